This is an optimization exercise on Yosys and OpenROAD, whose aim is small area, a short achievable clock period and few clock cycles, not a production implementation. RTL that was checked went through simulation tests only; none was proved equivalent to the original. The runs stand in the order in which they began. Some may have run side by side, so a run need not build on the results above it, and the first need not be the original design. Not every run is shown, and edits may drop behaviour that the tests do not exercise. Function not checked in runs 3, 4, 6, 8, 13, 15 to 17, 19 and 29 to 31: the RTL went through the layout flow alone. No activity file was given, so power comes from the tool's default toggle rates.

$ cat flow/config.mk
export PLATFORM = sky130hd
export DESIGN_NAME = mem_subsystem
export DESIGN_NICKNAME = mem_subsystem
export VERILOG_FILES = /design/flow/design.v
export SDC_FILE = /design/flow/constraint.sdc
export NUM_CORES = 4
export LEC_CHECK = 0
export CAP_MARGIN = 20
export CORE_MARGIN = 2
export CORE_UTILIZATION = 40
export SLEW_MARGIN = 20
$ cat flow/design.v
`timescale 1ns/1ps
package mem_req_pkg;
    typedef logic [31:0] addr_t;
    typedef logic [31:0] word_t;
    typedef logic [3:0] tag_t;
    typedef logic [1:0] access_len_t;
    localparam access_len_t LEN_BYTE = 2'd0;
    localparam access_len_t LEN_HALF = 2'd1;
    localparam access_len_t LEN_WORD = 2'd3;
    typedef struct packed {
        addr_t       addr;
        access_len_t len;
        logic        sext;
        tag_t        tag;
    } load_req_t;
    typedef struct packed {
        addr_t       addr;
        word_t       data;
        access_len_t len;
    } store_req_t;
endpackage
`timescale 1ns/1ps
package icache_pkg;
    localparam int OFFSET_BITS = $clog2(8);
    localparam int INDEX_BITS = $clog2(16);
    localparam int TAG_BITS = 18 - INDEX_BITS - OFFSET_BITS;
    typedef logic [8*8-1:0] line_t;
    typedef logic [INDEX_BITS-1:0] index_t;
    typedef logic [TAG_BITS-1:0] cache_tag_t;
endpackage
`timescale 1ns/1ps
module req_queue #(
    parameter int WIDTH = 39,
    parameter int DEPTH = 2
) (
    input  logic             clk_in,
    input  logic             rst_in,
    input  logic             rdy_in,
    input  logic             push,
    input  logic [WIDTH-1:0] push_data,
    output logic             full,
    input  logic             pop,
    output logic [WIDTH-1:0] head,
    output logic             not_empty
);
    localparam int PTR_BITS = (DEPTH > 1) ? $clog2(DEPTH) : 1;
    logic [WIDTH-1:0]    entries [DEPTH];
    logic [PTR_BITS-1:0] rd_ptr;
    logic [PTR_BITS-1:0] wr_ptr;
    logic [PTR_BITS:0]   count;
    localparam logic [PTR_BITS-1:0] LAST_PTR = PTR_BITS'(DEPTH - 1);
    localparam logic [PTR_BITS:0]   FULL_COUNT = DEPTH;
    function automatic logic [PTR_BITS-1:0] next_ptr(input logic [PTR_BITS-1:0] ptr);
        next_ptr = (ptr == LAST_PTR) ? '0 : ptr + 1'b1;
    endfunction
    assign full = (count == FULL_COUNT);
    assign not_empty = (count != '0);
    assign head = entries[rd_ptr];
    always_ff @(posedge clk_in) begin
        if (rst_in) begin
            rd_ptr <= '0;
            wr_ptr <= '0;
            count <= '0;
        end else if (rdy_in) begin
            if (push) begin
                wr_ptr <= next_ptr(wr_ptr);
            end
            if (pop) begin
                rd_ptr <= next_ptr(rd_ptr);
            end
            if (push && !pop) begin
                count <= count + 1'b1;
            end else if (pop && !push) begin
                count <= count - 1'b1;
            end
        end
    end
    always_ff @(posedge clk_in) begin
        if (rdy_in && push) begin
            entries[wr_ptr] <= push_data;
        end
    end
endmodule
`timescale 1ns/1ps
import mem_req_pkg::*;
import icache_pkg::*;
module mem_ctrl (
    input  logic       clk_in,
    input  logic       rst_in,
    input  logic       rdy_in,
    input  logic       io_buffer_full,
    input  mem_req_pkg::store_req_t st_head,
    input  logic       st_pending,
    output logic       st_pop,
    input  mem_req_pkg::load_req_t  ld_head,
    input  logic       ld_pending,
    output logic       ld_pop,
    input  logic       fill_req,
    input  mem_req_pkg::addr_t      fill_addr,
    output logic       fill_done,
    output icache_pkg::line_t      fill_line,
    output logic       ld_done,
    output mem_req_pkg::word_t      ld_data,
    output mem_req_pkg::tag_t       ld_tag,
    output logic       st_done,
    input  logic [7:0] mem_din,
    output logic [7:0] mem_dout,
    output mem_req_pkg::addr_t      mem_a,
    output logic       mem_wr
);
    localparam int CNT_BITS = $clog2(8) + 1;
    typedef enum logic [1:0] {IDLE, READ, WRITE} state_t;
    state_t                 state;
    logic [CNT_BITS-1:0]    cnt;
    logic [CNT_BITS-1:0]    last_q;
    logic                   fill_q;
    logic                   mem_wr_q;
    logic [23:0]            wdata_q;
    icache_pkg::line_t                  asm_q;
    mem_req_pkg::access_len_t            len_q;
    logic                   sext_q;
    logic                   st_blocked;
    logic                   st_go;
    logic                   ld_go;
    logic                   fill_go;
    logic [OFFSET_BITS-1:0] rx_idx;
    function automatic mem_req_pkg::word_t extend(input mem_req_pkg::word_t raw, input mem_req_pkg::access_len_t len, input logic sext);
        case (len)
            LEN_BYTE: extend = {{24{sext & raw[7]}}, raw[7:0]};
            LEN_HALF: extend = {{16{sext & raw[15]}}, raw[15:0]};
            default:  extend = raw;
        endcase
    endfunction
    assign st_blocked = (st_head.addr[18-1 -: 2] == 2'b11) && io_buffer_full;
    assign st_go = (state == IDLE) && st_pending && !st_blocked;
    assign ld_go = (state == IDLE) && !st_go && ld_pending;
    assign fill_go = (state == IDLE) && !st_go && !ld_pending && fill_req && !fill_done;
    assign st_pop = st_go && rdy_in;
    assign ld_pop = ld_go && rdy_in;
    assign rx_idx = cnt[OFFSET_BITS-1:0] - 1'b1;
    assign mem_wr = mem_wr_q && rdy_in;
    assign fill_line = asm_q;
    assign ld_data = extend(asm_q[31:0], len_q, sext_q);
    always_ff @(posedge clk_in) begin
        if (rst_in) begin
            state <= IDLE;
            cnt <= '0;
            mem_wr_q <= 1'b0;
            ld_done <= 1'b0;
            st_done <= 1'b0;
            fill_done <= 1'b0;
            mem_a <= '0;
            mem_dout <= '0;
        end else if (rdy_in) begin
            ld_done <= 1'b0;
            st_done <= 1'b0;
            fill_done <= 1'b0;
            case (state)
                IDLE: begin
                    cnt <= '0;
                    if (st_go) begin
                        state <= WRITE;
                        mem_a <= st_head.addr;
                        mem_dout <= st_head.data[7:0];
                        wdata_q <= st_head.data[31:8];
                        last_q <= CNT_BITS'(st_head.len);
                        mem_wr_q <= 1'b1;
                    end else if (ld_go) begin
                        state <= READ;
                        fill_q <= 1'b0;
                        mem_a <= ld_head.addr;
                        last_q <= CNT_BITS'(ld_head.len);
                        len_q <= ld_head.len;
                        sext_q <= ld_head.sext;
                        ld_tag <= ld_head.tag;
                    end else if (fill_go) begin
                        state <= READ;
                        fill_q <= 1'b1;
                        mem_a <= fill_addr;
                        last_q <= CNT_BITS'(8 - 1);
                    end
                end
                READ: begin
                    if (cnt < last_q) begin
                        mem_a <= mem_a + 32'd1;
                    end
                    if (cnt != '0) begin
                        asm_q[rx_idx*8 +: 8] <= mem_din;
                    end
                    if (cnt == last_q + 1'b1) begin
                        state <= IDLE;
                        ld_done <= !fill_q;
                        fill_done <= fill_q;
                    end else begin
                        cnt <= cnt + 1'b1;
                    end
                end
                WRITE: begin
                    if (cnt == last_q) begin
                        state <= IDLE;
                        mem_wr_q <= 1'b0;
                        st_done <= 1'b1;
                    end else begin
                        mem_a <= mem_a + 32'd1;
                        mem_dout <= wdata_q[7:0];
                        wdata_q <= wdata_q >> 8;
                        cnt <= cnt + 1'b1;
                    end
                end
                default: state <= IDLE;
            endcase
        end
    end
endmodule
`timescale 1ns/1ps
import mem_req_pkg::*;
import icache_pkg::*;
module icache (
    input  logic  clk_in,
    input  logic  rst_in,
    input  logic  rdy_in,
    input  mem_req_pkg::addr_t fetch_addr,
    output logic  fetch_hit,
    output mem_req_pkg::word_t fetch_inst,
    output logic  fill_req,
    output mem_req_pkg::addr_t fill_addr,
    input  logic  fill_done,
    input  icache_pkg::line_t fill_line
);
    logic [16-1:0] valid_q;
    icache_pkg::cache_tag_t               tag_arr [16];
    icache_pkg::line_t                    line_arr [16];
    icache_pkg::index_t                   fetch_idx;
    icache_pkg::index_t                   fill_idx;
    icache_pkg::cache_tag_t               fetch_tag;
    logic [OFFSET_BITS-3:0]   word_sel;
    logic                     pend_q;
    mem_req_pkg::addr_t                    pend_addr_q;
    logic                     start_fill;
    assign fetch_idx = fetch_addr[OFFSET_BITS +: INDEX_BITS];
    assign fetch_tag = fetch_addr[18-1 -: TAG_BITS];
    assign word_sel = fetch_addr[OFFSET_BITS-1:2];
    assign fill_idx = pend_addr_q[OFFSET_BITS +: INDEX_BITS];
    assign fetch_hit = valid_q[fetch_idx] && (tag_arr[fetch_idx] == fetch_tag);
    assign fetch_inst = line_arr[fetch_idx][word_sel*32 +: 32];
    assign start_fill = !pend_q && !fetch_hit;
    assign fill_req = pend_q;
    assign fill_addr = pend_addr_q;
    always_ff @(posedge clk_in) begin
        if (rst_in) begin
            valid_q <= '0;
            pend_q <= 1'b0;
        end else if (rdy_in) begin
            if (pend_q && fill_done) begin
                valid_q[fill_idx] <= 1'b1;
                pend_q <= 1'b0;
            end else if (start_fill) begin
                pend_q <= 1'b1;
            end
        end
    end
    always_ff @(posedge clk_in) begin
        if (rdy_in) begin
            if (start_fill) begin
                pend_addr_q <= {fetch_addr[31:OFFSET_BITS], {OFFSET_BITS{1'b0}}};
            end
            if (pend_q && fill_done) begin
                tag_arr[fill_idx] <= pend_addr_q[18-1 -: TAG_BITS];
                line_arr[fill_idx] <= fill_line;
            end
        end
    end
endmodule
`timescale 1ns/1ps
import mem_req_pkg::*;
import icache_pkg::*;
module mem_subsystem (
    input  logic        clk_in,
    input  logic        rst_in,
    input  logic        rdy_in,
    input  logic [31:0] fetch_addr,
    output logic        fetch_hit,
    output logic [31:0] fetch_inst,
    input  logic        ld_valid,
    input  logic [31:0] ld_addr,
    input  logic [1:0]  ld_len,
    input  logic        ld_sext,
    input  logic [3:0]  ld_tag_in,
    output logic        ld_full,
    output logic        ld_done,
    output logic [31:0] ld_data,
    output logic [3:0]  ld_tag,
    input  logic        st_valid,
    input  logic [31:0] st_addr,
    input  logic [31:0] st_data,
    input  logic [1:0]  st_len,
    output logic        st_full,
    output logic        st_done,
    input  logic        io_buffer_full,
    input  logic [7:0]  mem_din,
    output logic [7:0]  mem_dout,
    output mem_req_pkg::addr_t       mem_a,
    output logic        mem_wr
);
    mem_req_pkg::load_req_t  ld_req;
    mem_req_pkg::load_req_t  ld_head;
    mem_req_pkg::store_req_t st_req;
    mem_req_pkg::store_req_t st_head;
    logic       ld_pending;
    logic       ld_pop;
    logic       st_pending;
    logic       st_pop;
    logic       fill_req;
    logic       fill_done;
    mem_req_pkg::addr_t      fill_addr;
    icache_pkg::line_t      fill_line;
    assign ld_req = {ld_addr, ld_len, ld_sext, ld_tag_in};
    assign st_req = {st_addr, st_data, st_len};
    req_queue #(.WIDTH(39)) load_queue (
        .clk_in(clk_in),
        .rst_in(rst_in),
        .rdy_in(rdy_in),
        .push(ld_valid && !ld_full),
        .push_data(ld_req),
        .full(ld_full),
        .pop(ld_pop),
        .head(ld_head),
        .not_empty(ld_pending)
    );
    req_queue #(.WIDTH(66)) store_queue (
        .clk_in(clk_in),
        .rst_in(rst_in),
        .rdy_in(rdy_in),
        .push(st_valid && !st_full),
        .push_data(st_req),
        .full(st_full),
        .pop(st_pop),
        .head(st_head),
        .not_empty(st_pending)
    );
    icache icache_i (
        .clk_in(clk_in),
        .rst_in(rst_in),
        .rdy_in(rdy_in),
        .fetch_addr(fetch_addr),
        .fetch_hit(fetch_hit),
        .fetch_inst(fetch_inst),
        .fill_req(fill_req),
        .fill_addr(fill_addr),
        .fill_done(fill_done),
        .fill_line(fill_line)
    );
    mem_ctrl mem_ctrl_i (
        .clk_in(clk_in),
        .rst_in(rst_in),
        .rdy_in(rdy_in),
        .io_buffer_full(io_buffer_full),
        .st_head(st_head),
        .st_pending(st_pending),
        .st_pop(st_pop),
        .ld_head(ld_head),
        .ld_pending(ld_pending),
        .ld_pop(ld_pop),
        .fill_req(fill_req),
        .fill_addr(fill_addr),
        .fill_done(fill_done),
        .fill_line(fill_line),
        .ld_done(ld_done),
        .ld_data(ld_data),
        .ld_tag(ld_tag),
        .st_done(st_done),
        .mem_din(mem_din),
        .mem_dout(mem_dout),
        .mem_a(mem_a),
        .mem_wr(mem_wr)
    );
endmodule
$ cat flow/run.sh
#!/bin/bash
# synth_recipe.tcl (not shown) runs the flow's synth.tcl, then flattens the netlist and writes it again
# the make line also repeats each setting of config.mk as NAME=value (left out here)
make -C /OpenROAD-flow-scripts/flow DESIGN_CONFIG=/design/flow/config.mk WORK_HOME=/design/flow/orfs CLKGATE_MAP_FILE= SYNTH_SCRIPT=/design/flow/synth_recipe.tcl finish
$ cat flow/constraint.sdc
create_clock -name core_clock -period 7.0 [get_ports {clk_in}]
set_input_delay 1.4000 -clock core_clock [delete_from_list [all_inputs] [get_ports {clk_in}]]
set_output_delay 1.4000 -clock core_clock [all_outputs]
set_load 0.01 [all_outputs]
==> notes.md, run 1 <==
Count leader, synth -> edfxtp_1
Top cells by area in the synthesized netlist -> edfxtp_1 (73%), mux4_2 (13%), dfxtp_1 (2.4%), mux2i_1 (1.8%), a22o_1 (0.91%)
Seq cells post-synth -> 1615
Via density -> 5.59
Die ar. -> 0.162 mm2
Area share of the largest cell type after synthesis -> 72.8%
Worst hold stages -> 2
Clock buffer depth -> 3
Wire length per cell -> 27.4 um
Die Span Y -> 402 um
Worst R2R Path Depth -> 7
Die W -> 402 um
Netlist Area Pre-Place -> 0.0634 mm2
Synth top cells by count -> edfxtp_1 (1538), mux4_2 (365), nor2_1 (133)
Final wirelength -> 156000 um
Root Buffer -> clkbuf_16
Tot GR Track Use -> 19.2%
Fin crit share -> 85.1%
Register area share after synthesis -> 75.3%
Power Dens Cells -> 294 mW/mm2
Std cell rows -> 146
Remaining global-route overflow -> 0
Post-synthesis cell type count -> 63
Final ANT Viol Nets -> 0
Initial core utilization -> 40.2%
Area growth, synth to finish -> 16.8%
Top_reg_cell synth -> edfxtp_1
Most frequent CP cell -> mux4_2
Final Hold Fails -> 0
Buffers on Ports -> 262
First-pass GRT wire length -> 226000 um
Final Total Pwr -> 21800 uW
Gates resized, CTS repair -> 0
Leakage power -> 0.0232 uW
Net load switching power -> 5180 uW
Placed insts -> 5360
Via count of the routed design -> 31800
TritonRoute pass-1 iters -> 7
Final setup viols -> 0
Final cell count without fillers -> 5681
CP peak stage delay -> 0.61 ns
Fin nets -> 3636
Worst slew margin -> 28.0%
CP arrival -> 4.56 ns
Comb pwr share -> 10.3%
Clock latency on the worst-skew pair -> 0.80 ns
Req. time, crit path -> 5.60 ns
Max-slew violations -> 0
CTS H-tree lvls -> 4
CP Max Fanout -> 64
CP bufs+invs -> 3
CTS Hold Bufs -> 0
Hpwl dp -> 85600 um
Syn avg cell area -> 20.1 um2
GPL Wtd Cong -> 0.787
Critical path class -> primary input to primary output
Number of global-route vias before repair -> 32300
Crit. path cell count -> 6
Top Ports -> 265
Share of layout cells above drive strength 1 -> 20.7%
Status -> no timing/DRC/antenna violations
P_int -> 16600 uW
Number of synthesized flops with an enable pin -> 1538
Cells after synthesis -> 3151
Detailed Route Iter0 Violations -> 2782
Fmax -> 168 MHz
Maximum vdd ir drop -> 0.263 mV
Flop pwr share -> 50.2%
CP Capture Type -> primary output
Hold Crit Class -> register to register
Async set-reset flop share out of synthesis -> 0%
Largest net degree at the start of global routing -> 76
Skew final -> 0.0354 ns
Clock share of power -> 39.5%
Initial antenna violation count -> 17
Switch share -> 23.8%
RSZ-0062 raised after global routing -> no
Least-Margin Pin Slew -> 1.08 ns
Clock transition at path regs -> 0.06 ns
CP Launch Type -> primary input
CTS sink cnt -> 1615
Crit-path slowest cell -> mux4_2
CP delay by family, top -> multiplexers
CTS buffer count -> 169
Post-CTS Setup Inserts -> 0
Core box area -> 0.158 mm2
Final worst path period need -> 5.96 ns
TritonCTS clock tree -> done
Setup TNS -> 0 ns
Worst-path cell chain -> buf_8, buf_12, mux4_2, mux4_2, mux2_2, clkdlybuf4s50_1
Reported max-cap violation count -> 0
Drc violations -> 0
Synth area leader -> edfxtp_1
YS warnings -> 4
[stage by stage]
stage | setup WS (ns) | utilization [%] | area [um2] | hold slack, ns
floorplan | 1.09 | - | 63400 | 0.431
global placement | 0.979 | 43.5 | 68700 | 0.444
detailed placement | 0.997 | 43.5 | 68700 | 0.457
CTS | 0.980 | 46.9 | 74000 | 0.470
global route | 0.827 | 46.9 | 74000 | 0.500
finish | 1.04 | 46.9 | 74100 | 0.470
[power by group through the flow]
stage | clock network (uW) | registers, uW | logic [uW]
finish | 8590 | 10900 | 2230
global route | 9180 | 11000 | 2430
CTS | 8790 | 10900 | 2270
detailed placement | 0 | 11100 | 2260
global placement | 0 | 11100 | 2250
floorplan | 0 | 11100 | 1380
[state kept, by name, summed over array words and instances (netlist names), 8 cells and up, named ones only]
name / cells
mem_ctrl_i.mem_dout: 8
mem_ctrl_i.wdata_q: 24
store_queue.entries: 132
mem_ctrl_i.asm_q: 64
load_queue.entries: 78
icache_i.valid_q: 16
icache_i.line_arr: 1024
mem_ctrl_i.mem_a: 32
icache_i.pend_addr_q: 29
icache_i.tag_arr: 176
[layout make-up]
cell class              count  area, um2
diodes                      8       20.0
inverters                  32        125
repair buffers            327       3430
fillers                 13200      83800
multi-input cells        1315      14900
flip-flops and latches   1615      47700
clock buffers             223       4480
well taps                2072       2590
clock inverters            89        821
[placed cells by master (no fill, tap or decap), drive strengths merged, types with 18 or more instances in the layout]
cell type,instances
buf,70
nand3,22
ha,25
a22o,66
dfxtp,77
inv,41
o21ai,75
nor2,133
a21oi,81
a211oi,39
clkdlybuf4s50,257
edfxtp,1538
mux2,48
a21o,22
clkinv,67
clkbuf,223
mux2i,113
nor3,29
mux4,365
xnor2,18
nand2,111
[logic make-up (layout without fill, tap and decap cells)]
| group | count (synthesis) | count (layout) | share of synthesized area (%) |
|---|---|---|---|
| buffers and inverters | 221 | 671 | 1.71 |
| other | 0 | 8 | 0 |
| AO/OA/AOI/OAI | 359 | 359 | 3.81 |
| multiplexers | 526 | 526 | 15.6 |
| AND/OR/NAND/NOR | 373 | 373 | 2.69 |
| XOR/XNOR | 32 | 32 | 0.442 |
| flip-flops | 1615 | 1615 | 75.3 |
| adder cells (fa/ha/maj) | 25 | 25 | 0.493 |
[tightest hold or removal path, stage by stage (launching register included)]
cell and delay [ns]:
dfxtp_1 0.31, nand2_1 0.05, a21oi_1 0.05
[worst paths after layout]
| check | to | slack, ns | startpoint |
|---|---|---|---|
| setup / recovery | fetch_inst[19] | 1.04 | fetch_addr[3] |
| hold / removal | mem_ctrl_i.ld_done$_SDFFE_PP0P_ | 0.47 | mem_ctrl_i.ld_done$_SDFFE_PP0P_ |
| setup reg to reg | mem_ctrl_i.asm_q[34]$_DFFE_PP_ | 3.01 | mem_ctrl_i.cnt[0]$_SDFFE_PP0P_ |
| hold reg to reg | mem_ctrl_i.ld_done$_SDFFE_PP0P_ | 0.47 | mem_ctrl_i.ld_done$_SDFFE_PP0P_ |
[per-layer routing]
layer  track usage, %  vias up  wire, um
li1                 -    13600         -
met1             26.4    16800     65500
met2             30.2     1078     73500
met3             5.89      240     13600
met4             4.48       24      2990
met5                0        -       168
Testbench counts, summed over its fixed seeds: cycles 27,938.
==> run 2: changes to the inputs <==
==> flow/design.v (replaced) <==
`timescale 1ns/1ps
package mem_req_pkg;
    typedef logic [31:0] addr_t;
    typedef logic [31:0] word_t;
    typedef logic [3:0] tag_t;
    typedef logic [1:0] access_len_t;
    localparam access_len_t LEN_BYTE = 2'd0;
    localparam access_len_t LEN_HALF = 2'd1;
    localparam access_len_t LEN_WORD = 2'd3;
    typedef struct packed {
        addr_t       addr;
        access_len_t len;
        logic        sext;
        tag_t        tag;
    } load_req_t;
    typedef struct packed {
        addr_t       addr;
        word_t       data;
        access_len_t len;
    } store_req_t;
endpackage
`timescale 1ns/1ps
package icache_pkg;
    localparam int OFFSET_BITS = $clog2(8);
    localparam int INDEX_BITS = $clog2(16);
    localparam int TAG_BITS = 18 - INDEX_BITS - OFFSET_BITS;
    typedef logic [8*8-1:0] line_t;
    typedef logic [INDEX_BITS-1:0] index_t;
    typedef logic [TAG_BITS-1:0] cache_tag_t;
endpackage
`timescale 1ns/1ps
module mem_subsystem (
    input  logic        clk_in,
    input  logic        rst_in,
    input  logic        rdy_in,
    input  logic [31:0] fetch_addr,
    output logic        fetch_hit,
    output logic [31:0] fetch_inst,
    input  logic        ld_valid,
    input  logic [31:0] ld_addr,
    input  logic [1:0]  ld_len,
    input  logic        ld_sext,
    input  logic [3:0]  ld_tag_in,
    output logic        ld_full,
    output logic        ld_done,
    output logic [31:0] ld_data,
    output logic [3:0]  ld_tag,
    input  logic        st_valid,
    input  logic [31:0] st_addr,
    input  logic [31:0] st_data,
    input  logic [1:0]  st_len,
    output logic        st_full,
    output logic        st_done,
    input  logic        io_buffer_full,
    input  logic [7:0]  mem_din,
    output logic [7:0]  mem_dout,
    output logic [31:0] mem_a,
    output logic        mem_wr
);
    localparam logic [1:0] M_FETCH = 2'd0;
    localparam logic [1:0] M_LOAD  = 2'd1;
    localparam logic [1:0] M_STORE = 2'd2;
    logic [1:0]  mode;
    logic [17:0] ma;       
    logic [31:0] w;        
    logic [15:0] sa;       
    logic [1:0]  n;        
    logic        dv;       
    logic [2:0]  k;        
    logic [1:0]  last;     
    logic        sext_q;
    logic        wr_q;
    logic        st_done_q;
    logic        fetch_mode;
    logic        ld_acc;
    logic        st_acc;
    logic        addr_match;
    logic [31:0] raw;
    assign fetch_mode = (mode == M_FETCH);
    assign ld_full = !fetch_mode;
    assign st_full = !fetch_mode || ld_valid;
    assign ld_acc = ld_valid && fetch_mode;
    assign st_acc = st_valid && fetch_mode && !ld_valid;
    assign addr_match = (fetch_addr[17:2] == sa);
    assign fetch_hit = fetch_mode && dv && (n == 2'd3) && addr_match;
    assign fetch_inst = {mem_din, w[23:0]};
    assign mem_a = {14'd0, ma};
    assign mem_wr = wr_q;
    assign mem_dout = w[7:0];
    assign st_done = st_done_q;
    assign ld_done = (mode == M_LOAD) && (k == {1'b0, last} + 3'd1);
    always_comb begin
        case (last)
            2'd0: raw = {{24{sext_q & mem_din[7]}}, mem_din};
            2'd1: raw = {{16{sext_q & mem_din[7]}}, mem_din, w[7:0]};
            default: raw = {mem_din, w[23:0]};
        endcase
    end
    assign ld_data = raw;
    always_ff @(posedge clk_in) begin
        if (rst_in) begin
            mode <= M_FETCH;
            n <= 2'd0;
            dv <= 1'b0;
            wr_q <= 1'b0;
            st_done_q <= 1'b0;
            sa <= fetch_addr[17:2];
            ma <= {fetch_addr[17:2], 2'b00};
        end else if (rdy_in) begin
            st_done_q <= 1'b0;
            case (mode)
                M_FETCH: begin
                    if (ld_acc) begin
                        mode <= M_LOAD;
                        ma <= ld_addr[17:0];
                        k <= 3'd0;
                        last <= ld_len;
                        sext_q <= ld_sext;
                        ld_tag <= ld_tag_in;
                    end else if (st_acc) begin
                        mode <= M_STORE;
                        ma <= st_addr[17:0];
                        w <= st_data;
                        k <= 3'd0;
                        last <= st_len;
                        wr_q <= !(st_addr[17:16] == 2'b11 && io_buffer_full);
                    end else if (!addr_match) begin
                        sa <= fetch_addr[17:2];
                        ma <= {fetch_addr[17:2], 2'b00};
                        n <= 2'd0;
                        dv <= 1'b0;
                    end else begin
                        ma <= ma + 18'd1;
                        dv <= 1'b1;
                        if (dv) begin
                            w[n*8 +: 8] <= mem_din;
                            n <= n + 2'd1;
                            if (n == 2'd3) begin
                                sa <= ma[17:2];
                            end
                        end
                    end
                    if (ld_acc || st_acc) begin
                        n <= 2'd0;
                        dv <= 1'b0;
                    end
                end
                M_LOAD: begin
                    k <= k + 3'd1;
                    if (k != 3'd0 && k <= {1'b0, last}) begin
                        w[(k[1:0] - 2'd1)*8 +: 8] <= mem_din;
                    end
                    if (k == {1'b0, last}) begin
                        sa <= fetch_addr[17:2];
                        ma <= {fetch_addr[17:2], 2'b00};
                    end else if (k < {1'b0, last}) begin
                        ma <= ma + 18'd1;
                    end else begin
                        mode <= M_FETCH;
                        n <= 2'd0;
                        dv <= 1'b1;
                        ma <= ma + 18'd1;
                    end
                end
                default: begin
                    if (wr_q) begin
                        if (k[1:0] == last) begin
                            mode <= M_FETCH;
                            wr_q <= 1'b0;
                            st_done_q <= 1'b1;
                            sa <= fetch_addr[17:2];
                            ma <= {fetch_addr[17:2], 2'b00};
                            n <= 2'd0;
                            dv <= 1'b0;
                        end else begin
                            k <= k + 3'd1;
                            ma <= ma + 18'd1;
                            w <= {8'd0, w[31:8]};
                        end
                    end else begin
                        wr_q <= !io_buffer_full;
                    end
                end
            endcase
        end
    end
endmodule
==> run 2 against run 1 <==
Compared with the run above:
- register-to-register slack gained 0.51 ns
- clock power shrank 94%
- synthesized cell count shrank 73%
- sequential share of layout area shrank 39 points
- critical endpoint is now fetch_hit
- via count shrank 77%
- maximum frequency grew 13%
- non-clock buffer count shrank 111
- highest routed layer is now met4
==> notes.md, run 2 <==
Least-Margin Pin Slew -> 1.18 ns (+0.107 ns)
Root Buffer -> clkbuf_16
Initial antenna violation count -> 0 (-17)
Max-slew violations -> 0 (unchanged)
Async set-reset flop share out of synthesis -> 0% (unchanged)
Clock buffer depth -> 2 (-1)
Initial core utilization -> 40.5% (+0.32 points)
Power Dens Cells -> 180 mW/mm2 (-39%)
Reported max-cap violation count -> 0 (unchanged)
Seq cells post-synth -> 83 (-95%)
Worst slew margin -> 20.9% (-7.1 points)
Commonest cells after routing, fill and taps aside -> clkdlybuf4s50_1 (206), a21oi_1 (108), edfxtp_1 (74)
Count leader, synth -> a21oi_1
Fillers -> 1697 (-87%)
Worst hold stages -> 2 (unchanged)
CP arrival -> 3.88 ns (-0.68 ns)
Die W -> 138 um (-66%)
Wire length per cell -> 21.5 um (-22%)
Post-CTS Setup Inserts -> 0 (unchanged)
Max FFs per register -> 32 (-97%)
Drc violations -> 0 (unchanged)
Post-synthesis cell type count -> 68 (+7.9%)
Via density -> 5.86 (+4.9%)
Die Span Y -> 138 um (-66%)
Cells after synthesis -> 855 (-73%)
Synth top cells by count -> a21oi_1 (108), edfxtp_1 (74), nand2_1 (73)
# diodes -> 0 (-8)
Hold Crit Class -> register to register
Area growth, synth to finish -> 30.3%
Register area share after synthesis -> 33.2% (-42 points)
Final worst path period need -> 5.28 ns (-0.674 ns)
Share of layout cells above drive strength 1 -> 6.46% (-14 points)
Leakage power -> 0.00342 uW (-85%)
Net load switching power -> 546 uW (-89%)
Maximum vdd ir drop -> 0.114 mV (-57%)
Remaining global-route overflow -> 0 (unchanged)
Final wirelength -> 26300 um (-83%)
Flop pwr share -> 37.2% (-13 points)
Die ar. -> 0.0192 mm2 (-88%)
Area share of the largest cell type after synthesis -> 30.8% (-42 points)
Final Hold Fails -> 0 (unchanged)
Synth area leader -> edfxtp_1
Fin nets -> 1153 (-68%)
Critical path class -> primary input to primary output
GPL Wtd Cong -> 0.899 (+14%)
CTS buffer count -> 9 (-95%)
Pre-CTS setup slack -> 1.65 ns (+0.653 ns)
CTS Hold Bufs -> 0 (unchanged)
Top cells by area in the synthesized netlist -> edfxtp_1 (31%), a21oi_1 (7.5%), buf_4 (5.6%), nor2b_1 (5.0%), nand2_1 (3.8%)
RSZ-0062 raised after global routing -> no
Number of global-route vias before repair -> 6723 (-79%)
TritonCTS clock tree -> done
Status -> no timing/DRC/antenna violations
Fmax -> 189 MHz (+13%)
First-pass GRT wire length -> 40400 um (-82%)
Final setup viols -> 0 (unchanged)
TritonRoute pass-1 iters -> 5 (-2)
Biggest register -> w
Syn avg cell area -> 8.45 um2 (-58%)
P_int -> 1150 uW (-93%)
Switch share -> 32.2% (+8.4 points)
Buffers on Ports -> 206 (-21%)
Netlist Area Pre-Place -> 0.00723 mm2 (-89%)
Clock latency on the worst-skew pair -> 0.36 ns (-0.44 ns)
CP Launch Type -> primary input
Number of synthesized flops with an enable pin -> 74 (-95%)
Tot GR Track Use -> 26.7% (+7.4 points)
Worst R2R Path Depth -> 8 (+1)
Fin crit share -> 75.5% (-9.6 points)
Reg2Reg Setup Slack -> 3.52 ns (+0.51 ns)
Detailed Route Iter0 Violations -> 625 (-78%)
Gates resized, CTS repair -> 0 (unchanged)
Final ANT Viol Nets -> 0 (unchanged)
Clock transition at path regs -> 0.07 ns (about the same)
Top Ports -> 265 (unchanged)
Largest net degree at the start of global routing -> 81 (+6.6%)
Most common cell after layout, fill and taps aside -> clkdlybuf4s50_1
Top Registers -> w (32), ma (18), sa (16)
CTS sink cnt -> 83 (-95%)
Top_reg_cell synth -> edfxtp_1
Comb pwr share -> 30.7% (+20 points)
Core box area -> 0.0178 mm2 (-89%)
Std cell rows -> 49 (-66%)
Hpwl dp -> 18700 um (-78%)
Skew final -> 0.00712 ns (-0.0282 ns)
Setup ws final -> 1.72 ns (+0.674 ns)
CTS H-tree lvls -> 3 (-1)
Req. time, crit path -> 5.60 ns (about the same)
CP Max Fanout -> 7 (-89%)
Clock share of power -> 32.1% (-7.4 points)
Via count of the routed design -> 7153 (-77%)
Setup TNS -> 0 ns (unchanged)
CP Capture Type -> primary output
YS warnings -> 1 (-3)
==> run 2: cell types whose count changed after synthesis, sizes merged, moves of 37 or more <==
| cell | change |
|---|---|
| mux2i | -102 |
| nor2b | +41 |
| a22o | -51 |
| clkbuf | -45 |
| dfxtp | -68 |
| mux4 | -365 |
| nor2 | -88 |
| nand2 | -37 |
| edfxtp | -1464 |
==> run 2: layout make-up <==
type / instances / area [um2] / share of cell area [%]
clock inverters: 7 / 98.8 / 1.05
flip-flops and latches: 83 / 2400 / 25.5
repair buffers: 216 / 2140 / 22.7
multi-input cells: 652 / 4180 / 44.3
well taps: 229 / 287 / 3.04
inverters: 24 / 90.1 / 0.957
clock buffers: 9 / 225 / 2.39
==> run 2: path summary, 6_finish.rpt <==
path	startpoint	to
max	fetch_addr[8]	fetch_hit
min	st_done_q$_SDFFE_PP0P_	st_done_q$_SDFFE_PP0P_
min reg2reg	st_done_q$_SDFFE_PP0P_	st_done_q$_SDFFE_PP0P_
max reg2reg	k[0]$_SDFFCE_PN0P_	w[25]$_DFFE_PP_
==> run 2: logic make-up (layout without fill, tap and decap cells) <==
logic type                 after synthesis  after routing  share of synthesized area (%)
muxes                                   29             29                           4.80
other                                    1             14                         0.0519
DFF                                     83             83                           33.2
adders and majority gates               16             16                           2.77
buffers and inverters                  133            256                           10.1
xor gates and xnor gates                37             37                           4.59
AOI/OAI and AO/OA                      304            304                           26.6
and+or+nand+nor                        252            252                           17.8
==> run 2: power by group through the flow <==
stage,logic (uW),clock network (uW),registers [uW]
6_report,519,544,630
3_3_place_gp,510,0,641
3_5_place_dp,513,0,640
4_1_cts,516,548,630
2_1_floorplan,294,0,633
5_1_grt,561,564,635
==> run 2: metal layers <==
layer	up-vias	GRT usage (%)	routed length (um)
met3	33	3.39	2030
li1	3353	-	-
met1	3393	36.6	11200
met4	0	8.00	486
met5	-	0	0
met2	374	44.2	12500
==> run 2: critical path, cell delays in order <==
cell,delay [ns]
clkdlybuf4s50_1,0.57
xnor2_2,0.29
nand4_1,0.22
nor4_4,0.39
and2_1,0.23
and3_1,0.22
clkdlybuf4s50_1,0.55
==> run 2: per-stage QoR <==
stage / total power [uW] / hold WS (ns) / area (um2) / cells / utilization, %
5_1_grt: 1760 / 0.487 / 9420 / 1220 / 52.8
6_report: 1690 / 0.456 / 9420 / 1220 / 52.8
2_1_floorplan: 927 / 0.476 / 7270 / 868 / -
4_1_cts: 1690 / 0.461 / 9400 / 1219 / 52.7
3_3_place_gp: 1150 / 0.448 / 9080 / 1203 / 50.9
3_5_place_dp: 1150 / 0.451 / 9080 / 1203 / 50.9
Testbench counts for the RTL of run 2, summed over its fixed seeds: cycles 26,444.
==> run 3: changes to the inputs <==
==> flow/design.v (replaced) <==
`timescale 1ns/1ps
package mem_req_pkg;
    typedef logic [31:0] addr_t;
    typedef logic [31:0] word_t;
    typedef logic [3:0] tag_t;
    typedef logic [1:0] access_len_t;
    localparam access_len_t LEN_BYTE = 2'd0;
    localparam access_len_t LEN_HALF = 2'd1;
    localparam access_len_t LEN_WORD = 2'd3;
    typedef struct packed {
        addr_t       addr;
        access_len_t len;
        logic        sext;
        tag_t        tag;
    } load_req_t;
    typedef struct packed {
        addr_t       addr;
        word_t       data;
        access_len_t len;
    } store_req_t;
endpackage
`timescale 1ns/1ps
package icache_pkg;
    localparam int OFFSET_BITS = $clog2(8);
    localparam int INDEX_BITS = $clog2(16);
    localparam int TAG_BITS = 18 - INDEX_BITS - OFFSET_BITS;
    typedef logic [8*8-1:0] line_t;
    typedef logic [INDEX_BITS-1:0] index_t;
    typedef logic [TAG_BITS-1:0] cache_tag_t;
endpackage
`timescale 1ns/1ps
module mem_subsystem (
    input  logic        clk_in,
    input  logic        rst_in,
    input  logic        rdy_in,
    input  logic [31:0] fetch_addr,
    output logic        fetch_hit,
    output logic [31:0] fetch_inst,
    input  logic        ld_valid,
    input  logic [31:0] ld_addr,
    input  logic [1:0]  ld_len,
    input  logic        ld_sext,
    input  logic [3:0]  ld_tag_in,
    output logic        ld_full,
    output logic        ld_done,
    output logic [31:0] ld_data,
    output logic [3:0]  ld_tag,
    input  logic        st_valid,
    input  logic [31:0] st_addr,
    input  logic [31:0] st_data,
    input  logic [1:0]  st_len,
    output logic        st_full,
    output logic        st_done,
    input  logic        io_buffer_full,
    input  logic [7:0]  mem_din,
    output logic [7:0]  mem_dout,
    output logic [31:0] mem_a,
    output logic        mem_wr
);
    localparam logic [1:0] M_FETCH = 2'd0;
    localparam logic [1:0] M_LOAD  = 2'd1;
    localparam logic [1:0] M_STORE = 2'd2;
    logic [1:0]  mode;
    logic [17:0] ma;       
    logic [31:0] w;        
    logic [15:0] sa;       
    logic [1:0]  n;        
    logic        dv;       
    logic [1:0]  k;        
    logic [1:0]  last;     
    logic        sext_q;
    logic        st_done_q;
    logic        io_ok;    
    logic        fetch_mode;
    logic        st_io;
    logic        ld_acc;
    logic        st_acc;
    logic        addr_match;
    logic        cap;
    logic        wide_acc;
    logic [1:0]  n_cap;
    logic [1:0]  n_keep;
    logic [17:0] ma_inc;
    logic [17:0] resume;
    logic [31:0] raw;
    assign fetch_mode = (mode == M_FETCH);
    assign st_io = (st_addr[17:16] == 2'b11);
    assign ld_full = !fetch_mode;
    assign st_full = !fetch_mode || ld_valid || (st_io && !io_ok);
    assign ld_acc = fetch_mode && ld_valid;
    assign st_acc = fetch_mode && st_valid && !ld_valid && (io_ok || !st_io);
    assign wide_acc = (ld_acc && ld_len != 2'd0) || (st_acc && st_len != 2'd0);
    assign addr_match = (fetch_addr[17:2] == sa);
    assign cap = dv && addr_match;
    assign fetch_hit = fetch_mode && cap && (n == 2'd3);
    assign fetch_inst = {mem_din, w[23:0]};
    assign n_cap = n + {1'b0, cap};
    assign n_keep = (n_cap == 2'd0 || (cap && n == 2'd3)) ? 2'd0 : 2'd1;
    assign mem_a = {14'd0, ld_acc ? ld_addr[17:0] : st_acc ? st_addr[17:0] : ma};
    assign ma_inc = mem_a[17:0] + 18'd1;
    assign mem_wr = (mode == M_STORE) || st_acc;
    assign mem_dout = fetch_mode ? st_data[7:0] : w[15:8];
    assign st_done = st_done_q;
    assign resume = {fetch_addr[17:2], addr_match ? n : 2'd0};
    assign ld_done = (mode == M_LOAD) && (k == last);
    always_comb begin
        case (last)
            2'd0: raw = {{24{sext_q & mem_din[7]}}, mem_din};
            2'd1: raw = {{16{sext_q & mem_din[7]}}, mem_din, w[31:24]};
            default: raw = {mem_din, w[31:8]};
        endcase
    end
    assign ld_data = raw;
    always_ff @(posedge clk_in) begin
        if (rdy_in) begin
            io_ok <= !io_buffer_full;
        end
    end
    always_ff @(posedge clk_in) begin
        if (rst_in) begin
            mode <= M_FETCH;
            n <= 2'd0;
            dv <= 1'b0;
            st_done_q <= 1'b0;
            sa <= fetch_addr[17:2];
            ma <= {fetch_addr[17:2], 2'b00};
        end else if (rdy_in) begin
            st_done_q <= 1'b0;
            case (mode)
                M_FETCH: begin
                    if (!addr_match) begin
                        sa <= fetch_addr[17:2];
                        n <= 2'd0;
                        dv <= 1'b0;
                        ma <= {fetch_addr[17:2], 2'b00};
                    end else begin
                        if (cap) begin
                            w[n*8 +: 8] <= mem_din;
                            n <= n + 2'd1;
                            if (n == 2'd3) begin
                                sa <= ma[17:2];
                            end
                        end
                        if (ld_acc || st_acc) begin
                            dv <= 1'b0;
                        end else begin
                            dv <= 1'b1;
                            ma <= ma_inc;
                        end
                        if (wide_acc) begin
                            n <= n_keep;
                            if (cap && n == 2'd3) begin
                                sa <= ma[17:2];
                            end
                        end
                    end
                    if (ld_acc) begin
                        mode <= M_LOAD;
                        k <= 2'd0;
                        last <= ld_len;
                        sext_q <= ld_sext;
                        ld_tag <= ld_tag_in;
                        if (ld_len != 2'd0) begin
                            ma <= ma_inc;
                        end
                    end else if (st_acc) begin
                        if (st_len != 2'd0) begin
                            mode <= M_STORE;
                            ma <= ma_inc;
                            w[31:8] <= st_data[31:8];
                            k <= 2'd1;
                            last <= st_len;
                        end else begin
                            st_done_q <= 1'b1;
                        end
                    end
                end
                M_LOAD: begin
                    if (k == last) begin
                        mode <= M_FETCH;
                        if (!addr_match) begin
                            sa <= fetch_addr[17:2];
                            n <= 2'd0;
                            dv <= 1'b0;
                            ma <= {fetch_addr[17:2], 2'b00};
                        end else begin
                            dv <= 1'b1;
                            ma <= ma_inc;
                        end
                    end else begin
                        k <= k + 2'd1;
                        w[31:8] <= {mem_din, w[31:16]};
                        if (k + 2'd1 == last) begin
                            sa <= fetch_addr[17:2];
                            n <= resume[1:0];
                            ma <= resume;
                        end else begin
                            ma <= ma_inc;
                        end
                    end
                end
                default: begin
                    if (k == last) begin
                        mode <= M_FETCH;
                        st_done_q <= 1'b1;
                        sa <= fetch_addr[17:2];
                        n <= resume[1:0];
                        ma <= resume;
                    end else begin
                        k <= k + 2'd1;
                        ma <= ma_inc;
                        w[31:8] <= {8'd0, w[31:16]};
                    end
                end
            endcase
        end
    end
endmodule
==> flow/flow/run.sh (new file) <==
#!/bin/bash
# Standard layout, with the port buffers made from the smallest buffer cell.
export BUFFER_PORTS_ARGS="-buffer_cell sky130_fd_sc_hd__buf_1"
bash standard.sh > standard.log 2>&1
==> flow/standard.sh (new file) <==
#!/bin/bash
# synth_recipe.tcl (not shown) runs the flow's synth.tcl, then flattens the netlist and writes it again
# the make line also repeats each setting of config.mk as NAME=value (left out here)
make -C /OpenROAD-flow-scripts/flow DESIGN_CONFIG=/design/flow/config.mk WORK_HOME=/design/flow/orfs CLKGATE_MAP_FILE= SYNTH_SCRIPT=/design/flow/synth_recipe.tcl "${@:-finish}"
--- a/flow/config.mk
+++ b/flow/config.mk
@@ -8,4 +8,5 @@
 export CAP_MARGIN = 20
 export CORE_MARGIN = 2
 export CORE_UTILIZATION = 40
+export SETUP_SLACK_MARGIN = 3
 export SLEW_MARGIN = 20
removed: flow/run.sh
==> run 3 against run 2 <==
Compared with the run above:
- still clean
- worst hold slack gained 0.076 ns
- combinational power rose by 22%
- clock skew grew 0.0041 ns
- clock power fell by 7.4%
- clock-buffer cell count did not move
- final cell count increased by 11%
- largest power group unchanged
- flip-flop and latch count fell by 1
- die area grew 3.2%
- area after synthesis increased by 3.3%
==> notes.md, run 3 <==
Async set-reset flop share out of synthesis -> 0% (unchanged)
Fmax -> 234 MHz (+24%)
Fillers -> 1753 (+3.3%)
Min Hold Slack -> 0.531 ns (+0.0756 ns)
Remaining global-route overflow -> 0 (unchanged)
Largest net degree at the start of global routing -> 45 (-44%)
CP Capture Type -> primary output
Status -> no timing/DRC/antenna violations
Req. time, crit path -> 5.60 ns (about the same)
Share of layout cells above drive strength 1 -> 19.5% (+13 points)
Die Span Y -> 141 um (+1.6%)
Hpwl dp -> 19400 um (+4.2%)
Clock latency on the worst-skew pair -> 0.36 ns (about the same)
CP Max Fanout -> 6 (-1)
Synth top cells by count -> nand2_1 (126), nor2_1 (90), o21ai_0 (86)
Die W -> 141 um (+1.6%)
Max FFs per register -> 32 (unchanged)
Placed insts -> 1279 (+6.3%)
Maximum vdd ir drop -> 0.168 mV (+48%)
Clock transition at path regs -> 0.07 ns (about the same)
CP arrival -> 2.87 ns (-1.01 ns)
CTS sink cnt -> 82 (-1.2%)
Max-slew violations -> 0 (unchanged)
Met2 Usage GRT -> 45.7% (+1.6 points)
Top Ports -> 265 (unchanged)
Synth area leader -> edfxtp_1
Area growth, synth to finish -> 28.1%
Netlist Area Pre-Place -> 0.00746 mm2 (+3.3%)
Post-synthesis cell type count -> 70 (+2.9%)
Number of synthesized flops with an enable pin -> 74 (unchanged)
Std cell rows -> 49 (unchanged)
Met3 usage -> 4.65% (+1.3 points)
Final cell count without fillers -> 1360 (+11%)
Detailed Route Iter0 Violations -> 729 (+17%)
Setup TNS -> 0 ns (unchanged)
Final worst path period need -> 4.27 ns (-1.01 ns)
Post-synthesis xor/xnor area fraction -> 4.33% (-0.26 points)
Worst slew margin -> 37.5% (+17 points)
CP Launch Type -> primary input
Least-Margin Pin Slew -> 0.937 ns (-0.246 ns)
First-pass GRT wire length -> 42800 um (+6.0%)
Top Usage Layer GRT -> met2
Post-synthesis simple-gate area fraction -> 22.2% (+4.4 points)
Root Buffer -> clkbuf_16
GPL Wtd Cong -> 0.952 (+5.8%)
Post-synthesis compound-gate area fraction -> 25.8% (-0.81 points)
Area share of the largest cell type after synthesis -> 29.8% (-0.97 points)
Die ar. -> 0.0198 mm2 (+3.2%)
TritonRoute pass-1 iters -> 5 (unchanged)
Count leader, synth -> nand2_1
Final design utilization -> 52.6% (-0.13 points)
Final Hold Fails -> 0 (unchanged)
Most common cell after layout, fill and taps aside -> buf_1
Initial antenna violation count -> 1 (+1)
Reported max-cap violation count -> 0 (unchanged)
Via density -> 6.15 (+4.9%)
Register area share after synthesis -> 31.9% (-1.3 points)
Final instance area -> 0.00955 mm2 (+1.5%)
Cells after synthesis -> 939 (+9.8%)
Via count of the routed design -> 8368 (+17%)
Adder-cell share of the synthesized area -> 1.01% (-1.8 points)
Syn avg cell area -> 7.95 um2 (-6.0%)
CTS buffer count -> 9 (unchanged)
Final setup viols -> 0 (unchanged)
Final ANT Viol Nets -> 0 (unchanged)
Skew final -> 0.0112 ns (+0.00413 ns)
Top cells by area in the synthesized netlist -> edfxtp_1 (30%), nand2_1 (6.3%), o21ai_0 (5.8%), buf_4 (4.8%), nor2_1 (4.5%)
Drc violations -> 0 (unchanged)
Critical path class -> primary input to primary output
Hold Crit Class -> register to register
Commonest cells after routing, fill and taps aside -> buf_1 (171), nand2_1 (123), nor2_1 (86)
Global routing usage on met1 -> 36.6% (-0.078 points)
Largest family of logic cells by synthesized area -> compound AO/OA/AOI/OAI gates
Post-DP Area -> 0.00813 mm2 (-10%)
Seq cells post-synth -> 82 (-1.2%)
Fin crit share -> 61.0% (-14 points)
Mux cell area share after synthesis -> 3.89% (-0.91 points)
Top Registers -> w (32), ma (18), sa (16)
Number of global-route vias before repair -> 7449 (+11%)
YS warnings -> 1 (unchanged)
Final wirelength -> 29400 um (+12%)
Clock buffer depth -> 2 (unchanged)
TritonCTS clock tree -> done
CTS H-tree lvls -> 3 (unchanged)
Wire length per cell -> 21.7 um (+0.63%)
Power Dens Cells -> 185 mW/mm2 (+3.1%)
Tot GR Track Use -> 27.8% (+1.1 points)
Fin nets -> 1281 (+11%)
RSZ-0062 raised after global routing -> yes
Biggest register -> w
Initial core utilization -> 41.1% (+0.61 points)
Buffers on Ports -> 206 (unchanged)
Leakage power -> 0.00380 uW (+11%)
Top_reg_cell synth -> edfxtp_1
Core box area -> 0.0181 mm2 (+1.7%)
[run 3: cell count changes after synthesis, sizes merged, moves of 19 or more]
cell    change
nor2       +46
o21ai      +35
a21oi      -48
nand2      +53
a221o      +23
clkbuf     +19
nor2b      -53
[run 3: worst max-delay path, cell delays in order]
cell and delay [ns]:
buf_4 0.14, xor2_1 0.15, nor4_2 0.36, and4_4 0.29, buf_12 0.12, nand2_8 0.06
inv_8 0.07, nand2_8 0.05, nor2_4 0.12, buf_6 0.11
[run 3: power by group]
part | total (uW) | leakage, uW | internal [uW] | switching (uW)
clock | 504 | 0.000140 | 280 | 224
combinational | 633 | 0.00288 | 256 | 378
sequential | 634 | 0.000789 | 582 | 51.8
[run 3: metal layers]
layer / vias to the layer above / share of wire, %
li1: 3784 / -
met1: 3940 / 40
met2: 546 / 48
met3: 98 / 8.9
met4: 0 / 3.8
met5: - / 0
[run 3: cell type report]
type	count	area, um2	area share (%)
Tap cell	229	287	3.00
Multi-Input combinational cell	720	4890	51.2
Timing Repair Buffer	280	1550	16.2
Clock buffer	9	225	2.36
Inverter	31	134	1.40
Antenna cell	2	5.00	0.0524
Sequential cell	82	2390	25.0
Clock inverter	7	77.6	0.812
[run 3: worst paths after layout]
path                                             start                endpoint  slack (ns)  depth (start not counted)
worst min register to register  st_done_q$_SDFFE_PP0P_  st_done_q$_SDFFE_PP0P_        0.53                          2
worst max-delay path                    fetch_addr[10]               fetch_hit        2.73                         10
worst min-delay path            st_done_q$_SDFFE_PP0P_  st_done_q$_SDFFE_PP0P_        0.53                          2
worst max register to register    mode[1]$_SDFFE_PP0P_        ma[10]$_DFFE_PN_        3.15                         16
[run 3: cell families (layout without fill, tap and decap cells)]
| kind of cell | count (synthesis) | in the layout |
|---|---|---|
| compound gates | 291 | 291 |
| other cells | 1 | 16 |
| mux | 29 | 29 |
| xor+xnor | 36 | 36 |
| buf+inv | 155 | 327 |
| simple gates | 339 | 344 |
| flops | 82 | 82 |
| fa+ha+maj | 6 | 6 |
[run 3: through the flow]
step	total power, uW	setup slack [ns]
floorplan	992	2.77
global placement	1140	1.90
detailed placement	1150	1.87
CTS	1700	2.70
global route	1840	2.63
finish	1770	2.73
[run 3: timing repair]
| action | 4_1_cts | 5_1_grt |
|---|---|---|
| setup buffers | 33 | 24 |
| resized for setup | 79 | 83 |
| setup endpoints to repair | 54 | 45 |
| gates cloned | 6 | 0 |
| pin swaps | 18 | 27 |
| hold buffers | 0 | 0 |
==> run 4: changes to the inputs <==
==> flow/run.sh (new file) <==
#!/bin/bash
# synth_recipe.tcl (not shown) runs the flow's synth.tcl, then flattens the netlist and writes it again
# the make line also repeats each setting of config.mk as NAME=value (left out here)
make -C /OpenROAD-flow-scripts/flow DESIGN_CONFIG=/design/flow/config.mk WORK_HOME=/design/flow/orfs CLKGATE_MAP_FILE= SYNTH_SCRIPT=/design/flow/synth_recipe.tcl finish
removed: flow/flow/run.sh
removed: flow/standard.sh
==> run 4 against run 3 <==
Compared with the run above:
- critical path depth rose by 1
- worst hold slack got worse by 0.024 ns
- critical path type unchanged
- area after synthesis unchanged
- clock skew up 0.0055 ns
- critical endpoint is now mem_a[14]
- final cell count rose by 5.6%
- register-to-register slack better by 0.11 ns
- global-route usage is 3.9 points higher
- wire length increased by 13%
- highest routed layer unchanged
==> notes.md, run 4 <==
Root Buffer -> clkbuf_16
Number of global-route vias before repair -> 8229 (+10%)
Final worst path period need -> 4.20 ns (-0.0670 ns)
Final design utilization -> 64.2% (+12 points)
Final Total Pwr -> 1920 uW (+8.1%)
# diodes -> 0 (-2)
Share of layout cells above drive strength 1 -> 28.8% (+9.3 points)
CP Launch Type -> primary input
GPL Wtd Cong -> 0.892 (-6.3%)
Biggest register -> w
Adder-cell share of the synthesized area -> 1.01% (unchanged)
Max FFs per register -> 32 (unchanged)
Remaining global-route overflow -> 0 (unchanged)
CP Capture Type -> primary output
Via count of the routed design -> 8885 (+6.2%)
Synth top cells by count -> nand2_1 (126), nor2_1 (90), o21ai_0 (86)
Final Hold Fails -> 0 (unchanged)
Buffers on Ports -> 206 (unchanged)
YS warnings -> 1 (unchanged)
Critical path class -> primary input to primary output
Clock transition at path regs -> 0.08 ns (about the same)
Post-synthesis compound-gate area fraction -> 25.8% (unchanged)
Netlist Area Pre-Place -> 0.00746 mm2 (unchanged)
Top_reg_cell synth -> edfxtp_1
Most common cell after layout, fill and taps aside -> clkdlybuf4s50_1
Maximum vdd ir drop -> 0.131 mV (-22%)
Top Ports -> 265 (unchanged)
Fin crit share -> 60.0% (-0.96 points)
RSZ-0062 raised after global routing -> yes
Die W -> 141 um (unchanged)
CTS sink cnt -> 82 (unchanged)
TritonCTS clock tree -> done
Cells after synthesis -> 939 (unchanged)
Largest net degree at the start of global routing -> 47 (+4.4%)
Post-synthesis xor/xnor area fraction -> 4.33% (unchanged)
Req. time, crit path -> 5.60 ns (about the same)
TritonRoute pass-1 iters -> 6 (+1)
CP arrival -> 2.80 ns (-0.07 ns)
Via density -> 6.19 (+0.56%)
Commonest cells after routing, fill and taps aside -> clkdlybuf4s50_1 (132), nand2_1 (122), buf_4 (102)
Post-DP Area -> 0.00943 mm2 (+16%)
Status -> no timing/DRC/antenna violations
Fmax -> 238 MHz (+1.6%)
Leakage power -> 0.00483 uW (+27%)
Least-Margin Pin Slew -> 0.901 ns (-0.0361 ns)
Detailed Route Iter0 Violations -> 1006 (+38%)
Max-slew violations -> 0 (unchanged)
Die ar. -> 0.0198 mm2 (unchanged)
Clock latency on the worst-skew pair -> 0.36 ns (about the same)
Worst slew margin -> 39.8% (+2.3 points)
Die Span Y -> 141 um (unchanged)
Tot GR Track Use -> 31.7% (+3.9 points)
Initial core utilization -> 41.1% (unchanged)
Storage element area -> 0.00238 mm2 (-0.16%)
Number of synthesized flops with an enable pin -> 74 (unchanged)
Top Registers -> w (32), ma (18), sa (16)
Setup TNS -> 0 ns (unchanged)
Multi-input gate area -> 0.00507 mm2 (+3.7%)
Mux cell area share after synthesis -> 3.89% (unchanged)
CTS Hold Bufs -> 0 (unchanged)
Initial antenna violation count -> 0 (-1)
Wire length per cell -> 23.2 um (+7.3%)
CP Max Fanout -> 5 (-1)
Reported max-cap violation count -> 0 (unchanged)
Core box area -> 0.0181 mm2 (unchanged)
Final ANT Viol Nets -> 0 (unchanged)
Final setup viols -> 0 (unchanged)
Min Hold Slack -> 0.507 ns (-0.0241 ns)
Final instance area -> 0.0117 mm2 (+22%)
CTS H-tree lvls -> 3 (unchanged)
Skew final -> 0.0167 ns (+0.00546 ns)
Hold Crit Class -> register to register
CTS buffer count -> 9 (unchanged)
Synth area leader -> edfxtp_1
Top cells by area in the synthesized netlist -> edfxtp_1 (30%), nand2_1 (6.3%), o21ai_0 (5.8%), buf_4 (4.8%), nor2_1 (4.5%)
First-pass GRT wire length -> 48500 um (+13%)
Hpwl dp -> 21100 um (+8.7%)
Final wirelength -> 33400 um (+13%)
Syn avg cell area -> 7.95 um2 (unchanged)
Area share of the largest cell type after synthesis -> 29.8% (unchanged)
Fillers -> 1556 (-11%)
Power Dens Cells -> 164 mW/mm2 (-11%)
Async set-reset flop share out of synthesis -> 0% (unchanged)
Largest family of logic cells by synthesized area -> compound AO/OA/AOI/OAI gates
Drc violations -> 0 (unchanged)
Register area share after synthesis -> 31.9% (unchanged)
Seq cells post-synth -> 82 (unchanged)
Post-synthesis simple-gate area fraction -> 22.2% (unchanged)
Fin nets -> 1359 (+6.1%)
Count leader, synth -> nand2_1
Clock buffer depth -> 2 (unchanged)
Post-synthesis cell type count -> 70 (unchanged)
Area growth, synth to finish -> 56.3%
Std cell rows -> 49 (unchanged)
==> run 4: cell types whose count changed in the layout (fill, tap and decap cells not counted), sizes merged, moves of 3 or more <==
| cell | previous run | this run |
|---|---|---|
| clkdlybuf4s15 | 0 | 10 |
| clkbuf | 15 | 12 |
| dlygate4sd2 | 0 | 12 |
| buf | 273 | 201 |
| clkdlybuf4s50 | 0 | 132 |
==> run 4: cell families (layout without fill, tap and decap cells) <==
| logic type | Yosys count | in the layout |
|---|---|---|
| adders and majority gates | 6 | 6 |
| xor gates and xnor gates | 36 | 36 |
| AOI/OAI and AO/OA | 291 | 291 |
| muxes | 29 | 29 |
| buffers and inverters | 155 | 407 |
| DFF | 82 | 82 |
| and+or+nand+nor | 339 | 342 |
| other | 1 | 14 |
==> run 4: critical path, stage by stage <==
cell     delay (ns)
buf_6          0.10
and3b_2        0.25
buf_12         0.15
nor2_4         0.17
buf_6          0.12
buf_6          0.08
buf_6          0.08
o22ai_2        0.07
a21o_1         0.20
inv_2          0.09
buf_6          0.10
==> run 4: per-layer routing <==
metal	track usage [%]	up-vias	part of all wire, %
li1	-	3940	-
met1	40.1	4188	38
met2	53.9	611	49
met3	5.37	146	8.7
met4	13.4	0	4.8
met5	0	-	0
==> run 4: metrics by stage <==
stage | setup slack, ns | std cells
2_1_floorplan | 2.77 | 952
4_1_cts | 2.85 | 1410
3_5_place_dp | 1.08 | 1281
3_3_place_gp | 1.12 | 1281
6_report | 2.80 | 1436
5_1_grt | 2.78 | 1436
==> run 4: worst paths after layout <==
path / slack [ns] / startpoint / cells after the start / end
max: 2.80 / st_addr[16] / 11 / mem_a[14]
min reg2reg: 0.51 / st_done_q$_SDFFE_PP0P_ / 2 / st_done_q$_SDFFE_PP0P_
min: 0.51 / st_done_q$_SDFFE_PP0P_ / 2 / st_done_q$_SDFFE_PP0P_
max reg2reg: 3.26 / mode[1]$_SDFFE_PP0P_ / 13 / ma[7]$_DFFE_PN_
==> run 4: cell type report <==
type                    instances  area share (%)
well taps                     229            2.46
clock buffers                   9            1.93
flip-flops and latches         82            20.4
clock inverters                 7           0.440
multi-input cells             718            43.5
repair buffers                360            30.0
inverters                      31            1.24
==> run 4: repair_timing <==
action,CTS,global route
gates resized for setup,394,100
endpoints found under the setup margin,96,79
endpoints found under the hold margin,0,0
cloned,6,2
pin swaps,53,47
setup buffers,107,24
==> run 4: where the power goes <==
| part | internal, uW | switching, uW | total, uW |
|---|---|---|---|
| Clock | 242 | 225 | 467 |
| Combinational | 392 | 419 | 812 |
| Sequential | 582 | 53.8 | 636 |
| Total | 1220 | 699 | 1920 |
==> run 5: changes to the inputs <==
==> flow/design.v (replaced) <==
`timescale 1ns/1ps
package mem_req_pkg;
    typedef logic [31:0] addr_t;
    typedef logic [31:0] word_t;
    typedef logic [3:0] tag_t;
    typedef logic [1:0] access_len_t;
    localparam access_len_t LEN_BYTE = 2'd0;
    localparam access_len_t LEN_HALF = 2'd1;
    localparam access_len_t LEN_WORD = 2'd3;
    typedef struct packed {
        addr_t       addr;
        access_len_t len;
        logic        sext;
        tag_t        tag;
    } load_req_t;
    typedef struct packed {
        addr_t       addr;
        word_t       data;
        access_len_t len;
    } store_req_t;
endpackage
`timescale 1ns/1ps
package icache_pkg;
    localparam int OFFSET_BITS = $clog2(8);
    localparam int INDEX_BITS = $clog2(16);
    localparam int TAG_BITS = 18 - INDEX_BITS - OFFSET_BITS;
    typedef logic [8*8-1:0] line_t;
    typedef logic [INDEX_BITS-1:0] index_t;
    typedef logic [TAG_BITS-1:0] cache_tag_t;
endpackage
`timescale 1ns/1ps
module mem_subsystem (
    input  logic        clk_in,
    input  logic        rst_in,
    input  logic        rdy_in,
    input  logic [31:0] fetch_addr,
    output logic        fetch_hit,
    output logic [31:0] fetch_inst,
    input  logic        ld_valid,
    input  logic [31:0] ld_addr,
    input  logic [1:0]  ld_len,
    input  logic        ld_sext,
    input  logic [3:0]  ld_tag_in,
    output logic        ld_full,
    output logic        ld_done,
    output logic [31:0] ld_data,
    output logic [3:0]  ld_tag,
    input  logic        st_valid,
    input  logic [31:0] st_addr,
    input  logic [31:0] st_data,
    input  logic [1:0]  st_len,
    output logic        st_full,
    output logic        st_done,
    input  logic        io_buffer_full,
    input  logic [7:0]  mem_din,
    output logic [7:0]  mem_dout,
    output logic [31:0] mem_a,
    output logic        mem_wr
);
    localparam logic [1:0] M_FETCH = 2'd0;
    localparam logic [1:0] M_LOAD  = 2'd1;
    localparam logic [1:0] M_STORE = 2'd2;
    logic [1:0]  mode;
    logic [15:0] ra;
    logic [2:0]  rb;
    logic        dv;       
    logic [23:0] w;
    logic [1:0]  k;        
    logic [1:0]  last;     
    logic        sext_q;
    logic        st_done_q;
    logic        io_ok;    
    logic        fetch_mode;
    logic        st_io;
    logic        ld_acc;
    logic        st_acc;
    logic        acc;
    logic        wide;
    logic        match;
    logic        cap;
    logic        restart;
    logic [17:0] port_a;
    logic [2:0]  rb_next;
    logic [31:0] raw;
    assign fetch_mode = (mode == M_FETCH);
    assign st_io = (st_addr[17:16] == 2'b11);
    assign ld_full = !fetch_mode;
    assign st_full = !fetch_mode || ld_valid || (st_io && !io_ok);
    assign ld_acc = fetch_mode && ld_valid;
    assign st_acc = fetch_mode && st_valid && !ld_valid && (io_ok || !st_io);
    assign acc = ld_acc || st_acc;
    assign wide = ld_valid ? (ld_len != 2'd0) : (st_len != 2'd0);
    assign match = (fetch_addr[17:2] == ra);
    assign cap = dv && match;
    assign fetch_hit = fetch_mode && cap && rb[2];
    assign fetch_inst = {mem_din, w};
    assign restart = !match || (rb[2] && !dv);
    assign port_a = ld_acc ? ld_addr[17:0] : st_acc ? st_addr[17:0] : {ra + {15'd0, rb[2]}, rb[1:0]};
    assign rb_next = {1'b0, port_a[1:0]} + 3'd1;
    assign mem_a = {14'd0, port_a};
    assign mem_wr = (mode == M_STORE) || st_acc;
    assign mem_dout = fetch_mode ? st_data[7:0] : w[7:0];
    assign st_done = st_done_q;
    assign ld_done = (mode == M_LOAD) && (k == last);
    always_comb begin
        case (last)
            2'd0: raw = {{24{sext_q & mem_din[7]}}, mem_din};
            2'd1: raw = {{16{sext_q & mem_din[7]}}, mem_din, w[23:16]};
            default: raw = {mem_din, w};
        endcase
    end
    assign ld_data = raw;
    always_ff @(posedge clk_in) begin
        if (rdy_in) begin
            io_ok <= !io_buffer_full;
        end
    end
    always_ff @(posedge clk_in) begin
        if (rst_in) begin
            mode <= M_FETCH;
            dv <= 1'b0;
            st_done_q <= 1'b0;
            ra <= fetch_addr[17:2];
            rb <= 3'd0;
        end else if (rdy_in) begin
            st_done_q <= 1'b0;
            case (mode)
                M_FETCH: begin
                    if (cap && !rb[2]) begin
                        w <= {mem_din, w[23:8]};
                    end
                    if (acc) begin
                        dv <= 1'b0;
                        k <= 2'd0;
                        if (ld_acc) begin
                            mode <= M_LOAD;
                            last <= ld_len;
                            sext_q <= ld_sext;
                            ld_tag <= ld_tag_in;
                        end else if (wide) begin
                            mode <= M_STORE;
                            k <= 2'd1;
                            last <= st_len;
                            w <= st_data[31:8];
                        end else begin
                            st_done_q <= 1'b1;
                        end
                        if (wide) begin
                            ra <= port_a[17:2];
                            rb <= rb_next;
                        end
                    end else if (restart) begin
                        ra <= fetch_addr[17:2];
                        rb <= 3'd0;
                        dv <= 1'b0;
                    end else begin
                        ra <= port_a[17:2];
                        rb <= rb_next;
                        dv <= 1'b1;
                    end
                end
                M_LOAD: begin
                    if (k == last) begin
                        mode <= M_FETCH;
                        if (restart) begin
                            ra <= fetch_addr[17:2];
                            rb <= 3'd0;
                            dv <= 1'b0;
                        end else begin
                            ra <= port_a[17:2];
                            rb <= rb_next;
                            dv <= 1'b1;
                        end
                    end else begin
                        k <= k + 2'd1;
                        w <= {mem_din, w[23:8]};
                        if (k + 2'd1 == last) begin
                            ra <= fetch_addr[17:2];
                            rb <= 3'd0;
                        end else begin
                            ra <= port_a[17:2];
                            rb <= rb_next;
                        end
                    end
                end
                default: begin
                    if (k == last) begin
                        mode <= M_FETCH;
                        st_done_q <= 1'b1;
                        ra <= fetch_addr[17:2];
                        rb <= 3'd0;
                        dv <= 1'b0;
                    end else begin
                        k <= k + 2'd1;
                        w <= {8'd0, w[23:8]};
                        ra <= port_a[17:2];
                        rb <= rb_next;
                    end
                end
            endcase
        end
    end
endmodule
==> flow/flow/run.sh (new file) <==
#!/bin/bash
# Standard layout, with the port buffers made from the smallest buffer cell.
export BUFFER_PORTS_ARGS="-buffer_cell sky130_fd_sc_hd__buf_1"
bash standard.sh > standard.log 2>&1
==> flow/standard.sh (new file) <==
#!/bin/bash
# synth_recipe.tcl (not shown) runs the flow's synth.tcl, then flattens the netlist and writes it again
# the make line also repeats each setting of config.mk as NAME=value (left out here)
make -C /OpenROAD-flow-scripts/flow DESIGN_CONFIG=/design/flow/config.mk WORK_HOME=/design/flow/orfs CLKGATE_MAP_FILE= SYNTH_SCRIPT=/design/flow/synth_recipe.tcl "${@:-finish}"
removed: flow/run.sh
==> run 5 against run 4 <==
Compared with the run above:
- still clean on timing, DRC and antenna
- core utilization fell by 11 points
- synthesized cell count fell by 47%
- cell area fell by 51%
- wire length fell by 53%
- clock power fell by 42%
- total power fell by 44%
- global-route usage fell by 6.5 points
- non-clock buffer count fell by 130
- sequential share of layout area rose by 8.0 points
- critical endpoint is now mem_a[17]
- highest routed layer unchanged
==> notes.md, run 5 <==
Status -> no timing/DRC/antenna violations
Synth top cells by count -> nand2_1 (93), edfxtp_1 (50), o21ai_0 (27)
Drc violations -> 0 (unchanged)
CP Launch Type -> primary input
Final setup viols -> 0 (unchanged)
Die Span Y -> 110 um (-22%)
CTS buffer count -> 9 (unchanged)
Post-synthesis cell type count -> 58 (-17%)
Fin crit share -> 57.8% (-2.2 points)
Fin nets -> 857 (-37%)
Area growth, synth to finish -> 29.0%
Critical path class -> primary input to primary output
Number of synthesized flops with an enable pin -> 50 (-32%)
Remaining global-route overflow -> 0 (unchanged)
Setup TNS -> 0 ns (unchanged)
Final ANT Viol Nets -> 0 (unchanged)
Final Hold Fails -> 0 (unchanged)
CTS H-tree lvls -> 3 (unchanged)
Top_reg_cell synth -> edfxtp_1
Via count of the routed design -> 4823 (-46%)
Via density -> 5.69 (-8.0%)
Req. time, crit path -> 5.60 ns (about the same)
Hold Crit Class -> register to register
Root Buffer -> clkbuf_8
Maximum vdd ir drop -> 0.131 mV (about the same)
Hpwl dp -> 11200 um (-47%)
Final instance area -> 0.00577 mm2 (-51%)
Die W -> 110 um (-22%)
CP arrival -> 2.65 ns (-0.15 ns)
Commonest cells after routing, fill and taps aside -> buf_1 (189), nand2_1 (92), edfxtp_1 (50)
Worst R2R Path Depth -> 6 (-7)
Biggest register -> w
Syn avg cell area -> 8.96 um2 (+13%)
Tot GR Track Use -> 25.2% (-6.5 points)
Post-DP Area -> 0.00520 mm2 (-45%)
CTS sink cnt -> 57 (-30%)
# diodes -> 0 (unchanged)
Cells after synthesis -> 499 (-47%)
RSZ-0062 raised after global routing -> yes
Reported max-cap violation count -> 0 (unchanged)
YS warnings -> 1 (unchanged)
Netlist Area Pre-Place -> 0.00447 mm2 (-40%)
Skew final -> 0.0128 ns (-0.00392 ns)
Die ar. -> 0.0120 mm2 (-39%)
Final wirelength -> 15700 um (-53%)
Largest net degree at the start of global routing -> 45 (-4.3%)
Async set-reset flop share out of synthesis -> 0% (unchanged)
CTS Hold Bufs -> 0 (unchanged)
Synth area leader -> edfxtp_1
Clock latency on the worst-skew pair -> 0.35 ns (about the same)
Placed insts -> 812 (-37%)
Final worst path period need -> 4.05 ns (-0.156 ns)
Crit Reg-Reg Startpoint -> last[1]$_DFFE_PP_
Top cells by area in the synthesized netlist -> edfxtp_1 (34%), nand2_1 (7.8%), xor2_1 (4.7%), buf_4 (3.9%), a221o_1 (3.8%)
Hold path endpoint -> rb[1]$_SDFFE_PP0P_
Leakage power -> 0.00215 uW (-56%)
CP Capture Type -> primary output
Seq cells post-synth -> 57 (-30%)
CP Max Fanout -> 4 (-1)
Share of layout cells above drive strength 1 -> 14.0% (-15 points)
Number of global-route vias before repair -> 4361 (-47%)
Initial antenna violation count -> 0 (unchanged)
Worst R2R End -> ra[4]$_DFFE_PP_
Buffers on Ports -> 206 (unchanged)
Top Registers -> w (24), ra (16), ld_tag (4)
TritonCTS clock tree -> done
Fmax -> 247 MHz (+3.9%)
Area share of the largest cell type after synthesis -> 33.6% (+3.8 points)
Count leader, synth -> nand2_1
Top Ports -> 265 (unchanged)
First-pass GRT wire length -> 23000 um (-53%)
Least-Margin Pin Slew -> 0.918 ns (+0.0162 ns)
Hold path start -> rb[1]$_SDFFE_PP0P_
Max-slew violations -> 0 (unchanged)
Power Dens Cells -> 185 mW/mm2 (+13%)
Clock transition at path regs -> 0.06 ns (-0.02 ns)
Most common cell after layout, fill and taps aside -> buf_1
Initial core utilization -> 41.1% (-0.042 points)
Worst hold stages -> 2 (unchanged)
Clock buffer depth -> 2 (unchanged)
Register area share after synthesis -> 36.7% (+4.8 points)
Wire length per cell -> 18.5 um (-20%)
Worst slew margin -> 38.6% (-1.1 points)
Final cell count without fillers -> 847 (-41%)
Detailed Route Iter0 Violations -> 363 (-64%)
Core box area -> 0.0109 mm2 (-40%)
Reg2Reg Setup Slack -> 3.79 ns (+0.53 ns)
Max FFs per register -> 24 (-25%)
GPL Wtd Cong -> 0.846 (-5.1%)
TritonRoute pass-1 iters -> 6 (unchanged)
Std cell rows -> 38 (-22%)
-- run 5: final cells by class --
cell class	instances	area [um2]
clock buffer	9	124
clock inverter	6	36.3
fill	1086	5120
inverter	14	56.3
multi-input combinational	390	2680
sequential	57	1640
tap	140	175
timing repair buffer	230	1050
timing repair inverter	1	5.00
-- run 5: kinds of logic after synthesis --
logic type	Yosys count	synth area share, %
compound gates	119	20.1
xor+xnor	34	6.66
fa+ha+maj	3	0.839
buf+inv	65	8.34
flops	57	36.7
mux	26	6.32
other cells	1	0.0839
simple gates	194	21.0
-- run 5: report_power, final --
group          switching (uW)  internal, uW
Sequential               40.8           409
Combinational             202           148
Clock                     146           124
-- run 5: how the worst max path moves through the flow --
| stage | slack [ns] | from | to |
|---|---|---|---|
| 6_report | 2.95 | st_addr[16] | mem_a[17] |
| 3_5_place_dp | 1.67 | ld_valid | mem_a[17] |
| 3_3_place_gp | 1.68 | ld_valid | mem_a[17] |
| 2_1_floorplan | 3.04 | ld_valid | mem_a[7] |
| 5_1_grt | 2.91 | st_addr[16] | mem_a[17] |
| 4_1_cts | 2.78 | st_addr[17] | mem_a[17] |
-- run 5: metrics by stage --
stage	hold WS, ns	setup slack (ns)	power [uW]	utilization [%]
final	0.479	2.95	1070	53.0
after global routing	0.498	2.91	1120	53.0
after CTS	0.486	2.78	1050	51.7
after detailed placement	0.474	1.67	762	47.8
after global placement	0.451	1.68	758	47.8
after floorplan	0.441	3.04	656	-
-- run 5: repair_timing --
action / CTS / global route
pin swaps: 7 / 6
endpoints found under the setup margin: 60 / 19
setup buffers: 14 / 5
gates cloned: 1 / 0
gates resized for setup: 41 / 39
-- run 5: worst max-delay path: stages --
cell	delay, ns
buf_6	0.07
nand3b_1	0.11
buf_6	0.16
a21oi_4	0.13
or4b_1	0.44
and3_4	0.17
inv_2	0.06
buf_6	0.09
-- run 5: layer usage --
| layer | vias to the layer above | track usage (%) | part of all wire, % |
|---|---|---|---|
| li1 | 2226 | - | - |
| met1 | 2316 | 32.4 | 41 |
| met2 | 252 | 42.6 | 48 |
| met3 | 29 | 5.16 | 8.7 |
| met4 | 0 | 7.78 | 1.9 |
| met5 | - | 0 | 0 |
Testbench counts for the RTL of run 5, summed over its fixed seeds: cycles 24,672.
==> run 6: changes to the inputs <==
--- a/flow/design.v
+++ b/flow/design.v
@@ -70,6 +70,7 @@
     logic        sext_q;
     logic        st_done_q;
     logic        io_ok;    
+    logic        hr;       
     logic        fetch_mode;
     logic        st_io;
     logic        ld_acc;
@@ -92,7 +93,7 @@
     assign wide = ld_valid ? (ld_len != 2'd0) : (st_len != 2'd0);
     assign match = (fetch_addr[17:2] == ra);
     assign cap = dv && match;
-    assign fetch_hit = fetch_mode && cap && rb[2];
+    assign fetch_hit = hr && match;
     assign fetch_inst = {mem_din, w};
     assign restart = !match || (rb[2] && !dv);
     assign port_a = ld_acc ? ld_addr[17:0] : st_acc ? st_addr[17:0] : {ra + {15'd0, rb[2]}, rb[1:0]};
@@ -119,11 +120,13 @@
         if (rst_in) begin
             mode <= M_FETCH;
             dv <= 1'b0;
+            hr <= 1'b0;
             st_done_q <= 1'b0;
             ra <= fetch_addr[17:2];
             rb <= 3'd0;
         end else if (rdy_in) begin
             st_done_q <= 1'b0;
+            hr <= 1'b0;
             case (mode)
                 M_FETCH: begin
                     if (cap && !rb[2]) begin
@@ -157,6 +160,7 @@
                         ra <= port_a[17:2];
                         rb <= rb_next;
                         dv <= 1'b1;
+                        hr <= (port_a[1:0] == 2'd3);
                     end
                 end
                 M_LOAD: begin
@@ -170,6 +174,7 @@
                             ra <= port_a[17:2];
                             rb <= rb_next;
                             dv <= 1'b1;
+                            hr <= (port_a[1:0] == 2'd3);
                         end
                     end else begin
                         k <= k + 2'd1;
==> run 6 against run 5 <==
Compared with the run above:
- global-route usage up 1.5 points
- combinational power up 33%
- synthesized cell count up 16%
- via count up 18%
- clock power up 89%
- total power up 34%
- worst hold slack worse by 0.0060 ns
- cell area up 18%
- core utilization up 3.4 points
- sequential power up 3%
- first-iteration DRC count up 64%
- register-to-register slack worse by 0.10 ns
- critical endpoint is now mem_a[9]
==> notes.md, run 6 <==
Status -> no timing/DRC/antenna violations
Post-synthesis simple-gate area fraction -> 21.2% (+0.20 points)
TritonCTS clock tree -> done
Power Dens Cells -> 210 mW/mm2 (+13%)
Top cells by area in the synthesized netlist -> edfxtp_1 (30%), nand2_1 (8.8%), o21ai_0 (4.5%), buf_4 (3.6%), o22ai_1 (3.5%)
Post-synthesis cell type count -> 73 (+26%)
Setup TNS -> 0 ns (unchanged)
Final ANT Viol Nets -> 0 (unchanged)
Biggest register -> w
Cells after synthesis -> 580 (+16%)
Adder-cell share of the synthesized area -> 0.752% (-0.087 points)
CP Capture Type -> primary output
Buffers on Ports -> 206 (unchanged)
Number of synthesized flops with an enable pin -> 50 (unchanged)
Top_reg_cell synth -> edfxtp_1
TritonRoute pass-1 iters -> 5 (-1)
# diodes -> 0 (unchanged)
Drc violations -> 0 (unchanged)
Max-slew violations -> 0 (unchanged)
Syn avg cell area -> 8.61 um2 (-4.0%)
Root Buffer -> clkbuf_16
Remaining global-route overflow -> 0 (unchanged)
Storage element area -> 0.00166 mm2 (+1.2%)
GPL Wtd Cong -> 0.928 (+9.7%)
CP arrival -> 2.79 ns (+0.14 ns)
CTS sink cnt -> 58 (+1.8%)
Netlist Area Pre-Place -> 0.00499 mm2 (+12%)
Fmax -> 238 MHz (-3.5%)
Placed insts -> 913 (+12%)
Detailed Route Iter0 Violations -> 594 (+64%)
Maximum vdd ir drop -> 0.124 mV (-5.0%)
CP Max Fanout -> 4 (unchanged)
Std cell rows -> 40 (+5.3%)
Largest family of logic cells by synthesized area -> compound AO/OA/AOI/OAI gates
Top Registers -> w (24), ra (16), ld_tag (4)
Seq cells post-synth -> 58 (+1.8%)
Core box area -> 0.0121 mm2 (+11%)
Final setup viols -> 0 (unchanged)
Final Hold Fails -> 0 (unchanged)
Area growth, synth to finish -> 37.0%
Synth top cells by count -> nand2_1 (117), edfxtp_1 (50), o21ai_0 (45)
Number of global-route vias before repair -> 5000 (+15%)
Area share of the largest cell type after synthesis -> 30.1% (-3.5 points)
Req. time, crit path -> 5.60 ns (about the same)
Die W -> 116 um (+5.4%)
Critical path class -> primary input to primary output
Post-synthesis compound-gate area fraction -> 26.7% (+6.6 points)
Initial core utilization -> 41.2% (+0.14 points)
First-pass GRT wire length -> 27400 um (+19%)
Post-synthesis xor/xnor area fraction -> 5.36% (-1.3 points)
Commonest cells after routing, fill and taps aside -> buf_1 (185), nand2_1 (114), edfxtp_1 (50)
Fin nets -> 965 (+13%)
Die Span Y -> 116 um (+5.4%)
Final worst path period need -> 4.19 ns (+0.148 ns)
Hpwl dp -> 12800 um (+14%)
Final cell count without fillers -> 983 (+16%)
Wire length per cell -> 19.1 um (+3.1%)
Async set-reset flop share out of synthesis -> 0% (unchanged)
Multi-input gate area -> 0.00322 mm2 (+20%)
Count leader, synth -> nand2_1
CTS H-tree lvls -> 3 (unchanged)
Fin crit share -> 59.9% (+2.1 points)
Clock buffer depth -> 2 (unchanged)
CTS buffer count -> 9 (unchanged)
Max FFs per register -> 24 (unchanged)
Least-Margin Pin Slew -> 1.09 ns (+0.177 ns)
CTS Hold Bufs -> 0 (unchanged)
Most common cell after layout, fill and taps aside -> buf_1
Largest net degree at the start of global routing -> 46 (+2.2%)
Skew final -> 0.00511 ns (-0.00768 ns)
Register area share after synthesis -> 33.3% (-3.4 points)
CP Launch Type -> primary input
Reported max-cap violation count -> 0 (unchanged)
Via density -> 5.77 (+1.4%)
Leakage power -> 0.00265 uW (+24%)
YS warnings -> 1 (unchanged)
Final wirelength -> 18800 um (+20%)
Initial antenna violation count -> 0 (unchanged)
Via count of the routed design -> 5673 (+18%)
Die ar. -> 0.0134 mm2 (+11%)
RSZ-0062 raised after global routing -> yes
Worst slew margin -> 27.0% (-12 points)
Mux cell area share after synthesis -> 4.74% (-1.6 points)
Clock latency on the worst-skew pair -> 0.33 ns (-0.02 ns)
Min Hold Slack -> 0.473 ns (-0.00595 ns)
Fillers -> 1118 (+2.9%)
Share of layout cells above drive strength 1 -> 20.9% (+6.9 points)
Hold Crit Class -> register to register
Clock transition at path regs -> 0.05 ns (about the same)
Tot GR Track Use -> 26.7% (+1.5 points)
Synth area leader -> edfxtp_1
Top Ports -> 265 (unchanged)
==> run 6: changes by cell type after synthesis, sizes merged, moves of 8 or more <==
cell / before / now
o21ai: 28 / 47
nor3: 6 / 17
nor2: 22 / 33
a221o: 17 / 7
o22ai: 4 / 28
a221oi: 1 / 10
a22o: 0 / 9
clkbuf: 16 / 24
nand2: 94 / 117
o221a: 16 / 1
a2bb2oi: 0 / 20
and3: 12 / 1
nand2b: 16 / 2
==> run 6: timing repair <==
action                                  CTS  global route
pin swaps                                18            24
endpoints found under the setup margin   50            19
resized for setup                        56            45
cloned                                    1             0
setup buffers                            41            13
==> run 6: cell type report <==
class / instances / share of cell area [%]
inverters: 16 / 0.878
clock buffers: 9 / 3.29
well taps: 168 / 3.07
flip-flops and latches: 58 / 24.3
repair buffers: 265 / 19.7
multi-input cells: 461 / 47.1
clock inverters: 6 / 1.56
==> run 6: cell families (layout without fill, tap and decap cells) <==
family,Yosys count,in the layout
and+or+nand+nor,216,217
AOI/OAI and AO/OA,179,179
buffers and inverters,75,296
DFF,58,58
xor gates and xnor gates,28,28
muxes,20,20
adders and majority gates,3,3
other,1,14
==> run 6: metal layers <==
layer  up-vias  part of all wire (%)  GRT usage, %  wire, um
met3        52                   9.3          5.54      1760
met5         -                     0             0         0
met4         0                   2.4          8.57       452
met2       377                    47          41.2      8750
li1       2578                     -             -         -
met1      2666                    42          37.7      7840
==> run 6: worst max-delay path, stage by stage <==
cell and delay, ns:
buf_12 0.11, or3_4 0.35, buf_6 0.13, nor3_4 0.25, buf_4 0.16, nor3_2 0.04, o21ai_2 0.18, buf_2 0.17
==> run 6: worst paths after layout <==
| path | slack, ns | end | cells after the start | startpoint |
|---|---|---|---|---|
| hold reg to reg | 0.47 | hr$_SDFFE_PP0P_ | 2 | hr$_SDFFE_PP0P_ |
| setup reg to reg | 3.69 | ra[7]$_DFFE_PP_ | 14 | rb[2]$_SDFFE_PP0P_ |
| setup / recovery | 2.81 | mem_a[9] | 8 | ld_valid |
| hold / removal | 0.47 | hr$_SDFFE_PP0P_ | 2 | hr$_SDFFE_PP0P_ |
==> run 6: stage by stage <==
| step | util [%] | power, uW | setup slack, ns | cell area (um2) |
|---|---|---|---|---|
| floorplan | - | 718 | 3.02 | 5060 |
| global placement | 47.5 | 831 | 2.10 | 5750 |
| detailed placement | 47.5 | 837 | 2.11 | 5750 |
| CTS | 54.4 | 1400 | 2.82 | 6590 |
| global route | 56.4 | 1490 | 2.77 | 6840 |
| finish | 56.4 | 1430 | 2.81 | 6840 |
==> run 6: report_power, final <==
part / internal [uW] / switching [uW]
Combinational: 204 / 261
Sequential: 416 / 45.6
Clock: 344 / 164
Total: 963 / 471
==> run 7: changes to the inputs <==
--- a/flow/design.v
+++ b/flow/design.v
@@ -70,7 +70,6 @@
     logic        sext_q;
     logic        st_done_q;
     logic        io_ok;    
-    logic        hr;       
     logic        fetch_mode;
     logic        st_io;
     logic        ld_acc;
@@ -93,7 +92,7 @@
     assign wide = ld_valid ? (ld_len != 2'd0) : (st_len != 2'd0);
     assign match = (fetch_addr[17:2] == ra);
     assign cap = dv && match;
-    assign fetch_hit = hr && match;
+    assign fetch_hit = fetch_mode && cap && rb[2];
     assign fetch_inst = {mem_din, w};
     assign restart = !match || (rb[2] && !dv);
     assign port_a = ld_acc ? ld_addr[17:0] : st_acc ? st_addr[17:0] : {ra + {15'd0, rb[2]}, rb[1:0]};
@@ -120,13 +119,11 @@
         if (rst_in) begin
             mode <= M_FETCH;
             dv <= 1'b0;
-            hr <= 1'b0;
             st_done_q <= 1'b0;
             ra <= fetch_addr[17:2];
             rb <= 3'd0;
         end else if (rdy_in) begin
             st_done_q <= 1'b0;
-            hr <= 1'b0;
             case (mode)
                 M_FETCH: begin
                     if (cap && !rb[2]) begin
@@ -160,7 +157,6 @@
                         ra <= port_a[17:2];
                         rb <= rb_next;
                         dv <= 1'b1;
-                        hr <= (port_a[1:0] == 2'd3);
                     end
                 end
                 M_LOAD: begin
@@ -174,7 +170,6 @@
                             ra <= port_a[17:2];
                             rb <= rb_next;
                             dv <= 1'b1;
-                            hr <= (port_a[1:0] == 2'd3);
                         end
                     end else begin
                         k <= k + 2'd1;
--- a/flow/config.mk
+++ b/flow/config.mk
@@ -8,5 +8,5 @@
 export CAP_MARGIN = 20
 export CORE_MARGIN = 2
 export CORE_UTILIZATION = 40
-export SETUP_SLACK_MARGIN = 3
+export SETUP_SLACK_MARGIN = 4
 export SLEW_MARGIN = 20
==> run 7 against run 6 <==
Compared with the run above:
- total power decreased by 15%
- cell area increased by 7.0%
- maximum frequency increased by 1.7%
- critical endpoint is now mem_a[17]
- final cell count decreased by 7.3%
- synthesized cell count decreased by 14%
- still clean
- sequential power decreased by 2%
- die area decreased by 10%
- highest routed layer unchanged
- combinational power increased by 6.0%
==> notes.md, run 7 <==
Async set-reset flop share out of synthesis -> 0% (unchanged)
CTS H-tree lvls -> 3 (unchanged)
Final cell count without fillers -> 911 (-7.3%)
CP arrival -> 2.72 ns (-0.07 ns)
Commonest cells after routing, fill and taps aside -> buf_1 (125), nand2_1 (73), buf_6 (55)
CP Max Fanout -> 4 (unchanged)
Cells after synthesis -> 499 (-14%)
Area growth, synth to finish -> 63.6%
Fin nets -> 920 (-4.7%)
Final setup viols -> 0 (unchanged)
Die ar. -> 0.0120 mm2 (-10%)
Core box area -> 0.0109 mm2 (-10%)
Post-synthesis cell type count -> 58 (-21%)
CTS buffer count -> 9 (unchanged)
Synth top cells by count -> nand2_1 (93), edfxtp_1 (50), o21ai_0 (27)
Wire length per cell -> 19.9 um (+4.1%)
Critical path class -> primary input to primary output
Clock buffer depth -> 2 (unchanged)
Number of global-route vias before repair -> 4660 (-6.8%)
Area share of the largest cell type after synthesis -> 33.6% (+3.5 points)
Buffers on Ports -> 206 (unchanged)
Reported max-cap violation count -> 0 (unchanged)
First-pass GRT wire length -> 24900 um (-9.1%)
Top cells by area in the synthesized netlist -> edfxtp_1 (34%), nand2_1 (7.8%), xor2_1 (4.7%), buf_4 (3.9%), a221o_1 (3.8%)
Maximum vdd ir drop -> 0.156 mV (+25%)
Root Buffer -> clkbuf_8
Final design utilization -> 67.2% (+11 points)
Final Hold Fails -> 0 (unchanged)
Via count of the routed design -> 5254 (-7.4%)
Req. time, crit path -> 5.60 ns (about the same)
Via density -> 5.77 (about the same)
Multi-input gate area -> 0.00329 mm2 (+2.1%)
Share of layout cells above drive strength 1 -> 38.9% (+18 points)
CP Launch Type -> primary input
Least-Margin Pin Slew -> 0.806 ns (-0.289 ns)
Remaining global-route overflow -> 0 (unchanged)
Seq cells post-synth -> 57 (-1.7%)
Detailed Route Iter0 Violations -> 501 (-16%)
CP Capture Type -> primary output
# diodes -> 0 (unchanged)
Clock latency on the worst-skew pair -> 0.34 ns (about the same)
Max FFs per register -> 24 (unchanged)
Largest net degree at the start of global routing -> 46 (unchanged)
Register area share after synthesis -> 36.7% (+3.4 points)
Drc violations -> 0 (unchanged)
Status -> no timing/DRC/antenna violations
Tot GR Track Use -> 27.4% (+0.67 points)
Fmax -> 243 MHz (+1.7%)
Placed insts -> 813 (-11%)
Skew final -> 0.0133 ns (+0.00818 ns)
Initial core utilization -> 41.1% (-0.14 points)
GPL Wtd Cong -> 0.892 (-3.9%)
Hpwl dp -> 11100 um (-13%)
Clock transition at path regs -> 0.07 ns (+0.02 ns)
Final ANT Viol Nets -> 0 (unchanged)
CP bufs+invs -> 3 (-1)
Final worst path period need -> 4.12 ns (-0.0716 ns)
Power Dens Cells -> 166 mW/mm2 (-21%)
Initial antenna violation count -> 0 (unchanged)
Top Registers -> w (24), ra (16), ld_tag (4)
Die W -> 110 um (-5.2%)
CTS sink cnt -> 57 (-1.7%)
YS warnings -> 1 (unchanged)
TritonRoute pass-1 iters -> 5 (unchanged)
Std cell rows -> 38 (-5.0%)
Crit-path slowest cell -> or4b_1
Synth area leader -> edfxtp_1
Hold Crit Class -> register to register
Worst slew margin -> 46.3% (+19 points)
Worst-path cell chain -> buf_8, nand3b_1, a21oi_4, or4b_1, and3_4, inv_2, buf_6
RSZ-0062 raised after global routing -> yes
Storage element area -> 0.00165 mm2 (-0.75%)
Die Span Y -> 110 um (-5.2%)
Number of synthesized flops with an enable pin -> 50 (unchanged)
CP peak stage delay -> 0.45 ns (+0.10 ns)
Fin crit share -> 58.9% (-1.0 points)
Top Ports -> 265 (unchanged)
Leakage power -> 0.00295 uW (+11%)
Final wirelength -> 18100 um (-3.5%)
Max-slew violations -> 0 (unchanged)
Count leader, synth -> nand2_1
Top_reg_cell synth -> edfxtp_1
Fillers -> 875 (-22%)
TritonCTS clock tree -> done
Most common cell after layout, fill and taps aside -> buf_1
Netlist Area Pre-Place -> 0.00447 mm2 (-10%)
Syn avg cell area -> 8.96 um2 (+4.1%)
CP delay by family, top -> simple AND/OR/NAND/NOR gates
Biggest register -> w
Setup TNS -> 0 ns (unchanged)
==> run 7: changes by cell type in the layout (fill, tap and decap cells not counted), sizes merged, moves of 15 or more <==
cell	previous run	this run
o221a	1	16
nand2	117	96
a2bb2oi	20	0
o22ai	28	4
o21ai	47	28
buf	262	289
==> run 7: power by group <==
| group | internal (uW) | switching [uW] | leakage (uW) |
|---|---|---|---|
| sequential | 409 | 42.6 | 0.000538 |
| combinational | 242 | 250 | 0.00233 |
| clock | 126 | 146 | 0.0000835 |
==> run 7: layout make-up <==
cell class | instances | area share [%]
multi-input combinational | 394 | 45.0
timing repair buffer | 290 | 27.1
sequential | 57 | 22.6
tap | 140 | 2.39
clock buffer | 10 | 1.74
inverter | 14 | 0.770
clock inverter | 6 | 0.479
==> run 7: worst register-to-register path, cell delays in order, from the launching register on <==
cell and delay [ns]:
edfxtp_1 0.53, xor2_4 0.25, nor4_4 0.29, buf_4 0.17, nand4_1 0.18, buf_4 0.21, buf_6 0.13, or3_4 0.39
and3_1 0.18, a221o_1 0.27
==> run 7: worst paths after layout <==
kind | cells past startpoint | startpoint | to | slack (ns)
max | 7 | st_addr[16] | mem_a[17] | 2.88
min reg2reg | 2 | rb[1]$_SDFFE_PP0P_ | rb[1]$_SDFFE_PP0P_ | 0.50
min | 2 | rb[1]$_SDFFE_PP0P_ | rb[1]$_SDFFE_PP0P_ | 0.50
max reg2reg | 9 | ra[3]$_DFFE_PP_ | w[20]$_DFFE_PP_ | 4.14
==> run 7: metal layers <==
metal | GRT usage (%) | vias to the layer above | part of all wire (%)
met5 | 0 | - | 0
met1 | 37.4 | 2529 | 40
met3 | 3.79 | 45 | 8.5
met4 | 8.23 | 0 | 2.4
met2 | 45.0 | 327 | 49
li1 | - | 2353 | -
==> run 7: repair_timing <==
item	4_1_cts	5_1_grt
setup endpoints to repair	135	129
gates resized for setup	163	119
hold endpoints to repair	0	0
cloned	4	1
pin swaps	17	41
setup buffers	35	42
hold buffers	0	0
==> run 7: kinds of logic after synthesis <==
kind of cell | after synthesis | share of synthesized area, %
flip-flops | 57 | 36.7
AO/OA/AOI/OAI | 119 | 20.1
multiplexers | 26 | 6.32
XOR/XNOR | 34 | 6.66
other | 1 | 0.0839
buffers and inverters | 65 | 8.34
adder cells (fa/ha/maj) | 3 | 0.839
AND/OR/NAND/NOR | 194 | 21.0
==> run 7: stage by stage <==
step / hold WS, ns / area [um2] / power [uW] / setup slack [ns]
floorplan: 0.460 / 4840 / 690 / 3.12
global placement: 0.473 / 5480 / 788 / 2.11
detailed placement: 0.485 / 5480 / 794 / 2.08
CTS: 0.496 / 6500 / 1130 / 2.94
global route: 0.522 / 7310 / 1270 / 2.83
finish: 0.498 / 7310 / 1220 / 2.88
Testbench counts for the RTL of run 7, summed over its fixed seeds: cycles 24,672.
==> run 8: changes to the inputs <==
--- a/flow/design.v
+++ b/flow/design.v
@@ -75,6 +75,7 @@
     logic        ld_acc;
     logic        st_acc;
     logic        acc;
+    logic        st_sel;
     logic        wide;
     logic        match;
     logic        cap;
@@ -89,13 +90,14 @@
     assign ld_acc = fetch_mode && ld_valid;
     assign st_acc = fetch_mode && st_valid && !ld_valid && (io_ok || !st_io);
     assign acc = ld_acc || st_acc;
+    assign st_sel = fetch_mode && st_valid && !ld_valid;
     assign wide = ld_valid ? (ld_len != 2'd0) : (st_len != 2'd0);
     assign match = (fetch_addr[17:2] == ra);
     assign cap = dv && match;
     assign fetch_hit = fetch_mode && cap && rb[2];
     assign fetch_inst = {mem_din, w};
     assign restart = !match || (rb[2] && !dv);
-    assign port_a = ld_acc ? ld_addr[17:0] : st_acc ? st_addr[17:0] : {ra + {15'd0, rb[2]}, rb[1:0]};
+    assign port_a = ld_acc ? ld_addr[17:0] : st_sel ? st_addr[17:0] : {ra + {15'd0, rb[2]}, rb[1:0]};
     assign rb_next = {1'b0, port_a[1:0]} + 3'd1;
     assign mem_a = {14'd0, port_a};
     assign mem_wr = (mode == M_STORE) || st_acc;
@@ -149,6 +151,8 @@
                             ra <= port_a[17:2];
                             rb <= rb_next;
                         end
+                    end else if (st_sel) begin
+                        dv <= 1'b0;
                     end else if (restart) begin
                         ra <= fetch_addr[17:2];
                         rb <= 3'd0;
--- a/flow/config.mk
+++ b/flow/config.mk
@@ -8,5 +8,5 @@
 export CAP_MARGIN = 20
 export CORE_MARGIN = 2
 export CORE_UTILIZATION = 40
-export SETUP_SLACK_MARGIN = 4
+export SETUP_SLACK_MARGIN = 3
 export SLEW_MARGIN = 20
==> run 8 against run 7 <==
Compared with the run above:
- still clean
- die area up 2.6%
- combinational power down 6.5%
- core utilization down 9.8 points
- sequential share of layout area up 2.7 points
- global-route usage down 1.8 points
- total power up 11%
- worst hold slack better by 0.017 ns
- maximum frequency up 0.72%
- wire length down 7.4%
- critical path depth unchanged
- non-clock buffer count down 27
- highest routed layer unchanged
==> notes.md, run 8 <==
Async set-reset flop share out of synthesis -> 0% (unchanged)
CTS buffer count -> 9 (unchanged)
Fillers -> 1017 (+16%)
Hold path start -> st_done_q$_SDFFE_PP0P_
Remaining global-route overflow -> 0 (unchanged)
Buffers on Ports -> 206 (unchanged)
GPL Wtd Cong -> 0.935 (+4.7%)
Largest net degree at the start of global routing -> 46 (unchanged)
Leakage power -> 0.00258 uW (-13%)
Top cells by area in the synthesized netlist -> edfxtp_1 (33%), nand2_1 (8.6%), o21ai_0 (4.8%), xnor2_1 (4.6%), buf_4 (3.8%)
Fin nets -> 923 (+0.33%)
Final Hold Fails -> 0 (unchanged)
Hpwl dp -> 10800 um (-3.2%)
Fin crit share -> 58.5% (-0.42 points)
Met3 WL -> 1250 um (-19%)
Worst R2R Path Depth -> 18 (+9)
Final wirelength -> 16800 um (-7.4%)
Worst R2R End -> ra[5]$_DFFE_PP_
Number of global-route vias before repair -> 4819 (+3.4%)
Top_reg_cell synth -> edfxtp_1
Multi-input gate area -> 0.00300 mm2 (-8.7%)
CP Capture Type -> primary output
Critical path class -> primary input to primary output
Std cell rows -> 39 (+2.6%)
Biggest register -> w
Core box area -> 0.0113 mm2 (+4.0%)
Top Ports -> 265 (unchanged)
Initial antenna violation count -> 0 (unchanged)
Final setup viols -> 0 (unchanged)
Register area share after synthesis -> 35.7% (-0.97 points)
Crit-path slowest cell -> or4b_4
Die Span Y -> 111 um (+1.3%)
Worst-path cell chain -> buf_12, or4b_4, o21ai_2, a21oi_2, a21oi_2, inv_1, clkbuf_2
Initial core utilization -> 40.6% (-0.50 points)
Fmax -> 244 MHz (+0.72%)
Clock buffer depth -> 2 (unchanged)
TritonRoute pass-1 iters -> 5 (unchanged)
CTS sink cnt -> 57 (unchanged)
Final ANT Viol Nets -> 0 (unchanged)
# diodes -> 0 (unchanged)
Syn avg cell area -> 8.57 um2 (-4.4%)
Area share of the largest cell type after synthesis -> 32.7% (-0.89 points)
CP Launch Type -> primary input
Setup TNS -> 0 ns (unchanged)
RSZ-0062 raised after global routing -> yes
Wire length per cell -> 18.3 um (-8.0%)
Final worst path period need -> 4.09 ns (-0.0296 ns)
TritonCTS clock tree -> done
Via count of the routed design -> 5196 (-1.1%)
Top sig layer -> met4
Synth top cells by count -> nand2_1 (105), edfxtp_1 (50), o21ai_0 (44)
Number of synthesized flops with an enable pin -> 50 (unchanged)
Worst hold stages -> 2 (unchanged)
Most common cell after layout, fill and taps aside -> buf_1
Worst slew margin -> 38.3% (-8.0 points)
Commonest cells after routing, fill and taps aside -> buf_1 (174), nand2_1 (99), buf_4 (52)
Power Dens Cells -> 208 mW/mm2 (+25%)
Crit Reg-Reg Startpoint -> mode[1]$_SDFFE_PP0P_
Synth area leader -> edfxtp_1
Clock latency on the worst-skew pair -> 0.33 ns (about the same)
Seq cells post-synth -> 57 (unchanged)
CP arrival -> 2.69 ns (-0.03 ns)
Placed insts -> 846 (+4.1%)
Area growth, synth to finish -> 41.4%
Maximum vdd ir drop -> 0.126 mV (-19%)
Most frequent CP cell -> a21oi_2
Hold Crit Class -> register to register
CP Max Fanout -> 5 (+1)
Hold path endpoint -> st_done_q$_SDFFE_PP0P_
Storage element area -> 0.00164 mm2 (-0.53%)
Reg2Reg Setup Slack -> 3.34 ns (-0.80 ns)
Via density -> 5.67 (-1.8%)
Metal2 WL -> 8200 um (-8.0%)
Clock transition at path regs -> 0.05 ns (-0.02 ns)
Tot GR Track Use -> 25.6% (-1.8 points)
Netlist Area Pre-Place -> 0.00459 mm2 (+2.7%)
Top Registers -> w (24), ra (16), ld_tag (4)
Req. time, crit path -> 5.60 ns (about the same)
Wl on met1 -> 7000 um (-3.2%)
Reported max-cap violation count -> 0 (unchanged)
YS warnings -> 1 (unchanged)
Die ar. -> 0.0124 mm2 (+2.6%)
Share of layout cells above drive strength 1 -> 22.6% (-16 points)
Status -> no timing/DRC/antenna violations
Root Buffer -> clkbuf_16
Max-slew violations -> 0 (unchanged)
Cells after synthesis -> 536 (+7.4%)
Post-synthesis cell type count -> 64 (+10%)
Count leader, synth -> nand2_1
Detailed Route Iter0 Violations -> 606 (+21%)
Die W -> 111 um (+1.3%)
Max FFs per register -> 24 (unchanged)
Least-Margin Pin Slew -> 0.926 ns (+0.120 ns)
Final cell count without fillers -> 917 (+0.66%)
CTS H-tree lvls -> 3 (unchanged)
Drc violations -> 0 (unchanged)
Skew final -> 0.0101 ns (-0.00320 ns)
First-pass GRT wire length -> 25500 um (+2.6%)
CP peak stage delay -> 0.60 ns (+0.15 ns)
==> run 8: changes by cell type in the layout (fill, tap and decap cells not counted), moves of 13 or more <==
cell and delta:
buf_2 -26, o22ai_1 +20, o21ai_0 +29, buf_6 -44
a2bb2oi_1 +18, buf_1 +49, xor2_1 -13, nand2_1 +26
nand2_4 -13
==> run 8: stage by stage <==
step | worst slack (ns) | hold slack, ns | total power [uW] | area, um2 | utilization (%)
6_report | 2.91 | 0.515 | 1350 | 6500 | 57.4
5_1_grt | 2.88 | 0.550 | 1410 | 6500 | 57.4
4_1_cts | 2.90 | 0.476 | 1300 | 6160 | 54.4
3_5_place_dp | 2.19 | 0.452 | 787 | 5310 | 46.9
3_3_place_gp | 2.23 | 0.454 | 782 | 5310 | 46.9
2_1_floorplan | 2.98 | 0.437 | 681 | 4640 | -
==> run 8: cell type report <==
type	instances	share of cell area [%]
tap	143	2.75
clock buffer	11	3.58
clock inverter	5	0.867
sequential	57	25.3
multi-input combinational	426	46.2
inverter	12	0.693
timing repair buffer	263	20.6
==> run 8: cell families (layout without fill, tap and decap cells) <==
logic type,after synthesis,count (layout),synth area share (%)
simple gates,184,186,18.3
compound gates,167,167,24.8
fa+ha+maj,3,3,0.817
xor+xnor,34,34,6.65
mux,22,22,5.83
flops,57,57,35.7
buf+inv,68,291,7.82
other cells,1,14,0.0816
==> run 8: timing repair <==
| action | in CTS | in global routing |
|---|---|---|
| gates resized for setup | 66 | 75 |
| cloned | 2 | 0 |
| endpoints found under the hold margin | 0 | 0 |
| hold buffers | 0 | 0 |
| setup buffers | 48 | 5 |
| setup endpoints to repair | 32 | 21 |
| pin swaps | 18 | 15 |
==> run 8: worst max-delay path by stage <==
stage                     startpoint       end  slack, ns  cells past startpoint
after global placement      ld_valid  mem_a[9]       2.23                      6
after floorplan             ld_valid  mem_a[1]       2.98                      5
after detailed placement    ld_valid  mem_a[9]       2.19                      6
after CTS                   ld_valid  mem_a[6]       2.90                      7
after global routing        ld_valid  mem_a[6]       2.88                      7
final                       ld_valid  mem_a[6]       2.91                      7
==> run 8: worst max-delay path: cells and delay by family <==
family                 cells  cell delay, ns
buffers and inverters      3            0.28
AND/OR/NAND/NOR            1            0.60
AO/OA/AOI/OAI              3            0.41
==> run 8: power by group <==
part	internal [uW]	switching, uW
clock network	275	159
registers	411	42.8
logic	216	244
total	902	446
==> run 8: layer usage <==
layer / up-vias / global-route usage (%)
met5: - / 0
met4: 0 / 9.14
met3: 31 / 3.50
met2: 260 / 41.6
met1: 2485 / 34.9
li1: 2420 / -
==> run 9: changes to the inputs <==
--- a/flow/design.v
+++ b/flow/design.v
@@ -75,7 +75,6 @@
     logic        ld_acc;
     logic        st_acc;
     logic        acc;
-    logic        st_sel;
     logic        wide;
     logic        match;
     logic        cap;
@@ -90,14 +89,13 @@
     assign ld_acc = fetch_mode && ld_valid;
     assign st_acc = fetch_mode && st_valid && !ld_valid && (io_ok || !st_io);
     assign acc = ld_acc || st_acc;
-    assign st_sel = fetch_mode && st_valid && !ld_valid;
     assign wide = ld_valid ? (ld_len != 2'd0) : (st_len != 2'd0);
     assign match = (fetch_addr[17:2] == ra);
     assign cap = dv && match;
     assign fetch_hit = fetch_mode && cap && rb[2];
     assign fetch_inst = {mem_din, w};
     assign restart = !match || (rb[2] && !dv);
-    assign port_a = ld_acc ? ld_addr[17:0] : st_sel ? st_addr[17:0] : {ra + {15'd0, rb[2]}, rb[1:0]};
+    assign port_a = ld_acc ? ld_addr[17:0] : st_acc ? st_addr[17:0] : {ra + {15'd0, rb[2]}, rb[1:0]};
     assign rb_next = {1'b0, port_a[1:0]} + 3'd1;
     assign mem_a = {14'd0, port_a};
     assign mem_wr = (mode == M_STORE) || st_acc;
@@ -151,8 +149,6 @@
                             ra <= port_a[17:2];
                             rb <= rb_next;
                         end
-                    end else if (st_sel) begin
-                        dv <= 1'b0;
                     end else if (restart) begin
                         ra <= fetch_addr[17:2];
                         rb <= 3'd0;
--- a/flow/config.mk
+++ b/flow/config.mk
@@ -8,5 +8,5 @@
 export CAP_MARGIN = 20
 export CORE_MARGIN = 2
 export CORE_UTILIZATION = 40
-export SETUP_SLACK_MARGIN = 3
+export SETUP_SLACK_MARGIN = 2.5
 export SLEW_MARGIN = 20
==> run 9 against run 8 <==
Compared with the run above:
- combinational power is 32% lower
- area after synthesis is 2.6% lower
- flip-flop and latch count stayed put
- clock power is 19% lower
- critical path type unchanged
- cell area is 15% lower
- largest power group is now registers
- critical path depth stayed put
==> notes.md, run 9 <==
Multi-input gate area -> 0.00256 mm2 (-15%)
First-pass GRT wire length -> 22000 um (-14%)
Reported max-cap violation count -> 0 (unchanged)
Seq cells post-synth -> 57 (unchanged)
Switch share -> 33.2% (+0.11 points)
Synth area leader -> edfxtp_1
Count leader, synth -> nand2_1
Final instance area -> 0.00551 mm2 (-15%)
YS warnings -> 1 (unchanged)
Clock share of power -> 31.4% (-0.8 points)
Async set-reset flop share out of synthesis -> 0% (unchanged)
Power Dens Cells -> 203 mW/mm2 (-2.4%)
Commonest cells after routing, fill and taps aside -> buf_1 (206), nand2_1 (92), edfxtp_1 (50)
Hold Crit Class -> register to register
CTS Hold Bufs -> 0 (unchanged)
Comb pwr share -> 28.2% (-5.9 points)
Buffers on Ports -> 206 (unchanged)
Register area share after synthesis -> 36.7% (+0.97 points)
Via density -> 5.64 (-0.42%)
Post-synthesis xor/xnor area fraction -> 6.66% (+0.013 points)
Setup ws final -> 2.58 ns (-0.329 ns)
Maximum vdd ir drop -> 0.0994 mV (-21%)
TritonCTS clock tree -> done
Netlist Area Pre-Place -> 0.00447 mm2 (-2.6%)
P_int -> 745 uW (-17%)
Worst slew margin -> 29.9% (-8.3 points)
RSZ-0062 raised after global routing -> yes
Fmax -> 226 MHz (-7.4%)
Detailed Route Iter0 Violations -> 394 (-35%)
Clock latency on the worst-skew pair -> 0.35 ns (+0.02 ns)
Least-Margin Pin Slew -> 1.05 ns (+0.125 ns)
Via count of the routed design -> 4706 (-9.4%)
Post-DP Area -> 0.00520 mm2 (-2.1%)
Initial antenna violation count -> 0 (unchanged)
Req. time, crit path -> 5.60 ns (about the same)
Remaining global-route overflow -> 0 (unchanged)
Pre-CTS setup slack -> 2.12 ns (-0.0778 ns)
Drc violations -> 0 (unchanged)
TritonRoute pass-1 iters -> 7 (+2)
Mux cell area share after synthesis -> 6.32% (+0.49 points)
Adder-cell share of the synthesized area -> 0.839% (+0.022 points)
Final wirelength -> 15200 um (-9.4%)
Top Registers -> w (24), ra (16), ld_tag (4)
Number of global-route vias before repair -> 4167 (-14%)
Flop pwr share -> 40.4% (+6.7 points)
Biggest register -> w
Placed insts -> 813 (-3.9%)
Tot GR Track Use -> 24.3% (-1.3 points)
Final ANT Viol Nets -> 0 (unchanged)
Die ar. -> 0.0120 mm2 (-2.5%)
Most common cell after layout, fill and taps aside -> buf_1
Final Hold Fails -> 0 (unchanged)
Root Buffer -> clkbuf_8
Max-slew violations -> 0 (unchanged)
Cells after synthesis -> 499 (-6.9%)
Die W -> 110 um (-1.3%)
Area growth, synth to finish -> 23.1%
Hpwl dp -> 11400 um (+5.5%)
Fillers -> 1071 (+5.3%)
Post-synthesis compound-gate area fraction -> 20.1% (-4.7 points)
Initial core utilization -> 41.1% (+0.50 points)
Leakage power -> 0.00204 uW (-21%)
Final setup viols -> 0 (unchanged)
Area share of the largest cell type after synthesis -> 33.6% (+0.89 points)
CP Launch Type -> primary input
Storage element area -> 0.00164 mm2 (unchanged)
CP arrival -> 3.02 ns (+0.33 ns)
Skew final -> 0.00701 ns (-0.00308 ns)
Final worst path period need -> 4.42 ns (+0.329 ns)
Net load switching power -> 370 uW (-17%)
Fin nets -> 843 (-8.7%)
Critical path class -> primary input to primary output
Max FFs per register -> 24 (unchanged)
Post-synthesis simple-gate area fraction -> 21.0% (+2.7 points)
Largest family of logic cells by synthesized area -> simple AND/OR/NAND/NOR gates
Syn avg cell area -> 8.96 um2 (+4.6%)
CTS H-tree lvls -> 3 (unchanged)
# diodes -> 0 (unchanged)
Top_reg_cell synth -> edfxtp_1
Die Span Y -> 110 um (-1.3%)
Clock buffer depth -> 2 (unchanged)
Top Usage Layer GRT -> met2
GPL Wtd Cong -> 0.913 (-2.3%)
Fin crit share -> 63.2% (+4.7 points)
CTS sink cnt -> 57 (unchanged)
Final cell count without fillers -> 834 (-9.1%)
Met2 Usage GRT -> 42.4% (+0.83 points)
Synth top cells by count -> nand2_1 (93), edfxtp_1 (50), o21ai_0 (27)
Status -> no timing/DRC/antenna violations
Wire length per cell -> 18.2 um (-0.40%)
Top cells by area in the synthesized netlist -> edfxtp_1 (34%), nand2_1 (7.8%), xor2_1 (4.7%), buf_4 (3.9%), a221o_1 (3.8%)
Number of synthesized flops with an enable pin -> 50 (unchanged)
Post-synthesis cell type count -> 58 (-9.4%)
CP Max Fanout -> 7 (+2)
Setup TNS -> 0 ns (unchanged)
Share of layout cells above drive strength 1 -> 7.35% (-15 points)
Std cell rows -> 38 (-2.6%)
CP Capture Type -> primary output
CTS buffer count -> 9 (unchanged)
Top Ports -> 265 (unchanged)
Global routing usage on met1 -> 29.3% (-5.6 points)
Met3 usage -> 5.69% (+2.2 points)
Clock transition at path regs -> 0.07 ns (+0.02 ns)
Largest net degree at the start of global routing -> 46 (unchanged)
Core box area -> 0.0109 mm2 (-3.8%)
run 9: cell count changes after synthesis, sizes merged, moves of 7 or more:
cell,previous run,this run
nand2,105,94
nor2,29,22
o21ai,47,28
o221a,0,16
nand2b,4,16
and3,3,12
o2bb2ai,10,1
o22ai,23,4
xnor2,25,10
xor2,9,24
a221o,8,17
a2bb2oi,18,0
run 9: power groups by stage:
| stage | Sequential (uW) | Clock [uW] | Combinational, uW |
|---|---|---|---|
| floorplan | 444 | 0 | 211 |
| global placement | 455 | 0 | 302 |
| detailed placement | 456 | 0 | 306 |
| CTS | 449 | 356 | 308 |
| global route | 454 | 368 | 349 |
| finish | 450 | 350 | 315 |
run 9: metal layers:
metal,up-vias,share of wire (%)
li1,2201,-
met1,2217,40
met2,258,48
met3,30,9.1
met4,0,2.3
met5,-,0
run 9: logic make-up (layout without fill, tap and decap cells):
logic type / count (synthesis) / after routing
AND/OR/NAND/NOR: 194 / 194
AO/OA/AOI/OAI: 119 / 119
buffers and inverters: 65 / 247
flip-flops: 57 / 57
XOR/XNOR: 34 / 34
multiplexers: 26 / 26
adder cells (fa/ha/maj): 3 / 3
other: 1 / 14
run 9: critical path, stage by stage:
cell	delay, ns
buf_1	0.13
nand3b_1	0.34
a21oi_4	0.28
or4b_1	0.45
and3_1	0.22
inv_1	0.06
buf_1	0.14
run 9: through the flow:
step | hold WS (ns) | utilization (%) | total power (uW)
global placement | 0.453 | 47.8 | 757
global route | 0.532 | 50.6 | 1170
floorplan | 0.441 | - | 655
CTS | 0.491 | 49.9 | 1110
finish | 0.491 | 50.6 | 1120
detailed placement | 0.474 | 47.8 | 762
run 9: area by class of cell:
class	count	share of cell area (%)
Sequential cell	57	29.8
Inverter	14	0.955
Timing Repair Buffer	217	15.6
Tap cell	140	3.18
Multi-Input combinational cell	390	46.4
Clock inverter	5	1.43
Clock buffer	11	2.57
run 9: final timing paths:
| kind | from | to | slack (ns) | cells past startpoint |
|---|---|---|---|---|
| worst min-delay path | rb[0]$_SDFFE_PP0P_ | rb[0]$_SDFFE_PP0P_ | 0.49 | 2 |
| worst max-delay path | st_addr[17] | mem_a[17] | 2.58 | 7 |
| worst min register to register | rb[0]$_SDFFE_PP0P_ | rb[0]$_SDFFE_PP0P_ | 0.49 | 2 |
| worst max register to register | mode[1]$_SDFFE_PP0P_ | w[2]$_DFFE_PP_ | 3.65 | 5 |
run 9: what timing repair did:
action,4_1_cts,5_1_grt
setup endpoints to repair,12,17
setup buffers,0,5
resized for setup,3,9
pin swaps,0,3
Testbench counts for the RTL of run 9, summed over its fixed seeds: cycles 24,672.
==> run 10: changes to the inputs <==
--- a/flow/config.mk
+++ b/flow/config.mk
@@ -8,5 +8,5 @@
 export CAP_MARGIN = 20
 export CORE_MARGIN = 2
 export CORE_UTILIZATION = 40
-export SETUP_SLACK_MARGIN = 2.5
+export SETUP_SLACK_MARGIN = 2
 export SLEW_MARGIN = 20
==> run 10 against run 9 <==
Compared with the run above:
- highest routed layer unchanged
- non-clock buffer count decreased by 5
- area after synthesis unchanged
- sequential power about the same
- core utilization decreased by 0.71 points
- via count decreased by 1.5%
- synthesized cell count unchanged
- still clean on timing, DRC and antenna
- worst setup slack got worse by 0.25 ns
- clock skew decreased by 0.0015 ns
==> notes.md, run 10 <==
Status -> no timing/DRC/antenna violations
# diodes -> 0 (unchanged)
Skew final -> 0.00549 ns (-0.00152 ns)
Top cells by area in the synthesized netlist -> edfxtp_1 (34%), nand2_1 (7.8%), xor2_1 (4.7%), buf_4 (3.9%), a221o_1 (3.8%)
Buffers on Ports -> 206 (unchanged)
CTS buffer count -> 9 (unchanged)
Top Ports -> 265 (unchanged)
Flop pwr share -> 40.6% (+0.2 points)
Via density -> 5.59 (-0.94%)
Core box area -> 0.0109 mm2 (unchanged)
Synth area leader -> edfxtp_1
Fin nets -> 838 (-0.59%)
CP Capture Type -> primary output
Post-synthesis cell type count -> 58 (unchanged)
Area share of the largest cell type after synthesis -> 33.6% (unchanged)
Commonest cells after routing, fill and taps aside -> buf_1 (206), nand2_1 (93), edfxtp_1 (50)
Maximum vdd ir drop -> 0.0991 mV (-0.29%)
Final ANT Viol Nets -> 0 (unchanged)
Storage element area -> 0.00164 mm2 (unchanged)
Leakage power -> 0.00201 uW (-1.5%)
Clock share of power -> 31.6% (+0.2 points)
Number of global-route vias before repair -> 4167 (unchanged)
Tot GR Track Use -> 24.3% (unchanged)
Req. time, crit path -> 5.60 ns (about the same)
Final setup viols -> 0 (unchanged)
Final Hold Fails -> 0 (unchanged)
Most common cell after layout, fill and taps aside -> buf_1
Via count of the routed design -> 4634 (-1.5%)
Multi-input gate area -> 0.00252 mm2 (-1.4%)
Placed insts -> 813 (unchanged)
Crit-path slowest cell -> nor2_1
Async set-reset flop share out of synthesis -> 0% (unchanged)
Wire length per cell -> 18.3 um (+0.38%)
Initial core utilization -> 41.1% (unchanged)
CP delay by family, top -> simple AND/OR/NAND/NOR gates
Clock transition at path regs -> 0.07 ns (about the same)
Power Dens Cells -> 204 mW/mm2 (+0.93%)
Drc violations -> 0 (unchanged)
Clock latency on the worst-skew pair -> 0.35 ns (about the same)
Die W -> 110 um (unchanged)
Least-Margin Pin Slew -> 1.06 ns (+0.0138 ns)
Worst slew margin -> 29.0% (-0.92 points)
Mux cell area share after synthesis -> 6.32% (unchanged)
Comb pwr share -> 27.8% (-0.4 points)
CP Launch Type -> primary input
Area growth, synth to finish -> 21.4%
Count leader, synth -> nand2_1
Final worst path period need -> 4.67 ns (+0.246 ns)
CTS H-tree lvls -> 3 (unchanged)
Std cell rows -> 38 (unchanged)
CTS Hold Bufs -> 0 (unchanged)
Die ar. -> 0.0120 mm2 (unchanged)
Top Registers -> w (24), ra (16), ld_tag (4)
Number of synthesized flops with an enable pin -> 50 (unchanged)
Post-synthesis compound-gate area fraction -> 20.1% (unchanged)
Die Span Y -> 110 um (unchanged)
Share of layout cells above drive strength 1 -> 5.95% (-1.4 points)
Netlist Area Pre-Place -> 0.00447 mm2 (unchanged)
Top_reg_cell synth -> edfxtp_1
Initial antenna violation count -> 0 (unchanged)
Worst-path cell chain -> buf_1, nand3b_1, nand2_1, nor2_1, a22oi_1, o21ai_0, buf_1
Hpwl dp -> 11400 um (unchanged)
Syn avg cell area -> 8.96 um2 (unchanged)
Adder-cell share of the synthesized area -> 0.839% (unchanged)
P_int -> 741 uW (-0.50%)
Max-slew violations -> 0 (unchanged)
CP arrival -> 3.27 ns (+0.25 ns)
YS warnings -> 1 (unchanged)
Hold Crit Class -> register to register
CP peak stage delay -> 0.55 ns (+0.10 ns)
Clock buffer depth -> 2 (unchanged)
Register area share after synthesis -> 36.7% (unchanged)
Setup ws final -> 2.33 ns (-0.246 ns)
Switch share -> 33.2% (about the same)
Largest net degree at the start of global routing -> 46 (unchanged)
Fmax -> 214 MHz (-5.3%)
Net load switching power -> 368 uW (-0.49%)
Fin crit share -> 66.7% (+3.5 points)
CP Max Fanout -> 10 (+3)
Cells after synthesis -> 499 (unchanged)
Final wirelength -> 15200 um (-0.22%)
Remaining global-route overflow -> 0 (unchanged)
First-pass GRT wire length -> 22000 um (unchanged)
Final instance area -> 0.00543 mm2 (-1.4%)
Detailed Route Iter0 Violations -> 333 (-15%)
Reported max-cap violation count -> 0 (unchanged)
Synth top cells by count -> nand2_1 (93), edfxtp_1 (50), o21ai_0 (27)
Critical path class -> primary input to primary output
CP bufs+invs -> 2 (-1)
Post-synthesis xor/xnor area fraction -> 6.66% (unchanged)
GPL Wtd Cong -> 0.913 (unchanged)
Largest family of logic cells by synthesized area -> simple AND/OR/NAND/NOR gates
Post-CTS Setup Inserts -> 0 (unchanged)
Final cell count without fillers -> 829 (-0.60%)
Root Buffer -> clkbuf_8
Post-synthesis simple-gate area fraction -> 21.0% (unchanged)
Setup TNS -> 0 ns (unchanged)
RSZ-0062 raised after global routing -> no
TritonCTS clock tree -> done
Fillers -> 1075 (+0.37%)
Post-DP Area -> 0.00520 mm2 (unchanged)
CTS sink cnt -> 57 (unchanged)
Pre-CTS setup slack -> 2.12 ns (unchanged)
Biggest register -> w
Most frequent CP cell -> buf_1
Max FFs per register -> 24 (unchanged)
Seq cells post-synth -> 57 (unchanged)
TritonRoute pass-1 iters -> 5 (-2)
run 10: final timing paths:
path,from,to,slack (ns),depth (start not counted)
worst max-delay path,st_addr[17],mem_a[5],2.33,7
worst min-delay path,rb[0]$_SDFFE_PP0P_,rb[0]$_SDFFE_PP0P_,0.49,2
worst max register to register,mode[1]$_SDFFE_PP0P_,w[2]$_DFFE_PP_,3.73,5
worst min register to register,rb[0]$_SDFFE_PP0P_,rb[0]$_SDFFE_PP0P_,0.49,2
run 10: cell families after synthesis:
| kind of cell | Yosys count |
|---|---|
| buffers and inverters | 65 |
| AND/OR/NAND/NOR | 194 |
| flip-flops | 57 |
| adder cells (fa/ha/maj) | 3 |
| other | 1 |
| XOR/XNOR | 34 |
| AO/OA/AOI/OAI | 119 |
| multiplexers | 26 |
run 10: what timing repair did:
item	4_1_cts	5_1_grt
endpoints found under the setup margin	0	1
hold endpoints to repair	0	0
gates resized for setup	0	1
run 10: routing by layer:
metal | share of wire, % | track usage (%) | vias to the layer above
li1 | - | - | 2186
met1 | 41 | 29.3 | 2189
met2 | 49 | 42.4 | 237
met5 | 0 | 0 | -
met3 | 8.3 | 5.69 | 22
met4 | 1.9 | 7.96 | 0
run 10: final cells by class:
type	count	area share (%)
multi-input combinational	390	46.4
sequential	57	30.2
timing repair buffer	212	15.1
tap	140	3.23
clock buffer	11	2.60
clock inverter	5	1.45
inverter	14	0.968
run 10: power groups by stage:
stage	Clock, uW	Combinational (uW)	Sequential, uW
6_report	351	308	450
5_1_grt	368	342	454
4_1_cts	356	307	449
3_5_place_dp	0	306	456
3_3_place_gp	0	302	455
2_1_floorplan	0	211	444
run 10: stage by stage:
step	util, %	hold WS, ns	total power (uW)
final	49.9	0.489	1110
after global routing	49.9	0.532	1160
after CTS	49.8	0.491	1110
after detailed placement	47.8	0.474	762
after global placement	47.8	0.453	757
after floorplan	-	0.441	655
run 10: worst min-delay path, cell delays in order, from the launching register on:
cell and delay, ns:
dfxtp_1 0.33, nand3_1 0.07, o41ai_1 0.06
==> run 11: changes to the inputs <==
--- a/flow/config.mk
+++ b/flow/config.mk
@@ -8,5 +8,5 @@
 export CAP_MARGIN = 20
 export CORE_MARGIN = 2
 export CORE_UTILIZATION = 40
-export SETUP_SLACK_MARGIN = 2
+export SETUP_SLACK_MARGIN = 3.25
 export SLEW_MARGIN = 20
==> run 11 against run 10 <==
Compared with the run above:
- still clean
- cell area up 16%
- die area unchanged
- sequential power about the same
- critical path type unchanged
- largest cell class unchanged
- largest power group unchanged
==> notes.md, run 11 <==
Switch share -> 34.2% (+1.0 points)
Synth top cells by count -> nand2_1 (93), edfxtp_1 (50), o21ai_0 (27)
Reg2Reg Setup Slack -> 3.89 ns (+0.16 ns)
Most frequent CP cell -> buf_6
Initial antenna violation count -> 0 (unchanged)
Top_reg_cell synth -> edfxtp_1
Req. time, crit path -> 5.60 ns (about the same)
Pre-CTS setup slack -> 2.01 ns (-0.110 ns)
Hold Crit Class -> register to register
Share of layout cells above drive strength 1 -> 21.6% (+16 points)
Maximum vdd ir drop -> 0.102 mV (+3.3%)
Root Buffer -> clkbuf_8
Wire length per cell -> 18.9 um (+3.2%)
Number of global-route vias before repair -> 4390 (+5.4%)
Final instance area -> 0.00627 mm2 (+16%)
RSZ-0062 raised after global routing -> yes
Hpwl dp -> 11000 um (-2.8%)
CTS Hold Bufs -> 0 (unchanged)
Area share of the largest cell type after synthesis -> 33.6% (unchanged)
CTS buffer count -> 9 (unchanged)
Final ANT Viol Nets -> 0 (unchanged)
Commonest cells after routing, fill and taps aside -> buf_1 (182), nand2_1 (90), edfxtp_1 (50)
Reported max-cap violation count -> 0 (unchanged)
Max FFs per register -> 24 (unchanged)
Register area share after synthesis -> 36.7% (unchanged)
Most common cell after layout, fill and taps aside -> buf_1
Max-slew violations -> 0 (unchanged)
CP Capture Type -> primary output
Placed insts -> 814 (+0.12%)
Setup ws final -> 2.87 ns (+0.537 ns)
Skew final -> 0.0147 ns (+0.00925 ns)
Remaining global-route overflow -> 0 (unchanged)
Clock share of power -> 29.0% (-2.6 points)
Top cells by area in the synthesized netlist -> edfxtp_1 (34%), nand2_1 (7.8%), xor2_1 (4.7%), buf_4 (3.9%), a221o_1 (3.8%)
GPL Wtd Cong -> 0.917 (+0.45%)
Fillers -> 985 (-8.4%)
Fmax -> 242 MHz (+13%)
Async set-reset flop share out of synthesis -> 0% (unchanged)
TritonCTS clock tree -> done
Final setup viols -> 0 (unchanged)
Least-Margin Pin Slew -> 0.916 ns (-0.149 ns)
CTS sink cnt -> 57 (unchanged)
CP arrival -> 2.73 ns (-0.54 ns)
Post-synthesis cell type count -> 58 (unchanged)
Clock latency on the worst-skew pair -> 0.36 ns (about the same)
Hold path start -> rb[1]$_SDFFE_PP0P_
Largest net degree at the start of global routing -> 46 (unchanged)
Biggest register -> w
Top Registers -> w (24), ra (16), ld_tag (4)
Power Dens Cells -> 192 mW/mm2 (-6.1%)
Fin crit share -> 59.0% (-7.7 points)
Seq cells post-synth -> 57 (unchanged)
Count leader, synth -> nand2_1
CP Max Fanout -> 2 (-8)
Top Ports -> 265 (unchanged)
Fin nets -> 890 (+6.2%)
Crit Reg-Reg Startpoint -> mode[1]$_SDFFE_PP0P_
CP bufs+invs -> 4 (+2)
Die Span Y -> 110 um (unchanged)
Cells after synthesis -> 499 (unchanged)
Syn avg cell area -> 8.96 um2 (unchanged)
Crit. path cell count -> 8 (+1)
CP Launch Type -> primary input
CTS H-tree lvls -> 3 (unchanged)
Net load switching power -> 412 uW (+12%)
Final Hold Fails -> 0 (unchanged)
Detailed Route Iter0 Violations -> 602 (+81%)
Tot GR Track Use -> 26.6% (+2.3 points)
Area growth, synth to finish -> 40.3%
Synth area leader -> edfxtp_1
Via count of the routed design -> 5018 (+8.3%)
Worst R2R End -> w[8]$_DFFE_PP_
Netlist Area Pre-Place -> 0.00447 mm2 (unchanged)
First-pass GRT wire length -> 24000 um (+9.0%)
Buffers on Ports -> 206 (unchanged)
CP peak stage delay -> 0.46 ns (-0.09 ns)
Final worst path period need -> 4.13 ns (-0.537 ns)
Die ar. -> 0.0120 mm2 (unchanged)
Std cell rows -> 38 (unchanged)
Die W -> 110 um (unchanged)
Leakage power -> 0.00242 uW (+20%)
Critical path class -> primary input to primary output
Post-DP Area -> 0.00523 mm2 (+0.55%)
Via density -> 5.70 (+1.9%)
Hold path endpoint -> rb[1]$_SDFFE_PP0P_
Worst slew margin -> 38.6% (+9.6 points)
YS warnings -> 1 (unchanged)
P_int -> 793 uW (+6.9%)
Number of synthesized flops with an enable pin -> 50 (unchanged)
Clock transition at path regs -> 0.07 ns (about the same)
Setup TNS -> 0 ns (unchanged)
Worst hold stages -> 2 (unchanged)
Comb pwr share -> 33.7% (+5.9 points)
Worst-path cell chain -> buf_1, buf_6, nor3b_4, a21oi_4, or4b_1, and3_4, inv_2, buf_6
Crit-path slowest cell -> or4b_1
Status -> no timing/DRC/antenna violations
Initial core utilization -> 41.1% (unchanged)
Drc violations -> 0 (unchanged)
Clock buffer depth -> 2 (unchanged)
TritonRoute pass-1 iters -> 6 (+1)
CP delay by family, top -> simple AND/OR/NAND/NOR gates
Core box area -> 0.0109 mm2 (unchanged)
# diodes -> 0 (unchanged)
Worst R2R Path Depth -> 5 (unchanged)
Flop pwr share -> 37.3% (-3.3 points)
Final cell count without fillers -> 881 (+6.3%)
Final wirelength -> 16600 um (+9.7%)
run 11: layer usage:
| layer | track usage, % | vias up | wire, um |
|---|---|---|---|
| li1 | - | 2294 | - |
| met1 | 36.1 | 2370 | 6950 |
| met2 | 41.8 | 314 | 7760 |
| met3 | 5.81 | 40 | 1560 |
| met4 | 9.13 | 0 | 384 |
| met5 | 0 | - | 0 |
run 11: cell families (layout without fill, tap and decap cells):
| logic type | Yosys count | count (layout) | share of synthesized area, % |
|---|---|---|---|
| other cells | 1 | 14 | 0.0839 |
| simple gates | 194 | 195 | 21.0 |
| mux | 26 | 26 | 6.32 |
| buf+inv | 65 | 293 | 8.34 |
| flops | 57 | 57 | 36.7 |
| xor+xnor | 34 | 34 | 6.66 |
| compound gates | 119 | 119 | 20.1 |
| fa+ha+maj | 3 | 3 | 0.839 |
run 11: layout make-up:
| type | instances | area, um2 | area share, % |
|---|---|---|---|
| Multi-Input combinational cell | 391 | 2790 | 44.4 |
| Sequential cell | 57 | 1640 | 26.2 |
| Timing Repair Buffer | 262 | 1400 | 22.3 |
| Tap cell | 140 | 175 | 2.79 |
| Clock buffer | 10 | 128 | 2.03 |
| Clock inverter | 6 | 82.6 | 1.32 |
| Inverter | 14 | 56.3 | 0.897 |
| Timing Repair inverter | 1 | 7.51 | 0.120 |
run 11: how the worst max path moves through the flow:
stage	endpoint	from	slack [ns]
6_report	mem_a[17]	ld_valid	2.87
5_1_grt	mem_a[9]	ld_valid	2.83
4_1_cts	mem_a[17]	ld_valid	2.92
3_5_place_dp	mem_a[17]	st_addr[16]	2.01
3_3_place_gp	mem_a[17]	ld_valid	2.06
2_1_floorplan	mem_a[17]	ld_valid	3.11
run 11: power by group through the flow:
| stage | Sequential (uW) | Clock, uW | Combinational, uW |
|---|---|---|---|
| floorplan | 444 | 0 | 217 |
| global placement | 453 | 0 | 308 |
| detailed placement | 454 | 0 | 311 |
| CTS | 447 | 352 | 368 |
| global route | 454 | 365 | 440 |
| finish | 449 | 349 | 406 |
run 11: worst min-delay path, delay by kind of cell (launching register included):
kind / cells / cell delay [ns]
AND/OR/NAND/NOR: 1 / 0.07
AO/OA/AOI/OAI: 1 / 0.06
flip-flops: 1 / 0.32
run 11: per-stage QoR:
step | hold WS (ns) | total power, uW | util, %
after global placement | 0.455 | 761 | 48.1
after detailed placement | 0.476 | 765 | 48.1
after CTS | 0.488 | 1170 | 55.2
after global routing | 0.530 | 1260 | 57.6
final | 0.489 | 1200 | 57.6
after floorplan | 0.441 | 662 | -
run 11: repair_timing:
item                                    CTS  global route
resized for setup                        63            47
pin swaps                                17            27
gates cloned                              3             0
setup buffers                            36            12
endpoints found under the setup margin   58            71
==> run 12: changes to the inputs <==
--- a/flow/config.mk
+++ b/flow/config.mk
@@ -8,5 +8,5 @@
 export CAP_MARGIN = 20
 export CORE_MARGIN = 2
 export CORE_UTILIZATION = 40
-export SETUP_SLACK_MARGIN = 3.25
+export SETUP_SLACK_MARGIN = 3.5
 export SLEW_MARGIN = 20
==> run 12 against run 11 <==
Compared with the run above:
- synthesized cell count is the same
- combinational power grew about 10%
- via count grew 1.1%
- die area is the same
==> notes.md, run 12 <==
Synth top cells by count -> nand2_1 (93), edfxtp_1 (50), o21ai_0 (27)
CP endpoint -> mem_a[17]
Root Buffer -> clkbuf_8
Hpwl dp -> 11300 um (+2.4%)
Synth area leader -> edfxtp_1
CP delay by family, top -> simple AND/OR/NAND/NOR gates
Cells after synthesis -> 499 (unchanged)
Setup TNS -> 0 ns (unchanged)
Max-slew violations -> 0 (unchanged)
Skew final -> 0.0102 ns (-0.00455 ns)
TritonCTS clock tree -> done
CP Capture Type -> primary output
Die Span Y -> 110 um (unchanged)
Initial core utilization -> 41.1% (unchanged)
GPL Wtd Cong -> 0.912 (-0.58%)
CP Launch Type -> primary input
Top cells by area in the synthesized netlist -> edfxtp_1 (34%), nand2_1 (7.8%), xor2_1 (4.7%), buf_4 (3.9%), a221o_1 (3.8%)
Area share of the largest cell type after synthesis -> 33.6% (unchanged)
Fin crit share -> 59.1% (+0.061 points)
Leakage power -> 0.00261 uW (+7.8%)
Worst R2R Path Depth -> 7 (+2)
Critical path class -> primary input to primary output
Commonest cells after routing, fill and taps aside -> buf_1 (152), nand2_1 (74), edfxtp_1 (50)
Buffers on Ports -> 206 (unchanged)
Net load switching power -> 426 uW (+3.4%)
Via count of the routed design -> 5073 (+1.1%)
Flop pwr share -> 37.1% (-0.2 points)
Top Registers -> w (24), ra (16), ld_tag (4)
Fin nets -> 894 (+0.45%)
Top Ports -> 265 (unchanged)
Detailed Route Iter0 Violations -> 431 (-28%)
Crit. path cell count -> 8 (unchanged)
Req. time, crit path -> 5.60 ns (about the same)
Maximum vdd ir drop -> 0.0898 mV (-12%)
Register area share after synthesis -> 36.7% (unchanged)
Reg2Reg Setup Slack -> 4.01 ns (+0.12 ns)
Least-Margin Pin Slew -> 1.13 ns (+0.216 ns)
Largest net degree at the start of global routing -> 46 (unchanged)
Post-synthesis cell type count -> 58 (unchanged)
P_int -> 779 uW (-1.7%)
Most frequent CP cell -> buf_6
CTS H-tree lvls -> 3 (unchanged)
Fmax -> 242 MHz (-0.10%)
Post-DP Area -> 0.00530 mm2 (+1.2%)
Clock buffer depth -> 2 (unchanged)
Netlist Area Pre-Place -> 0.00447 mm2 (unchanged)
Final worst path period need -> 4.13 ns (+0.00428 ns)
Comb pwr share -> 37.2% (+3.5 points)
CTS buffer count -> 9 (unchanged)
Crit Reg-Reg Startpoint -> last[1]$_DFFE_PP_
Die W -> 110 um (unchanged)
Worst R2R End -> ra[7]$_DFFE_PP_
Die ar. -> 0.0120 mm2 (unchanged)
Share of layout cells above drive strength 1 -> 29.4% (+7.8 points)
Remaining global-route overflow -> 0 (unchanged)
Wire length per cell -> 19.7 um (+4.4%)
Biggest register -> w
Initial antenna violation count -> 0 (unchanged)
Final ANT Viol Nets -> 0 (unchanged)
Top_reg_cell synth -> edfxtp_1
Final instance area -> 0.00669 mm2 (+6.6%)
Syn avg cell area -> 8.96 um2 (unchanged)
Hold Crit Class -> register to register
Core box area -> 0.0109 mm2 (unchanged)
Placed insts -> 812 (-0.25%)
Final cell count without fillers -> 885 (+0.45%)
Seq cells post-synth -> 57 (unchanged)
# diodes -> 0 (unchanged)
Crit-path slowest cell -> or4b_1
Std cell rows -> 38 (unchanged)
Count leader, synth -> nand2_1
Most common cell after layout, fill and taps aside -> buf_1
Power Dens Cells -> 180 mW/mm2 (-6.2%)
Number of synthesized flops with an enable pin -> 50 (unchanged)
Final design utilization -> 61.4% (+3.8 points)
CP Max Fanout -> 4 (+2)
Reported max-cap violation count -> 0 (unchanged)
Clock transition at path regs -> 0.07 ns (about the same)
CTS Hold Bufs -> 0 (unchanged)
YS warnings -> 1 (unchanged)
Final setup viols -> 0 (unchanged)
Worst-path cell chain -> buf_6, buf_6, nor3b_4, a21oi_4, or4b_1, and3_4, inv_2, buf_6
Clock share of power -> 25.7% (-3.3 points)
First-pass GRT wire length -> 24200 um (+0.75%)
Final Hold Fails -> 0 (unchanged)
Tot GR Track Use -> 26.8% (+0.14 points)
Number of global-route vias before repair -> 4600 (+4.8%)
Crit path launch -> ld_valid
Final wirelength -> 17500 um (+4.9%)
CP arrival -> 2.73 ns (about the same)
Async set-reset flop share out of synthesis -> 0% (unchanged)
CP peak stage delay -> 0.44 ns (-0.02 ns)
Final Total Pwr -> 1210 uW (about the same)
CTS sink cnt -> 57 (unchanged)
TritonRoute pass-1 iters -> 5 (-1)
Clock latency on the worst-skew pair -> 0.35 ns (about the same)
Worst slew margin -> 23.9% (-15 points)
Max FFs per register -> 24 (unchanged)
CP bufs+invs -> 4 (unchanged)
RSZ-0062 raised after global routing -> yes
Status -> no timing/DRC/antenna violations
Drc violations -> 0 (unchanged)
Via density -> 5.73 (+0.64%)
Switch share -> 35.3% (+1.1 points)
Area growth, synth to finish -> 49.6%
[run 12: tightest hold or removal path, delay by kind of cell (launching register included)]
family / cells / cell delay, ns
flops: 1 / 0.34
compound gates: 1 / 0.06
simple gates: 1 / 0.07
[run 12: stage by stage]
stage / setup WS [ns] / hold WS (ns)
6_report: 2.87 / 0.516
5_1_grt: 2.82 / 0.546
4_1_cts: 2.91 / 0.518
3_5_place_dp: 2.15 / 0.486
3_3_place_gp: 2.15 / 0.476
2_1_floorplan: 3.12 / 0.460
[run 12: metal layers]
layer | up-vias | share of wire, % | track usage [%]
met4 | 0 | 3.7 | 13.4
li1 | 2300 | - | -
met5 | - | 0 | 0
met1 | 2420 | 36 | 29.9
met2 | 307 | 52 | 48.5
met3 | 46 | 8.3 | 4.68
[run 12: kinds of logic after synthesis]
kind of cell | Yosys count | synth area share [%]
simple gates | 194 | 21.0
fa+ha+maj | 3 | 0.839
flops | 57 | 36.7
buf+inv | 65 | 8.34
xor+xnor | 34 | 6.66
compound gates | 119 | 20.1
mux | 26 | 6.32
other cells | 1 | 0.0839
[run 12: cell type report]
type,instances,area (um2)
inverter,14,60.1
multi-input combinational,390,2980
clock inverter,6,58.8
fill,920,4200
timing repair buffer,267,1640
tap,140,175
clock buffer,10,128
sequential,57,1640
timing repair inverter,1,7.51
[run 12: what timing repair did]
| action | in CTS | in global routing |
|---|---|---|
| cloned | 3 | 1 |
| setup buffers | 33 | 20 |
| pin swaps | 16 | 16 |
| gates resized for setup | 106 | 107 |
| setup endpoints to repair | 111 | 79 |
[run 12: worst min path at each step]
stage	startpoint	to	cells after the start
global placement	rb[0]$_SDFFE_PP0P_	rb[0]$_SDFFE_PP0P_	2
global route	rb[1]$_SDFFE_PP0P_	rb[1]$_SDFFE_PP0P_	2
detailed placement	rb[1]$_SDFFE_PP0P_	rb[1]$_SDFFE_PP0P_	2
CTS	rb[1]$_SDFFE_PP0P_	rb[1]$_SDFFE_PP0P_	2
floorplan	rb[0]$_SDFFE_PP0P_	rb[0]$_SDFFE_PP0P_	2
finish	rb[1]$_SDFFE_PP0P_	rb[1]$_SDFFE_PP0P_	2
[run 12: power groups by stage]
| stage | logic, uW | registers (uW) | clock network [uW] |
|---|---|---|---|
| floorplan | 229 | 444 | 0 |
| global placement | 319 | 452 | 0 |
| detailed placement | 323 | 453 | 0 |
| CTS | 393 | 446 | 314 |
| global route | 483 | 452 | 329 |
| finish | 448 | 447 | 310 |
==> run 13: changes to the inputs <==
--- a/flow/design.v
+++ b/flow/design.v
@@ -57,10 +57,9 @@
     output logic [31:0] mem_a,
     output logic        mem_wr
 );
-    localparam logic [1:0] M_FETCH = 2'd0;
-    localparam logic [1:0] M_LOAD  = 2'd1;
-    localparam logic [1:0] M_STORE = 2'd2;
-    logic [1:0]  mode;
+    logic        fm;
+    logic        lm;
+    logic        sm;
     logic [15:0] ra;
     logic [2:0]  rb;
     logic        dv;       
@@ -75,6 +74,7 @@
     logic        ld_acc;
     logic        st_acc;
     logic        acc;
+    logic        st_sel;
     logic        wide;
     logic        match;
     logic        cap;
@@ -82,26 +82,27 @@
     logic [17:0] port_a;
     logic [2:0]  rb_next;
     logic [31:0] raw;
-    assign fetch_mode = (mode == M_FETCH);
+    assign fetch_mode = fm;
     assign st_io = (st_addr[17:16] == 2'b11);
     assign ld_full = !fetch_mode;
     assign st_full = !fetch_mode || ld_valid || (st_io && !io_ok);
     assign ld_acc = fetch_mode && ld_valid;
     assign st_acc = fetch_mode && st_valid && !ld_valid && (io_ok || !st_io);
     assign acc = ld_acc || st_acc;
+    assign st_sel = fetch_mode && st_valid && !ld_valid;
     assign wide = ld_valid ? (ld_len != 2'd0) : (st_len != 2'd0);
     assign match = (fetch_addr[17:2] == ra);
     assign cap = dv && match;
     assign fetch_hit = fetch_mode && cap && rb[2];
     assign fetch_inst = {mem_din, w};
     assign restart = !match || (rb[2] && !dv);
-    assign port_a = ld_acc ? ld_addr[17:0] : st_acc ? st_addr[17:0] : {ra + {15'd0, rb[2]}, rb[1:0]};
+    assign port_a = ld_acc ? ld_addr[17:0] : st_sel ? st_addr[17:0] : {ra + {15'd0, rb[2]}, rb[1:0]};
     assign rb_next = {1'b0, port_a[1:0]} + 3'd1;
     assign mem_a = {14'd0, port_a};
-    assign mem_wr = (mode == M_STORE) || st_acc;
+    assign mem_wr = sm || st_acc;
     assign mem_dout = fetch_mode ? st_data[7:0] : w[7:0];
     assign st_done = st_done_q;
-    assign ld_done = (mode == M_LOAD) && (k == last);
+    assign ld_done = lm && (k == last);
     always_comb begin
         case (last)
             2'd0: raw = {{24{sext_q & mem_din[7]}}, mem_din};
@@ -113,19 +114,22 @@
     always_ff @(posedge clk_in) begin
         if (rdy_in) begin
             io_ok <= !io_buffer_full;
+        end else if (rst_in) begin
+            io_ok <= 1'b0;
         end
     end
     always_ff @(posedge clk_in) begin
         if (rst_in) begin
-            mode <= M_FETCH;
+            fm <= 1'b1;
+            lm <= 1'b0;
+            sm <= 1'b0;
             dv <= 1'b0;
             st_done_q <= 1'b0;
             ra <= fetch_addr[17:2];
             rb <= 3'd0;
         end else if (rdy_in) begin
             st_done_q <= 1'b0;
-            case (mode)
-                M_FETCH: begin
+            if (fm) begin
                     if (cap && !rb[2]) begin
                         w <= {mem_din, w[23:8]};
                     end
@@ -133,12 +137,14 @@
                         dv <= 1'b0;
                         k <= 2'd0;
                         if (ld_acc) begin
-                            mode <= M_LOAD;
+                            fm <= 1'b0;
+                            lm <= 1'b1;
                             last <= ld_len;
                             sext_q <= ld_sext;
                             ld_tag <= ld_tag_in;
                         end else if (wide) begin
-                            mode <= M_STORE;
+                            fm <= 1'b0;
+                            sm <= 1'b1;
                             k <= 2'd1;
                             last <= st_len;
                             w <= st_data[31:8];
@@ -149,6 +155,8 @@
                             ra <= port_a[17:2];
                             rb <= rb_next;
                         end
+                    end else if (st_sel) begin
+                        dv <= 1'b0;
                     end else if (restart) begin
                         ra <= fetch_addr[17:2];
                         rb <= 3'd0;
@@ -158,10 +166,10 @@
                         rb <= rb_next;
                         dv <= 1'b1;
                     end
-                end
-                M_LOAD: begin
+            end else if (lm) begin
                     if (k == last) begin
-                        mode <= M_FETCH;
+                        lm <= 1'b0;
+                        fm <= 1'b1;
                         if (restart) begin
                             ra <= fetch_addr[17:2];
                             rb <= 3'd0;
@@ -182,10 +190,10 @@
                             rb <= rb_next;
                         end
                     end
-                end
-                default: begin
+            end else begin
                     if (k == last) begin
-                        mode <= M_FETCH;
+                        sm <= 1'b0;
+                        fm <= 1'b1;
                         st_done_q <= 1'b1;
                         ra <= fetch_addr[17:2];
                         rb <= 3'd0;
@@ -196,8 +204,7 @@
                         ra <= port_a[17:2];
                         rb <= rb_next;
                     end
-                end
-            endcase
+            end
         end
     end
 endmodule
--- a/flow/config.mk
+++ b/flow/config.mk
@@ -8,5 +8,5 @@
 export CAP_MARGIN = 20
 export CORE_MARGIN = 2
 export CORE_UTILIZATION = 40
-export SETUP_SLACK_MARGIN = 3.5
+export SETUP_SLACK_MARGIN = 3
 export SLEW_MARGIN = 20
==> run 13 against run 12 <==
Compared with the run above:
- non-clock buffer count decreased by 50
- synthesized cell count up 3.4%
- critical path type unchanged
- critical endpoint is now mem_a[3]
- final cell count shrank 4.2%
- global-route usage is 3.9 points lower
==> notes.md, run 13 <==
Commonest cells after routing, fill and taps aside -> buf_1 (201), nand2_1 (80), edfxtp_1 (50)
Worst slew margin -> 46.1% (+22 points)
Top Registers -> w (24), ra (16), ld_tag (4)
Remaining global-route overflow -> 0 (unchanged)
Leakage power -> 0.00208 uW (-20%)
Wire length per cell -> 17.0 um (-14%)
CP arrival -> 2.54 ns (-0.19 ns)
Met3 WL -> 801 um (-45%)
Top cells by area in the synthesized netlist -> edfxtp_1 (33%), nand2_1 (6.8%), xnor2_1 (4.8%), o21ai_0 (4.2%), buf_4 (4.2%)
Cells after synthesis -> 516 (+3.4%)
Final setup viols -> 0 (unchanged)
CTS buffer count -> 9 (unchanged)
Fin crit share -> 56.4% (-2.7 points)
GPL Wtd Cong -> 0.916 (+0.45%)
Max FFs per register -> 24 (unchanged)
Fmax -> 254 MHz (+4.8%)
Post-synthesis cell type count -> 65 (+12%)
Initial antenna violation count -> 0 (unchanged)
Number of synthesized flops with an enable pin -> 50 (unchanged)
Std cell rows -> 39 (+2.6%)
Via density -> 5.50 (-4.0%)
Die ar. -> 0.0124 mm2 (+2.9%)
Hold path endpoint -> st_done_q$_SDFFE_PP0P_
Max-slew violations -> 0 (unchanged)
Setup TNS -> 0 ns (unchanged)
Hpwl dp -> 10500 um (-7.3%)
Number of global-route vias before repair -> 4494 (-2.3%)
Area share of the largest cell type after synthesis -> 32.6% (-0.99 points)
Final worst path period need -> 3.94 ns (-0.189 ns)
Initial core utilization -> 40.7% (-0.37 points)
Skew final -> 0.00885 ns (-0.00133 ns)
Final wirelength -> 14500 um (-17%)
Maximum vdd ir drop -> 0.135 mV (+50%)
Top sig layer -> met4
YS warnings -> 1 (unchanged)
Drc violations -> 0 (unchanged)
Clock transition at path regs -> 0.05 ns (-0.02 ns)
Biggest register -> w
Worst R2R Path Depth -> 6 (-1)
Fin nets -> 854 (-4.5%)
Status -> no timing/DRC/antenna violations
Async set-reset flop share out of synthesis -> 0% (unchanged)
Critical path class -> primary input to primary output
Share of layout cells above drive strength 1 -> 11.9% (-17 points)
CP peak stage delay -> 0.38 ns (-0.06 ns)
Least-Margin Pin Slew -> 0.808 ns (-0.324 ns)
Hold Crit Class -> register to register
# diodes -> 0 (unchanged)
Final Hold Fails -> 0 (unchanged)
Core box area -> 0.0113 mm2 (+4.0%)
TritonRoute pass-1 iters -> 5 (unchanged)
Clock buffer depth -> 2 (unchanged)
Power Dens Cells -> 209 mW/mm2 (+16%)
Syn avg cell area -> 8.93 um2 (-0.35%)
Crit-path slowest cell -> and3b_4
Worst-path cell chain -> buf_4, and3b_4, buf_12, nand2_1, a31oi_1, buf_1
Metal2 WL -> 6980 um (-23%)
Final design utilization -> 50.5% (-11 points)
CTS sink cnt -> 58 (+1.8%)
Synth top cells by count -> nand2_1 (83), edfxtp_1 (50), o21ai_0 (39)
Netlist Area Pre-Place -> 0.00461 mm2 (+3.0%)
Reg2Reg Setup Slack -> 4.19 ns (+0.18 ns)
Hold path start -> st_done_q$_SDFFE_PP0P_
Via count of the routed design -> 4668 (-8.0%)
CP Launch Type -> primary input
Top_reg_cell synth -> edfxtp_1
Largest net degree at the start of global routing -> 50 (+8.7%)
RSZ-0062 raised after global routing -> no
Detailed Route Iter0 Violations -> 392 (-9.0%)
Synth area leader -> edfxtp_1
Buffers on Ports -> 206 (unchanged)
First-pass GRT wire length -> 22900 um (-5.4%)
Worst hold stages -> 2 (unchanged)
CTS H-tree lvls -> 3 (unchanged)
Seq cells post-synth -> 58 (+1.8%)
Count leader, synth -> nand2_1
Area growth, synth to finish -> 23.9%
Root Buffer -> clkbuf_16
CP Max Fanout -> 12 (+8)
Die W -> 111 um (+1.5%)
Clock latency on the worst-skew pair -> 0.33 ns (-0.02 ns)
TritonCTS clock tree -> done
Register area share after synthesis -> 36.1% (-0.65 points)
Most common cell after layout, fill and taps aside -> buf_1
Die Span Y -> 111 um (+1.5%)
Final ANT Viol Nets -> 0 (unchanged)
Crit Reg-Reg Startpoint -> last[0]$_DFFE_PP_
Tot GR Track Use -> 22.8% (-3.9 points)
Wl on met1 -> 6390 um (+1.0%)
Top Ports -> 265 (unchanged)
Worst R2R End -> ra[0]$_DFFE_PP_
Reported max-cap violation count -> 0 (unchanged)
Req. time, crit path -> 5.60 ns (about the same)
CP Capture Type -> primary output
run 13: cell count changes after synthesis, sizes merged, moves of 11 or more:
cell | previous run | this run
xor2 | 24 | 5
xnor2 | 10 | 27
o221a | 16 | 0
o21ai | 28 | 42
nand3 | 13 | 25
nand2b | 16 | 5
run 13: area by class of cell:
class,instances,area (um2)
clock buffer,14,275
clock inverter,2,10.0
fill,1139,5610
inverter,12,45.0
multi-input combinational,402,2660
sequential,58,1660
tap,143,179
timing repair buffer,217,877
run 13: power by group:
part / switching (uW) / internal (uW)
combinational: 185 / 132
clock: 156 / 270
sequential: 37.0 / 416
total: 377 / 817
run 13: stage by stage:
| stage | hold slack [ns] | instances | setup WS, ns | instance area (um2) | total power [uW] |
|---|---|---|---|---|---|
| floorplan | 0.458 | 529 | 3.18 | 4660 | 669 |
| global placement | 0.471 | 826 | 2.51 | 5290 | 757 |
| detailed placement | 0.495 | 826 | 2.45 | 5290 | 762 |
| CTS | 0.503 | 847 | 2.96 | 5670 | 1200 |
| global route | 0.540 | 848 | 3.00 | 5710 | 1250 |
| finish | 0.499 | 848 | 3.06 | 5710 | 1190 |
run 13: critical path, delay by kind of cell:
family,cells,cell delay (ns)
buffers and inverters,3,0.49
AO/OA/AOI/OAI,1,0.21
AND/OR/NAND/NOR,2,0.43
run 13: cell families after synthesis:
group | count (synthesis) | share of synthesized area (%)
XOR/XNOR | 32 | 6.57
multiplexers | 31 | 7.71
buffers and inverters | 69 | 8.74
AO/OA/AOI/OAI | 139 | 21.0
adder cells (fa/ha/maj) | 3 | 0.815
other | 1 | 0.0814
AND/OR/NAND/NOR | 183 | 19.0
flip-flops | 58 | 36.1
run 13: repair_timing:
action,4_1_cts,5_1_grt
gates resized for setup,16,14
setup buffers,5,1
pin swaps,2,4
hold buffers,0,0
setup endpoints to repair,28,17
run 13: per-layer routing:
layer / GRT usage [%] / vias up
met5: 0 / -
met4: 8.15 / 0
li1: - / 2227
met2: 37.9 / 177
met1: 30.4 / 2239
met3: 3.54 / 25
run 13: worst max-delay path by stage:
stage | from | endpoint | slack (ns) | cells past startpoint
finish | ld_valid | mem_a[3] | 3.06 | 6
global route | fetch_addr[7] | fetch_hit | 3.00 | 7
CTS | ld_valid | mem_a[16] | 2.96 | 5
detailed placement | ld_valid | mem_a[16] | 2.45 | 6
global placement | ld_valid | mem_a[8] | 2.51 | 5
floorplan | ld_valid | mem_a[10] | 3.18 | 5
==> run 14: changes to the inputs <==
==> flow/design.v: back to that of run 5 <==
--- a/flow/config.mk
+++ b/flow/config.mk
@@ -7,6 +7,6 @@
 export LEC_CHECK = 0
 export CAP_MARGIN = 20
 export CORE_MARGIN = 2
-export CORE_UTILIZATION = 40
+export CORE_UTILIZATION = 60
 export SETUP_SLACK_MARGIN = 3
 export SLEW_MARGIN = 20
==> run 14 against run 13 <==
Compared with the run above:
- largest power group unchanged
- area after synthesis fell by 3.0%
- critical path type unchanged
- combinational power rose by 13%
- sequential power barely moved
- non-clock buffer count rose by 11
- wire length rose by 4.3%
- still clean on timing, DRC and antenna
- critical endpoint is now mem_a[17]
- flip-flop and latch count fell by 1
- synthesized cell count fell by 3.3%
- clock-buffer cell count fell by 4
- sequential share of layout area fell by 0.78 points
- final cell count fell by 5.1%
- clock skew rose by 0.0019 ns
- maximum frequency fell by 3.9%
==> notes.md, run 14 <==
Status -> no timing/DRC/antenna violations
Netlist Area Pre-Place -> 0.00447 mm2 (-3.0%)
Fin nets -> 855 (+0.12%)
Req. time, crit path -> 5.60 ns (about the same)
Setup ws final -> 2.90 ns (-0.159 ns)
Crit path launch -> st_addr[17]
Skew final -> 0.0107 ns (+0.00188 ns)
Critical path class -> primary input to primary output
Post-DP Area -> 0.00514 mm2 (-3.0%)
Pre-CTS setup slack -> 1.82 ns (-0.634 ns)
Seq cells post-synth -> 57 (-1.7%)
Setup TNS -> 0 ns (unchanged)
Reg2Reg Setup Slack -> 3.57 ns (-0.62 ns)
Maximum vdd ir drop -> 0.133 mV (-1.1%)
Post-synthesis cell type count -> 58 (-11%)
Top Ports -> 265 (unchanged)
Final ANT Viol Nets -> 0 (unchanged)
TritonRoute pass-1 iters -> 5 (unchanged)
CP arrival -> 2.70 ns (+0.16 ns)
Die ar. -> 0.00816 mm2 (-34%)
Core box area -> 0.00725 mm2 (-36%)
CTS Hold Bufs -> 0 (unchanged)
CP Capture Type -> primary output
Via count of the routed design -> 4928 (+5.6%)
Register area share after synthesis -> 36.7% (+0.65 points)
GPL Wtd Cong -> 0.906 (-1.0%)
Biggest register -> w
Leakage power -> 0.00221 uW (+5.9%)
Clock latency on the worst-skew pair -> 0.34 ns (about the same)
Final wirelength -> 15100 um (+4.3%)
Top_reg_cell synth -> edfxtp_1
Least-Margin Pin Slew -> 1.06 ns (+0.252 ns)
Fmax -> 244 MHz (-3.9%)
Clock transition at path regs -> 0.06 ns (about the same)
Remaining global-route overflow -> 0 (unchanged)
Commonest cells after routing, fill and taps aside -> buf_1 (182), nand2_1 (92), edfxtp_1 (50)
CTS H-tree lvls -> 3 (unchanged)
Crit Reg-Reg Startpoint -> mode[1]$_SDFFE_PP0P_
Fillers -> 509 (-55%)
Fin crit share -> 58.6% (+2.3 points)
Clock buffer depth -> 2 (unchanged)
Final setup viols -> 0 (unchanged)
Cells after synthesis -> 499 (-3.3%)
Worst R2R End -> w[11]$_DFFE_PP_
Syn avg cell area -> 8.96 um2 (+0.35%)
Hold Crit Class -> register to register
Max-slew violations -> 0 (unchanged)
Initial core utilization -> 61.7% (+21 points)
Via density -> 6.12 (+11%)
Area share of the largest cell type after synthesis -> 33.6% (+0.99 points)
Hold path start -> rb[1]$_SDFFE_PP0P_
Synth area leader -> edfxtp_1
Drc violations -> 0 (unchanged)
Initial antenna violation count -> 0 (unchanged)
Hpwl dp -> 10200 um (-2.4%)
Area growth, synth to finish -> 29.6%
Power Dens Cells -> 192 mW/mm2 (-8.1%)
Top cells by area in the synthesized netlist -> edfxtp_1 (34%), nand2_1 (7.8%), xor2_1 (4.7%), buf_4 (3.9%), a221o_1 (3.8%)
Tot GR Track Use -> 34.9% (+12 points)
Max FFs per register -> 24 (unchanged)
Largest net degree at the start of global routing -> 46 (-8.0%)
Reported max-cap violation count -> 0 (unchanged)
Number of global-route vias before repair -> 4624 (+2.9%)
Share of layout cells above drive strength 1 -> 15.9% (+3.9 points)
Number of synthesized flops with an enable pin -> 50 (unchanged)
Async set-reset flop share out of synthesis -> 0% (unchanged)
Final instance area -> 0.00579 mm2 (+1.4%)
Final design utilization -> 79.9% (+29 points)
RSZ-0062 raised after global routing -> yes
Die W -> 90.3 um (-19%)
Worst hold stages -> 2 (unchanged)
Worst R2R Path Depth -> 6 (unchanged)
Count leader, synth -> nand2_1
Most common cell after layout, fill and taps aside -> buf_1
Buffers on Ports -> 206 (unchanged)
TritonCTS clock tree -> done
CP Launch Type -> primary input
Top Registers -> w (24), ra (16), ld_tag (4)
Wire length per cell -> 18.7 um (+9.9%)
# diodes -> 0 (unchanged)
Worst slew margin -> 28.7% (-17 points)
Hold path endpoint -> rb[1]$_SDFFE_PP0P_
Die Span Y -> 90.3 um (-19%)
Detailed Route Iter0 Violations -> 368 (-6.1%)
First-pass GRT wire length -> 22800 um (-0.21%)
Final worst path period need -> 4.10 ns (+0.159 ns)
Root Buffer -> clkbuf_8
CTS buffer count -> 9 (unchanged)
YS warnings -> 1 (unchanged)
CTS sink cnt -> 57 (-1.7%)
Final Hold Fails -> 0 (unchanged)
Std cell rows -> 31 (-21%)
Min Hold Slack -> 0.484 ns (-0.0150 ns)
CP Max Fanout -> 4 (-8)
Synth top cells by count -> nand2_1 (93), edfxtp_1 (50), o21ai_0 (27)
run 14: per-stage QoR:
stage	total power, uW	instances
floorplan	656	512
global placement	745	769
detailed placement	755	769
CTS	1080	796
global route	1150	805
finish	1110	805
run 14: area by class of cell:
cell class,count,area [um2],area share [%]
clock inverters,6,58.8,1.01
repair buffers,228,1030,17.8
inverters,14,56.3,0.972
flip-flops and latches,57,1640,28.3
repair inverters,1,5.00,0.0864
multi-input cells,390,2750,47.4
clock buffers,10,128,2.20
well taps,99,124,2.14
run 14: cell families (layout without fill, tap and decap cells):
logic type      after synthesis  after routing  share of synthesized area (%)
other cells                   1             14                         0.0839
buf+inv                      65            259                           8.34
fa+ha+maj                     3              3                          0.839
mux                          26             26                           6.32
simple gates                194            194                           21.0
flops                        57             57                           36.7
compound gates              119            119                           20.1
xor+xnor                     34             34                           6.66
run 14: critical path: stages:
cell and delay (ns):
buf_8 0.07, nand3b_1 0.21, a21oi_4 0.20, or4b_4 0.48
and3_4 0.18, inv_1 0.05, buf_2 0.12
run 14: power breakdown:
group          total, uW  internal [uW]  switching [uW]
Sequential           451            409            41.6
Clock                305            162             143
Combinational        358            150             208
Total               1110            722             392
run 14: how the worst max path moves through the flow:
stage | end | slack [ns]
6_report | mem_a[17] | 2.90
3_5_place_dp | mem_a[17] | 1.82
5_1_grt | mem_a[4] | 2.84
2_1_floorplan | mem_a[7] | 3.04
3_3_place_gp | mem_a[17] | 1.86
4_1_cts | mem_a[17] | 2.84
run 14: per-layer routing:
layer | wire, um | global-route usage (%) | vias to the layer above
li1 | - | - | 2212
met1 | 5480 | 42.1 | 2314
met4 | 592 | 17.6 | 0
met5 | 0 | 0 | -
met2 | 7690 | 60.9 | 347
met3 | 1310 | 5.09 | 55
run 14: repair_timing:
action	4_1_cts	5_1_grt
pin swaps	8	14
setup buffers	10	9
cloned	1	0
endpoints found under the hold margin	0	0
resized for setup	55	46
endpoints found under the setup margin	55	36
Testbench counts for the RTL of run 14, summed over its fixed seeds: cycles 24,672.
==> run 15: changes to the inputs <==
==> flow/design.v: back to that of run 13 <==
==> flow/flow/run.sh (replaced) <==
#!/bin/bash
# Standard layout with the port buffers made from the smallest buffer cell;
# timing repair aims at a 3 ns setup margin only once the design is placed.
set -e
export BUFFER_PORTS_ARGS="-buffer_cell sky130_fd_sc_hd__buf_1"
SETUP_SLACK_MARGIN=0 bash standard.sh synth floorplan place > standard_1.log 2>&1
SETUP_SLACK_MARGIN=3 bash standard.sh > standard_2.log 2>&1
--- a/flow/config.mk
+++ b/flow/config.mk
@@ -7,6 +7,5 @@
 export LEC_CHECK = 0
 export CAP_MARGIN = 20
 export CORE_MARGIN = 2
-export CORE_UTILIZATION = 60
-export SETUP_SLACK_MARGIN = 3
+export CORE_UTILIZATION = 40
 export SLEW_MARGIN = 20
==> run 15 against run 14 <==
Compared with the run above:
- die area increased by 52%
- global-route usage decreased by 12 points
- sequential power about the same
- area after synthesis increased by 3.0%
- via count decreased by 5.3%
- total power increased by 7.3%
==> notes.md, run 15 <==
Status -> no timing/DRC/antenna violations
Initial antenna violation count -> 0 (unchanged)
CP arrival -> 2.54 ns (-0.16 ns)
Clock share of power -> 35.6% (+8.2 points)
Die W -> 111 um (+23%)
Buffers on Ports -> 206 (unchanged)
Async set-reset flop share out of synthesis -> 0% (unchanged)
CTS sink cnt -> 58 (+1.8%)
# diodes -> 0 (unchanged)
Top cells by area in the synthesized netlist -> edfxtp_1 (33%), nand2_1 (6.8%), xnor2_1 (4.8%), o21ai_0 (4.2%), buf_4 (4.2%)
Synth area leader -> edfxtp_1
Flop pwr share -> 37.9% (-2.6 points)
Final Total Pwr -> 1190 uW (+7.3%)
Hold Crit Class -> register to register
Final worst path period need -> 3.94 ns (-0.159 ns)
Seq cells post-synth -> 58 (+1.8%)
TritonCTS clock tree -> done
Detailed Route Iter0 Violations -> 392 (+6.5%)
Netlist Area Pre-Place -> 0.00461 mm2 (+3.0%)
Fillers -> 1139 (+120%)
Final ANT Viol Nets -> 0 (unchanged)
CP Max Fanout -> 12 (+8)
Least-Margin Pin Slew -> 0.808 ns (-0.252 ns)
Skew final -> 0.00885 ns (-0.00188 ns)
Cells after synthesis -> 516 (+3.4%)
Remaining global-route overflow -> 0 (unchanged)
Via count of the routed design -> 4668 (-5.3%)
CTS buffer count -> 9 (unchanged)
Top Registers -> w (24), ra (16), ld_tag (4)
Largest net degree at the start of global routing -> 50 (+8.7%)
Worst slew margin -> 46.1% (+17 points)
Number of synthesized flops with an enable pin -> 50 (unchanged)
Fmax -> 254 MHz (+4.0%)
Fin nets -> 854 (-0.12%)
Top_reg_cell synth -> edfxtp_1
Fin crit share -> 56.4% (-2.3 points)
Biggest register -> w
Area growth, synth to finish -> 23.9%
Setup TNS -> 0 ns (unchanged)
Switch share -> 31.6% (-3.6 points)
Area share of the largest cell type after synthesis -> 32.6% (-0.99 points)
Final wirelength -> 14500 um (-4.1%)
Commonest cells after routing, fill and taps aside -> buf_1 (201), nand2_1 (80), edfxtp_1 (50)
Via density -> 5.50 (-10%)
Syn avg cell area -> 8.93 um2 (-0.35%)
CP Capture Type -> primary output
Max FFs per register -> 24 (unchanged)
Synth top cells by count -> nand2_1 (83), edfxtp_1 (50), o21ai_0 (39)
Tot GR Track Use -> 22.8% (-12 points)
Req. time, crit path -> 5.60 ns (about the same)
First-pass GRT wire length -> 22900 um (+0.21%)
Drc violations -> 0 (unchanged)
Final setup viols -> 0 (unchanged)
Top Ports -> 265 (unchanged)
Std cell rows -> 39 (+26%)
Share of layout cells above drive strength 1 -> 11.9% (-3.9 points)
Register area share after synthesis -> 36.1% (-0.65 points)
Hpwl dp -> 10500 um (+2.5%)
CP Launch Type -> primary input
Clock buffer depth -> 2 (unchanged)
Die ar. -> 0.0124 mm2 (+52%)
GPL Wtd Cong -> 0.916 (+1.1%)
CTS H-tree lvls -> 3 (unchanged)
Net load switching power -> 377 uW (-3.8%)
Storage element area -> 0.00166 mm2 (+1.3%)
Die Span Y -> 111 um (+23%)
Initial core utilization -> 40.7% (-21 points)
RSZ-0062 raised after global routing -> no
Clock latency on the worst-skew pair -> 0.33 ns (about the same)
Root Buffer -> clkbuf_16
Clock transition at path regs -> 0.05 ns (about the same)
Critical path class -> primary input to primary output
Reported max-cap violation count -> 0 (unchanged)
Final Hold Fails -> 0 (unchanged)
Wire length per cell -> 17.0 um (-9.0%)
Post-synthesis cell type count -> 65 (+12%)
TritonRoute pass-1 iters -> 5 (unchanged)
P_int -> 817 uW (+13%)
Max-slew violations -> 0 (unchanged)
YS warnings -> 1 (unchanged)
Multi-input gate area -> 0.00266 mm2 (-3.1%)
Power Dens Cells -> 209 mW/mm2 (+8.8%)
Core box area -> 0.0113 mm2 (+56%)
Most common cell after layout, fill and taps aside -> buf_1
Maximum vdd ir drop -> 0.135 mV (+1.1%)
Comb pwr share -> 26.5% (-5.7 points)
Leakage power -> 0.00208 uW (-5.6%)
Number of global-route vias before repair -> 4494 (-2.8%)
Count leader, synth -> nand2_1
[run 15: cell count changes after synthesis, sizes merged, moves of 10 or more]
cell / delta
o221a: -16
xor2: -19
nand2b: -11
and3: -10
o21ai: +14
nand3: +12
nand2: -10
xnor2: +17
[run 15: path summary, 6_finish.rpt]
check                          from                endpoint  slack (ns)  depth (start not counted)
min          st_done_q$_SDFFE_PP0P_  st_done_q$_SDFFE_PP0P_        0.50                          2
max                        ld_valid                mem_a[3]        3.06                          6
max reg2reg       last[0]$_DFFE_PP_         ra[0]$_DFFE_PP_        4.19                          6
min reg2reg  st_done_q$_SDFFE_PP0P_  st_done_q$_SDFFE_PP0P_        0.50                          2
[run 15: per-layer routing]
metal / vias up / global-route usage (%) / routed length, um
met5: - / 0 / 0
met4: 0 / 8.15 / 282
met3: 25 / 3.54 / 801
met2: 177 / 37.9 / 6980
met1: 2239 / 30.4 / 6390
li1: 2227 / - / -
[run 15: per-stage QoR]
step | std cells | instance area (um2) | hold slack [ns] | worst slack [ns] | utilization [%]
floorplan | 529 | 4660 | 0.458 | 3.18 | -
global placement | 826 | 5290 | 0.471 | 2.51 | 46.8
detailed placement | 826 | 5290 | 0.495 | 2.45 | 46.8
CTS | 847 | 5670 | 0.503 | 2.96 | 50.0
global route | 848 | 5710 | 0.540 | 3.00 | 50.5
finish | 848 | 5710 | 0.499 | 3.06 | 50.5
[run 15: final cells by class]
type | instances | area share (%)
clock buffers | 14 | 4.82
clock inverters | 2 | 0.175
inverters | 12 | 0.789
multi-input cells | 402 | 46.6
flip-flops and latches | 58 | 29.1
well taps | 143 | 3.13
repair buffers | 217 | 15.4
[run 15: repair_timing]
item | in CTS | in global routing
gates resized for setup | 16 | 14
hold buffers | 0 | 0
setup endpoints to repair | 28 | 17
pin swaps | 2 | 4
hold endpoints to repair | 0 | 0
setup buffers | 5 | 1
[run 15: cell families (layout without fill, tap and decap cells)]
kind of cell | Yosys count | in the layout | synth area share, %
flops | 58 | 58 | 36.1
fa+ha+maj | 3 | 3 | 0.815
compound gates | 139 | 139 | 21.0
other cells | 1 | 14 | 0.0814
buf+inv | 69 | 245 | 8.74
xor+xnor | 32 | 32 | 6.57
simple gates | 183 | 183 | 19.0
mux | 31 | 31 | 7.71
[run 15: power by group through the flow]
stage | sequential [uW] | combinational [uW] | clock [uW]
after CTS | 452 | 313 | 433
after global routing | 457 | 349 | 447
after floorplan | 450 | 219 | 0
after detailed placement | 458 | 304 | 0
after global placement | 456 | 300 | 0
final | 452 | 316 | 425
[run 15: critical path, cell delays in order]
cell	delay [ns]
buf_4	0.17
and3b_4	0.38
buf_12	0.14
nand2_1	0.05
a31oi_1	0.21
buf_1	0.18
==> run 16: changes to the inputs <==
--- a/flow/design.v
+++ b/flow/design.v
@@ -69,6 +69,7 @@
     logic        sext_q;
     logic        st_done_q;
     logic        io_ok;    
+    logic        hr;       
     logic        fetch_mode;
     logic        st_io;
     logic        ld_acc;
@@ -93,7 +94,7 @@
     assign wide = ld_valid ? (ld_len != 2'd0) : (st_len != 2'd0);
     assign match = (fetch_addr[17:2] == ra);
     assign cap = dv && match;
-    assign fetch_hit = fetch_mode && cap && rb[2];
+    assign fetch_hit = hr && match;
     assign fetch_inst = {mem_din, w};
     assign restart = !match || (rb[2] && !dv);
     assign port_a = ld_acc ? ld_addr[17:0] : st_sel ? st_addr[17:0] : {ra + {15'd0, rb[2]}, rb[1:0]};
@@ -124,11 +125,13 @@
             lm <= 1'b0;
             sm <= 1'b0;
             dv <= 1'b0;
+            hr <= 1'b0;
             st_done_q <= 1'b0;
             ra <= fetch_addr[17:2];
             rb <= 3'd0;
         end else if (rdy_in) begin
             st_done_q <= 1'b0;
+            hr <= 1'b0;
             if (fm) begin
                     if (cap && !rb[2]) begin
                         w <= {mem_din, w[23:8]};
@@ -165,6 +168,7 @@
                         ra <= port_a[17:2];
                         rb <= rb_next;
                         dv <= 1'b1;
+                        hr <= (port_a[1:0] == 2'd3);
                     end
             end else if (lm) begin
                     if (k == last) begin
@@ -178,6 +182,7 @@
                             ra <= port_a[17:2];
                             rb <= rb_next;
                             dv <= 1'b1;
+                            hr <= (port_a[1:0] == 2'd3);
                         end
                     end else begin
                         k <= k + 2'd1;
==> flow/flow/run.sh (replaced) <==
#!/bin/bash
# Standard layout, with the port buffers made from the smallest buffer cell.
export BUFFER_PORTS_ARGS="-buffer_cell sky130_fd_sc_hd__buf_1"
bash standard.sh > standard.log 2>&1
--- a/flow/config.mk
+++ b/flow/config.mk
@@ -8,4 +8,5 @@
 export CAP_MARGIN = 20
 export CORE_MARGIN = 2
 export CORE_UTILIZATION = 40
+export SETUP_SLACK_MARGIN = 3
 export SLEW_MARGIN = 20
==> run 16 against run 15 <==
Compared with the run above:
- first-iteration DRC count decreased by 27%
- worst setup slack improved by 0.011 ns
- clock-buffer cell count decreased by 4
- combinational power decreased by 1%
- non-clock buffer count decreased by 2
- global-route usage increased by 0.79 points
- register-to-register slack got worse by 0.37 ns
- maximum frequency increased by 0.28%
- critical endpoint is now fetch_hit
- largest cell class unchanged
- highest routed layer unchanged
==> notes.md, run 16 <==
Buffers on Ports -> 206 (unchanged)
Die Span Y -> 111 um (-0.16%)
Leakage power -> 0.00214 uW (+2.5%)
YS warnings -> 1 (unchanged)
CP peak stage delay -> 0.36 ns (-0.02 ns)
Detailed Route Iter0 Violations -> 286 (-27%)
Largest net degree at the start of global routing -> 52 (+4.0%)
Worst R2R End -> ra[15]$_DFFE_PP_
Register area share after synthesis -> 36.6% (+0.55 points)
Drc violations -> 0 (unchanged)
Storage element area -> 0.00168 mm2 (+1.2%)
Least-Margin Pin Slew -> 0.774 ns (-0.0345 ns)
RSZ-0062 raised after global routing -> no
Req. time, crit path -> 5.60 ns (about the same)
Worst slew margin -> 48.2% (+2.1 points)
Number of synthesized flops with an enable pin -> 50 (unchanged)
CP Capture Type -> primary output
# diodes -> 0 (unchanged)
Final worst path period need -> 3.93 ns (-0.0112 ns)
Multi-input gate area -> 0.00265 mm2 (-0.52%)
Fillers -> 1112 (-2.4%)
Worst hold stages -> 2 (unchanged)
Clock latency on the worst-skew pair -> 0.34 ns (about the same)
Max FFs per register -> 24 (unchanged)
Top Registers -> w (24), ra (16), ld_tag (4)
Share of layout cells above drive strength 1 -> 9.75% (-2.2 points)
Max-slew violations -> 0 (unchanged)
Via density -> 5.51 (about the same)
Initial antenna violation count -> 0 (unchanged)
Die W -> 111 um (-0.16%)
Commonest cells after routing, fill and taps aside -> buf_1 (202), nand2_1 (75), edfxtp_1 (50)
Reg2Reg Setup Slack -> 3.82 ns (-0.37 ns)
Clock buffer depth -> 2 (unchanged)
Top cells by area in the synthesized netlist -> edfxtp_1 (33%), nand2_1 (6.2%), o21ai_0 (5.1%), dfxtp_1 (3.9%), xnor2_1 (3.8%)
Final setup viols -> 0 (unchanged)
Hpwl dp -> 11000 um (+4.8%)
Synth top cells by count -> nand2_1 (76), edfxtp_1 (50), o21ai_0 (47)
Tot GR Track Use -> 23.6% (+0.79 points)
Maximum vdd ir drop -> 0.113 mV (-16%)
Cells after synthesis -> 518 (+0.39%)
CP arrival -> 2.53 ns (about the same)
Crit Reg-Reg Startpoint -> last[0]$_DFFE_PP_
Worst R2R Path Depth -> 6 (unchanged)
Synth area leader -> edfxtp_1
CTS H-tree lvls -> 3 (unchanged)
Top_reg_cell synth -> edfxtp_1
CP bufs+invs -> 2 (-1)
Fin nets -> 857 (+0.35%)
Top Ports -> 265 (unchanged)
Remaining global-route overflow -> 0 (unchanged)
Biggest register -> w
Core box area -> 0.0113 mm2 (unchanged)
Netlist Area Pre-Place -> 0.00459 mm2 (-0.33%)
Wire length per cell -> 17.7 um (+3.6%)
Fmax -> 254 MHz (+0.28%)
Initial core utilization -> 40.6% (-0.13 points)
Clock transition at path regs -> 0.05 ns (about the same)
CTS sink cnt -> 59 (+1.7%)
Final wirelength -> 15000 um (+4.0%)
Std cell rows -> 39 (unchanged)
Area growth, synth to finish -> 25.6%
Skew final -> 0.00722 ns (-0.00163 ns)
Most common cell after layout, fill and taps aside -> buf_1
Area share of the largest cell type after synthesis -> 32.7% (+0.11 points)
Worst-path cell chain -> buf_1, xnor2_1, nand4_1, nor4_4, and2_2, buf_2
Crit. path cell count -> 6 (unchanged)
Final instance area -> 0.00577 mm2 (+1.0%)
Critical path class -> primary input to primary output
Crit-path slowest cell -> nor4_4
Syn avg cell area -> 8.87 um2 (-0.71%)
CTS Hold Bufs -> 0 (unchanged)
Hold Crit Class -> register to register
CP Max Fanout -> 2 (-10)
Fin crit share -> 56.2% (-0.16 points)
Post-DP Area -> 0.00531 mm2 (+0.24%)
First-pass GRT wire length -> 22900 um (+0.27%)
CP delay by family, top -> simple AND/OR/NAND/NOR gates
Root Buffer -> clkbuf_16
GPL Wtd Cong -> 0.882 (-3.8%)
Status -> no timing/DRC/antenna violations
Final ANT Viol Nets -> 0 (unchanged)
Die ar. -> 0.0124 mm2 (-0.31%)
TritonCTS clock tree -> done
Seq cells post-synth -> 59 (+1.7%)
Power Dens Cells -> 226 mW/mm2 (+8.3%)
Async set-reset flop share out of synthesis -> 0% (unchanged)
Post-synthesis cell type count -> 57 (-12%)
Crit path launch -> fetch_addr[14]
CP endpoint -> fetch_hit
Via count of the routed design -> 4689 (+0.45%)
CP Launch Type -> primary input
Setup TNS -> 0 ns (unchanged)
Number of global-route vias before repair -> 4401 (-2.1%)
Reported max-cap violation count -> 0 (unchanged)
TritonRoute pass-1 iters -> 5 (unchanged)
CTS buffer count -> 9 (unchanged)
Count leader, synth -> nand2_1
Final Hold Fails -> 0 (unchanged)
-- run 16: cell types whose count changed in the layout (fill, tap and decap cells not counted), moves of 5 or more --
cell       change
a2bb2oi_1      +8
nand2_1        -5
nand3_1       -16
nor2_1        +13
o21ai_0        +9
o221ai_1       -8
o22ai_1        +6
xnor2_1        -5
xor2_1         +8
-- run 16: cell families (layout without fill, tap and decap cells) --
logic type      after synthesis  in the layout  synth area share [%]
other cells                   1             14                0.0816
xor+xnor                     33             33                  6.46
buf+inv                      65            241                  7.68
compound gates              153            153                  22.7
simple gates                171            172                  17.1
flops                        59             59                  36.6
fa+ha+maj                     3              3                 0.817
mux                          33             33                  8.53
-- run 16: layout make-up --
class                      count  share of cell area (%)
timing repair buffer         215                    15.0
sequential                    59                    29.2
multi-input combinational    408                    45.9
inverter                      10                   0.651
tap                          143                    3.10
clock inverter                 6                    2.21
clock buffer                  10                    3.97
-- run 16: what timing repair did --
item / in CTS / in global routing
hold endpoints to repair: 0 / 0
setup buffers: 6 / 0
gates resized for setup: 12 / 7
gates cloned: 1 / 0
pin swaps: 5 / 2
endpoints found under the setup margin: 27 / 16
-- run 16: stage by stage --
| step | worst slack, ns | util, % | hold WS, ns | total power, uW | std cells |
|---|---|---|---|---|---|
| CTS | 3.01 | 50.9 | 0.470 | 1310 | 851 |
| detailed placement | 2.39 | 46.9 | 0.461 | 763 | 828 |
| floorplan | 3.00 | - | 0.426 | 665 | 531 |
| global route | 3.00 | 51.0 | 0.496 | 1360 | 851 |
| global placement | 2.39 | 46.9 | 0.440 | 758 | 828 |
| finish | 3.07 | 51.0 | 0.465 | 1310 | 851 |
-- run 16: tightest hold or removal path: stages (launching register included) --
cell and delay, ns:
dfxtp_1 0.30, nand2b_1 0.06, a21oi_1 0.05
-- run 16: worst min-delay path by stage --
stage	start	end	slack, ns
2_1_floorplan	rb[0]$_SDFFE_PP0P_	rb[0]$_SDFFE_PP0P_	0.43
6_report	hr$_SDFFE_PP0P_	hr$_SDFFE_PP0P_	0.47
3_5_place_dp	hr$_SDFFE_PP0P_	hr$_SDFFE_PP0P_	0.46
3_3_place_gp	rb[0]$_SDFFE_PP0P_	rb[0]$_SDFFE_PP0P_	0.44
5_1_grt	rb[0]$_SDFFE_PP0P_	rb[0]$_SDFFE_PP0P_	0.50
4_1_cts	hr$_SDFFE_PP0P_	hr$_SDFFE_PP0P_	0.47
-- run 16: metal layers --
metal  vias up  routed length [um]  GRT usage, %
li1       2243                   -             -
met2       233                7330          40.5
met1      2189                6290          29.4
met4         0                 316          8.07
met3        24                1090          5.08
met5         -                   0             0
-- run 16: power by group --
part	leakage (uW)	total [uW]	internal, uW	switching (uW)
logic	0.00141	312	128	183
clock network	0.000172	540	381	159
registers	0.000554	454	420	34.6
==> run 17: changes to the inputs <==
--- a/flow/design.v
+++ b/flow/design.v
@@ -69,7 +69,6 @@
     logic        sext_q;
     logic        st_done_q;
     logic        io_ok;    
-    logic        hr;       
     logic        fetch_mode;
     logic        st_io;
     logic        ld_acc;
@@ -94,7 +93,7 @@
     assign wide = ld_valid ? (ld_len != 2'd0) : (st_len != 2'd0);
     assign match = (fetch_addr[17:2] == ra);
     assign cap = dv && match;
-    assign fetch_hit = hr && match;
+    assign fetch_hit = fetch_mode && cap && rb[2];
     assign fetch_inst = {mem_din, w};
     assign restart = !match || (rb[2] && !dv);
     assign port_a = ld_acc ? ld_addr[17:0] : st_sel ? st_addr[17:0] : {ra + {15'd0, rb[2]}, rb[1:0]};
@@ -125,13 +124,11 @@
             lm <= 1'b0;
             sm <= 1'b0;
             dv <= 1'b0;
-            hr <= 1'b0;
             st_done_q <= 1'b0;
             ra <= fetch_addr[17:2];
             rb <= 3'd0;
         end else if (rdy_in) begin
             st_done_q <= 1'b0;
-            hr <= 1'b0;
             if (fm) begin
                     if (cap && !rb[2]) begin
                         w <= {mem_din, w[23:8]};
@@ -168,7 +165,6 @@
                         ra <= port_a[17:2];
                         rb <= rb_next;
                         dv <= 1'b1;
-                        hr <= (port_a[1:0] == 2'd3);
                     end
             end else if (lm) begin
                     if (k == last) begin
@@ -182,7 +178,6 @@
                             ra <= port_a[17:2];
                             rb <= rb_next;
                             dv <= 1'b1;
-                            hr <= (port_a[1:0] == 2'd3);
                         end
                     end else begin
                         k <= k + 2'd1;
--- a/flow/config.mk
+++ b/flow/config.mk
@@ -8,5 +8,7 @@
 export CAP_MARGIN = 20
 export CORE_MARGIN = 2
 export CORE_UTILIZATION = 40
+export CTS_CLUSTER_DIAMETER = 500
+export CTS_CLUSTER_SIZE = 100
 export SETUP_SLACK_MARGIN = 3
 export SLEW_MARGIN = 20
==> run 17 against run 16 <==
Compared with the run above:
- core utilization fell by 0.51 points
- sequential power barely moved
- via count fell by 0.45%
- cell area fell by 1.0%
==> notes.md, run 17 <==
Status -> no timing/DRC/antenna violations
TritonCTS clock tree -> done
Leakage power -> 0.00208 uW (-2.4%)
Detailed Route Iter0 Violations -> 392 (+37%)
Die W -> 111 um (+0.16%)
Count leader, synth -> nand2_1
First-pass GRT wire length -> 22900 um (-0.27%)
Clock latency on the worst-skew pair -> 0.33 ns (about the same)
Worst R2R Path Depth -> 6 (unchanged)
Skew final -> 0.00885 ns (+0.00163 ns)
Final worst path period need -> 3.94 ns (+0.0112 ns)
Met2 Usage GRT -> 37.9% (-2.6 points)
Final instance area -> 0.00571 mm2 (-1.0%)
Req. time, crit path -> 5.60 ns (about the same)
Synth top cells by count -> nand2_1 (83), edfxtp_1 (50), o21ai_0 (39)
Via density -> 5.50 (about the same)
Remaining global-route overflow -> 0 (unchanged)
Global routing usage on met1 -> 30.4% (+1.0 points)
Clock transition at path regs -> 0.05 ns (about the same)
Hpwl dp -> 10500 um (-4.5%)
Worst R2R End -> ra[0]$_DFFE_PP_
Final design utilization -> 50.5% (-0.51 points)
Number of global-route vias before repair -> 4494 (+2.1%)
Largest net degree at the start of global routing -> 50 (-3.8%)
Min Hold Slack -> 0.499 ns (+0.0342 ns)
Root Buffer -> clkbuf_16
Via count of the routed design -> 4668 (-0.45%)
Drc violations -> 0 (unchanged)
Crit-path slowest cell -> and3b_4
Reported max-cap violation count -> 0 (unchanged)
Initial antenna violation count -> 0 (unchanged)
CP Max Fanout -> 12 (+10)
Post-synthesis cell type count -> 65 (+14%)
Tot GR Track Use -> 22.8% (-0.79 points)
Critical path class -> primary input to primary output
CP Launch Type -> primary input
CP peak stage delay -> 0.38 ns (+0.02 ns)
CTS buffer count -> 9 (unchanged)
Final setup viols -> 0 (unchanged)
Top Registers -> w (24), ra (16), ld_tag (4)
Die ar. -> 0.0124 mm2 (+0.32%)
Worst-path cell chain -> buf_4, and3b_4, buf_12, nand2_1, a31oi_1, buf_1
Core box area -> 0.0113 mm2 (unchanged)
Setup TNS -> 0 ns (unchanged)
Crit Reg-Reg Startpoint -> last[0]$_DFFE_PP_
Initial core utilization -> 40.7% (+0.13 points)
# diodes -> 0 (unchanged)
Reg2Reg Setup Slack -> 4.19 ns (+0.37 ns)
Setup ws final -> 3.06 ns (-0.0112 ns)
Top Ports -> 265 (unchanged)
Area share of the largest cell type after synthesis -> 32.6% (-0.11 points)
CP arrival -> 2.54 ns (about the same)
Area growth, synth to finish -> 23.9%
Biggest register -> w
Seq cells post-synth -> 58 (-1.7%)
Number of synthesized flops with an enable pin -> 50 (unchanged)
Least-Margin Pin Slew -> 0.808 ns (+0.0345 ns)
Final Hold Fails -> 0 (unchanged)
Hold path endpoint -> st_done_q$_SDFFE_PP0P_
Met3 usage -> 3.54% (-1.5 points)
Worst slew margin -> 46.1% (-2.1 points)
CP Capture Type -> primary output
Hold Crit Class -> register to register
Cells after synthesis -> 516 (-0.39%)
Pre-CTS setup slack -> 2.45 ns (+0.0657 ns)
Async set-reset flop share out of synthesis -> 0% (unchanged)
Netlist Area Pre-Place -> 0.00461 mm2 (+0.33%)
Share of layout cells above drive strength 1 -> 11.9% (+2.2 points)
Synth area leader -> edfxtp_1
Maximum vdd ir drop -> 0.135 mV (+19%)
YS warnings -> 1 (unchanged)
Final wirelength -> 14500 um (-3.8%)
Commonest cells after routing, fill and taps aside -> buf_1 (201), nand2_1 (80), edfxtp_1 (50)
Buffers on Ports -> 206 (unchanged)
CTS sink cnt -> 58 (-1.7%)
Most common cell after layout, fill and taps aside -> buf_1
Hold path start -> st_done_q$_SDFFE_PP0P_
Clock buffer depth -> 2 (unchanged)
Post-DP Area -> 0.00529 mm2 (-0.24%)
Syn avg cell area -> 8.93 um2 (+0.72%)
RSZ-0062 raised after global routing -> no
CP bufs+invs -> 3 (+1)
Worst hold stages -> 2 (unchanged)
Top cells by area in the synthesized netlist -> edfxtp_1 (33%), nand2_1 (6.8%), xnor2_1 (4.8%), o21ai_0 (4.2%), buf_4 (4.2%)
TritonRoute pass-1 iters -> 5 (unchanged)
Fmax -> 254 MHz (-0.28%)
Wire length per cell -> 17.0 um (-3.5%)
Final ANT Viol Nets -> 0 (unchanged)
GPL Wtd Cong -> 0.916 (+3.9%)
Fin crit share -> 56.4% (+0.16 points)
Power Dens Cells -> 209 mW/mm2 (-7.6%)
Max-slew violations -> 0 (unchanged)
Register area share after synthesis -> 36.1% (-0.55 points)
Max FFs per register -> 24 (unchanged)
Top Usage Layer GRT -> met2
Std cell rows -> 39 (unchanged)
CTS H-tree lvls -> 3 (unchanged)
CTS Hold Bufs -> 0 (unchanged)
Die Span Y -> 111 um (+0.16%)
CP delay by family, top -> buffers and inverters
Fin nets -> 854 (-0.35%)
Top_reg_cell synth -> edfxtp_1
[run 17: through the flow]
step | instances | power, uW
after floorplan | 529 | 669
after global placement | 826 | 757
after detailed placement | 826 | 762
after CTS | 847 | 1200
after global routing | 848 | 1250
final | 848 | 1190
[run 17: cell type report]
cell class	instances	area, um2
Inverter	12	45.0
Multi-Input combinational cell	402	2660
Clock buffer	14	275
Timing Repair Buffer	217	877
Fill cell	1139	5610
Sequential cell	58	1660
Clock inverter	2	10.0
Tap cell	143	179
[run 17: how the worst max path moves through the flow]
stage	slack, ns	endpoint	startpoint	depth (start not counted)
CTS	2.96	mem_a[16]	ld_valid	5
global placement	2.51	mem_a[8]	ld_valid	5
detailed placement	2.45	mem_a[16]	ld_valid	6
finish	3.06	mem_a[3]	ld_valid	6
global route	3.00	fetch_hit	fetch_addr[7]	7
floorplan	3.18	mem_a[10]	ld_valid	5
[run 17: logic make-up after synthesis]
family,Yosys count,synth area share [%]
adder cells (fa/ha/maj),3,0.815
flip-flops,58,36.1
other,1,0.0814
AND/OR/NAND/NOR,183,19.0
AO/OA/AOI/OAI,139,21.0
multiplexers,31,7.71
buffers and inverters,69,8.74
XOR/XNOR,32,6.57
[run 17: routing by layer]
layer	wire, um	vias up	part of all wire [%]
li1	-	2227	-
met1	6390	2239	44
met2	6980	177	48
met3	801	25	5.5
met4	282	0	2.0
met5	0	-	0
[run 17: power breakdown]
part | switching [uW] | internal, uW | total, uW
clock network | 156 | 270 | 425
logic | 185 | 132 | 316
registers | 37.0 | 416 | 452
[run 17: timing repair]
item / 4_1_cts / 5_1_grt
setup endpoints to repair: 28 / 17
pin swaps: 2 / 4
resized for setup: 16 / 14
setup buffers: 5 / 1
[run 17: worst min-delay path: stages, from the launching register on]
cell	delay, ns
dfxtp_1	0.31
nor2_1	0.08
a211oi_1	0.06
==> run 18: changes to the inputs <==
--- a/flow/design.v
+++ b/flow/design.v
@@ -69,12 +69,12 @@
     logic        sext_q;
     logic        st_done_q;
     logic        io_ok;    
+    logic        hr;       
     logic        fetch_mode;
     logic        st_io;
     logic        ld_acc;
     logic        st_acc;
     logic        acc;
-    logic        st_sel;
     logic        wide;
     logic        match;
     logic        cap;
@@ -89,14 +89,13 @@
     assign ld_acc = fetch_mode && ld_valid;
     assign st_acc = fetch_mode && st_valid && !ld_valid && (io_ok || !st_io);
     assign acc = ld_acc || st_acc;
-    assign st_sel = fetch_mode && st_valid && !ld_valid;
     assign wide = ld_valid ? (ld_len != 2'd0) : (st_len != 2'd0);
     assign match = (fetch_addr[17:2] == ra);
     assign cap = dv && match;
-    assign fetch_hit = fetch_mode && cap && rb[2];
+    assign fetch_hit = hr && match;
     assign fetch_inst = {mem_din, w};
     assign restart = !match || (rb[2] && !dv);
-    assign port_a = ld_acc ? ld_addr[17:0] : st_sel ? st_addr[17:0] : {ra + {15'd0, rb[2]}, rb[1:0]};
+    assign port_a = ld_acc ? ld_addr[17:0] : st_acc ? st_addr[17:0] : {ra + {15'd0, rb[2]}, rb[1:0]};
     assign rb_next = {1'b0, port_a[1:0]} + 3'd1;
     assign mem_a = {14'd0, port_a};
     assign mem_wr = sm || st_acc;
@@ -124,11 +123,13 @@
             lm <= 1'b0;
             sm <= 1'b0;
             dv <= 1'b0;
+            hr <= 1'b0;
             st_done_q <= 1'b0;
             ra <= fetch_addr[17:2];
             rb <= 3'd0;
         end else if (rdy_in) begin
             st_done_q <= 1'b0;
+            hr <= 1'b0;
             if (fm) begin
                     if (cap && !rb[2]) begin
                         w <= {mem_din, w[23:8]};
@@ -155,8 +156,6 @@
                             ra <= port_a[17:2];
                             rb <= rb_next;
                         end
-                    end else if (st_sel) begin
-                        dv <= 1'b0;
                     end else if (restart) begin
                         ra <= fetch_addr[17:2];
                         rb <= 3'd0;
@@ -165,6 +164,7 @@
                         ra <= port_a[17:2];
                         rb <= rb_next;
                         dv <= 1'b1;
+                        hr <= (port_a[1:0] == 2'd3);
                     end
             end else if (lm) begin
                     if (k == last) begin
@@ -178,6 +178,7 @@
                             ra <= port_a[17:2];
                             rb <= rb_next;
                             dv <= 1'b1;
+                            hr <= (port_a[1:0] == 2'd3);
                         end
                     end else begin
                         k <= k + 2'd1;
--- a/flow/config.mk
+++ b/flow/config.mk
@@ -8,7 +8,5 @@
 export CAP_MARGIN = 20
 export CORE_MARGIN = 2
 export CORE_UTILIZATION = 40
-export CTS_CLUSTER_DIAMETER = 500
-export CTS_CLUSTER_SIZE = 100
 export SETUP_SLACK_MARGIN = 3
 export SLEW_MARGIN = 20
==> run 18 against run 17 <==
Compared with the run above:
- still clean
- maximum frequency down 0.86%
- first-iteration DRC count is 22% lower
- worst setup slack got worse by 0.034 ns
- area after synthesis up 0.46%
- clock power increased by 5.2%
- flip-flop and latch count up 1
- largest power group unchanged
- highest routed layer unchanged
==> notes.md, run 18 <==
Seq cells post-synth -> 59 (+1.7%)
Post-synthesis xor/xnor area fraction -> 6.62% (+0.051 points)
Power Dens Cells -> 206 mW/mm2 (-1.3%)
TritonRoute pass-1 iters -> 5 (unchanged)
Least-Margin Pin Slew -> 0.955 ns (+0.147 ns)
Final ANT Viol Nets -> 0 (unchanged)
Detailed Route Iter0 Violations -> 305 (-22%)
Root Buffer -> clkbuf_16
Drc violations -> 0 (unchanged)
Final setup viols -> 0 (unchanged)
Share of layout cells above drive strength 1 -> 15.9% (+4.0 points)
Clock buffer depth -> 2 (unchanged)
Final design utilization -> 52.1% (+1.7 points)
Area growth, synth to finish -> 28.0%
Biggest register -> w
Storage element area -> 0.00168 mm2 (+1.2%)
Tot GR Track Use -> 23.1% (+0.29 points)
Fin nets -> 860 (+0.70%)
Count leader, synth -> nand2_1
Core box area -> 0.0114 mm2 (+0.43%)
Area share of the largest cell type after synthesis -> 32.4% (-0.15 points)
Hold Crit Class -> register to register
Mux cell area share after synthesis -> 7.51% (-0.20 points)
Max FFs per register -> 24 (unchanged)
Most frequent CP cell -> buf_6
Number of synthesized flops with an enable pin -> 50 (unchanged)
CP peak stage delay -> 0.35 ns (-0.03 ns)
CTS Hold Bufs -> 0 (unchanged)
Synth top cells by count -> nand2_1 (63), edfxtp_1 (50), o21ai_0 (44)
CTS sink cnt -> 59 (+1.7%)
Clock latency on the worst-skew pair -> 0.33 ns (about the same)
Fin crit share -> 56.8% (+0.49 points)
Setup ws final -> 3.02 ns (-0.0344 ns)
Req. time, crit path -> 5.60 ns (about the same)
RSZ-0062 raised after global routing -> yes
Commonest cells after routing, fill and taps aside -> buf_1 (190), nand2_1 (62), edfxtp_1 (50)
Top_reg_cell synth -> edfxtp_1
Remaining global-route overflow -> 0 (unchanged)
Setup TNS -> 0 ns (unchanged)
Via count of the routed design -> 4774 (+2.3%)
Cells after synthesis -> 515 (-0.19%)
Worst-path cell chain -> buf_6, nand3b_1, nor2b_4, buf_6, a22oi_1, o21ai_1, buf_2
Critical path class -> primary input to primary output
Post-synthesis compound-gate area fraction -> 20.8% (-0.26 points)
Buffers on Ports -> 206 (unchanged)
Multi-input gate area -> 0.00275 mm2 (+3.3%)
CP arrival -> 2.58 ns (+0.04 ns)
Top Ports -> 265 (unchanged)
Largest net degree at the start of global routing -> 65 (+30%)
Post-synthesis cell type count -> 54 (-17%)
Die Span Y -> 112 um (+0.22%)
Register area share after synthesis -> 36.3% (+0.27 points)
Initial core utilization -> 40.7% (about the same)
CTS buffer count -> 9 (unchanged)
Worst slew margin -> 35.8% (-10 points)
Syn avg cell area -> 8.99 um2 (+0.66%)
Top Registers -> w (24), ra (16), ld_tag (4)
GPL Wtd Cong -> 0.868 (-5.3%)
Std cell rows -> 39 (unchanged)
CP bufs+invs -> 3 (unchanged)
CP Launch Type -> primary input
Crit-path slowest cell -> nor2b_4
Netlist Area Pre-Place -> 0.00463 mm2 (+0.46%)
Reported max-cap violation count -> 0 (unchanged)
Status -> no timing/DRC/antenna violations
Async set-reset flop share out of synthesis -> 0% (unchanged)
Synth area leader -> edfxtp_1
Adder-cell share of the synthesized area -> 0.811% (-0.0037 points)
Clock transition at path regs -> 0.06 ns (about the same)
Die ar. -> 0.0125 mm2 (+0.44%)
Final Hold Fails -> 0 (unchanged)
Post-synthesis simple-gate area fraction -> 19.6% (+0.64 points)
# diodes -> 0 (unchanged)
Fillers -> 1118 (-1.8%)
Wire length per cell -> 17.8 um (+4.3%)
Final worst path period need -> 3.98 ns (+0.0344 ns)
TritonCTS clock tree -> done
Hpwl dp -> 10700 um (+2.2%)
CP Max Fanout -> 6 (-6)
First-pass GRT wire length -> 23100 um (+1.1%)
CP Capture Type -> primary output
Final wirelength -> 15200 um (+5.1%)
Top cells by area in the synthesized netlist -> edfxtp_1 (32%), mux2_2 (5.4%), nand2_1 (5.1%), and3_1 (5.0%), xor2_1 (4.9%)
CP delay by family, top -> simple AND/OR/NAND/NOR gates
Leakage power -> 0.00227 uW (+9.0%)
Number of global-route vias before repair -> 4403 (-2.0%)
Max-slew violations -> 0 (unchanged)
Initial antenna violation count -> 0 (unchanged)
Maximum vdd ir drop -> 0.0931 mV (-31%)
Largest family of logic cells by synthesized area -> compound AO/OA/AOI/OAI gates
Skew final -> 0.00687 ns (-0.00198 ns)
Fmax -> 251 MHz (-0.86%)
Most common cell after layout, fill and taps aside -> buf_1
Die W -> 112 um (+0.22%)
CTS H-tree lvls -> 3 (unchanged)
Pre-CTS setup slack -> 2.05 ns (-0.405 ns)
YS warnings -> 1 (unchanged)
Final Total Pwr -> 1220 uW (+2.4%)
Via density -> 5.59 (+1.6%)
[run 18: path summary, 6_finish.rpt]
kind,cells past startpoint,from,endpoint,slack (ns)
max,7,st_addr[17],mem_a[4],3.02
min,2,rb[1]$_SDFFE_PP0P_,rb[1]$_SDFFE_PP0P_,0.46
max reg2reg,6,fm$_SDFFE_PP1P_,ra[3]$_DFFE_PP_,3.82
min reg2reg,2,rb[1]$_SDFFE_PP0P_,rb[1]$_SDFFE_PP0P_,0.46
[run 18: kinds of logic (layout without fill, tap and decap cells)]
group	after synthesis	in the layout
AND/OR/NAND/NOR	180	181
XOR/XNOR	35	35
buffers and inverters	66	247
other	1	14
flip-flops	59	59
adder cells (fa/ha/maj)	3	3
multiplexers	32	32
AO/OA/AOI/OAI	139	140
[run 18: repair_timing]
item | in CTS | in global routing
setup buffers | 6 | 9
pin swaps | 2 | 10
gates cloned | 1 | 1
gates resized for setup | 13 | 53
setup endpoints to repair | 43 | 19
[run 18: metal layers]
metal	up-vias	track usage, %	wire (um)
li1	2272	-	-
met1	2276	31.0	6530
met2	212	39.0	7410
met3	14	4.63	1130
met4	0	4.77	118
met5	-	0	0
[run 18: layout make-up]
cell class	count	area share, %
inverters	6	0.380
repair buffers	225	16.6
clock inverters	4	0.528
multi-input cells	405	46.4
well taps	143	3.02
flip-flops and latches	59	28.4
clock buffers	12	4.69
[run 18: worst register-to-register path: stages, from the launching register on]
cell,delay [ns]
dfxtp_2,0.32
buf_4,0.48
clkinv_1,0.44
nor3_2,0.40
a21oi_1,0.09
o21ai_2,0.76
mux2_2,0.44
[run 18: stage by stage]
step,std cells,hold slack [ns],area (um2)
after floorplan,528,0.426,4680
after global placement,821,0.441,5310
after detailed placement,821,0.456,5310
after CTS,844,0.469,5730
after global routing,854,0.513,5930
final,854,0.463,5930
[run 18: power breakdown]
group / internal, uW / switching, uW / total [uW]
logic: 137 / 184 / 321
registers: 419 / 35.7 / 455
clock network: 281 / 166 / 447
total: 837 / 386 / 1220
Testbench counts for the RTL of run 18, summed over its fixed seeds: cycles 24,672.
==> run 19: changes to the inputs <==
==> flow/design.v: back to that of run 13 <==
==> flow/flow/run.sh (replaced) <==
#!/bin/bash
# Standard layout, with the port buffers made from the smallest buffer cell and
# a clock tree of small buffers without dummy loads.
export BUFFER_PORTS_ARGS="-buffer_cell sky130_fd_sc_hd__buf_1"
export CTS_ARGS="-sink_clustering_enable -repair_clock_nets -dont_use_dummy_load -buf_list {sky130_fd_sc_hd__clkbuf_4 sky130_fd_sc_hd__clkbuf_8}"
bash standard.sh > standard.log 2>&1
==> run 19 against run 18 <==
Compared with the run above:
- area after synthesis fell by 0.46%
- worst hold slack improved by 0.039 ns
- global-route usage fell by 0.38 points
- worst setup slack improved by 0.037 ns
- combinational power fell by 1%
- sequential power barely moved
- critical path type unchanged
- largest cell class unchanged
==> notes.md, run 19 <==
Status -> no timing/DRC/antenna violations
CP Capture Type -> primary output
Core box area -> 0.0113 mm2 (-0.43%)
Clock latency on the worst-skew pair -> 0.35 ns (+0.02 ns)
Final Hold Fails -> 0 (unchanged)
TritonCTS clock tree -> done
Req. time, crit path -> 5.60 ns (about the same)
Skew final -> 0.0152 ns (+0.00833 ns)
Hold path start -> st_done_q$_SDFFE_PP0P_
# diodes -> 0 (unchanged)
CTS Hold Bufs -> 0 (unchanged)
Reported max-cap violation count -> 0 (unchanged)
Most common cell after layout, fill and taps aside -> buf_1
Max-slew violations -> 0 (unchanged)
Number of synthesized flops with an enable pin -> 50 (unchanged)
Initial antenna violation count -> 0 (unchanged)
Fin crit share -> 56.3% (-0.53 points)
Syn avg cell area -> 8.93 um2 (-0.65%)
Netlist Area Pre-Place -> 0.00461 mm2 (-0.46%)
Remaining global-route overflow -> 0 (unchanged)
Setup ws final -> 3.06 ns (+0.0374 ns)
Register area share after synthesis -> 36.1% (-0.27 points)
Async set-reset flop share out of synthesis -> 0% (unchanged)
Final setup viols -> 0 (unchanged)
CTS sink cnt -> 58 (-1.7%)
Leakage power -> 0.00201 uW (-12%)
CP Max Fanout -> 12 (+6)
Final wirelength -> 14400 um (-5.2%)
Seq cells post-synth -> 58 (-1.7%)
CP Launch Type -> primary input
Power Dens Cells -> 182 mW/mm2 (-12%)
Reg2Reg Setup Slack -> 4.18 ns (+0.36 ns)
CTS H-tree lvls -> 3 (unchanged)
TritonRoute pass-1 iters -> 4 (-1)
YS warnings -> 1 (unchanged)
Worst R2R End -> ra[7]$_DFFE_PP_
Hpwl dp -> 10500 um (-2.1%)
Worst R2R Path Depth -> 6 (unchanged)
Least-Margin Pin Slew -> 0.791 ns (-0.164 ns)
Critical path class -> primary input to primary output
Clock transition at path regs -> 0.07 ns (about the same)
Max FFs per register -> 24 (unchanged)
GPL Wtd Cong -> 0.916 (+5.6%)
Wire length per cell -> 17.1 um (-3.8%)
Number of global-route vias before repair -> 4467 (+1.5%)
Initial core utilization -> 40.7% (about the same)
Crit Reg-Reg Startpoint -> last[0]$_DFFE_PP_
Via density -> 5.56 (-0.47%)
Final instance area -> 0.00555 mm2 (-6.3%)
Pre-CTS setup slack -> 2.45 ns (+0.405 ns)
Fin nets -> 854 (-0.70%)
Tot GR Track Use -> 22.7% (-0.38 points)
Via count of the routed design -> 4679 (-2.0%)
Die Span Y -> 111 um (-0.22%)
Commonest cells after routing, fill and taps aside -> buf_1 (201), nand2_1 (80), edfxtp_1 (50)
Fmax -> 254 MHz (+0.95%)
Worst slew margin -> 47.3% (+11 points)
Final worst path period need -> 3.94 ns (-0.0374 ns)
Top cells by area in the synthesized netlist -> edfxtp_1 (33%), nand2_1 (6.8%), xnor2_1 (4.8%), o21ai_0 (4.2%), buf_4 (4.2%)
Biggest register -> w
Die ar. -> 0.0124 mm2 (-0.44%)
Root Buffer -> clkbuf_8
Synth top cells by count -> nand2_1 (83), edfxtp_1 (50), o21ai_0 (39)
Post-synthesis cell type count -> 65 (+20%)
Buffers on Ports -> 206 (unchanged)
Drc violations -> 0 (unchanged)
Worst hold stages -> 2 (unchanged)
Die W -> 111 um (-0.22%)
Count leader, synth -> nand2_1
Synth area leader -> edfxtp_1
Std cell rows -> 39 (unchanged)
CTS buffer count -> 9 (unchanged)
Area share of the largest cell type after synthesis -> 32.6% (+0.15 points)
Share of layout cells above drive strength 1 -> 11.5% (-4.4 points)
Detailed Route Iter0 Violations -> 365 (+20%)
Post-DP Area -> 0.00529 mm2 (-0.28%)
Cells after synthesis -> 516 (+0.19%)
CP arrival -> 2.54 ns (-0.04 ns)
Largest net degree at the start of global routing -> 50 (-23%)
Top_reg_cell synth -> edfxtp_1
RSZ-0062 raised after global routing -> no
Clock buffer depth -> 2 (unchanged)
Hold Crit Class -> register to register
Top Registers -> w (24), ra (16), ld_tag (4)
Top Ports -> 265 (unchanged)
Hold path endpoint -> st_done_q$_SDFFE_PP0P_
First-pass GRT wire length -> 22800 um (-1.7%)
Final ANT Viol Nets -> 0 (unchanged)
Setup TNS -> 0 ns (unchanged)
Area growth, synth to finish -> 20.4%
Maximum vdd ir drop -> 0.0870 mV (-6.5%)
[run 19: logic make-up after synthesis]
family	after synthesis	share of synthesized area (%)
other cells	1	0.0814
buf+inv	69	8.74
xor+xnor	32	6.57
simple gates	183	19.0
compound gates	139	21.0
mux	31	7.71
flops	58	36.1
fa+ha+maj	3	0.815
[run 19: metal layers]
metal	vias up	track usage, %	wire, um
li1	2217	-	-
met1	2238	30.5	6300
met2	199	37.7	6950
met3	25	3.54	841
met4	0	7.57	300
met5	-	0	0
[run 19: worst max path at each step]
stage          depth (start not counted)         to  slack [ns]     startpoint
3_3_place_gp                           5   mem_a[8]        2.51       ld_valid
2_1_floorplan                          5  mem_a[10]        3.18       ld_valid
5_1_grt                                7  fetch_hit        3.00  fetch_addr[7]
4_1_cts                                5  mem_a[16]        2.96       ld_valid
3_5_place_dp                           6  mem_a[16]        2.45       ld_valid
6_report                               6   mem_a[8]        3.06       ld_valid
[run 19: area by class of cell]
class	count	area [um2]
multi-input cells	402	2660
fillers	1159	5770
flip-flops and latches	58	1660
clock buffers	9	124
well taps	143	179
inverters	12	45.0
repair buffers	217	877
[run 19: repair_timing]
item,CTS,global route
endpoints found under the setup margin,27,17
setup buffers,5,1
gates resized for setup,16,14
pin swaps,2,4
[run 19: metrics by stage]
step	hold slack, ns	cells	total power [uW]	utilization [%]
5_1_grt	0.543	841	1070	49.0
2_1_floorplan	0.458	529	669	-
3_3_place_gp	0.471	826	757	46.8
3_5_place_dp	0.495	826	762	46.8
4_1_cts	0.506	840	1010	48.6
6_report	0.502	841	1010	49.0
[run 19: worst max-delay path, cell delays in order]
cell,delay (ns)
buf_4,0.17
and3b_4,0.38
buf_12,0.14
a21oi_1,0.06
o21ai_2,0.22
buf_1,0.17
[run 19: power breakdown]
group	internal, uW	switching, uW	total, uW
Clock	114	125	239
Combinational	132	185	317
Sequential	415	37.1	452
==> run 20: changes to the inputs <==
==> flow/design.v: back to that of run 18 <==
==> run 20 against run 19 <==
Compared with the run above:
- worst hold slack worse by 0.035 ns
- die area is 0.44% higher
- still clean on timing, DRC and antenna
- clock-buffer cell count stayed put
==> notes.md, run 20 <==
Die W -> 112 um (+0.22%)
Req. time, crit path -> 5.60 ns (about the same)
Critical path class -> primary input to primary output
Synth area leader -> edfxtp_1
Multi-input gate area -> 0.00275 mm2 (+3.2%)
Die Span Y -> 112 um (+0.22%)
Drc violations -> 0 (unchanged)
Clock transition at path regs -> 0.07 ns (about the same)
Reported max-cap violation count -> 0 (unchanged)
Final Hold Fails -> 0 (unchanged)
Via count of the routed design -> 4749 (+1.5%)
Final wirelength -> 15300 um (+6.3%)
Min Hold Slack -> 0.468 ns (-0.0345 ns)
Fin nets -> 862 (+0.94%)
RSZ-0062 raised after global routing -> no
Biggest register -> w
CTS sink cnt -> 59 (+1.7%)
YS warnings -> 1 (unchanged)
Buffers on Ports -> 206 (unchanged)
Top Registers -> w (24), ra (16), ld_tag (4)
Least-Margin Pin Slew -> 0.951 ns (+0.160 ns)
Initial core utilization -> 40.7% (about the same)
Post-DP Area -> 0.00531 mm2 (+0.28%)
Register area share after synthesis -> 36.3% (+0.27 points)
Share of layout cells above drive strength 1 -> 15.0% (+3.6 points)
Cells after synthesis -> 515 (-0.19%)
Fillers -> 1138 (-1.8%)
Clock latency on the worst-skew pair -> 0.34 ns (about the same)
Final ANT Viol Nets -> 0 (unchanged)
Number of synthesized flops with an enable pin -> 50 (unchanged)
CP Max Fanout -> 5 (-7)
Final instance area -> 0.00578 mm2 (+4.1%)
Skew final -> 0.0198 ns (+0.00459 ns)
Hold Crit Class -> register to register
Final worst path period need -> 3.95 ns (+0.00513 ns)
Detailed Route Iter0 Violations -> 282 (-23%)
Storage element area -> 0.00168 mm2 (+1.2%)
Count leader, synth -> nand2_1
Netlist Area Pre-Place -> 0.00463 mm2 (+0.46%)
Setup TNS -> 0 ns (unchanged)
Most common cell after layout, fill and taps aside -> buf_1
Leakage power -> 0.00221 uW (+10%)
TritonRoute pass-1 iters -> 5 (+1)
CTS buffer count -> 9 (unchanged)
Synth top cells by count -> nand2_1 (63), edfxtp_1 (50), o21ai_0 (44)
Area share of the largest cell type after synthesis -> 32.4% (-0.15 points)
Wire length per cell -> 18.0 um (+5.3%)
Hpwl dp -> 10700 um (+2.2%)
# diodes -> 0 (unchanged)
Commonest cells after routing, fill and taps aside -> buf_1 (192), nand2_1 (62), edfxtp_1 (50)
Max-slew violations -> 0 (unchanged)
Die ar. -> 0.0125 mm2 (+0.44%)
CTS Hold Bufs -> 0 (unchanged)
Top_reg_cell synth -> edfxtp_1
Crit-path slowest cell -> nor2b_4
Root Buffer -> clkbuf_8
Post-synthesis cell type count -> 54 (-17%)
Maximum vdd ir drop -> 0.100 mV (+15%)
Power Dens Cells -> 176 mW/mm2 (-3.1%)
CTS H-tree lvls -> 3 (unchanged)
Core box area -> 0.0114 mm2 (+0.43%)
Largest net degree at the start of global routing -> 65 (+30%)
Final setup viols -> 0 (unchanged)
Remaining global-route overflow -> 0 (unchanged)
Clock buffer depth -> 2 (unchanged)
Fin crit share -> 56.4% (+0.073 points)
Final cell count without fillers -> 849 (+0.95%)
Status -> no timing/DRC/antenna violations
Final design utilization -> 50.8% (+1.8 points)
Top cells by area in the synthesized netlist -> edfxtp_1 (32%), mux2_2 (5.4%), nand2_1 (5.1%), and3_1 (5.0%), xor2_1 (4.9%)
Seq cells post-synth -> 59 (+1.7%)
Number of global-route vias before repair -> 4403 (-1.4%)
CP Launch Type -> primary input
Area growth, synth to finish -> 24.8%
Placed insts -> 821 (-0.61%)
CP Capture Type -> primary output
Async set-reset flop share out of synthesis -> 0% (unchanged)
Fmax -> 253 MHz (-0.13%)
Via density -> 5.59 (+0.54%)
TritonCTS clock tree -> done
CP bufs+invs -> 3 (unchanged)
Std cell rows -> 39 (unchanged)
CP peak stage delay -> 0.30 ns (-0.08 ns)
Max FFs per register -> 24 (unchanged)
Worst-path cell chain -> buf_12, nand3b_1, nor2b_4, buf_6, nor2_4, o21ai_2, buf_2
GPL Wtd Cong -> 0.868 (-5.3%)
CP delay by family, top -> simple AND/OR/NAND/NOR gates
CP arrival -> 2.55 ns (about the same)
Initial antenna violation count -> 0 (unchanged)
Tot GR Track Use -> 23.0% (+0.30 points)
Worst slew margin -> 36.2% (-11 points)
Syn avg cell area -> 8.99 um2 (+0.66%)
Top Ports -> 265 (unchanged)
First-pass GRT wire length -> 23000 um (+1.3%)
## run 20: changes by cell type after synthesis, moves of 10 or more
cell	previous run	this run
a221o_2	0	10
and3_1	2	37
nand2_1	83	63
nand3_1	25	6
xnor2_1	25	9
xor2_1	4	26
## run 20: power by group
| group | internal, uW | switching, uW |
|---|---|---|
| registers | 419 | 35.5 |
| logic | 138 | 185 |
| clock network | 114 | 124 |
| total | 672 | 344 |
## run 20: per-stage QoR
step | setup WS [ns] | power, uW
after global placement | 2.11 | 743
after CTS | 2.94 | 997
after global routing | 2.99 | 1070
after floorplan | 3.03 | 654
final | 3.05 | 1020
after detailed placement | 2.05 | 749
## run 20: worst min-delay path, stage by stage (launching register included)
cell and delay, ns:
dfxtp_1 0.33, nand2_1 0.05, o21ai_0 0.05
## run 20: final cells by class
type / count / area share, %
clock buffers: 9 / 2.14
inverters: 6 / 0.390
multi-input cells: 405 / 47.6
flip-flops and latches: 59 / 29.1
well taps: 143 / 3.10
repair buffers: 227 / 17.7
## run 20: what timing repair did
item | 4_1_cts | 5_1_grt
resized for setup | 13 | 53
gates cloned | 1 | 2
setup endpoints to repair | 43 | 19
pin swaps | 2 | 8
setup buffers | 6 | 10
## run 20: layer usage
metal	up-vias	part of all wire, %	global-route usage, %
li1	2274	-	-
met1	2268	43	30.8
met2	197	49	39.1
met3	10	6.3	3.65
met4	0	0.91	6.01
met5	-	0	0
## run 20: cell families after synthesis
logic type                 Yosys count  share of synthesized area [%]
and+or+nand+nor                    180                           19.6
AOI/OAI and AO/OA                  139                           20.8
buffers and inverters               66                           8.24
DFF                                 59                           36.3
xor gates and xnor gates            35                           6.62
muxes                               32                           7.51
adders and majority gates            3                          0.811
other                                1                         0.0810
## run 20: final timing paths
kind	slack, ns	end	startpoint	cells past startpoint
setup / recovery	3.05	mem_a[7]	ld_valid	7
hold / removal	0.47	rb[1]$_SDFFE_PP0P_	rb[1]$_SDFFE_PP0P_	2
setup reg to reg	3.79	ra[3]$_DFFE_PP_	fm$_SDFFE_PP1P_	6
hold reg to reg	0.47	rb[1]$_SDFFE_PP0P_	rb[1]$_SDFFE_PP0P_	2
Testbench counts for the RTL of run 20, summed over its fixed seeds: cycles 24,672.
==> run 21: changes to the inputs <==
==> flow/flow/run.sh (replaced) <==
#!/bin/bash
# Standard layout, with the port buffers made from the smallest buffer cell and
# a clock tree of small buffers without dummy loads.
export BUFFER_PORTS_ARGS="-buffer_cell sky130_fd_sc_hd__buf_1"
export CTS_ARGS="-sink_clustering_enable -repair_clock_nets -dont_use_dummy_load -buf_list {sky130_fd_sc_hd__clkbuf_4}"
bash standard.sh > standard.log 2>&1
==> run 21 against run 20 <==
Compared with the run above:
- maximum frequency decreased by 1.1%
- clock skew increased by 0.0090 ns
- global-route usage increased by 0.10 points
- flip-flop and latch count unchanged
- non-clock buffer count unchanged
- clock power decreased by 26%
- critical path depth unchanged
- sequential power about the same
- cell area decreased by 1.3%
- first-iteration DRC count increased by 9.9%
- total power decreased by 6.3%
- wire length decreased by 0.27%
==> notes.md, run 21 <==
Status -> no timing/DRC/antenna violations
Skew final -> 0.0288 ns (+0.00901 ns)
Final wirelength -> 15300 um (-0.27%)
Initial core utilization -> 40.7% (unchanged)
Cells after synthesis -> 515 (unchanged)
Setup TNS -> 0 ns (unchanged)
Die ar. -> 0.0125 mm2 (unchanged)
Least-Margin Pin Slew -> 0.948 ns (-0.00236 ns)
Number of synthesized flops with an enable pin -> 50 (unchanged)
Min Hold Slack -> 0.476 ns (+0.00817 ns)
Max FFs per register -> 24 (unchanged)
Fin crit share -> 57.0% (+0.66 points)
Clock transition at path regs -> 0.11 ns (+0.04 ns)
Worst hold stages -> 2 (unchanged)
Core box area -> 0.0114 mm2 (unchanged)
Synth top cells by count -> nand2_1 (63), edfxtp_1 (50), o21ai_0 (44)
TritonRoute pass-1 iters -> 5 (unchanged)
Count leader, synth -> nand2_1
First-pass GRT wire length -> 23100 um (+0.24%)
Final instance area -> 0.00570 mm2 (-1.3%)
Register area share after synthesis -> 36.3% (unchanged)
Power Dens Cells -> 167 mW/mm2 (-5.1%)
Buffers on Ports -> 206 (unchanged)
RSZ-0062 raised after global routing -> yes
Maximum vdd ir drop -> 0.0818 mV (-18%)
CTS sink cnt -> 59 (unchanged)
Syn avg cell area -> 8.99 um2 (unchanged)
Largest net degree at the start of global routing -> 65 (unchanged)
Wire length per cell -> 18.0 um (-0.27%)
Die W -> 112 um (unchanged)
Remaining global-route overflow -> 0 (unchanged)
Worst R2R Path Depth -> 6 (unchanged)
Commonest cells after routing, fill and taps aside -> buf_1 (195), nand2_1 (62), edfxtp_1 (50)
CP Launch Type -> primary input
Seq cells post-synth -> 59 (unchanged)
CTS H-tree lvls -> 3 (unchanged)
Via density -> 5.66 (+1.1%)
Top cells by area in the synthesized netlist -> edfxtp_1 (32%), mux2_2 (5.4%), nand2_1 (5.1%), and3_1 (5.0%), xor2_1 (4.9%)
Hold Crit Class -> register to register
Post-DP Area -> 0.00531 mm2 (unchanged)
Critical path class -> primary input to primary output
Synth area leader -> edfxtp_1
Biggest register -> w
Die Span Y -> 112 um (unchanged)
Fin nets -> 862 (unchanged)
# diodes -> 0 (unchanged)
Number of global-route vias before repair -> 4403 (unchanged)
Final Hold Fails -> 0 (unchanged)
Share of layout cells above drive strength 1 -> 14.6% (-0.42 points)
CP arrival -> 2.59 ns (+0.04 ns)
YS warnings -> 1 (unchanged)
Leakage power -> 0.00218 uW (-1.6%)
Clock latency on the worst-skew pair -> 0.42 ns (+0.08 ns)
Clock buffer depth -> 2 (unchanged)
Drc violations -> 0 (unchanged)
Fmax -> 250 MHz (-1.1%)
Std cell rows -> 39 (unchanged)
Area growth, synth to finish -> 23.2%
Hpwl dp -> 10700 um (unchanged)
GPL Wtd Cong -> 0.868 (unchanged)
Netlist Area Pre-Place -> 0.00463 mm2 (unchanged)
Area share of the largest cell type after synthesis -> 32.4% (unchanged)
Detailed Route Iter0 Violations -> 310 (+9.9%)
Final worst path period need -> 3.99 ns (+0.0459 ns)
Max-slew violations -> 0 (unchanged)
CP Max Fanout -> 13 (+8)
Most common cell after layout, fill and taps aside -> buf_1
Req. time, crit path -> 5.60 ns (about the same)
Worst slew margin -> 36.3% (+0.16 points)
CP Capture Type -> primary output
Top Ports -> 265 (unchanged)
Post-synthesis cell type count -> 54 (unchanged)
Top Registers -> w (24), ra (16), ld_tag (4)
Tot GR Track Use -> 23.1% (+0.10 points)
Async set-reset flop share out of synthesis -> 0% (unchanged)
Initial antenna violation count -> 0 (unchanged)
Final ANT Viol Nets -> 0 (unchanged)
Reported max-cap violation count -> 0 (unchanged)
Top_reg_cell synth -> edfxtp_1
CTS Hold Bufs -> 0 (unchanged)
Final setup viols -> 0 (unchanged)
CTS buffer count -> 9 (unchanged)
Via count of the routed design -> 4803 (+1.1%)
TritonCTS clock tree -> done
Root Buffer -> clkbuf_4
==> run 21: through the flow <==
step	total power (uW)	std cells	worst slack [ns]	util, %
detailed placement	749	821	2.05	46.7
CTS	937	839	2.93	48.4
global route	1010	849	2.93	50.1
finish	952	849	3.01	50.1
global placement	743	821	2.11	46.7
floorplan	654	528	3.03	-
==> run 21: routing by layer <==
layer  vias up  GRT usage [%]  share of wire [%]
met3        15           4.68                7.2
li1       2276              -                  -
met2       226           39.3                 49
met1      2286           30.8                 43
met5         -              0                  0
met4         0           4.77               0.92
==> run 21: cell type report <==
class	instances	area, um2
Tap cell	143	179
Sequential cell	59	1680
Clock buffer	9	67.6
Inverter	6	22.5
Fill cell	1148	5670
Multi-Input combinational cell	405	2750
Timing Repair Buffer	227	1000
==> run 21: worst paths after layout <==
path,start,endpoint,slack [ns]
worst max-delay path,st_addr[17],mem_a[7],3.01
worst min-delay path,rb[1]$_SDFFE_PP0P_,rb[1]$_SDFFE_PP0P_,0.48
worst max register to register,fm$_SDFFE_PP1P_,ra[1]$_DFFE_PP_,3.80
worst min register to register,rb[1]$_SDFFE_PP0P_,rb[1]$_SDFFE_PP0P_,0.48
==> run 21: power by group <==
group | switching [uW] | internal, uW | total [uW]
Combinational | 184 | 136 | 321
Clock | 118 | 59.6 | 178
Sequential | 35.6 | 419 | 454
Total | 338 | 614 | 952
==> run 21: timing repair <==
item / 4_1_cts / 5_1_grt
setup endpoints to repair: 38 / 19
gates resized for setup: 15 / 45
gates cloned: 1 / 2
endpoints found under the hold margin: 0 / 0
pin swaps: 2 / 7
setup buffers: 8 / 8
==> run 21: worst max-delay path, stage by stage <==
cell and delay, ns:
buf_1 0.10, nand3b_1 0.12, buf_4 0.16, nand3_4 0.19, o21ai_0 0.35, o21ai_2 0.11, buf_2 0.16
==> run 21: cells by family after synthesis <==
group	count (synthesis)	synth area share (%)
other	1	0.0810
buffers and inverters	66	8.24
adder cells (fa/ha/maj)	3	0.811
XOR/XNOR	35	6.62
AO/OA/AOI/OAI	139	20.8
multiplexers	32	7.51
AND/OR/NAND/NOR	180	19.6
flip-flops	59	36.3
==> run 22: changes to the inputs <==
==> flow/flow/run.sh (replaced) <==
#!/bin/bash
# Standard layout, with the port buffers made from the smallest buffer cell and
# a clock tree of small buffers without dummy loads.
export BUFFER_PORTS_ARGS="-buffer_cell sky130_fd_sc_hd__buf_1"
export CTS_ARGS="-sink_clustering_enable -repair_clock_nets -dont_use_dummy_load -buf_list {sky130_fd_sc_hd__clkbuf_4 sky130_fd_sc_hd__clkbuf_8}"
bash standard.sh > standard.log 2>&1
--- a/flow/config.mk
+++ b/flow/config.mk
@@ -8,5 +8,5 @@
 export CAP_MARGIN = 20
 export CORE_MARGIN = 2
 export CORE_UTILIZATION = 40
-export SETUP_SLACK_MARGIN = 3
+export SETUP_SLACK_MARGIN = 2.75
 export SLEW_MARGIN = 20
==> run 22 against run 21 <==
Compared with the run above:
- clock skew fell by 0.0098 ns
- sequential share of layout area rose by 0.89 points
- clock-buffer cell count did not move
- core utilization fell by 1.5 points
- first-iteration DRC count grew 1.6%
- non-clock buffer count decreased by 10
- worst setup slack worse by 0.16 ns
- sequential power barely moved
- cell area is 2.9% lower
- largest cell class unchanged
==> notes.md, run 22 <==
Worst R2R Path Depth -> 7 (+1)
Cells after synthesis -> 515 (unchanged)
Initial core utilization -> 40.7% (unchanged)
TritonCTS clock tree -> done
Area share of the largest cell type after synthesis -> 32.4% (unchanged)
Clock share of power -> 24.0% (+5.4 points)
Net load switching power -> 333 uW (-1.5%)
Top_reg_cell synth -> edfxtp_1
Power Dens Cells -> 178 mW/mm2 (+6.8%)
Comb pwr share -> 30.0% (-3.7 points)
CTS H-tree lvls -> 3 (unchanged)
Largest net degree at the start of global routing -> 50 (-23%)
Number of global-route vias before repair -> 4468 (+1.5%)
Biggest register -> w
Hold path endpoint -> rb[1]$_SDFFE_PP0P_
Final setup viols -> 0 (unchanged)
Worst R2R End -> ra[6]$_DFFE_PP_
Storage element area -> 0.00168 mm2 (unchanged)
Fin nets -> 850 (-1.4%)
RSZ-0062 raised after global routing -> yes
Wire length per cell -> 17.7 um (-1.4%)
TritonRoute pass-1 iters -> 5 (unchanged)
Share of layout cells above drive strength 1 -> 10.1% (-4.5 points)
YS warnings -> 1 (unchanged)
Reg2Reg Setup Slack -> 4.06 ns (+0.26 ns)
Skew final -> 0.0190 ns (-0.00980 ns)
Crit Reg-Reg Startpoint -> last[1]$_DFFE_PP_
CP Max Fanout -> 9 (-4)
Req. time, crit path -> 5.60 ns (about the same)
Final design utilization -> 48.7% (-1.5 points)
Async set-reset flop share out of synthesis -> 0% (unchanged)
Count leader, synth -> nand2_1
Core box area -> 0.0114 mm2 (unchanged)
Register area share after synthesis -> 36.3% (unchanged)
Seq cells post-synth -> 59 (unchanged)
Buffers on Ports -> 206 (unchanged)
Netlist Area Pre-Place -> 0.00463 mm2 (unchanged)
CP arrival -> 2.75 ns (+0.16 ns)
# diodes -> 0 (unchanged)
P_int -> 654 uW (+6.5%)
Reported max-cap violation count -> 0 (unchanged)
GPL Wtd Cong -> 0.896 (+3.3%)
Final ANT Viol Nets -> 0 (unchanged)
Top Ports -> 265 (unchanged)
Drc violations -> 0 (unchanged)
Die ar. -> 0.0125 mm2 (unchanged)
Tot GR Track Use -> 22.6% (-0.54 points)
Number of synthesized flops with an enable pin -> 50 (unchanged)
Multi-input gate area -> 0.00267 mm2 (-2.8%)
Via density -> 5.72 (+1.1%)
Clock latency on the worst-skew pair -> 0.34 ns (-0.08 ns)
Flop pwr share -> 46.0% (-1.7 points)
Top Registers -> w (24), ra (16), ld_tag (4)
Leakage power -> 0.00208 uW (-4.5%)
Final Hold Fails -> 0 (unchanged)
Status -> no timing/DRC/antenna violations
Final wirelength -> 14800 um (-2.8%)
Max FFs per register -> 24 (unchanged)
CP Launch Type -> primary input
Setup TNS -> 0 ns (unchanged)
Worst hold stages -> 2 (unchanged)
Hold path start -> rb[1]$_SDFFE_PP0P_
Commonest cells after routing, fill and taps aside -> buf_1 (205), nand2_1 (62), edfxtp_1 (50)
Maximum vdd ir drop -> 0.0767 mV (-6.2%)
Critical path class -> primary input to primary output
Worst slew margin -> 37.8% (+1.5 points)
Detailed Route Iter0 Violations -> 315 (+1.6%)
Post-synthesis cell type count -> 54 (unchanged)
Switch share -> 33.7% (-1.8 points)
Fillers -> 1135 (-1.1%)
Area growth, synth to finish -> 19.6%
Most common cell after layout, fill and taps aside -> buf_1
Via count of the routed design -> 4787 (-0.33%)
Root Buffer -> clkbuf_8
Synth top cells by count -> nand2_1 (63), edfxtp_1 (50), o21ai_0 (44)
First-pass GRT wire length -> 22600 um (-2.4%)
Die W -> 112 um (unchanged)
Remaining global-route overflow -> 0 (unchanged)
Std cell rows -> 39 (unchanged)
Least-Margin Pin Slew -> 0.926 ns (-0.0222 ns)
Top cells by area in the synthesized netlist -> edfxtp_1 (32%), mux2_2 (5.4%), nand2_1 (5.1%), and3_1 (5.0%), xor2_1 (4.9%)
Syn avg cell area -> 8.99 um2 (unchanged)
Synth area leader -> edfxtp_1
Hpwl dp -> 10700 um (-0.17%)
CTS Hold Bufs -> 0 (unchanged)
CTS buffer count -> 9 (unchanged)
Fin crit share -> 59.3% (+2.2 points)
Die Span Y -> 112 um (unchanged)
Fmax -> 241 MHz (-3.8%)
Max-slew violations -> 0 (unchanged)
Initial antenna violation count -> 0 (unchanged)
Clock buffer depth -> 2 (unchanged)
CP Capture Type -> primary output
Hold Crit Class -> register to register
Final worst path period need -> 4.15 ns (+0.157 ns)
CTS sink cnt -> 59 (unchanged)
Clock transition at path regs -> 0.05 ns (-0.06 ns)
-- run 22: cell types whose count changed in the layout (fill, tap and decap cells not counted), sizes merged --
cell and delta:
nor2b -1, a31o -1, buf -7, clkbuf -3
-- run 22: worst max-delay path: stages --
cell	delay, ns
clkbuf_2	0.18
nand3b_1	0.27
nor2b_4	0.29
nor2_1	0.16
a21oi_1	0.25
buf_1	0.19
-- run 22: cell families (layout without fill, tap and decap cells) --
group	after synthesis	count (layout)	synth area share, %
AOI/OAI and AO/OA	139	139	20.8
xor gates and xnor gates	35	35	6.62
adders and majority gates	3	3	0.811
buffers and inverters	66	232	8.24
DFF	59	59	36.3
muxes	32	32	7.51
other	1	14	0.0810
and+or+nand+nor	180	180	19.6
-- run 22: worst max-delay path by stage --
stage,start,endpoint,slack (ns),depth (start not counted)
floorplan,ld_valid,mem_a[7],2.95,6
global placement,ld_valid,mem_a[5],2.15,6
detailed placement,ld_valid,mem_a[5],2.04,6
CTS,ld_valid,mem_a[7],2.72,5
global route,ld_valid,mem_a[7],2.75,6
finish,ld_valid,mem_a[5],2.85,6
-- run 22: stage by stage --
step	hold slack [ns]	std cells	cell area, um2	total power (uW)	worst slack, ns
global route	0.485	837	5540	1040	2.75
detailed placement	0.444	822	5320	749	2.04
finish	0.459	837	5540	987	2.85
floorplan	0.426	528	4680	653	2.95
CTS	0.459	834	5500	994	2.72
global placement	0.439	822	5320	743	2.15
-- run 22: power groups by stage --
stage,Clock (uW),Sequential (uW),Combinational (uW)
finish,237,454,296
global route,256,459,326
CTS,246,454,294
detailed placement,0,461,288
global placement,0,459,283
floorplan,0,451,202
-- run 22: layout make-up --
cell class	count	share of cell area, %
multi-input combinational	403	48.2
sequential	59	30.4
timing repair buffer	217	15.5
tap	143	3.23
clock buffer	9	2.24
inverter	6	0.407
-- run 22: layer usage --
metal	up-vias	GRT usage (%)	share of wire [%]
met5	-	0	0
met4	0	6.09	1.1
met3	21	5.12	7.5
met2	232	38.5	49
met1	2286	29.0	42
li1	2248	-	-
-- run 22: what timing repair did --
item	in CTS	in global routing
resized for setup	8	4
pin swaps	0	1
setup endpoints to repair	25	26
setup buffers	3	3
==> run 23: changes to the inputs <==
--- a/flow/config.mk
+++ b/flow/config.mk
@@ -7,6 +7,6 @@
 export LEC_CHECK = 0
 export CAP_MARGIN = 20
 export CORE_MARGIN = 2
-export CORE_UTILIZATION = 40
-export SETUP_SLACK_MARGIN = 2.75
+export CORE_UTILIZATION = 30
+export SETUP_SLACK_MARGIN = 3
 export SLEW_MARGIN = 20
==> run 23 against run 22 <==
Compared with the run above:
- highest routed layer unchanged
- die area increased by 32%
- worst setup slack improved by 0.18 ns
- register-to-register slack got worse by 0.30 ns
- largest power group unchanged
- worst hold slack improved by 0.00054 ns
- sequential power about the same
- core utilization decreased by 11 points
- sequential share of layout area decreased by 1.2 points
- wire length increased by 6.7%
- clock skew increased by 0.0012 ns
- area after synthesis unchanged
- non-clock buffer count increased by 8
- via count about the same
==> notes.md, run 23 <==
Status -> no timing/DRC/antenna violations
Synth top cells by count -> nand2_1 (63), edfxtp_1 (50), o21ai_0 (44)
Netlist Area Pre-Place -> 0.00463 mm2 (unchanged)
Skew final -> 0.0202 ns (+0.00121 ns)
Syn avg cell area -> 8.99 um2 (unchanged)
Final instance area -> 0.00576 mm2 (+4.0%)
Most common cell after layout, fill and taps aside -> buf_1
Via density -> 5.36 (-6.2%)
Worst hold stages -> 2 (unchanged)
Root Buffer -> clkbuf_8
Top Registers -> w (24), ra (16), ld_tag (4)
Clock buffer depth -> 2 (unchanged)
Critical path class -> primary input to primary output
Post-synthesis cell type count -> 54 (unchanged)
Clock share of power -> 23.8% (-0.2 points)
Final Hold Fails -> 0 (unchanged)
Number of synthesized flops with an enable pin -> 50 (unchanged)
Tot GR Track Use -> 18.3% (-4.3 points)
Top cells by area in the synthesized netlist -> edfxtp_1 (32%), mux2_2 (5.4%), nand2_1 (5.1%), and3_1 (5.0%), xor2_1 (4.9%)
Final setup viols -> 0 (unchanged)
Register area share after synthesis -> 36.3% (unchanged)
Area share of the largest cell type after synthesis -> 32.4% (unchanged)
Maximum vdd ir drop -> 0.0856 mV (+12%)
Clock latency on the worst-skew pair -> 0.36 ns (+0.02 ns)
Remaining global-route overflow -> 0 (unchanged)
Req. time, crit path -> 5.60 ns (about the same)
Buffers on Ports -> 206 (unchanged)
Top_reg_cell synth -> edfxtp_1
Max-slew violations -> 0 (unchanged)
CP Launch Type -> primary input
Fin nets -> 860 (+1.2%)
TritonRoute pass-1 iters -> 7 (+2)
Min Hold Slack -> 0.460 ns (+0.000545 ns)
Initial core utilization -> 30.6% (-10 points)
Detailed Route Iter0 Violations -> 409 (+30%)
Number of global-route vias before repair -> 4286 (-4.1%)
Largest net degree at the start of global routing -> 65 (+30%)
TritonCTS clock tree -> done
CP Capture Type -> primary output
# diodes -> 0 (unchanged)
Die W -> 128 um (+15%)
CP Max Fanout -> 9 (unchanged)
Least-Margin Pin Slew -> 1.01 ns (+0.0873 ns)
Final Total Pwr -> 1020 uW (+2.9%)
Final design utilization -> 38.0% (-11 points)
Worst R2R Path Depth -> 6 (-1)
Net load switching power -> 350 uW (+5.1%)
Fmax -> 252 MHz (+4.6%)
Post-DP Area -> 0.00538 mm2 (+1.2%)
CP arrival -> 2.57 ns (-0.18 ns)
CTS sink cnt -> 59 (unchanged)
CTS H-tree lvls -> 3 (unchanged)
Core box area -> 0.0151 mm2 (+33%)
Top Ports -> 265 (unchanged)
Final ANT Viol Nets -> 0 (unchanged)
CTS Hold Bufs -> 0 (unchanged)
Async set-reset flop share out of synthesis -> 0% (unchanged)
Fin crit share -> 56.7% (-2.6 points)
Hold Crit Class -> register to register
Final wirelength -> 15800 um (+6.7%)
Synth area leader -> edfxtp_1
CTS buffer count -> 9 (unchanged)
Max FFs per register -> 24 (unchanged)
Final worst path period need -> 3.97 ns (-0.181 ns)
Area growth, synth to finish -> 24.3%
Via count of the routed design -> 4784 (-0.063%)
Hpwl dp -> 11100 um (+3.8%)
Commonest cells after routing, fill and taps aside -> buf_1 (194), nand2_1 (62), edfxtp_1 (50)
Comb pwr share -> 31.4% (+1.4 points)
Worst slew margin -> 32.0% (-5.9 points)
Switch share -> 34.4% (+0.72 points)
Count leader, synth -> nand2_1
RSZ-0062 raised after global routing -> no
Die Span Y -> 128 um (+15%)
Setup TNS -> 0 ns (unchanged)
Biggest register -> w
Reported max-cap violation count -> 0 (unchanged)
Cells after synthesis -> 515 (unchanged)
First-pass GRT wire length -> 23400 um (+3.6%)
Share of layout cells above drive strength 1 -> 14.3% (+4.3 points)
Initial antenna violation count -> 0 (unchanged)
Wire length per cell -> 17.7 um (+0.14%)
GPL Wtd Cong -> 0.934 (+4.3%)
Power Dens Cells -> 176 mW/mm2 (-1.1%)
Clock transition at path regs -> 0.07 ns (+0.02 ns)
Flop pwr share -> 44.8% (-1.2 points)
Leakage power -> 0.00218 uW (+4.8%)
Seq cells post-synth -> 59 (unchanged)
Std cell rows -> 45 (+15%)
YS warnings -> 1 (unchanged)
Drc violations -> 0 (unchanged)
P_int -> 666 uW (+1.8%)
Die ar. -> 0.0164 mm2 (+32%)
==> run 23: changes by cell type in the layout (fill, tap and decap cells not counted), moves of 3 or more <==
cell | previous run | this run
buf_6 | 0 | 3
o21ai_1 | 0 | 4
a21oi_1 | 24 | 20
buf_2 | 0 | 4
buf_4 | 11 | 19
a21oi_2 | 1 | 5
o21ai_2 | 1 | 5
clkbuf_2 | 1 | 5
o21ai_0 | 44 | 36
buf_1 | 205 | 194
==> run 23: power by group through the flow <==
stage	clock (uW)	combinational, uW	sequential [uW]
after floorplan	0	202	451
after global placement	0	289	460
after detailed placement	0	291	460
after CTS	252	302	453
after global routing	265	350	458
final	242	319	455
==> run 23: kinds of logic after synthesis <==
group                    after synthesis  share of synthesized area (%)
flip-flops                            59                           36.3
AO/OA/AOI/OAI                        139                           20.8
buffers and inverters                 66                           8.24
XOR/XNOR                              35                           6.62
multiplexers                          32                           7.51
AND/OR/NAND/NOR                      180                           19.6
adder cells (fa/ha/maj)                3                          0.811
other                                  1                         0.0810
==> run 23: final cells by class <==
cell class,instances,area [um2]
multi-input combinational,405,2740
sequential,59,1680
timing repair buffer,225,950
clock buffer,9,124
tap,188,235
inverter,6,22.5
fill,1574,9390
==> run 23: worst max-delay path: stages <==
cell,delay (ns)
buf_6,0.12
nand3b_1,0.26
buf_4,0.21
nor2b_4,0.17
a22oi_1,0.10
o21ai_1,0.14
buf_2,0.17
==> run 23: final timing paths <==
| kind | startpoint | end | slack, ns |
|---|---|---|---|
| hold reg to reg | rb[1]$_SDFFE_PP0P_ | rb[1]$_SDFFE_PP0P_ | 0.46 |
| setup / recovery | ld_valid | mem_a[4] | 3.03 |
| hold / removal | rb[1]$_SDFFE_PP0P_ | rb[1]$_SDFFE_PP0P_ | 0.46 |
| setup reg to reg | fm$_SDFFE_PP1P_ | ra[11]$_DFFE_PP_ | 3.76 |
==> run 23: per-layer routing <==
| layer | track usage [%] | vias up | wire length (um) |
|---|---|---|---|
| met5 | 0 | - | 0 |
| met4 | 5.43 | 0 | 189 |
| met3 | 3.84 | 11 | 913 |
| met2 | 30.0 | 181 | 7820 |
| met1 | 24.2 | 2325 | 6900 |
| li1 | - | 2267 | - |
==> run 23: through the flow <==
stage	instances	worst slack [ns]
6_report	892	3.03
4_1_cts	881	2.90
5_1_grt	892	2.95
3_3_place_gp	868	2.23
3_5_place_dp	868	2.20
2_1_floorplan	528	3.03
==> run 23: timing repair <==
action,in CTS,in global routing
resized for setup,24,26
endpoints found under the setup margin,27,19
pin swaps,4,8
cloned,1,1
setup buffers,3,10
==> run 24: changes to the inputs <==
--- a/flow/config.mk
+++ b/flow/config.mk
@@ -8,5 +8,5 @@
 export CAP_MARGIN = 20
 export CORE_MARGIN = 2
 export CORE_UTILIZATION = 30
-export SETUP_SLACK_MARGIN = 3
+export SETUP_SLACK_MARGIN = 3.1
 export SLEW_MARGIN = 20
==> run 24 against run 23 <==
Compared with the run above:
- still clean on timing, DRC and antenna
- clock-buffer cell count unchanged
- final cell count increased by 3.1%
- maximum frequency rose by 1.4%
- register-to-register slack worse by 0.48 ns
==> notes.md, run 24 <==
Async set-reset flop share out of synthesis -> 0% (unchanged)
Final design utilization -> 40.7% (+2.7 points)
Top_reg_cell synth -> edfxtp_1
TritonCTS clock tree -> done
Post-synthesis cell type count -> 54 (unchanged)
CTS buffer count -> 9 (unchanged)
Final setup viols -> 0 (unchanged)
Core box area -> 0.0151 mm2 (unchanged)
YS warnings -> 1 (unchanged)
Seq cells post-synth -> 59 (unchanged)
Reported max-cap violation count -> 0 (unchanged)
Netlist Area Pre-Place -> 0.00463 mm2 (unchanged)
Final ANT Viol Nets -> 0 (unchanged)
Die ar. -> 0.0164 mm2 (unchanged)
Number of global-route vias before repair -> 4375 (+2.1%)
Leakage power -> 0.00240 uW (+10%)
Worst R2R Path Depth -> 19 (+13)
Buffers on Ports -> 206 (unchanged)
Remaining global-route overflow -> 0 (unchanged)
Crit Reg-Reg Startpoint -> ra[0]$_DFFE_PP_
Area growth, synth to finish -> 33.0%
Max-slew violations -> 0 (unchanged)
Net load switching power -> 364 uW (+4.1%)
Clock transition at path regs -> 0.06 ns (about the same)
Hold Crit Class -> register to register
Std cell rows -> 45 (unchanged)
Top Ports -> 265 (unchanged)
Fin nets -> 888 (+3.3%)
Drc violations -> 0 (unchanged)
Tot GR Track Use -> 18.7% (+0.46 points)
Root Buffer -> clkbuf_8
Maximum vdd ir drop -> 0.0757 mV (-12%)
Min Hold Slack -> 0.460 ns (+0.000313 ns)
Share of layout cells above drive strength 1 -> 21.9% (+7.5 points)
Biggest register -> w
Clock share of power -> 22.8% (-1.0 points)
Fillers -> 1558 (-1.0%)
Clock latency on the worst-skew pair -> 0.36 ns (about the same)
CP Capture Type -> primary output
CP Max Fanout -> 6 (-3)
CTS H-tree lvls -> 3 (unchanged)
Fin crit share -> 55.9% (-0.80 points)
Clock buffer depth -> 2 (unchanged)
Fmax -> 256 MHz (+1.4%)
Detailed Route Iter0 Violations -> 316 (-23%)
Register area share after synthesis -> 36.3% (unchanged)
Area share of the largest cell type after synthesis -> 32.4% (unchanged)
Via density -> 5.26 (-2.0%)
Critical path class -> primary input to primary output
Die Span Y -> 128 um (unchanged)
Final worst path period need -> 3.91 ns (-0.0561 ns)
First-pass GRT wire length -> 24100 um (+3.2%)
CTS sink cnt -> 59 (unchanged)
Count leader, synth -> nand2_1
Final wirelength -> 16200 um (+2.5%)
Reg2Reg Setup Slack -> 3.28 ns (-0.48 ns)
# diodes -> 0 (unchanged)
Synth top cells by count -> nand2_1 (63), edfxtp_1 (50), o21ai_0 (44)
CP Launch Type -> primary input
Req. time, crit path -> 5.60 ns (about the same)
Initial antenna violation count -> 0 (unchanged)
Switch share -> 34.2% (-0.24 points)
Worst slew margin -> 36.4% (+4.5 points)
Worst R2R End -> ra[10]$_DFFE_PP_
Wire length per cell -> 17.6 um (-0.65%)
Syn avg cell area -> 8.99 um2 (unchanged)
Synth area leader -> edfxtp_1
Most common cell after layout, fill and taps aside -> buf_1
Commonest cells after routing, fill and taps aside -> buf_1 (179), nand2_1 (62), edfxtp_1 (50)
Hpwl dp -> 11000 um (-0.92%)
Final Hold Fails -> 0 (unchanged)
Number of synthesized flops with an enable pin -> 50 (unchanged)
Status -> no timing/DRC/antenna violations
CP arrival -> 2.51 ns (-0.06 ns)
TritonRoute pass-1 iters -> 4 (-3)
Initial core utilization -> 30.6% (unchanged)
Flop pwr share -> 42.6% (-2.2 points)
Top cells by area in the synthesized netlist -> edfxtp_1 (32%), mux2_2 (5.4%), nand2_1 (5.1%), and3_1 (5.0%), xor2_1 (4.9%)
Largest net degree at the start of global routing -> 65 (unchanged)
Top Registers -> w (24), ra (16), ld_tag (4)
Cells after synthesis -> 515 (unchanged)
Setup TNS -> 0 ns (unchanged)
Power Dens Cells -> 173 mW/mm2 (-2.0%)
Least-Margin Pin Slew -> 0.947 ns (-0.0667 ns)
GPL Wtd Cong -> 0.907 (-2.9%)
Hold path endpoint -> rb[1]$_SDFFE_PP0P_
Die W -> 128 um (unchanged)
Skew final -> 0.0307 ns (+0.0105 ns)
Comb pwr share -> 34.6% (+3.2 points)
Max FFs per register -> 24 (unchanged)
RSZ-0062 raised after global routing -> yes
Hold path start -> rb[1]$_SDFFE_PP0P_
Worst hold stages -> 2 (unchanged)
P_int -> 700 uW (+5.2%)
Via count of the routed design -> 4835 (+1.1%)
==> run 24: logic make-up (layout without fill, tap and decap cells) <==
| kind of cell | after synthesis | count (layout) | synth area share, % |
|---|---|---|---|
| AND/OR/NAND/NOR | 180 | 180 | 19.6 |
| AO/OA/AOI/OAI | 139 | 140 | 20.8 |
| buffers and inverters | 66 | 269 | 8.24 |
| flip-flops | 59 | 59 | 36.3 |
| XOR/XNOR | 35 | 35 | 6.62 |
| multiplexers | 32 | 32 | 7.51 |
| adder cells (fa/ha/maj) | 3 | 3 | 0.811 |
| other | 1 | 14 | 0.0810 |
==> run 24: power groups by stage <==
| stage | clock network (uW) | registers (uW) | logic [uW] |
|---|---|---|---|
| after floorplan | 0 | 451 | 203 |
| after global placement | 0 | 460 | 289 |
| after detailed placement | 0 | 460 | 291 |
| after CTS | 249 | 452 | 332 |
| after global routing | 261 | 458 | 400 |
| final | 242 | 454 | 368 |
==> run 24: area by class of cell <==
class / instances / area, um2 / area share, %
flip-flops and latches: 59 / 1680 / 27.3
inverters: 6 / 22.5 / 0.366
well taps: 188 / 235 / 3.82
multi-input cells: 404 / 2850 / 46.2
repair buffers: 254 / 1250 / 20.2
clock buffers: 9 / 124 / 2.01
==> run 24: timing repair <==
action | 4_1_cts | 5_1_grt
setup endpoints to repair | 27 | 26
setup buffers | 25 | 17
cloned | 1 | 0
resized for setup | 52 | 50
hold buffers | 0 | 0
pin swaps | 7 | 17
==> run 24: how the worst max path moves through the flow <==
stage	from	end	cells past startpoint
5_1_grt	fetch_addr[12]	fetch_hit	6
6_report	ld_valid	mem_a[8]	7
4_1_cts	fetch_addr[10]	fetch_hit	6
2_1_floorplan	ld_valid	mem_a[0]	6
3_3_place_gp	ld_valid	mem_a[13]	6
3_5_place_dp	ld_valid	mem_a[13]	6
==> run 24: critical path: stages <==
cell      delay (ns)
buf_12          0.11
nand3b_1        0.20
nor2b_4         0.29
buf_6           0.15
nor2_1          0.05
o21ai_2         0.15
buf_2           0.16
==> run 24: layer usage <==
layer	vias to the layer above	global-route usage (%)	wire length (um)
met5	-	0	0
met4	0	5.56	318
met3	25	3.13	781
met2	155	30.4	7830
met1	2334	25.6	7290
li1	2321	-	-
==> run 24: through the flow <==
stage	setup slack, ns	total power [uW]	std cells	instance area (um2)
floorplan	3.12	654	528	4680
global placement	2.14	748	868	5380
detailed placement	2.12	750	868	5380
CTS	2.96	1030	903	5850
global route	3.02	1120	920	6160
finish	3.09	1060	920	6160
==> run 25: changes to the inputs <==
--- a/flow/config.mk
+++ b/flow/config.mk
@@ -7,6 +7,6 @@
 export LEC_CHECK = 0
 export CAP_MARGIN = 20
 export CORE_MARGIN = 2
-export CORE_UTILIZATION = 30
-export SETUP_SLACK_MARGIN = 3.1
+export CORE_UTILIZATION = 25
+export SETUP_SLACK_MARGIN = 3
 export SLEW_MARGIN = 20
==> run 25 against run 24 <==
Compared with the run above:
- area after synthesis unchanged
- total power down 4.6%
- cell area down 5.6%
- worst setup slack worse by 0.063 ns
- register-to-register slack better by 0.53 ns
==> notes.md, run 25 <==
Worst slew margin -> 38.3% (+1.8 points)
Crit Reg-Reg Startpoint -> fm$_SDFFE_PP1P_
Largest net degree at the start of global routing -> 65 (unchanged)
Root Buffer -> clkbuf_8
Synth area leader -> edfxtp_1
Drc violations -> 0 (unchanged)
Top Registers -> w (24), ra (16), ld_tag (4)
Least-Margin Pin Slew -> 0.926 ns (-0.0204 ns)
Critical path class -> primary input to primary output
Hpwl dp -> 11900 um (+8.0%)
Final Hold Fails -> 0 (unchanged)
Die Span Y -> 140 um (+9.2%)
Area share of the largest cell type after synthesis -> 32.4% (unchanged)
Async set-reset flop share out of synthesis -> 0% (unchanged)
Area growth, synth to finish -> 25.5%
First-pass GRT wire length -> 24700 um (+2.3%)
Clock transition at path regs -> 0.05 ns (about the same)
CP Launch Type -> primary input
Fin nets -> 865 (-2.6%)
# diodes -> 0 (unchanged)
Reported max-cap violation count -> 0 (unchanged)
Biggest register -> w
Max-slew violations -> 0 (unchanged)
Via count of the routed design -> 4783 (-1.1%)
GPL Wtd Cong -> 0.839 (-7.5%)
CP arrival -> 2.58 ns (+0.07 ns)
Number of global-route vias before repair -> 4408 (+0.75%)
Leakage power -> 0.00220 uW (-8.3%)
Die ar. -> 0.0196 mm2 (+19%)
Core box area -> 0.0181 mm2 (+19%)
Syn avg cell area -> 8.99 um2 (unchanged)
CTS Hold Bufs -> 0 (unchanged)
Fmax -> 252 MHz (-1.6%)
Commonest cells after routing, fill and taps aside -> buf_1 (193), nand2_1 (62), edfxtp_1 (50)
Skew final -> 0.0273 ns (-0.00348 ns)
CP Capture Type -> primary output
Max FFs per register -> 24 (unchanged)
Register area share after synthesis -> 36.3% (unchanged)
Req. time, crit path -> 5.60 ns (about the same)
Buffers on Ports -> 206 (unchanged)
Setup TNS -> 0 ns (unchanged)
Min Hold Slack -> 0.451 ns (-0.00873 ns)
CTS H-tree lvls -> 3 (unchanged)
Fillers -> 1939 (+24%)
Crit path launch -> st_addr[16]
TritonRoute pass-1 iters -> 23 (+19)
Seq cells post-synth -> 59 (unchanged)
Final setup viols -> 0 (unchanged)
Clock buffer depth -> 2 (unchanged)
RSZ-0062 raised after global routing -> no
Initial antenna violation count -> 0 (unchanged)
Share of layout cells above drive strength 1 -> 14.2% (-7.6 points)
Fin crit share -> 56.8% (+0.90 points)
Std cell rows -> 49 (+8.9%)
Count leader, synth -> nand2_1
Synth top cells by count -> nand2_1 (63), edfxtp_1 (50), o21ai_0 (44)
CTS buffer count -> 9 (unchanged)
Status -> no timing/DRC/antenna violations
YS warnings -> 1 (unchanged)
Via density -> 5.10 (-3.0%)
Netlist Area Pre-Place -> 0.00463 mm2 (unchanged)
Remaining global-route overflow -> 0 (unchanged)
Final worst path period need -> 3.98 ns (+0.0629 ns)
Hold path start -> rb[0]$_SDFFE_PP0P_
Tot GR Track Use -> 16.2% (-2.6 points)
Post-synthesis cell type count -> 54 (unchanged)
Cells after synthesis -> 515 (unchanged)
Maximum vdd ir drop -> 0.0688 mV (-9.1%)
Final wirelength -> 16700 um (+2.8%)
Wire length per cell -> 17.8 um (+0.79%)
Top cells by area in the synthesized netlist -> edfxtp_1 (32%), mux2_2 (5.4%), nand2_1 (5.1%), and3_1 (5.0%), xor2_1 (4.9%)
CTS sink cnt -> 59 (unchanged)
Clock latency on the worst-skew pair -> 0.36 ns (about the same)
Final ANT Viol Nets -> 0 (unchanged)
Hold Crit Class -> register to register
TritonCTS clock tree -> done
Die W -> 140 um (+9.2%)
Most common cell after layout, fill and taps aside -> buf_1
Top_reg_cell synth -> edfxtp_1
Initial core utilization -> 25.6% (-5.0 points)
Power Dens Cells -> 175 mW/mm2 (+1.1%)
Number of synthesized flops with an enable pin -> 50 (unchanged)
Detailed Route Iter0 Violations -> 328 (+3.8%)
CP Max Fanout -> 6 (unchanged)
Top Ports -> 265 (unchanged)
==> run 25: cell counts after synthesis <==
Identical to the previous run, type by type.
==> run 25: path summary, 6_finish.rpt <==
path,end,slack [ns],cells after the start
setup reg to reg,ra[5]$_DFFE_PP_,3.81,6
hold / removal,rb[0]$_SDFFE_PP0P_,0.45,2
setup / recovery,mem_a[11],3.02,8
hold reg to reg,rb[0]$_SDFFE_PP0P_,0.45,2
==> run 25: metrics by stage <==
stage | area, um2 | std cells | utilization [%] | power, uW | setup slack [ns]
final | 5810 | 938 | 32.1 | 1020 | 3.02
after global routing | 5810 | 938 | 32.1 | 1070 | 2.99
after CTS | 5660 | 924 | 31.3 | 1010 | 3.00
after detailed placement | 5420 | 908 | 30.0 | 753 | 2.17
after global placement | 5420 | 908 | 30.0 | 751 | 2.18
after floorplan | 4680 | 528 | - | 654 | 3.03
==> run 25: cell type report <==
type	count	area [um2]	area share, %
Multi-Input combinational cell	404	2700	46.5
Sequential cell	59	1680	29.0
Timing Repair Buffer	231	995	17.1
Tap cell	229	287	4.93
Clock buffer	9	124	2.13
Inverter	6	22.5	0.388
==> run 25: critical path, cell delays in order <==
cell and delay, ns:
buf_1 0.15, nand3b_1 0.14, buf_4 0.18, nand3_4 0.08
buf_4 0.19, o22ai_1 0.11, a21oi_1 0.16, clkbuf_2 0.16
==> run 25: power by group <==
part	internal (uW)	switching (uW)
combinational	134	184
clock	114	126
sequential	419	37.5
==> run 25: per-layer routing <==
metal  GRT usage, %  vias up  wire (um)  part of all wire, %
li1               -     2277          -                    -
met1           22.1     2278       7330                   44
met2           25.3      198       7880                   47
met3           2.97       30       1030                  6.2
met4           6.49        0        420                  2.5
met5              0        -          0                    0
==> run 25: kinds of logic (layout without fill, tap and decap cells) <==
| kind of cell | after synthesis | count (layout) | synth area share (%) |
|---|---|---|---|
| xor+xnor | 35 | 35 | 6.62 |
| flops | 59 | 59 | 36.3 |
| mux | 32 | 32 | 7.51 |
| simple gates | 180 | 180 | 19.6 |
| buf+inv | 66 | 246 | 8.24 |
| compound gates | 139 | 140 | 20.8 |
| fa+ha+maj | 3 | 3 | 0.811 |
| other cells | 1 | 14 | 0.0810 |
==> run 25: what timing repair did <==
item / 4_1_cts / 5_1_grt
resized for setup: 20 / 28
setup buffers: 7 / 13
endpoints found under the hold margin: 0 / 0
gates cloned: 0 / 1
pin swaps: 3 / 9
setup endpoints to repair: 27 / 17
==> run 26: changes to the inputs <==
--- a/flow/design.v
+++ b/flow/design.v
@@ -155,6 +155,9 @@
                         if (wide) begin
                             ra <= port_a[17:2];
                             rb <= rb_next;
+                        end else if (!match) begin
+                            ra <= fetch_addr[17:2];
+                            rb <= 3'd0;
                         end
                     end else if (restart) begin
                         ra <= fetch_addr[17:2];
--- a/flow/config.mk
+++ b/flow/config.mk
@@ -7,6 +7,6 @@
 export LEC_CHECK = 0
 export CAP_MARGIN = 20
 export CORE_MARGIN = 2
-export CORE_UTILIZATION = 25
+export CORE_UTILIZATION = 30
 export SETUP_SLACK_MARGIN = 3
 export SLEW_MARGIN = 20
==> run 26 against run 25 <==
Compared with the run above:
- still clean
- clock-buffer cell count did not move
- sequential power fell by 2%
- first-iteration DRC count fell by 29%
- area after synthesis fell by 5.2%
- cell area fell by 1.1%
- clock power barely moved
- non-clock buffer count rose by 13
- worst setup slack got worse by 0.035 ns
- final cell count fell by 7.7%
- clock skew fell by 0.021 ns
- critical path type unchanged
- largest cell class unchanged
==> notes.md, run 26 <==
Status -> no timing/DRC/antenna violations
Worst-path cell chain -> buf_6, nand3b_1, nand3_4, buf_6, nor2_1, o31ai_2, buf_2
Netlist Area Pre-Place -> 0.00439 mm2 (-5.2%)
Post-synthesis cell type count -> 59 (+9.3%)
Biggest register -> w
Core box area -> 0.0144 mm2 (-20%)
P_int -> 675 uW (+0.99%)
Cells after synthesis -> 466 (-9.5%)
Final instance area -> 0.00575 mm2 (-1.1%)
Most common cell after layout, fill and taps aside -> buf_1
Power Dens Cells -> 176 mW/mm2 (+0.79%)
Crit Reg-Reg Startpoint -> io_ok$_SDFFCE_PN0P_
TritonRoute pass-1 iters -> 4 (-83%)
Leakage power -> 0.00210 uW (-4.7%)
Tot GR Track Use -> 18.8% (+2.6 points)
Synth area leader -> edfxtp_1
Multi-input gate area -> 0.00257 mm2 (-4.8%)
Post-DP Area -> 0.00519 mm2 (-4.2%)
Largest net degree at the start of global routing -> 46 (-29%)
Top Registers -> w (24), ra (16), ld_tag (4)
Remaining global-route overflow -> 0 (unchanged)
Clock share of power -> 23.6% (about the same)
CP Capture Type -> primary output
Via density -> 5.05 (-0.88%)
Hold path endpoint -> rb[0]$_SDFFE_PP0P_
Worst slew margin -> 44.2% (+5.9 points)
Fmax -> 249 MHz (-0.88%)
Setup TNS -> 0 ns (unchanged)
Storage element area -> 0.00168 mm2 (unchanged)
Synth top cells by count -> nand2_1 (62), edfxtp_1 (50), o21ai_0 (39)
Via count of the routed design -> 4377 (-8.5%)
Pre-CTS setup slack -> 2.08 ns (-0.0885 ns)
Die ar. -> 0.0156 mm2 (-20%)
Net load switching power -> 338 uW (-2.7%)
Area growth, synth to finish -> 30.9%
Async set-reset flop share out of synthesis -> 0% (unchanged)
Comb pwr share -> 32.0% (+0.7 points)
Clock latency on the worst-skew pair -> 0.35 ns (about the same)
Critical path class -> primary input to primary output
Skew final -> 0.00622 ns (-0.0210 ns)
CP bufs+invs -> 3 (-1)
Final setup viols -> 0 (unchanged)
CTS buffer count -> 9 (unchanged)
Count leader, synth -> nand2_1
Hpwl dp -> 10900 um (-8.4%)
Number of synthesized flops with an enable pin -> 50 (unchanged)
CTS sink cnt -> 59 (unchanged)
Syn avg cell area -> 9.42 um2 (+4.8%)
Reported max-cap violation count -> 0 (unchanged)
Final wirelength -> 15000 um (-10%)
CP Launch Type -> primary input
Max FFs per register -> 24 (unchanged)
Worst hold stages -> 2 (unchanged)
Crit-path slowest cell -> o31ai_2
Die Span Y -> 125 um (-11%)
Std cell rows -> 44 (-10%)
Number of global-route vias before repair -> 4155 (-5.7%)
CP Max Fanout -> 8 (+2)
CP arrival -> 2.61 ns (+0.03 ns)
Commonest cells after routing, fill and taps aside -> buf_1 (195), nand2_1 (60), edfxtp_1 (50)
Seq cells post-synth -> 59 (unchanged)
Fin nets -> 838 (-3.1%)
Reg2Reg Setup Slack -> 3.76 ns (-0.05 ns)
CTS H-tree lvls -> 3 (unchanged)
Setup ws final -> 2.99 ns (-0.0353 ns)
Worst R2R Path Depth -> 16 (+10)
Final design utilization -> 39.9% (+7.7 points)
Fillers -> 1510 (-22%)
Final worst path period need -> 4.01 ns (+0.0353 ns)
Final ANT Viol Nets -> 0 (unchanged)
Share of layout cells above drive strength 1 -> 16.4% (+2.2 points)
Top cells by area in the synthesized netlist -> edfxtp_1 (34%), nand2_1 (5.3%), xor2_1 (5.2%), o21ai_0 (4.4%), dfxtp_1 (4.1%)
Initial core utilization -> 30.4% (+4.8 points)
Least-Margin Pin Slew -> 0.838 ns (-0.0884 ns)
TritonCTS clock tree -> done
First-pass GRT wire length -> 23000 um (-6.5%)
Initial antenna violation count -> 0 (unchanged)
Die W -> 125 um (-11%)
Buffers on Ports -> 206 (unchanged)
Hold Crit Class -> register to register
Hold path start -> rb[0]$_SDFFE_PP0P_
Root Buffer -> clkbuf_8
Clock transition at path regs -> 0.06 ns (about the same)
GPL Wtd Cong -> 0.840 (+0.15%)
Flop pwr share -> 44.3% (-0.7 points)
Maximum vdd ir drop -> 0.0722 mV (+5.0%)
Wire length per cell -> 17.3 um (-2.7%)
Fin crit share -> 57.3% (+0.50 points)
Area share of the largest cell type after synthesis -> 34.2% (+1.8 points)
Final Hold Fails -> 0 (unchanged)
Register area share after synthesis -> 38.3% (+2.0 points)
Clock buffer depth -> 2 (unchanged)
Detailed Route Iter0 Violations -> 234 (-29%)
Switch share -> 33.4% (-0.84 points)
Top_reg_cell synth -> edfxtp_1
CP peak stage delay -> 0.30 ns (+0.11 ns)
RSZ-0062 raised after global routing -> yes
Req. time, crit path -> 5.60 ns (about the same)
YS warnings -> 1 (unchanged)
Top Ports -> 265 (unchanged)
Most frequent CP cell -> buf_6
# diodes -> 0 (unchanged)
Max-slew violations -> 0 (unchanged)
Worst R2R End -> ra[2]$_DFFE_PP_
CP delay by family, top -> simple AND/OR/NAND/NOR gates
Drc violations -> 0 (unchanged)
-- run 26: cell types whose count changed after synthesis, moves of 5 or more --
cell / change
and3_1: -32
o21ai_0: -5
clkbuf_1: -12
a221o_2: -10
o22ai_1: +13
nor2_1: -8
a221o_1: -5
a2bb2oi_1: +17
mux2_2: -10
mux2_4: +10
nand4_1: -5
-- run 26: worst max path at each step --
stage,start,to,cells past startpoint
after floorplan,st_addr[17],mem_a[12],5
after global placement,ld_valid,mem_a[2],8
after detailed placement,ld_valid,mem_a[2],8
after CTS,ld_valid,mem_a[2],8
after global routing,st_addr[17],mem_a[7],7
final,st_addr[17],mem_a[7],7
-- run 26: layout make-up --
class / count / share of cell area [%]
multi-input cells: 368 / 44.7
flip-flops and latches: 59 / 29.3
repair buffers: 244 / 19.7
well taps: 184 / 4.00
clock buffers: 9 / 2.15
inverters: 2 / 0.131
-- run 26: metal layers --
metal	track usage (%)	vias up	routed length, um
met5	0	-	0
met4	5.56	0	270
met3	5.39	21	1250
met2	31.6	210	7160
met1	23.5	2001	6300
li1	-	2145	-
-- run 26: cell families (layout without fill, tap and decap cells) --
family | count (synthesis) | count (layout) | synth area share [%]
compound gates | 146 | 146 | 22.9
buf+inv | 52 | 255 | 7.10
xor+xnor | 32 | 32 | 6.55
fa+ha+maj | 3 | 3 | 0.855
mux | 31 | 31 | 8.55
other cells | 1 | 14 | 0.0854
flops | 59 | 59 | 38.3
simple gates | 142 | 142 | 15.6
-- run 26: timing repair --
item | CTS | global route
setup buffers | 18 | 13
resized for setup | 32 | 27
pin swaps | 6 | 12
hold buffers | 0 | 0
endpoints found under the setup margin | 28 | 35
-- run 26: per-stage QoR --
stage,instances,total power (uW),hold slack (ns)
floorplan,479,643,0.437
CTS,853,1000,0.460
global placement,826,737,0.449
finish,866,1010,0.459
detailed placement,826,739,0.453
global route,866,1070,0.499
-- run 26: power by group through the flow --
stage | combinational [uW] | sequential, uW | clock [uW]
2_1_floorplan | 192 | 451 | 0
3_3_place_gp | 283 | 455 | 0
3_5_place_dp | 284 | 455 | 0
4_1_cts | 306 | 448 | 248
5_1_grt | 356 | 453 | 262
6_report | 324 | 449 | 239
-- run 26: tightest hold or removal path, delay by kind of cell (launching register included) --
| family | cells | cell delay (ns) |
|---|---|---|
| AND/OR/NAND/NOR | 1 | 0.05 |
| flip-flops | 1 | 0.31 |
| AO/OA/AOI/OAI | 1 | 0.05 |
Testbench counts for the RTL of run 26, summed over its fixed seeds: cycles 24,615.
==> run 27: changes to the inputs <==
--- a/flow/config.mk
+++ b/flow/config.mk
@@ -7,6 +7,6 @@
 export LEC_CHECK = 0
 export CAP_MARGIN = 20
 export CORE_MARGIN = 2
-export CORE_UTILIZATION = 30
+export CORE_UTILIZATION = 40
 export SETUP_SLACK_MARGIN = 3
 export SLEW_MARGIN = 20
==> run 27 against run 26 <==
Compared with the run above:
- die area decreased by 24%
- critical path depth decreased by 2
- total power decreased by 2.8%
- flip-flop and latch count unchanged
- critical path type unchanged
- non-clock buffer count decreased by 21
- still clean
- largest cell class unchanged
- worst hold slack about the same
- sequential power about the same
- register-to-register slack improved by 0.17 ns
- combinational power decreased by 7.4%
==> notes.md, run 27 <==
Final worst path period need -> 4.02 ns (+0.00492 ns)
Netlist Area Pre-Place -> 0.00439 mm2 (unchanged)
Final setup viols -> 0 (unchanged)
Syn avg cell area -> 9.42 um2 (unchanged)
Critical path class -> primary input to primary output
CP peak stage delay -> 0.33 ns (+0.03 ns)
Share of layout cells above drive strength 1 -> 11.8% (-4.6 points)
Top Ports -> 265 (unchanged)
Top cells by area in the synthesized netlist -> edfxtp_1 (34%), nand2_1 (5.3%), xor2_1 (5.2%), o21ai_0 (4.4%), dfxtp_1 (4.1%)
Most common cell after layout, fill and taps aside -> buf_1
Number of synthesized flops with an enable pin -> 50 (unchanged)
Final instance area -> 0.00543 mm2 (-5.5%)
Top Registers -> w (24), ra (16), ld_tag (4)
Multi-input gate area -> 0.00253 mm2 (-1.5%)
Setup TNS -> 0 ns (unchanged)
Power Dens Cells -> 181 mW/mm2 (+2.8%)
Via count of the routed design -> 4452 (+1.7%)
Clock transition at path regs -> 0.04 ns (-0.02 ns)
Initial core utilization -> 40.7% (+10 points)
Register area share after synthesis -> 38.3% (unchanged)
Synth top cells by count -> nand2_1 (62), edfxtp_1 (50), o21ai_0 (39)
Die Span Y -> 109 um (-13%)
Detailed Route Iter0 Violations -> 287 (+23%)
Top_reg_cell synth -> edfxtp_1
Die W -> 109 um (-13%)
CP endpoint -> mem_a[7]
Storage element area -> 0.00168 mm2 (about the same)
Number of global-route vias before repair -> 3989 (-4.0%)
Fin crit share -> 57.4% (+0.070 points)
Min Hold Slack -> 0.459 ns (+0.000212 ns)
CTS Hold Bufs -> 0 (unchanged)
Fillers -> 1066 (-29%)
YS warnings -> 1 (unchanged)
Skew final -> 0.0348 ns (+0.0286 ns)
Cells after synthesis -> 466 (unchanged)
Worst slew margin -> 41.4% (-2.8 points)
First-pass GRT wire length -> 21000 um (-8.8%)
GPL Wtd Cong -> 0.856 (+1.9%)
Remaining global-route overflow -> 0 (unchanged)
Wire length per cell -> 17.7 um (+2.2%)
Hold Crit Class -> register to register
Area share of the largest cell type after synthesis -> 34.2% (unchanged)
Hpwl dp -> 10300 um (-4.9%)
Std cell rows -> 38 (-14%)
CTS sink cnt -> 59 (unchanged)
Post-synthesis cell type count -> 59 (unchanged)
Status -> no timing/DRC/antenna violations
CTS buffer count -> 9 (unchanged)
Fin nets -> 818 (-2.4%)
Commonest cells after routing, fill and taps aside -> buf_1 (201), nand2_1 (60), edfxtp_1 (50)
Final design utilization -> 50.3% (+10 points)
CP arrival -> 2.62 ns (about the same)
Via density -> 5.55 (+9.8%)
Die ar. -> 0.0118 mm2 (-24%)
Final ANT Viol Nets -> 0 (unchanged)
Final Hold Fails -> 0 (unchanged)
Count leader, synth -> nand2_1
Drc violations -> 0 (unchanged)
Buffers on Ports -> 206 (unchanged)
Crit path launch -> st_valid
Synth area leader -> edfxtp_1
Least-Margin Pin Slew -> 0.879 ns (+0.0414 ns)
Fmax -> 249 MHz (-0.12%)
Biggest register -> w
Crit-path slowest cell -> and3_4
Initial antenna violation count -> 0 (unchanged)
Tot GR Track Use -> 23.0% (+4.3 points)
Final Total Pwr -> 984 uW (-2.8%)
Maximum vdd ir drop -> 0.0821 mV (+14%)
Largest net degree at the start of global routing -> 46 (unchanged)
CP Max Fanout -> 6 (-2)
Clock latency on the worst-skew pair -> 0.34 ns (about the same)
Clock buffer depth -> 2 (unchanged)
Final wirelength -> 14200 um (-5.4%)
TritonRoute pass-1 iters -> 4 (unchanged)
CTS H-tree lvls -> 3 (unchanged)
Reg2Reg Setup Slack -> 3.93 ns (+0.17 ns)
Crit Reg-Reg Startpoint -> ra[12]$_DFFE_PP_
Worst R2R Path Depth -> 8 (-8)
RSZ-0062 raised after global routing -> yes
# diodes -> 0 (unchanged)
TritonCTS clock tree -> done
Leakage power -> 0.00196 uW (-6.6%)
Reported max-cap violation count -> 0 (unchanged)
Async set-reset flop share out of synthesis -> 0% (unchanged)
Worst-path cell chain -> buf_1, and3_4, nor3_1, o31ai_2, buf_2
Seq cells post-synth -> 59 (unchanged)
CP Capture Type -> primary output
Root Buffer -> clkbuf_8
CP Launch Type -> primary input
Req. time, crit path -> 5.60 ns (about the same)
Max FFs per register -> 24 (unchanged)
Worst R2R End -> w[1]$_DFFE_PP_
Post-DP Area -> 0.00512 mm2 (-1.4%)
Core box area -> 0.0108 mm2 (-25%)
Area growth, synth to finish -> 23.8%
Max-slew violations -> 0 (unchanged)
-- run 27: cell types whose count changed in the layout (fill, tap and decap cells not counted), sizes merged --
cell	delta
and3	+1
buf	-19
clkbuf	-2
-- run 27: area by class of cell --
| cell class | instances | area share, % |
|---|---|---|
| multi-input combinational | 369 | 46.6 |
| sequential | 59 | 30.9 |
| timing repair buffer | 223 | 16.8 |
| tap | 140 | 3.22 |
| clock buffer | 9 | 2.28 |
| inverter | 2 | 0.138 |
-- run 27: cell families (layout without fill, tap and decap cells) --
logic type	count (synthesis)	count (layout)	share of synthesized area, %
compound gates	146	146	22.9
simple gates	142	143	15.6
flops	59	59	38.3
buf+inv	52	234	7.10
xor+xnor	32	32	6.55
mux	31	31	8.55
fa+ha+maj	3	3	0.855
other cells	1	14	0.0854
-- run 27: worst min-delay path by stage --
stage | startpoint | to | slack (ns) | cells past startpoint
after floorplan | rb[0]$_SDFFE_PP0P_ | rb[0]$_SDFFE_PP0P_ | 0.44 | 2
after global placement | rb[0]$_SDFFE_PP0P_ | rb[0]$_SDFFE_PP0P_ | 0.44 | 2
after detailed placement | rb[0]$_SDFFE_PP0P_ | rb[0]$_SDFFE_PP0P_ | 0.45 | 2
after CTS | rb[0]$_SDFFE_PP0P_ | rb[0]$_SDFFE_PP0P_ | 0.46 | 2
after global routing | rb[0]$_SDFFE_PP0P_ | rb[0]$_SDFFE_PP0P_ | 0.47 | 2
final | rb[0]$_SDFFE_PP0P_ | rb[0]$_SDFFE_PP0P_ | 0.46 | 2
-- run 27: critical path, delay by kind of cell --
family	cells	cell delay, ns
buf+inv	2	0.50
simple gates	2	0.42
compound gates	1	0.29
-- run 27: report_power, final --
part | switching, uW | leakage (uW) | internal (uW)
Clock | 120 | 0.0000647 | 114
Sequential | 32.0 | 0.000555 | 418
Combinational | 175 | 0.00134 | 125
-- run 27: metrics by stage --
| stage | cells | setup WS [ns] |
|---|---|---|
| final | 802 | 2.98 |
| after global routing | 802 | 2.91 |
| after CTS | 799 | 3.01 |
| after detailed placement | 780 | 2.20 |
| after global placement | 780 | 2.26 |
| after floorplan | 479 | 2.96 |
-- run 27: layer usage --
metal / wire, um / share of wire [%] / up-vias / global-route usage (%)
met1: 6060 / 43 / 2143 / 31.4
li1: - / - / 2107 / -
met3: 923 / 6.5 / 17 / 2.93
met4: 249 / 1.8 / 0 / 7.51
met2: 6930 / 49 / 185 / 38.0
met5: 0 / 0 / - / 0
-- run 27: what timing repair did --
item	4_1_cts	5_1_grt
pin swaps	6	4
endpoints found under the setup margin	27	20
cloned	0	1
setup buffers	10	2
resized for setup	21	7
==> run 28: changes to the inputs <==
--- a/flow/config.mk
+++ b/flow/config.mk
@@ -8,5 +8,6 @@
 export CAP_MARGIN = 20
 export CORE_MARGIN = 2
 export CORE_UTILIZATION = 40
+export GPL_TIMING_DRIVEN = 0
 export SETUP_SLACK_MARGIN = 3
 export SLEW_MARGIN = 20
==> run 28 against run 27 <==
Compared with the run above:
- cell area rose by 9.4%
- synthesized cell count did not move
- area after synthesis did not move
- wire length rose by 6.5%
- flip-flop and latch count did not move
- sequential power barely moved
- worst setup slack improved by 0.033 ns
- critical path type unchanged
- largest power group unchanged
==> notes.md, run 28 <==
Skew final -> 0.0225 ns (-0.0123 ns)
Final ANT Viol Nets -> 0 (unchanged)
Die Span Y -> 109 um (unchanged)
Core box area -> 0.0108 mm2 (unchanged)
Largest net degree at the start of global routing -> 25 (-46%)
Final Hold Fails -> 0 (unchanged)
Biggest register -> w
Final worst path period need -> 3.98 ns (-0.0331 ns)
CTS Hold Bufs -> 0 (unchanged)
Area growth, synth to finish -> 35.4%
Drc violations -> 0 (unchanged)
Number of global-route vias before repair -> 4220 (+5.8%)
Tot GR Track Use -> 24.4% (+1.4 points)
Crit. path cell count -> 7 (+2)
Worst hold stages -> 2 (unchanged)
Area share of the largest cell type after synthesis -> 34.2% (unchanged)
Pre-CTS setup slack -> 1.97 ns (-0.227 ns)
Syn avg cell area -> 9.42 um2 (unchanged)
Worst-path cell chain -> buf_8, nand3b_1, and3_4, bufbuf_16, a22oi_1, o21ai_1, clkbuf_2
CP Capture Type -> primary output
Cells after synthesis -> 466 (unchanged)
RSZ-0062 raised after global routing -> yes
Worst slew margin -> 43.3% (+1.9 points)
Critical path class -> primary input to primary output
Reported max-cap violation count -> 0 (unchanged)
Netlist Area Pre-Place -> 0.00439 mm2 (unchanged)
Clock buffer depth -> 2 (unchanged)
Synth top cells by count -> nand2_1 (62), edfxtp_1 (50), o21ai_0 (39)
# diodes -> 0 (unchanged)
Maximum vdd ir drop -> 0.0865 mV (+5.4%)
TritonRoute pass-1 iters -> 5 (+1)
Hpwl dp -> 11400 um (+10%)
Leakage power -> 0.00224 uW (+15%)
CP arrival -> 2.58 ns (-0.04 ns)
Status -> no timing/DRC/antenna violations
Clock latency on the worst-skew pair -> 0.34 ns (about the same)
Fin crit share -> 56.9% (-0.47 points)
Setup ws final -> 3.02 ns (+0.0331 ns)
Max FFs per register -> 24 (unchanged)
Top Registers -> w (24), ra (16), ld_tag (4)
Top Ports -> 265 (unchanged)
Commonest cells after routing, fill and taps aside -> buf_1 (189), nand2_1 (61), edfxtp_1 (50)
Die W -> 109 um (unchanged)
Final setup viols -> 0 (unchanged)
Share of layout cells above drive strength 1 -> 19.4% (+7.6 points)
Crit-path slowest cell -> and3_4
Std cell rows -> 38 (unchanged)
Count leader, synth -> nand2_1
CP Max Fanout -> 5 (-1)
CTS H-tree lvls -> 3 (unchanged)
Fmax -> 251 MHz (+0.83%)
Synth area leader -> edfxtp_1
CP Launch Type -> primary input
Root Buffer -> clkbuf_8
Req. time, crit path -> 5.60 ns (about the same)
First-pass GRT wire length -> 22000 um (+4.6%)
CP bufs+invs -> 3 (+1)
Number of synthesized flops with an enable pin -> 50 (unchanged)
Power Dens Cells -> 173 mW/mm2 (-4.5%)
Post-DP Area -> 0.00540 mm2 (+5.3%)
Most common cell after layout, fill and taps aside -> buf_1
Die ar. -> 0.0118 mm2 (unchanged)
Post-synthesis cell type count -> 59 (unchanged)
Wire length per cell -> 17.7 um (+0.10%)
CP delay by family, top -> buffers and inverters
TritonCTS clock tree -> done
Remaining global-route overflow -> 0 (unchanged)
Final wirelength -> 15100 um (+6.5%)
Detailed Route Iter0 Violations -> 349 (+22%)
Clock transition at path regs -> 0.05 ns (about the same)
Async set-reset flop share out of synthesis -> 0% (unchanged)
GPL Wtd Cong -> 0.881 (+2.9%)
Buffers on Ports -> 206 (unchanged)
Worst R2R Path Depth -> 7 (-1)
CTS sink cnt -> 59 (unchanged)
Max-slew violations -> 0 (unchanged)
Setup TNS -> 0 ns (unchanged)
YS warnings -> 1 (unchanged)
Via density -> 5.43 (-2.1%)
Seq cells post-synth -> 59 (unchanged)
CTS buffer count -> 9 (unchanged)
Initial core utilization -> 40.7% (unchanged)
Final instance area -> 0.00594 mm2 (+9.4%)
Fin nets -> 869 (+6.2%)
CP peak stage delay -> 0.27 ns (-0.06 ns)
Hold Crit Class -> register to register
Initial antenna violation count -> 0 (unchanged)
Top cells by area in the synthesized netlist -> edfxtp_1 (34%), nand2_1 (5.3%), xor2_1 (5.2%), o21ai_0 (4.4%), dfxtp_1 (4.1%)
Top_reg_cell synth -> edfxtp_1
Via count of the routed design -> 4636 (+4.1%)
Least-Margin Pin Slew -> 0.851 ns (-0.0284 ns)
Register area share after synthesis -> 38.3% (unchanged)
-- run 28: cell counts after synthesis --
No cell type changed its count.
-- run 28: worst register-to-register path: cells and delay by family (launching register included) --
family,cells,cell delay [ns]
AND/OR/NAND/NOR,3,1.01
flip-flops,1,0.50
buffers and inverters,2,0.39
AO/OA/AOI/OAI,1,0.36
XOR/XNOR,1,0.22
-- run 28: cell type report --
| class | count | area (um2) |
|---|---|---|
| Inverter | 2 | 7.51 |
| Multi-Input combinational cell | 368 | 2610 |
| Timing Repair Buffer | 225 | 1010 |
| Clock buffer | 9 | 124 |
| Fill cell | 1037 | 4850 |
| Tap cell | 140 | 175 |
| Buffer | 50 | 340 |
| Sequential cell | 59 | 1680 |
-- run 28: final timing paths --
check / start / to / slack (ns)
worst max-delay path: st_addr[16] / mem_a[16] / 3.02
worst min-delay path: rb[1]$_SDFFE_PP0P_ / rb[1]$_SDFFE_PP0P_ / 0.46
worst max register to register: ra[3]$_DFFE_PP_ / ra[5]$_DFFE_PP_ / 4.05
worst min register to register: rb[1]$_SDFFE_PP0P_ / rb[1]$_SDFFE_PP0P_ / 0.46
-- run 28: what timing repair did --
action,4_1_cts,5_1_grt
setup buffers,10,8
pin swaps,8,12
endpoints found under the setup margin,27,29
resized for setup,42,40
gates cloned,1,0
-- run 28: cell families (layout without fill, tap and decap cells) --
| logic type | after synthesis | after routing | share of synthesized area [%] |
|---|---|---|---|
| AO/OA/AOI/OAI | 146 | 146 | 22.9 |
| AND/OR/NAND/NOR | 142 | 142 | 15.6 |
| flip-flops | 59 | 59 | 38.3 |
| buffers and inverters | 52 | 286 | 7.10 |
| XOR/XNOR | 32 | 32 | 6.55 |
| multiplexers | 31 | 31 | 8.55 |
| adder cells (fa/ha/maj) | 3 | 3 | 0.855 |
| other | 1 | 14 | 0.0854 |
-- run 28: where the power goes --
part,internal (uW),switching (uW),leakage [uW]
Clock,114,122,0.0000647
Combinational,153,189,0.00163
Sequential,418,32.1,0.000555
Total,685,343,0.00224
-- run 28: metrics by stage --
step	total power [uW]	hold WS (ns)	util [%]	instances
after CTS	1010	0.461	53.2	845
after global placement	751	0.447	49.9	825
after floorplan	643	0.437	-	479
after detailed placement	754	0.455	50.0	825
final	1030	0.456	55.1	853
after global routing	1080	0.488	55.1	853
-- run 28: metal layers --
layer | share of wire [%] | vias to the layer above | GRT usage [%]
met5 | 0 | - | 0
met4 | 1.4 | 0 | 7.33
met3 | 6.4 | 18 | 3.29
met2 | 50 | 205 | 41.3
met1 | 42 | 2206 | 32.5
li1 | - | 2207 | -
==> run 29: changes to the inputs <==
--- a/flow/design.v
+++ b/flow/design.v
@@ -95,7 +95,17 @@
     assign fetch_hit = hr && match;
     assign fetch_inst = {mem_din, w};
     assign restart = !match || (rb[2] && !dv);
-    assign port_a = ld_acc ? ld_addr[17:0] : st_acc ? st_addr[17:0] : {ra + {15'd0, rb[2]}, rb[1:0]};
+    always_comb begin
+        if (ld_acc) begin
+            port_a = ld_addr[17:0];
+        end else if (st_acc) begin
+            port_a = st_addr[17:0];
+        end else if (fm && !rb[2]) begin
+            port_a = {fetch_addr[17:2], match ? rb[1:0] : 2'b00};
+        end else begin
+            port_a = {ra + {15'd0, rb[2]}, rb[1:0]};
+        end
+    end
     assign rb_next = {1'b0, port_a[1:0]} + 3'd1;
     assign mem_a = {14'd0, port_a};
     assign mem_wr = sm || st_acc;
@@ -159,7 +169,7 @@
                             ra <= fetch_addr[17:2];
                             rb <= 3'd0;
                         end
-                    end else if (restart) begin
+                    end else if (rb[2] && restart) begin
                         ra <= fetch_addr[17:2];
                         rb <= 3'd0;
                         dv <= 1'b0;
--- a/flow/config.mk
+++ b/flow/config.mk
@@ -7,7 +7,6 @@
 export LEC_CHECK = 0
 export CAP_MARGIN = 20
 export CORE_MARGIN = 2
-export CORE_UTILIZATION = 40
-export GPL_TIMING_DRIVEN = 0
+export CORE_UTILIZATION = 35
 export SETUP_SLACK_MARGIN = 3
 export SLEW_MARGIN = 20
==> run 29 against run 28 <==
Compared with the run above:
- register-to-register slack worse by 0.76 ns
- clock skew up 0.0046 ns
- global-route usage decreased by 2.2 points
- combinational power up 11%
- total power is 6.3% higher
- first-iteration DRC count increased by 7.7%
- via count increased by 8.1%
- die area up 20%
- largest power group unchanged
- non-clock buffer count shrank 28
- sequential power up 3%
- worst hold slack better by 0.030 ns
==> notes.md, run 29 <==
Status -> no timing/DRC/antenna violations
Hold Crit Class -> register to register
Fin nets -> 907 (+4.4%)
CP Capture Type -> primary output
Top Registers -> w (24), ra (16), ld_tag (4)
Maximum vdd ir drop -> 0.0833 mV (-3.7%)
Syn avg cell area -> 8.55 um2 (-9.2%)
Tot GR Track Use -> 22.3% (-2.2 points)
Initial core utilization -> 35.4% (-5.3 points)
Fin crit share -> 59.6% (+2.7 points)
Biggest register -> w
Commonest cells after routing, fill and taps aside -> buf_1 (174), nand2_1 (81), edfxtp_1 (50)
Final ANT Viol Nets -> 0 (unchanged)
Wire length per cell -> 18.0 um (+1.8%)
Req. time, crit path -> 5.60 ns (about the same)
Final setup viols -> 0 (unchanged)
Root Buffer -> clkbuf_8
Fillers -> 1279 (+23%)
CP Launch Type -> primary input
Netlist Area Pre-Place -> 0.00463 mm2 (+5.4%)
Share of layout cells above drive strength 1 -> 18.2% (-1.1 points)
Multi-input gate area -> 0.00291 mm2 (+12%)
Hpwl dp -> 11200 um (-1.6%)
Initial antenna violation count -> 0 (unchanged)
YS warnings -> 1 (unchanged)
Number of global-route vias before repair -> 4648 (+10%)
Clock latency on the worst-skew pair -> 0.36 ns (+0.02 ns)
Leakage power -> 0.00231 uW (+2.9%)
Top Ports -> 265 (unchanged)
Remaining global-route overflow -> 0 (unchanged)
Drc violations -> 0 (unchanged)
GPL Wtd Cong -> 0.917 (+4.1%)
Least-Margin Pin Slew -> 0.984 ns (+0.133 ns)
Crit. path cell count -> 8 (+1)
Setup TNS -> 0 ns (unchanged)
Worst R2R Path Depth -> 20 (+13)
CP delay by family, top -> compound AO/OA/AOI/OAI gates
Seq cells post-synth -> 59 (unchanged)
Fmax -> 240 MHz (-4.5%)
Most common cell after layout, fill and taps aside -> buf_1
CP bufs+invs -> 3 (unchanged)
Core box area -> 0.0131 mm2 (+21%)
TritonCTS clock tree -> done
Die ar. -> 0.0142 mm2 (+20%)
CTS H-tree lvls -> 3 (unchanged)
Register area share after synthesis -> 36.3% (-2.0 points)
# diodes -> 0 (unchanged)
Buffers on Ports -> 206 (unchanged)
Top_reg_cell synth -> edfxtp_1
CTS sink cnt -> 59 (unchanged)
First-pass GRT wire length -> 24800 um (+13%)
Clock transition at path regs -> 0.05 ns (about the same)
Worst hold stages -> 2 (unchanged)
Final Hold Fails -> 0 (unchanged)
Worst slew margin -> 34.2% (-9.1 points)
Final Total Pwr -> 1090 uW (+6.3%)
Reg2Reg Setup Slack -> 3.29 ns (-0.76 ns)
Final worst path period need -> 4.17 ns (+0.189 ns)
Top cells by area in the synthesized netlist -> edfxtp_1 (32%), nand2_1 (6.9%), o21ai_0 (4.3%), nand3_1 (4.2%), xor2_1 (4.2%)
Detailed Route Iter0 Violations -> 376 (+7.7%)
Final wirelength -> 16700 um (+11%)
Die Span Y -> 119 um (+9.4%)
Die W -> 119 um (+9.4%)
Storage element area -> 0.00168 mm2 (+0.15%)
Reported max-cap violation count -> 0 (unchanged)
Power Dens Cells -> 176 mW/mm2 (+1.9%)
Area growth, synth to finish -> 34.0%
Synth area leader -> edfxtp_1
Critical path class -> primary input to primary output
Cells after synthesis -> 541 (+16%)
RSZ-0062 raised after global routing -> yes
Max FFs per register -> 24 (unchanged)
Largest net degree at the start of global routing -> 50 (+100%)
Area share of the largest cell type after synthesis -> 32.4% (-1.8 points)
Max-slew violations -> 0 (unchanged)
Std cell rows -> 42 (+11%)
Count leader, synth -> nand2_1
Post-synthesis cell type count -> 58 (-1.7%)
Worst-path cell chain -> buf_1, nand3b_1, buf_4, nand2_1, o31a_1, o22ai_2, a31oi_4, buf_2
CTS buffer count -> 9 (unchanged)
Number of synthesized flops with an enable pin -> 50 (unchanged)
Crit-path slowest cell -> o31a_1
TritonRoute pass-1 iters -> 5 (unchanged)
CP Max Fanout -> 7 (+2)
Via density -> 5.41 (-0.52%)
Skew final -> 0.0270 ns (+0.00456 ns)
Clock buffer depth -> 2 (unchanged)
Async set-reset flop share out of synthesis -> 0% (unchanged)
CP arrival -> 2.77 ns (+0.19 ns)
Via count of the routed design -> 5012 (+8.1%)
CP peak stage delay -> 0.31 ns (+0.04 ns)
Synth top cells by count -> nand2_1 (85), edfxtp_1 (50), o21ai_0 (40)
[run 29: power breakdown]
part / leakage, uW / switching [uW] / internal [uW]
logic: 0.00169 / 219 / 162
registers: 0.000558 / 42.1 / 422
clock network: 0.0000647 / 134 / 114
[run 29: layout make-up]
class                           instances  share of cell area, %
Multi-Input combinational cell        426                   46.9
Sequential cell                        59                   27.1
Timing Repair Buffer                  247                   19.8
Tap cell                              176                   3.55
Clock buffer                            9                   2.00
Inverter                               10                  0.605
[run 29: kinds of logic (layout without fill, tap and decap cells)]
logic type	after synthesis	after routing	share of synthesized area, %
compound gates	141	142	20.7
xor+xnor	33	33	6.24
fa+ha+maj	3	3	0.811
buf+inv	70	266	8.00
flops	59	59	36.3
mux	32	32	7.57
other cells	1	14	0.0810
simple gates	202	202	20.2
[run 29: worst register-to-register path, stage by stage, from the launching register on]
cell and delay, ns:
dfxtp_2 0.54, clkinv_1 0.46, nor2_4 0.48, nand2_2 0.09
a21oi_2 0.14, nor2_2 0.05, buf_4 0.14, buf_4 0.12
buf_4 0.12, buf_4 0.12, buf_4 0.12, buf_4 0.12
buf_4 0.12, buf_4 0.12, buf_4 0.12, buf_4 0.13
ha_4 0.17, nand2_4 0.06, nor4_4 0.04, a41oi_1 0.22
a211oi_1 0.10
[run 29: worst paths after layout]
check / startpoint / endpoint
setup / recovery: st_addr[16] / mem_a[0]
hold / removal: st_done_q$_SDFFE_PP0P_ / st_done_q$_SDFFE_PP0P_
setup reg to reg: fm$_SDFFE_PP1P_ / hr$_SDFFE_PP0P_
hold reg to reg: st_done_q$_SDFFE_PP0P_ / st_done_q$_SDFFE_PP0P_
[run 29: layer usage]
metal / global-route usage, % / vias up / wire, um
li1: - / 2386 / -
met1: 29.3 / 2363 / 6990
met2: 35.6 / 223 / 8040
met3: 4.07 / 40 / 1140
met4: 10.2 / 0 / 509
met5: 0 / - / 0
[run 29: timing repair]
action,4_1_cts,5_1_grt
gates cloned,1,0
resized for setup,63,60
endpoints found under the setup margin,60,37
pin swaps,12,20
setup buffers,31,6
hold buffers,0,0
[run 29: stage by stage]
| step | utilization [%] | worst slack, ns | cells | area (um2) | hold slack [ns] |
|---|---|---|---|---|---|
| after global routing | 47.4 | 2.80 | 927 | 6200 | 0.509 |
| after floorplan | - | 3.01 | 554 | 4680 | 0.441 |
| final | 47.4 | 2.83 | 927 | 6200 | 0.487 |
| after detailed placement | 41.1 | 1.80 | 880 | 5380 | 0.470 |
| after CTS | 45.4 | 2.86 | 921 | 5930 | 0.481 |
| after global placement | 41.1 | 1.82 | 880 | 5380 | 0.458 |
==> run 30: changes to the inputs <==
--- a/flow/config.mk
+++ b/flow/config.mk
@@ -7,6 +7,6 @@
 export LEC_CHECK = 0
 export CAP_MARGIN = 20
 export CORE_MARGIN = 2
-export CORE_UTILIZATION = 35
+export CORE_UTILIZATION = 40
 export SETUP_SLACK_MARGIN = 3
 export SLEW_MARGIN = 20
==> run 30 against run 29 <==
Compared with the run above:
- final cell count decreased by 2.9%
- clock skew decreased by 0.011 ns
- total power decreased by 0.34%
- flip-flop and latch count unchanged
- sequential power about the same
- wire length increased by 1.3%
- cell area decreased by 0.10%
- global-route usage increased by 3.2 points
- via count increased by 4.8%
- register-to-register slack got worse by 0.06 ns
- non-clock buffer count increased by 6
- die area decreased by 12%
- critical endpoint unchanged
- largest cell class unchanged
- highest routed layer unchanged
==> notes.md, run 30 <==
Status -> no timing/DRC/antenna violations
Worst-path cell chain -> buf_8, xor2_2, nor4_2, nand4_1, buf_6, buf_12, a31oi_4, buf_2
Area growth, synth to finish -> 33.9%
Clock latency on the worst-skew pair -> 0.34 ns (-0.02 ns)
Net load switching power -> 386 uW (-2.3%)
Root Buffer -> clkbuf_8
Largest family of logic cells by synthesized area -> compound AO/OA/AOI/OAI gates
Drc violations -> 0 (unchanged)
GPL Wtd Cong -> 0.909 (-0.93%)
Worst slew margin -> 33.3% (-0.90 points)
CP peak stage delay -> 0.36 ns (+0.05 ns)
Netlist Area Pre-Place -> 0.00463 mm2 (unchanged)
Buffers on Ports -> 206 (unchanged)
Remaining global-route overflow -> 0 (unchanged)
Max-slew violations -> 0 (unchanged)
Hold Crit Class -> register to register
Flop pwr share -> 42.6% (+0.2 points)
Post-synthesis simple-gate area fraction -> 20.2% (unchanged)
Top Registers -> w (24), ra (16), ld_tag (4)
Fin nets -> 913 (+0.66%)
Syn avg cell area -> 8.55 um2 (unchanged)
CP Max Fanout -> 3 (-4)
Number of synthesized flops with an enable pin -> 50 (unchanged)
First-pass GRT wire length -> 25500 um (+2.9%)
Tot GR Track Use -> 25.5% (+3.2 points)
Top cells by area in the synthesized netlist -> edfxtp_1 (32%), nand2_1 (6.9%), o21ai_0 (4.3%), nand3_1 (4.2%), xor2_1 (4.2%)
Reported max-cap violation count -> 0 (unchanged)
Synth area leader -> edfxtp_1
Std cell rows -> 39 (-7.1%)
Count leader, synth -> nand2_1
Register area share after synthesis -> 36.3% (unchanged)
Adder-cell share of the synthesized area -> 0.811% (unchanged)
Crit-path slowest cell -> nor4_2
Leakage power -> 0.00232 uW (+0.58%)
Mux cell area share after synthesis -> 7.57% (unchanged)
TritonRoute pass-1 iters -> 5 (unchanged)
Die Span Y -> 112 um (-6.2%)
Max FFs per register -> 24 (unchanged)
Synth top cells by count -> nand2_1 (85), edfxtp_1 (50), o21ai_0 (40)
CTS buffer count -> 9 (unchanged)
Seq cells post-synth -> 59 (unchanged)
Largest net degree at the start of global routing -> 46 (-8.0%)
Clock buffer depth -> 2 (unchanged)
Crit Reg-Reg Startpoint -> fm$_SDFFE_PP1P_
Biggest register -> w
Via count of the routed design -> 5255 (+4.8%)
Top_reg_cell synth -> edfxtp_1
Skew final -> 0.0157 ns (-0.0113 ns)
Core box area -> 0.0114 mm2 (-13%)
Final ANT Viol Nets -> 0 (unchanged)
Async set-reset flop share out of synthesis -> 0% (unchanged)
Die ar. -> 0.0124 mm2 (-12%)
CTS Hold Bufs -> 0 (unchanged)
Hpwl dp -> 11200 um (-0.72%)
Crit path launch -> fetch_addr[17]
Top Ports -> 265 (unchanged)
Final wirelength -> 16900 um (+1.3%)
CP delay by family, top -> buffers and inverters
Via density -> 5.84 (+8.0%)
Commonest cells after routing, fill and taps aside -> buf_1 (181), nand2_1 (80), edfxtp_1 (50)
Area share of the largest cell type after synthesis -> 32.4% (unchanged)
Post-synthesis xor/xnor area fraction -> 6.24% (unchanged)
Fmax -> 240 MHz (+0.22%)
CP Capture Type -> primary output
Switch share -> 35.4% (-0.70 points)
P_int -> 703 uW (+0.76%)
TritonCTS clock tree -> done
Post-synthesis compound-gate area fraction -> 20.7% (unchanged)
Min Hold Slack -> 0.503 ns (+0.0169 ns)
# diodes -> 0 (unchanged)
Hold path start -> rb[0]$_SDFFE_PP0P_
Clock share of power -> 22.0% (-0.7 points)
Multi-input gate area -> 0.00287 mm2 (-1.4%)
Share of layout cells above drive strength 1 -> 18.0% (-0.28 points)
Initial antenna violation count -> 0 (unchanged)
CTS H-tree lvls -> 3 (unchanged)
Wire length per cell -> 18.8 um (+4.4%)
CP arrival -> 2.76 ns (about the same)
Post-DP Area -> 0.00533 mm2 (-0.77%)
Cells after synthesis -> 541 (unchanged)
Fillers -> 1081 (-15%)
Most common cell after layout, fill and taps aside -> buf_1
CP Launch Type -> primary input
Critical path class -> primary input to primary output
Final worst path period need -> 4.16 ns (-0.00923 ns)
Clock transition at path regs -> 0.06 ns (about the same)
Final setup viols -> 0 (unchanged)
Final Hold Fails -> 0 (unchanged)
RSZ-0062 raised after global routing -> yes
CTS sink cnt -> 59 (unchanged)
Final instance area -> 0.00620 mm2 (-0.10%)
Fin crit share -> 59.5% (-0.13 points)
CP bufs+invs -> 4 (+1)
Post-synthesis cell type count -> 58 (unchanged)
Setup TNS -> 0 ns (unchanged)
Detailed Route Iter0 Violations -> 493 (+31%)
Storage element area -> 0.00169 mm2 (+0.15%)
Req. time, crit path -> 5.60 ns (about the same)
Number of global-route vias before repair -> 4859 (+4.5%)
Least-Margin Pin Slew -> 0.997 ns (+0.0135 ns)
Initial core utilization -> 40.7% (+5.3 points)
YS warnings -> 1 (unchanged)
Final design utilization -> 54.5% (+7.1 points)
Comb pwr share -> 35.3% (+0.5 points)
Die W -> 112 um (-6.2%)
Maximum vdd ir drop -> 0.0948 mV (+14%)
Power Dens Cells -> 176 mW/mm2 (-0.24%)
[run 30: kinds of logic (layout without fill, tap and decap cells)]
logic type / count (synthesis) / after routing
compound gates: 141 / 141
xor+xnor: 33 / 33
fa+ha+maj: 3 / 3
buf+inv: 70 / 272
flops: 59 / 59
mux: 32 / 32
other cells: 1 / 14
simple gates: 202 / 203
[run 30: routing by layer]
metal  share of wire [%]  up-vias  GRT usage (%)
li1                    -     2416              -
met1                  41     2515           34.2
met2                  49      290           42.4
met3                 7.4       34           3.54
met4                 2.3        0           8.97
met5                   0        -              0
[run 30: power groups by stage]
stage | clock [uW] | combinational [uW] | sequential, uW
detailed placement | 0 | 301 | 468
finish | 240 | 385 | 464
global route | 258 | 417 | 468
floorplan | 0 | 209 | 458
CTS | 244 | 340 | 461
global placement | 0 | 296 | 468
[run 30: layout make-up]
| type | count | area share (%) |
|---|---|---|
| timing repair buffer | 253 | 21.0 |
| tap | 143 | 2.89 |
| sequential | 59 | 27.2 |
| inverter | 10 | 0.606 |
| multi-input combinational | 426 | 46.3 |
| clock buffer | 9 | 2.00 |
[run 30: repair_timing]
| item | 4_1_cts | 5_1_grt |
|---|---|---|
| pin swaps | 8 | 16 |
| setup endpoints to repair | 70 | 38 |
| setup buffers | 31 | 11 |
| gates cloned | 1 | 1 |
| gates resized for setup | 47 | 75 |
[run 30: worst reg2reg max path, stage by stage (launching register included)]
cell	delay, ns
dfxtp_4	0.59
buf_4	0.40
and3b_2	0.36
a21oi_4	0.10
buf_6	0.13
buf_4	0.16
a31oi_4	0.21
buf_6	0.12
buf_6	0.08
buf_6	0.08
buf_6	0.08
buf_6	0.08
buf_6	0.08
buf_6	0.09
buf_6	0.08
buf_6	0.10
ha_4	0.16
nand2_4	0.05
nor4_4	0.35
a41oi_2	0.09
a211oi_1	0.27
[run 30: worst paths after layout]
check / cells after the start / endpoint / slack, ns
worst max register to register: 20 / hr$_SDFFE_PP0P_ / 3.23
worst min-delay path: 2 / rb[0]$_SDFFE_PP0P_ / 0.50
worst min register to register: 2 / rb[0]$_SDFFE_PP0P_ / 0.50
worst max-delay path: 8 / mem_a[0] / 2.84
[run 30: metrics by stage]
| step | total power (uW) | setup slack [ns] | instances |
|---|---|---|---|
| 2_1_floorplan | 667 | 3.01 | 554 |
| 3_3_place_gp | 764 | 1.72 | 847 |
| 3_5_place_dp | 769 | 1.66 | 847 |
| 4_1_cts | 1050 | 2.89 | 888 |
| 5_1_grt | 1140 | 2.82 | 900 |
| 6_report | 1090 | 2.84 | 900 |
==> run 31: changes to the inputs <==
--- a/flow/design.v
+++ b/flow/design.v
@@ -69,7 +69,6 @@
     logic        sext_q;
     logic        st_done_q;
     logic        io_ok;    
-    logic        hr;       
     logic        fetch_mode;
     logic        st_io;
     logic        ld_acc;
@@ -92,20 +91,10 @@
     assign wide = ld_valid ? (ld_len != 2'd0) : (st_len != 2'd0);
     assign match = (fetch_addr[17:2] == ra);
     assign cap = dv && match;
-    assign fetch_hit = hr && match;
+    assign fetch_hit = fm && cap && rb[2];
     assign fetch_inst = {mem_din, w};
     assign restart = !match || (rb[2] && !dv);
-    always_comb begin
-        if (ld_acc) begin
-            port_a = ld_addr[17:0];
-        end else if (st_acc) begin
-            port_a = st_addr[17:0];
-        end else if (fm && !rb[2]) begin
-            port_a = {fetch_addr[17:2], match ? rb[1:0] : 2'b00};
-        end else begin
-            port_a = {ra + {15'd0, rb[2]}, rb[1:0]};
-        end
-    end
+    assign port_a = ld_acc ? ld_addr[17:0] : st_acc ? st_addr[17:0] : {ra + {15'd0, rb[2]}, rb[1:0]};
     assign rb_next = {1'b0, port_a[1:0]} + 3'd1;
     assign mem_a = {14'd0, port_a};
     assign mem_wr = sm || st_acc;
@@ -133,13 +122,11 @@
             lm <= 1'b0;
             sm <= 1'b0;
             dv <= 1'b0;
-            hr <= 1'b0;
             st_done_q <= 1'b0;
             ra <= fetch_addr[17:2];
             rb <= 3'd0;
         end else if (rdy_in) begin
             st_done_q <= 1'b0;
-            hr <= 1'b0;
             if (fm) begin
                     if (cap && !rb[2]) begin
                         w <= {mem_din, w[23:8]};
@@ -169,7 +156,7 @@
                             ra <= fetch_addr[17:2];
                             rb <= 3'd0;
                         end
-                    end else if (rb[2] && restart) begin
+                    end else if (restart) begin
                         ra <= fetch_addr[17:2];
                         rb <= 3'd0;
                         dv <= 1'b0;
@@ -177,7 +164,6 @@
                         ra <= port_a[17:2];
                         rb <= rb_next;
                         dv <= 1'b1;
-                        hr <= (port_a[1:0] == 2'd3);
                     end
             end else if (lm) begin
                     if (k == last) begin
@@ -191,8 +177,7 @@
                             ra <= port_a[17:2];
                             rb <= rb_next;
                             dv <= 1'b1;
-                            hr <= (port_a[1:0] == 2'd3);
-                        end
+                            end
                     end else begin
                         k <= k + 2'd1;
                         w <= {mem_din, w[23:8]};
==> run 31 against run 30 <==
Compared with the run above:
- still clean on timing, DRC and antenna
- area after synthesis fell by 2.4%
- via count fell by 11%
- global-route usage fell by 1.5 points
- total power fell by 7.5%
- core utilization fell by 1.9 points
- sequential power fell by 3%
- critical path type unchanged
- highest routed layer unchanged
==> notes.md, run 31 <==
Fin crit share -> 57.4% (-2.1 points)
Std cell rows -> 38 (-2.6%)
Root Buffer -> clkbuf_8
TritonRoute pass-1 iters -> 5 (unchanged)
CP Capture Type -> primary output
Core box area -> 0.0109 mm2 (-3.8%)
Die W -> 110 um (-1.2%)
Req. time, crit path -> 5.60 ns (about the same)
Final wirelength -> 14900 um (-12%)
CTS Hold Bufs -> 0 (unchanged)
# diodes -> 0 (unchanged)
Area growth, synth to finish -> 27.3%
Leakage power -> 0.00218 uW (-6.0%)
Placed insts -> 826 (-2.5%)
Clock latency on the worst-skew pair -> 0.34 ns (about the same)
Reg2Reg Setup Slack -> 3.76 ns (+0.53 ns)
Detailed Route Iter0 Violations -> 308 (-38%)
Hpwl dp -> 10900 um (-1.9%)
Share of layout cells above drive strength 1 -> 15.0% (-3.0 points)
Final setup viols -> 0 (unchanged)
Die ar. -> 0.0122 mm2 (-2.3%)
Top Registers -> w (24), ra (16), ld_tag (4)
Fmax -> 249 MHz (+3.6%)
Final ANT Viol Nets -> 0 (unchanged)
Final worst path period need -> 4.02 ns (-0.147 ns)
CP Launch Type -> primary input
Largest net degree at the start of global routing -> 46 (unchanged)
YS warnings -> 1 (unchanged)
Count leader, synth -> nand2_1
Max FFs per register -> 24 (unchanged)
Buffers on Ports -> 206 (unchanged)
Maximum vdd ir drop -> 0.0855 mV (-9.8%)
Die Span Y -> 110 um (-1.2%)
Top Ports -> 265 (unchanged)
Post-synthesis cell type count -> 50 (-14%)
RSZ-0062 raised after global routing -> yes
Status -> no timing/DRC/antenna violations
Number of synthesized flops with an enable pin -> 50 (unchanged)
Clock buffer depth -> 2 (unchanged)
Cells after synthesis -> 519 (-4.1%)
Area share of the largest cell type after synthesis -> 33.2% (+0.80 points)
CTS sink cnt -> 58 (-1.7%)
Most common cell after layout, fill and taps aside -> buf_1
Max-slew violations -> 0 (unchanged)
GPL Wtd Cong -> 0.844 (-7.2%)
CP arrival -> 2.62 ns (-0.14 ns)
Clock transition at path regs -> 0.05 ns (about the same)
Initial antenna violation count -> 0 (unchanged)
Hold Crit Class -> register to register
Final Hold Fails -> 0 (unchanged)
Switch share -> 33.7% (-1.7 points)
Synth top cells by count -> nand2_1 (85), edfxtp_1 (50), o21ai_0 (50)
Power Dens Cells -> 175 mW/mm2 (-0.27%)
Drc violations -> 0 (unchanged)
First-pass GRT wire length -> 22100 um (-13%)
Initial core utilization -> 41.3% (+0.60 points)
Flop pwr share -> 44.6% (+2.0 points)
CTS H-tree lvls -> 3 (unchanged)
Top cells by area in the synthesized netlist -> edfxtp_1 (33%), nand2_1 (7.1%), o21ai_0 (5.5%), xnor2_1 (4.8%), buf_4 (3.7%)
Synth area leader -> edfxtp_1
Wire length per cell -> 17.5 um (-6.6%)
Comb pwr share -> 32.3% (-3.0 points)
Reported max-cap violation count -> 0 (unchanged)
Biggest register -> w
Storage element area -> 0.00166 mm2 (-1.4%)
Net load switching power -> 340 uW (-12%)
Final cell count without fillers -> 847 (-5.9%)
Setup TNS -> 0 ns (unchanged)
Netlist Area Pre-Place -> 0.00452 mm2 (-2.4%)
Via density -> 5.53 (-5.3%)
Seq cells post-synth -> 58 (-1.7%)
Worst slew margin -> 44.0% (+11 points)
Via count of the routed design -> 4685 (-11%)
Fin nets -> 863 (-5.5%)
CTS buffer count -> 9 (unchanged)
Least-Margin Pin Slew -> 0.840 ns (-0.157 ns)
Syn avg cell area -> 8.70 um2 (+1.7%)
Final Total Pwr -> 1010 uW (-7.5%)
Skew final -> 0.0235 ns (+0.00777 ns)
Async set-reset flop share out of synthesis -> 0% (unchanged)
CP Max Fanout -> 2 (-1)
TritonCTS clock tree -> done
Tot GR Track Use -> 24.0% (-1.5 points)
Fillers -> 1095 (+1.3%)
Remaining global-route overflow -> 0 (unchanged)
Multi-input gate area -> 0.00277 mm2 (-3.5%)
Top_reg_cell synth -> edfxtp_1
Number of global-route vias before repair -> 4235 (-13%)
Register area share after synthesis -> 36.8% (+0.45 points)
Clock share of power -> 23.1% (+1.1 points)
Commonest cells after routing, fill and taps aside -> buf_1 (182), nand2_1 (84), edfxtp_1 (50)
P_int -> 667 uW (-5.1%)
Critical path class -> primary input to primary output
[run 31: cell types whose count changed after synthesis, moves of 7 or more]
| cell | before | now |
|---|---|---|
| xnor2_1 | 11 | 25 |
| a22oi_1 | 3 | 18 |
| nor2_1 | 26 | 36 |
| mux2_4 | 0 | 10 |
| mux2_1 | 16 | 0 |
| o21ai_0 | 40 | 50 |
| nor4_1 | 7 | 0 |
| nand3_1 | 39 | 8 |
| a221oi_1 | 0 | 9 |
| nor3_1 | 7 | 16 |
| o2bb2ai_1 | 8 | 0 |
| xor2_1 | 22 | 5 |
| nand4_1 | 20 | 6 |
[run 31: area by class of cell]
type | count | area share (%)
multi-input cells | 411 | 48.1
well taps | 140 | 3.05
clock buffers | 9 | 2.15
repair buffers | 221 | 17.3
flip-flops and latches | 58 | 28.9
inverters | 8 | 0.522
[run 31: timing repair]
| item | CTS | global route |
|---|---|---|
| resized for setup | 51 | 34 |
| cloned | 1 | 0 |
| setup endpoints to repair | 41 | 22 |
| setup buffers | 8 | 3 |
| pin swaps | 14 | 12 |
[run 31: cell families (layout without fill, tap and decap cells)]
group,after synthesis,in the layout,share of synthesized area [%]
flops,58,58,36.8
xor+xnor,30,30,5.82
mux,37,37,9.67
other cells,1,14,0.0830
compound gates,139,139,20.1
buf+inv,64,238,7.65
simple gates,187,188,19.1
fa+ha+maj,3,3,0.831
[run 31: routing by layer]
| layer | vias to the layer above | global-route usage (%) | wire (um) |
|---|---|---|---|
| met5 | - | 0 | 0 |
| met4 | 0 | 10.2 | 295 |
| met3 | 21 | 3.17 | 979 |
| met2 | 205 | 39.6 | 7320 |
| met1 | 2214 | 31.6 | 6260 |
| li1 | 2245 | - | - |
[run 31: worst paths after layout]
kind,start,to,cells after the start
max,fetch_addr[15],fetch_hit,6
min,st_done_q$_SDFFE_PP0P_,st_done_q$_SDFFE_PP0P_,2
max reg2reg,ra[10]$_DFFE_PP_,ra[2]$_DFFE_PP_,9
min reg2reg,st_done_q$_SDFFE_PP0P_,st_done_q$_SDFFE_PP0P_,2
[run 31: power groups by stage]
stage | Sequential [uW] | Combinational (uW) | Clock, uW
finish | 449 | 325 | 233
global route | 452 | 359 | 256
CTS | 447 | 311 | 241
detailed placement | 453 | 289 | 0
global placement | 452 | 285 | 0
floorplan | 444 | 200 | 0
[run 31: worst max-delay path, cell delays in order]
cell and delay, ns:
buf_1 0.14, xnor2_1 0.15, nand4_1 0.19, nor4_4 0.35
and4_1 0.26, buf_2 0.13
[run 31: stage by stage]
stage | setup WS, ns | area [um2] | util, % | hold WS (ns)
global route | 2.93 | 5750 | 52.6 | 0.506
floorplan | 3.06 | 4570 | - | 0.448
finish | 2.98 | 5750 | 52.6 | 0.469
CTS | 2.93 | 5620 | 51.4 | 0.475
global placement | 1.92 | 5230 | 47.9 | 0.455
detailed placement | 1.89 | 5230 | 47.9 | 0.460
==> run 32: changes to the inputs <==
--- a/flow/design.v
+++ b/flow/design.v
@@ -69,6 +69,7 @@
     logic        sext_q;
     logic        st_done_q;
     logic        io_ok;    
+    logic        hr;       
     logic        fetch_mode;
     logic        st_io;
     logic        ld_acc;
@@ -91,7 +92,7 @@
     assign wide = ld_valid ? (ld_len != 2'd0) : (st_len != 2'd0);
     assign match = (fetch_addr[17:2] == ra);
     assign cap = dv && match;
-    assign fetch_hit = fm && cap && rb[2];
+    assign fetch_hit = hr && match;
     assign fetch_inst = {mem_din, w};
     assign restart = !match || (rb[2] && !dv);
     assign port_a = ld_acc ? ld_addr[17:0] : st_acc ? st_addr[17:0] : {ra + {15'd0, rb[2]}, rb[1:0]};
@@ -122,11 +123,13 @@
             lm <= 1'b0;
             sm <= 1'b0;
             dv <= 1'b0;
+            hr <= 1'b0;
             st_done_q <= 1'b0;
             ra <= fetch_addr[17:2];
             rb <= 3'd0;
         end else if (rdy_in) begin
             st_done_q <= 1'b0;
+            hr <= 1'b0;
             if (fm) begin
                     if (cap && !rb[2]) begin
                         w <= {mem_din, w[23:8]};
@@ -164,6 +167,7 @@
                         ra <= port_a[17:2];
                         rb <= rb_next;
                         dv <= 1'b1;
+                        hr <= (port_a[1:0] == 2'd3);
                     end
             end else if (lm) begin
                     if (k == last) begin
@@ -177,7 +181,8 @@
                             ra <= port_a[17:2];
                             rb <= rb_next;
                             dv <= 1'b1;
-                            end
+                            hr <= (port_a[1:0] == 2'd3);
+                        end
                     end else begin
                         k <= k + 2'd1;
                         w <= {mem_din, w[23:8]};
--- a/flow/config.mk
+++ b/flow/config.mk
@@ -7,6 +7,6 @@
 export LEC_CHECK = 0
 export CAP_MARGIN = 20
 export CORE_MARGIN = 2
-export CORE_UTILIZATION = 40
+export CORE_UTILIZATION = 45
 export SETUP_SLACK_MARGIN = 3
 export SLEW_MARGIN = 20
==> run 32 against run 31 <==
Compared with the run above:
- non-clock buffer count rose by 3
- wire length down 6.3%
- final cell count is 6.1% lower
- clock-buffer cell count did not move
- total power barely moved
- synthesized cell count shrank 10%
- via count is 5.7% lower
- flip-flop and latch count is 1 higher
- clock skew fell by 0.0075 ns
- area after synthesis shrank 2.8%
- die area down 13%
- core utilization is 5.2 points higher
- largest cell class unchanged
==> notes.md, run 32 <==
Crit. path cell count -> 7 (+1)
Via density -> 5.56 (+0.47%)
Leakage power -> 0.00202 uW (-7.4%)
Reg2Reg Setup Slack -> 3.93 ns (+0.17 ns)
Reported max-cap violation count -> 0 (unchanged)
CTS Hold Bufs -> 0 (unchanged)
Detailed Route Iter0 Violations -> 190 (-38%)
Seq cells post-synth -> 59 (+1.7%)
Number of global-route vias before repair -> 3967 (-6.3%)
CP delay by family, top -> simple AND/OR/NAND/NOR gates
Skew final -> 0.0160 ns (-0.00750 ns)
Post-synthesis cell type count -> 59 (+18%)
Hold Crit Class -> register to register
Max-slew violations -> 0 (unchanged)
Critical path class -> primary input to primary output
TritonRoute pass-1 iters -> 5 (unchanged)
Initial antenna violation count -> 0 (unchanged)
CP endpoint -> mem_a[16]
First-pass GRT wire length -> 20800 um (-6.1%)
Die ar. -> 0.0106 mm2 (-13%)
Drc violations -> 0 (unchanged)
Number of synthesized flops with an enable pin -> 50 (unchanged)
Worst-path cell chain -> buf_1, nand3b_1, and3_4, buf_12, a22oi_1, o21ai_1, buf_1
CP peak stage delay -> 0.28 ns (-0.07 ns)
CTS H-tree lvls -> 3 (unchanged)
YS warnings -> 1 (unchanged)
Max FFs per register -> 24 (unchanged)
Clock transition at path regs -> 0.06 ns (about the same)
Pre-CTS setup slack -> 2.40 ns (+0.504 ns)
CP bufs+invs -> 3 (+1)
Buffers on Ports -> 206 (unchanged)
Cells after synthesis -> 466 (-10%)
# diodes -> 0 (unchanged)
Top cells by area in the synthesized netlist -> edfxtp_1 (34%), nand2_1 (5.3%), xor2_1 (5.2%), o21ai_0 (4.4%), dfxtp_1 (4.1%)
Final wirelength -> 13900 um (-6.3%)
Tot GR Track Use -> 25.7% (+1.8 points)
Maximum vdd ir drop -> 0.0856 mV (about the same)
Worst R2R End -> ra[2]$_DFFE_PP_
CTS sink cnt -> 59 (+1.7%)
Wire length per cell -> 17.5 um (-0.18%)
Area share of the largest cell type after synthesis -> 34.2% (+0.96 points)
CTS buffer count -> 9 (unchanged)
Remaining global-route overflow -> 0 (unchanged)
Initial core utilization -> 45.5% (+4.2 points)
Worst R2R Path Depth -> 6 (-3)
Req. time, crit path -> 5.60 ns (about the same)
Syn avg cell area -> 9.42 um2 (+8.3%)
Core box area -> 0.00964 mm2 (-12%)
Final worst path period need -> 4.02 ns (+0.00390 ns)
Std cell rows -> 36 (-5.3%)
Hpwl dp -> 10100 um (-8.0%)
Worst slew margin -> 42.0% (-1.9 points)
Top Ports -> 265 (unchanged)
GPL Wtd Cong -> 0.817 (-3.2%)
Via count of the routed design -> 4418 (-5.7%)
CP Max Fanout -> 7 (+5)
Least-Margin Pin Slew -> 0.869 ns (+0.0291 ns)
Final Total Pwr -> 1010 uW (about the same)
Synth top cells by count -> nand2_1 (62), edfxtp_1 (50), o21ai_0 (39)
Top_reg_cell synth -> edfxtp_1
Share of layout cells above drive strength 1 -> 15.0% (-0.038 points)
Top Registers -> w (24), ra (16), ld_tag (4)
Most common cell after layout, fill and taps aside -> buf_1
Power Dens Cells -> 181 mW/mm2 (+3.1%)
Min Hold Slack -> 0.472 ns (+0.00303 ns)
Die W -> 103 um (-6.8%)
Most frequent CP cell -> buf_1
CP arrival -> 2.62 ns (about the same)
CP Capture Type -> primary output
CP Launch Type -> primary input
Crit path launch -> st_addr[17]
Biggest register -> w
RSZ-0062 raised after global routing -> yes
Die Span Y -> 103 um (-6.8%)
Root Buffer -> clkbuf_8
Async set-reset flop share out of synthesis -> 0% (unchanged)
Clock latency on the worst-skew pair -> 0.35 ns (about the same)
Final design utilization -> 57.8% (+5.2 points)
Final Hold Fails -> 0 (unchanged)
Netlist Area Pre-Place -> 0.00439 mm2 (-2.8%)
Commonest cells after routing, fill and taps aside -> buf_1 (188), nand2_1 (60), edfxtp_1 (50)
Fmax -> 249 MHz (about the same)
Crit Reg-Reg Startpoint -> last[0]$_DFFE_PP_
Fin crit share -> 57.4% (about the same)
Crit-path slowest cell -> and3_4
Setup ws final -> 2.98 ns (-0.00390 ns)
Area growth, synth to finish -> 26.9%
Final setup viols -> 0 (unchanged)
Count leader, synth -> nand2_1
TritonCTS clock tree -> done
Register area share after synthesis -> 38.3% (+1.5 points)
Status -> no timing/DRC/antenna violations
Fillers -> 930 (-15%)
Final ANT Viol Nets -> 0 (unchanged)
Setup TNS -> 0 ns (unchanged)
Largest net degree at the start of global routing -> 47 (+2.2%)
Clock buffer depth -> 2 (unchanged)
Synth area leader -> edfxtp_1
Fin nets -> 818 (-5.2%)
## run 32: cell count changes after synthesis, sizes merged, moves of 9 or more
cell	change
nand2	-23
xor2	+22
xnor2	-20
o22ai	+18
a2bb2oi	+17
nor2	-12
o21ai	-12
a22oi	-10
nor3	-10
a221oi	-9
## run 32: cells by family after synthesis
group                      count (synthesis)  share of synthesized area [%]
adders and majority gates                  3                          0.855
muxes                                     31                           8.55
AOI/OAI and AO/OA                        146                           22.9
DFF                                       59                           38.3
other                                      1                         0.0854
xor gates and xnor gates                  32                           6.55
buffers and inverters                     52                           7.10
and+or+nand+nor                          142                           15.6
## run 32: cell type report
cell class	count	area (um2)	share of cell area (%)
sequential	59	1680	30.2
multi-input combinational	368	2620	47.0
inverter	2	7.51	0.135
tap	133	166	2.99
clock buffer	9	124	2.22
timing repair buffer	224	976	17.5
## run 32: metal layers
layer	vias to the layer above	routed length [um]	global-route usage [%]	share of wire (%)
met5	-	0	0	0
met4	0	405	11.8	2.9
met3	36	881	4.75	6.3
met2	226	6920	43.6	50
met1	2059	5710	31.9	41
li1	2097	-	-	-
## run 32: what timing repair did
item,CTS,global route
gates resized for setup,32,36
endpoints found under the setup margin,26,21
pin swaps,6,12
setup buffers,10,3
## run 32: how the worst min path moves through the flow
stage / startpoint / end / slack, ns / depth (start not counted)
floorplan: rb[0]$_SDFFE_PP0P_ / rb[0]$_SDFFE_PP0P_ / 0.44 / 2
global placement: rb[0]$_SDFFE_PP0P_ / rb[0]$_SDFFE_PP0P_ / 0.44 / 2
detailed placement: rb[0]$_SDFFE_PP0P_ / rb[0]$_SDFFE_PP0P_ / 0.46 / 2
CTS: rb[0]$_SDFFE_PP0P_ / rb[0]$_SDFFE_PP0P_ / 0.47 / 2
global route: rb[0]$_SDFFE_PP0P_ / rb[0]$_SDFFE_PP0P_ / 0.49 / 2
finish: rb[0]$_SDFFE_PP0P_ / rb[0]$_SDFFE_PP0P_ / 0.47 / 2
## run 32: worst min-delay path: cells and delay by family, from the launching register on
| kind | cells | cell delay [ns] |
|---|---|---|
| flip-flops | 1 | 0.31 |
| AO/OA/AOI/OAI | 1 | 0.06 |
| AND/OR/NAND/NOR | 1 | 0.05 |
## run 32: where the power goes
group,internal [uW],total [uW],switching (uW)
logic,135,317,182
clock network,114,240,126
registers,418,450,31.9
total,667,1010,340
## run 32: metrics by stage
| stage | instances | cell area [um2] |
|---|---|---|
| final | 795 | 5570 |
| after global routing | 795 | 5570 |
| after CTS | 792 | 5410 |
| after detailed placement | 773 | 5110 |
| after global placement | 773 | 5110 |
| after floorplan | 479 | 4440 |
Testbench counts for the RTL of run 32, summed over its fixed seeds: cycles 24,615.
==> run 33: changes to the inputs <==
==> flow/flow/run.sh (replaced) <==
#!/bin/bash
# Standard layout, with the port buffers made from the smallest buffer cell and
# a clock tree of small buffers without dummy loads; the constant outputs
# share one tie cell.
export BUFFER_PORTS_ARGS="-buffer_cell sky130_fd_sc_hd__buf_1"
export CTS_ARGS="-sink_clustering_enable -repair_clock_nets -dont_use_dummy_load -buf_list {sky130_fd_sc_hd__clkbuf_4 sky130_fd_sc_hd__clkbuf_8}"
export SKIP_REPAIR_TIE_FANOUT=1
bash standard.sh > standard.log 2>&1
--- a/flow/config.mk
+++ b/flow/config.mk
@@ -7,6 +7,6 @@
 export LEC_CHECK = 0
 export CAP_MARGIN = 20
 export CORE_MARGIN = 2
-export CORE_UTILIZATION = 45
+export CORE_UTILIZATION = 40
 export SETUP_SLACK_MARGIN = 3
 export SLEW_MARGIN = 20
==> run 33 against run 32 <==
Compared with the run above:
- register-to-register slack worse by 0.04 ns
- wire length is 0.92% higher
- largest cell class unchanged
- core utilization is 6.1 points lower
- maximum frequency is 0.21% higher
- sequential share of layout area is 0.061 points lower
- via count is 0.27% lower
- highest routed layer unchanged
- cell area is 0.20% higher
- worst setup slack better by 0.0086 ns
- sequential power hardly changed
- synthesized cell count stayed put
==> notes.md, run 33 <==
Status -> no timing/DRC/antenna violations
Post-DP Area -> 0.00507 mm2 (-0.78%)
Root Buffer -> clkbuf_8
Hold Crit Class -> register to register
Top Usage Layer GRT -> met2
YS warnings -> 1 (unchanged)
Req. time, crit path -> 5.60 ns (about the same)
# diodes -> 0 (unchanged)
P_int -> 670 uW (+0.51%)
Maximum vdd ir drop -> 0.0884 mV (+3.2%)
Commonest cells after routing, fill and taps aside -> buf_1 (193), nand2_1 (59), edfxtp_1 (50)
Via density -> 5.54 (-0.40%)
Clock share of power -> 23.7% (-0.2 points)
Max FFs per register -> 24 (unchanged)
Skew final -> 0.0221 ns (+0.00611 ns)
Cells after synthesis -> 466 (unchanged)
CP arrival -> 2.61 ns (about the same)
Most common cell after layout, fill and taps aside -> buf_1
Met2 Usage GRT -> 36.2% (-7.4 points)
CTS sink cnt -> 59 (unchanged)
CTS Hold Bufs -> 0 (unchanged)
Met3 usage -> 3.17% (-1.6 points)
Crit-path slowest cell -> and3_4
CP Capture Type -> primary output
Switch share -> 33.6% (-0.20 points)
Fin nets -> 812 (-0.73%)
Netlist Area Pre-Place -> 0.00439 mm2 (unchanged)
Share of layout cells above drive strength 1 -> 15.7% (+0.75 points)
Largest net degree at the start of global routing -> 46 (-2.1%)
Fmax -> 249 MHz (+0.21%)
Net load switching power -> 338 uW (-0.41%)
Drc violations -> 0 (unchanged)
GPL Wtd Cong -> 0.908 (+11%)
Top cells by area in the synthesized netlist -> edfxtp_1 (34%), nand2_1 (5.3%), xor2_1 (5.2%), o21ai_0 (4.4%), dfxtp_1 (4.1%)
CTS buffer count -> 9 (unchanged)
Via count of the routed design -> 4406 (-0.27%)
Die ar. -> 0.0118 mm2 (+12%)
Clock transition at path regs -> 0.06 ns (about the same)
Worst slew margin -> 40.9% (-1.1 points)
Initial core utilization -> 40.7% (-4.9 points)
Buffers on Ports -> 206 (unchanged)
Critical path class -> primary input to primary output
Final setup viols -> 0 (unchanged)
Clock buffer depth -> 2 (unchanged)
Hpwl dp -> 10100 um (+0.10%)
Number of synthesized flops with an enable pin -> 50 (unchanged)
CP Max Fanout -> 7 (unchanged)
Wire length per cell -> 17.7 um (+0.79%)
Flop pwr share -> 44.7% (about the same)
Power Dens Cells -> 181 mW/mm2 (about the same)
Number of global-route vias before repair -> 3989 (+0.55%)
Syn avg cell area -> 9.42 um2 (unchanged)
Final wirelength -> 14100 um (+0.92%)
Clock latency on the worst-skew pair -> 0.34 ns (about the same)
Tot GR Track Use -> 22.7% (-3.1 points)
Worst-path cell chain -> buf_1, and3_4, nor3_4, o31ai_2, buf_2
Register area share after synthesis -> 38.3% (unchanged)
TritonRoute pass-1 iters -> 9 (+4)
Top Ports -> 265 (unchanged)
Final worst path period need -> 4.01 ns (-0.00856 ns)
Least-Margin Pin Slew -> 0.886 ns (+0.0170 ns)
Final ANT Viol Nets -> 0 (unchanged)
Post-synthesis cell type count -> 59 (unchanged)
Synth top cells by count -> nand2_1 (62), edfxtp_1 (50), o21ai_0 (39)
Core box area -> 0.0108 mm2 (+12%)
Die W -> 109 um (+5.8%)
Synth area leader -> edfxtp_1
Detailed Route Iter0 Violations -> 322 (+69%)
Final Hold Fails -> 0 (unchanged)
Seq cells post-synth -> 59 (unchanged)
Area share of the largest cell type after synthesis -> 34.2% (unchanged)
Count leader, synth -> nand2_1
Global routing usage on met1 -> 31.7% (-0.20 points)
TritonCTS clock tree -> done
Final instance area -> 0.00558 mm2 (+0.20%)
Comb pwr share -> 31.6% (about the same)
Async set-reset flop share out of synthesis -> 0% (unchanged)
Max-slew violations -> 0 (unchanged)
Remaining global-route overflow -> 0 (unchanged)
RSZ-0062 raised after global routing -> yes
Top_reg_cell synth -> edfxtp_1
Die Span Y -> 109 um (+5.8%)
CTS H-tree lvls -> 3 (unchanged)
Setup TNS -> 0 ns (unchanged)
Leakage power -> 0.00200 uW (-0.99%)
CP Launch Type -> primary input
Fin crit share -> 57.3% (-0.12 points)
CP peak stage delay -> 0.34 ns (+0.06 ns)
Biggest register -> w
Std cell rows -> 38 (+5.6%)
Top Registers -> w (24), ra (16), ld_tag (4)
Initial antenna violation count -> 0 (unchanged)
Reported max-cap violation count -> 0 (unchanged)
Area growth, synth to finish -> 27.2%
First-pass GRT wire length -> 20600 um (-0.87%)
## run 33: cell counts after synthesis
No cell type changed its count.
## run 33: power groups by stage
stage	registers (uW)	logic, uW	clock network, uW
CTS	449	293	244
finish	451	319	239
global placement	455	276	0
floorplan	451	192	0
detailed placement	456	280	0
global route	454	349	257
## run 33: worst max-delay path, delay by kind of cell
family	cells	cell delay [ns]
buffers and inverters	2	0.48
and+or+nand+nor	2	0.40
AOI/OAI and AO/OA	1	0.32
## run 33: final cells by class
class,count,area [um2]
Clock buffer,9,124
Multi-Input combinational cell,355,2560
Fill cell,1054,5210
Timing Repair Buffer,231,1030
Inverter,2,7.51
Sequential cell,59,1680
Tap cell,140,175
## run 33: cells by family after synthesis
family	count (synthesis)	synth area share, %
xor gates and xnor gates	32	6.55
muxes	31	8.55
other	1	0.0854
AOI/OAI and AO/OA	146	22.9
DFF	59	38.3
and+or+nand+nor	142	15.6
buffers and inverters	52	7.10
adders and majority gates	3	0.855
## run 33: metal layers
layer | share of wire [%] | up-vias
li1 | - | 2114
met1 | 45 | 2105
met2 | 47 | 172
met3 | 6.5 | 15
met4 | 1.5 | 0
met5 | 0 | -
## run 33: what timing repair did
action,CTS,global route
gates resized for setup,21,50
pin swaps,8,12
setup endpoints to repair,27,19
setup buffers,11,9
gates cloned,0,0
hold endpoints to repair,0,0
## run 33: final timing paths
| check | start | endpoint | slack [ns] | cells after the start |
|---|---|---|---|---|
| hold / removal | rb[0]$_SDFFE_PP0P_ | rb[0]$_SDFFE_PP0P_ | 0.46 | 2 |
| hold reg to reg | rb[0]$_SDFFE_PP0P_ | rb[0]$_SDFFE_PP0P_ | 0.46 | 2 |
| setup / recovery | st_valid | mem_a[7] | 2.99 | 5 |
| setup reg to reg | ra[6]$_DFFE_PP_ | w[15]$_DFFE_PP_ | 3.89 | 8 |
## run 33: per-stage QoR
step	setup slack (ns)	cells	util, %	total power (uW)	hold slack [ns]
floorplan	2.96	466	-	643	0.437
global placement	2.19	767	47.0	731	0.444
detailed placement	2.20	767	47.0	736	0.450
CTS	3.00	787	49.6	985	0.458
global route	2.96	796	51.7	1060	0.480
finish	2.99	796	51.7	1010	0.456
==> run 34: changes to the inputs <==
==> flow/flow/run.sh (replaced) <==
#!/bin/bash
# Standard layout, with the port buffers made from the smallest buffer cell and
# a clock tree of small buffers without dummy loads.
export BUFFER_PORTS_ARGS="-buffer_cell sky130_fd_sc_hd__buf_1"
export CTS_ARGS="-sink_clustering_enable -repair_clock_nets -dont_use_dummy_load -buf_list {sky130_fd_sc_hd__clkbuf_4 sky130_fd_sc_hd__clkbuf_8}"
bash standard.sh > standard.log 2>&1
--- a/flow/config.mk
+++ b/flow/config.mk
@@ -8,5 +8,5 @@
 export CAP_MARGIN = 20
 export CORE_MARGIN = 2
 export CORE_UTILIZATION = 40
-export SETUP_SLACK_MARGIN = 3
+export SETUP_SLACK_MARGIN = 3.1
 export SLEW_MARGIN = 20
==> run 34 against run 33 <==
Compared with the run above:
- still clean
- cell area increased by 5.1%
- final cell count increased by 2.3%
- die area unchanged
- core utilization increased by 2.7 points
- register-to-register slack improved by 0.02 ns
- combinational power increased by 11%
- via count increased by 2.4%
- critical path type unchanged
- largest cell class unchanged
- largest power group unchanged
- highest routed layer unchanged
==> notes.md, run 34 <==
Status -> no timing/DRC/antenna violations
Worst R2R End -> w[3]$_DFFE_PP_
Skew final -> 0.0188 ns (-0.00326 ns)
CP peak stage delay -> 0.28 ns (-0.06 ns)
Via density -> 5.54 (about the same)
# diodes -> 0 (unchanged)
Placed insts -> 779 (+1.6%)
Initial antenna violation count -> 0 (unchanged)
Final wirelength -> 14800 um (+5.5%)
Final ANT Viol Nets -> 0 (unchanged)
Share of layout cells above drive strength 1 -> 20.2% (+4.5 points)
Setup TNS -> 0 ns (unchanged)
Clock transition at path regs -> 0.06 ns (about the same)
Clock latency on the worst-skew pair -> 0.33 ns (about the same)
Core box area -> 0.0108 mm2 (unchanged)
Final Hold Fails -> 0 (unchanged)
CTS sink cnt -> 59 (unchanged)
Crit-path slowest cell -> a31oi_4
TritonCTS clock tree -> done
Root Buffer -> clkbuf_8
Area growth, synth to finish -> 33.7%
Final Total Pwr -> 1040 uW (+3.1%)
Via count of the routed design -> 4510 (+2.4%)
CTS H-tree lvls -> 3 (unchanged)
Area share of the largest cell type after synthesis -> 34.2% (unchanged)
CP Max Fanout -> 5 (-2)
CP endpoint -> mem_a[0]
Hpwl dp -> 10300 um (+2.3%)
Fillers -> 1034 (-1.9%)
Max FFs per register -> 24 (unchanged)
Post-synthesis cell type count -> 59 (unchanged)
Seq cells post-synth -> 59 (unchanged)
Crit Reg-Reg Startpoint -> ra[8]$_DFFE_PP_
Number of synthesized flops with an enable pin -> 50 (unchanged)
Storage element area -> 0.00168 mm2 (unchanged)
Top Ports -> 265 (unchanged)
Max-slew violations -> 0 (unchanged)
Wire length per cell -> 18.2 um (+3.2%)
Multi-input gate area -> 0.00275 mm2 (+7.3%)
Least-Margin Pin Slew -> 0.781 ns (-0.106 ns)
Detailed Route Iter0 Violations -> 311 (-3.4%)
Die Span Y -> 109 um (unchanged)
Final cell count without fillers -> 814 (+2.3%)
Most common cell after layout, fill and taps aside -> buf_1
CP Launch Type -> primary input
Maximum vdd ir drop -> 0.107 mV (+21%)
Largest net degree at the start of global routing -> 46 (unchanged)
Final worst path period need -> 3.97 ns (-0.0423 ns)
Worst R2R Path Depth -> 10 (+2)
Initial core utilization -> 40.7% (unchanged)
CTS buffer count -> 9 (unchanged)
CP Capture Type -> primary output
Die ar. -> 0.0118 mm2 (unchanged)
Synth area leader -> edfxtp_1
Fmax -> 252 MHz (+1.1%)
Req. time, crit path -> 5.60 ns (about the same)
TritonRoute pass-1 iters -> 5 (-4)
Netlist Area Pre-Place -> 0.00439 mm2 (unchanged)
Leakage power -> 0.00215 uW (+7.2%)
Final setup viols -> 0 (unchanged)
Biggest register -> w
CP arrival -> 2.57 ns (-0.04 ns)
Cells after synthesis -> 466 (unchanged)
Buffers on Ports -> 206 (unchanged)
Number of global-route vias before repair -> 4313 (+8.1%)
RSZ-0062 raised after global routing -> yes
Reg2Reg Setup Slack -> 3.91 ns (+0.02 ns)
Drc violations -> 0 (unchanged)
Commonest cells after routing, fill and taps aside -> buf_1 (184), nand2_1 (58), edfxtp_1 (50)
Std cell rows -> 38 (unchanged)
Fin crit share -> 56.7% (-0.60 points)
Top cells by area in the synthesized netlist -> edfxtp_1 (34%), nand2_1 (5.3%), xor2_1 (5.2%), o21ai_0 (4.4%), dfxtp_1 (4.1%)
Register area share after synthesis -> 38.3% (unchanged)
First-pass GRT wire length -> 22100 um (+7.6%)
Synth top cells by count -> nand2_1 (62), edfxtp_1 (50), o21ai_0 (39)
Top_reg_cell synth -> edfxtp_1
Power Dens Cells -> 177 mW/mm2 (-2.0%)
Hold Crit Class -> register to register
Critical path class -> primary input to primary output
Fin nets -> 830 (+2.2%)
Count leader, synth -> nand2_1
Reported max-cap violation count -> 0 (unchanged)
Async set-reset flop share out of synthesis -> 0% (unchanged)
Syn avg cell area -> 9.42 um2 (unchanged)
Worst slew margin -> 47.9% (+7.0 points)
Remaining global-route overflow -> 0 (unchanged)
Crit path launch -> st_addr[16]
Die W -> 109 um (unchanged)
GPL Wtd Cong -> 0.862 (-5.1%)
Top Registers -> w (24), ra (16), ld_tag (4)
Clock buffer depth -> 2 (unchanged)
YS warnings -> 1 (unchanged)
Worst-path cell chain -> buf_6, nand3b_1, buf_4, a31oi_4, buf_4, nand2_2, nand2_2, buf_6
Tot GR Track Use -> 24.2% (+1.5 points)
==> run 34: cell counts after synthesis <==
Identical to the previous run, type by type.
==> run 34: routing by layer <==
metal / up-vias / track usage (%) / routed length (um)
met3: 20 / 3.41 / 940
met4: 0 / 7.88 / 252
met5: - / 0 / 0
met1: 2163 / 33.1 / 6450
li1: 2127 / - / -
met2: 200 / 39.5 / 7190
==> run 34: cell families (layout without fill, tap and decap cells) <==
family / after synthesis / after routing / synth area share [%]
AOI/OAI and AO/OA: 146 / 146 / 22.9
and+or+nand+nor: 142 / 143 / 15.6
DFF: 59 / 59 / 38.3
buffers and inverters: 52 / 246 / 7.10
xor gates and xnor gates: 32 / 32 / 6.55
muxes: 31 / 31 / 8.55
adders and majority gates: 3 / 3 / 0.855
other: 1 / 14 / 0.0854
==> run 34: critical path, delay by kind of cell <==
| family | cells | cell delay, ns |
|---|---|---|
| AOI/OAI and AO/OA | 1 | 0.28 |
| buffers and inverters | 4 | 0.56 |
| and+or+nand+nor | 3 | 0.31 |
==> run 34: report_power, final <==
part	leakage (uW)	switching [uW]	internal, uW
clock	0.0000647	121	115
combinational	0.00153	198	156
sequential	0.000555	32.4	418
==> run 34: metrics by stage <==
| stage | utilization [%] | instance area (um2) | worst slack (ns) | hold WS, ns |
|---|---|---|---|---|
| floorplan | - | 4440 | 3.14 | 0.437 |
| global placement | 47.4 | 5120 | 2.18 | 0.447 |
| detailed placement | 47.4 | 5120 | 2.17 | 0.466 |
| CTS | 52.0 | 5610 | 3.05 | 0.476 |
| global route | 54.4 | 5870 | 3.00 | 0.510 |
| finish | 54.4 | 5870 | 3.03 | 0.488 |
==> run 34: final cells by class <==
class | instances | area share [%]
sequential | 59 | 28.6
tap | 140 | 2.98
inverter | 2 | 0.128
multi-input combinational | 369 | 46.8
clock buffer | 9 | 2.11
timing repair buffer | 235 | 19.3
==> run 34: how the worst min path moves through the flow <==
| stage | from | end | slack, ns | cells past startpoint |
|---|---|---|---|---|
| after floorplan | rb[0]$_SDFFE_PP0P_ | rb[0]$_SDFFE_PP0P_ | 0.44 | 2 |
| after global placement | rb[1]$_SDFFE_PP0P_ | rb[1]$_SDFFE_PP0P_ | 0.45 | 2 |
| after detailed placement | rb[0]$_SDFFE_PP0P_ | rb[0]$_SDFFE_PP0P_ | 0.47 | 2 |
| after CTS | rb[0]$_SDFFE_PP0P_ | rb[0]$_SDFFE_PP0P_ | 0.48 | 2 |
| after global routing | rb[0]$_SDFFE_PP0P_ | rb[0]$_SDFFE_PP0P_ | 0.51 | 2 |
| final | rb[0]$_SDFFE_PP0P_ | rb[0]$_SDFFE_PP0P_ | 0.49 | 2 |
==> run 34: repair_timing <==
| item | CTS | global route |
|---|---|---|
| endpoints found under the hold margin | 0 | 0 |
| setup buffers | 20 | 5 |
| cloned | 0 | 1 |
| gates resized for setup | 61 | 51 |
| hold buffers | 0 | 0 |
| pin swaps | 13 | 15 |
| setup endpoints to repair | 27 | 51 |
==> run 35: changes to the inputs <==
--- a/flow/config.mk
+++ b/flow/config.mk
@@ -8,5 +8,5 @@
 export CAP_MARGIN = 20
 export CORE_MARGIN = 2
 export CORE_UTILIZATION = 40
-export SETUP_SLACK_MARGIN = 3.1
+export SETUP_SLACK_MARGIN = 2.9
 export SLEW_MARGIN = 20
==> run 35 against run 34 <==
Compared with the run above:
- largest power group unchanged
- first-iteration DRC count shrank 12%
- cell area down 8.2%
- largest cell class unchanged
- worst hold slack worse by 0.029 ns
- clock-buffer cell count unchanged
==> notes.md, run 35 <==
Status -> no timing/DRC/antenna violations
RSZ-0062 raised after global routing -> no
Top Usage Layer GRT -> met2
Req. time, crit path -> 5.60 ns (about the same)
CP Max Fanout -> 2 (-3)
Placed insts -> 780 (+0.13%)
Multi-input gate area -> 0.00252 mm2 (-8.2%)
Die W -> 109 um (unchanged)
Drc violations -> 0 (unchanged)
Skew final -> 0.0343 ns (+0.0154 ns)
Commonest cells after routing, fill and taps aside -> buf_1 (203), nand2_1 (60), edfxtp_1 (50)
Top Registers -> w (24), ra (16), ld_tag (4)
Maximum vdd ir drop -> 0.0820 mV (-23%)
Area share of the largest cell type after synthesis -> 34.2% (unchanged)
Setup TNS -> 0 ns (unchanged)
Fin nets -> 813 (-2.0%)
CP peak stage delay -> 0.37 ns (+0.09 ns)
Final wirelength -> 14100 um (-5.2%)
Hpwl dp -> 10300 um (+0.30%)
Clock latency on the worst-skew pair -> 0.34 ns (about the same)
Crit-path slowest cell -> nor4_4
Final worst path period need -> 4.03 ns (+0.0589 ns)
Syn avg cell area -> 9.42 um2 (unchanged)
# diodes -> 0 (unchanged)
Critical path class -> primary input to primary output
Share of layout cells above drive strength 1 -> 10.7% (-9.5 points)
Final design utilization -> 49.9% (-4.5 points)
Max-slew violations -> 0 (unchanged)
Reported max-cap violation count -> 0 (unchanged)
Max FFs per register -> 24 (unchanged)
Final setup viols -> 0 (unchanged)
First-pass GRT wire length -> 21000 um (-5.2%)
Fillers -> 1072 (+3.7%)
Most frequent CP cell -> buf_1
Initial antenna violation count -> 0 (unchanged)
Cells after synthesis -> 466 (unchanged)
Fmax -> 248 MHz (-1.5%)
Final cell count without fillers -> 797 (-2.1%)
Std cell rows -> 38 (unchanged)
Clock transition at path regs -> 0.04 ns (-0.02 ns)
Initial core utilization -> 40.7% (unchanged)
TritonRoute pass-1 iters -> 5 (unchanged)
Largest net degree at the start of global routing -> 46 (unchanged)
Top Ports -> 265 (unchanged)
Final Total Pwr -> 978 uW (-5.9%)
CTS buffer count -> 9 (unchanged)
Number of global-route vias before repair -> 3951 (-8.4%)
Reg2Reg Setup Slack -> 3.90 ns (about the same)
Async set-reset flop share out of synthesis -> 0% (unchanged)
Die Span Y -> 109 um (unchanged)
Power Dens Cells -> 182 mW/mm2 (+2.5%)
Seq cells post-synth -> 59 (unchanged)
Met2 Usage GRT -> 38.1% (-1.4 points)
Hold Crit Class -> register to register
Post-synthesis cell type count -> 59 (unchanged)
Final Hold Fails -> 0 (unchanged)
Synth top cells by count -> nand2_1 (62), edfxtp_1 (50), o21ai_0 (39)
Leakage power -> 0.00192 uW (-10%)
CP Launch Type -> primary input
Worst slew margin -> 41.8% (-6.2 points)
Root Buffer -> clkbuf_8
Most common cell after layout, fill and taps aside -> buf_1
Remaining global-route overflow -> 0 (unchanged)
Worst-path cell chain -> buf_1, xor2_1, nor4_4, nand4_1, nor2_1, buf_1
Clock buffer depth -> 2 (unchanged)
Final ANT Viol Nets -> 0 (unchanged)
Register area share after synthesis -> 38.3% (unchanged)
Biggest register -> w
YS warnings -> 1 (unchanged)
Global routing usage on met1 -> 31.5% (-1.6 points)
GPL Wtd Cong -> 0.856 (-0.68%)
TritonCTS clock tree -> done
Count leader, synth -> nand2_1
Fin crit share -> 57.5% (+0.84 points)
Core box area -> 0.0108 mm2 (unchanged)
Area growth, synth to finish -> 22.7%
CP delay by family, top -> simple AND/OR/NAND/NOR gates
Wire length per cell -> 17.6 um (-3.2%)
CP arrival -> 2.63 ns (+0.06 ns)
Least-Margin Pin Slew -> 0.874 ns (+0.0927 ns)
Top cells by area in the synthesized netlist -> edfxtp_1 (34%), nand2_1 (5.3%), xor2_1 (5.2%), o21ai_0 (4.4%), dfxtp_1 (4.1%)
Met3 usage -> 2.93% (-0.48 points)
Via density -> 5.47 (-1.2%)
Die ar. -> 0.0118 mm2 (unchanged)
Top_reg_cell synth -> edfxtp_1
CP Capture Type -> primary output
Netlist Area Pre-Place -> 0.00439 mm2 (unchanged)
Tot GR Track Use -> 23.1% (-1.1 points)
Detailed Route Iter0 Violations -> 275 (-12%)
Synth area leader -> edfxtp_1
Buffers on Ports -> 206 (unchanged)
CTS H-tree lvls -> 3 (unchanged)
CP bufs+invs -> 2 (-2)
Via count of the routed design -> 4362 (-3.3%)
Number of synthesized flops with an enable pin -> 50 (unchanged)
Storage element area -> 0.00168 mm2 (unchanged)
CTS sink cnt -> 59 (unchanged)
## run 35: cell counts after synthesis
Identical to the previous run, type by type.
## run 35: final timing paths
check	endpoint	start	cells after the start
worst max-delay path	fetch_hit	fetch_addr[5]	6
worst min-delay path	rb[0]$_SDFFE_PP0P_	rb[0]$_SDFFE_PP0P_	2
worst max register to register	w[1]$_DFFE_PP_	ra[3]$_DFFE_PP_	8
worst min register to register	rb[0]$_SDFFE_PP0P_	rb[0]$_SDFFE_PP0P_	2
## run 35: kinds of logic (layout without fill, tap and decap cells)
kind of cell / after synthesis / after routing / share of synthesized area [%]
compound gates: 146 / 146 / 22.9
xor+xnor: 32 / 32 / 6.55
fa+ha+maj: 3 / 3 / 0.855
buf+inv: 52 / 230 / 7.10
flops: 59 / 59 / 38.3
mux: 31 / 31 / 8.55
other cells: 1 / 14 / 0.0854
simple gates: 142 / 142 / 15.6
## run 35: repair_timing
action | 4_1_cts | 5_1_grt
resized for setup | 16 | 7
setup buffers | 6 | 2
hold buffers | 0 | 0
endpoints found under the setup margin | 27 | 3
pin swaps | 3 | 2
## run 35: per-layer routing
layer | up-vias | wire, um
met2 | 169 | 6950
li1 | 2092 | -
met3 | 12 | 816
met4 | 0 | 168
met5 | - | 0
met1 | 2089 | 6110
## run 35: area by class of cell
| class | count | area share (%) |
|---|---|---|
| multi-input cells | 368 | 46.9 |
| flip-flops and latches | 59 | 31.2 |
| repair buffers | 219 | 16.2 |
| well taps | 140 | 3.25 |
| clock buffers | 9 | 2.30 |
| inverters | 2 | 0.139 |
## run 35: worst min-delay path, cell delays in order, from the launching register on
cell and delay, ns:
dfxtp_1 0.30, nand2_1 0.05, a21oi_1 0.05
## run 35: stage by stage
stage                     hold WS [ns]  setup slack [ns]  area [um2]
after global routing             0.469              2.91        5390
after global placement           0.444              2.26        5120
final                            0.458              2.97        5390
after CTS                        0.455              2.92        5340
after detailed placement         0.448              2.20        5120
after floorplan                  0.437              2.96        4440
## run 35: power by group
part	switching, uW	total (uW)	leakage, uW	internal [uW]
clock	119	233	0.0000647	114
sequential	31.7	449	0.000555	418
combinational	174	296	0.00130	122
total	325	978	0.00192	654
==> run 36: changes to the inputs <==
--- a/flow/config.mk
+++ b/flow/config.mk
@@ -8,5 +8,5 @@
 export CAP_MARGIN = 20
 export CORE_MARGIN = 2
 export CORE_UTILIZATION = 40
-export SETUP_SLACK_MARGIN = 2.9
+export SETUP_SLACK_MARGIN = 2.8
 export SLEW_MARGIN = 20
==> run 36 against run 35 <==
Compared with the run above:
- still clean on timing, DRC and antenna
- clock-buffer cell count unchanged
- final cell count decreased by 0.25%
- global-route usage decreased by 0.13 points
- critical path depth unchanged
- flip-flop and latch count unchanged
- die area unchanged
- synthesized cell count unchanged
- highest routed layer unchanged
==> notes.md, run 36 <==
Leakage power -> 0.00190 uW (-0.88%)
Skew final -> 0.0344 ns (+0.000151 ns)
Post-synthesis cell type count -> 59 (unchanged)
Hpwl dp -> 10300 um (unchanged)
Remaining global-route overflow -> 0 (unchanged)
Hold Crit Class -> register to register
Least-Margin Pin Slew -> 0.863 ns (-0.0106 ns)
Number of global-route vias before repair -> 3941 (-0.25%)
Worst-path cell chain -> buf_2, nor2b_4, and3_4, nor3_1, o31ai_2, buf_1
Max-slew violations -> 0 (unchanged)
Async set-reset flop share out of synthesis -> 0% (unchanged)
YS warnings -> 1 (unchanged)
Req. time, crit path -> 5.60 ns (about the same)
CTS sink cnt -> 59 (unchanged)
Final design utilization -> 49.7% (-0.27 points)
Worst slew margin -> 42.5% (+0.71 points)
Via count of the routed design -> 4409 (+1.1%)
CP Max Fanout -> 11 (+9)
Final Total Pwr -> 977 uW (-0.13%)
Final setup viols -> 0 (unchanged)
CP arrival -> 2.77 ns (+0.14 ns)
Via density -> 5.55 (+1.3%)
Clock transition at path regs -> 0.05 ns (about the same)
Count leader, synth -> nand2_1
Die Span Y -> 109 um (unchanged)
Crit-path slowest cell -> o31ai_2
CTS buffer count -> 9 (unchanged)
Power Dens Cells -> 182 mW/mm2 (+0.41%)
Final worst path period need -> 4.17 ns (+0.138 ns)
Share of layout cells above drive strength 1 -> 9.92% (-0.73 points)
Flop pwr share -> 46.0% (about the same)
Initial core utilization -> 40.7% (unchanged)
Final Hold Fails -> 0 (unchanged)
Area share of the largest cell type after synthesis -> 34.2% (unchanged)
Seq cells post-synth -> 59 (unchanged)
CP Capture Type -> primary output
Netlist Area Pre-Place -> 0.00439 mm2 (unchanged)
Largest family of logic cells by synthesized area -> compound AO/OA/AOI/OAI gates
Top Registers -> w (24), ra (16), ld_tag (4)
Number of synthesized flops with an enable pin -> 50 (unchanged)
Net load switching power -> 325 uW (+0.18%)
Switch share -> 33.3% (+0.10 points)
Fillers -> 1072 (unchanged)
CTS Hold Bufs -> 0 (unchanged)
Wire length per cell -> 17.7 um (+0.56%)
Die W -> 109 um (unchanged)
Initial antenna violation count -> 0 (unchanged)
Buffers on Ports -> 206 (unchanged)
Max FFs per register -> 24 (unchanged)
Clock share of power -> 24.0% (+0.2 points)
Clock latency on the worst-skew pair -> 0.35 ns (about the same)
Top_reg_cell synth -> edfxtp_1
Critical path class -> primary input to primary output
Final wirelength -> 14100 um (+0.31%)
Post-synthesis compound-gate area fraction -> 22.9% (unchanged)
Detailed Route Iter0 Violations -> 276 (+0.36%)
Most common cell after layout, fill and taps aside -> buf_1
Drc violations -> 0 (unchanged)
Register area share after synthesis -> 38.3% (unchanged)
RSZ-0062 raised after global routing -> no
Post-synthesis simple-gate area fraction -> 15.6% (unchanged)
Syn avg cell area -> 9.42 um2 (unchanged)
Top Usage Layer GRT -> met2
TritonRoute pass-1 iters -> 4 (-1)
Global routing usage on met1 -> 31.2% (-0.26 points)
Largest net degree at the start of global routing -> 46 (unchanged)
Cells after synthesis -> 466 (unchanged)
First-pass GRT wire length -> 20900 um (-0.49%)
Clock buffer depth -> 2 (unchanged)
Maximum vdd ir drop -> 0.0841 mV (+2.5%)
Mux cell area share after synthesis -> 8.55% (unchanged)
Tot GR Track Use -> 22.9% (-0.13 points)
Die ar. -> 0.0118 mm2 (unchanged)
Commonest cells after routing, fill and taps aside -> buf_1 (205), nand2_1 (60), edfxtp_1 (50)
Top cells by area in the synthesized netlist -> edfxtp_1 (34%), nand2_1 (5.3%), xor2_1 (5.2%), o21ai_0 (4.4%), dfxtp_1 (4.1%)
Std cell rows -> 38 (unchanged)
Met2 Usage GRT -> 37.9% (-0.13 points)
Core box area -> 0.0108 mm2 (unchanged)
Top Ports -> 265 (unchanged)
Fin crit share -> 59.5% (+2.0 points)
Reported max-cap violation count -> 0 (unchanged)
Final ANT Viol Nets -> 0 (unchanged)
Fmax -> 240 MHz (-3.3%)
Synth area leader -> edfxtp_1
Status -> no timing/DRC/antenna violations
Post-synthesis xor/xnor area fraction -> 6.55% (unchanged)
Comb pwr share -> 30.0% (-0.2 points)
Fin nets -> 811 (-0.25%)
Min Hold Slack -> 0.460 ns (+0.00145 ns)
Area growth, synth to finish -> 22.1%
# diodes -> 0 (unchanged)
Setup TNS -> 0 ns (unchanged)
P_int -> 652 uW (-0.29%)
CP Launch Type -> primary input
CP peak stage delay -> 0.33 ns (-0.04 ns)
Biggest register -> w
Synth top cells by count -> nand2_1 (62), edfxtp_1 (50), o21ai_0 (39)
CTS H-tree lvls -> 3 (unchanged)
Root Buffer -> clkbuf_8
Adder-cell share of the synthesized area -> 0.855% (unchanged)
GPL Wtd Cong -> 0.856 (unchanged)
Met3 usage -> 2.93% (unchanged)
TritonCTS clock tree -> done
[run 36: layout make-up]
| class | instances | area (um2) | share of cell area (%) |
|---|---|---|---|
| Sequential cell | 59 | 1680 | 31.4 |
| Timing Repair Buffer | 217 | 857 | 16.0 |
| Clock buffer | 9 | 124 | 2.31 |
| Inverter | 2 | 7.51 | 0.140 |
| Multi-Input combinational cell | 368 | 2510 | 46.9 |
| Tap cell | 140 | 175 | 3.27 |
[run 36: repair_timing]
item,in CTS,in global routing
pin swaps,1,2
resized for setup,13,3
setup buffers,3,3
setup endpoints to repair,20,21
[run 36: cells by family (layout without fill, tap and decap cells)]
kind of cell | after synthesis | after routing
AOI/OAI and AO/OA | 146 | 146
xor gates and xnor gates | 32 | 32
adders and majority gates | 3 | 3
buffers and inverters | 52 | 228
DFF | 59 | 59
muxes | 31 | 31
other | 1 | 14
and+or+nand+nor | 142 | 142
[run 36: worst paths after layout]
check                      from                  to  slack (ns)  depth (start not counted)
max                    ld_valid            mem_a[7]        2.83                          6
min          rb[0]$_SDFFE_PP0P_  rb[0]$_SDFFE_PP0P_        0.46                          2
max reg2reg     ra[3]$_DFFE_PP_      w[1]$_DFFE_PP_        3.99                          7
min reg2reg  rb[0]$_SDFFE_PP0P_  rb[0]$_SDFFE_PP0P_        0.46                          2
[run 36: worst max-delay path: cells and delay by family]
kind / cells / cell delay [ns]
and+or+nand+nor: 3 / 0.65
buffers and inverters: 2 / 0.38
AOI/OAI and AO/OA: 1 / 0.33
[run 36: power by group through the flow]
stage	registers [uW]	logic [uW]	clock network, uW
CTS	449	288	239
global route	453	322	253
finish	450	293	235
global placement	455	276	0
detailed placement	456	280	0
floorplan	451	192	0
[run 36: through the flow]
stage,setup WS (ns),cell area (um2),std cells
after floorplan,2.96,4440,479
final,2.83,5360,795
after CTS,2.80,5320,792
after global placement,2.26,5120,780
after detailed placement,2.20,5120,780
after global routing,2.78,5360,795
[run 36: layer usage]
metal	routed length, um	vias up
met5	0	-
met1	6100	2129
met4	218	0
met2	6970	175
met3	803	15
li1	-	2090
==> run 37: changes to the inputs <==
--- a/flow/config.mk
+++ b/flow/config.mk
@@ -8,5 +8,5 @@
 export CAP_MARGIN = 20
 export CORE_MARGIN = 2
 export CORE_UTILIZATION = 40
-export SETUP_SLACK_MARGIN = 2.8
+export SETUP_SLACK_MARGIN = 2.95
 export SLEW_MARGIN = 20
==> run 37 against run 36 <==
Compared with the run above:
- still clean on timing, DRC and antenna
- combinational power about the same
- total power grew 0.13%
- maximum frequency up 2.8%
- critical path type unchanged
- largest power group unchanged
==> notes.md, run 37 <==
Number of global-route vias before repair -> 3965 (+0.61%)
Post-DP Area -> 0.00512 mm2 (unchanged)
Switch share -> 33.1% (-0.23 points)
Hold path start -> rb[0]$_SDFFE_PP0P_
Pre-CTS setup slack -> 2.20 ns (unchanged)
YS warnings -> 1 (unchanged)
Fmax -> 247 MHz (+2.8%)
Async set-reset flop share out of synthesis -> 0% (unchanged)
Top_reg_cell synth -> edfxtp_1
Register area share after synthesis -> 38.3% (unchanged)
Reg2Reg Setup Slack -> 3.98 ns (about the same)
Count leader, synth -> nand2_1
Detailed Route Iter0 Violations -> 282 (+2.2%)
Worst slew margin -> 41.2% (-1.2 points)
Leakage power -> 0.00193 uW (+1.3%)
Root Buffer -> clkbuf_8
Maximum vdd ir drop -> 0.0819 mV (-2.6%)
Core box area -> 0.0108 mm2 (unchanged)
Most common cell after layout, fill and taps aside -> buf_1
Final worst path period need -> 4.05 ns (-0.114 ns)
Hold Crit Class -> register to register
Post-synthesis cell type count -> 59 (unchanged)
Clock buffer depth -> 2 (unchanged)
CP Capture Type -> primary output
CTS Hold Bufs -> 0 (unchanged)
CP Max Fanout -> 2 (-9)
Synth top cells by count -> nand2_1 (62), edfxtp_1 (50), o21ai_0 (39)
CP bufs+invs -> 3 (+1)
Setup ws final -> 2.95 ns (+0.114 ns)
TritonRoute pass-1 iters -> 4 (unchanged)
Die Span Y -> 109 um (unchanged)
Top Ports -> 265 (unchanged)
Clock transition at path regs -> 0.04 ns (about the same)
Fin nets -> 814 (+0.37%)
Die ar. -> 0.0118 mm2 (unchanged)
Area growth, synth to finish -> 22.9%
Skew final -> 0.0344 ns (+0.0000337 ns)
Worst hold stages -> 2 (unchanged)
Setup TNS -> 0 ns (unchanged)
Commonest cells after routing, fill and taps aside -> buf_1 (203), nand2_1 (60), edfxtp_1 (50)
Final wirelength -> 14100 um (-0.25%)
Crit-path slowest cell -> nor4_2
Flop pwr share -> 45.9% (about the same)
Worst-path cell chain -> buf_1, xor2_1, nor4_2, buf_4, nand4_1, nor2_1, buf_1
Final ANT Viol Nets -> 0 (unchanged)
Via count of the routed design -> 4405 (-0.091%)
Top Registers -> w (24), ra (16), ld_tag (4)
Via density -> 5.52 (-0.47%)
Comb pwr share -> 30.3% (+0.3 points)
Fin crit share -> 57.9% (-1.6 points)
CTS buffer count -> 9 (unchanged)
Drc violations -> 0 (unchanged)
TritonCTS clock tree -> done
Critical path class -> primary input to primary output
Die W -> 109 um (unchanged)
Net load switching power -> 323 uW (-0.55%)
Reported max-cap violation count -> 0 (unchanged)
Initial core utilization -> 40.7% (unchanged)
Worst R2R Path Depth -> 6 (-1)
Largest net degree at the start of global routing -> 46 (unchanged)
Netlist Area Pre-Place -> 0.00439 mm2 (unchanged)
Max FFs per register -> 24 (unchanged)
Remaining global-route overflow -> 0 (unchanged)
Buffers on Ports -> 206 (unchanged)
Clock latency on the worst-skew pair -> 0.34 ns (about the same)
Hold path endpoint -> rb[0]$_SDFFE_PP0P_
Power Dens Cells -> 181 mW/mm2 (-0.54%)
Placed insts -> 780 (unchanged)
Clock share of power -> 23.8% (-0.2 points)
CP peak stage delay -> 0.28 ns (-0.05 ns)
CP delay by family, top -> simple AND/OR/NAND/NOR gates
First-pass GRT wire length -> 21000 um (+0.46%)
Crit Reg-Reg Startpoint -> last[0]$_DFFE_PP_
Cells after synthesis -> 466 (unchanged)
Req. time, crit path -> 5.60 ns (about the same)
Status -> no timing/DRC/antenna violations
Max-slew violations -> 0 (unchanged)
Most frequent CP cell -> buf_1
Share of layout cells above drive strength 1 -> 10.8% (+0.87 points)
Crit. path cell count -> 7 (+1)
Syn avg cell area -> 9.42 um2 (unchanged)
P_int -> 655 uW (+0.47%)
Biggest register -> w
Synth area leader -> edfxtp_1
RSZ-0062 raised after global routing -> yes
Final instance area -> 0.00540 mm2 (+0.68%)
Worst R2R End -> ra[15]$_DFFE_PP_
Least-Margin Pin Slew -> 0.882 ns (+0.0187 ns)
Std cell rows -> 38 (unchanged)
CP Launch Type -> primary input
Tot GR Track Use -> 23.0% (+0.089 points)
Seq cells post-synth -> 59 (unchanged)
Final cell count without fillers -> 798 (+0.38%)
Hpwl dp -> 10300 um (unchanged)
Top cells by area in the synthesized netlist -> edfxtp_1 (34%), nand2_1 (5.3%), xor2_1 (5.2%), o21ai_0 (4.4%), dfxtp_1 (4.1%)
Number of synthesized flops with an enable pin -> 50 (unchanged)
Area share of the largest cell type after synthesis -> 34.2% (unchanged)
Final Hold Fails -> 0 (unchanged)
CTS H-tree lvls -> 3 (unchanged)
Initial antenna violation count -> 0 (unchanged)
CP arrival -> 2.65 ns (-0.12 ns)
Wire length per cell -> 17.6 um (-0.62%)
GPL Wtd Cong -> 0.856 (unchanged)
CTS sink cnt -> 59 (unchanged)
Final setup viols -> 0 (unchanged)
# diodes -> 0 (unchanged)
==> run 37: worst max path at each step <==
stage	slack, ns	start	endpoint
global placement	2.26	ld_valid	mem_a[12]
detailed placement	2.20	ld_valid	mem_a[1]
CTS	2.96	st_addr[16]	mem_a[7]
global route	2.91	fetch_addr[14]	fetch_hit
finish	2.95	fetch_addr[17]	fetch_hit
floorplan	2.96	st_addr[17]	mem_a[12]
==> run 37: final cells by class <==
type / instances / area, um2
tap: 140 / 175
sequential: 59 / 1680
fill: 1069 / 5400
multi-input combinational: 368 / 2520
timing repair buffer: 220 / 886
clock buffer: 9 / 124
inverter: 2 / 7.51
==> run 37: power groups by stage <==
stage               combinational [uW]  clock [uW]  sequential, uW
finish                             296         233             449
global route                       325         253             453
detailed placement                 280           0             456
floorplan                          192           0             451
global placement                   276           0             455
CTS                                291         239             449
==> run 37: metrics by stage <==
stage / utilization, % / hold slack [ns] / power, uW
after floorplan: - / 0.437 / 643
after CTS: 49.6 / 0.455 / 979
final: 50.0 / 0.459 / 978
after global routing: 50.0 / 0.469 / 1030
after global placement: 47.5 / 0.444 / 731
after detailed placement: 47.5 / 0.448 / 736
==> run 37: cell families after synthesis <==
group           synth area share (%)
fa+ha+maj                      0.855
simple gates                    15.6
other cells                   0.0854
flops                           38.3
compound gates                  22.9
xor+xnor                        6.55
buf+inv                         7.10
mux                             8.55
==> run 37: worst register-to-register path, cell delays in order, from the launching register on <==
cell      delay (ns)
edfxtp_1        0.84
xor2_1          0.24
nor2_1          0.15
a211oi_1        0.56
a311oi_4        0.11
nor2_4          0.48
mux2_2          0.40
==> run 37: what timing repair did <==
action | 4_1_cts | 5_1_grt
setup buffers | 7 | 2
pin swaps | 4 | 4
setup endpoints to repair | 27 | 21
resized for setup | 17 | 7
hold endpoints to repair | 0 | 0
==> run 37: per-layer routing <==
layer	track usage, %	part of all wire [%]	vias to the layer above
met2	38.1	49	178
li1	-	-	2093
met5	0	0	-
met3	2.93	6.0	17
met1	31.3	43	2117
met4	7.14	1.7	0
==> run 38: changes to the inputs <==
--- a/flow/config.mk
+++ b/flow/config.mk
@@ -8,5 +8,5 @@
 export CAP_MARGIN = 20
 export CORE_MARGIN = 2
 export CORE_UTILIZATION = 40
-export SETUP_SLACK_MARGIN = 2.95
+export SETUP_SLACK_MARGIN = 2.85
 export SLEW_MARGIN = 20
==> run 38 against run 37 <==
Compared with the run above:
- still clean
- critical path depth grew 1
- final cell count shrank 0.38%
- sequential share of layout area grew 0.17 points
- non-clock buffer count shrank 3
- combinational power is essentially flat
- synthesized cell count is the same
- flip-flop and latch count is the same
- clock skew is essentially flat
- worst setup slack lost 0.031 ns
- via count shrank 0.86%
- total power is essentially flat
- cell area shrank 0.56%
- critical endpoint is now mem_a[7]
==> notes.md, run 38 <==
Status -> no timing/DRC/antenna violations
Final wirelength -> 14000 um (about the same)
Fin nets -> 811 (-0.37%)
Power Dens Cells -> 182 mW/mm2 (+0.52%)
CP peak stage delay -> 0.29 ns (about the same)
Final ANT Viol Nets -> 0 (unchanged)
Top_reg_cell synth -> edfxtp_1
Crit-path slowest cell -> o31ai_2
Initial antenna violation count -> 0 (unchanged)
Skew final -> 0.0342 ns (-0.000283 ns)
Critical path class -> primary input to primary output
TritonCTS clock tree -> done
Die Span Y -> 109 um (unchanged)
Commonest cells after routing, fill and taps aside -> buf_1 (205), nand2_1 (60), edfxtp_1 (50)
Register area share after synthesis -> 38.3% (unchanged)
CTS sink cnt -> 59 (unchanged)
Leakage power -> 0.00191 uW (-1.2%)
Min Hold Slack -> 0.457 ns (-0.00157 ns)
Core box area -> 0.0108 mm2 (unchanged)
Final Total Pwr -> 978 uW (about the same)
Count leader, synth -> nand2_1
Die ar. -> 0.0118 mm2 (unchanged)
CP Launch Type -> primary input
Async set-reset flop share out of synthesis -> 0% (unchanged)
Number of synthesized flops with an enable pin -> 50 (unchanged)
Via count of the routed design -> 4367 (-0.86%)
Top cells by area in the synthesized netlist -> edfxtp_1 (34%), nand2_1 (5.3%), xor2_1 (5.2%), o21ai_0 (4.4%), dfxtp_1 (4.1%)
Final Hold Fails -> 0 (unchanged)
Drc violations -> 0 (unchanged)
Tot GR Track Use -> 23.0% (unchanged)
Fmax -> 245 MHz (-0.75%)
Syn avg cell area -> 9.42 um2 (unchanged)
Detailed Route Iter0 Violations -> 293 (+3.9%)
Clock transition at path regs -> 0.04 ns (about the same)
Seq cells post-synth -> 59 (unchanged)
CP arrival -> 2.68 ns (+0.03 ns)
Worst slew margin -> 41.6% (+0.35 points)
Most common cell after layout, fill and taps aside -> buf_1
Top Ports -> 265 (unchanged)
Storage element area -> 0.00168 mm2 (unchanged)
TritonRoute pass-1 iters -> 5 (+1)
Area growth, synth to finish -> 22.2%
Buffers on Ports -> 206 (unchanged)
CP Capture Type -> primary output
YS warnings -> 1 (unchanged)
Via density -> 5.49 (-0.49%)
Post-synthesis cell type count -> 59 (unchanged)
Hold Crit Class -> register to register
Least-Margin Pin Slew -> 0.876 ns (-0.00522 ns)
Fin crit share -> 58.3% (+0.44 points)
Die W -> 109 um (unchanged)
Share of layout cells above drive strength 1 -> 10.1% (-0.71 points)
Reported max-cap violation count -> 0 (unchanged)
CP Max Fanout -> 5 (+3)
Area share of the largest cell type after synthesis -> 34.2% (unchanged)
CTS buffer count -> 9 (unchanged)
Wire length per cell -> 17.7 um (+0.29%)
# diodes -> 0 (unchanged)
First-pass GRT wire length -> 20900 um (-0.17%)
Final design utilization -> 49.7% (-0.28 points)
Fillers -> 1075 (+0.56%)
Multi-input gate area -> 0.00252 mm2 (about the same)
Worst-path cell chain -> buf_1, nand3b_1, buf_4, nand3_4, buf_4, nor2_1, o31ai_2, buf_1
Root Buffer -> clkbuf_8
Req. time, crit path -> 5.60 ns (about the same)
Remaining global-route overflow -> 0 (unchanged)
Setup TNS -> 0 ns (unchanged)
Top Registers -> w (24), ra (16), ld_tag (4)
Max-slew violations -> 0 (unchanged)
Std cell rows -> 38 (unchanged)
Clock latency on the worst-skew pair -> 0.35 ns (about the same)
Biggest register -> w
CTS H-tree lvls -> 3 (unchanged)
Number of global-route vias before repair -> 3945 (-0.50%)
Hpwl dp -> 10300 um (unchanged)
Synth top cells by count -> nand2_1 (62), edfxtp_1 (50), o21ai_0 (39)
Initial core utilization -> 40.7% (unchanged)
Largest net degree at the start of global routing -> 46 (unchanged)
Synth area leader -> edfxtp_1
RSZ-0062 raised after global routing -> no
Final worst path period need -> 4.08 ns (+0.0305 ns)
CP bufs+invs -> 4 (+1)
Final setup viols -> 0 (unchanged)
Clock buffer depth -> 2 (unchanged)
GPL Wtd Cong -> 0.856 (unchanged)
Netlist Area Pre-Place -> 0.00439 mm2 (unchanged)
Cells after synthesis -> 466 (unchanged)
Max FFs per register -> 24 (unchanged)
Maximum vdd ir drop -> 0.0818 mV (-0.12%)
CP delay by family, top -> buffers and inverters
CTS Hold Bufs -> 0 (unchanged)
==> run 38: cell counts after synthesis <==
No cell type changed its count.
==> run 38: final cells by class <==
class	count	share of cell area, %
multi-input cells	368	47.0
flip-flops and latches	59	31.3
repair buffers	217	16.0
well taps	140	3.26
clock buffers	9	2.31
inverters	2	0.140
==> run 38: cell families (layout without fill, tap and decap cells) <==
group           after synthesis  after routing  share of synthesized area (%)
compound gates              146            146                           22.9
simple gates                142            142                           15.6
flops                        59             59                           38.3
buf+inv                      52            228                           7.10
xor+xnor                     32             32                           6.55
mux                          31             31                           8.55
fa+ha+maj                     3              3                          0.855
other cells                   1             14                         0.0854
==> run 38: through the flow <==
stage,setup slack (ns),cell area [um2],std cells
after floorplan,2.96,4440,479
after global placement,2.26,5120,780
after detailed placement,2.20,5120,780
after CTS,2.90,5340,794
after global routing,2.87,5370,795
final,2.92,5370,795
==> run 38: report_power, final <==
part	total, uW	switching, uW	internal [uW]	leakage, uW
registers	449	31.7	418	0.000555
logic	294	174	121	0.00129
clock network	234	120	114	0.0000647
total	978	325	653	0.00191
==> run 38: worst reg2reg max path, stage by stage, from the launching register on <==
cell	delay [ns]
edfxtp_1	0.47
xor2_1	0.24
nor4_4	0.37
nand4_1	0.26
buf_4	0.23
or2_0	0.51
o21a_2	0.47
a2bb2oi_1	0.18
==> run 38: what timing repair did <==
item / CTS / global route
pin swaps: 3 / 1
setup buffers: 5 / 1
setup endpoints to repair: 22 / 2
cloned: 0 / 0
resized for setup: 15 / 3
==> run 38: per-layer routing <==
layer,GRT usage (%),vias to the layer above,part of all wire [%]
li1,-,2088,-
met2,38.0,177,50
met3,2.93,11,6.2
met4,7.14,0,1.2
met5,0,-,0
met1,31.4,2091,43
==> run 38: final timing paths <==
kind                                         start            endpoint  slack [ns]  cells past startpoint
worst min register to register  rb[0]$_SDFFE_PP0P_  rb[0]$_SDFFE_PP0P_        0.46                      2
worst min-delay path            rb[0]$_SDFFE_PP0P_  rb[0]$_SDFFE_PP0P_        0.46                      2
worst max register to register     ra[3]$_DFFE_PP_      w[1]$_DFFE_PP_        3.99                      7
worst max-delay path                   st_addr[16]            mem_a[7]        2.92                      8

[afterwards: timing with drivers on the ports]
In the flow no input, the clock included, has a driving cell. The finished layouts below were timed again as built, in two steps. Step 1 sets driving cells, clkbuf_16 on the clock port and buf_2 on the other inputs (assumed; they add their load-dependent delay and slew). Step 2 moves the port delays by t, midway between the first and last clock arrival at a register: inputs arrive t later, outputs are due t later. That takes back most of the time a late clock gives input paths. a / b / c = ideal / step 1 / step 2; a / b = the first two.
run	shift t [ns]	setup slack, ns	worst hold slack (ns)	worst setup path after step 2
run 1	0.855	1.044 / 0.987 / 0.987	0.470 / 0.470 / 0.470	input to output
run 2	0.399	1.718 / 1.697 / 1.697	0.456 / 0.456 / 0.456	input to output
run 3	0.393	2.732 / 2.691 / 2.393	0.531 / 0.531 / 0.531	input to register
run 4	0.402	2.799 / 2.724 / 2.495	0.507 / 0.507 / 0.507	input to register
run 5	0.378	2.955 / 2.903 / 2.794	0.479 / 0.479 / 0.479	input to register
run 6	0.369	2.807 / 2.754 / 2.754	0.473 / 0.473 / 0.473	input to output
run 7	0.371	2.879 / 2.826 / 2.826	0.498 / 0.498 / 0.498	input to output
run 8	0.366	2.908 / 2.860 / 2.619	0.515 / 0.515 / 0.515	input to register
run 9	0.381	2.579 / 2.550 / 2.392	0.491 / 0.491 / 0.491	input to register
run 10	0.380	2.334 / 2.314 / 2.314	0.489 / 0.489 / 0.489	input to output
run 11	0.391	2.871 / 2.845 / 2.845	0.489 / 0.489 / 0.489	input to output
run 12	0.377	2.866 / 2.828 / 2.828	0.516 / 0.516 / 0.516	input to output
run 13	0.364	3.055 / 3.031 / 3.031	0.499 / 0.499 / 0.499	input to output
run 14	0.366	2.896 / 2.847 / 2.847	0.484 / 0.484 / 0.484	input to output
run 15	0.364	3.055 / 3.031 / 3.031	0.499 / 0.499 / 0.499	input to output
run 16	0.372	3.067 / 3.045 / 3.045	0.465 / 0.465 / 0.465	input to output
run 17	0.364	3.055 / 3.031 / 3.031	0.499 / 0.499 / 0.499	input to output
run 18	0.365	3.021 / 2.991 / 2.991	0.463 / 0.463 / 0.463	input to output
run 19	0.370	3.058 / 3.034 / 3.034	0.502 / 0.502 / 0.502	input to output
run 20	0.368	3.053 / 2.974 / 2.974	0.468 / 0.468 / 0.468	input to output
run 21	0.440	3.007 / 2.961 / 2.961	0.476 / 0.476 / 0.476	input to output
run 22	0.360	2.851 / 2.830 / 2.830	0.459 / 0.459 / 0.459	input to output
run 23	0.382	3.031 / 2.991 / 2.969	0.460 / 0.460 / 0.460	input to register
run 24	0.371	3.088 / 3.020 / 2.762	0.460 / 0.460 / 0.460	input to register
run 25	0.382	3.025 / 3.003 / 2.880	0.451 / 0.451 / 0.451	input to register
run 26	0.380	2.989 / 2.952 / 2.709	0.459 / 0.459 / 0.459	input to register
run 27	0.364	2.984 / 2.948 / 2.910	0.459 / 0.459 / 0.459	input to register
run 28	0.360	3.018 / 2.977 / 2.977	0.456 / 0.456 / 0.456	input to output
run 29	0.385	2.828 / 2.808 / 2.550	0.487 / 0.487 / 0.487	input to register
run 30	0.360	2.838 / 2.778 / 2.531	0.503 / 0.503 / 0.503	input to register
run 31	0.363	2.984 / 2.952 / 2.829	0.469 / 0.469 / 0.469	input to register
run 32	0.374	2.980 / 2.956 / 2.956	0.472 / 0.472 / 0.472	input to output
run 33	0.361	2.989 / 2.957 / 2.944	0.456 / 0.456 / 0.456	input to register
run 34	0.353	3.031 / 2.992 / 2.889	0.488 / 0.488 / 0.488	input to register
run 35	0.362	2.972 / 2.950 / 2.897	0.458 / 0.458 / 0.458	input to register
run 36	0.364	2.834 / 2.816 / 2.816	0.460 / 0.460 / 0.460	input to output
run 37	0.362	2.948 / 2.928 / 2.928	0.459 / 0.459 / 0.459	input to output
run 38	0.365	2.917 / 2.896 / 2.896	0.457 / 0.457 / 0.457	input to output
After both steps setup and hold are still met in every run listed. The setup slack of run 3, which loses most, moves by -0.041 ns with the drivers and by -0.339 ns with both steps.
